This is an optimization exercise on Yosys and OpenROAD, whose aim is small area, a short achievable clock period and few clock cycles per item, not a production implementation.
Where RTL was checked, it was by simulation tests only, not by an equivalence proof against the original.
Runs are listed by start time; runs that overlapped did not see each other's results, and the first one shown may already differ from the original design.
Not every run is shown, and edits may drop behaviour that the tests do not exercise.
The RTL of runs 3 to 5, 7, 8 and 13 to 15 was laid out without a check of its function.

[config.mk]
export PLATFORM = sky130hd
export DESIGN_NAME = mlp_seq_accel
export DESIGN_NICKNAME = mlp_seq_accel
export VERILOG_FILES = /design/flow/design.v
export SDC_FILE = /design/flow/constraint.sdc
export NUM_CORES = 4
export LEC_CHECK = 0
export CAP_MARGIN = 20
export CORE_MARGIN = 2
export CORE_UTILIZATION = 30
export SLEW_MARGIN = 20
[constraint.sdc]
create_clock -name core_clock -period 13.0 [get_ports {clk}]
set_input_delay 2.6000 -clock core_clock [delete_from_list [all_inputs] [get_ports {clk}]]
set_output_delay 2.6000 -clock core_clock [all_outputs]
set_load 0.01 [all_outputs]
[design.v]
module mlp_seq_accel (
  input  logic        clk,
  input  logic        reset,
  input  logic        start,
  output logic [9:0]  x_addr,
  input  logic [31:0] x_data,
  output logic [19:0] w_addr,
  input  logic [31:0] w_data,
  output logic        rd_en,
  output logic        busy,
  output logic        done,
  output logic [3:0]  predicted_digit,
  output logic [31:0] max_score
);
  localparam logic [3:0] S_IDLE = 4'd0, S_B2 = 4'd1, S_B1 = 4'd2, S_W1 = 4'd3,
                         S_W2 = 4'd4, S_FL = 4'd5, S_W2L = 4'd6, S_EVW = 4'd7,
                         S_EV = 4'd8;
  localparam logic [2:0] T_NONE = 3'd0, T_RFIRST = 3'd1, T_RADD = 3'd2,
                         T_CLR = 3'd3, T_ACC = 3'd4, T_FLUSH = 3'd5, T_EVAL = 3'd6;
  logic [3:0]  st_q, st_n;
  logic [3:0]  k_q, k_n;
  logic [6:0]  h_q, h_n;
  logic [6:0]  g_q, g_n;
  logic [9:0]  i_q, i_n;
  logic [16:0] wp_q, wp_n;
  logic [3:0]  po_q, po_n;
  logic [3:0]  hs_q;
  logic        busy_q, done_q;
  logic [9:0]  xa_q, xa_n;
  logic [19:0] wa_q, wa_n;
  logic        rd_q, rd_n;
  logic [2:0]  tag0_q, tag0_n, tag1_q, tag2_q, tag3_q;
  logic        accept;
  logic [12:0] w2row;
  assign accept = start && !busy_q && !done_q;
  assign po_n   = (po_q == 4'd9) ? 4'd0 : po_q + 4'd1;
  always_comb begin
    st_n = st_q;
    k_n  = k_q;
    h_n  = h_q;
    g_n  = g_q;
    i_n  = i_q;
    wp_n = wp_q;
    case (st_q)
      S_IDLE: if (accept) begin
        st_n = S_B2; k_n = 4'd0; h_n = 7'd0; g_n = 7'd0; i_n = 10'd0; wp_n = 17'd0;
      end
      S_B2: begin
        k_n = k_q + 4'd1;
        if (k_q == 4'd9) st_n = S_B1;
      end
      S_B1: begin
        st_n = S_W1; i_n = 10'd0;
      end
      S_W1: begin
        i_n  = i_q + 10'd1;
        wp_n = wp_q + 17'd1;
        if (i_q == 10'd783) begin
          k_n = 4'd0;
          if (h_q == 7'd0) begin st_n = S_B1; h_n = h_q + 7'd1; end
          else st_n = S_W2;
        end
      end
      S_W2: begin
        k_n = k_q + 4'd1;
        if (k_q == 4'd9) begin
          g_n = g_q + 7'd1;
          k_n = 4'd0;
          if (h_q == 7'd127) st_n = S_FL;
          else begin st_n = S_B1; h_n = h_q + 7'd1; end
        end
      end
      S_FL: begin
        k_n = k_q + 4'd1;
        if (k_q == 4'd2) begin st_n = S_W2L; k_n = 4'd0; end
      end
      S_W2L: begin
        k_n = k_q + 4'd1;
        if (k_q == 4'd9) begin
          k_n = 4'd0;
          st_n = (po_n == 4'd0) ? S_EV : S_EVW;
        end
      end
      S_EVW: if (po_n == 4'd0) begin st_n = S_EV; k_n = 4'd0; end
      S_EV: begin
        k_n = k_q + 4'd1;
        if (k_q == 4'd9) st_n = S_IDLE;
      end
      default: st_n = S_IDLE;
    endcase
  end
  assign w2row = 13'd785 + {9'd0, po_n};
  always_comb begin
    rd_n   = 1'b0;
    tag0_n = T_NONE;
    xa_n   = i_n;
    wa_n   = {3'd0, wp_n};
    case (st_n)
      S_B2:  begin rd_n = 1'b1; tag0_n = T_RFIRST; wa_n = {16'h18D8, po_n}; end
      S_B1:  begin rd_n = 1'b1; tag0_n = T_CLR;    wa_n = {13'd784, h_n}; end
      S_W1:  begin rd_n = 1'b1; tag0_n = T_ACC; end
      S_W2, S_W2L: begin rd_n = 1'b1; tag0_n = T_RADD; wa_n = {w2row, g_n}; end
      S_FL:  tag0_n = (k_n == 4'd0) ? T_FLUSH : T_NONE;
      S_EV:  tag0_n = T_EVAL;
      default: ;
    endcase
  end
  always_ff @(posedge clk or posedge reset) begin
    if (reset) begin
      st_q   <= S_IDLE;
      k_q    <= '0;
      h_q    <= '0;
      g_q    <= '0;
      i_q    <= '0;
      wp_q   <= '0;
      po_q   <= 4'd0;
      hs_q   <= 4'd7;
      xa_q   <= '0;
      wa_q   <= '0;
      rd_q   <= 1'b0;
      tag0_q <= T_NONE;
      tag1_q <= T_NONE;
      tag2_q <= T_NONE;
      tag3_q <= T_NONE;
    end else begin
      st_q   <= st_n;
      k_q    <= k_n;
      h_q    <= h_n;
      g_q    <= g_n;
      i_q    <= i_n;
      wp_q   <= wp_n;
      po_q   <= po_n;
      hs_q   <= (hs_q == 4'd9) ? 4'd0 : hs_q + 4'd1;
      xa_q   <= xa_n;
      wa_q   <= wa_n;
      rd_q   <= rd_n;
      tag0_q <= tag0_n;
      tag1_q <= tag0_q;
      tag2_q <= tag1_q;
      tag3_q <= tag2_q;
    end
  end
  logic [31:0] a_q;
  logic [15:0] bone_q, btwo_q, bneg_q;
  logic [30:0] act_q;
  logic [32:0] wx;
  assign wx = {w_data, 1'b0};
  always_ff @(posedge clk) begin
    case (tag1_q)
      T_ACC:   a_q <= x_data;
      T_RADD:  a_q <= {1'b0, act_q};
      default: a_q <= 32'h0100_0000;
    endcase
    for (int j = 0; j < 16; j++) begin
      bone_q[j] <= wx[2*j+1] ^ wx[2*j];
      btwo_q[j] <= (wx[2*j+2] & ~wx[2*j+1] & ~wx[2*j]) | (~wx[2*j+2] & wx[2*j+1] & wx[2*j]);
      bneg_q[j] <= wx[2*j+2];
    end
  end
  logic [71:0] mul_s, mul_c, s_q, c_q;
  wire [32:0] pp0;
  wire [32:0] pp1;
  wire [32:0] pp2;
  wire [32:0] pp3;
  wire [32:0] pp4;
  wire [32:0] pp5;
  wire [32:0] pp6;
  wire [32:0] pp7;
  wire [32:0] pp8;
  wire [32:0] pp9;
  wire [32:0] pp10;
  wire [32:0] pp11;
  wire [32:0] pp12;
  wire [32:0] pp13;
  wire [32:0] pp14;
  wire [32:0] pp15;
  assign pp0 = (({33{bone_q[0]}} & {a_q[31], a_q}) | ({33{btwo_q[0]}} & {a_q, 1'b0})) ^ {33{bneg_q[0]}};
  assign pp1 = (({33{bone_q[1]}} & {a_q[31], a_q}) | ({33{btwo_q[1]}} & {a_q, 1'b0})) ^ {33{bneg_q[1]}};
  assign pp2 = (({33{bone_q[2]}} & {a_q[31], a_q}) | ({33{btwo_q[2]}} & {a_q, 1'b0})) ^ {33{bneg_q[2]}};
  assign pp3 = (({33{bone_q[3]}} & {a_q[31], a_q}) | ({33{btwo_q[3]}} & {a_q, 1'b0})) ^ {33{bneg_q[3]}};
  assign pp4 = (({33{bone_q[4]}} & {a_q[31], a_q}) | ({33{btwo_q[4]}} & {a_q, 1'b0})) ^ {33{bneg_q[4]}};
  assign pp5 = (({33{bone_q[5]}} & {a_q[31], a_q}) | ({33{btwo_q[5]}} & {a_q, 1'b0})) ^ {33{bneg_q[5]}};
  assign pp6 = (({33{bone_q[6]}} & {a_q[31], a_q}) | ({33{btwo_q[6]}} & {a_q, 1'b0})) ^ {33{bneg_q[6]}};
  assign pp7 = (({33{bone_q[7]}} & {a_q[31], a_q}) | ({33{btwo_q[7]}} & {a_q, 1'b0})) ^ {33{bneg_q[7]}};
  assign pp8 = (({33{bone_q[8]}} & {a_q[31], a_q}) | ({33{btwo_q[8]}} & {a_q, 1'b0})) ^ {33{bneg_q[8]}};
  assign pp9 = (({33{bone_q[9]}} & {a_q[31], a_q}) | ({33{btwo_q[9]}} & {a_q, 1'b0})) ^ {33{bneg_q[9]}};
  assign pp10 = (({33{bone_q[10]}} & {a_q[31], a_q}) | ({33{btwo_q[10]}} & {a_q, 1'b0})) ^ {33{bneg_q[10]}};
  assign pp11 = (({33{bone_q[11]}} & {a_q[31], a_q}) | ({33{btwo_q[11]}} & {a_q, 1'b0})) ^ {33{bneg_q[11]}};
  assign pp12 = (({33{bone_q[12]}} & {a_q[31], a_q}) | ({33{btwo_q[12]}} & {a_q, 1'b0})) ^ {33{bneg_q[12]}};
  assign pp13 = (({33{bone_q[13]}} & {a_q[31], a_q}) | ({33{btwo_q[13]}} & {a_q, 1'b0})) ^ {33{bneg_q[13]}};
  assign pp14 = (({33{bone_q[14]}} & {a_q[31], a_q}) | ({33{btwo_q[14]}} & {a_q, 1'b0})) ^ {33{bneg_q[14]}};
  assign pp15 = (({33{bone_q[15]}} & {a_q[31], a_q}) | ({33{btwo_q[15]}} & {a_q, 1'b0})) ^ {33{bneg_q[15]}};
  wire hs0_0 = pp0[24] ^ pp1[22];
  wire hc0_0 = pp0[24] & pp1[22];
  wire hs0_1 = pp0[25] ^ pp1[23];
  wire hc0_1 = pp0[25] & pp1[23];
  wire fs0_0 = pp0[26] ^ pp1[24] ^ pp2[22];
  wire fc0_0 = (pp0[26] & pp1[24]) | (pp0[26] & pp2[22]) | (pp1[24] & pp2[22]);
  wire hs0_2 = pp3[20] ^ pp4[18];
  wire hc0_2 = pp3[20] & pp4[18];
  wire fs0_1 = pp0[27] ^ pp1[25] ^ pp2[23];
  wire fc0_1 = (pp0[27] & pp1[25]) | (pp0[27] & pp2[23]) | (pp1[25] & pp2[23]);
  wire hs0_3 = pp3[21] ^ pp4[19];
  wire hc0_3 = pp3[21] & pp4[19];
  wire fs0_2 = pp0[28] ^ pp1[26] ^ pp2[24];
  wire fc0_2 = (pp0[28] & pp1[26]) | (pp0[28] & pp2[24]) | (pp1[26] & pp2[24]);
  wire fs0_3 = pp3[22] ^ pp4[20] ^ pp5[18];
  wire fc0_3 = (pp3[22] & pp4[20]) | (pp3[22] & pp5[18]) | (pp4[20] & pp5[18]);
  wire hs0_4 = pp6[16] ^ pp7[14];
  wire hc0_4 = pp6[16] & pp7[14];
  wire fs0_4 = pp0[29] ^ pp1[27] ^ pp2[25];
  wire fc0_4 = (pp0[29] & pp1[27]) | (pp0[29] & pp2[25]) | (pp1[27] & pp2[25]);
  wire fs0_5 = pp3[23] ^ pp4[21] ^ pp5[19];
  wire fc0_5 = (pp3[23] & pp4[21]) | (pp3[23] & pp5[19]) | (pp4[21] & pp5[19]);
  wire hs0_5 = pp6[17] ^ pp7[15];
  wire hc0_5 = pp6[17] & pp7[15];
  wire fs0_6 = pp0[30] ^ pp1[28] ^ pp2[26];
  wire fc0_6 = (pp0[30] & pp1[28]) | (pp0[30] & pp2[26]) | (pp1[28] & pp2[26]);
  wire fs0_7 = pp3[24] ^ pp4[22] ^ pp5[20];
  wire fc0_7 = (pp3[24] & pp4[22]) | (pp3[24] & pp5[20]) | (pp4[22] & pp5[20]);
  wire fs0_8 = pp6[18] ^ pp7[16] ^ pp8[14];
  wire fc0_8 = (pp6[18] & pp7[16]) | (pp6[18] & pp8[14]) | (pp7[16] & pp8[14]);
  wire hs0_6 = pp9[12] ^ pp10[10];
  wire hc0_6 = pp9[12] & pp10[10];
  wire fs0_9 = pp0[31] ^ pp1[29] ^ pp2[27];
  wire fc0_9 = (pp0[31] & pp1[29]) | (pp0[31] & pp2[27]) | (pp1[29] & pp2[27]);
  wire fs0_10 = pp3[25] ^ pp4[23] ^ pp5[21];
  wire fc0_10 = (pp3[25] & pp4[23]) | (pp3[25] & pp5[21]) | (pp4[23] & pp5[21]);
  wire fs0_11 = pp6[19] ^ pp7[17] ^ pp8[15];
  wire fc0_11 = (pp6[19] & pp7[17]) | (pp6[19] & pp8[15]) | (pp7[17] & pp8[15]);
  wire hs0_7 = pp9[13] ^ pp10[11];
  wire hc0_7 = pp9[13] & pp10[11];
  wire fs0_12 = ~pp0[32] ^ pp1[30] ^ pp2[28];
  wire fc0_12 = (~pp0[32] & pp1[30]) | (~pp0[32] & pp2[28]) | (pp1[30] & pp2[28]);
  wire fs0_13 = pp3[26] ^ pp4[24] ^ pp5[22];
  wire fc0_13 = (pp3[26] & pp4[24]) | (pp3[26] & pp5[22]) | (pp4[24] & pp5[22]);
  wire fs0_14 = pp6[20] ^ pp7[18] ^ pp8[16];
  wire fc0_14 = (pp6[20] & pp7[18]) | (pp6[20] & pp8[16]) | (pp7[18] & pp8[16]);
  wire fs0_15 = pp9[14] ^ pp10[12] ^ pp11[10];
  wire fc0_15 = (pp9[14] & pp10[12]) | (pp9[14] & pp11[10]) | (pp10[12] & pp11[10]);
  wire fs0_16 = pp1[31] ^ pp2[29] ^ pp3[27];
  wire fc0_16 = (pp1[31] & pp2[29]) | (pp1[31] & pp3[27]) | (pp2[29] & pp3[27]);
  wire fs0_17 = pp4[25] ^ pp5[23] ^ pp6[21];
  wire fc0_17 = (pp4[25] & pp5[23]) | (pp4[25] & pp6[21]) | (pp5[23] & pp6[21]);
  wire fs0_18 = pp7[19] ^ pp8[17] ^ pp9[15];
  wire fc0_18 = (pp7[19] & pp8[17]) | (pp7[19] & pp9[15]) | (pp8[17] & pp9[15]);
  wire hs0_8 = pp10[13] ^ pp11[11];
  wire hc0_8 = pp10[13] & pp11[11];
  wire fs0_19 = ~pp1[32] ^ pp2[30] ^ pp3[28];
  wire fc0_19 = (~pp1[32] & pp2[30]) | (~pp1[32] & pp3[28]) | (pp2[30] & pp3[28]);
  wire fs0_20 = pp4[26] ^ pp5[24] ^ pp6[22];
  wire fc0_20 = (pp4[26] & pp5[24]) | (pp4[26] & pp6[22]) | (pp5[24] & pp6[22]);
  wire fs0_21 = pp7[20] ^ pp8[18] ^ pp9[16];
  wire fc0_21 = (pp7[20] & pp8[18]) | (pp7[20] & pp9[16]) | (pp8[18] & pp9[16]);
  wire fs0_22 = pp2[31] ^ pp3[29] ^ pp4[27];
  wire fc0_22 = (pp2[31] & pp3[29]) | (pp2[31] & pp4[27]) | (pp3[29] & pp4[27]);
  wire fs0_23 = pp5[25] ^ pp6[23] ^ pp7[21];
  wire fc0_23 = (pp5[25] & pp6[23]) | (pp5[25] & pp7[21]) | (pp6[23] & pp7[21]);
  wire hs0_9 = pp8[19] ^ pp9[17];
  wire hc0_9 = pp8[19] & pp9[17];
  wire fs0_24 = ~pp2[32] ^ pp3[30] ^ pp4[28];
  wire fc0_24 = (~pp2[32] & pp3[30]) | (~pp2[32] & pp4[28]) | (pp3[30] & pp4[28]);
  wire fs0_25 = pp5[26] ^ pp6[24] ^ pp7[22];
  wire fc0_25 = (pp5[26] & pp6[24]) | (pp5[26] & pp7[22]) | (pp6[24] & pp7[22]);
  wire fs0_26 = pp3[31] ^ pp4[29] ^ pp5[27];
  wire fc0_26 = (pp3[31] & pp4[29]) | (pp3[31] & pp5[27]) | (pp4[29] & pp5[27]);
  wire hs0_10 = pp6[25] ^ pp7[23];
  wire hc0_10 = pp6[25] & pp7[23];
  wire fs0_27 = ~pp3[32] ^ pp4[30] ^ pp5[28];
  wire fc0_27 = (~pp3[32] & pp4[30]) | (~pp3[32] & pp5[28]) | (pp4[30] & pp5[28]);
  wire hs0_11 = pp4[31] ^ pp5[29];
  wire hc0_11 = pp4[31] & pp5[29];
  wire hs1_12 = pp0[16] ^ pp1[14];
  wire hc1_12 = pp0[16] & pp1[14];
  wire hs1_13 = pp0[17] ^ pp1[15];
  wire hc1_13 = pp0[17] & pp1[15];
  wire fs1_28 = pp0[18] ^ pp1[16] ^ pp2[14];
  wire fc1_28 = (pp0[18] & pp1[16]) | (pp0[18] & pp2[14]) | (pp1[16] & pp2[14]);
  wire hs1_14 = pp3[12] ^ pp4[10];
  wire hc1_14 = pp3[12] & pp4[10];
  wire fs1_29 = pp0[19] ^ pp1[17] ^ pp2[15];
  wire fc1_29 = (pp0[19] & pp1[17]) | (pp0[19] & pp2[15]) | (pp1[17] & pp2[15]);
  wire hs1_15 = pp3[13] ^ pp4[11];
  wire hc1_15 = pp3[13] & pp4[11];
  wire fs1_30 = pp0[20] ^ pp1[18] ^ pp2[16];
  wire fc1_30 = (pp0[20] & pp1[18]) | (pp0[20] & pp2[16]) | (pp1[18] & pp2[16]);
  wire fs1_31 = pp3[14] ^ pp4[12] ^ pp5[10];
  wire fc1_31 = (pp3[14] & pp4[12]) | (pp3[14] & pp5[10]) | (pp4[12] & pp5[10]);
  wire hs1_16 = pp6[8] ^ pp7[6];
  wire hc1_16 = pp6[8] & pp7[6];
  wire fs1_32 = pp0[21] ^ pp1[19] ^ pp2[17];
  wire fc1_32 = (pp0[21] & pp1[19]) | (pp0[21] & pp2[17]) | (pp1[19] & pp2[17]);
  wire fs1_33 = pp3[15] ^ pp4[13] ^ pp5[11];
  wire fc1_33 = (pp3[15] & pp4[13]) | (pp3[15] & pp5[11]) | (pp4[13] & pp5[11]);
  wire hs1_17 = pp6[9] ^ pp7[7];
  wire hc1_17 = pp6[9] & pp7[7];
  wire fs1_34 = pp0[22] ^ pp1[20] ^ pp2[18];
  wire fc1_34 = (pp0[22] & pp1[20]) | (pp0[22] & pp2[18]) | (pp1[20] & pp2[18]);
  wire fs1_35 = pp3[16] ^ pp4[14] ^ pp5[12];
  wire fc1_35 = (pp3[16] & pp4[14]) | (pp3[16] & pp5[12]) | (pp4[14] & pp5[12]);
  wire fs1_36 = pp6[10] ^ pp7[8] ^ pp8[6];
  wire fc1_36 = (pp6[10] & pp7[8]) | (pp6[10] & pp8[6]) | (pp7[8] & pp8[6]);
  wire hs1_18 = pp9[4] ^ pp10[2];
  wire hc1_18 = pp9[4] & pp10[2];
  wire fs1_37 = pp0[23] ^ pp1[21] ^ pp2[19];
  wire fc1_37 = (pp0[23] & pp1[21]) | (pp0[23] & pp2[19]) | (pp1[21] & pp2[19]);
  wire fs1_38 = pp3[17] ^ pp4[15] ^ pp5[13];
  wire fc1_38 = (pp3[17] & pp4[15]) | (pp3[17] & pp5[13]) | (pp4[15] & pp5[13]);
  wire fs1_39 = pp6[11] ^ pp7[9] ^ pp8[7];
  wire fc1_39 = (pp6[11] & pp7[9]) | (pp6[11] & pp8[7]) | (pp7[9] & pp8[7]);
  wire hs1_19 = pp9[5] ^ pp10[3];
  wire hc1_19 = pp9[5] & pp10[3];
  wire fs1_40 = hs0_0 ^ pp2[20] ^ pp3[18];
  wire fc1_40 = (hs0_0 & pp2[20]) | (hs0_0 & pp3[18]) | (pp2[20] & pp3[18]);
  wire fs1_41 = pp4[16] ^ pp5[14] ^ pp6[12];
  wire fc1_41 = (pp4[16] & pp5[14]) | (pp4[16] & pp6[12]) | (pp5[14] & pp6[12]);
  wire fs1_42 = pp7[10] ^ pp8[8] ^ pp9[6];
  wire fc1_42 = (pp7[10] & pp8[8]) | (pp7[10] & pp9[6]) | (pp8[8] & pp9[6]);
  wire fs1_43 = pp10[4] ^ pp11[2] ^ pp12[0];
  wire fc1_43 = (pp10[4] & pp11[2]) | (pp10[4] & pp12[0]) | (pp11[2] & pp12[0]);
  wire fs1_44 = hc0_0 ^ hs0_1 ^ pp2[21];
  wire fc1_44 = (hc0_0 & hs0_1) | (hc0_0 & pp2[21]) | (hs0_1 & pp2[21]);
  wire fs1_45 = pp3[19] ^ pp4[17] ^ pp5[15];
  wire fc1_45 = (pp3[19] & pp4[17]) | (pp3[19] & pp5[15]) | (pp4[17] & pp5[15]);
  wire fs1_46 = pp6[13] ^ pp7[11] ^ pp8[9];
  wire fc1_46 = (pp6[13] & pp7[11]) | (pp6[13] & pp8[9]) | (pp7[11] & pp8[9]);
  wire fs1_47 = pp9[7] ^ pp10[5] ^ pp11[3];
  wire fc1_47 = (pp9[7] & pp10[5]) | (pp9[7] & pp11[3]) | (pp10[5] & pp11[3]);
  wire fs1_48 = hc0_1 ^ fs0_0 ^ hs0_2;
  wire fc1_48 = (hc0_1 & fs0_0) | (hc0_1 & hs0_2) | (fs0_0 & hs0_2);
  wire fs1_49 = pp5[16] ^ pp6[14] ^ pp7[12];
  wire fc1_49 = (pp5[16] & pp6[14]) | (pp5[16] & pp7[12]) | (pp6[14] & pp7[12]);
  wire fs1_50 = pp8[10] ^ pp9[8] ^ pp10[6];
  wire fc1_50 = (pp8[10] & pp9[8]) | (pp8[10] & pp10[6]) | (pp9[8] & pp10[6]);
  wire fs1_51 = pp11[4] ^ pp12[2] ^ pp13[0];
  wire fc1_51 = (pp11[4] & pp12[2]) | (pp11[4] & pp13[0]) | (pp12[2] & pp13[0]);
  wire fs1_52 = fc0_0 ^ hc0_2 ^ fs0_1;
  wire fc1_52 = (fc0_0 & hc0_2) | (fc0_0 & fs0_1) | (hc0_2 & fs0_1);
  wire fs1_53 = hs0_3 ^ pp5[17] ^ pp6[15];
  wire fc1_53 = (hs0_3 & pp5[17]) | (hs0_3 & pp6[15]) | (pp5[17] & pp6[15]);
  wire fs1_54 = pp7[13] ^ pp8[11] ^ pp9[9];
  wire fc1_54 = (pp7[13] & pp8[11]) | (pp7[13] & pp9[9]) | (pp8[11] & pp9[9]);
  wire fs1_55 = pp10[7] ^ pp11[5] ^ pp12[3];
  wire fc1_55 = (pp10[7] & pp11[5]) | (pp10[7] & pp12[3]) | (pp11[5] & pp12[3]);
  wire fs1_56 = fc0_1 ^ hc0_3 ^ fs0_2;
  wire fc1_56 = (fc0_1 & hc0_3) | (fc0_1 & fs0_2) | (hc0_3 & fs0_2);
  wire fs1_57 = fs0_3 ^ hs0_4 ^ pp8[12];
  wire fc1_57 = (fs0_3 & hs0_4) | (fs0_3 & pp8[12]) | (hs0_4 & pp8[12]);
  wire fs1_58 = pp9[10] ^ pp10[8] ^ pp11[6];
  wire fc1_58 = (pp9[10] & pp10[8]) | (pp9[10] & pp11[6]) | (pp10[8] & pp11[6]);
  wire fs1_59 = pp12[4] ^ pp13[2] ^ pp14[0];
  wire fc1_59 = (pp12[4] & pp13[2]) | (pp12[4] & pp14[0]) | (pp13[2] & pp14[0]);
  wire fs1_60 = fc0_2 ^ fc0_3 ^ hc0_4;
  wire fc1_60 = (fc0_2 & fc0_3) | (fc0_2 & hc0_4) | (fc0_3 & hc0_4);
  wire fs1_61 = fs0_4 ^ fs0_5 ^ hs0_5;
  wire fc1_61 = (fs0_4 & fs0_5) | (fs0_4 & hs0_5) | (fs0_5 & hs0_5);
  wire fs1_62 = pp8[13] ^ pp9[11] ^ pp10[9];
  wire fc1_62 = (pp8[13] & pp9[11]) | (pp8[13] & pp10[9]) | (pp9[11] & pp10[9]);
  wire fs1_63 = pp11[7] ^ pp12[5] ^ pp13[3];
  wire fc1_63 = (pp11[7] & pp12[5]) | (pp11[7] & pp13[3]) | (pp12[5] & pp13[3]);
  wire fs1_64 = fc0_4 ^ fc0_5 ^ hc0_5;
  wire fc1_64 = (fc0_4 & fc0_5) | (fc0_4 & hc0_5) | (fc0_5 & hc0_5);
  wire fs1_65 = fs0_6 ^ fs0_7 ^ fs0_8;
  wire fc1_65 = (fs0_6 & fs0_7) | (fs0_6 & fs0_8) | (fs0_7 & fs0_8);
  wire fs1_66 = hs0_6 ^ pp11[8] ^ pp12[6];
  wire fc1_66 = (hs0_6 & pp11[8]) | (hs0_6 & pp12[6]) | (pp11[8] & pp12[6]);
  wire fs1_67 = pp13[4] ^ pp14[2] ^ pp15[0];
  wire fc1_67 = (pp13[4] & pp14[2]) | (pp13[4] & pp15[0]) | (pp14[2] & pp15[0]);
  wire fs1_68 = fc0_6 ^ fc0_7 ^ fc0_8;
  wire fc1_68 = (fc0_6 & fc0_7) | (fc0_6 & fc0_8) | (fc0_7 & fc0_8);
  wire fs1_69 = hc0_6 ^ fs0_9 ^ fs0_10;
  wire fc1_69 = (hc0_6 & fs0_9) | (hc0_6 & fs0_10) | (fs0_9 & fs0_10);
  wire fs1_70 = fs0_11 ^ hs0_7 ^ pp11[9];
  wire fc1_70 = (fs0_11 & hs0_7) | (fs0_11 & pp11[9]) | (hs0_7 & pp11[9]);
  wire fs1_71 = pp12[7] ^ pp13[5] ^ pp14[3];
  wire fc1_71 = (pp12[7] & pp13[5]) | (pp12[7] & pp14[3]) | (pp13[5] & pp14[3]);
  wire fs1_72 = fc0_9 ^ fc0_10 ^ fc0_11;
  wire fc1_72 = (fc0_9 & fc0_10) | (fc0_9 & fc0_11) | (fc0_10 & fc0_11);
  wire fs1_73 = hc0_7 ^ fs0_12 ^ fs0_13;
  wire fc1_73 = (hc0_7 & fs0_12) | (hc0_7 & fs0_13) | (fs0_12 & fs0_13);
  wire fs1_74 = fs0_14 ^ fs0_15 ^ pp12[8];
  wire fc1_74 = (fs0_14 & fs0_15) | (fs0_14 & pp12[8]) | (fs0_15 & pp12[8]);
  wire fs1_75 = pp13[6] ^ pp14[4] ^ pp15[2];
  wire fc1_75 = (pp13[6] & pp14[4]) | (pp13[6] & pp15[2]) | (pp14[4] & pp15[2]);
  wire fs1_76 = fc0_12 ^ fc0_13 ^ fc0_14;
  wire fc1_76 = (fc0_12 & fc0_13) | (fc0_12 & fc0_14) | (fc0_13 & fc0_14);
  wire fs1_77 = fc0_15 ^ fs0_16 ^ fs0_17;
  wire fc1_77 = (fc0_15 & fs0_16) | (fc0_15 & fs0_17) | (fs0_16 & fs0_17);
  wire fs1_78 = fs0_18 ^ hs0_8 ^ pp12[9];
  wire fc1_78 = (fs0_18 & hs0_8) | (fs0_18 & pp12[9]) | (hs0_8 & pp12[9]);
  wire fs1_79 = pp13[7] ^ pp14[5] ^ pp15[3];
  wire fc1_79 = (pp13[7] & pp14[5]) | (pp13[7] & pp15[3]) | (pp14[5] & pp15[3]);
  wire fs1_80 = fc0_16 ^ fc0_17 ^ fc0_18;
  wire fc1_80 = (fc0_16 & fc0_17) | (fc0_16 & fc0_18) | (fc0_17 & fc0_18);
  wire fs1_81 = hc0_8 ^ fs0_19 ^ fs0_20;
  wire fc1_81 = (hc0_8 & fs0_19) | (hc0_8 & fs0_20) | (fs0_19 & fs0_20);
  wire fs1_82 = fs0_21 ^ pp10[14] ^ pp11[12];
  wire fc1_82 = (fs0_21 & pp10[14]) | (fs0_21 & pp11[12]) | (pp10[14] & pp11[12]);
  wire fs1_83 = pp12[10] ^ pp13[8] ^ pp14[6];
  wire fc1_83 = (pp12[10] & pp13[8]) | (pp12[10] & pp14[6]) | (pp13[8] & pp14[6]);
  wire fs1_84 = fc0_19 ^ fc0_20 ^ fc0_21;
  wire fc1_84 = (fc0_19 & fc0_20) | (fc0_19 & fc0_21) | (fc0_20 & fc0_21);
  wire fs1_85 = fs0_22 ^ fs0_23 ^ hs0_9;
  wire fc1_85 = (fs0_22 & fs0_23) | (fs0_22 & hs0_9) | (fs0_23 & hs0_9);
  wire fs1_86 = pp10[15] ^ pp11[13] ^ pp12[11];
  wire fc1_86 = (pp10[15] & pp11[13]) | (pp10[15] & pp12[11]) | (pp11[13] & pp12[11]);
  wire fs1_87 = pp13[9] ^ pp14[7] ^ pp15[5];
  wire fc1_87 = (pp13[9] & pp14[7]) | (pp13[9] & pp15[5]) | (pp14[7] & pp15[5]);
  wire fs1_88 = fc0_22 ^ fc0_23 ^ hc0_9;
  wire fc1_88 = (fc0_22 & fc0_23) | (fc0_22 & hc0_9) | (fc0_23 & hc0_9);
  wire fs1_89 = fs0_24 ^ fs0_25 ^ pp8[20];
  wire fc1_89 = (fs0_24 & fs0_25) | (fs0_24 & pp8[20]) | (fs0_25 & pp8[20]);
  wire fs1_90 = pp9[18] ^ pp10[16] ^ pp11[14];
  wire fc1_90 = (pp9[18] & pp10[16]) | (pp9[18] & pp11[14]) | (pp10[16] & pp11[14]);
  wire fs1_91 = pp12[12] ^ pp13[10] ^ pp14[8];
  wire fc1_91 = (pp12[12] & pp13[10]) | (pp12[12] & pp14[8]) | (pp13[10] & pp14[8]);
  wire fs1_92 = fc0_24 ^ fc0_25 ^ fs0_26;
  wire fc1_92 = (fc0_24 & fc0_25) | (fc0_24 & fs0_26) | (fc0_25 & fs0_26);
  wire fs1_93 = hs0_10 ^ pp8[21] ^ pp9[19];
  wire fc1_93 = (hs0_10 & pp8[21]) | (hs0_10 & pp9[19]) | (pp8[21] & pp9[19]);
  wire fs1_94 = pp10[17] ^ pp11[15] ^ pp12[13];
  wire fc1_94 = (pp10[17] & pp11[15]) | (pp10[17] & pp12[13]) | (pp11[15] & pp12[13]);
  wire fs1_95 = pp13[11] ^ pp14[9] ^ pp15[7];
  wire fc1_95 = (pp13[11] & pp14[9]) | (pp13[11] & pp15[7]) | (pp14[9] & pp15[7]);
  wire fs1_96 = fc0_26 ^ hc0_10 ^ fs0_27;
  wire fc1_96 = (fc0_26 & hc0_10) | (fc0_26 & fs0_27) | (hc0_10 & fs0_27);
  wire fs1_97 = pp6[26] ^ pp7[24] ^ pp8[22];
  wire fc1_97 = (pp6[26] & pp7[24]) | (pp6[26] & pp8[22]) | (pp7[24] & pp8[22]);
  wire fs1_98 = pp9[20] ^ pp10[18] ^ pp11[16];
  wire fc1_98 = (pp9[20] & pp10[18]) | (pp9[20] & pp11[16]) | (pp10[18] & pp11[16]);
  wire fs1_99 = pp12[14] ^ pp13[12] ^ pp14[10];
  wire fc1_99 = (pp12[14] & pp13[12]) | (pp12[14] & pp14[10]) | (pp13[12] & pp14[10]);
  wire fs1_100 = fc0_27 ^ hs0_11 ^ pp6[27];
  wire fc1_100 = (fc0_27 & hs0_11) | (fc0_27 & pp6[27]) | (hs0_11 & pp6[27]);
  wire fs1_101 = pp7[25] ^ pp8[23] ^ pp9[21];
  wire fc1_101 = (pp7[25] & pp8[23]) | (pp7[25] & pp9[21]) | (pp8[23] & pp9[21]);
  wire fs1_102 = pp10[19] ^ pp11[17] ^ pp12[15];
  wire fc1_102 = (pp10[19] & pp11[17]) | (pp10[19] & pp12[15]) | (pp11[17] & pp12[15]);
  wire fs1_103 = pp13[13] ^ pp14[11] ^ pp15[9];
  wire fc1_103 = (pp13[13] & pp14[11]) | (pp13[13] & pp15[9]) | (pp14[11] & pp15[9]);
  wire fs1_104 = hc0_11 ^ ~pp4[32] ^ pp5[30];
  wire fc1_104 = (hc0_11 & ~pp4[32]) | (hc0_11 & pp5[30]) | (~pp4[32] & pp5[30]);
  wire fs1_105 = pp6[28] ^ pp7[26] ^ pp8[24];
  wire fc1_105 = (pp6[28] & pp7[26]) | (pp6[28] & pp8[24]) | (pp7[26] & pp8[24]);
  wire fs1_106 = pp9[22] ^ pp10[20] ^ pp11[18];
  wire fc1_106 = (pp9[22] & pp10[20]) | (pp9[22] & pp11[18]) | (pp10[20] & pp11[18]);
  wire fs1_107 = pp12[16] ^ pp13[14] ^ pp14[12];
  wire fc1_107 = (pp12[16] & pp13[14]) | (pp12[16] & pp14[12]) | (pp13[14] & pp14[12]);
  wire fs1_108 = pp5[31] ^ pp6[29] ^ pp7[27];
  wire fc1_108 = (pp5[31] & pp6[29]) | (pp5[31] & pp7[27]) | (pp6[29] & pp7[27]);
  wire fs1_109 = pp8[25] ^ pp9[23] ^ pp10[21];
  wire fc1_109 = (pp8[25] & pp9[23]) | (pp8[25] & pp10[21]) | (pp9[23] & pp10[21]);
  wire fs1_110 = pp11[19] ^ pp12[17] ^ pp13[15];
  wire fc1_110 = (pp11[19] & pp12[17]) | (pp11[19] & pp13[15]) | (pp12[17] & pp13[15]);
  wire hs1_20 = pp14[13] ^ pp15[11];
  wire hc1_20 = pp14[13] & pp15[11];
  wire fs1_111 = ~pp5[32] ^ pp6[30] ^ pp7[28];
  wire fc1_111 = (~pp5[32] & pp6[30]) | (~pp5[32] & pp7[28]) | (pp6[30] & pp7[28]);
  wire fs1_112 = pp8[26] ^ pp9[24] ^ pp10[22];
  wire fc1_112 = (pp8[26] & pp9[24]) | (pp8[26] & pp10[22]) | (pp9[24] & pp10[22]);
  wire fs1_113 = pp11[20] ^ pp12[18] ^ pp13[16];
  wire fc1_113 = (pp11[20] & pp12[18]) | (pp11[20] & pp13[16]) | (pp12[18] & pp13[16]);
  wire fs1_114 = pp6[31] ^ pp7[29] ^ pp8[27];
  wire fc1_114 = (pp6[31] & pp7[29]) | (pp6[31] & pp8[27]) | (pp7[29] & pp8[27]);
  wire fs1_115 = pp9[25] ^ pp10[23] ^ pp11[21];
  wire fc1_115 = (pp9[25] & pp10[23]) | (pp9[25] & pp11[21]) | (pp10[23] & pp11[21]);
  wire hs1_21 = pp12[19] ^ pp13[17];
  wire hc1_21 = pp12[19] & pp13[17];
  wire fs1_116 = ~pp6[32] ^ pp7[30] ^ pp8[28];
  wire fc1_116 = (~pp6[32] & pp7[30]) | (~pp6[32] & pp8[28]) | (pp7[30] & pp8[28]);
  wire fs1_117 = pp9[26] ^ pp10[24] ^ pp11[22];
  wire fc1_117 = (pp9[26] & pp10[24]) | (pp9[26] & pp11[22]) | (pp10[24] & pp11[22]);
  wire fs1_118 = pp7[31] ^ pp8[29] ^ pp9[27];
  wire fc1_118 = (pp7[31] & pp8[29]) | (pp7[31] & pp9[27]) | (pp8[29] & pp9[27]);
  wire hs1_22 = pp10[25] ^ pp11[23];
  wire hc1_22 = pp10[25] & pp11[23];
  wire fs1_119 = ~pp7[32] ^ pp8[30] ^ pp9[28];
  wire fc1_119 = (~pp7[32] & pp8[30]) | (~pp7[32] & pp9[28]) | (pp8[30] & pp9[28]);
  wire hs1_23 = pp8[31] ^ pp9[29];
  wire hc1_23 = pp8[31] & pp9[29];
  wire hs2_24 = pp0[10] ^ pp1[8];
  wire hc2_24 = pp0[10] & pp1[8];
  wire hs2_25 = pp0[11] ^ pp1[9];
  wire hc2_25 = pp0[11] & pp1[9];
  wire fs2_120 = pp0[12] ^ pp1[10] ^ pp2[8];
  wire fc2_120 = (pp0[12] & pp1[10]) | (pp0[12] & pp2[8]) | (pp1[10] & pp2[8]);
  wire hs2_26 = pp3[6] ^ pp4[4];
  wire hc2_26 = pp3[6] & pp4[4];
  wire fs2_121 = pp0[13] ^ pp1[11] ^ pp2[9];
  wire fc2_121 = (pp0[13] & pp1[11]) | (pp0[13] & pp2[9]) | (pp1[11] & pp2[9]);
  wire hs2_27 = pp3[7] ^ pp4[5];
  wire hc2_27 = pp3[7] & pp4[5];
  wire fs2_122 = pp0[14] ^ pp1[12] ^ pp2[10];
  wire fc2_122 = (pp0[14] & pp1[12]) | (pp0[14] & pp2[10]) | (pp1[12] & pp2[10]);
  wire fs2_123 = pp3[8] ^ pp4[6] ^ pp5[4];
  wire fc2_123 = (pp3[8] & pp4[6]) | (pp3[8] & pp5[4]) | (pp4[6] & pp5[4]);
  wire hs2_28 = pp6[2] ^ pp7[0];
  wire hc2_28 = pp6[2] & pp7[0];
  wire fs2_124 = pp0[15] ^ pp1[13] ^ pp2[11];
  wire fc2_124 = (pp0[15] & pp1[13]) | (pp0[15] & pp2[11]) | (pp1[13] & pp2[11]);
  wire fs2_125 = pp3[9] ^ pp4[7] ^ pp5[5];
  wire fc2_125 = (pp3[9] & pp4[7]) | (pp3[9] & pp5[5]) | (pp4[7] & pp5[5]);
  wire hs2_29 = pp6[3] ^ pp7[1];
  wire hc2_29 = pp6[3] & pp7[1];
  wire fs2_126 = hs1_12 ^ pp2[12] ^ pp3[10];
  wire fc2_126 = (hs1_12 & pp2[12]) | (hs1_12 & pp3[10]) | (pp2[12] & pp3[10]);
  wire fs2_127 = pp4[8] ^ pp5[6] ^ pp6[4];
  wire fc2_127 = (pp4[8] & pp5[6]) | (pp4[8] & pp6[4]) | (pp5[6] & pp6[4]);
  wire fs2_128 = pp7[2] ^ pp8[0] ^ bneg_q[8];
  wire fc2_128 = (pp7[2] & pp8[0]) | (pp7[2] & bneg_q[8]) | (pp8[0] & bneg_q[8]);
  wire fs2_129 = hc1_12 ^ hs1_13 ^ pp2[13];
  wire fc2_129 = (hc1_12 & hs1_13) | (hc1_12 & pp2[13]) | (hs1_13 & pp2[13]);
  wire fs2_130 = pp3[11] ^ pp4[9] ^ pp5[7];
  wire fc2_130 = (pp3[11] & pp4[9]) | (pp3[11] & pp5[7]) | (pp4[9] & pp5[7]);
  wire fs2_131 = pp6[5] ^ pp7[3] ^ pp8[1];
  wire fc2_131 = (pp6[5] & pp7[3]) | (pp6[5] & pp8[1]) | (pp7[3] & pp8[1]);
  wire fs2_132 = hc1_13 ^ fs1_28 ^ hs1_14;
  wire fc2_132 = (hc1_13 & fs1_28) | (hc1_13 & hs1_14) | (fs1_28 & hs1_14);
  wire fs2_133 = pp5[8] ^ pp6[6] ^ pp7[4];
  wire fc2_133 = (pp5[8] & pp6[6]) | (pp5[8] & pp7[4]) | (pp6[6] & pp7[4]);
  wire fs2_134 = pp8[2] ^ pp9[0] ^ bneg_q[9];
  wire fc2_134 = (pp8[2] & pp9[0]) | (pp8[2] & bneg_q[9]) | (pp9[0] & bneg_q[9]);
  wire fs2_135 = fc1_28 ^ hc1_14 ^ fs1_29;
  wire fc2_135 = (fc1_28 & hc1_14) | (fc1_28 & fs1_29) | (hc1_14 & fs1_29);
  wire fs2_136 = hs1_15 ^ pp5[9] ^ pp6[7];
  wire fc2_136 = (hs1_15 & pp5[9]) | (hs1_15 & pp6[7]) | (pp5[9] & pp6[7]);
  wire fs2_137 = pp7[5] ^ pp8[3] ^ pp9[1];
  wire fc2_137 = (pp7[5] & pp8[3]) | (pp7[5] & pp9[1]) | (pp8[3] & pp9[1]);
  wire fs2_138 = fc1_29 ^ hc1_15 ^ fs1_30;
  wire fc2_138 = (fc1_29 & hc1_15) | (fc1_29 & fs1_30) | (hc1_15 & fs1_30);
  wire fs2_139 = fs1_31 ^ hs1_16 ^ pp8[4];
  wire fc2_139 = (fs1_31 & hs1_16) | (fs1_31 & pp8[4]) | (hs1_16 & pp8[4]);
  wire fs2_140 = pp9[2] ^ pp10[0] ^ bneg_q[10];
  wire fc2_140 = (pp9[2] & pp10[0]) | (pp9[2] & bneg_q[10]) | (pp10[0] & bneg_q[10]);
  wire fs2_141 = fc1_30 ^ fc1_31 ^ hc1_16;
  wire fc2_141 = (fc1_30 & fc1_31) | (fc1_30 & hc1_16) | (fc1_31 & hc1_16);
  wire fs2_142 = fs1_32 ^ fs1_33 ^ hs1_17;
  wire fc2_142 = (fs1_32 & fs1_33) | (fs1_32 & hs1_17) | (fs1_33 & hs1_17);
  wire fs2_143 = pp8[5] ^ pp9[3] ^ pp10[1];
  wire fc2_143 = (pp8[5] & pp9[3]) | (pp8[5] & pp10[1]) | (pp9[3] & pp10[1]);
  wire fs2_144 = fc1_32 ^ fc1_33 ^ hc1_17;
  wire fc2_144 = (fc1_32 & fc1_33) | (fc1_32 & hc1_17) | (fc1_33 & hc1_17);
  wire fs2_145 = fs1_34 ^ fs1_35 ^ fs1_36;
  wire fc2_145 = (fs1_34 & fs1_35) | (fs1_34 & fs1_36) | (fs1_35 & fs1_36);
  wire fs2_146 = hs1_18 ^ pp11[0] ^ bneg_q[11];
  wire fc2_146 = (hs1_18 & pp11[0]) | (hs1_18 & bneg_q[11]) | (pp11[0] & bneg_q[11]);
  wire fs2_147 = fc1_34 ^ fc1_35 ^ fc1_36;
  wire fc2_147 = (fc1_34 & fc1_35) | (fc1_34 & fc1_36) | (fc1_35 & fc1_36);
  wire fs2_148 = hc1_18 ^ fs1_37 ^ fs1_38;
  wire fc2_148 = (hc1_18 & fs1_37) | (hc1_18 & fs1_38) | (fs1_37 & fs1_38);
  wire fs2_149 = fs1_39 ^ hs1_19 ^ pp11[1];
  wire fc2_149 = (fs1_39 & hs1_19) | (fs1_39 & pp11[1]) | (hs1_19 & pp11[1]);
  wire fs2_150 = fc1_37 ^ fc1_38 ^ fc1_39;
  wire fc2_150 = (fc1_37 & fc1_38) | (fc1_37 & fc1_39) | (fc1_38 & fc1_39);
  wire fs2_151 = hc1_19 ^ fs1_40 ^ fs1_41;
  wire fc2_151 = (hc1_19 & fs1_40) | (hc1_19 & fs1_41) | (fs1_40 & fs1_41);
  wire fs2_152 = fs1_42 ^ fs1_43 ^ bneg_q[12];
  wire fc2_152 = (fs1_42 & fs1_43) | (fs1_42 & bneg_q[12]) | (fs1_43 & bneg_q[12]);
  wire fs2_153 = fc1_40 ^ fc1_41 ^ fc1_42;
  wire fc2_153 = (fc1_40 & fc1_41) | (fc1_40 & fc1_42) | (fc1_41 & fc1_42);
  wire fs2_154 = fc1_43 ^ fs1_44 ^ fs1_45;
  wire fc2_154 = (fc1_43 & fs1_44) | (fc1_43 & fs1_45) | (fs1_44 & fs1_45);
  wire fs2_155 = fs1_46 ^ fs1_47 ^ pp12[1];
  wire fc2_155 = (fs1_46 & fs1_47) | (fs1_46 & pp12[1]) | (fs1_47 & pp12[1]);
  wire fs2_156 = fc1_44 ^ fc1_45 ^ fc1_46;
  wire fc2_156 = (fc1_44 & fc1_45) | (fc1_44 & fc1_46) | (fc1_45 & fc1_46);
  wire fs2_157 = fc1_47 ^ fs1_48 ^ fs1_49;
  wire fc2_157 = (fc1_47 & fs1_48) | (fc1_47 & fs1_49) | (fs1_48 & fs1_49);
  wire fs2_158 = fs1_50 ^ fs1_51 ^ bneg_q[13];
  wire fc2_158 = (fs1_50 & fs1_51) | (fs1_50 & bneg_q[13]) | (fs1_51 & bneg_q[13]);
  wire fs2_159 = fc1_48 ^ fc1_49 ^ fc1_50;
  wire fc2_159 = (fc1_48 & fc1_49) | (fc1_48 & fc1_50) | (fc1_49 & fc1_50);
  wire fs2_160 = fc1_51 ^ fs1_52 ^ fs1_53;
  wire fc2_160 = (fc1_51 & fs1_52) | (fc1_51 & fs1_53) | (fs1_52 & fs1_53);
  wire fs2_161 = fs1_54 ^ fs1_55 ^ pp13[1];
  wire fc2_161 = (fs1_54 & fs1_55) | (fs1_54 & pp13[1]) | (fs1_55 & pp13[1]);
  wire fs2_162 = fc1_52 ^ fc1_53 ^ fc1_54;
  wire fc2_162 = (fc1_52 & fc1_53) | (fc1_52 & fc1_54) | (fc1_53 & fc1_54);
  wire fs2_163 = fc1_55 ^ fs1_56 ^ fs1_57;
  wire fc2_163 = (fc1_55 & fs1_56) | (fc1_55 & fs1_57) | (fs1_56 & fs1_57);
  wire fs2_164 = fs1_58 ^ fs1_59 ^ bneg_q[14];
  wire fc2_164 = (fs1_58 & fs1_59) | (fs1_58 & bneg_q[14]) | (fs1_59 & bneg_q[14]);
  wire fs2_165 = fc1_56 ^ fc1_57 ^ fc1_58;
  wire fc2_165 = (fc1_56 & fc1_57) | (fc1_56 & fc1_58) | (fc1_57 & fc1_58);
  wire fs2_166 = fc1_59 ^ fs1_60 ^ fs1_61;
  wire fc2_166 = (fc1_59 & fs1_60) | (fc1_59 & fs1_61) | (fs1_60 & fs1_61);
  wire fs2_167 = fs1_62 ^ fs1_63 ^ pp14[1];
  wire fc2_167 = (fs1_62 & fs1_63) | (fs1_62 & pp14[1]) | (fs1_63 & pp14[1]);
  wire fs2_168 = fc1_60 ^ fc1_61 ^ fc1_62;
  wire fc2_168 = (fc1_60 & fc1_61) | (fc1_60 & fc1_62) | (fc1_61 & fc1_62);
  wire fs2_169 = fc1_63 ^ fs1_64 ^ fs1_65;
  wire fc2_169 = (fc1_63 & fs1_64) | (fc1_63 & fs1_65) | (fs1_64 & fs1_65);
  wire fs2_170 = fs1_66 ^ fs1_67 ^ bneg_q[15];
  wire fc2_170 = (fs1_66 & fs1_67) | (fs1_66 & bneg_q[15]) | (fs1_67 & bneg_q[15]);
  wire fs2_171 = fc1_64 ^ fc1_65 ^ fc1_66;
  wire fc2_171 = (fc1_64 & fc1_65) | (fc1_64 & fc1_66) | (fc1_65 & fc1_66);
  wire fs2_172 = fc1_67 ^ fs1_68 ^ fs1_69;
  wire fc2_172 = (fc1_67 & fs1_68) | (fc1_67 & fs1_69) | (fs1_68 & fs1_69);
  wire fs2_173 = fs1_70 ^ fs1_71 ^ pp15[1];
  wire fc2_173 = (fs1_70 & fs1_71) | (fs1_70 & pp15[1]) | (fs1_71 & pp15[1]);
  wire fs2_174 = fc1_68 ^ fc1_69 ^ fc1_70;
  wire fc2_174 = (fc1_68 & fc1_69) | (fc1_68 & fc1_70) | (fc1_69 & fc1_70);
  wire fs2_175 = fc1_71 ^ fs1_72 ^ fs1_73;
  wire fc2_175 = (fc1_71 & fs1_72) | (fc1_71 & fs1_73) | (fs1_72 & fs1_73);
  wire fs2_176 = fs1_74 ^ fs1_75 ^ 1'b1;
  wire fc2_176 = (fs1_74 & fs1_75) | (fs1_74 & 1'b1) | (fs1_75 & 1'b1);
  wire fs2_177 = fc1_72 ^ fc1_73 ^ fc1_74;
  wire fc2_177 = (fc1_72 & fc1_73) | (fc1_72 & fc1_74) | (fc1_73 & fc1_74);
  wire fs2_178 = fc1_75 ^ fs1_76 ^ fs1_77;
  wire fc2_178 = (fc1_75 & fs1_76) | (fc1_75 & fs1_77) | (fs1_76 & fs1_77);
  wire fs2_179 = fs1_78 ^ fs1_79 ^ 1'b1;
  wire fc2_179 = (fs1_78 & fs1_79) | (fs1_78 & 1'b1) | (fs1_79 & 1'b1);
  wire fs2_180 = fc1_76 ^ fc1_77 ^ fc1_78;
  wire fc2_180 = (fc1_76 & fc1_77) | (fc1_76 & fc1_78) | (fc1_77 & fc1_78);
  wire fs2_181 = fc1_79 ^ fs1_80 ^ fs1_81;
  wire fc2_181 = (fc1_79 & fs1_80) | (fc1_79 & fs1_81) | (fs1_80 & fs1_81);
  wire fs2_182 = fs1_82 ^ fs1_83 ^ pp15[4];
  wire fc2_182 = (fs1_82 & fs1_83) | (fs1_82 & pp15[4]) | (fs1_83 & pp15[4]);
  wire fs2_183 = fc1_80 ^ fc1_81 ^ fc1_82;
  wire fc2_183 = (fc1_80 & fc1_81) | (fc1_80 & fc1_82) | (fc1_81 & fc1_82);
  wire fs2_184 = fc1_83 ^ fs1_84 ^ fs1_85;
  wire fc2_184 = (fc1_83 & fs1_84) | (fc1_83 & fs1_85) | (fs1_84 & fs1_85);
  wire fs2_185 = fs1_86 ^ fs1_87 ^ 1'b1;
  wire fc2_185 = (fs1_86 & fs1_87) | (fs1_86 & 1'b1) | (fs1_87 & 1'b1);
  wire fs2_186 = fc1_84 ^ fc1_85 ^ fc1_86;
  wire fc2_186 = (fc1_84 & fc1_85) | (fc1_84 & fc1_86) | (fc1_85 & fc1_86);
  wire fs2_187 = fc1_87 ^ fs1_88 ^ fs1_89;
  wire fc2_187 = (fc1_87 & fs1_88) | (fc1_87 & fs1_89) | (fs1_88 & fs1_89);
  wire fs2_188 = fs1_90 ^ fs1_91 ^ pp15[6];
  wire fc2_188 = (fs1_90 & fs1_91) | (fs1_90 & pp15[6]) | (fs1_91 & pp15[6]);
  wire fs2_189 = fc1_88 ^ fc1_89 ^ fc1_90;
  wire fc2_189 = (fc1_88 & fc1_89) | (fc1_88 & fc1_90) | (fc1_89 & fc1_90);
  wire fs2_190 = fc1_91 ^ fs1_92 ^ fs1_93;
  wire fc2_190 = (fc1_91 & fs1_92) | (fc1_91 & fs1_93) | (fs1_92 & fs1_93);
  wire fs2_191 = fs1_94 ^ fs1_95 ^ 1'b1;
  wire fc2_191 = (fs1_94 & fs1_95) | (fs1_94 & 1'b1) | (fs1_95 & 1'b1);
  wire fs2_192 = fc1_92 ^ fc1_93 ^ fc1_94;
  wire fc2_192 = (fc1_92 & fc1_93) | (fc1_92 & fc1_94) | (fc1_93 & fc1_94);
  wire fs2_193 = fc1_95 ^ fs1_96 ^ fs1_97;
  wire fc2_193 = (fc1_95 & fs1_96) | (fc1_95 & fs1_97) | (fs1_96 & fs1_97);
  wire fs2_194 = fs1_98 ^ fs1_99 ^ pp15[8];
  wire fc2_194 = (fs1_98 & fs1_99) | (fs1_98 & pp15[8]) | (fs1_99 & pp15[8]);
  wire fs2_195 = fc1_96 ^ fc1_97 ^ fc1_98;
  wire fc2_195 = (fc1_96 & fc1_97) | (fc1_96 & fc1_98) | (fc1_97 & fc1_98);
  wire fs2_196 = fc1_99 ^ fs1_100 ^ fs1_101;
  wire fc2_196 = (fc1_99 & fs1_100) | (fc1_99 & fs1_101) | (fs1_100 & fs1_101);
  wire fs2_197 = fs1_102 ^ fs1_103 ^ 1'b1;
  wire fc2_197 = (fs1_102 & fs1_103) | (fs1_102 & 1'b1) | (fs1_103 & 1'b1);
  wire fs2_198 = fc1_100 ^ fc1_101 ^ fc1_102;
  wire fc2_198 = (fc1_100 & fc1_101) | (fc1_100 & fc1_102) | (fc1_101 & fc1_102);
  wire fs2_199 = fc1_103 ^ fs1_104 ^ fs1_105;
  wire fc2_199 = (fc1_103 & fs1_104) | (fc1_103 & fs1_105) | (fs1_104 & fs1_105);
  wire fs2_200 = fs1_106 ^ fs1_107 ^ pp15[10];
  wire fc2_200 = (fs1_106 & fs1_107) | (fs1_106 & pp15[10]) | (fs1_107 & pp15[10]);
  wire fs2_201 = fc1_104 ^ fc1_105 ^ fc1_106;
  wire fc2_201 = (fc1_104 & fc1_105) | (fc1_104 & fc1_106) | (fc1_105 & fc1_106);
  wire fs2_202 = fc1_107 ^ fs1_108 ^ fs1_109;
  wire fc2_202 = (fc1_107 & fs1_108) | (fc1_107 & fs1_109) | (fs1_108 & fs1_109);
  wire fs2_203 = fs1_110 ^ hs1_20 ^ 1'b1;
  wire fc2_203 = (fs1_110 & hs1_20) | (fs1_110 & 1'b1) | (hs1_20 & 1'b1);
  wire fs2_204 = fc1_108 ^ fc1_109 ^ fc1_110;
  wire fc2_204 = (fc1_108 & fc1_109) | (fc1_108 & fc1_110) | (fc1_109 & fc1_110);
  wire fs2_205 = hc1_20 ^ fs1_111 ^ fs1_112;
  wire fc2_205 = (hc1_20 & fs1_111) | (hc1_20 & fs1_112) | (fs1_111 & fs1_112);
  wire fs2_206 = fs1_113 ^ pp14[14] ^ pp15[12];
  wire fc2_206 = (fs1_113 & pp14[14]) | (fs1_113 & pp15[12]) | (pp14[14] & pp15[12]);
  wire fs2_207 = fc1_111 ^ fc1_112 ^ fc1_113;
  wire fc2_207 = (fc1_111 & fc1_112) | (fc1_111 & fc1_113) | (fc1_112 & fc1_113);
  wire fs2_208 = fs1_114 ^ fs1_115 ^ hs1_21;
  wire fc2_208 = (fs1_114 & fs1_115) | (fs1_114 & hs1_21) | (fs1_115 & hs1_21);
  wire fs2_209 = pp14[15] ^ pp15[13] ^ 1'b1;
  wire fc2_209 = (pp14[15] & pp15[13]) | (pp14[15] & 1'b1) | (pp15[13] & 1'b1);
  wire fs2_210 = fc1_114 ^ fc1_115 ^ hc1_21;
  wire fc2_210 = (fc1_114 & fc1_115) | (fc1_114 & hc1_21) | (fc1_115 & hc1_21);
  wire fs2_211 = fs1_116 ^ fs1_117 ^ pp12[20];
  wire fc2_211 = (fs1_116 & fs1_117) | (fs1_116 & pp12[20]) | (fs1_117 & pp12[20]);
  wire fs2_212 = pp13[18] ^ pp14[16] ^ pp15[14];
  wire fc2_212 = (pp13[18] & pp14[16]) | (pp13[18] & pp15[14]) | (pp14[16] & pp15[14]);
  wire fs2_213 = fc1_116 ^ fc1_117 ^ fs1_118;
  wire fc2_213 = (fc1_116 & fc1_117) | (fc1_116 & fs1_118) | (fc1_117 & fs1_118);
  wire fs2_214 = hs1_22 ^ pp12[21] ^ pp13[19];
  wire fc2_214 = (hs1_22 & pp12[21]) | (hs1_22 & pp13[19]) | (pp12[21] & pp13[19]);
  wire fs2_215 = pp14[17] ^ pp15[15] ^ 1'b1;
  wire fc2_215 = (pp14[17] & pp15[15]) | (pp14[17] & 1'b1) | (pp15[15] & 1'b1);
  wire fs2_216 = fc1_118 ^ hc1_22 ^ fs1_119;
  wire fc2_216 = (fc1_118 & hc1_22) | (fc1_118 & fs1_119) | (hc1_22 & fs1_119);
  wire fs2_217 = pp10[26] ^ pp11[24] ^ pp12[22];
  wire fc2_217 = (pp10[26] & pp11[24]) | (pp10[26] & pp12[22]) | (pp11[24] & pp12[22]);
  wire fs2_218 = pp13[20] ^ pp14[18] ^ pp15[16];
  wire fc2_218 = (pp13[20] & pp14[18]) | (pp13[20] & pp15[16]) | (pp14[18] & pp15[16]);
  wire fs2_219 = fc1_119 ^ hs1_23 ^ pp10[27];
  wire fc2_219 = (fc1_119 & hs1_23) | (fc1_119 & pp10[27]) | (hs1_23 & pp10[27]);
  wire fs2_220 = pp11[25] ^ pp12[23] ^ pp13[21];
  wire fc2_220 = (pp11[25] & pp12[23]) | (pp11[25] & pp13[21]) | (pp12[23] & pp13[21]);
  wire fs2_221 = pp14[19] ^ pp15[17] ^ 1'b1;
  wire fc2_221 = (pp14[19] & pp15[17]) | (pp14[19] & 1'b1) | (pp15[17] & 1'b1);
  wire fs2_222 = hc1_23 ^ ~pp8[32] ^ pp9[30];
  wire fc2_222 = (hc1_23 & ~pp8[32]) | (hc1_23 & pp9[30]) | (~pp8[32] & pp9[30]);
  wire fs2_223 = pp10[28] ^ pp11[26] ^ pp12[24];
  wire fc2_223 = (pp10[28] & pp11[26]) | (pp10[28] & pp12[24]) | (pp11[26] & pp12[24]);
  wire fs2_224 = pp13[22] ^ pp14[20] ^ pp15[18];
  wire fc2_224 = (pp13[22] & pp14[20]) | (pp13[22] & pp15[18]) | (pp14[20] & pp15[18]);
  wire fs2_225 = pp9[31] ^ pp10[29] ^ pp11[27];
  wire fc2_225 = (pp9[31] & pp10[29]) | (pp9[31] & pp11[27]) | (pp10[29] & pp11[27]);
  wire fs2_226 = pp12[25] ^ pp13[23] ^ pp14[21];
  wire fc2_226 = (pp12[25] & pp13[23]) | (pp12[25] & pp14[21]) | (pp13[23] & pp14[21]);
  wire hs2_30 = pp15[19] ^ 1'b1;
  wire hc2_30 = pp15[19] & 1'b1;
  wire fs2_227 = ~pp9[32] ^ pp10[30] ^ pp11[28];
  wire fc2_227 = (~pp9[32] & pp10[30]) | (~pp9[32] & pp11[28]) | (pp10[30] & pp11[28]);
  wire fs2_228 = pp12[26] ^ pp13[24] ^ pp14[22];
  wire fc2_228 = (pp12[26] & pp13[24]) | (pp12[26] & pp14[22]) | (pp13[24] & pp14[22]);
  wire fs2_229 = pp10[31] ^ pp11[29] ^ pp12[27];
  wire fc2_229 = (pp10[31] & pp11[29]) | (pp10[31] & pp12[27]) | (pp11[29] & pp12[27]);
  wire hs2_31 = pp13[25] ^ pp14[23];
  wire hc2_31 = pp13[25] & pp14[23];
  wire fs2_230 = ~pp10[32] ^ pp11[30] ^ pp12[28];
  wire fc2_230 = (~pp10[32] & pp11[30]) | (~pp10[32] & pp12[28]) | (pp11[30] & pp12[28]);
  wire hs2_32 = pp11[31] ^ pp12[29];
  wire hc2_32 = pp11[31] & pp12[29];
  wire hs3_33 = pp0[6] ^ pp1[4];
  wire hc3_33 = pp0[6] & pp1[4];
  wire hs3_34 = pp0[7] ^ pp1[5];
  wire hc3_34 = pp0[7] & pp1[5];
  wire fs3_231 = pp0[8] ^ pp1[6] ^ pp2[4];
  wire fc3_231 = (pp0[8] & pp1[6]) | (pp0[8] & pp2[4]) | (pp1[6] & pp2[4]);
  wire hs3_35 = pp3[2] ^ pp4[0];
  wire hc3_35 = pp3[2] & pp4[0];
  wire fs3_232 = pp0[9] ^ pp1[7] ^ pp2[5];
  wire fc3_232 = (pp0[9] & pp1[7]) | (pp0[9] & pp2[5]) | (pp1[7] & pp2[5]);
  wire hs3_36 = pp3[3] ^ pp4[1];
  wire hc3_36 = pp3[3] & pp4[1];
  wire fs3_233 = hs2_24 ^ pp2[6] ^ pp3[4];
  wire fc3_233 = (hs2_24 & pp2[6]) | (hs2_24 & pp3[4]) | (pp2[6] & pp3[4]);
  wire fs3_234 = pp4[2] ^ pp5[0] ^ bneg_q[5];
  wire fc3_234 = (pp4[2] & pp5[0]) | (pp4[2] & bneg_q[5]) | (pp5[0] & bneg_q[5]);
  wire fs3_235 = hc2_24 ^ hs2_25 ^ pp2[7];
  wire fc3_235 = (hc2_24 & hs2_25) | (hc2_24 & pp2[7]) | (hs2_25 & pp2[7]);
  wire fs3_236 = pp3[5] ^ pp4[3] ^ pp5[1];
  wire fc3_236 = (pp3[5] & pp4[3]) | (pp3[5] & pp5[1]) | (pp4[3] & pp5[1]);
  wire fs3_237 = hc2_25 ^ fs2_120 ^ hs2_26;
  wire fc3_237 = (hc2_25 & fs2_120) | (hc2_25 & hs2_26) | (fs2_120 & hs2_26);
  wire fs3_238 = pp5[2] ^ pp6[0] ^ bneg_q[6];
  wire fc3_238 = (pp5[2] & pp6[0]) | (pp5[2] & bneg_q[6]) | (pp6[0] & bneg_q[6]);
  wire fs3_239 = fc2_120 ^ hc2_26 ^ fs2_121;
  wire fc3_239 = (fc2_120 & hc2_26) | (fc2_120 & fs2_121) | (hc2_26 & fs2_121);
  wire fs3_240 = hs2_27 ^ pp5[3] ^ pp6[1];
  wire fc3_240 = (hs2_27 & pp5[3]) | (hs2_27 & pp6[1]) | (pp5[3] & pp6[1]);
  wire fs3_241 = fc2_121 ^ hc2_27 ^ fs2_122;
  wire fc3_241 = (fc2_121 & hc2_27) | (fc2_121 & fs2_122) | (hc2_27 & fs2_122);
  wire fs3_242 = fs2_123 ^ hs2_28 ^ bneg_q[7];
  wire fc3_242 = (fs2_123 & hs2_28) | (fs2_123 & bneg_q[7]) | (hs2_28 & bneg_q[7]);
  wire fs3_243 = fc2_122 ^ fc2_123 ^ hc2_28;
  wire fc3_243 = (fc2_122 & fc2_123) | (fc2_122 & hc2_28) | (fc2_123 & hc2_28);
  wire fs3_244 = fs2_124 ^ fs2_125 ^ hs2_29;
  wire fc3_244 = (fs2_124 & fs2_125) | (fs2_124 & hs2_29) | (fs2_125 & hs2_29);
  wire fs3_245 = fc2_124 ^ fc2_125 ^ hc2_29;
  wire fc3_245 = (fc2_124 & fc2_125) | (fc2_124 & hc2_29) | (fc2_125 & hc2_29);
  wire fs3_246 = fs2_126 ^ fs2_127 ^ fs2_128;
  wire fc3_246 = (fs2_126 & fs2_127) | (fs2_126 & fs2_128) | (fs2_127 & fs2_128);
  wire fs3_247 = fc2_126 ^ fc2_127 ^ fc2_128;
  wire fc3_247 = (fc2_126 & fc2_127) | (fc2_126 & fc2_128) | (fc2_127 & fc2_128);
  wire fs3_248 = fs2_129 ^ fs2_130 ^ fs2_131;
  wire fc3_248 = (fs2_129 & fs2_130) | (fs2_129 & fs2_131) | (fs2_130 & fs2_131);
  wire fs3_249 = fc2_129 ^ fc2_130 ^ fc2_131;
  wire fc3_249 = (fc2_129 & fc2_130) | (fc2_129 & fc2_131) | (fc2_130 & fc2_131);
  wire fs3_250 = fs2_132 ^ fs2_133 ^ fs2_134;
  wire fc3_250 = (fs2_132 & fs2_133) | (fs2_132 & fs2_134) | (fs2_133 & fs2_134);
  wire fs3_251 = fc2_132 ^ fc2_133 ^ fc2_134;
  wire fc3_251 = (fc2_132 & fc2_133) | (fc2_132 & fc2_134) | (fc2_133 & fc2_134);
  wire fs3_252 = fs2_135 ^ fs2_136 ^ fs2_137;
  wire fc3_252 = (fs2_135 & fs2_136) | (fs2_135 & fs2_137) | (fs2_136 & fs2_137);
  wire fs3_253 = fc2_135 ^ fc2_136 ^ fc2_137;
  wire fc3_253 = (fc2_135 & fc2_136) | (fc2_135 & fc2_137) | (fc2_136 & fc2_137);
  wire fs3_254 = fs2_138 ^ fs2_139 ^ fs2_140;
  wire fc3_254 = (fs2_138 & fs2_139) | (fs2_138 & fs2_140) | (fs2_139 & fs2_140);
  wire fs3_255 = fc2_138 ^ fc2_139 ^ fc2_140;
  wire fc3_255 = (fc2_138 & fc2_139) | (fc2_138 & fc2_140) | (fc2_139 & fc2_140);
  wire fs3_256 = fs2_141 ^ fs2_142 ^ fs2_143;
  wire fc3_256 = (fs2_141 & fs2_142) | (fs2_141 & fs2_143) | (fs2_142 & fs2_143);
  wire fs3_257 = fc2_141 ^ fc2_142 ^ fc2_143;
  wire fc3_257 = (fc2_141 & fc2_142) | (fc2_141 & fc2_143) | (fc2_142 & fc2_143);
  wire fs3_258 = fs2_144 ^ fs2_145 ^ fs2_146;
  wire fc3_258 = (fs2_144 & fs2_145) | (fs2_144 & fs2_146) | (fs2_145 & fs2_146);
  wire fs3_259 = fc2_144 ^ fc2_145 ^ fc2_146;
  wire fc3_259 = (fc2_144 & fc2_145) | (fc2_144 & fc2_146) | (fc2_145 & fc2_146);
  wire fs3_260 = fs2_147 ^ fs2_148 ^ fs2_149;
  wire fc3_260 = (fs2_147 & fs2_148) | (fs2_147 & fs2_149) | (fs2_148 & fs2_149);
  wire fs3_261 = fc2_147 ^ fc2_148 ^ fc2_149;
  wire fc3_261 = (fc2_147 & fc2_148) | (fc2_147 & fc2_149) | (fc2_148 & fc2_149);
  wire fs3_262 = fs2_150 ^ fs2_151 ^ fs2_152;
  wire fc3_262 = (fs2_150 & fs2_151) | (fs2_150 & fs2_152) | (fs2_151 & fs2_152);
  wire fs3_263 = fc2_150 ^ fc2_151 ^ fc2_152;
  wire fc3_263 = (fc2_150 & fc2_151) | (fc2_150 & fc2_152) | (fc2_151 & fc2_152);
  wire fs3_264 = fs2_153 ^ fs2_154 ^ fs2_155;
  wire fc3_264 = (fs2_153 & fs2_154) | (fs2_153 & fs2_155) | (fs2_154 & fs2_155);
  wire fs3_265 = fc2_153 ^ fc2_154 ^ fc2_155;
  wire fc3_265 = (fc2_153 & fc2_154) | (fc2_153 & fc2_155) | (fc2_154 & fc2_155);
  wire fs3_266 = fs2_156 ^ fs2_157 ^ fs2_158;
  wire fc3_266 = (fs2_156 & fs2_157) | (fs2_156 & fs2_158) | (fs2_157 & fs2_158);
  wire fs3_267 = fc2_156 ^ fc2_157 ^ fc2_158;
  wire fc3_267 = (fc2_156 & fc2_157) | (fc2_156 & fc2_158) | (fc2_157 & fc2_158);
  wire fs3_268 = fs2_159 ^ fs2_160 ^ fs2_161;
  wire fc3_268 = (fs2_159 & fs2_160) | (fs2_159 & fs2_161) | (fs2_160 & fs2_161);
  wire fs3_269 = fc2_159 ^ fc2_160 ^ fc2_161;
  wire fc3_269 = (fc2_159 & fc2_160) | (fc2_159 & fc2_161) | (fc2_160 & fc2_161);
  wire fs3_270 = fs2_162 ^ fs2_163 ^ fs2_164;
  wire fc3_270 = (fs2_162 & fs2_163) | (fs2_162 & fs2_164) | (fs2_163 & fs2_164);
  wire fs3_271 = fc2_162 ^ fc2_163 ^ fc2_164;
  wire fc3_271 = (fc2_162 & fc2_163) | (fc2_162 & fc2_164) | (fc2_163 & fc2_164);
  wire fs3_272 = fs2_165 ^ fs2_166 ^ fs2_167;
  wire fc3_272 = (fs2_165 & fs2_166) | (fs2_165 & fs2_167) | (fs2_166 & fs2_167);
  wire fs3_273 = fc2_165 ^ fc2_166 ^ fc2_167;
  wire fc3_273 = (fc2_165 & fc2_166) | (fc2_165 & fc2_167) | (fc2_166 & fc2_167);
  wire fs3_274 = fs2_168 ^ fs2_169 ^ fs2_170;
  wire fc3_274 = (fs2_168 & fs2_169) | (fs2_168 & fs2_170) | (fs2_169 & fs2_170);
  wire fs3_275 = fc2_168 ^ fc2_169 ^ fc2_170;
  wire fc3_275 = (fc2_168 & fc2_169) | (fc2_168 & fc2_170) | (fc2_169 & fc2_170);
  wire fs3_276 = fs2_171 ^ fs2_172 ^ fs2_173;
  wire fc3_276 = (fs2_171 & fs2_172) | (fs2_171 & fs2_173) | (fs2_172 & fs2_173);
  wire fs3_277 = fc2_171 ^ fc2_172 ^ fc2_173;
  wire fc3_277 = (fc2_171 & fc2_172) | (fc2_171 & fc2_173) | (fc2_172 & fc2_173);
  wire fs3_278 = fs2_174 ^ fs2_175 ^ fs2_176;
  wire fc3_278 = (fs2_174 & fs2_175) | (fs2_174 & fs2_176) | (fs2_175 & fs2_176);
  wire fs3_279 = fc2_174 ^ fc2_175 ^ fc2_176;
  wire fc3_279 = (fc2_174 & fc2_175) | (fc2_174 & fc2_176) | (fc2_175 & fc2_176);
  wire fs3_280 = fs2_177 ^ fs2_178 ^ fs2_179;
  wire fc3_280 = (fs2_177 & fs2_178) | (fs2_177 & fs2_179) | (fs2_178 & fs2_179);
  wire fs3_281 = fc2_177 ^ fc2_178 ^ fc2_179;
  wire fc3_281 = (fc2_177 & fc2_178) | (fc2_177 & fc2_179) | (fc2_178 & fc2_179);
  wire fs3_282 = fs2_180 ^ fs2_181 ^ fs2_182;
  wire fc3_282 = (fs2_180 & fs2_181) | (fs2_180 & fs2_182) | (fs2_181 & fs2_182);
  wire fs3_283 = fc2_180 ^ fc2_181 ^ fc2_182;
  wire fc3_283 = (fc2_180 & fc2_181) | (fc2_180 & fc2_182) | (fc2_181 & fc2_182);
  wire fs3_284 = fs2_183 ^ fs2_184 ^ fs2_185;
  wire fc3_284 = (fs2_183 & fs2_184) | (fs2_183 & fs2_185) | (fs2_184 & fs2_185);
  wire fs3_285 = fc2_183 ^ fc2_184 ^ fc2_185;
  wire fc3_285 = (fc2_183 & fc2_184) | (fc2_183 & fc2_185) | (fc2_184 & fc2_185);
  wire fs3_286 = fs2_186 ^ fs2_187 ^ fs2_188;
  wire fc3_286 = (fs2_186 & fs2_187) | (fs2_186 & fs2_188) | (fs2_187 & fs2_188);
  wire fs3_287 = fc2_186 ^ fc2_187 ^ fc2_188;
  wire fc3_287 = (fc2_186 & fc2_187) | (fc2_186 & fc2_188) | (fc2_187 & fc2_188);
  wire fs3_288 = fs2_189 ^ fs2_190 ^ fs2_191;
  wire fc3_288 = (fs2_189 & fs2_190) | (fs2_189 & fs2_191) | (fs2_190 & fs2_191);
  wire fs3_289 = fc2_189 ^ fc2_190 ^ fc2_191;
  wire fc3_289 = (fc2_189 & fc2_190) | (fc2_189 & fc2_191) | (fc2_190 & fc2_191);
  wire fs3_290 = fs2_192 ^ fs2_193 ^ fs2_194;
  wire fc3_290 = (fs2_192 & fs2_193) | (fs2_192 & fs2_194) | (fs2_193 & fs2_194);
  wire fs3_291 = fc2_192 ^ fc2_193 ^ fc2_194;
  wire fc3_291 = (fc2_192 & fc2_193) | (fc2_192 & fc2_194) | (fc2_193 & fc2_194);
  wire fs3_292 = fs2_195 ^ fs2_196 ^ fs2_197;
  wire fc3_292 = (fs2_195 & fs2_196) | (fs2_195 & fs2_197) | (fs2_196 & fs2_197);
  wire fs3_293 = fc2_195 ^ fc2_196 ^ fc2_197;
  wire fc3_293 = (fc2_195 & fc2_196) | (fc2_195 & fc2_197) | (fc2_196 & fc2_197);
  wire fs3_294 = fs2_198 ^ fs2_199 ^ fs2_200;
  wire fc3_294 = (fs2_198 & fs2_199) | (fs2_198 & fs2_200) | (fs2_199 & fs2_200);
  wire fs3_295 = fc2_198 ^ fc2_199 ^ fc2_200;
  wire fc3_295 = (fc2_198 & fc2_199) | (fc2_198 & fc2_200) | (fc2_199 & fc2_200);
  wire fs3_296 = fs2_201 ^ fs2_202 ^ fs2_203;
  wire fc3_296 = (fs2_201 & fs2_202) | (fs2_201 & fs2_203) | (fs2_202 & fs2_203);
  wire fs3_297 = fc2_201 ^ fc2_202 ^ fc2_203;
  wire fc3_297 = (fc2_201 & fc2_202) | (fc2_201 & fc2_203) | (fc2_202 & fc2_203);
  wire fs3_298 = fs2_204 ^ fs2_205 ^ fs2_206;
  wire fc3_298 = (fs2_204 & fs2_205) | (fs2_204 & fs2_206) | (fs2_205 & fs2_206);
  wire fs3_299 = fc2_204 ^ fc2_205 ^ fc2_206;
  wire fc3_299 = (fc2_204 & fc2_205) | (fc2_204 & fc2_206) | (fc2_205 & fc2_206);
  wire fs3_300 = fs2_207 ^ fs2_208 ^ fs2_209;
  wire fc3_300 = (fs2_207 & fs2_208) | (fs2_207 & fs2_209) | (fs2_208 & fs2_209);
  wire fs3_301 = fc2_207 ^ fc2_208 ^ fc2_209;
  wire fc3_301 = (fc2_207 & fc2_208) | (fc2_207 & fc2_209) | (fc2_208 & fc2_209);
  wire fs3_302 = fs2_210 ^ fs2_211 ^ fs2_212;
  wire fc3_302 = (fs2_210 & fs2_211) | (fs2_210 & fs2_212) | (fs2_211 & fs2_212);
  wire fs3_303 = fc2_210 ^ fc2_211 ^ fc2_212;
  wire fc3_303 = (fc2_210 & fc2_211) | (fc2_210 & fc2_212) | (fc2_211 & fc2_212);
  wire fs3_304 = fs2_213 ^ fs2_214 ^ fs2_215;
  wire fc3_304 = (fs2_213 & fs2_214) | (fs2_213 & fs2_215) | (fs2_214 & fs2_215);
  wire fs3_305 = fc2_213 ^ fc2_214 ^ fc2_215;
  wire fc3_305 = (fc2_213 & fc2_214) | (fc2_213 & fc2_215) | (fc2_214 & fc2_215);
  wire fs3_306 = fs2_216 ^ fs2_217 ^ fs2_218;
  wire fc3_306 = (fs2_216 & fs2_217) | (fs2_216 & fs2_218) | (fs2_217 & fs2_218);
  wire fs3_307 = fc2_216 ^ fc2_217 ^ fc2_218;
  wire fc3_307 = (fc2_216 & fc2_217) | (fc2_216 & fc2_218) | (fc2_217 & fc2_218);
  wire fs3_308 = fs2_219 ^ fs2_220 ^ fs2_221;
  wire fc3_308 = (fs2_219 & fs2_220) | (fs2_219 & fs2_221) | (fs2_220 & fs2_221);
  wire fs3_309 = fc2_219 ^ fc2_220 ^ fc2_221;
  wire fc3_309 = (fc2_219 & fc2_220) | (fc2_219 & fc2_221) | (fc2_220 & fc2_221);
  wire fs3_310 = fs2_222 ^ fs2_223 ^ fs2_224;
  wire fc3_310 = (fs2_222 & fs2_223) | (fs2_222 & fs2_224) | (fs2_223 & fs2_224);
  wire fs3_311 = fc2_222 ^ fc2_223 ^ fc2_224;
  wire fc3_311 = (fc2_222 & fc2_223) | (fc2_222 & fc2_224) | (fc2_223 & fc2_224);
  wire fs3_312 = fs2_225 ^ fs2_226 ^ hs2_30;
  wire fc3_312 = (fs2_225 & fs2_226) | (fs2_225 & hs2_30) | (fs2_226 & hs2_30);
  wire fs3_313 = fc2_225 ^ fc2_226 ^ hc2_30;
  wire fc3_313 = (fc2_225 & fc2_226) | (fc2_225 & hc2_30) | (fc2_226 & hc2_30);
  wire fs3_314 = fs2_227 ^ fs2_228 ^ pp15[20];
  wire fc3_314 = (fs2_227 & fs2_228) | (fs2_227 & pp15[20]) | (fs2_228 & pp15[20]);
  wire fs3_315 = fc2_227 ^ fc2_228 ^ fs2_229;
  wire fc3_315 = (fc2_227 & fc2_228) | (fc2_227 & fs2_229) | (fc2_228 & fs2_229);
  wire fs3_316 = hs2_31 ^ pp15[21] ^ 1'b1;
  wire fc3_316 = (hs2_31 & pp15[21]) | (hs2_31 & 1'b1) | (pp15[21] & 1'b1);
  wire fs3_317 = fc2_229 ^ hc2_31 ^ fs2_230;
  wire fc3_317 = (fc2_229 & hc2_31) | (fc2_229 & fs2_230) | (hc2_31 & fs2_230);
  wire fs3_318 = pp13[26] ^ pp14[24] ^ pp15[22];
  wire fc3_318 = (pp13[26] & pp14[24]) | (pp13[26] & pp15[22]) | (pp14[24] & pp15[22]);
  wire fs3_319 = fc2_230 ^ hs2_32 ^ pp13[27];
  wire fc3_319 = (fc2_230 & hs2_32) | (fc2_230 & pp13[27]) | (hs2_32 & pp13[27]);
  wire fs3_320 = pp14[25] ^ pp15[23] ^ 1'b1;
  wire fc3_320 = (pp14[25] & pp15[23]) | (pp14[25] & 1'b1) | (pp15[23] & 1'b1);
  wire fs3_321 = hc2_32 ^ ~pp11[32] ^ pp12[30];
  wire fc3_321 = (hc2_32 & ~pp11[32]) | (hc2_32 & pp12[30]) | (~pp11[32] & pp12[30]);
  wire fs3_322 = pp13[28] ^ pp14[26] ^ pp15[24];
  wire fc3_322 = (pp13[28] & pp14[26]) | (pp13[28] & pp15[24]) | (pp14[26] & pp15[24]);
  wire fs3_323 = pp12[31] ^ pp13[29] ^ pp14[27];
  wire fc3_323 = (pp12[31] & pp13[29]) | (pp12[31] & pp14[27]) | (pp13[29] & pp14[27]);
  wire hs3_37 = pp15[25] ^ 1'b1;
  wire hc3_37 = pp15[25] & 1'b1;
  wire fs3_324 = ~pp12[32] ^ pp13[30] ^ pp14[28];
  wire fc3_324 = (~pp12[32] & pp13[30]) | (~pp12[32] & pp14[28]) | (pp13[30] & pp14[28]);
  wire hs3_38 = pp13[31] ^ pp14[29];
  wire hc3_38 = pp13[31] & pp14[29];
  wire hs4_39 = pp0[4] ^ pp1[2];
  wire hc4_39 = pp0[4] & pp1[2];
  wire hs4_40 = pp0[5] ^ pp1[3];
  wire hc4_40 = pp0[5] & pp1[3];
  wire fs4_325 = hs3_33 ^ pp2[2] ^ pp3[0];
  wire fc4_325 = (hs3_33 & pp2[2]) | (hs3_33 & pp3[0]) | (pp2[2] & pp3[0]);
  wire fs4_326 = hc3_33 ^ hs3_34 ^ pp2[3];
  wire fc4_326 = (hc3_33 & hs3_34) | (hc3_33 & pp2[3]) | (hs3_34 & pp2[3]);
  wire fs4_327 = hc3_34 ^ fs3_231 ^ hs3_35;
  wire fc4_327 = (hc3_34 & fs3_231) | (hc3_34 & hs3_35) | (fs3_231 & hs3_35);
  wire fs4_328 = fc3_231 ^ hc3_35 ^ fs3_232;
  wire fc4_328 = (fc3_231 & hc3_35) | (fc3_231 & fs3_232) | (hc3_35 & fs3_232);
  wire fs4_329 = fc3_232 ^ hc3_36 ^ fs3_233;
  wire fc4_329 = (fc3_232 & hc3_36) | (fc3_232 & fs3_233) | (hc3_36 & fs3_233);
  wire fs4_330 = fc3_233 ^ fc3_234 ^ fs3_235;
  wire fc4_330 = (fc3_233 & fc3_234) | (fc3_233 & fs3_235) | (fc3_234 & fs3_235);
  wire fs4_331 = fc3_235 ^ fc3_236 ^ fs3_237;
  wire fc4_331 = (fc3_235 & fc3_236) | (fc3_235 & fs3_237) | (fc3_236 & fs3_237);
  wire fs4_332 = fc3_237 ^ fc3_238 ^ fs3_239;
  wire fc4_332 = (fc3_237 & fc3_238) | (fc3_237 & fs3_239) | (fc3_238 & fs3_239);
  wire fs4_333 = fc3_239 ^ fc3_240 ^ fs3_241;
  wire fc4_333 = (fc3_239 & fc3_240) | (fc3_239 & fs3_241) | (fc3_240 & fs3_241);
  wire fs4_334 = fc3_241 ^ fc3_242 ^ fs3_243;
  wire fc4_334 = (fc3_241 & fc3_242) | (fc3_241 & fs3_243) | (fc3_242 & fs3_243);
  wire fs4_335 = fc3_243 ^ fc3_244 ^ fs3_245;
  wire fc4_335 = (fc3_243 & fc3_244) | (fc3_243 & fs3_245) | (fc3_244 & fs3_245);
  wire fs4_336 = fc3_245 ^ fc3_246 ^ fs3_247;
  wire fc4_336 = (fc3_245 & fc3_246) | (fc3_245 & fs3_247) | (fc3_246 & fs3_247);
  wire fs4_337 = fc3_247 ^ fc3_248 ^ fs3_249;
  wire fc4_337 = (fc3_247 & fc3_248) | (fc3_247 & fs3_249) | (fc3_248 & fs3_249);
  wire fs4_338 = fc3_249 ^ fc3_250 ^ fs3_251;
  wire fc4_338 = (fc3_249 & fc3_250) | (fc3_249 & fs3_251) | (fc3_250 & fs3_251);
  wire fs4_339 = fc3_251 ^ fc3_252 ^ fs3_253;
  wire fc4_339 = (fc3_251 & fc3_252) | (fc3_251 & fs3_253) | (fc3_252 & fs3_253);
  wire fs4_340 = fc3_253 ^ fc3_254 ^ fs3_255;
  wire fc4_340 = (fc3_253 & fc3_254) | (fc3_253 & fs3_255) | (fc3_254 & fs3_255);
  wire fs4_341 = fc3_255 ^ fc3_256 ^ fs3_257;
  wire fc4_341 = (fc3_255 & fc3_256) | (fc3_255 & fs3_257) | (fc3_256 & fs3_257);
  wire fs4_342 = fc3_257 ^ fc3_258 ^ fs3_259;
  wire fc4_342 = (fc3_257 & fc3_258) | (fc3_257 & fs3_259) | (fc3_258 & fs3_259);
  wire fs4_343 = fc3_259 ^ fc3_260 ^ fs3_261;
  wire fc4_343 = (fc3_259 & fc3_260) | (fc3_259 & fs3_261) | (fc3_260 & fs3_261);
  wire fs4_344 = fc3_261 ^ fc3_262 ^ fs3_263;
  wire fc4_344 = (fc3_261 & fc3_262) | (fc3_261 & fs3_263) | (fc3_262 & fs3_263);
  wire fs4_345 = fc3_263 ^ fc3_264 ^ fs3_265;
  wire fc4_345 = (fc3_263 & fc3_264) | (fc3_263 & fs3_265) | (fc3_264 & fs3_265);
  wire fs4_346 = fc3_265 ^ fc3_266 ^ fs3_267;
  wire fc4_346 = (fc3_265 & fc3_266) | (fc3_265 & fs3_267) | (fc3_266 & fs3_267);
  wire fs4_347 = fc3_267 ^ fc3_268 ^ fs3_269;
  wire fc4_347 = (fc3_267 & fc3_268) | (fc3_267 & fs3_269) | (fc3_268 & fs3_269);
  wire fs4_348 = fc3_269 ^ fc3_270 ^ fs3_271;
  wire fc4_348 = (fc3_269 & fc3_270) | (fc3_269 & fs3_271) | (fc3_270 & fs3_271);
  wire fs4_349 = fc3_271 ^ fc3_272 ^ fs3_273;
  wire fc4_349 = (fc3_271 & fc3_272) | (fc3_271 & fs3_273) | (fc3_272 & fs3_273);
  wire fs4_350 = fc3_273 ^ fc3_274 ^ fs3_275;
  wire fc4_350 = (fc3_273 & fc3_274) | (fc3_273 & fs3_275) | (fc3_274 & fs3_275);
  wire fs4_351 = fc3_275 ^ fc3_276 ^ fs3_277;
  wire fc4_351 = (fc3_275 & fc3_276) | (fc3_275 & fs3_277) | (fc3_276 & fs3_277);
  wire fs4_352 = fc3_277 ^ fc3_278 ^ fs3_279;
  wire fc4_352 = (fc3_277 & fc3_278) | (fc3_277 & fs3_279) | (fc3_278 & fs3_279);
  wire fs4_353 = fc3_279 ^ fc3_280 ^ fs3_281;
  wire fc4_353 = (fc3_279 & fc3_280) | (fc3_279 & fs3_281) | (fc3_280 & fs3_281);
  wire fs4_354 = fc3_281 ^ fc3_282 ^ fs3_283;
  wire fc4_354 = (fc3_281 & fc3_282) | (fc3_281 & fs3_283) | (fc3_282 & fs3_283);
  wire fs4_355 = fc3_283 ^ fc3_284 ^ fs3_285;
  wire fc4_355 = (fc3_283 & fc3_284) | (fc3_283 & fs3_285) | (fc3_284 & fs3_285);
  wire fs4_356 = fc3_285 ^ fc3_286 ^ fs3_287;
  wire fc4_356 = (fc3_285 & fc3_286) | (fc3_285 & fs3_287) | (fc3_286 & fs3_287);
  wire fs4_357 = fc3_287 ^ fc3_288 ^ fs3_289;
  wire fc4_357 = (fc3_287 & fc3_288) | (fc3_287 & fs3_289) | (fc3_288 & fs3_289);
  wire fs4_358 = fc3_289 ^ fc3_290 ^ fs3_291;
  wire fc4_358 = (fc3_289 & fc3_290) | (fc3_289 & fs3_291) | (fc3_290 & fs3_291);
  wire fs4_359 = fc3_291 ^ fc3_292 ^ fs3_293;
  wire fc4_359 = (fc3_291 & fc3_292) | (fc3_291 & fs3_293) | (fc3_292 & fs3_293);
  wire fs4_360 = fc3_293 ^ fc3_294 ^ fs3_295;
  wire fc4_360 = (fc3_293 & fc3_294) | (fc3_293 & fs3_295) | (fc3_294 & fs3_295);
  wire fs4_361 = fc3_295 ^ fc3_296 ^ fs3_297;
  wire fc4_361 = (fc3_295 & fc3_296) | (fc3_295 & fs3_297) | (fc3_296 & fs3_297);
  wire fs4_362 = fc3_297 ^ fc3_298 ^ fs3_299;
  wire fc4_362 = (fc3_297 & fc3_298) | (fc3_297 & fs3_299) | (fc3_298 & fs3_299);
  wire fs4_363 = fc3_299 ^ fc3_300 ^ fs3_301;
  wire fc4_363 = (fc3_299 & fc3_300) | (fc3_299 & fs3_301) | (fc3_300 & fs3_301);
  wire fs4_364 = fc3_301 ^ fc3_302 ^ fs3_303;
  wire fc4_364 = (fc3_301 & fc3_302) | (fc3_301 & fs3_303) | (fc3_302 & fs3_303);
  wire fs4_365 = fc3_303 ^ fc3_304 ^ fs3_305;
  wire fc4_365 = (fc3_303 & fc3_304) | (fc3_303 & fs3_305) | (fc3_304 & fs3_305);
  wire fs4_366 = fc3_305 ^ fc3_306 ^ fs3_307;
  wire fc4_366 = (fc3_305 & fc3_306) | (fc3_305 & fs3_307) | (fc3_306 & fs3_307);
  wire fs4_367 = fc3_307 ^ fc3_308 ^ fs3_309;
  wire fc4_367 = (fc3_307 & fc3_308) | (fc3_307 & fs3_309) | (fc3_308 & fs3_309);
  wire fs4_368 = fc3_309 ^ fc3_310 ^ fs3_311;
  wire fc4_368 = (fc3_309 & fc3_310) | (fc3_309 & fs3_311) | (fc3_310 & fs3_311);
  wire fs4_369 = fc3_311 ^ fc3_312 ^ fs3_313;
  wire fc4_369 = (fc3_311 & fc3_312) | (fc3_311 & fs3_313) | (fc3_312 & fs3_313);
  wire fs4_370 = fc3_313 ^ fc3_314 ^ fs3_315;
  wire fc4_370 = (fc3_313 & fc3_314) | (fc3_313 & fs3_315) | (fc3_314 & fs3_315);
  wire fs4_371 = fc3_315 ^ fc3_316 ^ fs3_317;
  wire fc4_371 = (fc3_315 & fc3_316) | (fc3_315 & fs3_317) | (fc3_316 & fs3_317);
  wire fs4_372 = fc3_317 ^ fc3_318 ^ fs3_319;
  wire fc4_372 = (fc3_317 & fc3_318) | (fc3_317 & fs3_319) | (fc3_318 & fs3_319);
  wire fs4_373 = fc3_319 ^ fc3_320 ^ fs3_321;
  wire fc4_373 = (fc3_319 & fc3_320) | (fc3_319 & fs3_321) | (fc3_320 & fs3_321);
  wire fs4_374 = fc3_321 ^ fc3_322 ^ fs3_323;
  wire fc4_374 = (fc3_321 & fc3_322) | (fc3_321 & fs3_323) | (fc3_322 & fs3_323);
  wire fs4_375 = fc3_323 ^ hc3_37 ^ fs3_324;
  wire fc4_375 = (fc3_323 & hc3_37) | (fc3_323 & fs3_324) | (hc3_37 & fs3_324);
  wire fs4_376 = fc3_324 ^ hs3_38 ^ pp15[27];
  wire fc4_376 = (fc3_324 & hs3_38) | (fc3_324 & pp15[27]) | (hs3_38 & pp15[27]);
  wire fs4_377 = hc3_38 ^ ~pp13[32] ^ pp14[30];
  wire fc4_377 = (hc3_38 & ~pp13[32]) | (hc3_38 & pp14[30]) | (~pp13[32] & pp14[30]);
  wire hs4_41 = pp14[31] ^ pp15[29];
  wire hc4_41 = pp14[31] & pp15[29];
  wire hs5_42 = pp0[2] ^ pp1[0];
  wire hc5_42 = pp0[2] & pp1[0];
  wire hs5_43 = pp0[3] ^ pp1[1];
  wire hc5_43 = pp0[3] & pp1[1];
  wire fs5_378 = hs4_39 ^ pp2[0] ^ bneg_q[2];
  wire fc5_378 = (hs4_39 & pp2[0]) | (hs4_39 & bneg_q[2]) | (pp2[0] & bneg_q[2]);
  wire fs5_379 = hc4_39 ^ hs4_40 ^ pp2[1];
  wire fc5_379 = (hc4_39 & hs4_40) | (hc4_39 & pp2[1]) | (hs4_40 & pp2[1]);
  wire fs5_380 = hc4_40 ^ fs4_325 ^ bneg_q[3];
  wire fc5_380 = (hc4_40 & fs4_325) | (hc4_40 & bneg_q[3]) | (fs4_325 & bneg_q[3]);
  wire fs5_381 = fc4_325 ^ fs4_326 ^ pp3[1];
  wire fc5_381 = (fc4_325 & fs4_326) | (fc4_325 & pp3[1]) | (fs4_326 & pp3[1]);
  wire fs5_382 = fc4_326 ^ fs4_327 ^ bneg_q[4];
  wire fc5_382 = (fc4_326 & fs4_327) | (fc4_326 & bneg_q[4]) | (fs4_327 & bneg_q[4]);
  wire fs5_383 = fc4_327 ^ fs4_328 ^ hs3_36;
  wire fc5_383 = (fc4_327 & fs4_328) | (fc4_327 & hs3_36) | (fs4_328 & hs3_36);
  wire fs5_384 = fc4_328 ^ fs4_329 ^ fs3_234;
  wire fc5_384 = (fc4_328 & fs4_329) | (fc4_328 & fs3_234) | (fs4_329 & fs3_234);
  wire fs5_385 = fc4_329 ^ fs4_330 ^ fs3_236;
  wire fc5_385 = (fc4_329 & fs4_330) | (fc4_329 & fs3_236) | (fs4_330 & fs3_236);
  wire fs5_386 = fc4_330 ^ fs4_331 ^ fs3_238;
  wire fc5_386 = (fc4_330 & fs4_331) | (fc4_330 & fs3_238) | (fs4_331 & fs3_238);
  wire fs5_387 = fc4_331 ^ fs4_332 ^ fs3_240;
  wire fc5_387 = (fc4_331 & fs4_332) | (fc4_331 & fs3_240) | (fs4_332 & fs3_240);
  wire fs5_388 = fc4_332 ^ fs4_333 ^ fs3_242;
  wire fc5_388 = (fc4_332 & fs4_333) | (fc4_332 & fs3_242) | (fs4_333 & fs3_242);
  wire fs5_389 = fc4_333 ^ fs4_334 ^ fs3_244;
  wire fc5_389 = (fc4_333 & fs4_334) | (fc4_333 & fs3_244) | (fs4_334 & fs3_244);
  wire fs5_390 = fc4_334 ^ fs4_335 ^ fs3_246;
  wire fc5_390 = (fc4_334 & fs4_335) | (fc4_334 & fs3_246) | (fs4_335 & fs3_246);
  wire fs5_391 = fc4_335 ^ fs4_336 ^ fs3_248;
  wire fc5_391 = (fc4_335 & fs4_336) | (fc4_335 & fs3_248) | (fs4_336 & fs3_248);
  wire fs5_392 = fc4_336 ^ fs4_337 ^ fs3_250;
  wire fc5_392 = (fc4_336 & fs4_337) | (fc4_336 & fs3_250) | (fs4_337 & fs3_250);
  wire fs5_393 = fc4_337 ^ fs4_338 ^ fs3_252;
  wire fc5_393 = (fc4_337 & fs4_338) | (fc4_337 & fs3_252) | (fs4_338 & fs3_252);
  wire fs5_394 = fc4_338 ^ fs4_339 ^ fs3_254;
  wire fc5_394 = (fc4_338 & fs4_339) | (fc4_338 & fs3_254) | (fs4_339 & fs3_254);
  wire fs5_395 = fc4_339 ^ fs4_340 ^ fs3_256;
  wire fc5_395 = (fc4_339 & fs4_340) | (fc4_339 & fs3_256) | (fs4_340 & fs3_256);
  wire fs5_396 = fc4_340 ^ fs4_341 ^ fs3_258;
  wire fc5_396 = (fc4_340 & fs4_341) | (fc4_340 & fs3_258) | (fs4_341 & fs3_258);
  wire fs5_397 = fc4_341 ^ fs4_342 ^ fs3_260;
  wire fc5_397 = (fc4_341 & fs4_342) | (fc4_341 & fs3_260) | (fs4_342 & fs3_260);
  wire fs5_398 = fc4_342 ^ fs4_343 ^ fs3_262;
  wire fc5_398 = (fc4_342 & fs4_343) | (fc4_342 & fs3_262) | (fs4_343 & fs3_262);
  wire fs5_399 = fc4_343 ^ fs4_344 ^ fs3_264;
  wire fc5_399 = (fc4_343 & fs4_344) | (fc4_343 & fs3_264) | (fs4_344 & fs3_264);
  wire fs5_400 = fc4_344 ^ fs4_345 ^ fs3_266;
  wire fc5_400 = (fc4_344 & fs4_345) | (fc4_344 & fs3_266) | (fs4_345 & fs3_266);
  wire fs5_401 = fc4_345 ^ fs4_346 ^ fs3_268;
  wire fc5_401 = (fc4_345 & fs4_346) | (fc4_345 & fs3_268) | (fs4_346 & fs3_268);
  wire fs5_402 = fc4_346 ^ fs4_347 ^ fs3_270;
  wire fc5_402 = (fc4_346 & fs4_347) | (fc4_346 & fs3_270) | (fs4_347 & fs3_270);
  wire fs5_403 = fc4_347 ^ fs4_348 ^ fs3_272;
  wire fc5_403 = (fc4_347 & fs4_348) | (fc4_347 & fs3_272) | (fs4_348 & fs3_272);
  wire fs5_404 = fc4_348 ^ fs4_349 ^ fs3_274;
  wire fc5_404 = (fc4_348 & fs4_349) | (fc4_348 & fs3_274) | (fs4_349 & fs3_274);
  wire fs5_405 = fc4_349 ^ fs4_350 ^ fs3_276;
  wire fc5_405 = (fc4_349 & fs4_350) | (fc4_349 & fs3_276) | (fs4_350 & fs3_276);
  wire fs5_406 = fc4_350 ^ fs4_351 ^ fs3_278;
  wire fc5_406 = (fc4_350 & fs4_351) | (fc4_350 & fs3_278) | (fs4_351 & fs3_278);
  wire fs5_407 = fc4_351 ^ fs4_352 ^ fs3_280;
  wire fc5_407 = (fc4_351 & fs4_352) | (fc4_351 & fs3_280) | (fs4_352 & fs3_280);
  wire fs5_408 = fc4_352 ^ fs4_353 ^ fs3_282;
  wire fc5_408 = (fc4_352 & fs4_353) | (fc4_352 & fs3_282) | (fs4_353 & fs3_282);
  wire fs5_409 = fc4_353 ^ fs4_354 ^ fs3_284;
  wire fc5_409 = (fc4_353 & fs4_354) | (fc4_353 & fs3_284) | (fs4_354 & fs3_284);
  wire fs5_410 = fc4_354 ^ fs4_355 ^ fs3_286;
  wire fc5_410 = (fc4_354 & fs4_355) | (fc4_354 & fs3_286) | (fs4_355 & fs3_286);
  wire fs5_411 = fc4_355 ^ fs4_356 ^ fs3_288;
  wire fc5_411 = (fc4_355 & fs4_356) | (fc4_355 & fs3_288) | (fs4_356 & fs3_288);
  wire fs5_412 = fc4_356 ^ fs4_357 ^ fs3_290;
  wire fc5_412 = (fc4_356 & fs4_357) | (fc4_356 & fs3_290) | (fs4_357 & fs3_290);
  wire fs5_413 = fc4_357 ^ fs4_358 ^ fs3_292;
  wire fc5_413 = (fc4_357 & fs4_358) | (fc4_357 & fs3_292) | (fs4_358 & fs3_292);
  wire fs5_414 = fc4_358 ^ fs4_359 ^ fs3_294;
  wire fc5_414 = (fc4_358 & fs4_359) | (fc4_358 & fs3_294) | (fs4_359 & fs3_294);
  wire fs5_415 = fc4_359 ^ fs4_360 ^ fs3_296;
  wire fc5_415 = (fc4_359 & fs4_360) | (fc4_359 & fs3_296) | (fs4_360 & fs3_296);
  wire fs5_416 = fc4_360 ^ fs4_361 ^ fs3_298;
  wire fc5_416 = (fc4_360 & fs4_361) | (fc4_360 & fs3_298) | (fs4_361 & fs3_298);
  wire fs5_417 = fc4_361 ^ fs4_362 ^ fs3_300;
  wire fc5_417 = (fc4_361 & fs4_362) | (fc4_361 & fs3_300) | (fs4_362 & fs3_300);
  wire fs5_418 = fc4_362 ^ fs4_363 ^ fs3_302;
  wire fc5_418 = (fc4_362 & fs4_363) | (fc4_362 & fs3_302) | (fs4_363 & fs3_302);
  wire fs5_419 = fc4_363 ^ fs4_364 ^ fs3_304;
  wire fc5_419 = (fc4_363 & fs4_364) | (fc4_363 & fs3_304) | (fs4_364 & fs3_304);
  wire fs5_420 = fc4_364 ^ fs4_365 ^ fs3_306;
  wire fc5_420 = (fc4_364 & fs4_365) | (fc4_364 & fs3_306) | (fs4_365 & fs3_306);
  wire fs5_421 = fc4_365 ^ fs4_366 ^ fs3_308;
  wire fc5_421 = (fc4_365 & fs4_366) | (fc4_365 & fs3_308) | (fs4_366 & fs3_308);
  wire fs5_422 = fc4_366 ^ fs4_367 ^ fs3_310;
  wire fc5_422 = (fc4_366 & fs4_367) | (fc4_366 & fs3_310) | (fs4_367 & fs3_310);
  wire fs5_423 = fc4_367 ^ fs4_368 ^ fs3_312;
  wire fc5_423 = (fc4_367 & fs4_368) | (fc4_367 & fs3_312) | (fs4_368 & fs3_312);
  wire fs5_424 = fc4_368 ^ fs4_369 ^ fs3_314;
  wire fc5_424 = (fc4_368 & fs4_369) | (fc4_368 & fs3_314) | (fs4_369 & fs3_314);
  wire fs5_425 = fc4_369 ^ fs4_370 ^ fs3_316;
  wire fc5_425 = (fc4_369 & fs4_370) | (fc4_369 & fs3_316) | (fs4_370 & fs3_316);
  wire fs5_426 = fc4_370 ^ fs4_371 ^ fs3_318;
  wire fc5_426 = (fc4_370 & fs4_371) | (fc4_370 & fs3_318) | (fs4_371 & fs3_318);
  wire fs5_427 = fc4_371 ^ fs4_372 ^ fs3_320;
  wire fc5_427 = (fc4_371 & fs4_372) | (fc4_371 & fs3_320) | (fs4_372 & fs3_320);
  wire fs5_428 = fc4_372 ^ fs4_373 ^ fs3_322;
  wire fc5_428 = (fc4_372 & fs4_373) | (fc4_372 & fs3_322) | (fs4_373 & fs3_322);
  wire fs5_429 = fc4_373 ^ fs4_374 ^ hs3_37;
  wire fc5_429 = (fc4_373 & fs4_374) | (fc4_373 & hs3_37) | (fs4_374 & hs3_37);
  wire fs5_430 = fc4_374 ^ fs4_375 ^ pp15[26];
  wire fc5_430 = (fc4_374 & fs4_375) | (fc4_374 & pp15[26]) | (fs4_375 & pp15[26]);
  wire fs5_431 = fc4_375 ^ fs4_376 ^ 1'b1;
  wire fc5_431 = (fc4_375 & fs4_376) | (fc4_375 & 1'b1) | (fs4_376 & 1'b1);
  wire fs5_432 = fc4_376 ^ fs4_377 ^ pp15[28];
  wire fc5_432 = (fc4_376 & fs4_377) | (fc4_376 & pp15[28]) | (fs4_377 & pp15[28]);
  wire fs5_433 = fc4_377 ^ hs4_41 ^ 1'b1;
  wire fc5_433 = (fc4_377 & hs4_41) | (fc4_377 & 1'b1) | (hs4_41 & 1'b1);
  wire fs5_434 = hc4_41 ^ ~pp14[32] ^ pp15[30];
  wire fc5_434 = (hc4_41 & ~pp14[32]) | (hc4_41 & pp15[30]) | (~pp14[32] & pp15[30]);
  wire hs5_44 = pp15[31] ^ 1'b1;
  wire hc5_44 = pp15[31] & 1'b1;
  assign mul_s = {1'b1, 1'b1, 1'b1, 1'b1, 1'b1, 1'b1, 1'b1, 1'b1, 1'b1, hc5_44, fc5_434, fc5_433, fc5_432, fc5_431, fc5_430, fc5_429, fc5_428, fc5_427, fc5_426, fc5_425, fc5_424, fc5_423, fc5_422, fc5_421, fc5_420, fc5_419, fc5_418, fc5_417, fc5_416, fc5_415, fc5_414, fc5_413, fc5_412, fc5_411, fc5_410, fc5_409, fc5_408, fc5_407, fc5_406, fc5_405, fc5_404, fc5_403, fc5_402, fc5_401, fc5_400, fc5_399, fc5_398, fc5_397, fc5_396, fc5_395, fc5_394, fc5_393, fc5_392, fc5_391, fc5_390, fc5_389, fc5_388, fc5_387, fc5_386, fc5_385, fc5_384, fc5_383, fc5_382, fc5_381, fc5_380, fc5_379, fc5_378, hc5_43, hc5_42, hs5_42, pp0[1], pp0[0]};
  assign mul_c = {1'b0, 1'b0, 1'b0, 1'b0, 1'b0, 1'b0, 1'b0, 1'b0, 1'b0, ~pp15[32], hs5_44, fs5_434, fs5_433, fs5_432, fs5_431, fs5_430, fs5_429, fs5_428, fs5_427, fs5_426, fs5_425, fs5_424, fs5_423, fs5_422, fs5_421, fs5_420, fs5_419, fs5_418, fs5_417, fs5_416, fs5_415, fs5_414, fs5_413, fs5_412, fs5_411, fs5_410, fs5_409, fs5_408, fs5_407, fs5_406, fs5_405, fs5_404, fs5_403, fs5_402, fs5_401, fs5_400, fs5_399, fs5_398, fs5_397, fs5_396, fs5_395, fs5_394, fs5_393, fs5_392, fs5_391, fs5_390, fs5_389, fs5_388, fs5_387, fs5_386, fs5_385, fs5_384, fs5_383, fs5_382, fs5_381, fs5_380, fs5_379, fs5_378, hs5_43, bneg_q[1], 1'b0, bneg_q[0]};
  always_ff @(posedge clk) begin
    s_q <= mul_s;
    c_q <= mul_c;
  end
  logic [71:0] acc_q, xin, t3, c3, sum;
  logic [70:0] ring_q [10];
  logic        ring_wr;
  logic [31:0] r_out, best_q;
  logic [3:0]  bidx_q;
  logic [3:0]  pred_q;
  logic [31:0] score_q;
  logic        take;
  logic [30:0] act_n;
  always_comb begin
    case (tag3_q)
      T_RADD:  xin = {ring_q[0][70], ring_q[0]};
      T_ACC:   xin = acc_q;
      default: xin = '0;
    endcase
    t3  = xin ^ s_q ^ c_q;
    c3  = {(xin[70:0] & s_q[70:0]) | (xin[70:0] & c_q[70:0]) | (s_q[70:0] & c_q[70:0]), 1'b0};
    sum = t3 + c3;
    ring_wr = (tag3_q == T_RADD) || (tag3_q == T_RFIRST);
    if (acc_q[71])          act_n = '0;
    else if (|acc_q[70:55]) act_n = 31'h7FFF_FFFF;
    else                    act_n = acc_q[54:24];
    if (ring_q[0][70]) r_out = (&ring_q[0][69:55]) ? ring_q[0][55:24] : 32'h8000_0000;
    else               r_out = (|ring_q[0][69:55]) ? 32'h7FFF_FFFF : ring_q[0][55:24];
    take = (hs_q == 4'd0) || ($signed(r_out) > $signed(best_q));
  end
  always_ff @(posedge clk) begin
    if (tag3_q == T_ACC || tag3_q == T_CLR) acc_q <= sum;
    if (tag3_q == T_CLR || tag3_q == T_FLUSH) act_q <= act_n;
    for (int r = 0; r < 9; r++) ring_q[r] <= ring_q[r+1];
    ring_q[9] <= ring_wr ? sum[70:0] : ring_q[0];
    if (tag3_q == T_EVAL && take) begin
      best_q <= r_out;
      bidx_q <= hs_q;
    end
  end
  always_ff @(posedge clk or posedge reset) begin
    if (reset) begin
      busy_q  <= 1'b0;
      done_q  <= 1'b0;
      pred_q  <= '0;
      score_q <= '0;
    end else begin
      done_q <= 1'b0;
      if (accept) busy_q <= 1'b1;
      if (tag3_q == T_EVAL && hs_q == 4'd9) begin
        busy_q  <= 1'b0;
        done_q  <= 1'b1;
        pred_q  <= take ? hs_q : bidx_q;
        score_q <= take ? r_out : best_q;
      end
    end
  end
  assign x_addr          = xa_q;
  assign w_addr          = wa_q;
  assign rd_en           = rd_q;
  assign busy            = busy_q;
  assign done            = done_q;
  assign predicted_digit = pred_q;
  assign max_score       = score_q;
endmodule
[run.sh]
#!/bin/bash
# synth_recipe.tcl (not shown) runs the flow's synth.tcl, then flattens the netlist and writes it again
# the make line also repeats each setting of config.mk as NAME=value (left out here)
make -C /OpenROAD-flow-scripts/flow DESIGN_CONFIG=/design/flow/config.mk WORK_HOME=/design/flow/orfs CLKGATE_MAP_FILE= SYNTH_SCRIPT=/design/flow/synth_recipe.tcl finish
==> results of run 1 <==
final timing paths:
| path | start | to | cells past startpoint |
|---|---|---|---|
| min reg2reg | ring_q[9][34] | ring_q[8][34] | 0 |
| min | ring_q[9][34] | ring_q[8][34] | 0 |
| min in group asynchronous | reset | done_q | 2 |
| max reg2reg | tag3_q[2] | acc_q[65] | 16 |
| max in group asynchronous | reset | g_q[1] | 3 |
| max | tag3_q[2] | acc_q[65] | 16 |
layer usage:
layer,GRT usage [%],share of wire [%],vias up
li1,-,-,18500
met1,21.7,41,20800
met2,27.6,46,1953
met3,3.28,8.1,487
met4,8.06,4.6,6
met5,0,0.021,-
cell type report:
cell class              count  area (um^2)  share of cell area, %
diodes                      1         2.50                0.00369
clock buffers             164         3500                   5.16
clock inverters            57          673                  0.994
inverters                 781         2930                   4.33
multi-input cells        3263        29700                   43.8
flip-flops and latches   1179        25700                   37.9
well taps                2640         3300                   4.88
repair buffers            223         2000                   2.96
cells by family (layout without fill, tap and decap cells):
| family | count (synthesis) | in the layout | synth area share [%] |
|---|---|---|---|
| AO/OA/AOI/OAI | 1181 | 1181 | 14.0 |
| XOR/XNOR | 619 | 619 | 9.09 |
| adder cells (fa/ha/maj) | 647 | 647 | 19.6 |
| buffers and inverters | 1180 | 1225 | 7.50 |
| flip-flops | 1179 | 1179 | 42.9 |
| multiplexers | 32 | 32 | 0.596 |
| other | 1 | 4 | 0.00628 |
| AND/OR/NAND/NOR | 781 | 781 | 6.25 |
state kept, by name (all words and copies together), names as in the netlist, 10 cells and up:
name / count
xa_q: 10
wa_q: 17
bone_q: 16
best_q: 32
btwo_q: 16
s_q: 63
score_q: 32
ring_q: 710
bneg_q: 16
act_q: 31
acc_q: 72
a_q: 32
wp_q: 17
c_q: 62
layout by cell type (no fill, tap or decap), types with 139 or more instances in the layout:
cell type  count
nor2_1       166
dfxtp_1      885
fa_1         478
nand2_1      288
a21oi_1      150
edfxtp_1     139
inv_1        778
xnor2_1      329
ha_1         169
xor2_1       290
a22oi_1      569
stage by stage:
| stage | hold WS, ns | area [um^2] | utilization, % | setup slack (ns) | instances |
|---|---|---|---|---|---|
| 4_1_cts | 0.274 | 67700 | 34.3 | 6.37 | 8307 |
| 5_1_grt | 0.294 | 67700 | 34.3 | 6.03 | 8307 |
| 2_1_floorplan | 0.310 | 59700 | - | 7.08 | 5622 |
| 6_report | 0.281 | 67700 | 34.3 | 6.29 | 8308 |
| 3_5_place_dp | 0.312 | 63600 | 32.2 | 6.49 | 8086 |
| 3_3_place_gp | 0.310 | 63600 | 32.2 | 6.66 | 8086 |
==> key figures, run 1 <==
Cells and area
  – Fillcell total: 19,800
  – Area grow syn2layout: 13.5%
  – Share of cells above drive strength 1: 7.02%
  – Nets@finish: 6,279

Clock network
  – Post-cts resize count: 0
  – Num Clock Sinks: 1,179
  – Clock Pin Slew Worst Setup and Hold Paths: 0.07 ns
  – Post-CTS setup buffers: 0
  – CTS tree: built
  – Clk Latency, worst-skew pair: 0.79 ns
  – Root Driver: clkbuf_16
  – Max Root-Sink Buffers: 3
  – TritonCTS buffer count: 117
  – Hold Buf Count CTS: 0
  – H-tree depth: 3

Floorplanning
  – DIE WIDTH: 450 um
  – Site Rows: 163
  – Core area: 0.197 mm^2
  – Initial Util: 30.2%
  – Die Ht: 450 um
  – Die area: 0.202 mm^2
  – # IOs: 136

Logic synthesis
  – Cells after synthesis: 5,620
  – Ranking of synthesized cells by area: dfxtp_1 (31%), fa_1 (16%), a22oi_1 (7.2%)
  – Post-Synthesis Cell Area: 0.0597 mm^2
  – Largest area contributor in the netlist: dfxtp_1
  – Area share of the largest cell type after synthesis: 30.7%
  – Seq/Total Area, Yosys: 42.9%
  – Synth cell types: 96
  – YS warnings: 2
  – Post-synth EDFFs: 139
  – Most frequent cell after synthesis: dfxtp_1
  – Post-synth top cells: dfxtp_1 (915), inv_1 (779), a22oi_1 (569), fa_1 (478), clkbuf_1 (346)
  – Most used DFF post-synth: dfxtp_1
  – Seq cells post-synth: 1,179
  – Async SR Flop Fraction: 10.6%
  – Mean Syn Cell Area: 10.6 um^2

Run status
  – Outcome: complete, no violations

Global route
  – Initial antenna violation count: 4
  – GRT Resource Usage Total: 17.0%
  – Largest net degree at the start of global routing: 65
  – First-pass GRT wire length: 266,000 um
  – Vias in the first global route: 43,200
  – Residual overflow from global routing: 0

Worst setup path
  – CP Cell Sequence: nor2b_1 > nor2b_4 > buf_4 > a22oi_1 > fa_1 > inv_1 > ha_1 > a21o_1 > a31oi_1 > a21boi_0 > o311ai_1 > a211oi_1 > o2111ai_1 > a21oi_1 > or2_1 > a311oi_1
  – Delay-heaviest family, CP: compound AO/OA/AOI/OAI gates
  – Setup crit start kind: register
  – Crit-path max cell delay: 0.89 ns
  – Critical Path AT: 7.25 ns
  – Worst path required time: 13.55 ns
  – Number of buffers and inverters on the critical path: 2
  – Slowest CP cell: o311ai_1
  – Worst Setup Path Type: reg2reg
  – Reg2reg setup slack: 6.29 ns
  – CP Capture Type: register
  – CP Max Fanout: 47

Flow run
  – Max-Cap Viols: 0

Detailed routing
  – Routed wire length: 175,000 um
  – Via/cell ratio: 5.02
  – DRC viols: 0
  – DR iter-0 viols: 3,994
  – Post-DRT Antenna Nets: 0
  – TritonRoute pass-1 iters: 6
  – Vias: 41,700
  – Routed len/inst: 21.1 um

Timing
  – Worst Tran Pin Value: 1.22 ns
  – Hold Vio Cnt, Final: 0
  – Max-Slew Margin vs Limit: 18.6%
  – Final period utilization: 51.6%
  – Fin Clk Skew: 0.0980 ns
  – Sum Neg Setup Slack: 0 ns
  – FMAX: 149 MHz
  – Final Setup Violations: 0
  – Unrepaired setup endpoints after global routing: false
  – Period minus WS final: 6.71 ns
  – Max Slew Vio Count: 0

Placed design
  – Port Buf Inserts: 132
  – Placer congestion estimate: 0.888
  – Post-DP HPWL: 116,000 um

Min path
  – Worst min-delay path class: reg2reg
Testbench counts, summed over its fixed seeds: cycles 814,328, items 8.
Power of run 1 is not shown: the default activity estimate is doubtful for this run.
==> run 2, diff against run 1 <==
--- a/design.v
+++ b/design.v
@@ -31,3 +31,4 @@
   logic        rd_q, rd_n;
-  logic [2:0]  tag0_q, tag0_n, tag1_q, tag2_q, tag3_q;
+  logic [2:0]  tag0_q, tag0_n, tag1_q, tag2_q;
+  logic        f_radd_q, f_acc_q, f_accen_q, f_ringwr_q, f_act_q, f_eval_q;
   logic        accept;
@@ -123,3 +124,8 @@
       tag2_q <= T_NONE;
-      tag3_q <= T_NONE;
+      f_radd_q   <= 1'b0;
+      f_acc_q    <= 1'b0;
+      f_accen_q  <= 1'b0;
+      f_ringwr_q <= 1'b0;
+      f_act_q    <= 1'b0;
+      f_eval_q   <= 1'b0;
     end else begin
@@ -139,3 +145,8 @@
       tag2_q <= tag1_q;
-      tag3_q <= tag2_q;
+      f_radd_q   <= (tag2_q == T_RADD);
+      f_acc_q    <= (tag2_q == T_ACC);
+      f_accen_q  <= (tag2_q == T_ACC) || (tag2_q == T_CLR);
+      f_ringwr_q <= (tag2_q == T_RADD) || (tag2_q == T_RFIRST);
+      f_act_q    <= (tag2_q == T_CLR) || (tag2_q == T_FLUSH);
+      f_eval_q   <= (tag2_q == T_EVAL);
     end
@@ -1160,3 +1171,2 @@
   logic [70:0] ring_q [10];
-  logic        ring_wr;
   logic [31:0] r_out, best_q;
@@ -1168,7 +1178,3 @@
   always_comb begin
-    case (tag3_q)
-      T_RADD:  xin = {ring_q[0][70], ring_q[0]};
-      T_ACC:   xin = acc_q;
-      default: xin = '0;
-    endcase
+    xin = ({72{f_radd_q}} & {ring_q[0][70], ring_q[0]}) | ({72{f_acc_q}} & acc_q);
     t3  = xin ^ s_q ^ c_q;
@@ -1176,3 +1182,2 @@
     sum = t3 + c3;
-    ring_wr = (tag3_q == T_RADD) || (tag3_q == T_RFIRST);
     if (acc_q[71])          act_n = '0;
@@ -1185,7 +1190,7 @@
   always_ff @(posedge clk) begin
-    if (tag3_q == T_ACC || tag3_q == T_CLR) acc_q <= sum;
-    if (tag3_q == T_CLR || tag3_q == T_FLUSH) act_q <= act_n;
+    if (f_accen_q) acc_q <= sum;
+    if (f_act_q) act_q <= act_n;
     for (int r = 0; r < 9; r++) ring_q[r] <= ring_q[r+1];
-    ring_q[9] <= ring_wr ? sum[70:0] : ring_q[0];
-    if (tag3_q == T_EVAL && take) begin
+    ring_q[9] <= f_ringwr_q ? sum[70:0] : ring_q[0];
+    if (f_eval_q && take) begin
       best_q <= r_out;
@@ -1203,3 +1208,3 @@
       if (accept) busy_q <= 1'b1;
-      if (tag3_q == T_EVAL && hs_q == 4'd9) begin
+      if (f_eval_q && hs_q == 4'd9) begin
         busy_q  <= 1'b0;
==> flow/run.sh (new file) <==
#!/bin/bash
set -uo pipefail
bash standard.sh SETUP_SLACK_MARGIN=9.0 finish > flow_make.log 2>&1
==> standard.sh (new file) <==
#!/bin/bash
# synth_recipe.tcl (not shown) runs the flow's synth.tcl, then flattens the netlist and writes it again
# the make line also repeats each setting of config.mk as NAME=value (left out here)
make -C /OpenROAD-flow-scripts/flow DESIGN_CONFIG=/design/flow/config.mk WORK_HOME=/design/flow/orfs CLKGATE_MAP_FILE= SYNTH_SCRIPT=/design/flow/synth_recipe.tcl "${@:-finish}"
--- a/config.mk
+++ b/config.mk
@@ -9,3 +9,3 @@
 export CORE_MARGIN = 2
-export CORE_UTILIZATION = 30
+export CORE_UTILIZATION = 45
 export SLEW_MARGIN = 20
removed: run.sh
==> run 2 against run 1 <==
Against the previous run:
- still clean on timing, DRC and antenna
- via count rose by 4.7%
- maximum frequency up 57%
- clock-buffer cell count fell by 5
- clock skew down 0.018 ns
- cell count shrank 8.5%
- cell area up 8.5%
- global-route usage increased by 11 points
- critical path depth increased by 2
- die area down 33%
- first-iteration DRC count increased by 9.6%
- critical path type unchanged
==> key figures, run 2 <==
Timing
  – Sum Neg Setup Slack: 0 ns (unchanged)
  – Fin Clk Skew: 0.0803 ns (-0.0177 ns)
  – Max Slew Vio Count: 0 (unchanged)
  – Worst Setup Slack, final: 8.74 ns (+2.45 ns)
  – Max-Slew Margin vs Limit: 29.4% (+11 points)
  – Worst Tran Pin Value: 1.06 ns (-0.163 ns)
  – Period minus WS final: 4.26 ns (-2.45 ns)
  – FMAX: 235 MHz (+57%)
  – Hold Vio Cnt, Final: 0 (unchanged)
  – Final period utilization: 32.8% (-19 points)
  – Unrepaired setup endpoints after global routing: true
  – Final Setup Violations: 0 (unchanged)

Detailed routing
  – Via/cell ratio: 5.74 (+14%)
  – Post-DRT Antenna Nets: 0 (unchanged)
  – Routed wire length: 193,000 um (+10%)
  – Routed len/inst: 25.4 um (+20%)
  – Vias: 43,700 (+4.7%)
  – DR iter-0 viols: 4,376 (+9.6%)
  – DRC viols: 0 (unchanged)
  – TritonRoute pass-1 iters: 6 (unchanged)

Cells and area
  – Nets@finish: 6,455 (+2.8%)
  – Largest regs: ring_q: 710 flops, acc_q: 72 flops, s_q: 63 flops
  – Share of cells above drive strength 1: 22.6% (+16 points)
  – Most frequent cells in the layout: dfxtp_1 (828), inv_1 (689), a22oi_1 (452)
  – Commonest non-fill, non-tap cell in the layout: dfxtp_1
  – Largest Register: ring_q
  – Area grow syn2layout: 23.6%
  – Final Cell Area: 0.0735 mm^2 (+8.5%)
  – Largest register FFs: 710 (unchanged)
  – Fin util: 56.0% (+22 points)

Global route
  – Residual overflow from global routing: 0 (unchanged)
  – Vias in the first global route: 44,300 (+2.5%)
  – Largest net degree at the start of global routing: 68 (+4.6%)
  – Initial antenna violation count: 10 (+6)
  – GRT Resource Usage Total: 27.8% (+11 points)
  – First-pass GRT wire length: 284,000 um (+6.8%)

Clock network
  – Clk Latency, worst-skew pair: 0.78 ns (about the same)
  – Num Clock Sinks: 1,182 (+0.25%)
  – Clock Pin Slew Worst Setup and Hold Paths: 0.07 ns (about the same)
  – CTS tree: built
  – Root Driver: clkbuf_16
  – TritonCTS buffer count: 117 (unchanged)
  – H-tree depth: 3 (unchanged)
  – Hold Buf Count CTS: 0 (unchanged)
  – Max Root-Sink Buffers: 3 (unchanged)

Flow run
  – Max-Cap Viols: 0 (unchanged)

Logic synthesis
  – Post-Synthesis Cell Area: 0.0595 mm^2 (-0.29%)
  – Mean Syn Cell Area: 10.8 um^2 (+1.8%)
  – Cells after synthesis: 5,505 (-2.0%)
  – Xor and xnor area share after synthesis: 9.01% (-0.076 points)
  – Simple-gate share of the synthesized area: 5.50% (-0.75 points)
  – Async SR Flop Fraction: 10.8% (+0.23 points)
  – Fraction of the mapped netlist area in adder cells: 19.6% (+0.036 points)
  – Ranking of synthesized cells by area: dfxtp_1 (31%), fa_1 (16%), a22oi_1 (7.2%)
  – Largest family of logic cells by synthesized area: adder cells
  – Post-synth EDFFs: 139 (unchanged)
  – Synth cell types: 93 (-3.1%)
  – Most used DFF post-synth: dfxtp_1
  – Most frequent cell after synthesis: dfxtp_1
  – Area share of the largest cell type after synthesis: 30.8% (+0.090 points)
  – Post-synth top cells: dfxtp_1 (915), inv_1 (737), a22oi_1 (568), fa_1 (478), clkbuf_1 (335)
  – Seq/Total Area, Yosys: 43.2% (+0.25 points)
  – YS warnings: 2 (unchanged)
  – Seq cells post-synth: 1,182 (+0.25%)
  – Mux cell area share after synthesis: 1.36% (+0.77 points)
  – Largest area contributor in the netlist: dfxtp_1
  – Compound-cell area share of the yosys netlist: 13.9% (-0.12 points)

Floorplanning
  – Site Rows: 133 (-18%)
  – DIE WIDTH: 368 um (-18%)
  – Die Ht: 368 um (-18%)
  – Initial Util: 45.3% (+15 points)
  – # IOs: 136 (unchanged)
  – Die area: 0.135 mm^2 (-33%)
  – Core area: 0.131 mm^2 (-33%)

Worst setup path
  – Critical Path AT: 4.73 ns (-2.52 ns)
  – Worst Setup Path Type: reg2reg
  – Worst path required time: 13.47 ns (-0.08 ns)
  – Reg2reg setup slack: 8.74 ns (+2.45 ns)
  – Reg2Reg Depth: 18 (+2)
  – Worst r2r src: f_radd_q
  – RR Endpoint: acc_q[66]
  – CP Capture Type: register
  – CP Max Fanout: 7 (-85%)
  – Setup crit start kind: register

Placed design
  – Placed inst area: 0.0623 mm^2 (-2.0%)
  – Placer congestion estimate: 0.926 (+4.3%)
  – Placement Setup Slack: 7.45 ns (+0.961 ns)
  – Port Buf Inserts: 132 (unchanged)
  – Post-DP HPWL: 112,000 um (-3.8%)

Min path
  – Hold Path Stages: 0 (unchanged)
  – Hold path start: ring_q[9][62]
  – Worst min-delay path class: reg2reg
  – Hold path endpoint: ring_q[8][62]

Run status
  – Outcome: complete, no violations
-- run 2: cell count changes after synthesis, moves of 17 or more --
cell,previous run,this run
a21oi_1,151,105
inv_1,779,737
a21o_1,92,71
a221o_1,39,4
buf_2,8,32
a21boi_0,6,35
nor3_1,62,29
o31ai_1,13,41
xnor2_1,329,312
nor2_1,166,206
mux2_2,28,59
nand2_1,288,179
-- run 2: final cells by class --
class	instances	area, um^2
Fill cell	10900	57800
Timing Repair Buffer	524	6130
Tap cell	1755	2200
Multi-Input combinational cell	3178	32400
Inverter	739	2790
Antenna cell	4	10.0
Clock inverter	62	743
Clock buffer	159	3380
Sequential cell	1182	25900
-- run 2: logic make-up after synthesis --
| family | Yosys count |
|---|---|
| buf+inv | 1149 |
| compound gates | 1164 |
| simple gates | 678 |
| fa+ha+maj | 646 |
| mux | 73 |
| other cells | 1 |
| xor+xnor | 612 |
| flops | 1182 |
-- run 2: worst max path at each step --
stage	cells after the start	slack, ns	end	from
after CTS	14	8.80	c_q[30]	a_q[27]
after floorplan	1	8.82	busy_q	reset
after global placement	14	7.57	acc_q[52]	f_radd_q
after detailed placement	14	7.45	acc_q[49]	f_radd_q
final	18	8.74	acc_q[66]	f_radd_q
after global routing	18	8.66	acc_q[66]	f_radd_q
-- run 2: timing repair --
item	CTS	global route
pin swaps	155	240
setup endpoints to repair	339	276
cloned	36	11
resized for setup	799	344
setup buffers	153	111
-- run 2: layer usage --
metal	up-vias	global-route usage [%]	share of wire [%]
met3	704	6.92	11
li1	18800	-	-
met1	21600	37.3	40
met5	-	0	0.029
met2	2568	41.6	43
met4	8	14.1	6.2
-- run 2: worst max-delay path: stages (launching register included) --
cell and delay (ns):
dfrtp_4 0.51, buf_12 0.17, buf_16 0.16, a22oi_2 0.21
fa_1 0.46, inv_2 0.09, ha_4 0.21, and3_4 0.19
nor2b_4 0.13, a311oi_4 0.31, buf_12 0.16, a211oi_4 0.05
buf_6 0.14, o21ai_4 0.17, a2111oi_4 0.09, buf_4 0.19
or2_4 0.29, a21oi_4 0.25, a311oi_2 0.13
-- run 2: through the flow --
stage	std cells	hold WS, ns
after floorplan	5507	0.310
after detailed placement	7067	0.312
after CTS	7477	0.298
after global placement	7067	0.310
after global routing	7600	0.307
final	7603	0.297
Testbench counts for the RTL of run 2, summed over its fixed seeds: cycles 814,328, items 8.
Power of run 2 is not shown: the default activity estimate is doubtful for this run.
==> run 3, diff against run 2 <==
--- a/design.v
+++ b/design.v
@@ -27,3 +27,3 @@
   logic [3:0]  hs_q;
-  logic        busy_q, done_q;
+  logic        busy_q, done_q, go_q;
   logic [9:0]  xa_q, xa_n;
@@ -45,3 +45,3 @@
     case (st_q)
-      S_IDLE: if (accept) begin
+      S_IDLE: if (go_q) begin
         st_n = S_B2; k_n = 4'd0; h_n = 7'd0; g_n = 7'd0; i_n = 10'd0; wp_n = 17'd0;
@@ -111,11 +111,4 @@
       st_q   <= S_IDLE;
-      k_q    <= '0;
-      h_q    <= '0;
-      g_q    <= '0;
-      i_q    <= '0;
-      wp_q   <= '0;
       po_q   <= 4'd0;
       hs_q   <= 4'd7;
-      xa_q   <= '0;
-      wa_q   <= '0;
       rd_q   <= 1'b0;
@@ -132,11 +125,4 @@
       st_q   <= st_n;
-      k_q    <= k_n;
-      h_q    <= h_n;
-      g_q    <= g_n;
-      i_q    <= i_n;
-      wp_q   <= wp_n;
       po_q   <= po_n;
       hs_q   <= (hs_q == 4'd9) ? 4'd0 : hs_q + 4'd1;
-      xa_q   <= xa_n;
-      wa_q   <= wa_n;
       rd_q   <= rd_n;
@@ -153,2 +139,11 @@
   end
+  always_ff @(posedge clk) begin
+    k_q  <= k_n;
+    h_q  <= h_n;
+    g_q  <= g_n;
+    i_q  <= i_n;
+    wp_q <= wp_n;
+    xa_q <= xa_n;
+    wa_q <= wa_n;
+  end
   logic [31:0] a_q;
@@ -1203,2 +1198,3 @@
       done_q  <= 1'b0;
+      go_q    <= 1'b0;
       pred_q  <= '0;
@@ -1207,2 +1203,3 @@
       done_q <= 1'b0;
+      go_q   <= accept;
       if (accept) busy_q <= 1'b1;
==> run 3 against run 2 <==
Against the previous run:
- cell area grew 1.8%
- area after synthesis shrank 0.49%
- largest cell class unchanged
- critical path depth decreased by 1
- critical endpoint is now best_q[0]
- utilization grew 1.2 points
- register-to-register slack gained 0.02 ns
==> key figures, run 3 <==
Logic synthesis
  – Async SR Flop Fraction: 5.66% (-5.2 points)
  – Most used DFF post-synth: dfxtp_1
  – Largest area contributor in the netlist: dfxtp_1
  – Mean Syn Cell Area: 10.8 um^2 (about the same)
  – Post-synth EDFFs: 149 (+7.2%)
  – Post-Synthesis Cell Area: 0.0592 mm^2 (-0.49%)
  – Post-synth top cells: dfxtp_1 (967), inv_1 (745), a22oi_1 (566), fa_1 (478), clkbuf_1 (320)
  – Seq cells post-synth: 1,183 (+0.085%)
  – Cells after synthesis: 5,474 (-0.56%)
  – Area share of the largest cell type after synthesis: 32.7% (+1.9 points)
  – Ranking of synthesized cells by area: dfxtp_1 (33%), fa_1 (16%), edfxtp_1 (7.6%)
  – Seq/Total Area, Yosys: 43.1% (-0.099 points)
  – Most frequent cell after synthesis: dfxtp_1
  – YS warnings: 2 (unchanged)
  – Synth cell types: 94 (+1.1%)

Worst setup path
  – Worst Setup Path Type: reg2reg
  – Crit-path max cell delay: 0.42 ns (-0.09 ns)
  – Setup crit start kind: register
  – Critical Path AT: 4.71 ns (-0.02 ns)
  – Worst path required time: 13.48 ns (about the same)
  – Number of buffers and inverters on the critical path: 5 (-1)
  – Cell mode on critical path: nand4_1
  – Slowest CP cell: a211oi_4
  – Delay-heaviest family, CP: simple AND/OR/NAND/NOR gates
  – CP Cell Sequence: nand4_1 > o41ai_4 > buf_6 > buf_12 > clkbuf_8 > a21o_1 > ha_1 > nand4_1 > or2_2 > nor4_4 > inv_2 > a31oi_2 > nor4_2 > a211oi_4 > nand2b_4 > and2_4 > buf_4
  – Worst r2r src: ring_q[0][61]
  – Reg2reg setup slack: 8.76 ns (+0.02 ns)
  – CP Capture Type: register
  – RR Endpoint: best_q[0]
  – Reg2Reg Depth: 17 (-1)
  – CP Max Fanout: 7 (unchanged)

Floorplanning
  – Die area: 0.134 mm^2 (-0.49%)
  – Initial Util: 45.2% (-0.11 points)
  – DIE WIDTH: 367 um (-0.24%)
  – Die Ht: 367 um (-0.24%)
  – Core area: 0.131 mm^2 (-0.25%)
  – # IOs: 136 (unchanged)
  – Site Rows: 133 (unchanged)

Cells and area
  – Largest register FFs: 710 (unchanged)
  – Most frequent cells in the layout: dfxtp_1 (877), inv_1 (669), a22oi_1 (413)
  – Commonest non-fill, non-tap cell in the layout: dfxtp_1
  – Area grow syn2layout: 26.4%
  – Largest regs: ring_q: 710 flops, acc_q: 72 flops, s_q: 63 flops
  – Largest Register: ring_q
  – Share of cells above drive strength 1: 25.7% (+3.1 points)
  – Nets@finish: 6,517 (+0.96%)
  – Final Cell Area: 0.0749 mm^2 (+1.8%)

Clock network
  – TritonCTS buffer count: 118 (+0.85%)
  – Num Clock Sinks: 1,183 (+0.085%)
  – Clock Pin Slew Worst Setup and Hold Paths: 0.06 ns (about the same)
  – Hold Buf Count CTS: 0 (unchanged)
  – Max Root-Sink Buffers: 3 (unchanged)
  – Clk Latency, worst-skew pair: 0.78 ns (about the same)
  – H-tree depth: 3 (unchanged)
  – Root Driver: clkbuf_16
  – CTS tree: built

Placed design
  – Placement Setup Slack: 7.42 ns (-0.0251 ns)
  – Post-DP HPWL: 112,000 um (-0.24%)
  – Placer congestion estimate: 0.917 (-0.98%)
  – Port Buf Inserts: 132 (unchanged)
  – Placed inst area: 0.0621 mm^2 (-0.34%)

Global route
  – Residual overflow from global routing: 0 (unchanged)
  – Met2 global-route usage: 41.3% (-0.26 points)
  – Largest net degree at the start of global routing: 69 (+1.5%)
  – GRT Max-Usage Layer: met2
  – First-pass GRT wire length: 283,000 um (-0.21%)
  – Vias in the first global route: 44,100 (-0.38%)
  – GR Util met1: 37.2% (-0.055 points)
  – Initial antenna violation count: 8 (-2)
  – GRT Resource Usage Total: 27.9% (+0.11 points)
  – Met3 GRT Util: 7.66% (+0.74 points)

Detailed routing
  – Vias: 43,500 (-0.38%)
  – TritonRoute pass-1 iters: 6 (unchanged)
  – Post-DRT Antenna Nets: 0 (unchanged)
  – DRC viols: 0 (unchanged)
  – DR iter-0 viols: 4,593 (+5.0%)
  – Via/cell ratio: 5.68 (-1.2%)
  – Routed len/inst: 25.1 um (-1.1%)
  – Routed wire length: 192,000 um (-0.31%)

Timing
  – Worst Setup Slack, final: 8.76 ns (+0.0247 ns)
  – Hold WS: 0.284 ns (-0.0132 ns)
  – Worst Tran Pin Value: 0.962 ns (-0.0947 ns)
  – Final period utilization: 32.6% (-0.19 points)
  – Hold Vio Cnt, Final: 0 (unchanged)
  – Fin Clk Skew: 0.0779 ns (-0.00246 ns)
  – Sum Neg Setup Slack: 0 ns (unchanged)
  – Max-Slew Margin vs Limit: 35.6% (+6.2 points)
  – Final Setup Violations: 0 (unchanged)
  – Max Slew Vio Count: 0 (unchanged)
  – Period minus WS final: 4.24 ns (-0.0247 ns)
  – FMAX: 236 MHz (+0.58%)
  – Unrepaired setup endpoints after global routing: true

Min path
  – Hold path endpoint: ring_q[8][20]
  – Worst min-delay path class: reg2reg
  – Hold Path Stages: 0 (unchanged)
  – Hold path start: ring_q[9][20]

Run status
  – Outcome: complete, no violations

Flow run
  – Max-Cap Viols: 0 (unchanged)
run 3: what timing repair did:
| item | CTS | global route |
|---|---|---|
| pin swaps | 237 | 288 |
| resized for setup | 939 | 352 |
| gates cloned | 48 | 9 |
| setup buffers | 224 | 99 |
| endpoints found under the setup margin | 311 | 229 |
run 3: worst reg2reg max path: cells and delay by family (launching register included):
kind	cells	cell delay, ns
buffers and inverters	5	0.82
adder cells (fa/ha/maj)	1	0.16
flip-flops	1	0.38
AND/OR/NAND/NOR	7	1.45
AO/OA/AOI/OAI	4	1.20
run 3: logic make-up (layout without fill, tap and decap cells):
logic type	count (synthesis)	after routing	synth area share [%]
simple gates	676	677	5.65
xor+xnor	621	621	9.19
flops	1183	1183	43.1
mux	71	71	1.34
compound gates	1137	1137	13.7
other cells	1	6	0.00633
fa+ha+maj	646	646	19.7
buf+inv	1139	1567	7.35
run 3: worst max path at each step:
| stage | start | end | slack, ns | cells past startpoint |
|---|---|---|---|---|
| finish | ring_q[0][61] | best_q[0] | 8.76 | 17 |
| global route | ring_q[0][61] | best_q[8] | 8.60 | 16 |
| CTS | bone_q[4] | c_q[30] | 8.78 | 13 |
| detailed placement | f_radd_q | ring_q[9][43] | 7.42 | 15 |
| global placement | f_radd_q | ring_q[9][43] | 7.46 | 15 |
| floorplan | bone_q[3] | c_q[32] | 8.99 | 13 |
run 3: stage by stage:
step	util [%]	cells
after global routing	57.1	7660
after floorplan	-	5476
after detailed placement	47.4	7059
final	57.2	7663
after CTS	55.2	7552
after global placement	47.4	7059
run 3: routing by layer:
layer,routed length (um),vias up
met4,11100,4
met1,77700,21700
li1,-,18800
met2,82700,2429
met3,20900,598
met5,28,-
run 3: final cells by class:
class	instances	area (um^2)
clock inverter	59	783
clock buffer	162	3440
inverter	747	2820
fill	10900	56100
sequential	1183	25800
multi-input combinational	3155	32700
tap	1755	2200
timing repair buffer	599	7200
antenna	3	7.51
Power of run 3 is not shown: default switching activity piles up to over one toggle a cycle in this logic, so the estimate is an artifact.
==> run 4, diff against run 3 <==
==> design.v (replaced) <==
module mlp_seq_accel (
  input  logic        clk,
  input  logic        reset,
  input  logic        start,
  output logic [9:0]  x_addr,
  input  logic [31:0] x_data,
  output logic [19:0] w_addr,
  input  logic [31:0] w_data,
  output logic        rd_en,
  output logic        busy,
  output logic        done,
  output logic [3:0]  predicted_digit,
  output logic [31:0] max_score
);
  localparam logic [3:0] S_IDLE = 4'd0, S_B2 = 4'd1, S_B1 = 4'd2, S_W1 = 4'd3,
                         S_W2 = 4'd4, S_FL = 4'd5, S_W2L = 4'd6, S_EVW = 4'd7,
                         S_EV = 4'd8;
  localparam logic [2:0] T_NONE = 3'd0, T_RFIRST = 3'd1, T_RADD = 3'd2,
                         T_CLR = 3'd3, T_ACC = 3'd4, T_FLUSH = 3'd5, T_EVAL = 3'd6;
  logic [3:0]  st_q, st_n;
  logic [3:0]  k_q, k_n;
  logic [6:0]  h_q, h_n;
  logic [6:0]  g_q, g_n;
  logic [9:0]  i_q, i_n;
  logic [16:0] wp_q, wp_n;
  logic [3:0]  po_q, po_n;
  logic [3:0]  hs_q;
  logic        busy_q, done_q, go_q;
  logic [9:0]  xa_q, xa_n;
  logic [19:0] wa_q, wa_n;
  logic        rd_q, rd_n;
  logic [2:0]  tag0_q, tag0_n, tag1_q, tag2_q;
  logic        f_radd_q, f_acc_q, f_accen_q, f_ringwr_q, f_act_q, f_eval_q;
  logic        accept;
  logic [12:0] w2row;
  assign accept = start && !busy_q && !done_q;
  assign po_n   = (po_q == 4'd9) ? 4'd0 : po_q + 4'd1;
  always_comb begin
    st_n = st_q;
    k_n  = k_q;
    h_n  = h_q;
    g_n  = g_q;
    i_n  = i_q;
    wp_n = wp_q;
    case (st_q)
      S_IDLE: if (go_q) begin
        st_n = S_B2; k_n = 4'd0; h_n = 7'd0; g_n = 7'd0; i_n = 10'd0; wp_n = 17'd0;
      end
      S_B2: begin
        k_n = k_q + 4'd1;
        if (k_q == 4'd9) st_n = S_B1;
      end
      S_B1: begin
        st_n = S_W1; i_n = 10'd0;
      end
      S_W1: begin
        i_n  = i_q + 10'd1;
        wp_n = wp_q + 17'd1;
        if (i_q == 10'd783) begin
          k_n = 4'd0;
          if (h_q == 7'd0) begin st_n = S_B1; h_n = h_q + 7'd1; end
          else st_n = S_W2;
        end
      end
      S_W2: begin
        k_n = k_q + 4'd1;
        if (k_q == 4'd9) begin
          g_n = g_q + 7'd1;
          k_n = 4'd0;
          if (h_q == 7'd127) st_n = S_FL;
          else begin st_n = S_B1; h_n = h_q + 7'd1; end
        end
      end
      S_FL: begin
        k_n = k_q + 4'd1;
        if (k_q == 4'd2) begin st_n = S_W2L; k_n = 4'd0; end
      end
      S_W2L: begin
        k_n = k_q + 4'd1;
        if (k_q == 4'd9) begin
          k_n = 4'd0;
          st_n = (po_n == 4'd0) ? S_EV : S_EVW;
        end
      end
      S_EVW: if (po_n == 4'd0) begin st_n = S_EV; k_n = 4'd0; end
      S_EV: begin
        k_n = k_q + 4'd1;
        if (k_q == 4'd9) st_n = S_IDLE;
      end
      default: st_n = S_IDLE;
    endcase
  end
  assign w2row = 13'd785 + {9'd0, po_n};
  always_comb begin
    rd_n   = 1'b0;
    tag0_n = T_NONE;
    xa_n   = (st_n == S_W1) ? i_n + 10'd1 : 10'd0;
    wa_n   = {3'd0, wp_n};
    case (st_n)
      S_B2:  begin rd_n = 1'b1; tag0_n = T_RFIRST; wa_n = {16'h18D8, po_n}; end
      S_B1:  begin rd_n = 1'b1; tag0_n = T_CLR;    wa_n = {13'd784, h_n}; end
      S_W1:  begin rd_n = 1'b1; tag0_n = T_ACC; end
      S_W2, S_W2L: begin rd_n = 1'b1; tag0_n = T_RADD; wa_n = {w2row, g_n}; end
      S_FL:  tag0_n = (k_n == 4'd0) ? T_FLUSH : T_NONE;
      S_EV:  tag0_n = T_EVAL;
      default: ;
    endcase
  end
  always_ff @(posedge clk or posedge reset) begin
    if (reset) begin
      st_q   <= S_IDLE;
      po_q   <= 4'd0;
      hs_q   <= 4'd7;
      rd_q   <= 1'b0;
      tag0_q <= T_NONE;
      tag1_q <= T_NONE;
      tag2_q <= T_NONE;
      f_radd_q   <= 1'b0;
      f_acc_q    <= 1'b0;
      f_accen_q  <= 1'b0;
      f_ringwr_q <= 1'b0;
      f_act_q    <= 1'b0;
      f_eval_q   <= 1'b0;
    end else begin
      st_q   <= st_n;
      po_q   <= po_n;
      hs_q   <= (hs_q == 4'd9) ? 4'd0 : hs_q + 4'd1;
      rd_q   <= rd_n;
      tag0_q <= tag0_n;
      tag1_q <= tag0_q;
      tag2_q <= tag1_q;
      f_radd_q   <= (tag2_q == T_RADD);
      f_acc_q    <= (tag2_q == T_ACC);
      f_accen_q  <= (tag2_q == T_ACC) || (tag2_q == T_CLR);
      f_ringwr_q <= (tag2_q == T_RADD) || (tag2_q == T_RFIRST);
      f_act_q    <= (tag2_q == T_CLR) || (tag2_q == T_FLUSH);
      f_eval_q   <= (tag2_q == T_EVAL);
    end
  end
  always_ff @(posedge clk) begin
    k_q  <= k_n;
    h_q  <= h_n;
    g_q  <= g_n;
    i_q  <= i_n;
    wp_q <= wp_n;
    xa_q <= xa_n;
    wa_q <= wa_n;
  end
  logic [31:0] xp_q, a_q, am;
  logic [33:0] a3_q;
  logic [10:0] bs1_q, bs2_q, bs3_q, bs4_q, bneg_q;
  logic [30:0] act_q;
  logic [33:0] wx;
  assign wx = {w_data[31], w_data, 1'b0};
  always_comb begin
    case (tag1_q)
      T_ACC:   am = xp_q;
      T_RADD:  am = {1'b0, act_q};
      default: am = 32'h0100_0000;
    endcase
  end
  always_ff @(posedge clk) begin
    xp_q <= x_data;
    a_q  <= am;
    a3_q <= {{2{am[31]}}, am} + {am[31], am, 1'b0};
    for (int j = 0; j < 11; j++) begin
      bneg_q[j] <= wx[3*j+3];
      case (wx[3*j+3 -: 4])
        4'b0001, 4'b0010, 4'b1101, 4'b1110: {bs4_q[j], bs3_q[j], bs2_q[j], bs1_q[j]} <= 4'b0001;
        4'b0011, 4'b0100, 4'b1011, 4'b1100: {bs4_q[j], bs3_q[j], bs2_q[j], bs1_q[j]} <= 4'b0010;
        4'b0101, 4'b0110, 4'b1001, 4'b1010: {bs4_q[j], bs3_q[j], bs2_q[j], bs1_q[j]} <= 4'b0100;
        4'b0111, 4'b1000:                   {bs4_q[j], bs3_q[j], bs2_q[j], bs1_q[j]} <= 4'b1000;
        default:                            {bs4_q[j], bs3_q[j], bs2_q[j], bs1_q[j]} <= 4'b0000;
      endcase
    end
  end
  logic [71:0] mul_s, mul_c, s_q, c_q;
  wire [34:0] pp0;
  wire [34:0] pp1;
  wire [34:0] pp2;
  wire [34:0] pp3;
  wire [34:0] pp4;
  wire [34:0] pp5;
  wire [34:0] pp6;
  wire [34:0] pp7;
  wire [34:0] pp8;
  wire [34:0] pp9;
  wire [34:0] pp10;
  assign pp0 = (({35{bs1_q[0]}} & {{3{a_q[31]}}, a_q}) | ({35{bs2_q[0]}} & {{2{a_q[31]}}, a_q, 1'b0}) | ({35{bs3_q[0]}} & {a3_q[33], a3_q}) | ({35{bs4_q[0]}} & {a_q[31], a_q, 2'b0})) ^ {35{bneg_q[0]}};
  assign pp1 = (({35{bs1_q[1]}} & {{3{a_q[31]}}, a_q}) | ({35{bs2_q[1]}} & {{2{a_q[31]}}, a_q, 1'b0}) | ({35{bs3_q[1]}} & {a3_q[33], a3_q}) | ({35{bs4_q[1]}} & {a_q[31], a_q, 2'b0})) ^ {35{bneg_q[1]}};
  assign pp2 = (({35{bs1_q[2]}} & {{3{a_q[31]}}, a_q}) | ({35{bs2_q[2]}} & {{2{a_q[31]}}, a_q, 1'b0}) | ({35{bs3_q[2]}} & {a3_q[33], a3_q}) | ({35{bs4_q[2]}} & {a_q[31], a_q, 2'b0})) ^ {35{bneg_q[2]}};
  assign pp3 = (({35{bs1_q[3]}} & {{3{a_q[31]}}, a_q}) | ({35{bs2_q[3]}} & {{2{a_q[31]}}, a_q, 1'b0}) | ({35{bs3_q[3]}} & {a3_q[33], a3_q}) | ({35{bs4_q[3]}} & {a_q[31], a_q, 2'b0})) ^ {35{bneg_q[3]}};
  assign pp4 = (({35{bs1_q[4]}} & {{3{a_q[31]}}, a_q}) | ({35{bs2_q[4]}} & {{2{a_q[31]}}, a_q, 1'b0}) | ({35{bs3_q[4]}} & {a3_q[33], a3_q}) | ({35{bs4_q[4]}} & {a_q[31], a_q, 2'b0})) ^ {35{bneg_q[4]}};
  assign pp5 = (({35{bs1_q[5]}} & {{3{a_q[31]}}, a_q}) | ({35{bs2_q[5]}} & {{2{a_q[31]}}, a_q, 1'b0}) | ({35{bs3_q[5]}} & {a3_q[33], a3_q}) | ({35{bs4_q[5]}} & {a_q[31], a_q, 2'b0})) ^ {35{bneg_q[5]}};
  assign pp6 = (({35{bs1_q[6]}} & {{3{a_q[31]}}, a_q}) | ({35{bs2_q[6]}} & {{2{a_q[31]}}, a_q, 1'b0}) | ({35{bs3_q[6]}} & {a3_q[33], a3_q}) | ({35{bs4_q[6]}} & {a_q[31], a_q, 2'b0})) ^ {35{bneg_q[6]}};
  assign pp7 = (({35{bs1_q[7]}} & {{3{a_q[31]}}, a_q}) | ({35{bs2_q[7]}} & {{2{a_q[31]}}, a_q, 1'b0}) | ({35{bs3_q[7]}} & {a3_q[33], a3_q}) | ({35{bs4_q[7]}} & {a_q[31], a_q, 2'b0})) ^ {35{bneg_q[7]}};
  assign pp8 = (({35{bs1_q[8]}} & {{3{a_q[31]}}, a_q}) | ({35{bs2_q[8]}} & {{2{a_q[31]}}, a_q, 1'b0}) | ({35{bs3_q[8]}} & {a3_q[33], a3_q}) | ({35{bs4_q[8]}} & {a_q[31], a_q, 2'b0})) ^ {35{bneg_q[8]}};
  assign pp9 = (({35{bs1_q[9]}} & {{3{a_q[31]}}, a_q}) | ({35{bs2_q[9]}} & {{2{a_q[31]}}, a_q, 1'b0}) | ({35{bs3_q[9]}} & {a3_q[33], a3_q}) | ({35{bs4_q[9]}} & {a_q[31], a_q, 2'b0})) ^ {35{bneg_q[9]}};
  assign pp10 = (({35{bs1_q[10]}} & {{3{a_q[31]}}, a_q}) | ({35{bs2_q[10]}} & {{2{a_q[31]}}, a_q, 1'b0}) | ({35{bs3_q[10]}} & {a3_q[33], a3_q}) | ({35{bs4_q[10]}} & {a_q[31], a_q, 2'b0})) ^ {35{bneg_q[10]}};
  wire hs0_0 = pp0[24] ^ pp1[21];
  wire hc0_0 = pp0[24] & pp1[21];
  wire hs0_1 = pp0[25] ^ pp1[22];
  wire hc0_1 = pp0[25] & pp1[22];
  wire hs0_2 = pp0[26] ^ pp1[23];
  wire hc0_2 = pp0[26] & pp1[23];
  wire fs0_0 = pp0[27] ^ pp1[24] ^ pp2[21];
  wire fc0_0 = (pp0[27] & pp1[24]) | (pp0[27] & pp2[21]) | (pp1[24] & pp2[21]);
  wire hs0_3 = pp3[18] ^ pp4[15];
  wire hc0_3 = pp3[18] & pp4[15];
  wire fs0_1 = pp0[28] ^ pp1[25] ^ pp2[22];
  wire fc0_1 = (pp0[28] & pp1[25]) | (pp0[28] & pp2[22]) | (pp1[25] & pp2[22]);
  wire hs0_4 = pp3[19] ^ pp4[16];
  wire hc0_4 = pp3[19] & pp4[16];
  wire fs0_2 = pp0[29] ^ pp1[26] ^ pp2[23];
  wire fc0_2 = (pp0[29] & pp1[26]) | (pp0[29] & pp2[23]) | (pp1[26] & pp2[23]);
  wire hs0_5 = pp3[20] ^ pp4[17];
  wire hc0_5 = pp3[20] & pp4[17];
  wire fs0_3 = pp0[30] ^ pp1[27] ^ pp2[24];
  wire fc0_3 = (pp0[30] & pp1[27]) | (pp0[30] & pp2[24]) | (pp1[27] & pp2[24]);
  wire fs0_4 = pp3[21] ^ pp4[18] ^ pp5[15];
  wire fc0_4 = (pp3[21] & pp4[18]) | (pp3[21] & pp5[15]) | (pp4[18] & pp5[15]);
  wire hs0_6 = pp6[12] ^ pp7[9];
  wire hc0_6 = pp6[12] & pp7[9];
  wire fs0_5 = pp0[31] ^ pp1[28] ^ pp2[25];
  wire fc0_5 = (pp0[31] & pp1[28]) | (pp0[31] & pp2[25]) | (pp1[28] & pp2[25]);
  wire fs0_6 = pp3[22] ^ pp4[19] ^ pp5[16];
  wire fc0_6 = (pp3[22] & pp4[19]) | (pp3[22] & pp5[16]) | (pp4[19] & pp5[16]);
  wire hs0_7 = pp6[13] ^ pp7[10];
  wire hc0_7 = pp6[13] & pp7[10];
  wire fs0_7 = pp0[32] ^ pp1[29] ^ pp2[26];
  wire fc0_7 = (pp0[32] & pp1[29]) | (pp0[32] & pp2[26]) | (pp1[29] & pp2[26]);
  wire fs0_8 = pp3[23] ^ pp4[20] ^ pp5[17];
  wire fc0_8 = (pp3[23] & pp4[20]) | (pp3[23] & pp5[17]) | (pp4[20] & pp5[17]);
  wire hs0_8 = pp6[14] ^ pp7[11];
  wire hc0_8 = pp6[14] & pp7[11];
  wire fs0_9 = pp0[33] ^ pp1[30] ^ pp2[27];
  wire fc0_9 = (pp0[33] & pp1[30]) | (pp0[33] & pp2[27]) | (pp1[30] & pp2[27]);
  wire fs0_10 = pp3[24] ^ pp4[21] ^ pp5[18];
  wire fc0_10 = (pp3[24] & pp4[21]) | (pp3[24] & pp5[18]) | (pp4[21] & pp5[18]);
  wire hs0_9 = pp6[15] ^ pp7[12];
  wire hc0_9 = pp6[15] & pp7[12];
  wire fs0_11 = ~pp0[34] ^ pp1[31] ^ pp2[28];
  wire fc0_11 = (~pp0[34] & pp1[31]) | (~pp0[34] & pp2[28]) | (pp1[31] & pp2[28]);
  wire fs0_12 = pp3[25] ^ pp4[22] ^ pp5[19];
  wire fc0_12 = (pp3[25] & pp4[22]) | (pp3[25] & pp5[19]) | (pp4[22] & pp5[19]);
  wire fs0_13 = pp6[16] ^ pp7[13] ^ pp8[10];
  wire fc0_13 = (pp6[16] & pp7[13]) | (pp6[16] & pp8[10]) | (pp7[13] & pp8[10]);
  wire fs0_14 = pp1[32] ^ pp2[29] ^ pp3[26];
  wire fc0_14 = (pp1[32] & pp2[29]) | (pp1[32] & pp3[26]) | (pp2[29] & pp3[26]);
  wire fs0_15 = pp4[23] ^ pp5[20] ^ pp6[17];
  wire fc0_15 = (pp4[23] & pp5[20]) | (pp4[23] & pp6[17]) | (pp5[20] & pp6[17]);
  wire hs0_10 = pp7[14] ^ pp8[11];
  wire hc0_10 = pp7[14] & pp8[11];
  wire fs0_16 = pp1[33] ^ pp2[30] ^ pp3[27];
  wire fc0_16 = (pp1[33] & pp2[30]) | (pp1[33] & pp3[27]) | (pp2[30] & pp3[27]);
  wire fs0_17 = pp4[24] ^ pp5[21] ^ pp6[18];
  wire fc0_17 = (pp4[24] & pp5[21]) | (pp4[24] & pp6[18]) | (pp5[21] & pp6[18]);
  wire hs0_11 = pp7[15] ^ pp8[12];
  wire hc0_11 = pp7[15] & pp8[12];
  wire fs0_18 = ~pp1[34] ^ pp2[31] ^ pp3[28];
  wire fc0_18 = (~pp1[34] & pp2[31]) | (~pp1[34] & pp3[28]) | (pp2[31] & pp3[28]);
  wire fs0_19 = pp4[25] ^ pp5[22] ^ pp6[19];
  wire fc0_19 = (pp4[25] & pp5[22]) | (pp4[25] & pp6[19]) | (pp5[22] & pp6[19]);
  wire fs0_20 = pp2[32] ^ pp3[29] ^ pp4[26];
  wire fc0_20 = (pp2[32] & pp3[29]) | (pp2[32] & pp4[26]) | (pp3[29] & pp4[26]);
  wire hs0_12 = pp5[23] ^ pp6[20];
  wire hc0_12 = pp5[23] & pp6[20];
  wire fs0_21 = pp2[33] ^ pp3[30] ^ pp4[27];
  wire fc0_21 = (pp2[33] & pp3[30]) | (pp2[33] & pp4[27]) | (pp3[30] & pp4[27]);
  wire hs0_13 = pp5[24] ^ pp6[21];
  wire hc0_13 = pp5[24] & pp6[21];
  wire fs0_22 = ~pp2[34] ^ pp3[31] ^ pp4[28];
  wire fc0_22 = (~pp2[34] & pp3[31]) | (~pp2[34] & pp4[28]) | (pp3[31] & pp4[28]);
  wire hs0_14 = pp3[32] ^ pp4[29];
  wire hc0_14 = pp3[32] & pp4[29];
  wire hs0_15 = pp3[33] ^ pp4[30];
  wire hc0_15 = pp3[33] & pp4[30];
  wire hs1_16 = pp0[15] ^ pp1[12];
  wire hc1_16 = pp0[15] & pp1[12];
  wire hs1_17 = pp0[16] ^ pp1[13];
  wire hc1_17 = pp0[16] & pp1[13];
  wire hs1_18 = pp0[17] ^ pp1[14];
  wire hc1_18 = pp0[17] & pp1[14];
  wire fs1_23 = pp0[18] ^ pp1[15] ^ pp2[12];
  wire fc1_23 = (pp0[18] & pp1[15]) | (pp0[18] & pp2[12]) | (pp1[15] & pp2[12]);
  wire hs1_19 = pp3[9] ^ pp4[6];
  wire hc1_19 = pp3[9] & pp4[6];
  wire fs1_24 = pp0[19] ^ pp1[16] ^ pp2[13];
  wire fc1_24 = (pp0[19] & pp1[16]) | (pp0[19] & pp2[13]) | (pp1[16] & pp2[13]);
  wire hs1_20 = pp3[10] ^ pp4[7];
  wire hc1_20 = pp3[10] & pp4[7];
  wire fs1_25 = pp0[20] ^ pp1[17] ^ pp2[14];
  wire fc1_25 = (pp0[20] & pp1[17]) | (pp0[20] & pp2[14]) | (pp1[17] & pp2[14]);
  wire hs1_21 = pp3[11] ^ pp4[8];
  wire hc1_21 = pp3[11] & pp4[8];
  wire fs1_26 = pp0[21] ^ pp1[18] ^ pp2[15];
  wire fc1_26 = (pp0[21] & pp1[18]) | (pp0[21] & pp2[15]) | (pp1[18] & pp2[15]);
  wire fs1_27 = pp3[12] ^ pp4[9] ^ pp5[6];
  wire fc1_27 = (pp3[12] & pp4[9]) | (pp3[12] & pp5[6]) | (pp4[9] & pp5[6]);
  wire hs1_22 = pp6[3] ^ pp7[0];
  wire hc1_22 = pp6[3] & pp7[0];
  wire fs1_28 = pp0[22] ^ pp1[19] ^ pp2[16];
  wire fc1_28 = (pp0[22] & pp1[19]) | (pp0[22] & pp2[16]) | (pp1[19] & pp2[16]);
  wire fs1_29 = pp3[13] ^ pp4[10] ^ pp5[7];
  wire fc1_29 = (pp3[13] & pp4[10]) | (pp3[13] & pp5[7]) | (pp4[10] & pp5[7]);
  wire hs1_23 = pp6[4] ^ pp7[1];
  wire hc1_23 = pp6[4] & pp7[1];
  wire fs1_30 = pp0[23] ^ pp1[20] ^ pp2[17];
  wire fc1_30 = (pp0[23] & pp1[20]) | (pp0[23] & pp2[17]) | (pp1[20] & pp2[17]);
  wire fs1_31 = pp3[14] ^ pp4[11] ^ pp5[8];
  wire fc1_31 = (pp3[14] & pp4[11]) | (pp3[14] & pp5[8]) | (pp4[11] & pp5[8]);
  wire hs1_24 = pp6[5] ^ pp7[2];
  wire hc1_24 = pp6[5] & pp7[2];
  wire fs1_32 = hs0_0 ^ pp2[18] ^ pp3[15];
  wire fc1_32 = (hs0_0 & pp2[18]) | (hs0_0 & pp3[15]) | (pp2[18] & pp3[15]);
  wire fs1_33 = pp4[12] ^ pp5[9] ^ pp6[6];
  wire fc1_33 = (pp4[12] & pp5[9]) | (pp4[12] & pp6[6]) | (pp5[9] & pp6[6]);
  wire fs1_34 = pp7[3] ^ pp8[0] ^ bneg_q[8];
  wire fc1_34 = (pp7[3] & pp8[0]) | (pp7[3] & bneg_q[8]) | (pp8[0] & bneg_q[8]);
  wire fs1_35 = hc0_0 ^ hs0_1 ^ pp2[19];
  wire fc1_35 = (hc0_0 & hs0_1) | (hc0_0 & pp2[19]) | (hs0_1 & pp2[19]);
  wire fs1_36 = pp3[16] ^ pp4[13] ^ pp5[10];
  wire fc1_36 = (pp3[16] & pp4[13]) | (pp3[16] & pp5[10]) | (pp4[13] & pp5[10]);
  wire fs1_37 = pp6[7] ^ pp7[4] ^ pp8[1];
  wire fc1_37 = (pp6[7] & pp7[4]) | (pp6[7] & pp8[1]) | (pp7[4] & pp8[1]);
  wire fs1_38 = hc0_1 ^ hs0_2 ^ pp2[20];
  wire fc1_38 = (hc0_1 & hs0_2) | (hc0_1 & pp2[20]) | (hs0_2 & pp2[20]);
  wire fs1_39 = pp3[17] ^ pp4[14] ^ pp5[11];
  wire fc1_39 = (pp3[17] & pp4[14]) | (pp3[17] & pp5[11]) | (pp4[14] & pp5[11]);
  wire fs1_40 = pp6[8] ^ pp7[5] ^ pp8[2];
  wire fc1_40 = (pp6[8] & pp7[5]) | (pp6[8] & pp8[2]) | (pp7[5] & pp8[2]);
  wire fs1_41 = hc0_2 ^ fs0_0 ^ hs0_3;
  wire fc1_41 = (hc0_2 & fs0_0) | (hc0_2 & hs0_3) | (fs0_0 & hs0_3);
  wire fs1_42 = pp5[12] ^ pp6[9] ^ pp7[6];
  wire fc1_42 = (pp5[12] & pp6[9]) | (pp5[12] & pp7[6]) | (pp6[9] & pp7[6]);
  wire fs1_43 = pp8[3] ^ pp9[0] ^ bneg_q[9];
  wire fc1_43 = (pp8[3] & pp9[0]) | (pp8[3] & bneg_q[9]) | (pp9[0] & bneg_q[9]);
  wire fs1_44 = fc0_0 ^ hc0_3 ^ fs0_1;
  wire fc1_44 = (fc0_0 & hc0_3) | (fc0_0 & fs0_1) | (hc0_3 & fs0_1);
  wire fs1_45 = hs0_4 ^ pp5[13] ^ pp6[10];
  wire fc1_45 = (hs0_4 & pp5[13]) | (hs0_4 & pp6[10]) | (pp5[13] & pp6[10]);
  wire fs1_46 = pp7[7] ^ pp8[4] ^ pp9[1];
  wire fc1_46 = (pp7[7] & pp8[4]) | (pp7[7] & pp9[1]) | (pp8[4] & pp9[1]);
  wire fs1_47 = fc0_1 ^ hc0_4 ^ fs0_2;
  wire fc1_47 = (fc0_1 & hc0_4) | (fc0_1 & fs0_2) | (hc0_4 & fs0_2);
  wire fs1_48 = hs0_5 ^ pp5[14] ^ pp6[11];
  wire fc1_48 = (hs0_5 & pp5[14]) | (hs0_5 & pp6[11]) | (pp5[14] & pp6[11]);
  wire fs1_49 = pp7[8] ^ pp8[5] ^ pp9[2];
  wire fc1_49 = (pp7[8] & pp8[5]) | (pp7[8] & pp9[2]) | (pp8[5] & pp9[2]);
  wire fs1_50 = fc0_2 ^ hc0_5 ^ fs0_3;
  wire fc1_50 = (fc0_2 & hc0_5) | (fc0_2 & fs0_3) | (hc0_5 & fs0_3);
  wire fs1_51 = fs0_4 ^ hs0_6 ^ pp8[6];
  wire fc1_51 = (fs0_4 & hs0_6) | (fs0_4 & pp8[6]) | (hs0_6 & pp8[6]);
  wire fs1_52 = pp9[3] ^ pp10[0] ^ bneg_q[10];
  wire fc1_52 = (pp9[3] & pp10[0]) | (pp9[3] & bneg_q[10]) | (pp10[0] & bneg_q[10]);
  wire fs1_53 = fc0_3 ^ fc0_4 ^ hc0_6;
  wire fc1_53 = (fc0_3 & fc0_4) | (fc0_3 & hc0_6) | (fc0_4 & hc0_6);
  wire fs1_54 = fs0_5 ^ fs0_6 ^ hs0_7;
  wire fc1_54 = (fs0_5 & fs0_6) | (fs0_5 & hs0_7) | (fs0_6 & hs0_7);
  wire fs1_55 = pp8[7] ^ pp9[4] ^ pp10[1];
  wire fc1_55 = (pp8[7] & pp9[4]) | (pp8[7] & pp10[1]) | (pp9[4] & pp10[1]);
  wire fs1_56 = fc0_5 ^ fc0_6 ^ hc0_7;
  wire fc1_56 = (fc0_5 & fc0_6) | (fc0_5 & hc0_7) | (fc0_6 & hc0_7);
  wire fs1_57 = fs0_7 ^ fs0_8 ^ hs0_8;
  wire fc1_57 = (fs0_7 & fs0_8) | (fs0_7 & hs0_8) | (fs0_8 & hs0_8);
  wire fs1_58 = pp8[8] ^ pp9[5] ^ pp10[2];
  wire fc1_58 = (pp8[8] & pp9[5]) | (pp8[8] & pp10[2]) | (pp9[5] & pp10[2]);
  wire fs1_59 = fc0_7 ^ fc0_8 ^ hc0_8;
  wire fc1_59 = (fc0_7 & fc0_8) | (fc0_7 & hc0_8) | (fc0_8 & hc0_8);
  wire fs1_60 = fs0_9 ^ fs0_10 ^ hs0_9;
  wire fc1_60 = (fs0_9 & fs0_10) | (fs0_9 & hs0_9) | (fs0_10 & hs0_9);
  wire fs1_61 = pp8[9] ^ pp9[6] ^ pp10[3];
  wire fc1_61 = (pp8[9] & pp9[6]) | (pp8[9] & pp10[3]) | (pp9[6] & pp10[3]);
  wire fs1_62 = fc0_9 ^ fc0_10 ^ hc0_9;
  wire fc1_62 = (fc0_9 & fc0_10) | (fc0_9 & hc0_9) | (fc0_10 & hc0_9);
  wire fs1_63 = fs0_11 ^ fs0_12 ^ fs0_13;
  wire fc1_63 = (fs0_11 & fs0_12) | (fs0_11 & fs0_13) | (fs0_12 & fs0_13);
  wire fs1_64 = pp9[7] ^ pp10[4] ^ 1'b1;
  wire fc1_64 = (pp9[7] & pp10[4]) | (pp9[7] & 1'b1) | (pp10[4] & 1'b1);
  wire fs1_65 = fc0_11 ^ fc0_12 ^ fc0_13;
  wire fc1_65 = (fc0_11 & fc0_12) | (fc0_11 & fc0_13) | (fc0_12 & fc0_13);
  wire fs1_66 = fs0_14 ^ fs0_15 ^ hs0_10;
  wire fc1_66 = (fs0_14 & fs0_15) | (fs0_14 & hs0_10) | (fs0_15 & hs0_10);
  wire fs1_67 = pp9[8] ^ pp10[5] ^ 1'b1;
  wire fc1_67 = (pp9[8] & pp10[5]) | (pp9[8] & 1'b1) | (pp10[5] & 1'b1);
  wire fs1_68 = fc0_14 ^ fc0_15 ^ hc0_10;
  wire fc1_68 = (fc0_14 & fc0_15) | (fc0_14 & hc0_10) | (fc0_15 & hc0_10);
  wire fs1_69 = fs0_16 ^ fs0_17 ^ hs0_11;
  wire fc1_69 = (fs0_16 & fs0_17) | (fs0_16 & hs0_11) | (fs0_17 & hs0_11);
  wire fs1_70 = pp9[9] ^ pp10[6] ^ 1'b1;
  wire fc1_70 = (pp9[9] & pp10[6]) | (pp9[9] & 1'b1) | (pp10[6] & 1'b1);
  wire fs1_71 = fc0_16 ^ fc0_17 ^ hc0_11;
  wire fc1_71 = (fc0_16 & fc0_17) | (fc0_16 & hc0_11) | (fc0_17 & hc0_11);
  wire fs1_72 = fs0_18 ^ fs0_19 ^ pp7[16];
  wire fc1_72 = (fs0_18 & fs0_19) | (fs0_18 & pp7[16]) | (fs0_19 & pp7[16]);
  wire fs1_73 = pp8[13] ^ pp9[10] ^ pp10[7];
  wire fc1_73 = (pp8[13] & pp9[10]) | (pp8[13] & pp10[7]) | (pp9[10] & pp10[7]);
  wire fs1_74 = fc0_18 ^ fc0_19 ^ fs0_20;
  wire fc1_74 = (fc0_18 & fc0_19) | (fc0_18 & fs0_20) | (fc0_19 & fs0_20);
  wire fs1_75 = hs0_12 ^ pp7[17] ^ pp8[14];
  wire fc1_75 = (hs0_12 & pp7[17]) | (hs0_12 & pp8[14]) | (pp7[17] & pp8[14]);
  wire fs1_76 = pp9[11] ^ pp10[8] ^ 1'b1;
  wire fc1_76 = (pp9[11] & pp10[8]) | (pp9[11] & 1'b1) | (pp10[8] & 1'b1);
  wire fs1_77 = fc0_20 ^ hc0_12 ^ fs0_21;
  wire fc1_77 = (fc0_20 & hc0_12) | (fc0_20 & fs0_21) | (hc0_12 & fs0_21);
  wire fs1_78 = hs0_13 ^ pp7[18] ^ pp8[15];
  wire fc1_78 = (hs0_13 & pp7[18]) | (hs0_13 & pp8[15]) | (pp7[18] & pp8[15]);
  wire fs1_79 = pp9[12] ^ pp10[9] ^ 1'b1;
  wire fc1_79 = (pp9[12] & pp10[9]) | (pp9[12] & 1'b1) | (pp10[9] & 1'b1);
  wire fs1_80 = fc0_21 ^ hc0_13 ^ fs0_22;
  wire fc1_80 = (fc0_21 & hc0_13) | (fc0_21 & fs0_22) | (hc0_13 & fs0_22);
  wire fs1_81 = pp5[25] ^ pp6[22] ^ pp7[19];
  wire fc1_81 = (pp5[25] & pp6[22]) | (pp5[25] & pp7[19]) | (pp6[22] & pp7[19]);
  wire fs1_82 = pp8[16] ^ pp9[13] ^ pp10[10];
  wire fc1_82 = (pp8[16] & pp9[13]) | (pp8[16] & pp10[10]) | (pp9[13] & pp10[10]);
  wire fs1_83 = fc0_22 ^ hs0_14 ^ pp5[26];
  wire fc1_83 = (fc0_22 & hs0_14) | (fc0_22 & pp5[26]) | (hs0_14 & pp5[26]);
  wire fs1_84 = pp6[23] ^ pp7[20] ^ pp8[17];
  wire fc1_84 = (pp6[23] & pp7[20]) | (pp6[23] & pp8[17]) | (pp7[20] & pp8[17]);
  wire fs1_85 = pp9[14] ^ pp10[11] ^ 1'b1;
  wire fc1_85 = (pp9[14] & pp10[11]) | (pp9[14] & 1'b1) | (pp10[11] & 1'b1);
  wire fs1_86 = hc0_14 ^ hs0_15 ^ pp5[27];
  wire fc1_86 = (hc0_14 & hs0_15) | (hc0_14 & pp5[27]) | (hs0_15 & pp5[27]);
  wire fs1_87 = pp6[24] ^ pp7[21] ^ pp8[18];
  wire fc1_87 = (pp6[24] & pp7[21]) | (pp6[24] & pp8[18]) | (pp7[21] & pp8[18]);
  wire fs1_88 = pp9[15] ^ pp10[12] ^ 1'b1;
  wire fc1_88 = (pp9[15] & pp10[12]) | (pp9[15] & 1'b1) | (pp10[12] & 1'b1);
  wire fs1_89 = hc0_15 ^ ~pp3[34] ^ pp4[31];
  wire fc1_89 = (hc0_15 & ~pp3[34]) | (hc0_15 & pp4[31]) | (~pp3[34] & pp4[31]);
  wire fs1_90 = pp5[28] ^ pp6[25] ^ pp7[22];
  wire fc1_90 = (pp5[28] & pp6[25]) | (pp5[28] & pp7[22]) | (pp6[25] & pp7[22]);
  wire fs1_91 = pp8[19] ^ pp9[16] ^ pp10[13];
  wire fc1_91 = (pp8[19] & pp9[16]) | (pp8[19] & pp10[13]) | (pp9[16] & pp10[13]);
  wire fs1_92 = pp4[32] ^ pp5[29] ^ pp6[26];
  wire fc1_92 = (pp4[32] & pp5[29]) | (pp4[32] & pp6[26]) | (pp5[29] & pp6[26]);
  wire fs1_93 = pp7[23] ^ pp8[20] ^ pp9[17];
  wire fc1_93 = (pp7[23] & pp8[20]) | (pp7[23] & pp9[17]) | (pp8[20] & pp9[17]);
  wire hs1_25 = pp10[14] ^ 1'b1;
  wire hc1_25 = pp10[14] & 1'b1;
  wire fs1_94 = pp4[33] ^ pp5[30] ^ pp6[27];
  wire fc1_94 = (pp4[33] & pp5[30]) | (pp4[33] & pp6[27]) | (pp5[30] & pp6[27]);
  wire fs1_95 = pp7[24] ^ pp8[21] ^ pp9[18];
  wire fc1_95 = (pp7[24] & pp8[21]) | (pp7[24] & pp9[18]) | (pp8[21] & pp9[18]);
  wire hs1_26 = pp10[15] ^ 1'b1;
  wire hc1_26 = pp10[15] & 1'b1;
  wire fs1_96 = ~pp4[34] ^ pp5[31] ^ pp6[28];
  wire fc1_96 = (~pp4[34] & pp5[31]) | (~pp4[34] & pp6[28]) | (pp5[31] & pp6[28]);
  wire fs1_97 = pp7[25] ^ pp8[22] ^ pp9[19];
  wire fc1_97 = (pp7[25] & pp8[22]) | (pp7[25] & pp9[19]) | (pp8[22] & pp9[19]);
  wire fs1_98 = pp5[32] ^ pp6[29] ^ pp7[26];
  wire fc1_98 = (pp5[32] & pp6[29]) | (pp5[32] & pp7[26]) | (pp6[29] & pp7[26]);
  wire hs1_27 = pp8[23] ^ pp9[20];
  wire hc1_27 = pp8[23] & pp9[20];
  wire fs1_99 = pp5[33] ^ pp6[30] ^ pp7[27];
  wire fc1_99 = (pp5[33] & pp6[30]) | (pp5[33] & pp7[27]) | (pp6[30] & pp7[27]);
  wire hs1_28 = pp8[24] ^ pp9[21];
  wire hc1_28 = pp8[24] & pp9[21];
  wire fs1_100 = ~pp5[34] ^ pp6[31] ^ pp7[28];
  wire fc1_100 = (~pp5[34] & pp6[31]) | (~pp5[34] & pp7[28]) | (pp6[31] & pp7[28]);
  wire hs1_29 = pp6[32] ^ pp7[29];
  wire hc1_29 = pp6[32] & pp7[29];
  wire hs1_30 = pp6[33] ^ pp7[30];
  wire hc1_30 = pp6[33] & pp7[30];
  wire hs2_31 = pp0[9] ^ pp1[6];
  wire hc2_31 = pp0[9] & pp1[6];
  wire hs2_32 = pp0[10] ^ pp1[7];
  wire hc2_32 = pp0[10] & pp1[7];
  wire hs2_33 = pp0[11] ^ pp1[8];
  wire hc2_33 = pp0[11] & pp1[8];
  wire fs2_101 = pp0[12] ^ pp1[9] ^ pp2[6];
  wire fc2_101 = (pp0[12] & pp1[9]) | (pp0[12] & pp2[6]) | (pp1[9] & pp2[6]);
  wire hs2_34 = pp3[3] ^ pp4[0];
  wire hc2_34 = pp3[3] & pp4[0];
  wire fs2_102 = pp0[13] ^ pp1[10] ^ pp2[7];
  wire fc2_102 = (pp0[13] & pp1[10]) | (pp0[13] & pp2[7]) | (pp1[10] & pp2[7]);
  wire hs2_35 = pp3[4] ^ pp4[1];
  wire hc2_35 = pp3[4] & pp4[1];
  wire fs2_103 = pp0[14] ^ pp1[11] ^ pp2[8];
  wire fc2_103 = (pp0[14] & pp1[11]) | (pp0[14] & pp2[8]) | (pp1[11] & pp2[8]);
  wire hs2_36 = pp3[5] ^ pp4[2];
  wire hc2_36 = pp3[5] & pp4[2];
  wire fs2_104 = hs1_16 ^ pp2[9] ^ pp3[6];
  wire fc2_104 = (hs1_16 & pp2[9]) | (hs1_16 & pp3[6]) | (pp2[9] & pp3[6]);
  wire fs2_105 = pp4[3] ^ pp5[0] ^ bneg_q[5];
  wire fc2_105 = (pp4[3] & pp5[0]) | (pp4[3] & bneg_q[5]) | (pp5[0] & bneg_q[5]);
  wire fs2_106 = hc1_16 ^ hs1_17 ^ pp2[10];
  wire fc2_106 = (hc1_16 & hs1_17) | (hc1_16 & pp2[10]) | (hs1_17 & pp2[10]);
  wire fs2_107 = pp3[7] ^ pp4[4] ^ pp5[1];
  wire fc2_107 = (pp3[7] & pp4[4]) | (pp3[7] & pp5[1]) | (pp4[4] & pp5[1]);
  wire fs2_108 = hc1_17 ^ hs1_18 ^ pp2[11];
  wire fc2_108 = (hc1_17 & hs1_18) | (hc1_17 & pp2[11]) | (hs1_18 & pp2[11]);
  wire fs2_109 = pp3[8] ^ pp4[5] ^ pp5[2];
  wire fc2_109 = (pp3[8] & pp4[5]) | (pp3[8] & pp5[2]) | (pp4[5] & pp5[2]);
  wire fs2_110 = hc1_18 ^ fs1_23 ^ hs1_19;
  wire fc2_110 = (hc1_18 & fs1_23) | (hc1_18 & hs1_19) | (fs1_23 & hs1_19);
  wire fs2_111 = pp5[3] ^ pp6[0] ^ bneg_q[6];
  wire fc2_111 = (pp5[3] & pp6[0]) | (pp5[3] & bneg_q[6]) | (pp6[0] & bneg_q[6]);
  wire fs2_112 = fc1_23 ^ hc1_19 ^ fs1_24;
  wire fc2_112 = (fc1_23 & hc1_19) | (fc1_23 & fs1_24) | (hc1_19 & fs1_24);
  wire fs2_113 = hs1_20 ^ pp5[4] ^ pp6[1];
  wire fc2_113 = (hs1_20 & pp5[4]) | (hs1_20 & pp6[1]) | (pp5[4] & pp6[1]);
  wire fs2_114 = fc1_24 ^ hc1_20 ^ fs1_25;
  wire fc2_114 = (fc1_24 & hc1_20) | (fc1_24 & fs1_25) | (hc1_20 & fs1_25);
  wire fs2_115 = hs1_21 ^ pp5[5] ^ pp6[2];
  wire fc2_115 = (hs1_21 & pp5[5]) | (hs1_21 & pp6[2]) | (pp5[5] & pp6[2]);
  wire fs2_116 = fc1_25 ^ hc1_21 ^ fs1_26;
  wire fc2_116 = (fc1_25 & hc1_21) | (fc1_25 & fs1_26) | (hc1_21 & fs1_26);
  wire fs2_117 = fs1_27 ^ hs1_22 ^ bneg_q[7];
  wire fc2_117 = (fs1_27 & hs1_22) | (fs1_27 & bneg_q[7]) | (hs1_22 & bneg_q[7]);
  wire fs2_118 = fc1_26 ^ fc1_27 ^ hc1_22;
  wire fc2_118 = (fc1_26 & fc1_27) | (fc1_26 & hc1_22) | (fc1_27 & hc1_22);
  wire fs2_119 = fs1_28 ^ fs1_29 ^ hs1_23;
  wire fc2_119 = (fs1_28 & fs1_29) | (fs1_28 & hs1_23) | (fs1_29 & hs1_23);
  wire fs2_120 = fc1_28 ^ fc1_29 ^ hc1_23;
  wire fc2_120 = (fc1_28 & fc1_29) | (fc1_28 & hc1_23) | (fc1_29 & hc1_23);
  wire fs2_121 = fs1_30 ^ fs1_31 ^ hs1_24;
  wire fc2_121 = (fs1_30 & fs1_31) | (fs1_30 & hs1_24) | (fs1_31 & hs1_24);
  wire fs2_122 = fc1_30 ^ fc1_31 ^ hc1_24;
  wire fc2_122 = (fc1_30 & fc1_31) | (fc1_30 & hc1_24) | (fc1_31 & hc1_24);
  wire fs2_123 = fs1_32 ^ fs1_33 ^ fs1_34;
  wire fc2_123 = (fs1_32 & fs1_33) | (fs1_32 & fs1_34) | (fs1_33 & fs1_34);
  wire fs2_124 = fc1_32 ^ fc1_33 ^ fc1_34;
  wire fc2_124 = (fc1_32 & fc1_33) | (fc1_32 & fc1_34) | (fc1_33 & fc1_34);
  wire fs2_125 = fs1_35 ^ fs1_36 ^ fs1_37;
  wire fc2_125 = (fs1_35 & fs1_36) | (fs1_35 & fs1_37) | (fs1_36 & fs1_37);
  wire fs2_126 = fc1_35 ^ fc1_36 ^ fc1_37;
  wire fc2_126 = (fc1_35 & fc1_36) | (fc1_35 & fc1_37) | (fc1_36 & fc1_37);
  wire fs2_127 = fs1_38 ^ fs1_39 ^ fs1_40;
  wire fc2_127 = (fs1_38 & fs1_39) | (fs1_38 & fs1_40) | (fs1_39 & fs1_40);
  wire fs2_128 = fc1_38 ^ fc1_39 ^ fc1_40;
  wire fc2_128 = (fc1_38 & fc1_39) | (fc1_38 & fc1_40) | (fc1_39 & fc1_40);
  wire fs2_129 = fs1_41 ^ fs1_42 ^ fs1_43;
  wire fc2_129 = (fs1_41 & fs1_42) | (fs1_41 & fs1_43) | (fs1_42 & fs1_43);
  wire fs2_130 = fc1_41 ^ fc1_42 ^ fc1_43;
  wire fc2_130 = (fc1_41 & fc1_42) | (fc1_41 & fc1_43) | (fc1_42 & fc1_43);
  wire fs2_131 = fs1_44 ^ fs1_45 ^ fs1_46;
  wire fc2_131 = (fs1_44 & fs1_45) | (fs1_44 & fs1_46) | (fs1_45 & fs1_46);
  wire fs2_132 = fc1_44 ^ fc1_45 ^ fc1_46;
  wire fc2_132 = (fc1_44 & fc1_45) | (fc1_44 & fc1_46) | (fc1_45 & fc1_46);
  wire fs2_133 = fs1_47 ^ fs1_48 ^ fs1_49;
  wire fc2_133 = (fs1_47 & fs1_48) | (fs1_47 & fs1_49) | (fs1_48 & fs1_49);
  wire fs2_134 = fc1_47 ^ fc1_48 ^ fc1_49;
  wire fc2_134 = (fc1_47 & fc1_48) | (fc1_47 & fc1_49) | (fc1_48 & fc1_49);
  wire fs2_135 = fs1_50 ^ fs1_51 ^ fs1_52;
  wire fc2_135 = (fs1_50 & fs1_51) | (fs1_50 & fs1_52) | (fs1_51 & fs1_52);
  wire fs2_136 = fc1_50 ^ fc1_51 ^ fc1_52;
  wire fc2_136 = (fc1_50 & fc1_51) | (fc1_50 & fc1_52) | (fc1_51 & fc1_52);
  wire fs2_137 = fs1_53 ^ fs1_54 ^ fs1_55;
  wire fc2_137 = (fs1_53 & fs1_54) | (fs1_53 & fs1_55) | (fs1_54 & fs1_55);
  wire fs2_138 = fc1_53 ^ fc1_54 ^ fc1_55;
  wire fc2_138 = (fc1_53 & fc1_54) | (fc1_53 & fc1_55) | (fc1_54 & fc1_55);
  wire fs2_139 = fs1_56 ^ fs1_57 ^ fs1_58;
  wire fc2_139 = (fs1_56 & fs1_57) | (fs1_56 & fs1_58) | (fs1_57 & fs1_58);
  wire fs2_140 = fc1_56 ^ fc1_57 ^ fc1_58;
  wire fc2_140 = (fc1_56 & fc1_57) | (fc1_56 & fc1_58) | (fc1_57 & fc1_58);
  wire fs2_141 = fs1_59 ^ fs1_60 ^ fs1_61;
  wire fc2_141 = (fs1_59 & fs1_60) | (fs1_59 & fs1_61) | (fs1_60 & fs1_61);
  wire fs2_142 = fc1_59 ^ fc1_60 ^ fc1_61;
  wire fc2_142 = (fc1_59 & fc1_60) | (fc1_59 & fc1_61) | (fc1_60 & fc1_61);
  wire fs2_143 = fs1_62 ^ fs1_63 ^ fs1_64;
  wire fc2_143 = (fs1_62 & fs1_63) | (fs1_62 & fs1_64) | (fs1_63 & fs1_64);
  wire fs2_144 = fc1_62 ^ fc1_63 ^ fc1_64;
  wire fc2_144 = (fc1_62 & fc1_63) | (fc1_62 & fc1_64) | (fc1_63 & fc1_64);
  wire fs2_145 = fs1_65 ^ fs1_66 ^ fs1_67;
  wire fc2_145 = (fs1_65 & fs1_66) | (fs1_65 & fs1_67) | (fs1_66 & fs1_67);
  wire fs2_146 = fc1_65 ^ fc1_66 ^ fc1_67;
  wire fc2_146 = (fc1_65 & fc1_66) | (fc1_65 & fc1_67) | (fc1_66 & fc1_67);
  wire fs2_147 = fs1_68 ^ fs1_69 ^ fs1_70;
  wire fc2_147 = (fs1_68 & fs1_69) | (fs1_68 & fs1_70) | (fs1_69 & fs1_70);
  wire fs2_148 = fc1_68 ^ fc1_69 ^ fc1_70;
  wire fc2_148 = (fc1_68 & fc1_69) | (fc1_68 & fc1_70) | (fc1_69 & fc1_70);
  wire fs2_149 = fs1_71 ^ fs1_72 ^ fs1_73;
  wire fc2_149 = (fs1_71 & fs1_72) | (fs1_71 & fs1_73) | (fs1_72 & fs1_73);
  wire fs2_150 = fc1_71 ^ fc1_72 ^ fc1_73;
  wire fc2_150 = (fc1_71 & fc1_72) | (fc1_71 & fc1_73) | (fc1_72 & fc1_73);
  wire fs2_151 = fs1_74 ^ fs1_75 ^ fs1_76;
  wire fc2_151 = (fs1_74 & fs1_75) | (fs1_74 & fs1_76) | (fs1_75 & fs1_76);
  wire fs2_152 = fc1_74 ^ fc1_75 ^ fc1_76;
  wire fc2_152 = (fc1_74 & fc1_75) | (fc1_74 & fc1_76) | (fc1_75 & fc1_76);
  wire fs2_153 = fs1_77 ^ fs1_78 ^ fs1_79;
  wire fc2_153 = (fs1_77 & fs1_78) | (fs1_77 & fs1_79) | (fs1_78 & fs1_79);
  wire fs2_154 = fc1_77 ^ fc1_78 ^ fc1_79;
  wire fc2_154 = (fc1_77 & fc1_78) | (fc1_77 & fc1_79) | (fc1_78 & fc1_79);
  wire fs2_155 = fs1_80 ^ fs1_81 ^ fs1_82;
  wire fc2_155 = (fs1_80 & fs1_81) | (fs1_80 & fs1_82) | (fs1_81 & fs1_82);
  wire fs2_156 = fc1_80 ^ fc1_81 ^ fc1_82;
  wire fc2_156 = (fc1_80 & fc1_81) | (fc1_80 & fc1_82) | (fc1_81 & fc1_82);
  wire fs2_157 = fs1_83 ^ fs1_84 ^ fs1_85;
  wire fc2_157 = (fs1_83 & fs1_84) | (fs1_83 & fs1_85) | (fs1_84 & fs1_85);
  wire fs2_158 = fc1_83 ^ fc1_84 ^ fc1_85;
  wire fc2_158 = (fc1_83 & fc1_84) | (fc1_83 & fc1_85) | (fc1_84 & fc1_85);
  wire fs2_159 = fs1_86 ^ fs1_87 ^ fs1_88;
  wire fc2_159 = (fs1_86 & fs1_87) | (fs1_86 & fs1_88) | (fs1_87 & fs1_88);
  wire fs2_160 = fc1_86 ^ fc1_87 ^ fc1_88;
  wire fc2_160 = (fc1_86 & fc1_87) | (fc1_86 & fc1_88) | (fc1_87 & fc1_88);
  wire fs2_161 = fs1_89 ^ fs1_90 ^ fs1_91;
  wire fc2_161 = (fs1_89 & fs1_90) | (fs1_89 & fs1_91) | (fs1_90 & fs1_91);
  wire fs2_162 = fc1_89 ^ fc1_90 ^ fc1_91;
  wire fc2_162 = (fc1_89 & fc1_90) | (fc1_89 & fc1_91) | (fc1_90 & fc1_91);
  wire fs2_163 = fs1_92 ^ fs1_93 ^ hs1_25;
  wire fc2_163 = (fs1_92 & fs1_93) | (fs1_92 & hs1_25) | (fs1_93 & hs1_25);
  wire fs2_164 = fc1_92 ^ fc1_93 ^ hc1_25;
  wire fc2_164 = (fc1_92 & fc1_93) | (fc1_92 & hc1_25) | (fc1_93 & hc1_25);
  wire fs2_165 = fs1_94 ^ fs1_95 ^ hs1_26;
  wire fc2_165 = (fs1_94 & fs1_95) | (fs1_94 & hs1_26) | (fs1_95 & hs1_26);
  wire fs2_166 = fc1_94 ^ fc1_95 ^ hc1_26;
  wire fc2_166 = (fc1_94 & fc1_95) | (fc1_94 & hc1_26) | (fc1_95 & hc1_26);
  wire fs2_167 = fs1_96 ^ fs1_97 ^ pp10[16];
  wire fc2_167 = (fs1_96 & fs1_97) | (fs1_96 & pp10[16]) | (fs1_97 & pp10[16]);
  wire fs2_168 = fc1_96 ^ fc1_97 ^ fs1_98;
  wire fc2_168 = (fc1_96 & fc1_97) | (fc1_96 & fs1_98) | (fc1_97 & fs1_98);
  wire fs2_169 = hs1_27 ^ pp10[17] ^ 1'b1;
  wire fc2_169 = (hs1_27 & pp10[17]) | (hs1_27 & 1'b1) | (pp10[17] & 1'b1);
  wire fs2_170 = fc1_98 ^ hc1_27 ^ fs1_99;
  wire fc2_170 = (fc1_98 & hc1_27) | (fc1_98 & fs1_99) | (hc1_27 & fs1_99);
  wire fs2_171 = hs1_28 ^ pp10[18] ^ 1'b1;
  wire fc2_171 = (hs1_28 & pp10[18]) | (hs1_28 & 1'b1) | (pp10[18] & 1'b1);
  wire fs2_172 = fc1_99 ^ hc1_28 ^ fs1_100;
  wire fc2_172 = (fc1_99 & hc1_28) | (fc1_99 & fs1_100) | (hc1_28 & fs1_100);
  wire fs2_173 = pp8[25] ^ pp9[22] ^ pp10[19];
  wire fc2_173 = (pp8[25] & pp9[22]) | (pp8[25] & pp10[19]) | (pp9[22] & pp10[19]);
  wire fs2_174 = fc1_100 ^ hs1_29 ^ pp8[26];
  wire fc2_174 = (fc1_100 & hs1_29) | (fc1_100 & pp8[26]) | (hs1_29 & pp8[26]);
  wire fs2_175 = pp9[23] ^ pp10[20] ^ 1'b1;
  wire fc2_175 = (pp9[23] & pp10[20]) | (pp9[23] & 1'b1) | (pp10[20] & 1'b1);
  wire fs2_176 = hc1_29 ^ hs1_30 ^ pp8[27];
  wire fc2_176 = (hc1_29 & hs1_30) | (hc1_29 & pp8[27]) | (hs1_30 & pp8[27]);
  wire fs2_177 = pp9[24] ^ pp10[21] ^ 1'b1;
  wire fc2_177 = (pp9[24] & pp10[21]) | (pp9[24] & 1'b1) | (pp10[21] & 1'b1);
  wire fs2_178 = hc1_30 ^ ~pp6[34] ^ pp7[31];
  wire fc2_178 = (hc1_30 & ~pp6[34]) | (hc1_30 & pp7[31]) | (~pp6[34] & pp7[31]);
  wire fs2_179 = pp8[28] ^ pp9[25] ^ pp10[22];
  wire fc2_179 = (pp8[28] & pp9[25]) | (pp8[28] & pp10[22]) | (pp9[25] & pp10[22]);
  wire fs2_180 = pp7[32] ^ pp8[29] ^ pp9[26];
  wire fc2_180 = (pp7[32] & pp8[29]) | (pp7[32] & pp9[26]) | (pp8[29] & pp9[26]);
  wire hs2_37 = pp10[23] ^ 1'b1;
  wire hc2_37 = pp10[23] & 1'b1;
  wire fs2_181 = pp7[33] ^ pp8[30] ^ pp9[27];
  wire fc2_181 = (pp7[33] & pp8[30]) | (pp7[33] & pp9[27]) | (pp8[30] & pp9[27]);
  wire hs2_38 = pp10[24] ^ 1'b1;
  wire hc2_38 = pp10[24] & 1'b1;
  wire fs2_182 = ~pp7[34] ^ pp8[31] ^ pp9[28];
  wire fc2_182 = (~pp7[34] & pp8[31]) | (~pp7[34] & pp9[28]) | (pp8[31] & pp9[28]);
  wire hs2_39 = pp8[32] ^ pp9[29];
  wire hc2_39 = pp8[32] & pp9[29];
  wire hs2_40 = pp8[33] ^ pp9[30];
  wire hc2_40 = pp8[33] & pp9[30];
  wire hs3_41 = pp0[6] ^ pp1[3];
  wire hc3_41 = pp0[6] & pp1[3];
  wire hs3_42 = pp0[7] ^ pp1[4];
  wire hc3_42 = pp0[7] & pp1[4];
  wire hs3_43 = pp0[8] ^ pp1[5];
  wire hc3_43 = pp0[8] & pp1[5];
  wire fs3_183 = hs2_31 ^ pp2[3] ^ pp3[0];
  wire fc3_183 = (hs2_31 & pp2[3]) | (hs2_31 & pp3[0]) | (pp2[3] & pp3[0]);
  wire fs3_184 = hc2_31 ^ hs2_32 ^ pp2[4];
  wire fc3_184 = (hc2_31 & hs2_32) | (hc2_31 & pp2[4]) | (hs2_32 & pp2[4]);
  wire fs3_185 = hc2_32 ^ hs2_33 ^ pp2[5];
  wire fc3_185 = (hc2_32 & hs2_33) | (hc2_32 & pp2[5]) | (hs2_33 & pp2[5]);
  wire fs3_186 = hc2_33 ^ fs2_101 ^ hs2_34;
  wire fc3_186 = (hc2_33 & fs2_101) | (hc2_33 & hs2_34) | (fs2_101 & hs2_34);
  wire fs3_187 = fc2_101 ^ hc2_34 ^ fs2_102;
  wire fc3_187 = (fc2_101 & hc2_34) | (fc2_101 & fs2_102) | (hc2_34 & fs2_102);
  wire fs3_188 = fc2_102 ^ hc2_35 ^ fs2_103;
  wire fc3_188 = (fc2_102 & hc2_35) | (fc2_102 & fs2_103) | (hc2_35 & fs2_103);
  wire fs3_189 = fc2_103 ^ hc2_36 ^ fs2_104;
  wire fc3_189 = (fc2_103 & hc2_36) | (fc2_103 & fs2_104) | (hc2_36 & fs2_104);
  wire fs3_190 = fc2_104 ^ fc2_105 ^ fs2_106;
  wire fc3_190 = (fc2_104 & fc2_105) | (fc2_104 & fs2_106) | (fc2_105 & fs2_106);
  wire fs3_191 = fc2_106 ^ fc2_107 ^ fs2_108;
  wire fc3_191 = (fc2_106 & fc2_107) | (fc2_106 & fs2_108) | (fc2_107 & fs2_108);
  wire fs3_192 = fc2_108 ^ fc2_109 ^ fs2_110;
  wire fc3_192 = (fc2_108 & fc2_109) | (fc2_108 & fs2_110) | (fc2_109 & fs2_110);
  wire fs3_193 = fc2_110 ^ fc2_111 ^ fs2_112;
  wire fc3_193 = (fc2_110 & fc2_111) | (fc2_110 & fs2_112) | (fc2_111 & fs2_112);
  wire fs3_194 = fc2_112 ^ fc2_113 ^ fs2_114;
  wire fc3_194 = (fc2_112 & fc2_113) | (fc2_112 & fs2_114) | (fc2_113 & fs2_114);
  wire fs3_195 = fc2_114 ^ fc2_115 ^ fs2_116;
  wire fc3_195 = (fc2_114 & fc2_115) | (fc2_114 & fs2_116) | (fc2_115 & fs2_116);
  wire fs3_196 = fc2_116 ^ fc2_117 ^ fs2_118;
  wire fc3_196 = (fc2_116 & fc2_117) | (fc2_116 & fs2_118) | (fc2_117 & fs2_118);
  wire fs3_197 = fc2_118 ^ fc2_119 ^ fs2_120;
  wire fc3_197 = (fc2_118 & fc2_119) | (fc2_118 & fs2_120) | (fc2_119 & fs2_120);
  wire fs3_198 = fc2_120 ^ fc2_121 ^ fs2_122;
  wire fc3_198 = (fc2_120 & fc2_121) | (fc2_120 & fs2_122) | (fc2_121 & fs2_122);
  wire fs3_199 = fc2_122 ^ fc2_123 ^ fs2_124;
  wire fc3_199 = (fc2_122 & fc2_123) | (fc2_122 & fs2_124) | (fc2_123 & fs2_124);
  wire fs3_200 = fc2_124 ^ fc2_125 ^ fs2_126;
  wire fc3_200 = (fc2_124 & fc2_125) | (fc2_124 & fs2_126) | (fc2_125 & fs2_126);
  wire fs3_201 = fc2_126 ^ fc2_127 ^ fs2_128;
  wire fc3_201 = (fc2_126 & fc2_127) | (fc2_126 & fs2_128) | (fc2_127 & fs2_128);
  wire fs3_202 = fc2_128 ^ fc2_129 ^ fs2_130;
  wire fc3_202 = (fc2_128 & fc2_129) | (fc2_128 & fs2_130) | (fc2_129 & fs2_130);
  wire fs3_203 = fc2_130 ^ fc2_131 ^ fs2_132;
  wire fc3_203 = (fc2_130 & fc2_131) | (fc2_130 & fs2_132) | (fc2_131 & fs2_132);
  wire fs3_204 = fc2_132 ^ fc2_133 ^ fs2_134;
  wire fc3_204 = (fc2_132 & fc2_133) | (fc2_132 & fs2_134) | (fc2_133 & fs2_134);
  wire fs3_205 = fc2_134 ^ fc2_135 ^ fs2_136;
  wire fc3_205 = (fc2_134 & fc2_135) | (fc2_134 & fs2_136) | (fc2_135 & fs2_136);
  wire fs3_206 = fc2_136 ^ fc2_137 ^ fs2_138;
  wire fc3_206 = (fc2_136 & fc2_137) | (fc2_136 & fs2_138) | (fc2_137 & fs2_138);
  wire fs3_207 = fc2_138 ^ fc2_139 ^ fs2_140;
  wire fc3_207 = (fc2_138 & fc2_139) | (fc2_138 & fs2_140) | (fc2_139 & fs2_140);
  wire fs3_208 = fc2_140 ^ fc2_141 ^ fs2_142;
  wire fc3_208 = (fc2_140 & fc2_141) | (fc2_140 & fs2_142) | (fc2_141 & fs2_142);
  wire fs3_209 = fc2_142 ^ fc2_143 ^ fs2_144;
  wire fc3_209 = (fc2_142 & fc2_143) | (fc2_142 & fs2_144) | (fc2_143 & fs2_144);
  wire fs3_210 = fc2_144 ^ fc2_145 ^ fs2_146;
  wire fc3_210 = (fc2_144 & fc2_145) | (fc2_144 & fs2_146) | (fc2_145 & fs2_146);
  wire fs3_211 = fc2_146 ^ fc2_147 ^ fs2_148;
  wire fc3_211 = (fc2_146 & fc2_147) | (fc2_146 & fs2_148) | (fc2_147 & fs2_148);
  wire fs3_212 = fc2_148 ^ fc2_149 ^ fs2_150;
  wire fc3_212 = (fc2_148 & fc2_149) | (fc2_148 & fs2_150) | (fc2_149 & fs2_150);
  wire fs3_213 = fc2_150 ^ fc2_151 ^ fs2_152;
  wire fc3_213 = (fc2_150 & fc2_151) | (fc2_150 & fs2_152) | (fc2_151 & fs2_152);
  wire fs3_214 = fc2_152 ^ fc2_153 ^ fs2_154;
  wire fc3_214 = (fc2_152 & fc2_153) | (fc2_152 & fs2_154) | (fc2_153 & fs2_154);
  wire fs3_215 = fc2_154 ^ fc2_155 ^ fs2_156;
  wire fc3_215 = (fc2_154 & fc2_155) | (fc2_154 & fs2_156) | (fc2_155 & fs2_156);
  wire fs3_216 = fc2_156 ^ fc2_157 ^ fs2_158;
  wire fc3_216 = (fc2_156 & fc2_157) | (fc2_156 & fs2_158) | (fc2_157 & fs2_158);
  wire fs3_217 = fc2_158 ^ fc2_159 ^ fs2_160;
  wire fc3_217 = (fc2_158 & fc2_159) | (fc2_158 & fs2_160) | (fc2_159 & fs2_160);
  wire fs3_218 = fc2_160 ^ fc2_161 ^ fs2_162;
  wire fc3_218 = (fc2_160 & fc2_161) | (fc2_160 & fs2_162) | (fc2_161 & fs2_162);
  wire fs3_219 = fc2_162 ^ fc2_163 ^ fs2_164;
  wire fc3_219 = (fc2_162 & fc2_163) | (fc2_162 & fs2_164) | (fc2_163 & fs2_164);
  wire fs3_220 = fc2_164 ^ fc2_165 ^ fs2_166;
  wire fc3_220 = (fc2_164 & fc2_165) | (fc2_164 & fs2_166) | (fc2_165 & fs2_166);
  wire fs3_221 = fc2_166 ^ fc2_167 ^ fs2_168;
  wire fc3_221 = (fc2_166 & fc2_167) | (fc2_166 & fs2_168) | (fc2_167 & fs2_168);
  wire fs3_222 = fc2_168 ^ fc2_169 ^ fs2_170;
  wire fc3_222 = (fc2_168 & fc2_169) | (fc2_168 & fs2_170) | (fc2_169 & fs2_170);
  wire fs3_223 = fc2_170 ^ fc2_171 ^ fs2_172;
  wire fc3_223 = (fc2_170 & fc2_171) | (fc2_170 & fs2_172) | (fc2_171 & fs2_172);
  wire fs3_224 = fc2_172 ^ fc2_173 ^ fs2_174;
  wire fc3_224 = (fc2_172 & fc2_173) | (fc2_172 & fs2_174) | (fc2_173 & fs2_174);
  wire fs3_225 = fc2_174 ^ fc2_175 ^ fs2_176;
  wire fc3_225 = (fc2_174 & fc2_175) | (fc2_174 & fs2_176) | (fc2_175 & fs2_176);
  wire fs3_226 = fc2_176 ^ fc2_177 ^ fs2_178;
  wire fc3_226 = (fc2_176 & fc2_177) | (fc2_176 & fs2_178) | (fc2_177 & fs2_178);
  wire fs3_227 = fc2_178 ^ fc2_179 ^ fs2_180;
  wire fc3_227 = (fc2_178 & fc2_179) | (fc2_178 & fs2_180) | (fc2_179 & fs2_180);
  wire fs3_228 = fc2_180 ^ hc2_37 ^ fs2_181;
  wire fc3_228 = (fc2_180 & hc2_37) | (fc2_180 & fs2_181) | (hc2_37 & fs2_181);
  wire fs3_229 = fc2_181 ^ hc2_38 ^ fs2_182;
  wire fc3_229 = (fc2_181 & hc2_38) | (fc2_181 & fs2_182) | (hc2_38 & fs2_182);
  wire fs3_230 = fc2_182 ^ hs2_39 ^ pp10[26];
  wire fc3_230 = (fc2_182 & hs2_39) | (fc2_182 & pp10[26]) | (hs2_39 & pp10[26]);
  wire fs3_231 = hc2_39 ^ hs2_40 ^ pp10[27];
  wire fc3_231 = (hc2_39 & hs2_40) | (hc2_39 & pp10[27]) | (hs2_40 & pp10[27]);
  wire fs3_232 = hc2_40 ^ ~pp8[34] ^ pp9[31];
  wire fc3_232 = (hc2_40 & ~pp8[34]) | (hc2_40 & pp9[31]) | (~pp8[34] & pp9[31]);
  wire hs3_44 = pp9[32] ^ pp10[29];
  wire hc3_44 = pp9[32] & pp10[29];
  wire hs3_45 = pp9[33] ^ pp10[30];
  wire hc3_45 = pp9[33] & pp10[30];
  wire hs4_46 = pp0[3] ^ pp1[0];
  wire hc4_46 = pp0[3] & pp1[0];
  wire hs4_47 = pp0[4] ^ pp1[1];
  wire hc4_47 = pp0[4] & pp1[1];
  wire hs4_48 = pp0[5] ^ pp1[2];
  wire hc4_48 = pp0[5] & pp1[2];
  wire fs4_233 = hs3_41 ^ pp2[0] ^ bneg_q[2];
  wire fc4_233 = (hs3_41 & pp2[0]) | (hs3_41 & bneg_q[2]) | (pp2[0] & bneg_q[2]);
  wire fs4_234 = hc3_41 ^ hs3_42 ^ pp2[1];
  wire fc4_234 = (hc3_41 & hs3_42) | (hc3_41 & pp2[1]) | (hs3_42 & pp2[1]);
  wire fs4_235 = hc3_42 ^ hs3_43 ^ pp2[2];
  wire fc4_235 = (hc3_42 & hs3_43) | (hc3_42 & pp2[2]) | (hs3_43 & pp2[2]);
  wire fs4_236 = hc3_43 ^ fs3_183 ^ bneg_q[3];
  wire fc4_236 = (hc3_43 & fs3_183) | (hc3_43 & bneg_q[3]) | (fs3_183 & bneg_q[3]);
  wire fs4_237 = fc3_183 ^ fs3_184 ^ pp3[1];
  wire fc4_237 = (fc3_183 & fs3_184) | (fc3_183 & pp3[1]) | (fs3_184 & pp3[1]);
  wire fs4_238 = fc3_184 ^ fs3_185 ^ pp3[2];
  wire fc4_238 = (fc3_184 & fs3_185) | (fc3_184 & pp3[2]) | (fs3_185 & pp3[2]);
  wire fs4_239 = fc3_185 ^ fs3_186 ^ bneg_q[4];
  wire fc4_239 = (fc3_185 & fs3_186) | (fc3_185 & bneg_q[4]) | (fs3_186 & bneg_q[4]);
  wire fs4_240 = fc3_186 ^ fs3_187 ^ hs2_35;
  wire fc4_240 = (fc3_186 & fs3_187) | (fc3_186 & hs2_35) | (fs3_187 & hs2_35);
  wire fs4_241 = fc3_187 ^ fs3_188 ^ hs2_36;
  wire fc4_241 = (fc3_187 & fs3_188) | (fc3_187 & hs2_36) | (fs3_188 & hs2_36);
  wire fs4_242 = fc3_188 ^ fs3_189 ^ fs2_105;
  wire fc4_242 = (fc3_188 & fs3_189) | (fc3_188 & fs2_105) | (fs3_189 & fs2_105);
  wire fs4_243 = fc3_189 ^ fs3_190 ^ fs2_107;
  wire fc4_243 = (fc3_189 & fs3_190) | (fc3_189 & fs2_107) | (fs3_190 & fs2_107);
  wire fs4_244 = fc3_190 ^ fs3_191 ^ fs2_109;
  wire fc4_244 = (fc3_190 & fs3_191) | (fc3_190 & fs2_109) | (fs3_191 & fs2_109);
  wire fs4_245 = fc3_191 ^ fs3_192 ^ fs2_111;
  wire fc4_245 = (fc3_191 & fs3_192) | (fc3_191 & fs2_111) | (fs3_192 & fs2_111);
  wire fs4_246 = fc3_192 ^ fs3_193 ^ fs2_113;
  wire fc4_246 = (fc3_192 & fs3_193) | (fc3_192 & fs2_113) | (fs3_193 & fs2_113);
  wire fs4_247 = fc3_193 ^ fs3_194 ^ fs2_115;
  wire fc4_247 = (fc3_193 & fs3_194) | (fc3_193 & fs2_115) | (fs3_194 & fs2_115);
  wire fs4_248 = fc3_194 ^ fs3_195 ^ fs2_117;
  wire fc4_248 = (fc3_194 & fs3_195) | (fc3_194 & fs2_117) | (fs3_195 & fs2_117);
  wire fs4_249 = fc3_195 ^ fs3_196 ^ fs2_119;
  wire fc4_249 = (fc3_195 & fs3_196) | (fc3_195 & fs2_119) | (fs3_196 & fs2_119);
  wire fs4_250 = fc3_196 ^ fs3_197 ^ fs2_121;
  wire fc4_250 = (fc3_196 & fs3_197) | (fc3_196 & fs2_121) | (fs3_197 & fs2_121);
  wire fs4_251 = fc3_197 ^ fs3_198 ^ fs2_123;
  wire fc4_251 = (fc3_197 & fs3_198) | (fc3_197 & fs2_123) | (fs3_198 & fs2_123);
  wire fs4_252 = fc3_198 ^ fs3_199 ^ fs2_125;
  wire fc4_252 = (fc3_198 & fs3_199) | (fc3_198 & fs2_125) | (fs3_199 & fs2_125);
  wire fs4_253 = fc3_199 ^ fs3_200 ^ fs2_127;
  wire fc4_253 = (fc3_199 & fs3_200) | (fc3_199 & fs2_127) | (fs3_200 & fs2_127);
  wire fs4_254 = fc3_200 ^ fs3_201 ^ fs2_129;
  wire fc4_254 = (fc3_200 & fs3_201) | (fc3_200 & fs2_129) | (fs3_201 & fs2_129);
  wire fs4_255 = fc3_201 ^ fs3_202 ^ fs2_131;
  wire fc4_255 = (fc3_201 & fs3_202) | (fc3_201 & fs2_131) | (fs3_202 & fs2_131);
  wire fs4_256 = fc3_202 ^ fs3_203 ^ fs2_133;
  wire fc4_256 = (fc3_202 & fs3_203) | (fc3_202 & fs2_133) | (fs3_203 & fs2_133);
  wire fs4_257 = fc3_203 ^ fs3_204 ^ fs2_135;
  wire fc4_257 = (fc3_203 & fs3_204) | (fc3_203 & fs2_135) | (fs3_204 & fs2_135);
  wire fs4_258 = fc3_204 ^ fs3_205 ^ fs2_137;
  wire fc4_258 = (fc3_204 & fs3_205) | (fc3_204 & fs2_137) | (fs3_205 & fs2_137);
  wire fs4_259 = fc3_205 ^ fs3_206 ^ fs2_139;
  wire fc4_259 = (fc3_205 & fs3_206) | (fc3_205 & fs2_139) | (fs3_206 & fs2_139);
  wire fs4_260 = fc3_206 ^ fs3_207 ^ fs2_141;
  wire fc4_260 = (fc3_206 & fs3_207) | (fc3_206 & fs2_141) | (fs3_207 & fs2_141);
  wire fs4_261 = fc3_207 ^ fs3_208 ^ fs2_143;
  wire fc4_261 = (fc3_207 & fs3_208) | (fc3_207 & fs2_143) | (fs3_208 & fs2_143);
  wire fs4_262 = fc3_208 ^ fs3_209 ^ fs2_145;
  wire fc4_262 = (fc3_208 & fs3_209) | (fc3_208 & fs2_145) | (fs3_209 & fs2_145);
  wire fs4_263 = fc3_209 ^ fs3_210 ^ fs2_147;
  wire fc4_263 = (fc3_209 & fs3_210) | (fc3_209 & fs2_147) | (fs3_210 & fs2_147);
  wire fs4_264 = fc3_210 ^ fs3_211 ^ fs2_149;
  wire fc4_264 = (fc3_210 & fs3_211) | (fc3_210 & fs2_149) | (fs3_211 & fs2_149);
  wire fs4_265 = fc3_211 ^ fs3_212 ^ fs2_151;
  wire fc4_265 = (fc3_211 & fs3_212) | (fc3_211 & fs2_151) | (fs3_212 & fs2_151);
  wire fs4_266 = fc3_212 ^ fs3_213 ^ fs2_153;
  wire fc4_266 = (fc3_212 & fs3_213) | (fc3_212 & fs2_153) | (fs3_213 & fs2_153);
  wire fs4_267 = fc3_213 ^ fs3_214 ^ fs2_155;
  wire fc4_267 = (fc3_213 & fs3_214) | (fc3_213 & fs2_155) | (fs3_214 & fs2_155);
  wire fs4_268 = fc3_214 ^ fs3_215 ^ fs2_157;
  wire fc4_268 = (fc3_214 & fs3_215) | (fc3_214 & fs2_157) | (fs3_215 & fs2_157);
  wire fs4_269 = fc3_215 ^ fs3_216 ^ fs2_159;
  wire fc4_269 = (fc3_215 & fs3_216) | (fc3_215 & fs2_159) | (fs3_216 & fs2_159);
  wire fs4_270 = fc3_216 ^ fs3_217 ^ fs2_161;
  wire fc4_270 = (fc3_216 & fs3_217) | (fc3_216 & fs2_161) | (fs3_217 & fs2_161);
  wire fs4_271 = fc3_217 ^ fs3_218 ^ fs2_163;
  wire fc4_271 = (fc3_217 & fs3_218) | (fc3_217 & fs2_163) | (fs3_218 & fs2_163);
  wire fs4_272 = fc3_218 ^ fs3_219 ^ fs2_165;
  wire fc4_272 = (fc3_218 & fs3_219) | (fc3_218 & fs2_165) | (fs3_219 & fs2_165);
  wire fs4_273 = fc3_219 ^ fs3_220 ^ fs2_167;
  wire fc4_273 = (fc3_219 & fs3_220) | (fc3_219 & fs2_167) | (fs3_220 & fs2_167);
  wire fs4_274 = fc3_220 ^ fs3_221 ^ fs2_169;
  wire fc4_274 = (fc3_220 & fs3_221) | (fc3_220 & fs2_169) | (fs3_221 & fs2_169);
  wire fs4_275 = fc3_221 ^ fs3_222 ^ fs2_171;
  wire fc4_275 = (fc3_221 & fs3_222) | (fc3_221 & fs2_171) | (fs3_222 & fs2_171);
  wire fs4_276 = fc3_222 ^ fs3_223 ^ fs2_173;
  wire fc4_276 = (fc3_222 & fs3_223) | (fc3_222 & fs2_173) | (fs3_223 & fs2_173);
  wire fs4_277 = fc3_223 ^ fs3_224 ^ fs2_175;
  wire fc4_277 = (fc3_223 & fs3_224) | (fc3_223 & fs2_175) | (fs3_224 & fs2_175);
  wire fs4_278 = fc3_224 ^ fs3_225 ^ fs2_177;
  wire fc4_278 = (fc3_224 & fs3_225) | (fc3_224 & fs2_177) | (fs3_225 & fs2_177);
  wire fs4_279 = fc3_225 ^ fs3_226 ^ fs2_179;
  wire fc4_279 = (fc3_225 & fs3_226) | (fc3_225 & fs2_179) | (fs3_226 & fs2_179);
  wire fs4_280 = fc3_226 ^ fs3_227 ^ hs2_37;
  wire fc4_280 = (fc3_226 & fs3_227) | (fc3_226 & hs2_37) | (fs3_227 & hs2_37);
  wire fs4_281 = fc3_227 ^ fs3_228 ^ hs2_38;
  wire fc4_281 = (fc3_227 & fs3_228) | (fc3_227 & hs2_38) | (fs3_228 & hs2_38);
  wire fs4_282 = fc3_228 ^ fs3_229 ^ pp10[25];
  wire fc4_282 = (fc3_228 & fs3_229) | (fc3_228 & pp10[25]) | (fs3_229 & pp10[25]);
  wire fs4_283 = fc3_229 ^ fs3_230 ^ 1'b1;
  wire fc4_283 = (fc3_229 & fs3_230) | (fc3_229 & 1'b1) | (fs3_230 & 1'b1);
  wire fs4_284 = fc3_230 ^ fs3_231 ^ 1'b1;
  wire fc4_284 = (fc3_230 & fs3_231) | (fc3_230 & 1'b1) | (fs3_231 & 1'b1);
  wire fs4_285 = fc3_231 ^ fs3_232 ^ pp10[28];
  wire fc4_285 = (fc3_231 & fs3_232) | (fc3_231 & pp10[28]) | (fs3_232 & pp10[28]);
  wire fs4_286 = fc3_232 ^ hs3_44 ^ 1'b1;
  wire fc4_286 = (fc3_232 & hs3_44) | (fc3_232 & 1'b1) | (hs3_44 & 1'b1);
  wire fs4_287 = hc3_44 ^ hs3_45 ^ 1'b1;
  wire fc4_287 = (hc3_44 & hs3_45) | (hc3_44 & 1'b1) | (hs3_45 & 1'b1);
  wire fs4_288 = hc3_45 ^ ~pp9[34] ^ pp10[31];
  wire fc4_288 = (hc3_45 & ~pp9[34]) | (hc3_45 & pp10[31]) | (~pp9[34] & pp10[31]);
  wire hs4_49 = pp10[32] ^ 1'b1;
  wire hc4_49 = pp10[32] & 1'b1;
  wire hs4_50 = pp10[33] ^ 1'b1;
  wire hc4_50 = pp10[33] & 1'b1;
  assign mul_s = {1'b1, 1'b1, 1'b1, 1'b1, 1'b1, 1'b1, 1'b1, hc4_50, hc4_49, fc4_288, fc4_287, fc4_286, fc4_285, fc4_284, fc4_283, fc4_282, fc4_281, fc4_280, fc4_279, fc4_278, fc4_277, fc4_276, fc4_275, fc4_274, fc4_273, fc4_272, fc4_271, fc4_270, fc4_269, fc4_268, fc4_267, fc4_266, fc4_265, fc4_264, fc4_263, fc4_262, fc4_261, fc4_260, fc4_259, fc4_258, fc4_257, fc4_256, fc4_255, fc4_254, fc4_253, fc4_252, fc4_251, fc4_250, fc4_249, fc4_248, fc4_247, fc4_246, fc4_245, fc4_244, fc4_243, fc4_242, fc4_241, fc4_240, fc4_239, fc4_238, fc4_237, fc4_236, fc4_235, fc4_234, fc4_233, hc4_48, hc4_47, hc4_46, hs4_46, pp0[2], pp0[1], pp0[0]};
  assign mul_c = {1'b0, 1'b0, 1'b0, 1'b0, 1'b0, 1'b0, 1'b0, ~pp10[34], hs4_50, hs4_49, fs4_288, fs4_287, fs4_286, fs4_285, fs4_284, fs4_283, fs4_282, fs4_281, fs4_280, fs4_279, fs4_278, fs4_277, fs4_276, fs4_275, fs4_274, fs4_273, fs4_272, fs4_271, fs4_270, fs4_269, fs4_268, fs4_267, fs4_266, fs4_265, fs4_264, fs4_263, fs4_262, fs4_261, fs4_260, fs4_259, fs4_258, fs4_257, fs4_256, fs4_255, fs4_254, fs4_253, fs4_252, fs4_251, fs4_250, fs4_249, fs4_248, fs4_247, fs4_246, fs4_245, fs4_244, fs4_243, fs4_242, fs4_241, fs4_240, fs4_239, fs4_238, fs4_237, fs4_236, fs4_235, fs4_234, fs4_233, hs4_48, hs4_47, bneg_q[1], 1'b0, 1'b0, bneg_q[0]};
  always_ff @(posedge clk) begin
    s_q <= mul_s;
    c_q <= mul_c;
  end
  logic [71:0] acc_q, xin, t3, c3, sum;
  logic [70:0] ring_q [10];
  logic [31:0] r_out, best_q;
  logic [3:0]  bidx_q;
  logic [3:0]  pred_q;
  logic [31:0] score_q;
  logic        take;
  logic [30:0] act_n;
  always_comb begin
    xin = ({72{f_radd_q}} & {ring_q[0][70], ring_q[0]}) | ({72{f_acc_q}} & acc_q);
    t3  = xin ^ s_q ^ c_q;
    c3  = {(xin[70:0] & s_q[70:0]) | (xin[70:0] & c_q[70:0]) | (s_q[70:0] & c_q[70:0]), 1'b0};
    sum = t3 + c3;
    if (acc_q[71])          act_n = '0;
    else if (|acc_q[70:55]) act_n = 31'h7FFF_FFFF;
    else                    act_n = acc_q[54:24];
    if (ring_q[0][70]) r_out = (&ring_q[0][69:55]) ? ring_q[0][55:24] : 32'h8000_0000;
    else               r_out = (|ring_q[0][69:55]) ? 32'h7FFF_FFFF : ring_q[0][55:24];
    take = (hs_q == 4'd0) || ($signed(r_out) > $signed(best_q));
  end
  always_ff @(posedge clk) begin
    if (f_accen_q) acc_q <= sum;
    if (f_act_q) act_q <= act_n;
    for (int r = 0; r < 9; r++) ring_q[r] <= ring_q[r+1];
    ring_q[9] <= f_ringwr_q ? sum[70:0] : ring_q[0];
    if (f_eval_q && take) begin
      best_q <= r_out;
      bidx_q <= hs_q;
    end
  end
  always_ff @(posedge clk or posedge reset) begin
    if (reset) begin
      busy_q  <= 1'b0;
      done_q  <= 1'b0;
      go_q    <= 1'b0;
      pred_q  <= '0;
      score_q <= '0;
    end else begin
      done_q <= 1'b0;
      go_q   <= accept;
      if (accept) busy_q <= 1'b1;
      if (f_eval_q && hs_q == 4'd9) begin
        busy_q  <= 1'b0;
        done_q  <= 1'b1;
        pred_q  <= take ? hs_q : bidx_q;
        score_q <= take ? r_out : best_q;
      end
    end
  end
  assign x_addr          = xa_q;
  assign w_addr          = wa_q;
  assign rd_en           = rd_q;
  assign busy            = busy_q;
  assign done            = done_q;
  assign predicted_digit = pred_q;
  assign max_score       = score_q;
endmodule
==> run 4 against run 3 <==
Against the previous run:
- die area is 0.81% higher
- clock skew down 0.048 ns
- register-to-register slack lost 0.17 ns
- worst setup slack lost 0.17 ns
- non-clock buffer count down 195
==> key figures, run 4 <==
Run status
  – Outcome: complete, no violations

Global route
  – GRT Resource Usage Total: 25.9% (-2.0 points)
  – Initial antenna violation count: 4 (-4)
  – First-pass GRT wire length: 269,000 um (-5.1%)
  – Residual overflow from global routing: 0 (unchanged)
  – Largest net degree at the start of global routing: 69 (unchanged)
  – Vias in the first global route: 42,300 (-4.2%)

Placed design
  – Placer congestion estimate: 0.930 (+1.5%)
  – Port Buf Inserts: 132 (unchanged)
  – Post-DP HPWL: 117,000 um (+5.1%)
  – Placed inst area: 0.0624 mm^2 (+0.49%)

Detailed routing
  – Post-DRT Antenna Nets: 0 (unchanged)
  – DR iter-0 viols: 4,964 (+8.1%)
  – TritonRoute pass-1 iters: 9 (+3)
  – Routed len/inst: 24.2 um (-3.7%)
  – DRC viols: 0 (unchanged)
  – Via/cell ratio: 5.80 (+2.1%)
  – Routed wire length: 183,000 um (-5.0%)
  – Vias: 43,800 (+0.65%)

Floorplanning
  – Site Rows: 133 (unchanged)
  – Die Ht: 368 um (+0.41%)
  – Die area: 0.136 mm^2 (+0.81%)
  – Initial Util: 45.3% (+0.14 points)
  – DIE WIDTH: 368 um (+0.41%)
  – # IOs: 136 (unchanged)
  – Core area: 0.132 mm^2 (+0.51%)

Clock network
  – CTS tree: built
  – Clock Pin Slew Worst Setup and Hold Paths: 0.06 ns (about the same)
  – H-tree depth: 4 (+1)
  – Hold Buf Count CTS: 0 (unchanged)
  – Clk Latency, worst-skew pair: 0.78 ns (about the same)
  – TritonCTS buffer count: 130 (+10%)
  – Num Clock Sinks: 1,262 (+6.7%)
  – Root Driver: clkbuf_16
  – Max Root-Sink Buffers: 3 (unchanged)

Logic synthesis
  – Ranking of synthesized cells by area: dfxtp_1 (35%), fa_1 (11%), edfxtp_1 (7.0%)
  – Largest area contributor in the netlist: dfxtp_1
  – Most used DFF post-synth: dfxtp_1
  – Post-Synthesis Cell Area: 0.0597 mm^2 (+0.82%)
  – Most frequent cell after synthesis: dfxtp_1
  – Async SR Flop Fraction: 5.31% (-0.35 points)
  – Post-synth EDFFs: 139 (-6.7%)
  – Seq cells post-synth: 1,262 (+6.7%)
  – YS warnings: 2 (unchanged)
  – Post-synth top cells: dfxtp_1 (1,056), inv_1 (661), clkbuf_1 (363), a22o_1 (339), fa_1 (323)
  – Mean Syn Cell Area: 10.7 um^2 (-1.2%)
  – Seq/Total Area, Yosys: 45.2% (+2.1 points)
  – Cells after synthesis: 5,587 (+2.1%)
  – Area share of the largest cell type after synthesis: 35.4% (+2.7 points)
  – Synth cell types: 81 (-14%)

Min path
  – Worst min-delay path class: reg2reg
  – Hold path start: ring_q[9][59]

Timing
  – Final Setup Violations: 0 (unchanged)
  – Sum Neg Setup Slack: 0 ns (unchanged)
  – Max Slew Vio Count: 0 (unchanged)
  – Max-Slew Margin vs Limit: 36.0% (+0.35 points)
  – Period minus WS final: 4.41 ns (+0.170 ns)
  – Hold WS: 0.312 ns (+0.0282 ns)
  – Hold Vio Cnt, Final: 0 (unchanged)
  – Unrepaired setup endpoints after global routing: true
  – Final period utilization: 33.9% (+1.3 points)
  – Fin Clk Skew: 0.0294 ns (-0.0484 ns)
  – FMAX: 227 MHz (-3.8%)
  – Worst Tran Pin Value: 0.961 ns (-0.00166 ns)

Cells and area
  – Ant diodes: 0 (-3)
  – Largest register FFs: 710 (unchanged)
  – Final Cell Area: 0.0709 mm^2 (-5.3%)
  – Nets@finish: 6,317 (-3.1%)
  – Fin util: 53.8% (-3.3 points)
  – Most frequent cells in the layout: dfxtp_1 (984), inv_1 (652), a22o_1 (338)
  – Commonest non-fill, non-tap cell in the layout: dfxtp_1
  – Largest regs: ring_q: 710 flops, acc_q: 72 flops, s_q: 64 flops
  – Area grow syn2layout: 18.7%
  – Largest Register: ring_q
  – Share of cells above drive strength 1: 16.9% (-8.8 points)

Worst setup path
  – Critical Path AT: 4.90 ns (+0.19 ns)
  – Worst r2r src: ring_q[0][58]
  – Worst Setup Path Type: reg2reg
  – Worst path required time: 13.50 ns (+0.02 ns)
  – CP Capture Type: register
  – Setup crit start kind: register
  – CP Max Fanout: 15 (+8)
  – Critical Path Start: ring_q[0][58]

Flow run
  – Max-Cap Viols: 0 (unchanged)
## run 4: changes by cell type in the layout (fill, tap and decap cells not counted), moves of 50 or more
cell	before	now
a221oi_1	1	257
a22o_1	50	338
a22oi_1	413	98
a22oi_2	153	24
buf_4	259	160
dfxtp_1	877	984
fa_1	402	295
ha_1	111	192
inv_2	73	9
o21ai_0	100	150
xor2_1	297	198
## run 4: critical path: stages (launching register included)
cell,delay (ns)
dfxtp_4,0.36
nor4_4,0.39
a41oi_4,0.19
buf_6,0.17
bufbuf_16,0.28
a21o_1,0.22
ha_4,0.30
nand4_1,0.13
nor3_4,0.31
nand2_2,0.11
a21oi_2,0.14
a211oi_2,0.06
nor3b_4,0.17
or3_4,0.44
buf_12,0.16
a21boi_4,0.22
buf_6,0.15
buf_12,0.11
buf_12,0.10
buf_16,0.10
## run 4: area by class of cell
class | count | area (um^2)
multi-input cells | 3237 | 30300
fillers | 11300 | 60800
clock buffers | 177 | 3650
repair buffers | 404 | 4350
well taps | 1755 | 2200
inverters | 662 | 2490
clock inverters | 60 | 658
flip-flops and latches | 1262 | 27200
## run 4: cell families after synthesis
group / after synthesis / share of synthesized area [%]
fa+ha+maj: 558 / 15.7
buf+inv: 1092 / 6.89
flops: 1262 / 45.2
simple gates: 769 / 6.32
other cells: 1 / 0.00628
compound gates: 1309 / 16.7
mux: 87 / 1.63
xor+xnor: 509 / 7.47
## run 4: routing by layer
| metal | wire (um) | GRT usage (%) | up-vias |
|---|---|---|---|
| met4 | 8690 | 10.9 | 8 |
| li1 | - | - | 19600 |
| met5 | 47 | 0.107 | - |
| met3 | 18200 | 6.56 | 512 |
| met1 | 78800 | 36.6 | 21400 |
| met2 | 76900 | 37.5 | 2332 |
## run 4: path summary, 6_finish.rpt
kind                                 endpoint  slack, ns  cells after the start
worst max-delay path               best_q[25]       8.59                     19
worst min-delay path            ring_q[8][59]       0.31                      0
worst max register to register     best_q[25]       8.59                     19
worst min register to register  ring_q[8][59]       0.31                      0
max in group asynchronous          f_ringwr_q       9.81                      3
min in group asynchronous              busy_q       2.49                      3
## run 4: timing repair
action,4_1_cts,5_1_grt
pin swaps,48,118
setup endpoints to repair,293,184
cloned,14,14
setup buffers,86,67
resized for setup,470,282
## run 4: stage by stage
stage | instances | setup WS, ns
2_1_floorplan | 5589 | 8.87
3_3_place_gp | 7139 | 7.34
3_5_place_dp | 7139 | 7.25
4_1_cts | 7476 | 8.61
5_1_grt | 7557 | 8.49
6_report | 7557 | 8.59
Power of run 4 is not shown: the default activity estimate is doubtful for this run.
==> run 5, diff against run 4 <==
==> design.v: back to that of run 3 <==
==> flow/run.sh (replaced) <==
#!/bin/bash
set -uo pipefail
bash standard.sh SETUP_SLACK_MARGIN=9.0 \
  "CTS_ARGS=-sink_clustering_enable -repair_clock_nets -dont_use_dummy_load -sink_clustering_size 30 -sink_clustering_max_diameter 100" \
  finish > flow_make.log 2>&1
==> run 5 against run 4 <==
Against the previous run:
- still clean on timing, DRC and antenna
- flip-flop and latch count is 79 lower
- register-to-register slack better by 0.13 ns
- cell area is 0.76% lower
- utilization is 0.14 points lower
- clock skew is 0.070 ns higher
- synthesized cell count is 2.0% lower
- critical path depth is 5 lower
- cell count is 2.2% lower
- global-route usage is 0.62 points higher
- die area is 0.81% lower
- via count is 3.7% lower
- highest routed layer unchanged
==> key figures, run 5 <==
Global route
  – Largest net degree at the start of global routing: 69 (unchanged)
  – Residual overflow from global routing: 0 (unchanged)
  – First-pass GRT wire length: 272,000 um (+1.1%)
  – GRT Resource Usage Total: 26.5% (+0.62 points)
  – Vias in the first global route: 42,400 (+0.27%)
  – Initial antenna violation count: 4 (unchanged)

Cells and area
  – Largest Register: ring_q
  – Commonest non-fill, non-tap cell in the layout: dfxtp_1
  – Area grow syn2layout: 18.8% (about the same)
  – Register area: 0.0257 mm^2 (-5.3%)
  – Largest register FFs: 710 (unchanged)
  – Fillcell total: 11,300 (-0.26%)
  – Share of cells above drive strength 1: 20.6% (+3.7 points)
  – Nets@finish: 6,347 (+0.47%)
  – Footprint of the multi-input gates: 0.0323 mm^2 (+6.4%)
  – Most frequent cells in the layout: dfxtp_1 (881), inv_1 (678), a22oi_1 (453)
  – Largest regs: ring_q: 710 flops, acc_q: 72 flops, s_q: 63 flops

Logic synthesis
  – Fraction of the mapped netlist area in adder cells: 19.7% (+4.0 points)
  – Compound-cell area share of the yosys netlist: 13.7% (-3.1 points)
  – Seq cells post-synth: 1,183 (-6.3%)
  – Async SR Flop Fraction: 5.66% (+0.35 points)
  – Seq/Total Area, Yosys: 43.1% (-2.1 points)
  – Largest family of logic cells by synthesized area: adder cells
  – Most used DFF post-synth: dfxtp_1
  – Post-synth EDFFs: 149 (+7.2%)
  – Cells after synthesis: 5,474 (-2.0%)
  – Mux cell area share after synthesis: 1.34% (-0.30 points)
  – Post-synth top cells: dfxtp_1 (967), inv_1 (745), a22oi_1 (566), fa_1 (478), clkbuf_1 (320)
  – Ranking of synthesized cells by area: dfxtp_1 (33%), fa_1 (16%), edfxtp_1 (7.6%)
  – Mean Syn Cell Area: 10.8 um^2 (+1.2%)
  – YS warnings: 2 (unchanged)
  – Area share of the largest cell type after synthesis: 32.7% (-2.7 points)
  – Post-Synthesis Cell Area: 0.0592 mm^2 (-0.82%)
  – Largest area contributor in the netlist: dfxtp_1
  – Synth cell types: 94 (+16%)
  – Simple-gate share of the synthesized area: 5.65% (-0.67 points)
  – Xor and xnor area share after synthesis: 9.19% (+1.7 points)
  – Most frequent cell after synthesis: dfxtp_1

Placed design
  – Port Buf Inserts: 132 (unchanged)
  – Placer congestion estimate: 0.917 (-1.4%)
  – Post-DP HPWL: 112,000 um (-4.8%)

Worst setup path
  – CP Max Fanout: 10 (-5)
  – Crit-path max cell delay: 0.56 ns (+0.12 ns)
  – Delay-heaviest family, CP: adder cells
  – Number of buffers and inverters on the critical path: 6 (-1)
  – Setup crit start kind: register
  – CP Cell Sequence: buf_12 > buf_4 > a22oi_2 > xnor2_2 > fa_1 > inv_1 > fa_1 > inv_2 > fa_2 > inv_2 > fa_2 > fa_1 > inv_2 > fa_2
  – CP Capture Type: register
  – Slowest CP cell: fa_2
  – Worst Setup Path Type: reg2reg
  – Worst path required time: 13.59 ns (+0.09 ns)
  – Critical Path AT: 4.86 ns (-0.04 ns)
  – Reg2reg setup slack: 8.73 ns (+0.13 ns)

Floorplanning
  – Die area: 0.134 mm^2 (-0.81%)
  – DIE WIDTH: 367 um (-0.40%)
  – Core area: 0.131 mm^2 (-0.51%)
  – # IOs: 136 (unchanged)
  – Die Ht: 367 um (-0.40%)
  – Initial Util: 45.2% (-0.14 points)
  – Site Rows: 133 (unchanged)

Detailed routing
  – Vias: 42,200 (-3.7%)
  – TritonRoute pass-1 iters: 7 (-2)
  – Post-DRT Antenna Nets: 0 (unchanged)
  – Routed wire length: 184,000 um (+1.0%)
  – DRC viols: 0 (unchanged)
  – DR iter-0 viols: 4,339 (-13%)
  – Via/cell ratio: 5.71 (-1.5%)
  – Routed len/inst: 25.0 um (+3.3%)

Clock network
  – Root Driver: clkbuf_16
  – Max Root-Sink Buffers: 3 (unchanged)
  – TritonCTS buffer count: 51 (-61%)
  – CTS tree: built
  – Clk Latency, worst-skew pair: 0.72 ns (-0.06 ns)
  – H-tree depth: 2 (-2)
  – Hold Buf Count CTS: 0 (unchanged)
  – Clock Pin Slew Worst Setup and Hold Paths: 0.11 ns (+0.05 ns)
  – Num Clock Sinks: 1,183 (-6.3%)

Timing
  – Hold Vio Cnt, Final: 0 (unchanged)
  – Fin Clk Skew: 0.0994 ns (+0.0699 ns)
  – Sum Neg Setup Slack: 0 ns (unchanged)
  – Unrepaired setup endpoints after global routing: true
  – Final period utilization: 32.9% (-1.0 points)
  – Period minus WS final: 4.27 ns (-0.135 ns)
  – FMAX: 234 MHz (+3.1%)
  – Max Slew Vio Count: 0 (unchanged)
  – Max-Slew Margin vs Limit: 33.0% (-3.0 points)
  – Final Setup Violations: 0 (unchanged)
  – Worst Tran Pin Value: 1.00 ns (+0.0436 ns)

Min path
  – Worst min-delay path class: reg2reg

Run status
  – Outcome: complete, no violations

Flow run
  – Max-Cap Viols: 0 (unchanged)
## run 5: changes by cell type in the layout (fill, tap and decap cells not counted), moves of 89 or more
cell and delta:
xor2_1 +107, a221oi_1 -256, a22oi_2 +89, dfxtp_1 -103
fa_1 +120, a22o_1 -289, a22oi_1 +355
## run 5: what timing repair did
action	in CTS	in global routing
setup buffers	145	81
resized for setup	737	338
setup endpoints to repair	307	201
pin swaps	210	229
cloned	37	14
## run 5: path summary, 6_finish.rpt
path,to,start,cells past startpoint
worst max register to register,c_q[36],a_q[28],14
min in group asynchronous,st_q[3],reset,3
worst min register to register,ring_q[5][38],ring_q[6][38],0
worst max-delay path,c_q[36],a_q[28],14
max in group asynchronous,f_ringwr_q,reset,3
worst min-delay path,ring_q[5][38],ring_q[6][38],0
## run 5: layout make-up
| class | count | share of cell area (%) |
|---|---|---|
| sequential | 1183 | 36.6 |
| tap | 1755 | 3.12 |
| inverter | 747 | 4.00 |
| multi-input combinational | 3155 | 45.9 |
| antenna | 3 | 0.0107 |
| timing repair buffer | 496 | 8.55 |
| clock buffer | 51 | 1.81 |
## run 5: kinds of logic after synthesis
group,count (synthesis)
flip-flops,1183
buffers and inverters,1139
AO/OA/AOI/OAI,1137
AND/OR/NAND/NOR,676
adder cells (fa/ha/maj),646
XOR/XNOR,621
multiplexers,71
other,1
## run 5: through the flow
stage / hold slack [ns] / instance area [um^2] / std cells / setup WS [ns] / utilization (%)
after floorplan: 0.310 / 59700 / 5476 / 8.99 / -
after global placement: 0.309 / 62100 / 7059 / 7.46 / 47.4
after detailed placement: 0.312 / 62100 / 7059 / 7.42 / 47.4
after CTS: 0.317 / 68000 / 7292 / 8.77 / 52.0
after global routing: 0.312 / 70300 / 7387 / 8.62 / 53.7
final: 0.310 / 70300 / 7390 / 8.73 / 53.7
## run 5: per-layer routing
metal / vias to the layer above / part of all wire, % / track usage [%]
li1: 18400 / - / -
met1: 21100 / 42 / 36.7
met2: 2212 / 43 / 40.2
met3: 450 / 9.9 / 5.84
met4: 2 / 5.1 / 11.1
met5: - / 0.0065 / 0
Power of run 5 is left out: the tool's default activity adds up to more than one toggle a clock period on the data nets, which glitch-free logic cannot reach.
==> run 6, diff against run 5 <==
==> design.v (replaced) <==
module mlp_seq_accel (
  input  logic        clk,
  input  logic        reset,
  input  logic        start,
  output logic [9:0]  x_addr,
  input  logic [31:0] x_data,
  output logic [19:0] w_addr,
  input  logic [31:0] w_data,
  output logic        rd_en,
  output logic        busy,
  output logic        done,
  output logic [3:0]  predicted_digit,
  output logic [31:0] max_score
);
  localparam logic [3:0] S_IDLE = 4'd0, S_B2 = 4'd1, S_B1 = 4'd2, S_W1 = 4'd3,
                         S_W2 = 4'd4, S_FL = 4'd5, S_W2L = 4'd6, S_EVW = 4'd7,
                         S_EV = 4'd8;
  localparam logic [2:0] T_NONE = 3'd0, T_RFIRST = 3'd1, T_RADD = 3'd2,
                         T_CLR = 3'd3, T_ACC = 3'd4, T_FLUSH = 3'd5, T_EVAL = 3'd6;
  logic [3:0]  st_q, st_n;
  logic [3:0]  k_q, k_n;
  logic [6:0]  h_q, h_n;
  logic [6:0]  g_q, g_n;
  logic [9:0]  i_q, i_n;
  logic [16:0] wp_q, wp_n;
  logic [3:0]  po_q, po_n;
  logic [3:0]  hs_q;
  logic        busy_q, done_q, go_q;
  logic [9:0]  xa_q, xa_n;
  logic [19:0] wa_q, wa_n;
  logic        rd_q, rd_n;
  logic [2:0]  tag0_q, tag0_n, tag1_q, tag2_q;
  logic        f_radd_q, f_acc_q, f_accen_q, f_ringwr_q, f_act_q, f_eval_q;
  logic        accept;
  logic [12:0] w2row;
  assign accept = start && !busy_q && !done_q;
  assign po_n   = (po_q == 4'd9) ? 4'd0 : po_q + 4'd1;
  always_comb begin
    st_n = st_q;
    k_n  = k_q;
    h_n  = h_q;
    g_n  = g_q;
    i_n  = i_q;
    wp_n = wp_q;
    case (st_q)
      S_IDLE: if (go_q) begin
        st_n = S_B2; k_n = 4'd0; h_n = 7'd0; g_n = 7'd0; i_n = 10'd0; wp_n = 17'd0;
      end
      S_B2: begin
        k_n = k_q + 4'd1;
        if (k_q == 4'd9) st_n = S_B1;
      end
      S_B1: begin
        st_n = S_W1; i_n = 10'd0;
      end
      S_W1: begin
        i_n  = i_q + 10'd1;
        wp_n = wp_q + 17'd1;
        if (i_q == 10'd783) begin
          k_n = 4'd0;
          if (h_q == 7'd0) begin st_n = S_B1; h_n = h_q + 7'd1; end
          else st_n = S_W2;
        end
      end
      S_W2: begin
        k_n = k_q + 4'd1;
        if (k_q == 4'd9) begin
          g_n = g_q + 7'd1;
          k_n = 4'd0;
          if (h_q == 7'd127) st_n = S_FL;
          else begin st_n = S_B1; h_n = h_q + 7'd1; end
        end
      end
      S_FL: begin
        k_n = k_q + 4'd1;
        if (k_q == 4'd2) begin st_n = S_W2L; k_n = 4'd0; end
      end
      S_W2L: begin
        k_n = k_q + 4'd1;
        if (k_q == 4'd9) begin
          k_n = 4'd0;
          st_n = (po_n == 4'd0) ? S_EV : S_EVW;
        end
      end
      S_EVW: if (po_n == 4'd0) begin st_n = S_EV; k_n = 4'd0; end
      S_EV: begin
        k_n = k_q + 4'd1;
        if (k_q == 4'd9) st_n = S_IDLE;
      end
      default: st_n = S_IDLE;
    endcase
  end
  assign w2row = 13'd785 + {9'd0, po_n};
  always_comb begin
    rd_n   = 1'b0;
    tag0_n = T_NONE;
    xa_n   = (st_n == S_W1) ? i_n + 10'd1 : 10'd0;
    wa_n   = {3'd0, wp_n};
    case (st_n)
      S_B2:  begin rd_n = 1'b1; tag0_n = T_RFIRST; wa_n = {16'h18D8, po_n}; end
      S_B1:  begin rd_n = 1'b1; tag0_n = T_CLR;    wa_n = {13'd784, h_n}; end
      S_W1:  begin rd_n = 1'b1; tag0_n = T_ACC; end
      S_W2, S_W2L: begin rd_n = 1'b1; tag0_n = T_RADD; wa_n = {w2row, g_n}; end
      S_FL:  tag0_n = (k_n == 4'd0) ? T_FLUSH : T_NONE;
      S_EV:  tag0_n = T_EVAL;
      default: ;
    endcase
  end
  always_ff @(posedge clk or posedge reset) begin
    if (reset) begin
      st_q   <= S_IDLE;
      po_q   <= 4'd0;
      hs_q   <= 4'd7;
      rd_q   <= 1'b0;
      tag0_q <= T_NONE;
      tag1_q <= T_NONE;
      tag2_q <= T_NONE;
      f_radd_q   <= 1'b0;
      f_acc_q    <= 1'b0;
      f_accen_q  <= 1'b0;
      f_ringwr_q <= 1'b0;
      f_act_q    <= 1'b0;
      f_eval_q   <= 1'b0;
    end else begin
      st_q   <= st_n;
      po_q   <= po_n;
      hs_q   <= (hs_q == 4'd9) ? 4'd0 : hs_q + 4'd1;
      rd_q   <= rd_n;
      tag0_q <= tag0_n;
      tag1_q <= tag0_q;
      tag2_q <= tag1_q;
      f_radd_q   <= (tag2_q == T_RADD);
      f_acc_q    <= (tag2_q == T_ACC);
      f_accen_q  <= (tag2_q == T_ACC) || (tag2_q == T_CLR);
      f_ringwr_q <= (tag2_q == T_RADD) || (tag2_q == T_RFIRST);
      f_act_q    <= (tag2_q == T_CLR) || (tag2_q == T_FLUSH);
      f_eval_q   <= (tag2_q == T_EVAL);
    end
  end
  always_ff @(posedge clk) begin
    k_q  <= k_n;
    h_q  <= h_n;
    g_q  <= g_n;
    i_q  <= i_n;
    wp_q <= wp_n;
    xa_q <= xa_n;
    wa_q <= wa_n;
  end
  logic [31:0] xp_q, a_q, am;
  logic [33:0] a3_q;
  logic [10:0] bs1_q, bs2_q, bs3_q, bs4_q, bneg_q;
  logic [30:0] act_q;
  logic [33:0] wx;
  assign wx = {w_data[31], w_data, 1'b0};
  always_comb begin
    case (tag1_q)
      T_ACC:   am = xp_q;
      T_RADD:  am = {1'b0, act_q};
      default: am = 32'h0100_0000;
    endcase
  end
  always_ff @(posedge clk) begin
    xp_q <= x_data;
    a_q  <= am;
    a3_q <= {{2{am[31]}}, am} + {am[31], am, 1'b0};
    for (int j = 0; j < 11; j++) begin
      bneg_q[j] <= wx[3*j+3];
      case (wx[3*j+3 -: 4])
        4'b0001, 4'b0010, 4'b1101, 4'b1110: {bs4_q[j], bs3_q[j], bs2_q[j], bs1_q[j]} <= 4'b0001;
        4'b0011, 4'b0100, 4'b1011, 4'b1100: {bs4_q[j], bs3_q[j], bs2_q[j], bs1_q[j]} <= 4'b0010;
        4'b0101, 4'b0110, 4'b1001, 4'b1010: {bs4_q[j], bs3_q[j], bs2_q[j], bs1_q[j]} <= 4'b0100;
        4'b0111, 4'b1000:                   {bs4_q[j], bs3_q[j], bs2_q[j], bs1_q[j]} <= 4'b1000;
        default:                            {bs4_q[j], bs3_q[j], bs2_q[j], bs1_q[j]} <= 4'b0000;
      endcase
    end
  end
  logic [71:0] mul_s, mul_c, s_q, c_q;
  wire [34:0] pp0;
  wire [34:0] pp1;
  wire [34:0] pp2;
  wire [34:0] pp3;
  wire [34:0] pp4;
  wire [34:0] pp5;
  wire [34:0] pp6;
  wire [34:0] pp7;
  wire [34:0] pp8;
  wire [34:0] pp9;
  wire [34:0] pp10;
  assign pp0 = (({35{bs1_q[0]}} & {{3{a_q[31]}}, a_q}) | ({35{bs2_q[0]}} & {{2{a_q[31]}}, a_q, 1'b0}) | ({35{bs3_q[0]}} & {a3_q[33], a3_q}) | ({35{bs4_q[0]}} & {a_q[31], a_q, 2'b0})) ^ {35{bneg_q[0]}};
  assign pp1 = (({35{bs1_q[1]}} & {{3{a_q[31]}}, a_q}) | ({35{bs2_q[1]}} & {{2{a_q[31]}}, a_q, 1'b0}) | ({35{bs3_q[1]}} & {a3_q[33], a3_q}) | ({35{bs4_q[1]}} & {a_q[31], a_q, 2'b0})) ^ {35{bneg_q[1]}};
  assign pp2 = (({35{bs1_q[2]}} & {{3{a_q[31]}}, a_q}) | ({35{bs2_q[2]}} & {{2{a_q[31]}}, a_q, 1'b0}) | ({35{bs3_q[2]}} & {a3_q[33], a3_q}) | ({35{bs4_q[2]}} & {a_q[31], a_q, 2'b0})) ^ {35{bneg_q[2]}};
  assign pp3 = (({35{bs1_q[3]}} & {{3{a_q[31]}}, a_q}) | ({35{bs2_q[3]}} & {{2{a_q[31]}}, a_q, 1'b0}) | ({35{bs3_q[3]}} & {a3_q[33], a3_q}) | ({35{bs4_q[3]}} & {a_q[31], a_q, 2'b0})) ^ {35{bneg_q[3]}};
  assign pp4 = (({35{bs1_q[4]}} & {{3{a_q[31]}}, a_q}) | ({35{bs2_q[4]}} & {{2{a_q[31]}}, a_q, 1'b0}) | ({35{bs3_q[4]}} & {a3_q[33], a3_q}) | ({35{bs4_q[4]}} & {a_q[31], a_q, 2'b0})) ^ {35{bneg_q[4]}};
  assign pp5 = (({35{bs1_q[5]}} & {{3{a_q[31]}}, a_q}) | ({35{bs2_q[5]}} & {{2{a_q[31]}}, a_q, 1'b0}) | ({35{bs3_q[5]}} & {a3_q[33], a3_q}) | ({35{bs4_q[5]}} & {a_q[31], a_q, 2'b0})) ^ {35{bneg_q[5]}};
  assign pp6 = (({35{bs1_q[6]}} & {{3{a_q[31]}}, a_q}) | ({35{bs2_q[6]}} & {{2{a_q[31]}}, a_q, 1'b0}) | ({35{bs3_q[6]}} & {a3_q[33], a3_q}) | ({35{bs4_q[6]}} & {a_q[31], a_q, 2'b0})) ^ {35{bneg_q[6]}};
  assign pp7 = (({35{bs1_q[7]}} & {{3{a_q[31]}}, a_q}) | ({35{bs2_q[7]}} & {{2{a_q[31]}}, a_q, 1'b0}) | ({35{bs3_q[7]}} & {a3_q[33], a3_q}) | ({35{bs4_q[7]}} & {a_q[31], a_q, 2'b0})) ^ {35{bneg_q[7]}};
  assign pp8 = (({35{bs1_q[8]}} & {{3{a_q[31]}}, a_q}) | ({35{bs2_q[8]}} & {{2{a_q[31]}}, a_q, 1'b0}) | ({35{bs3_q[8]}} & {a3_q[33], a3_q}) | ({35{bs4_q[8]}} & {a_q[31], a_q, 2'b0})) ^ {35{bneg_q[8]}};
  assign pp9 = (({35{bs1_q[9]}} & {{3{a_q[31]}}, a_q}) | ({35{bs2_q[9]}} & {{2{a_q[31]}}, a_q, 1'b0}) | ({35{bs3_q[9]}} & {a3_q[33], a3_q}) | ({35{bs4_q[9]}} & {a_q[31], a_q, 2'b0})) ^ {35{bneg_q[9]}};
  assign pp10 = (({35{bs1_q[10]}} & {{3{a_q[31]}}, a_q}) | ({35{bs2_q[10]}} & {{2{a_q[31]}}, a_q, 1'b0}) | ({35{bs3_q[10]}} & {a3_q[33], a3_q}) | ({35{bs4_q[10]}} & {a_q[31], a_q, 2'b0})) ^ {35{bneg_q[10]}};
  wire hs0_0 = pp0[24] ^ pp1[21];
  wire hc0_0 = pp0[24] & pp1[21];
  wire hs0_1 = pp0[25] ^ pp1[22];
  wire hc0_1 = pp0[25] & pp1[22];
  wire hs0_2 = pp0[26] ^ pp1[23];
  wire hc0_2 = pp0[26] & pp1[23];
  wire fs0_0 = pp0[27] ^ pp1[24] ^ pp2[21];
  wire fc0_0 = (pp0[27] & pp1[24]) | (pp0[27] & pp2[21]) | (pp1[24] & pp2[21]);
  wire hs0_3 = pp3[18] ^ pp4[15];
  wire hc0_3 = pp3[18] & pp4[15];
  wire fs0_1 = pp0[28] ^ pp1[25] ^ pp2[22];
  wire fc0_1 = (pp0[28] & pp1[25]) | (pp0[28] & pp2[22]) | (pp1[25] & pp2[22]);
  wire hs0_4 = pp3[19] ^ pp4[16];
  wire hc0_4 = pp3[19] & pp4[16];
  wire fs0_2 = pp0[29] ^ pp1[26] ^ pp2[23];
  wire fc0_2 = (pp0[29] & pp1[26]) | (pp0[29] & pp2[23]) | (pp1[26] & pp2[23]);
  wire hs0_5 = pp3[20] ^ pp4[17];
  wire hc0_5 = pp3[20] & pp4[17];
  wire fs0_3 = pp0[30] ^ pp1[27] ^ pp2[24];
  wire fc0_3 = (pp0[30] & pp1[27]) | (pp0[30] & pp2[24]) | (pp1[27] & pp2[24]);
  wire fs0_4 = pp3[21] ^ pp4[18] ^ pp5[15];
  wire fc0_4 = (pp3[21] & pp4[18]) | (pp3[21] & pp5[15]) | (pp4[18] & pp5[15]);
  wire hs0_6 = pp6[12] ^ pp7[9];
  wire hc0_6 = pp6[12] & pp7[9];
  wire fs0_5 = pp0[31] ^ pp1[28] ^ pp2[25];
  wire fc0_5 = (pp0[31] & pp1[28]) | (pp0[31] & pp2[25]) | (pp1[28] & pp2[25]);
  wire fs0_6 = pp3[22] ^ pp4[19] ^ pp5[16];
  wire fc0_6 = (pp3[22] & pp4[19]) | (pp3[22] & pp5[16]) | (pp4[19] & pp5[16]);
  wire hs0_7 = pp6[13] ^ pp7[10];
  wire hc0_7 = pp6[13] & pp7[10];
  wire fs0_7 = pp0[32] ^ pp1[29] ^ pp2[26];
  wire fc0_7 = (pp0[32] & pp1[29]) | (pp0[32] & pp2[26]) | (pp1[29] & pp2[26]);
  wire fs0_8 = pp3[23] ^ pp4[20] ^ pp5[17];
  wire fc0_8 = (pp3[23] & pp4[20]) | (pp3[23] & pp5[17]) | (pp4[20] & pp5[17]);
  wire hs0_8 = pp6[14] ^ pp7[11];
  wire hc0_8 = pp6[14] & pp7[11];
  wire fs0_9 = pp0[33] ^ pp1[30] ^ pp2[27];
  wire fc0_9 = (pp0[33] & pp1[30]) | (pp0[33] & pp2[27]) | (pp1[30] & pp2[27]);
  wire fs0_10 = pp3[24] ^ pp4[21] ^ pp5[18];
  wire fc0_10 = (pp3[24] & pp4[21]) | (pp3[24] & pp5[18]) | (pp4[21] & pp5[18]);
  wire hs0_9 = pp6[15] ^ pp7[12];
  wire hc0_9 = pp6[15] & pp7[12];
  wire fs0_11 = ~pp0[34] ^ pp1[31] ^ pp2[28];
  wire fc0_11 = (~pp0[34] & pp1[31]) | (~pp0[34] & pp2[28]) | (pp1[31] & pp2[28]);
  wire fs0_12 = pp3[25] ^ pp4[22] ^ pp5[19];
  wire fc0_12 = (pp3[25] & pp4[22]) | (pp3[25] & pp5[19]) | (pp4[22] & pp5[19]);
  wire fs0_13 = pp6[16] ^ pp7[13] ^ pp8[10];
  wire fc0_13 = (pp6[16] & pp7[13]) | (pp6[16] & pp8[10]) | (pp7[13] & pp8[10]);
  wire fs0_14 = pp1[32] ^ pp2[29] ^ pp3[26];
  wire fc0_14 = (pp1[32] & pp2[29]) | (pp1[32] & pp3[26]) | (pp2[29] & pp3[26]);
  wire fs0_15 = pp4[23] ^ pp5[20] ^ pp6[17];
  wire fc0_15 = (pp4[23] & pp5[20]) | (pp4[23] & pp6[17]) | (pp5[20] & pp6[17]);
  wire hs0_10 = pp7[14] ^ pp8[11];
  wire hc0_10 = pp7[14] & pp8[11];
  wire fs0_16 = pp1[33] ^ pp2[30] ^ pp3[27];
  wire fc0_16 = (pp1[33] & pp2[30]) | (pp1[33] & pp3[27]) | (pp2[30] & pp3[27]);
  wire fs0_17 = pp4[24] ^ pp5[21] ^ pp6[18];
  wire fc0_17 = (pp4[24] & pp5[21]) | (pp4[24] & pp6[18]) | (pp5[21] & pp6[18]);
  wire hs0_11 = pp7[15] ^ pp8[12];
  wire hc0_11 = pp7[15] & pp8[12];
  wire fs0_18 = ~pp1[34] ^ pp2[31] ^ pp3[28];
  wire fc0_18 = (~pp1[34] & pp2[31]) | (~pp1[34] & pp3[28]) | (pp2[31] & pp3[28]);
  wire fs0_19 = pp4[25] ^ pp5[22] ^ pp6[19];
  wire fc0_19 = (pp4[25] & pp5[22]) | (pp4[25] & pp6[19]) | (pp5[22] & pp6[19]);
  wire fs0_20 = pp2[32] ^ pp3[29] ^ pp4[26];
  wire fc0_20 = (pp2[32] & pp3[29]) | (pp2[32] & pp4[26]) | (pp3[29] & pp4[26]);
  wire hs0_12 = pp5[23] ^ pp6[20];
  wire hc0_12 = pp5[23] & pp6[20];
  wire fs0_21 = pp2[33] ^ pp3[30] ^ pp4[27];
  wire fc0_21 = (pp2[33] & pp3[30]) | (pp2[33] & pp4[27]) | (pp3[30] & pp4[27]);
  wire hs0_13 = pp5[24] ^ pp6[21];
  wire hc0_13 = pp5[24] & pp6[21];
  wire fs0_22 = ~pp2[34] ^ pp3[31] ^ pp4[28];
  wire fc0_22 = (~pp2[34] & pp3[31]) | (~pp2[34] & pp4[28]) | (pp3[31] & pp4[28]);
  wire hs0_14 = pp3[32] ^ pp4[29];
  wire hc0_14 = pp3[32] & pp4[29];
  wire hs0_15 = pp3[33] ^ pp4[30];
  wire hc0_15 = pp3[33] & pp4[30];
  wire hs1_16 = pp0[15] ^ pp1[12];
  wire hc1_16 = pp0[15] & pp1[12];
  wire hs1_17 = pp0[16] ^ pp1[13];
  wire hc1_17 = pp0[16] & pp1[13];
  wire hs1_18 = pp0[17] ^ pp1[14];
  wire hc1_18 = pp0[17] & pp1[14];
  wire fs1_23 = pp0[18] ^ pp1[15] ^ pp2[12];
  wire fc1_23 = (pp0[18] & pp1[15]) | (pp0[18] & pp2[12]) | (pp1[15] & pp2[12]);
  wire hs1_19 = pp3[9] ^ pp4[6];
  wire hc1_19 = pp3[9] & pp4[6];
  wire fs1_24 = pp0[19] ^ pp1[16] ^ pp2[13];
  wire fc1_24 = (pp0[19] & pp1[16]) | (pp0[19] & pp2[13]) | (pp1[16] & pp2[13]);
  wire hs1_20 = pp3[10] ^ pp4[7];
  wire hc1_20 = pp3[10] & pp4[7];
  wire fs1_25 = pp0[20] ^ pp1[17] ^ pp2[14];
  wire fc1_25 = (pp0[20] & pp1[17]) | (pp0[20] & pp2[14]) | (pp1[17] & pp2[14]);
  wire hs1_21 = pp3[11] ^ pp4[8];
  wire hc1_21 = pp3[11] & pp4[8];
  wire fs1_26 = pp0[21] ^ pp1[18] ^ pp2[15];
  wire fc1_26 = (pp0[21] & pp1[18]) | (pp0[21] & pp2[15]) | (pp1[18] & pp2[15]);
  wire fs1_27 = pp3[12] ^ pp4[9] ^ pp5[6];
  wire fc1_27 = (pp3[12] & pp4[9]) | (pp3[12] & pp5[6]) | (pp4[9] & pp5[6]);
  wire hs1_22 = pp6[3] ^ pp7[0];
  wire hc1_22 = pp6[3] & pp7[0];
  wire fs1_28 = pp0[22] ^ pp1[19] ^ pp2[16];
  wire fc1_28 = (pp0[22] & pp1[19]) | (pp0[22] & pp2[16]) | (pp1[19] & pp2[16]);
  wire fs1_29 = pp3[13] ^ pp4[10] ^ pp5[7];
  wire fc1_29 = (pp3[13] & pp4[10]) | (pp3[13] & pp5[7]) | (pp4[10] & pp5[7]);
  wire hs1_23 = pp6[4] ^ pp7[1];
  wire hc1_23 = pp6[4] & pp7[1];
  wire fs1_30 = pp0[23] ^ pp1[20] ^ pp2[17];
  wire fc1_30 = (pp0[23] & pp1[20]) | (pp0[23] & pp2[17]) | (pp1[20] & pp2[17]);
  wire fs1_31 = pp3[14] ^ pp4[11] ^ pp5[8];
  wire fc1_31 = (pp3[14] & pp4[11]) | (pp3[14] & pp5[8]) | (pp4[11] & pp5[8]);
  wire hs1_24 = pp6[5] ^ pp7[2];
  wire hc1_24 = pp6[5] & pp7[2];
  wire fs1_32 = hs0_0 ^ pp2[18] ^ pp3[15];
  wire fc1_32 = (hs0_0 & pp2[18]) | (hs0_0 & pp3[15]) | (pp2[18] & pp3[15]);
  wire fs1_33 = pp4[12] ^ pp5[9] ^ pp6[6];
  wire fc1_33 = (pp4[12] & pp5[9]) | (pp4[12] & pp6[6]) | (pp5[9] & pp6[6]);
  wire fs1_34 = pp7[3] ^ pp8[0] ^ bneg_q[8];
  wire fc1_34 = (pp7[3] & pp8[0]) | (pp7[3] & bneg_q[8]) | (pp8[0] & bneg_q[8]);
  wire fs1_35 = hc0_0 ^ hs0_1 ^ pp2[19];
  wire fc1_35 = (hc0_0 & hs0_1) | (hc0_0 & pp2[19]) | (hs0_1 & pp2[19]);
  wire fs1_36 = pp3[16] ^ pp4[13] ^ pp5[10];
  wire fc1_36 = (pp3[16] & pp4[13]) | (pp3[16] & pp5[10]) | (pp4[13] & pp5[10]);
  wire fs1_37 = pp6[7] ^ pp7[4] ^ pp8[1];
  wire fc1_37 = (pp6[7] & pp7[4]) | (pp6[7] & pp8[1]) | (pp7[4] & pp8[1]);
  wire fs1_38 = hc0_1 ^ hs0_2 ^ pp2[20];
  wire fc1_38 = (hc0_1 & hs0_2) | (hc0_1 & pp2[20]) | (hs0_2 & pp2[20]);
  wire fs1_39 = pp3[17] ^ pp4[14] ^ pp5[11];
  wire fc1_39 = (pp3[17] & pp4[14]) | (pp3[17] & pp5[11]) | (pp4[14] & pp5[11]);
  wire fs1_40 = pp6[8] ^ pp7[5] ^ pp8[2];
  wire fc1_40 = (pp6[8] & pp7[5]) | (pp6[8] & pp8[2]) | (pp7[5] & pp8[2]);
  wire fs1_41 = hc0_2 ^ fs0_0 ^ hs0_3;
  wire fc1_41 = (hc0_2 & fs0_0) | (hc0_2 & hs0_3) | (fs0_0 & hs0_3);
  wire fs1_42 = pp5[12] ^ pp6[9] ^ pp7[6];
  wire fc1_42 = (pp5[12] & pp6[9]) | (pp5[12] & pp7[6]) | (pp6[9] & pp7[6]);
  wire fs1_43 = pp8[3] ^ pp9[0] ^ bneg_q[9];
  wire fc1_43 = (pp8[3] & pp9[0]) | (pp8[3] & bneg_q[9]) | (pp9[0] & bneg_q[9]);
  wire fs1_44 = fc0_0 ^ hc0_3 ^ fs0_1;
  wire fc1_44 = (fc0_0 & hc0_3) | (fc0_0 & fs0_1) | (hc0_3 & fs0_1);
  wire fs1_45 = hs0_4 ^ pp5[13] ^ pp6[10];
  wire fc1_45 = (hs0_4 & pp5[13]) | (hs0_4 & pp6[10]) | (pp5[13] & pp6[10]);
  wire fs1_46 = pp7[7] ^ pp8[4] ^ pp9[1];
  wire fc1_46 = (pp7[7] & pp8[4]) | (pp7[7] & pp9[1]) | (pp8[4] & pp9[1]);
  wire fs1_47 = fc0_1 ^ hc0_4 ^ fs0_2;
  wire fc1_47 = (fc0_1 & hc0_4) | (fc0_1 & fs0_2) | (hc0_4 & fs0_2);
  wire fs1_48 = hs0_5 ^ pp5[14] ^ pp6[11];
  wire fc1_48 = (hs0_5 & pp5[14]) | (hs0_5 & pp6[11]) | (pp5[14] & pp6[11]);
  wire fs1_49 = pp7[8] ^ pp8[5] ^ pp9[2];
  wire fc1_49 = (pp7[8] & pp8[5]) | (pp7[8] & pp9[2]) | (pp8[5] & pp9[2]);
  wire fs1_50 = fc0_2 ^ hc0_5 ^ fs0_3;
  wire fc1_50 = (fc0_2 & hc0_5) | (fc0_2 & fs0_3) | (hc0_5 & fs0_3);
  wire fs1_51 = fs0_4 ^ hs0_6 ^ pp8[6];
  wire fc1_51 = (fs0_4 & hs0_6) | (fs0_4 & pp8[6]) | (hs0_6 & pp8[6]);
  wire fs1_52 = pp9[3] ^ pp10[0] ^ bneg_q[10];
  wire fc1_52 = (pp9[3] & pp10[0]) | (pp9[3] & bneg_q[10]) | (pp10[0] & bneg_q[10]);
  wire fs1_53 = fc0_3 ^ fc0_4 ^ hc0_6;
  wire fc1_53 = (fc0_3 & fc0_4) | (fc0_3 & hc0_6) | (fc0_4 & hc0_6);
  wire fs1_54 = fs0_5 ^ fs0_6 ^ hs0_7;
  wire fc1_54 = (fs0_5 & fs0_6) | (fs0_5 & hs0_7) | (fs0_6 & hs0_7);
  wire fs1_55 = pp8[7] ^ pp9[4] ^ pp10[1];
  wire fc1_55 = (pp8[7] & pp9[4]) | (pp8[7] & pp10[1]) | (pp9[4] & pp10[1]);
  wire fs1_56 = fc0_5 ^ fc0_6 ^ hc0_7;
  wire fc1_56 = (fc0_5 & fc0_6) | (fc0_5 & hc0_7) | (fc0_6 & hc0_7);
  wire fs1_57 = fs0_7 ^ fs0_8 ^ hs0_8;
  wire fc1_57 = (fs0_7 & fs0_8) | (fs0_7 & hs0_8) | (fs0_8 & hs0_8);
  wire fs1_58 = pp8[8] ^ pp9[5] ^ pp10[2];
  wire fc1_58 = (pp8[8] & pp9[5]) | (pp8[8] & pp10[2]) | (pp9[5] & pp10[2]);
  wire fs1_59 = fc0_7 ^ fc0_8 ^ hc0_8;
  wire fc1_59 = (fc0_7 & fc0_8) | (fc0_7 & hc0_8) | (fc0_8 & hc0_8);
  wire fs1_60 = fs0_9 ^ fs0_10 ^ hs0_9;
  wire fc1_60 = (fs0_9 & fs0_10) | (fs0_9 & hs0_9) | (fs0_10 & hs0_9);
  wire fs1_61 = pp8[9] ^ pp9[6] ^ pp10[3];
  wire fc1_61 = (pp8[9] & pp9[6]) | (pp8[9] & pp10[3]) | (pp9[6] & pp10[3]);
  wire fs1_62 = fc0_9 ^ fc0_10 ^ hc0_9;
  wire fc1_62 = (fc0_9 & fc0_10) | (fc0_9 & hc0_9) | (fc0_10 & hc0_9);
  wire fs1_63 = fs0_11 ^ fs0_12 ^ fs0_13;
  wire fc1_63 = (fs0_11 & fs0_12) | (fs0_11 & fs0_13) | (fs0_12 & fs0_13);
  wire fs1_64 = pp9[7] ^ pp10[4] ^ 1'b1;
  wire fc1_64 = (pp9[7] & pp10[4]) | (pp9[7] & 1'b1) | (pp10[4] & 1'b1);
  wire fs1_65 = fc0_11 ^ fc0_12 ^ fc0_13;
  wire fc1_65 = (fc0_11 & fc0_12) | (fc0_11 & fc0_13) | (fc0_12 & fc0_13);
  wire fs1_66 = fs0_14 ^ fs0_15 ^ hs0_10;
  wire fc1_66 = (fs0_14 & fs0_15) | (fs0_14 & hs0_10) | (fs0_15 & hs0_10);
  wire fs1_67 = pp9[8] ^ pp10[5] ^ 1'b1;
  wire fc1_67 = (pp9[8] & pp10[5]) | (pp9[8] & 1'b1) | (pp10[5] & 1'b1);
  wire fs1_68 = fc0_14 ^ fc0_15 ^ hc0_10;
  wire fc1_68 = (fc0_14 & fc0_15) | (fc0_14 & hc0_10) | (fc0_15 & hc0_10);
  wire fs1_69 = fs0_16 ^ fs0_17 ^ hs0_11;
  wire fc1_69 = (fs0_16 & fs0_17) | (fs0_16 & hs0_11) | (fs0_17 & hs0_11);
  wire fs1_70 = pp9[9] ^ pp10[6] ^ 1'b1;
  wire fc1_70 = (pp9[9] & pp10[6]) | (pp9[9] & 1'b1) | (pp10[6] & 1'b1);
  wire fs1_71 = fc0_16 ^ fc0_17 ^ hc0_11;
  wire fc1_71 = (fc0_16 & fc0_17) | (fc0_16 & hc0_11) | (fc0_17 & hc0_11);
  wire fs1_72 = fs0_18 ^ fs0_19 ^ pp7[16];
  wire fc1_72 = (fs0_18 & fs0_19) | (fs0_18 & pp7[16]) | (fs0_19 & pp7[16]);
  wire fs1_73 = pp8[13] ^ pp9[10] ^ pp10[7];
  wire fc1_73 = (pp8[13] & pp9[10]) | (pp8[13] & pp10[7]) | (pp9[10] & pp10[7]);
  wire fs1_74 = fc0_18 ^ fc0_19 ^ fs0_20;
  wire fc1_74 = (fc0_18 & fc0_19) | (fc0_18 & fs0_20) | (fc0_19 & fs0_20);
  wire fs1_75 = hs0_12 ^ pp7[17] ^ pp8[14];
  wire fc1_75 = (hs0_12 & pp7[17]) | (hs0_12 & pp8[14]) | (pp7[17] & pp8[14]);
  wire fs1_76 = pp9[11] ^ pp10[8] ^ 1'b1;
  wire fc1_76 = (pp9[11] & pp10[8]) | (pp9[11] & 1'b1) | (pp10[8] & 1'b1);
  wire fs1_77 = fc0_20 ^ hc0_12 ^ fs0_21;
  wire fc1_77 = (fc0_20 & hc0_12) | (fc0_20 & fs0_21) | (hc0_12 & fs0_21);
  wire fs1_78 = hs0_13 ^ pp7[18] ^ pp8[15];
  wire fc1_78 = (hs0_13 & pp7[18]) | (hs0_13 & pp8[15]) | (pp7[18] & pp8[15]);
  wire fs1_79 = pp9[12] ^ pp10[9] ^ 1'b1;
  wire fc1_79 = (pp9[12] & pp10[9]) | (pp9[12] & 1'b1) | (pp10[9] & 1'b1);
  wire fs1_80 = fc0_21 ^ hc0_13 ^ fs0_22;
  wire fc1_80 = (fc0_21 & hc0_13) | (fc0_21 & fs0_22) | (hc0_13 & fs0_22);
  wire fs1_81 = pp5[25] ^ pp6[22] ^ pp7[19];
  wire fc1_81 = (pp5[25] & pp6[22]) | (pp5[25] & pp7[19]) | (pp6[22] & pp7[19]);
  wire fs1_82 = pp8[16] ^ pp9[13] ^ pp10[10];
  wire fc1_82 = (pp8[16] & pp9[13]) | (pp8[16] & pp10[10]) | (pp9[13] & pp10[10]);
  wire fs1_83 = fc0_22 ^ hs0_14 ^ pp5[26];
  wire fc1_83 = (fc0_22 & hs0_14) | (fc0_22 & pp5[26]) | (hs0_14 & pp5[26]);
  wire fs1_84 = pp6[23] ^ pp7[20] ^ pp8[17];
  wire fc1_84 = (pp6[23] & pp7[20]) | (pp6[23] & pp8[17]) | (pp7[20] & pp8[17]);
  wire fs1_85 = pp9[14] ^ pp10[11] ^ 1'b1;
  wire fc1_85 = (pp9[14] & pp10[11]) | (pp9[14] & 1'b1) | (pp10[11] & 1'b1);
  wire fs1_86 = hc0_14 ^ hs0_15 ^ pp5[27];
  wire fc1_86 = (hc0_14 & hs0_15) | (hc0_14 & pp5[27]) | (hs0_15 & pp5[27]);
  wire fs1_87 = pp6[24] ^ pp7[21] ^ pp8[18];
  wire fc1_87 = (pp6[24] & pp7[21]) | (pp6[24] & pp8[18]) | (pp7[21] & pp8[18]);
  wire fs1_88 = pp9[15] ^ pp10[12] ^ 1'b1;
  wire fc1_88 = (pp9[15] & pp10[12]) | (pp9[15] & 1'b1) | (pp10[12] & 1'b1);
  wire fs1_89 = hc0_15 ^ ~pp3[34] ^ pp4[31];
  wire fc1_89 = (hc0_15 & ~pp3[34]) | (hc0_15 & pp4[31]) | (~pp3[34] & pp4[31]);
  wire fs1_90 = pp5[28] ^ pp6[25] ^ pp7[22];
  wire fc1_90 = (pp5[28] & pp6[25]) | (pp5[28] & pp7[22]) | (pp6[25] & pp7[22]);
  wire fs1_91 = pp8[19] ^ pp9[16] ^ pp10[13];
  wire fc1_91 = (pp8[19] & pp9[16]) | (pp8[19] & pp10[13]) | (pp9[16] & pp10[13]);
  wire fs1_92 = pp4[32] ^ pp5[29] ^ pp6[26];
  wire fc1_92 = (pp4[32] & pp5[29]) | (pp4[32] & pp6[26]) | (pp5[29] & pp6[26]);
  wire fs1_93 = pp7[23] ^ pp8[20] ^ pp9[17];
  wire fc1_93 = (pp7[23] & pp8[20]) | (pp7[23] & pp9[17]) | (pp8[20] & pp9[17]);
  wire hs1_25 = pp10[14] ^ 1'b1;
  wire hc1_25 = pp10[14] & 1'b1;
  wire fs1_94 = pp4[33] ^ pp5[30] ^ pp6[27];
  wire fc1_94 = (pp4[33] & pp5[30]) | (pp4[33] & pp6[27]) | (pp5[30] & pp6[27]);
  wire fs1_95 = pp7[24] ^ pp8[21] ^ pp9[18];
  wire fc1_95 = (pp7[24] & pp8[21]) | (pp7[24] & pp9[18]) | (pp8[21] & pp9[18]);
  wire hs1_26 = pp10[15] ^ 1'b1;
  wire hc1_26 = pp10[15] & 1'b1;
  wire fs1_96 = ~pp4[34] ^ pp5[31] ^ pp6[28];
  wire fc1_96 = (~pp4[34] & pp5[31]) | (~pp4[34] & pp6[28]) | (pp5[31] & pp6[28]);
  wire fs1_97 = pp7[25] ^ pp8[22] ^ pp9[19];
  wire fc1_97 = (pp7[25] & pp8[22]) | (pp7[25] & pp9[19]) | (pp8[22] & pp9[19]);
  wire fs1_98 = pp5[32] ^ pp6[29] ^ pp7[26];
  wire fc1_98 = (pp5[32] & pp6[29]) | (pp5[32] & pp7[26]) | (pp6[29] & pp7[26]);
  wire hs1_27 = pp8[23] ^ pp9[20];
  wire hc1_27 = pp8[23] & pp9[20];
  wire fs1_99 = pp5[33] ^ pp6[30] ^ pp7[27];
  wire fc1_99 = (pp5[33] & pp6[30]) | (pp5[33] & pp7[27]) | (pp6[30] & pp7[27]);
  wire hs1_28 = pp8[24] ^ pp9[21];
  wire hc1_28 = pp8[24] & pp9[21];
  wire fs1_100 = ~pp5[34] ^ pp6[31] ^ pp7[28];
  wire fc1_100 = (~pp5[34] & pp6[31]) | (~pp5[34] & pp7[28]) | (pp6[31] & pp7[28]);
  wire hs1_29 = pp6[32] ^ pp7[29];
  wire hc1_29 = pp6[32] & pp7[29];
  wire hs1_30 = pp6[33] ^ pp7[30];
  wire hc1_30 = pp6[33] & pp7[30];
  wire hs2_31 = pp0[9] ^ pp1[6];
  wire hc2_31 = pp0[9] & pp1[6];
  wire hs2_32 = pp0[10] ^ pp1[7];
  wire hc2_32 = pp0[10] & pp1[7];
  wire hs2_33 = pp0[11] ^ pp1[8];
  wire hc2_33 = pp0[11] & pp1[8];
  wire fs2_101 = pp0[12] ^ pp1[9] ^ pp2[6];
  wire fc2_101 = (pp0[12] & pp1[9]) | (pp0[12] & pp2[6]) | (pp1[9] & pp2[6]);
  wire hs2_34 = pp3[3] ^ pp4[0];
  wire hc2_34 = pp3[3] & pp4[0];
  wire fs2_102 = pp0[13] ^ pp1[10] ^ pp2[7];
  wire fc2_102 = (pp0[13] & pp1[10]) | (pp0[13] & pp2[7]) | (pp1[10] & pp2[7]);
  wire hs2_35 = pp3[4] ^ pp4[1];
  wire hc2_35 = pp3[4] & pp4[1];
  wire fs2_103 = pp0[14] ^ pp1[11] ^ pp2[8];
  wire fc2_103 = (pp0[14] & pp1[11]) | (pp0[14] & pp2[8]) | (pp1[11] & pp2[8]);
  wire hs2_36 = pp3[5] ^ pp4[2];
  wire hc2_36 = pp3[5] & pp4[2];
  wire fs2_104 = hs1_16 ^ pp2[9] ^ pp3[6];
  wire fc2_104 = (hs1_16 & pp2[9]) | (hs1_16 & pp3[6]) | (pp2[9] & pp3[6]);
  wire fs2_105 = pp4[3] ^ pp5[0] ^ bneg_q[5];
  wire fc2_105 = (pp4[3] & pp5[0]) | (pp4[3] & bneg_q[5]) | (pp5[0] & bneg_q[5]);
  wire fs2_106 = hc1_16 ^ hs1_17 ^ pp2[10];
  wire fc2_106 = (hc1_16 & hs1_17) | (hc1_16 & pp2[10]) | (hs1_17 & pp2[10]);
  wire fs2_107 = pp3[7] ^ pp4[4] ^ pp5[1];
  wire fc2_107 = (pp3[7] & pp4[4]) | (pp3[7] & pp5[1]) | (pp4[4] & pp5[1]);
  wire fs2_108 = hc1_17 ^ hs1_18 ^ pp2[11];
  wire fc2_108 = (hc1_17 & hs1_18) | (hc1_17 & pp2[11]) | (hs1_18 & pp2[11]);
  wire fs2_109 = pp3[8] ^ pp4[5] ^ pp5[2];
  wire fc2_109 = (pp3[8] & pp4[5]) | (pp3[8] & pp5[2]) | (pp4[5] & pp5[2]);
  wire fs2_110 = hc1_18 ^ fs1_23 ^ hs1_19;
  wire fc2_110 = (hc1_18 & fs1_23) | (hc1_18 & hs1_19) | (fs1_23 & hs1_19);
  wire fs2_111 = pp5[3] ^ pp6[0] ^ bneg_q[6];
  wire fc2_111 = (pp5[3] & pp6[0]) | (pp5[3] & bneg_q[6]) | (pp6[0] & bneg_q[6]);
  wire fs2_112 = fc1_23 ^ hc1_19 ^ fs1_24;
  wire fc2_112 = (fc1_23 & hc1_19) | (fc1_23 & fs1_24) | (hc1_19 & fs1_24);
  wire fs2_113 = hs1_20 ^ pp5[4] ^ pp6[1];
  wire fc2_113 = (hs1_20 & pp5[4]) | (hs1_20 & pp6[1]) | (pp5[4] & pp6[1]);
  wire fs2_114 = fc1_24 ^ hc1_20 ^ fs1_25;
  wire fc2_114 = (fc1_24 & hc1_20) | (fc1_24 & fs1_25) | (hc1_20 & fs1_25);
  wire fs2_115 = hs1_21 ^ pp5[5] ^ pp6[2];
  wire fc2_115 = (hs1_21 & pp5[5]) | (hs1_21 & pp6[2]) | (pp5[5] & pp6[2]);
  wire fs2_116 = fc1_25 ^ hc1_21 ^ fs1_26;
  wire fc2_116 = (fc1_25 & hc1_21) | (fc1_25 & fs1_26) | (hc1_21 & fs1_26);
  wire fs2_117 = fs1_27 ^ hs1_22 ^ bneg_q[7];
  wire fc2_117 = (fs1_27 & hs1_22) | (fs1_27 & bneg_q[7]) | (hs1_22 & bneg_q[7]);
  wire fs2_118 = fc1_26 ^ fc1_27 ^ hc1_22;
  wire fc2_118 = (fc1_26 & fc1_27) | (fc1_26 & hc1_22) | (fc1_27 & hc1_22);
  wire fs2_119 = fs1_28 ^ fs1_29 ^ hs1_23;
  wire fc2_119 = (fs1_28 & fs1_29) | (fs1_28 & hs1_23) | (fs1_29 & hs1_23);
  wire fs2_120 = fc1_28 ^ fc1_29 ^ hc1_23;
  wire fc2_120 = (fc1_28 & fc1_29) | (fc1_28 & hc1_23) | (fc1_29 & hc1_23);
  wire fs2_121 = fs1_30 ^ fs1_31 ^ hs1_24;
  wire fc2_121 = (fs1_30 & fs1_31) | (fs1_30 & hs1_24) | (fs1_31 & hs1_24);
  wire fs2_122 = fc1_30 ^ fc1_31 ^ hc1_24;
  wire fc2_122 = (fc1_30 & fc1_31) | (fc1_30 & hc1_24) | (fc1_31 & hc1_24);
  wire fs2_123 = fs1_32 ^ fs1_33 ^ fs1_34;
  wire fc2_123 = (fs1_32 & fs1_33) | (fs1_32 & fs1_34) | (fs1_33 & fs1_34);
  wire fs2_124 = fc1_32 ^ fc1_33 ^ fc1_34;
  wire fc2_124 = (fc1_32 & fc1_33) | (fc1_32 & fc1_34) | (fc1_33 & fc1_34);
  wire fs2_125 = fs1_35 ^ fs1_36 ^ fs1_37;
  wire fc2_125 = (fs1_35 & fs1_36) | (fs1_35 & fs1_37) | (fs1_36 & fs1_37);
  wire fs2_126 = fc1_35 ^ fc1_36 ^ fc1_37;
  wire fc2_126 = (fc1_35 & fc1_36) | (fc1_35 & fc1_37) | (fc1_36 & fc1_37);
  wire fs2_127 = fs1_38 ^ fs1_39 ^ fs1_40;
  wire fc2_127 = (fs1_38 & fs1_39) | (fs1_38 & fs1_40) | (fs1_39 & fs1_40);
  wire fs2_128 = fc1_38 ^ fc1_39 ^ fc1_40;
  wire fc2_128 = (fc1_38 & fc1_39) | (fc1_38 & fc1_40) | (fc1_39 & fc1_40);
  wire fs2_129 = fs1_41 ^ fs1_42 ^ fs1_43;
  wire fc2_129 = (fs1_41 & fs1_42) | (fs1_41 & fs1_43) | (fs1_42 & fs1_43);
  wire fs2_130 = fc1_41 ^ fc1_42 ^ fc1_43;
  wire fc2_130 = (fc1_41 & fc1_42) | (fc1_41 & fc1_43) | (fc1_42 & fc1_43);
  wire fs2_131 = fs1_44 ^ fs1_45 ^ fs1_46;
  wire fc2_131 = (fs1_44 & fs1_45) | (fs1_44 & fs1_46) | (fs1_45 & fs1_46);
  wire fs2_132 = fc1_44 ^ fc1_45 ^ fc1_46;
  wire fc2_132 = (fc1_44 & fc1_45) | (fc1_44 & fc1_46) | (fc1_45 & fc1_46);
  wire fs2_133 = fs1_47 ^ fs1_48 ^ fs1_49;
  wire fc2_133 = (fs1_47 & fs1_48) | (fs1_47 & fs1_49) | (fs1_48 & fs1_49);
  wire fs2_134 = fc1_47 ^ fc1_48 ^ fc1_49;
  wire fc2_134 = (fc1_47 & fc1_48) | (fc1_47 & fc1_49) | (fc1_48 & fc1_49);
  wire fs2_135 = fs1_50 ^ fs1_51 ^ fs1_52;
  wire fc2_135 = (fs1_50 & fs1_51) | (fs1_50 & fs1_52) | (fs1_51 & fs1_52);
  wire fs2_136 = fc1_50 ^ fc1_51 ^ fc1_52;
  wire fc2_136 = (fc1_50 & fc1_51) | (fc1_50 & fc1_52) | (fc1_51 & fc1_52);
  wire fs2_137 = fs1_53 ^ fs1_54 ^ fs1_55;
  wire fc2_137 = (fs1_53 & fs1_54) | (fs1_53 & fs1_55) | (fs1_54 & fs1_55);
  wire fs2_138 = fc1_53 ^ fc1_54 ^ fc1_55;
  wire fc2_138 = (fc1_53 & fc1_54) | (fc1_53 & fc1_55) | (fc1_54 & fc1_55);
  wire fs2_139 = fs1_56 ^ fs1_57 ^ fs1_58;
  wire fc2_139 = (fs1_56 & fs1_57) | (fs1_56 & fs1_58) | (fs1_57 & fs1_58);
  wire fs2_140 = fc1_56 ^ fc1_57 ^ fc1_58;
  wire fc2_140 = (fc1_56 & fc1_57) | (fc1_56 & fc1_58) | (fc1_57 & fc1_58);
  wire fs2_141 = fs1_59 ^ fs1_60 ^ fs1_61;
  wire fc2_141 = (fs1_59 & fs1_60) | (fs1_59 & fs1_61) | (fs1_60 & fs1_61);
  wire fs2_142 = fc1_59 ^ fc1_60 ^ fc1_61;
  wire fc2_142 = (fc1_59 & fc1_60) | (fc1_59 & fc1_61) | (fc1_60 & fc1_61);
  wire fs2_143 = fs1_62 ^ fs1_63 ^ fs1_64;
  wire fc2_143 = (fs1_62 & fs1_63) | (fs1_62 & fs1_64) | (fs1_63 & fs1_64);
  wire fs2_144 = fc1_62 ^ fc1_63 ^ fc1_64;
  wire fc2_144 = (fc1_62 & fc1_63) | (fc1_62 & fc1_64) | (fc1_63 & fc1_64);
  wire fs2_145 = fs1_65 ^ fs1_66 ^ fs1_67;
  wire fc2_145 = (fs1_65 & fs1_66) | (fs1_65 & fs1_67) | (fs1_66 & fs1_67);
  wire fs2_146 = fc1_65 ^ fc1_66 ^ fc1_67;
  wire fc2_146 = (fc1_65 & fc1_66) | (fc1_65 & fc1_67) | (fc1_66 & fc1_67);
  wire fs2_147 = fs1_68 ^ fs1_69 ^ fs1_70;
  wire fc2_147 = (fs1_68 & fs1_69) | (fs1_68 & fs1_70) | (fs1_69 & fs1_70);
  wire fs2_148 = fc1_68 ^ fc1_69 ^ fc1_70;
  wire fc2_148 = (fc1_68 & fc1_69) | (fc1_68 & fc1_70) | (fc1_69 & fc1_70);
  wire fs2_149 = fs1_71 ^ fs1_72 ^ fs1_73;
  wire fc2_149 = (fs1_71 & fs1_72) | (fs1_71 & fs1_73) | (fs1_72 & fs1_73);
  wire fs2_150 = fc1_71 ^ fc1_72 ^ fc1_73;
  wire fc2_150 = (fc1_71 & fc1_72) | (fc1_71 & fc1_73) | (fc1_72 & fc1_73);
  wire fs2_151 = fs1_74 ^ fs1_75 ^ fs1_76;
  wire fc2_151 = (fs1_74 & fs1_75) | (fs1_74 & fs1_76) | (fs1_75 & fs1_76);
  wire fs2_152 = fc1_74 ^ fc1_75 ^ fc1_76;
  wire fc2_152 = (fc1_74 & fc1_75) | (fc1_74 & fc1_76) | (fc1_75 & fc1_76);
  wire fs2_153 = fs1_77 ^ fs1_78 ^ fs1_79;
  wire fc2_153 = (fs1_77 & fs1_78) | (fs1_77 & fs1_79) | (fs1_78 & fs1_79);
  wire fs2_154 = fc1_77 ^ fc1_78 ^ fc1_79;
  wire fc2_154 = (fc1_77 & fc1_78) | (fc1_77 & fc1_79) | (fc1_78 & fc1_79);
  wire fs2_155 = fs1_80 ^ fs1_81 ^ fs1_82;
  wire fc2_155 = (fs1_80 & fs1_81) | (fs1_80 & fs1_82) | (fs1_81 & fs1_82);
  wire fs2_156 = fc1_80 ^ fc1_81 ^ fc1_82;
  wire fc2_156 = (fc1_80 & fc1_81) | (fc1_80 & fc1_82) | (fc1_81 & fc1_82);
  wire fs2_157 = fs1_83 ^ fs1_84 ^ fs1_85;
  wire fc2_157 = (fs1_83 & fs1_84) | (fs1_83 & fs1_85) | (fs1_84 & fs1_85);
  wire fs2_158 = fc1_83 ^ fc1_84 ^ fc1_85;
  wire fc2_158 = (fc1_83 & fc1_84) | (fc1_83 & fc1_85) | (fc1_84 & fc1_85);
  wire fs2_159 = fs1_86 ^ fs1_87 ^ fs1_88;
  wire fc2_159 = (fs1_86 & fs1_87) | (fs1_86 & fs1_88) | (fs1_87 & fs1_88);
  wire fs2_160 = fc1_86 ^ fc1_87 ^ fc1_88;
  wire fc2_160 = (fc1_86 & fc1_87) | (fc1_86 & fc1_88) | (fc1_87 & fc1_88);
  wire fs2_161 = fs1_89 ^ fs1_90 ^ fs1_91;
  wire fc2_161 = (fs1_89 & fs1_90) | (fs1_89 & fs1_91) | (fs1_90 & fs1_91);
  wire fs2_162 = fc1_89 ^ fc1_90 ^ fc1_91;
  wire fc2_162 = (fc1_89 & fc1_90) | (fc1_89 & fc1_91) | (fc1_90 & fc1_91);
  wire fs2_163 = fs1_92 ^ fs1_93 ^ hs1_25;
  wire fc2_163 = (fs1_92 & fs1_93) | (fs1_92 & hs1_25) | (fs1_93 & hs1_25);
  wire fs2_164 = fc1_92 ^ fc1_93 ^ hc1_25;
  wire fc2_164 = (fc1_92 & fc1_93) | (fc1_92 & hc1_25) | (fc1_93 & hc1_25);
  wire fs2_165 = fs1_94 ^ fs1_95 ^ hs1_26;
  wire fc2_165 = (fs1_94 & fs1_95) | (fs1_94 & hs1_26) | (fs1_95 & hs1_26);
  wire fs2_166 = fc1_94 ^ fc1_95 ^ hc1_26;
  wire fc2_166 = (fc1_94 & fc1_95) | (fc1_94 & hc1_26) | (fc1_95 & hc1_26);
  wire fs2_167 = fs1_96 ^ fs1_97 ^ pp10[16];
  wire fc2_167 = (fs1_96 & fs1_97) | (fs1_96 & pp10[16]) | (fs1_97 & pp10[16]);
  wire fs2_168 = fc1_96 ^ fc1_97 ^ fs1_98;
  wire fc2_168 = (fc1_96 & fc1_97) | (fc1_96 & fs1_98) | (fc1_97 & fs1_98);
  wire fs2_169 = hs1_27 ^ pp10[17] ^ 1'b1;
  wire fc2_169 = (hs1_27 & pp10[17]) | (hs1_27 & 1'b1) | (pp10[17] & 1'b1);
  wire fs2_170 = fc1_98 ^ hc1_27 ^ fs1_99;
  wire fc2_170 = (fc1_98 & hc1_27) | (fc1_98 & fs1_99) | (hc1_27 & fs1_99);
  wire fs2_171 = hs1_28 ^ pp10[18] ^ 1'b1;
  wire fc2_171 = (hs1_28 & pp10[18]) | (hs1_28 & 1'b1) | (pp10[18] & 1'b1);
  wire fs2_172 = fc1_99 ^ hc1_28 ^ fs1_100;
  wire fc2_172 = (fc1_99 & hc1_28) | (fc1_99 & fs1_100) | (hc1_28 & fs1_100);
  wire fs2_173 = pp8[25] ^ pp9[22] ^ pp10[19];
  wire fc2_173 = (pp8[25] & pp9[22]) | (pp8[25] & pp10[19]) | (pp9[22] & pp10[19]);
  wire fs2_174 = fc1_100 ^ hs1_29 ^ pp8[26];
  wire fc2_174 = (fc1_100 & hs1_29) | (fc1_100 & pp8[26]) | (hs1_29 & pp8[26]);
  wire fs2_175 = pp9[23] ^ pp10[20] ^ 1'b1;
  wire fc2_175 = (pp9[23] & pp10[20]) | (pp9[23] & 1'b1) | (pp10[20] & 1'b1);
  wire fs2_176 = hc1_29 ^ hs1_30 ^ pp8[27];
  wire fc2_176 = (hc1_29 & hs1_30) | (hc1_29 & pp8[27]) | (hs1_30 & pp8[27]);
  wire fs2_177 = pp9[24] ^ pp10[21] ^ 1'b1;
  wire fc2_177 = (pp9[24] & pp10[21]) | (pp9[24] & 1'b1) | (pp10[21] & 1'b1);
  wire fs2_178 = hc1_30 ^ ~pp6[34] ^ pp7[31];
  wire fc2_178 = (hc1_30 & ~pp6[34]) | (hc1_30 & pp7[31]) | (~pp6[34] & pp7[31]);
  wire fs2_179 = pp8[28] ^ pp9[25] ^ pp10[22];
  wire fc2_179 = (pp8[28] & pp9[25]) | (pp8[28] & pp10[22]) | (pp9[25] & pp10[22]);
  wire fs2_180 = pp7[32] ^ pp8[29] ^ pp9[26];
  wire fc2_180 = (pp7[32] & pp8[29]) | (pp7[32] & pp9[26]) | (pp8[29] & pp9[26]);
  wire hs2_37 = pp10[23] ^ 1'b1;
  wire hc2_37 = pp10[23] & 1'b1;
  wire fs2_181 = pp7[33] ^ pp8[30] ^ pp9[27];
  wire fc2_181 = (pp7[33] & pp8[30]) | (pp7[33] & pp9[27]) | (pp8[30] & pp9[27]);
  wire hs2_38 = pp10[24] ^ 1'b1;
  wire hc2_38 = pp10[24] & 1'b1;
  wire fs2_182 = ~pp7[34] ^ pp8[31] ^ pp9[28];
  wire fc2_182 = (~pp7[34] & pp8[31]) | (~pp7[34] & pp9[28]) | (pp8[31] & pp9[28]);
  wire hs2_39 = pp8[32] ^ pp9[29];
  wire hc2_39 = pp8[32] & pp9[29];
  wire hs2_40 = pp8[33] ^ pp9[30];
  wire hc2_40 = pp8[33] & pp9[30];
  wire hs3_41 = pp0[6] ^ pp1[3];
  wire hc3_41 = pp0[6] & pp1[3];
  wire hs3_42 = pp0[7] ^ pp1[4];
  wire hc3_42 = pp0[7] & pp1[4];
  wire hs3_43 = pp0[8] ^ pp1[5];
  wire hc3_43 = pp0[8] & pp1[5];
  wire fs3_183 = hs2_31 ^ pp2[3] ^ pp3[0];
  wire fc3_183 = (hs2_31 & pp2[3]) | (hs2_31 & pp3[0]) | (pp2[3] & pp3[0]);
  wire fs3_184 = hc2_31 ^ hs2_32 ^ pp2[4];
  wire fc3_184 = (hc2_31 & hs2_32) | (hc2_31 & pp2[4]) | (hs2_32 & pp2[4]);
  wire fs3_185 = hc2_32 ^ hs2_33 ^ pp2[5];
  wire fc3_185 = (hc2_32 & hs2_33) | (hc2_32 & pp2[5]) | (hs2_33 & pp2[5]);
  wire fs3_186 = hc2_33 ^ fs2_101 ^ hs2_34;
  wire fc3_186 = (hc2_33 & fs2_101) | (hc2_33 & hs2_34) | (fs2_101 & hs2_34);
  wire fs3_187 = fc2_101 ^ hc2_34 ^ fs2_102;
  wire fc3_187 = (fc2_101 & hc2_34) | (fc2_101 & fs2_102) | (hc2_34 & fs2_102);
  wire fs3_188 = fc2_102 ^ hc2_35 ^ fs2_103;
  wire fc3_188 = (fc2_102 & hc2_35) | (fc2_102 & fs2_103) | (hc2_35 & fs2_103);
  wire fs3_189 = fc2_103 ^ hc2_36 ^ fs2_104;
  wire fc3_189 = (fc2_103 & hc2_36) | (fc2_103 & fs2_104) | (hc2_36 & fs2_104);
  wire fs3_190 = fc2_104 ^ fc2_105 ^ fs2_106;
  wire fc3_190 = (fc2_104 & fc2_105) | (fc2_104 & fs2_106) | (fc2_105 & fs2_106);
  wire fs3_191 = fc2_106 ^ fc2_107 ^ fs2_108;
  wire fc3_191 = (fc2_106 & fc2_107) | (fc2_106 & fs2_108) | (fc2_107 & fs2_108);
  wire fs3_192 = fc2_108 ^ fc2_109 ^ fs2_110;
  wire fc3_192 = (fc2_108 & fc2_109) | (fc2_108 & fs2_110) | (fc2_109 & fs2_110);
  wire fs3_193 = fc2_110 ^ fc2_111 ^ fs2_112;
  wire fc3_193 = (fc2_110 & fc2_111) | (fc2_110 & fs2_112) | (fc2_111 & fs2_112);
  wire fs3_194 = fc2_112 ^ fc2_113 ^ fs2_114;
  wire fc3_194 = (fc2_112 & fc2_113) | (fc2_112 & fs2_114) | (fc2_113 & fs2_114);
  wire fs3_195 = fc2_114 ^ fc2_115 ^ fs2_116;
  wire fc3_195 = (fc2_114 & fc2_115) | (fc2_114 & fs2_116) | (fc2_115 & fs2_116);
  wire fs3_196 = fc2_116 ^ fc2_117 ^ fs2_118;
  wire fc3_196 = (fc2_116 & fc2_117) | (fc2_116 & fs2_118) | (fc2_117 & fs2_118);
  wire fs3_197 = fc2_118 ^ fc2_119 ^ fs2_120;
  wire fc3_197 = (fc2_118 & fc2_119) | (fc2_118 & fs2_120) | (fc2_119 & fs2_120);
  wire fs3_198 = fc2_120 ^ fc2_121 ^ fs2_122;
  wire fc3_198 = (fc2_120 & fc2_121) | (fc2_120 & fs2_122) | (fc2_121 & fs2_122);
  wire fs3_199 = fc2_122 ^ fc2_123 ^ fs2_124;
  wire fc3_199 = (fc2_122 & fc2_123) | (fc2_122 & fs2_124) | (fc2_123 & fs2_124);
  wire fs3_200 = fc2_124 ^ fc2_125 ^ fs2_126;
  wire fc3_200 = (fc2_124 & fc2_125) | (fc2_124 & fs2_126) | (fc2_125 & fs2_126);
  wire fs3_201 = fc2_126 ^ fc2_127 ^ fs2_128;
  wire fc3_201 = (fc2_126 & fc2_127) | (fc2_126 & fs2_128) | (fc2_127 & fs2_128);
  wire fs3_202 = fc2_128 ^ fc2_129 ^ fs2_130;
  wire fc3_202 = (fc2_128 & fc2_129) | (fc2_128 & fs2_130) | (fc2_129 & fs2_130);
  wire fs3_203 = fc2_130 ^ fc2_131 ^ fs2_132;
  wire fc3_203 = (fc2_130 & fc2_131) | (fc2_130 & fs2_132) | (fc2_131 & fs2_132);
  wire fs3_204 = fc2_132 ^ fc2_133 ^ fs2_134;
  wire fc3_204 = (fc2_132 & fc2_133) | (fc2_132 & fs2_134) | (fc2_133 & fs2_134);
  wire fs3_205 = fc2_134 ^ fc2_135 ^ fs2_136;
  wire fc3_205 = (fc2_134 & fc2_135) | (fc2_134 & fs2_136) | (fc2_135 & fs2_136);
  wire fs3_206 = fc2_136 ^ fc2_137 ^ fs2_138;
  wire fc3_206 = (fc2_136 & fc2_137) | (fc2_136 & fs2_138) | (fc2_137 & fs2_138);
  wire fs3_207 = fc2_138 ^ fc2_139 ^ fs2_140;
  wire fc3_207 = (fc2_138 & fc2_139) | (fc2_138 & fs2_140) | (fc2_139 & fs2_140);
  wire fs3_208 = fc2_140 ^ fc2_141 ^ fs2_142;
  wire fc3_208 = (fc2_140 & fc2_141) | (fc2_140 & fs2_142) | (fc2_141 & fs2_142);
  wire fs3_209 = fc2_142 ^ fc2_143 ^ fs2_144;
  wire fc3_209 = (fc2_142 & fc2_143) | (fc2_142 & fs2_144) | (fc2_143 & fs2_144);
  wire fs3_210 = fc2_144 ^ fc2_145 ^ fs2_146;
  wire fc3_210 = (fc2_144 & fc2_145) | (fc2_144 & fs2_146) | (fc2_145 & fs2_146);
  wire fs3_211 = fc2_146 ^ fc2_147 ^ fs2_148;
  wire fc3_211 = (fc2_146 & fc2_147) | (fc2_146 & fs2_148) | (fc2_147 & fs2_148);
  wire fs3_212 = fc2_148 ^ fc2_149 ^ fs2_150;
  wire fc3_212 = (fc2_148 & fc2_149) | (fc2_148 & fs2_150) | (fc2_149 & fs2_150);
  wire fs3_213 = fc2_150 ^ fc2_151 ^ fs2_152;
  wire fc3_213 = (fc2_150 & fc2_151) | (fc2_150 & fs2_152) | (fc2_151 & fs2_152);
  wire fs3_214 = fc2_152 ^ fc2_153 ^ fs2_154;
  wire fc3_214 = (fc2_152 & fc2_153) | (fc2_152 & fs2_154) | (fc2_153 & fs2_154);
  wire fs3_215 = fc2_154 ^ fc2_155 ^ fs2_156;
  wire fc3_215 = (fc2_154 & fc2_155) | (fc2_154 & fs2_156) | (fc2_155 & fs2_156);
  wire fs3_216 = fc2_156 ^ fc2_157 ^ fs2_158;
  wire fc3_216 = (fc2_156 & fc2_157) | (fc2_156 & fs2_158) | (fc2_157 & fs2_158);
  wire fs3_217 = fc2_158 ^ fc2_159 ^ fs2_160;
  wire fc3_217 = (fc2_158 & fc2_159) | (fc2_158 & fs2_160) | (fc2_159 & fs2_160);
  wire fs3_218 = fc2_160 ^ fc2_161 ^ fs2_162;
  wire fc3_218 = (fc2_160 & fc2_161) | (fc2_160 & fs2_162) | (fc2_161 & fs2_162);
  wire fs3_219 = fc2_162 ^ fc2_163 ^ fs2_164;
  wire fc3_219 = (fc2_162 & fc2_163) | (fc2_162 & fs2_164) | (fc2_163 & fs2_164);
  wire fs3_220 = fc2_164 ^ fc2_165 ^ fs2_166;
  wire fc3_220 = (fc2_164 & fc2_165) | (fc2_164 & fs2_166) | (fc2_165 & fs2_166);
  wire fs3_221 = fc2_166 ^ fc2_167 ^ fs2_168;
  wire fc3_221 = (fc2_166 & fc2_167) | (fc2_166 & fs2_168) | (fc2_167 & fs2_168);
  wire fs3_222 = fc2_168 ^ fc2_169 ^ fs2_170;
  wire fc3_222 = (fc2_168 & fc2_169) | (fc2_168 & fs2_170) | (fc2_169 & fs2_170);
  wire fs3_223 = fc2_170 ^ fc2_171 ^ fs2_172;
  wire fc3_223 = (fc2_170 & fc2_171) | (fc2_170 & fs2_172) | (fc2_171 & fs2_172);
  wire fs3_224 = fc2_172 ^ fc2_173 ^ fs2_174;
  wire fc3_224 = (fc2_172 & fc2_173) | (fc2_172 & fs2_174) | (fc2_173 & fs2_174);
  wire fs3_225 = fc2_174 ^ fc2_175 ^ fs2_176;
  wire fc3_225 = (fc2_174 & fc2_175) | (fc2_174 & fs2_176) | (fc2_175 & fs2_176);
  wire fs3_226 = fc2_176 ^ fc2_177 ^ fs2_178;
  wire fc3_226 = (fc2_176 & fc2_177) | (fc2_176 & fs2_178) | (fc2_177 & fs2_178);
  wire fs3_227 = fc2_178 ^ fc2_179 ^ fs2_180;
  wire fc3_227 = (fc2_178 & fc2_179) | (fc2_178 & fs2_180) | (fc2_179 & fs2_180);
  wire fs3_228 = fc2_180 ^ hc2_37 ^ fs2_181;
  wire fc3_228 = (fc2_180 & hc2_37) | (fc2_180 & fs2_181) | (hc2_37 & fs2_181);
  wire fs3_229 = fc2_181 ^ hc2_38 ^ fs2_182;
  wire fc3_229 = (fc2_181 & hc2_38) | (fc2_181 & fs2_182) | (hc2_38 & fs2_182);
  wire fs3_230 = fc2_182 ^ hs2_39 ^ pp10[26];
  wire fc3_230 = (fc2_182 & hs2_39) | (fc2_182 & pp10[26]) | (hs2_39 & pp10[26]);
  wire fs3_231 = hc2_39 ^ hs2_40 ^ pp10[27];
  wire fc3_231 = (hc2_39 & hs2_40) | (hc2_39 & pp10[27]) | (hs2_40 & pp10[27]);
  wire fs3_232 = hc2_40 ^ ~pp8[34] ^ pp9[31];
  wire fc3_232 = (hc2_40 & ~pp8[34]) | (hc2_40 & pp9[31]) | (~pp8[34] & pp9[31]);
  wire hs3_44 = pp9[32] ^ pp10[29];
  wire hc3_44 = pp9[32] & pp10[29];
  wire hs3_45 = pp9[33] ^ pp10[30];
  wire hc3_45 = pp9[33] & pp10[30];
  wire hs4_46 = pp0[3] ^ pp1[0];
  wire hc4_46 = pp0[3] & pp1[0];
  wire hs4_47 = pp0[4] ^ pp1[1];
  wire hc4_47 = pp0[4] & pp1[1];
  wire hs4_48 = pp0[5] ^ pp1[2];
  wire hc4_48 = pp0[5] & pp1[2];
  wire fs4_233 = hs3_41 ^ pp2[0] ^ bneg_q[2];
  wire fc4_233 = (hs3_41 & pp2[0]) | (hs3_41 & bneg_q[2]) | (pp2[0] & bneg_q[2]);
  wire fs4_234 = hc3_41 ^ hs3_42 ^ pp2[1];
  wire fc4_234 = (hc3_41 & hs3_42) | (hc3_41 & pp2[1]) | (hs3_42 & pp2[1]);
  wire fs4_235 = hc3_42 ^ hs3_43 ^ pp2[2];
  wire fc4_235 = (hc3_42 & hs3_43) | (hc3_42 & pp2[2]) | (hs3_43 & pp2[2]);
  wire fs4_236 = hc3_43 ^ fs3_183 ^ bneg_q[3];
  wire fc4_236 = (hc3_43 & fs3_183) | (hc3_43 & bneg_q[3]) | (fs3_183 & bneg_q[3]);
  wire fs4_237 = fc3_183 ^ fs3_184 ^ pp3[1];
  wire fc4_237 = (fc3_183 & fs3_184) | (fc3_183 & pp3[1]) | (fs3_184 & pp3[1]);
  wire fs4_238 = fc3_184 ^ fs3_185 ^ pp3[2];
  wire fc4_238 = (fc3_184 & fs3_185) | (fc3_184 & pp3[2]) | (fs3_185 & pp3[2]);
  wire fs4_239 = fc3_185 ^ fs3_186 ^ bneg_q[4];
  wire fc4_239 = (fc3_185 & fs3_186) | (fc3_185 & bneg_q[4]) | (fs3_186 & bneg_q[4]);
  wire fs4_240 = fc3_186 ^ fs3_187 ^ hs2_35;
  wire fc4_240 = (fc3_186 & fs3_187) | (fc3_186 & hs2_35) | (fs3_187 & hs2_35);
  wire fs4_241 = fc3_187 ^ fs3_188 ^ hs2_36;
  wire fc4_241 = (fc3_187 & fs3_188) | (fc3_187 & hs2_36) | (fs3_188 & hs2_36);
  wire fs4_242 = fc3_188 ^ fs3_189 ^ fs2_105;
  wire fc4_242 = (fc3_188 & fs3_189) | (fc3_188 & fs2_105) | (fs3_189 & fs2_105);
  wire fs4_243 = fc3_189 ^ fs3_190 ^ fs2_107;
  wire fc4_243 = (fc3_189 & fs3_190) | (fc3_189 & fs2_107) | (fs3_190 & fs2_107);
  wire fs4_244 = fc3_190 ^ fs3_191 ^ fs2_109;
  wire fc4_244 = (fc3_190 & fs3_191) | (fc3_190 & fs2_109) | (fs3_191 & fs2_109);
  wire fs4_245 = fc3_191 ^ fs3_192 ^ fs2_111;
  wire fc4_245 = (fc3_191 & fs3_192) | (fc3_191 & fs2_111) | (fs3_192 & fs2_111);
  wire fs4_246 = fc3_192 ^ fs3_193 ^ fs2_113;
  wire fc4_246 = (fc3_192 & fs3_193) | (fc3_192 & fs2_113) | (fs3_193 & fs2_113);
  wire fs4_247 = fc3_193 ^ fs3_194 ^ fs2_115;
  wire fc4_247 = (fc3_193 & fs3_194) | (fc3_193 & fs2_115) | (fs3_194 & fs2_115);
  wire fs4_248 = fc3_194 ^ fs3_195 ^ fs2_117;
  wire fc4_248 = (fc3_194 & fs3_195) | (fc3_194 & fs2_117) | (fs3_195 & fs2_117);
  wire fs4_249 = fc3_195 ^ fs3_196 ^ fs2_119;
  wire fc4_249 = (fc3_195 & fs3_196) | (fc3_195 & fs2_119) | (fs3_196 & fs2_119);
  wire fs4_250 = fc3_196 ^ fs3_197 ^ fs2_121;
  wire fc4_250 = (fc3_196 & fs3_197) | (fc3_196 & fs2_121) | (fs3_197 & fs2_121);
  wire fs4_251 = fc3_197 ^ fs3_198 ^ fs2_123;
  wire fc4_251 = (fc3_197 & fs3_198) | (fc3_197 & fs2_123) | (fs3_198 & fs2_123);
  wire fs4_252 = fc3_198 ^ fs3_199 ^ fs2_125;
  wire fc4_252 = (fc3_198 & fs3_199) | (fc3_198 & fs2_125) | (fs3_199 & fs2_125);
  wire fs4_253 = fc3_199 ^ fs3_200 ^ fs2_127;
  wire fc4_253 = (fc3_199 & fs3_200) | (fc3_199 & fs2_127) | (fs3_200 & fs2_127);
  wire fs4_254 = fc3_200 ^ fs3_201 ^ fs2_129;
  wire fc4_254 = (fc3_200 & fs3_201) | (fc3_200 & fs2_129) | (fs3_201 & fs2_129);
  wire fs4_255 = fc3_201 ^ fs3_202 ^ fs2_131;
  wire fc4_255 = (fc3_201 & fs3_202) | (fc3_201 & fs2_131) | (fs3_202 & fs2_131);
  wire fs4_256 = fc3_202 ^ fs3_203 ^ fs2_133;
  wire fc4_256 = (fc3_202 & fs3_203) | (fc3_202 & fs2_133) | (fs3_203 & fs2_133);
  wire fs4_257 = fc3_203 ^ fs3_204 ^ fs2_135;
  wire fc4_257 = (fc3_203 & fs3_204) | (fc3_203 & fs2_135) | (fs3_204 & fs2_135);
  wire fs4_258 = fc3_204 ^ fs3_205 ^ fs2_137;
  wire fc4_258 = (fc3_204 & fs3_205) | (fc3_204 & fs2_137) | (fs3_205 & fs2_137);
  wire fs4_259 = fc3_205 ^ fs3_206 ^ fs2_139;
  wire fc4_259 = (fc3_205 & fs3_206) | (fc3_205 & fs2_139) | (fs3_206 & fs2_139);
  wire fs4_260 = fc3_206 ^ fs3_207 ^ fs2_141;
  wire fc4_260 = (fc3_206 & fs3_207) | (fc3_206 & fs2_141) | (fs3_207 & fs2_141);
  wire fs4_261 = fc3_207 ^ fs3_208 ^ fs2_143;
  wire fc4_261 = (fc3_207 & fs3_208) | (fc3_207 & fs2_143) | (fs3_208 & fs2_143);
  wire fs4_262 = fc3_208 ^ fs3_209 ^ fs2_145;
  wire fc4_262 = (fc3_208 & fs3_209) | (fc3_208 & fs2_145) | (fs3_209 & fs2_145);
  wire fs4_263 = fc3_209 ^ fs3_210 ^ fs2_147;
  wire fc4_263 = (fc3_209 & fs3_210) | (fc3_209 & fs2_147) | (fs3_210 & fs2_147);
  wire fs4_264 = fc3_210 ^ fs3_211 ^ fs2_149;
  wire fc4_264 = (fc3_210 & fs3_211) | (fc3_210 & fs2_149) | (fs3_211 & fs2_149);
  wire fs4_265 = fc3_211 ^ fs3_212 ^ fs2_151;
  wire fc4_265 = (fc3_211 & fs3_212) | (fc3_211 & fs2_151) | (fs3_212 & fs2_151);
  wire fs4_266 = fc3_212 ^ fs3_213 ^ fs2_153;
  wire fc4_266 = (fc3_212 & fs3_213) | (fc3_212 & fs2_153) | (fs3_213 & fs2_153);
  wire fs4_267 = fc3_213 ^ fs3_214 ^ fs2_155;
  wire fc4_267 = (fc3_213 & fs3_214) | (fc3_213 & fs2_155) | (fs3_214 & fs2_155);
  wire fs4_268 = fc3_214 ^ fs3_215 ^ fs2_157;
  wire fc4_268 = (fc3_214 & fs3_215) | (fc3_214 & fs2_157) | (fs3_215 & fs2_157);
  wire fs4_269 = fc3_215 ^ fs3_216 ^ fs2_159;
  wire fc4_269 = (fc3_215 & fs3_216) | (fc3_215 & fs2_159) | (fs3_216 & fs2_159);
  wire fs4_270 = fc3_216 ^ fs3_217 ^ fs2_161;
  wire fc4_270 = (fc3_216 & fs3_217) | (fc3_216 & fs2_161) | (fs3_217 & fs2_161);
  wire fs4_271 = fc3_217 ^ fs3_218 ^ fs2_163;
  wire fc4_271 = (fc3_217 & fs3_218) | (fc3_217 & fs2_163) | (fs3_218 & fs2_163);
  wire fs4_272 = fc3_218 ^ fs3_219 ^ fs2_165;
  wire fc4_272 = (fc3_218 & fs3_219) | (fc3_218 & fs2_165) | (fs3_219 & fs2_165);
  wire fs4_273 = fc3_219 ^ fs3_220 ^ fs2_167;
  wire fc4_273 = (fc3_219 & fs3_220) | (fc3_219 & fs2_167) | (fs3_220 & fs2_167);
  wire fs4_274 = fc3_220 ^ fs3_221 ^ fs2_169;
  wire fc4_274 = (fc3_220 & fs3_221) | (fc3_220 & fs2_169) | (fs3_221 & fs2_169);
  wire fs4_275 = fc3_221 ^ fs3_222 ^ fs2_171;
  wire fc4_275 = (fc3_221 & fs3_222) | (fc3_221 & fs2_171) | (fs3_222 & fs2_171);
  wire fs4_276 = fc3_222 ^ fs3_223 ^ fs2_173;
  wire fc4_276 = (fc3_222 & fs3_223) | (fc3_222 & fs2_173) | (fs3_223 & fs2_173);
  wire fs4_277 = fc3_223 ^ fs3_224 ^ fs2_175;
  wire fc4_277 = (fc3_223 & fs3_224) | (fc3_223 & fs2_175) | (fs3_224 & fs2_175);
  wire fs4_278 = fc3_224 ^ fs3_225 ^ fs2_177;
  wire fc4_278 = (fc3_224 & fs3_225) | (fc3_224 & fs2_177) | (fs3_225 & fs2_177);
  wire fs4_279 = fc3_225 ^ fs3_226 ^ fs2_179;
  wire fc4_279 = (fc3_225 & fs3_226) | (fc3_225 & fs2_179) | (fs3_226 & fs2_179);
  wire fs4_280 = fc3_226 ^ fs3_227 ^ hs2_37;
  wire fc4_280 = (fc3_226 & fs3_227) | (fc3_226 & hs2_37) | (fs3_227 & hs2_37);
  wire fs4_281 = fc3_227 ^ fs3_228 ^ hs2_38;
  wire fc4_281 = (fc3_227 & fs3_228) | (fc3_227 & hs2_38) | (fs3_228 & hs2_38);
  wire fs4_282 = fc3_228 ^ fs3_229 ^ pp10[25];
  wire fc4_282 = (fc3_228 & fs3_229) | (fc3_228 & pp10[25]) | (fs3_229 & pp10[25]);
  wire fs4_283 = fc3_229 ^ fs3_230 ^ 1'b1;
  wire fc4_283 = (fc3_229 & fs3_230) | (fc3_229 & 1'b1) | (fs3_230 & 1'b1);
  wire fs4_284 = fc3_230 ^ fs3_231 ^ 1'b1;
  wire fc4_284 = (fc3_230 & fs3_231) | (fc3_230 & 1'b1) | (fs3_231 & 1'b1);
  wire fs4_285 = fc3_231 ^ fs3_232 ^ pp10[28];
  wire fc4_285 = (fc3_231 & fs3_232) | (fc3_231 & pp10[28]) | (fs3_232 & pp10[28]);
  wire fs4_286 = fc3_232 ^ hs3_44 ^ 1'b1;
  wire fc4_286 = (fc3_232 & hs3_44) | (fc3_232 & 1'b1) | (hs3_44 & 1'b1);
  wire fs4_287 = hc3_44 ^ hs3_45 ^ 1'b1;
  wire fc4_287 = (hc3_44 & hs3_45) | (hc3_44 & 1'b1) | (hs3_45 & 1'b1);
  wire fs4_288 = hc3_45 ^ ~pp9[34] ^ pp10[31];
  wire fc4_288 = (hc3_45 & ~pp9[34]) | (hc3_45 & pp10[31]) | (~pp9[34] & pp10[31]);
  wire hs4_49 = pp10[32] ^ 1'b1;
  wire hc4_49 = pp10[32] & 1'b1;
  wire hs4_50 = pp10[33] ^ 1'b1;
  wire hc4_50 = pp10[33] & 1'b1;
  assign mul_s = {1'b1, 1'b1, 1'b1, 1'b1, 1'b1, 1'b1, 1'b1, hc4_50, hc4_49, fc4_288, fc4_287, fc4_286, fc4_285, fc4_284, fc4_283, fc4_282, fc4_281, fc4_280, fc4_279, fc4_278, fc4_277, fc4_276, fc4_275, fc4_274, fc4_273, fc4_272, fc4_271, fc4_270, fc4_269, fc4_268, fc4_267, fc4_266, fc4_265, fc4_264, fc4_263, fc4_262, fc4_261, fc4_260, fc4_259, fc4_258, fc4_257, fc4_256, fc4_255, fc4_254, fc4_253, fc4_252, fc4_251, fc4_250, fc4_249, fc4_248, fc4_247, fc4_246, fc4_245, fc4_244, fc4_243, fc4_242, fc4_241, fc4_240, fc4_239, fc4_238, fc4_237, fc4_236, fc4_235, fc4_234, fc4_233, hc4_48, hc4_47, hc4_46, hs4_46, pp0[2], pp0[1], pp0[0]};
  assign mul_c = {1'b0, 1'b0, 1'b0, 1'b0, 1'b0, 1'b0, 1'b0, ~pp10[34], hs4_50, hs4_49, fs4_288, fs4_287, fs4_286, fs4_285, fs4_284, fs4_283, fs4_282, fs4_281, fs4_280, fs4_279, fs4_278, fs4_277, fs4_276, fs4_275, fs4_274, fs4_273, fs4_272, fs4_271, fs4_270, fs4_269, fs4_268, fs4_267, fs4_266, fs4_265, fs4_264, fs4_263, fs4_262, fs4_261, fs4_260, fs4_259, fs4_258, fs4_257, fs4_256, fs4_255, fs4_254, fs4_253, fs4_252, fs4_251, fs4_250, fs4_249, fs4_248, fs4_247, fs4_246, fs4_245, fs4_244, fs4_243, fs4_242, fs4_241, fs4_240, fs4_239, fs4_238, fs4_237, fs4_236, fs4_235, fs4_234, fs4_233, hs4_48, hs4_47, bneg_q[1], 1'b0, 1'b0, bneg_q[0]};
  always_ff @(posedge clk) begin
    s_q <= mul_s;
    c_q <= mul_c;
  end
  logic [71:0] acc_q, xin, t3, c3, sum;
  logic [70:0] ring_q [10];
  logic [31:0] r_out, best_q;
  logic [3:0]  bidx_q;
  logic [3:0]  pred_q;
  logic [31:0] score_q;
  logic        take;
  logic        sp_q, sn_q;    
  logic [30:0] act_n;
  always_comb begin
    xin = ({72{f_radd_q}} & {ring_q[0][70], ring_q[0]}) | ({72{f_acc_q}} & acc_q);
    t3  = xin ^ s_q ^ c_q;
    c3  = {(xin[70:0] & s_q[70:0]) | (xin[70:0] & c_q[70:0]) | (s_q[70:0] & c_q[70:0]), 1'b0};
    sum = t3 + c3;
    if (acc_q[71])          act_n = '0;
    else if (|acc_q[70:55]) act_n = 31'h7FFF_FFFF;
    else                    act_n = acc_q[54:24];
    if (sn_q)      r_out = 32'h8000_0000;
    else if (sp_q) r_out = 32'h7FFF_FFFF;
    else           r_out = ring_q[0][55:24];
    take = (hs_q == 4'd0) || ($signed(r_out) > $signed(best_q));
  end
  always_ff @(posedge clk) begin
    if (f_accen_q) acc_q <= sum;
    if (f_act_q) act_q <= act_n;
    for (int r = 0; r < 9; r++) ring_q[r] <= ring_q[r+1];
    sn_q <= ring_q[1][70] && !(&ring_q[1][69:55]);
    sp_q <= !ring_q[1][70] && (|ring_q[1][69:55]);
    ring_q[9] <= f_ringwr_q ? sum[70:0] : ring_q[0];
    if (f_eval_q && take) begin
      best_q <= r_out;
      bidx_q <= hs_q;
    end
  end
  always_ff @(posedge clk or posedge reset) begin
    if (reset) begin
      busy_q  <= 1'b0;
      done_q  <= 1'b0;
      go_q    <= 1'b0;
      pred_q  <= '0;
      score_q <= '0;
    end else begin
      done_q <= 1'b0;
      go_q   <= accept;
      if (accept) busy_q <= 1'b1;
      if (f_eval_q && hs_q == 4'd9) begin
        busy_q  <= 1'b0;
        done_q  <= 1'b1;
        pred_q  <= take ? hs_q : bidx_q;
        score_q <= take ? r_out : best_q;
      end
    end
  end
  assign x_addr          = xa_q;
  assign w_addr          = wa_q;
  assign rd_en           = rd_q;
  assign busy            = busy_q;
  assign done            = done_q;
  assign predicted_digit = pred_q;
  assign max_score       = score_q;
endmodule
==> flow/run.sh (replaced) <==
#!/bin/bash
set -uo pipefail
bash standard.sh SETUP_SLACK_MARGIN=9.0 \
  "CTS_ARGS=-sink_clustering_enable -repair_clock_nets -dont_use_dummy_load -sink_clustering_size 24 -sink_clustering_max_diameter 100" \
  finish > flow_make.log 2>&1
==> run 6 against run 5 <==
Against the previous run:
- cell count is 1.9% higher
- critical path depth increased by 3
- via count up 4.4%
- routed wire length increased by 2.1%
- die area up 2.1%
- non-clock buffer count is 108 lower
- first-iteration DRC count grew 17%
- worst setup slack improved by 0.025 ns
- global-route usage up 0.094 points
- synthesized cell count increased by 5.1%
- clock-buffer cell count rose by 16
- critical path type unchanged
- highest routed layer unchanged
==> key figures, run 6 <==
Run status
  – Outcome: complete, no violations

Worst setup path
  – Worst Setup Path Type: reg2reg
  – CP Capture Type: register
  – Reg2reg setup slack: 8.75 ns (+0.03 ns)
  – Worst path required time: 13.55 ns (-0.04 ns)
  – Critical Path AT: 4.79 ns (-0.07 ns)
  – CP Max Fanout: 5 (-5)
  – Setup crit start kind: register

Cells and area
  – Commonest non-fill, non-tap cell in the layout: dfxtp_1
  – Most frequent cells in the layout: dfxtp_1 (986), inv_1 (645), a22o_1 (336)
  – Largest register FFs: 710 (unchanged)
  – Largest regs: ring_q: 710 flops, acc_q: 72 flops, s_q: 64 flops
  – Largest Register: ring_q
  – Ant diodes: 0 (-3)
  – Nets@finish: 6,381 (+0.54%)
  – Area grow syn2layout: 14.2%
  – Share of cells above drive strength 1: 14.8% (-5.8 points)
  – Fin util: 51.7% (-2.0 points)

Timing
  – Max-Slew Margin vs Limit: 29.1% (-3.9 points)
  – Fin Clk Skew: 0.0849 ns (-0.0145 ns)
  – FMAX: 235 MHz (+0.60%)
  – Worst Tran Pin Value: 1.06 ns (+0.0575 ns)
  – Hold Vio Cnt, Final: 0 (unchanged)
  – Final period utilization: 32.7% (-0.20 points)
  – Period minus WS final: 4.25 ns (-0.0255 ns)
  – Sum Neg Setup Slack: 0 ns (unchanged)
  – Final Setup Violations: 0 (unchanged)
  – Max Slew Vio Count: 0 (unchanged)
  – Unrepaired setup endpoints after global routing: true

Detailed routing
  – Vias: 44,000 (+4.4%)
  – Routed wire length: 188,000 um (+2.1%)
  – Routed len/inst: 25.0 um (+0.23%)
  – TritonRoute pass-1 iters: 7 (unchanged)
  – DRC viols: 0 (unchanged)
  – Post-DRT Antenna Nets: 0 (unchanged)
  – DR iter-0 viols: 5,070 (+17%)
  – Via/cell ratio: 5.85 (+2.5%)

Placed design
  – Port Buf Inserts: 132 (unchanged)
  – Post-DP HPWL: 121,000 um (+8.1%)
  – Placer congestion estimate: 0.915 (-0.17%)

Floorplanning
  – Die area: 0.137 mm^2 (+2.1%)
  – DIE WIDTH: 371 um (+1.0%)
  – Core area: 0.133 mm^2 (+1.9%)
  – Die Ht: 371 um (+1.0%)
  – Initial Util: 45.3% (+0.096 points)
  – # IOs: 136 (unchanged)
  – Site Rows: 134 (+0.75%)

Global route
  – Largest net degree at the start of global routing: 63 (-8.7%)
  – Vias in the first global route: 43,300 (+2.2%)
  – First-pass GRT wire length: 277,000 um (+2.2%)
  – GRT Resource Usage Total: 26.6% (+0.094 points)
  – Initial antenna violation count: 6 (+2)
  – Residual overflow from global routing: 0 (unchanged)

Logic synthesis
  – Post-synth top cells: dfxtp_1 (1,058), inv_1 (672), clkbuf_1 (372), a22o_1 (337), fa_1 (323)
  – Area share of the largest cell type after synthesis: 35.0% (+2.3 points)
  – Ranking of synthesized cells by area: dfxtp_1 (35%), fa_1 (11%), edfxtp_1 (6.9%)
  – Most frequent cell after synthesis: dfxtp_1
  – Seq cells post-synth: 1,264 (+6.8%)
  – Most used DFF post-synth: dfxtp_1
  – Post-synth EDFFs: 139 (-6.7%)
  – Synth cell types: 94 (unchanged)
  – YS warnings: 2 (unchanged)
  – Async SR Flop Fraction: 5.30% (-0.36 points)
  – Mean Syn Cell Area: 10.5 um^2 (-2.8%)
  – Post-Synthesis Cell Area: 0.0605 mm^2 (+2.1%)
  – Cells after synthesis: 5,751 (+5.1%)
  – Largest area contributor in the netlist: dfxtp_1
  – Seq/Total Area, Yosys: 44.7% (+1.6 points)

Clock network
  – H-tree depth: 3 (+1)
  – TritonCTS buffer count: 67 (+31%)
  – Root Driver: clkbuf_16
  – CTS tree: built
  – Max Root-Sink Buffers: 3 (unchanged)
  – Hold Buf Count CTS: 0 (unchanged)
  – Clock Pin Slew Worst Setup and Hold Paths: 0.08 ns (-0.03 ns)
  – Clk Latency, worst-skew pair: 0.69 ns (-0.03 ns)
  – Num Clock Sinks: 1,264 (+6.8%)

Min path
  – Worst min-delay path class: reg2reg

Flow run
  – Max-Cap Viols: 0 (unchanged)
-- run 6: cell count changes after synthesis, sizes merged, moves of 74 or more --
cell and change:
a22oi -446, a221oi +300, a22o +287, fa -155, xor2 -111, dfxtp +91, nor2 +83, inv -74
-- run 6: repair_timing --
item | 4_1_cts | 5_1_grt
endpoints found under the setup margin | 293 | 207
gates resized for setup | 436 | 297
setup buffers | 99 | 57
pin swaps | 61 | 112
gates cloned | 11 | 7
-- run 6: layout make-up --
cell class	count	area, um^2
fillers	12000	64400
multi-input cells	3367	31200
flip-flops and latches	1264	27200
repair buffers	388	4150
inverters	673	2530
well taps	1768	2210
clock buffers	67	1680
-- run 6: final timing paths --
| path | from | to | cells past startpoint |
|---|---|---|---|
| setup / recovery | f_radd_q | ring_q[9][59] | 17 |
| hold / removal | ring_q[8][23] | ring_q[7][23] | 0 |
| setup reg to reg | f_radd_q | ring_q[9][59] | 17 |
| hold reg to reg | ring_q[8][23] | ring_q[7][23] | 0 |
| max in group asynchronous | reset | f_radd_q | 3 |
| min in group asynchronous | reset | po_q[3] | 2 |
-- run 6: kinds of logic after synthesis --
logic type      count (synthesis)  share of synthesized area [%]
xor+xnor                      506                           7.36
compound gates               1336                           16.9
mux                            84                           1.55
fa+ha+maj                     558                           15.5
simple gates                  879                           6.91
buf+inv                      1123                           7.03
flops                        1264                           44.7
other cells                     1                        0.00620
-- run 6: layer usage --
layer	share of wire, %	track usage (%)	up-vias
met1	43	36.5	21300
met4	4.7	9.98	8
met5	0.070	0.280	-
met2	40	37.8	2381
met3	12	10.2	595
li1	-	-	19800
-- run 6: worst max-delay path, cell delays in order (launching register included) --
cell	delay [ns]
dfrtp_4	0.54
buf_12	0.17
bufbuf_16	0.29
a22oi_2	0.17
fa_1	0.45
inv_2	0.09
ha_4	0.16
buf_4	0.17
nand2_1	0.12
o211ai_1	0.25
a21oi_2	0.09
buf_4	0.17
a2111o_1	0.40
a31oi_4	0.29
a21oi_4	0.14
nand2b_4	0.17
xnor2_2	0.17
mux2_2	0.27
-- run 6: stage by stage --
stage	worst slack, ns	instance area, um^2	instances	hold WS, ns
global route	8.65	69000	7527	0.290
global placement	7.46	63000	7285	0.310
detailed placement	7.44	63000	7286	0.312
CTS	8.75	67300	7463	0.292
floorplan	9.00	60500	5753	0.310
finish	8.75	69000	7527	0.293
Testbench counts for the RTL of run 6, summed over its fixed seeds: cycles 814,328, items 8.
Power of run 6 is left out for the same reason.
==> run 7, diff against run 6 <==
--- a/design.v
+++ b/design.v
@@ -96,3 +96,3 @@
     tag0_n = T_NONE;
-    xa_n   = (st_n == S_W1) ? i_n + 10'd1 : 10'd0;
+    xa_n   = i_n;
     wa_n   = {3'd0, wp_n};
@@ -148,3 +148,3 @@
   end
-  logic [31:0] xp_q, a_q, am;
+  logic [31:0] a_q, am;
   logic [33:0] a3_q;
@@ -156,3 +156,3 @@
     case (tag1_q)
-      T_ACC:   am = xp_q;
+      T_ACC:   am = x_data;
       T_RADD:  am = {1'b0, act_q};
@@ -162,3 +162,2 @@
   always_ff @(posedge clk) begin
-    xp_q <= x_data;
     a_q  <= am;
==> run 7 against run 6 <==
Against the previous run:
- via count decreased by 1.9%
- first-iteration DRC count rose by 5.6%
- clock skew is 0.0013 ns higher
- sequential share of layout area is 1.3 points lower
- still clean
- hold slack got worse by 0.017 ns
==> key figures, run 7 <==
Placed design
  – Port Buf Inserts: 132 (unchanged)
  – Post-DP HPWL: 118,000 um (-2.1%)
  – Placer congestion estimate: 0.959 (+4.8%)

Cells and area
  – Largest Register: ring_q
  – Largest register FFs: 710 (unchanged)
  – Share of cells above drive strength 1: 19.3% (+4.6 points)
  – Nets@finish: 6,227 (-2.4%)
  – Area grow syn2layout: 18.0%
  – Most frequent cells in the layout: dfxtp_1 (931), inv_1 (634), a22o_1 (325)
  – Commonest non-fill, non-tap cell in the layout: dfxtp_1
  – Largest regs: ring_q: 710 flops, acc_q: 72 flops, s_q: 64 flops

Timing
  – Period minus WS final: 4.58 ns (+0.328 ns)
  – Final Setup Violations: 0 (unchanged)
  – Unrepaired setup endpoints after global routing: true
  – Worst Tran Pin Value: 1.18 ns (+0.114 ns)
  – Sum Neg Setup Slack: 0 ns (unchanged)
  – Max Slew Vio Count: 0 (unchanged)
  – Final period utilization: 35.2% (+2.5 points)
  – Hold Vio Cnt, Final: 0 (unchanged)
  – Fin Clk Skew: 0.0861 ns (+0.00128 ns)
  – Max-Slew Margin vs Limit: 20.9% (-8.2 points)
  – FMAX: 219 MHz (-7.2%)

Clock network
  – Max Root-Sink Buffers: 3 (unchanged)
  – Clk Latency, worst-skew pair: 0.69 ns (about the same)
  – Clock Pin Slew Worst Setup and Hold Paths: 0.10 ns (+0.02 ns)
  – Num Clock Sinks: 1,222 (-3.3%)
  – TritonCTS buffer count: 66 (-1.5%)
  – Hold Buf Count CTS: 0 (unchanged)
  – Root Driver: clkbuf_16
  – CTS tree: built
  – H-tree depth: 3 (unchanged)

Logic synthesis
  – Cells after synthesis: 5,503 (-4.3%)
  – Post-synth top cells: dfxtp_1 (1,006), inv_1 (662), clkbuf_1 (341), a22o_1 (339), fa_1 (323)
  – Post-synth EDFFs: 149 (+7.2%)
  – Area share of the largest cell type after synthesis: 34.2% (-0.81 points)
  – Synth cell types: 95 (+1.1%)
  – Largest area contributor in the netlist: dfxtp_1
  – Post-Synthesis Cell Area: 0.0589 mm^2 (-2.7%)
  – YS warnings: 2 (unchanged)
  – Mean Syn Cell Area: 10.7 um^2 (+1.7%)
  – Seq/Total Area, Yosys: 44.7% (about the same)
  – Seq cells post-synth: 1,222 (-3.3%)
  – Most used DFF post-synth: dfxtp_1
  – Ranking of synthesized cells by area: dfxtp_1 (34%), fa_1 (11%), edfxtp_1 (7.6%)
  – Async SR Flop Fraction: 5.48% (+0.18 points)
  – Most frequent cell after synthesis: dfxtp_1

Detailed routing
  – Via/cell ratio: 5.88 (+0.47%)
  – Wl on met1: 78,500 um (-2.7%)
  – Met3 Routed Length: 21,100 um (-7.4%)
  – DRC viols: 0 (unchanged)
  – Top sig layer: met5
  – Vias: 43,200 (-1.9%)
  – Routed len/inst: 25.6 um (+2.5%)
  – Routed wire length: 188,000 um (about the same)
  – TritonRoute pass-1 iters: 9 (+2)
  – Post-DRT Antenna Nets: 0 (unchanged)
  – Detail Route met2 WL: 78,600 um (+3.7%)
  – DR iter-0 viols: 5,353 (+5.6%)

Min path
  – Hold path start: ring_q[3][65]
  – Hold path endpoint: ring_q[2][65]
  – Worst min-delay path class: reg2reg
  – Hold Path Stages: 0 (unchanged)

Worst setup path
  – Setup crit start kind: input port
  – Reg2Reg Depth: 18 (+1)
  – CP Max Fanout: 3 (-2)
  – Worst path required time: 13.56 ns (about the same)
  – Worst r2r src: f_radd_q
  – Reg2reg setup slack: 8.68 ns (-0.07 ns)
  – CP Capture Type: register
  – RR Endpoint: ring_q[9][64]
  – Critical Path AT: 5.13 ns (+0.34 ns)
  – Worst Setup Path Type: in2reg

Global route
  – Largest net degree at the start of global routing: 68 (+7.9%)
  – Vias in the first global route: 41,900 (-3.2%)
  – Initial antenna violation count: 10 (+4)
  – First-pass GRT wire length: 272,000 um (-1.9%)
  – GRT Resource Usage Total: 27.3% (+0.64 points)
  – Residual overflow from global routing: 0 (unchanged)

Floorplanning
  – Site Rows: 132 (-1.5%)
  – Die Ht: 366 um (-1.3%)
  – Die area: 0.134 mm^2 (-2.6%)
  – Core area: 0.130 mm^2 (-2.9%)
  – Initial Util: 45.4% (+0.093 points)
  – DIE WIDTH: 366 um (-1.3%)
  – # IOs: 136 (unchanged)

Flow run
  – Max-Cap Viols: 0 (unchanged)

Run status
  – Outcome: complete, no violations
run 7: cell count changes in the layout (fill, tap and decap cells not counted), sizes merged, moves of 15 or more:
cell	before	now
clkdlybuf4s50	66	46
nand2	231	193
mux2i	7	38
nand4	76	41
clkdlybuf4s15	20	38
nand3	112	58
nor3	43	28
dfxtp	1058	1006
nor2	264	242
buf	252	335
run 7: area by class of cell:
class	count	area, um^2
Antenna cell	1	2.50
Clock buffer	66	1650
Fill cell	11200	60200
Inverter	663	2490
Multi-Input combinational cell	3194	31900
Sequential cell	1222	26500
Tap cell	1742	2180
Timing Repair Buffer	461	4780
run 7: kinds of logic (layout without fill, tap and decap cells):
| logic type | count (synthesis) | in the layout | synth area share [%] |
|---|---|---|---|
| AO/OA/AOI/OAI | 1316 | 1316 | 17.1 |
| buffers and inverters | 1089 | 1190 | 7.15 |
| adder cells (fa/ha/maj) | 557 | 557 | 15.9 |
| flip-flops | 1222 | 1222 | 44.7 |
| other | 1 | 4 | 0.00637 |
| multiplexers | 117 | 117 | 2.16 |
| AND/OR/NAND/NOR | 695 | 695 | 5.48 |
| XOR/XNOR | 506 | 506 | 7.54 |
run 7: how the worst max path moves through the flow:
stage	from	endpoint	slack, ns	cells after the start
finish	x_data[1]	a3_q[27]	8.42	18
floorplan	x_data[1]	a3_q[32]	8.06	13
global placement	x_data[11]	a3_q[32]	7.15	13
CTS	x_data[1]	a3_q[32]	8.47	14
global route	x_data[1]	a3_q[27]	8.29	18
detailed placement	x_data[11]	a3_q[32]	7.16	13
run 7: routing by layer:
metal | track usage, % | vias up
met1 | 37.1 | 21100
met3 | 8.24 | 602
met2 | 40.0 | 2388
met4 | 11.9 | 8
li1 | - | 19100
met5 | 0 | -
run 7: timing repair:
| item | CTS | global route |
|---|---|---|
| pin swaps | 181 | 203 |
| setup endpoints to repair | 237 | 153 |
| gates resized for setup | 650 | 350 |
| gates cloned | 8 | 5 |
| setup buffers | 143 | 102 |
| endpoints found under the hold margin | 0 | 0 |
run 7: stage by stage:
step / hold slack, ns / instance area, um^2 / utilization [%] / cells / setup WS (ns)
after CTS: 0.278 / 66900 / 51.6 / 7240 / 8.47
after floorplan: 0.310 / 59000 / - / 5505 / 8.06
after global routing: 0.272 / 69500 / 53.6 / 7348 / 8.29
after detailed placement: 0.312 / 61500 / 47.4 / 7023 / 7.16
final: 0.276 / 69500 / 53.6 / 7349 / 8.42
after global placement: 0.310 / 61400 / 47.4 / 7023 / 7.15
run 7: critical path, cell delays in order:
cell and delay (ns):
buf_6 0.09, a22oi_2 0.15, inv_2 0.11, ha_4 0.18, inv_2 0.05, fa_2 0.23
nor2b_4 0.04, o21ai_1 0.11, nand2b_1 0.13, a21oi_4 0.20, o31ai_4 0.09, o41ai_4 0.36
o21ai_2 0.12, buf_4 0.16, a21oi_4 0.14, buf_6 0.14, o31ai_2 0.06, xor2_1 0.18
Power of run 7 is left out for the same reason.
==> run 8, diff against run 7 <==
--- a/design.v
+++ b/design.v
@@ -96,3 +96,3 @@
     tag0_n = T_NONE;
-    xa_n   = i_n;
+    xa_n   = (st_n == S_W1) ? i_n + 10'd1 : 10'd0;
     wa_n   = {3'd0, wp_n};
@@ -148,3 +148,3 @@
   end
-  logic [31:0] a_q, am;
+  logic [31:0] xp_q, a_q, am;
   logic [33:0] a3_q;
@@ -156,3 +156,3 @@
     case (tag1_q)
-      T_ACC:   am = x_data;
+      T_ACC:   am = xp_q;
       T_RADD:  am = {1'b0, act_q};
@@ -162,2 +162,3 @@
   always_ff @(posedge clk) begin
+    xp_q <= x_data;
     a_q  <= am;
@@ -893,2 +894,4 @@
   logic [30:0] act_n;
+  logic        co_lo, cya_q, cyr_q;
+  logic [71:0] acc_res;
   always_comb begin
@@ -897,6 +900,8 @@
     c3  = {(xin[70:0] & s_q[70:0]) | (xin[70:0] & c_q[70:0]) | (s_q[70:0] & c_q[70:0]), 1'b0};
-    sum = t3 + c3;
-    if (acc_q[71])          act_n = '0;
-    else if (|acc_q[70:55]) act_n = 31'h7FFF_FFFF;
-    else                    act_n = acc_q[54:24];
+    {co_lo, sum[35:0]} = {1'b0, t3[35:0]} + {1'b0, c3[35:0]};
+    sum[71:36] = t3[71:36] + c3[71:36] + {35'd0, f_acc_q & cya_q};
+    acc_res = {acc_q[71:36] + {35'd0, cya_q}, acc_q[35:0]};
+    if (acc_res[71])          act_n = '0;
+    else if (|acc_res[70:55]) act_n = 31'h7FFF_FFFF;
+    else                      act_n = acc_res[54:24];
     if (sn_q)      r_out = 32'h8000_0000;
@@ -907,5 +912,10 @@
   always_ff @(posedge clk) begin
-    if (f_accen_q) acc_q <= sum;
+    if (f_accen_q) begin
+      acc_q <= sum;
+      cya_q <= co_lo;
+    end
+    cyr_q <= f_ringwr_q & co_lo;
     if (f_act_q) act_q <= act_n;
-    for (int r = 0; r < 9; r++) ring_q[r] <= ring_q[r+1];
+    for (int r = 0; r < 8; r++) ring_q[r] <= ring_q[r+1];
+    ring_q[8] <= {ring_q[9][70:36] + {34'd0, cyr_q}, ring_q[9][35:0]};
     sn_q <= ring_q[1][70] && !(&ring_q[1][69:55]);
==> run 8 against run 7 <==
Against the previous run:
- still clean
- critical path depth down 1
- maximum frequency up 11%
- hold slack better by 0.012 ns
- via count up 0.99%
- clock-buffer cell count unchanged
- cell area down 2.5%
- clock skew down 0.0012 ns
- sequential share of layout area up 2.1 points
- first-iteration DRC count down 18%
- cell count up 1.5%
==> key figures, run 8 <==
Cells and area
  – Commonest non-fill, non-tap cell in the layout: dfxtp_1
  – Nets@finish: 6,303 (+1.2%)
  – Register area: 0.0272 mm^2 (+2.8%)
  – Largest Register: ring_q
  – Footprint of the multi-input gates: 0.0309 mm^2 (-3.0%)
  – Fin util: 50.2% (-3.4 points)
  – Fillcell total: 12,100 (+7.7%)
  – Area grow syn2layout: 11.2%
  – Largest regs: ring_q: 710 flops, acc_q: 72 flops, s_q: 64 flops
  – Most frequent cells in the layout: dfxtp_1 (1,000), inv_1 (651), a22o_1 (341)
  – Largest register FFs: 710 (unchanged)
  – Share of cells above drive strength 1: 11.3% (-8.0 points)

Logic synthesis
  – Post-Synthesis Cell Area: 0.0609 mm^2 (+3.5%)
  – Largest area contributor in the netlist: dfxtp_1
  – Synth cell types: 96 (+1.1%)
  – Async SR Flop Fraction: 5.29% (-0.19 points)
  – Seq cells post-synth: 1,266 (+3.6%)
  – Most used DFF post-synth: dfxtp_1
  – Area share of the largest cell type after synthesis: 34.8% (+0.58 points)
  – Seq/Total Area, Yosys: 44.5% (-0.22 points)
  – Most frequent cell after synthesis: dfxtp_1
  – Post-synth top cells: dfxtp_1 (1,059), inv_1 (662), a22o_1 (343), clkbuf_1 (335), fa_1 (325)
  – Cells after synthesis: 5,722 (+4.0%)
  – Post-synth EDFFs: 140 (-6.0%)
  – YS warnings: 2 (unchanged)
  – Ranking of synthesized cells by area: dfxtp_1 (35%), fa_1 (11%), edfxtp_1 (6.9%)
  – Mean Syn Cell Area: 10.6 um^2 (-0.44%)

Floorplanning
  – DIE WIDTH: 372 um (+1.7%)
  – Site Rows: 135 (+2.3%)
  – Core area: 0.135 mm^2 (+4.1%)
  – Die area: 0.138 mm^2 (+3.5%)
  – # IOs: 136 (unchanged)
  – Die Ht: 372 um (+1.7%)
  – Initial Util: 45.1% (-0.25 points)

Worst setup path
  – Worst Setup Path Type: reg2reg
  – Reg2reg setup slack: 8.87 ns (+0.19 ns)
  – Critical Path Start: f_radd_q
  – Reg2Reg Depth: 17 (-1)
  – CP Max Fanout: 12 (+9)
  – CP Capture Type: register
  – RR Endpoint: ring_q[9][66]
  – Worst path required time: 13.57 ns (about the same)
  – Worst r2r src: f_radd_q
  – Critical Path AT: 4.70 ns (-0.43 ns)
  – Critical path endpoint: ring_q[9][66]
  – Setup crit start kind: register

Timing
  – Max-Slew Margin vs Limit: 27.9% (+7.0 points)
  – Worst Tran Pin Value: 1.08 ns (-0.0941 ns)
  – FMAX: 242 MHz (+11%)
  – Final period utilization: 31.8% (-3.4 points)
  – Max Slew Vio Count: 0 (unchanged)
  – Period minus WS final: 4.13 ns (-0.443 ns)
  – Sum Neg Setup Slack: 0 ns (unchanged)
  – Hold Vio Cnt, Final: 0 (unchanged)
  – Fin Clk Skew: 0.0850 ns (-0.00117 ns)
  – Final Setup Violations: 0 (unchanged)
  – Unrepaired setup endpoints after global routing: true

Clock network
  – TritonCTS buffer count: 66 (unchanged)
  – CTS tree: built
  – Root Driver: clkbuf_16
  – Max Root-Sink Buffers: 3 (unchanged)
  – Hold Buf Count CTS: 0 (unchanged)
  – Clk Latency, worst-skew pair: 0.71 ns (+0.02 ns)
  – Num Clock Sinks: 1,266 (+3.6%)
  – H-tree depth: 3 (unchanged)
  – Clock Pin Slew Worst Setup and Hold Paths: 0.10 ns (about the same)

Global route
  – First-pass GRT wire length: 265,000 um (-2.8%)
  – Vias in the first global route: 42,400 (+1.0%)
  – GR Util met1: 34.1% (-2.9 points)
  – Largest net degree at the start of global routing: 68 (unchanged)
  – GRT Max-Usage Layer: met2
  – Met2 global-route usage: 36.6% (-3.5 points)
  – Met3 GRT Util: 8.42% (+0.18 points)
  – Initial antenna violation count: 4 (-6)
  – Residual overflow from global routing: 0 (unchanged)
  – GRT Resource Usage Total: 25.1% (-2.2 points)

Placed design
  – Post-DP HPWL: 117,000 um (-1.1%)
  – Port Buf Inserts: 132 (unchanged)
  – Placer congestion estimate: 0.935 (-2.6%)

Flow run
  – Max-Cap Viols: 0 (unchanged)

Detailed routing
  – Via/cell ratio: 5.85 (-0.47%)
  – DR iter-0 viols: 4,414 (-18%)
  – Routed wire length: 179,000 um (-5.0%)
  – Routed len/inst: 24.0 um (-6.3%)
  – DRC viols: 0 (unchanged)
  – Vias: 43,600 (+0.99%)
  – TritonRoute pass-1 iters: 9 (unchanged)
  – Post-DRT Antenna Nets: 0 (unchanged)

Min path
  – Worst min-delay path class: reg2reg

Run status
  – Outcome: complete, no violations
==> run 8: timing repair <==
item | in CTS | in global routing
gates resized for setup | 240 | 258
pin swaps | 35 | 86
setup buffers | 39 | 31
gates cloned | 3 | 8
setup endpoints to repair | 286 | 160
==> run 8: layer usage <==
layer | up-vias | part of all wire (%)
met1 | 21300 | 42
met2 | 2210 | 42
met5 | - | 0.056
li1 | 19600 | -
met3 | 525 | 11
met4 | 6 | 4.6
==> run 8: per-stage QoR <==
stage                     instances  instance area [um^2]  hold WS (ns)  setup slack (ns)
final                          7457                 67700         0.288              8.87
after floorplan                5724                 60900         0.310              9.03
after CTS                      7417                 66200         0.295              8.88
after global routing           7456                 67700         0.291              8.73
after global placement         7309                 63600         0.310              7.86
after detailed placement       7309                 63600         0.312              7.84
==> run 8: cell type report <==
| class | instances | share of cell area [%] |
|---|---|---|
| antenna | 1 | 0.00369 |
| clock buffer | 66 | 2.44 |
| inverter | 663 | 3.69 |
| multi-input combinational | 3375 | 45.6 |
| sequential | 1266 | 40.2 |
| tap | 1781 | 3.29 |
| timing repair buffer | 305 | 4.75 |
==> run 8: critical path, stage by stage, from the launching register on <==
cell and delay, ns:
dfrtp_4 0.56, buf_4 0.17, buf_8 0.15, buf_4 0.19, a22oi_1 0.23, fa_1 0.46
inv_1 0.07, ha_2 0.32, a21oi_1 0.13, o21ai_0 0.16, a211oi_2 0.26, nor2_1 0.10
a21oi_4 0.18, a21oi_2 0.09, buf_4 0.14, o211a_1 0.22, or4_1 0.46, o311ai_1 0.10
==> run 8: worst min path at each step <==
stage / endpoint / cells after the start / slack, ns / startpoint
floorplan: ring_q[0][0] / 0 / 0.31 / ring_q[1][0]
finish: ring_q[1][28] / 0 / 0.29 / ring_q[2][28]
global placement: ring_q[6][8] / 0 / 0.31 / ring_q[7][8]
CTS: ring_q[1][28] / 0 / 0.29 / ring_q[2][28]
detailed placement: ring_q[0][47] / 0 / 0.31 / ring_q[1][47]
global route: ring_q[0][25] / 0 / 0.29 / ring_q[1][25]
==> run 8: cell families (layout without fill, tap and decap cells) <==
kind of cell / after synthesis / after routing / synth area share (%)
adder cells (fa/ha/maj): 564 / 564 / 15.6
AND/OR/NAND/NOR: 802 / 803 / 6.47
AO/OA/AOI/OAI: 1345 / 1345 / 16.8
other: 1 / 4 / 0.00616
multiplexers: 115 / 115 / 2.05
buffers and inverters: 1084 / 1034 / 6.84
XOR/XNOR: 545 / 545 / 7.83
flip-flops: 1266 / 1266 / 44.5
Power of run 8 is not shown: the default activity estimate is doubtful for this run.
==> run 9, diff against run 8 <==
--- a/design.v
+++ b/design.v
@@ -176,3 +176,3 @@
   end
-  logic [71:0] mul_s, mul_c, s_q, c_q;
+  logic [71:0] mul_s, mul_c, mul_e, s_q, c_q, e_q;
   wire [34:0] pp0;
@@ -757,126 +757,5 @@
   wire hc3_45 = pp9[33] & pp10[30];
-  wire hs4_46 = pp0[3] ^ pp1[0];
-  wire hc4_46 = pp0[3] & pp1[0];
-  wire hs4_47 = pp0[4] ^ pp1[1];
-  wire hc4_47 = pp0[4] & pp1[1];
-  wire hs4_48 = pp0[5] ^ pp1[2];
-  wire hc4_48 = pp0[5] & pp1[2];
-  wire fs4_233 = hs3_41 ^ pp2[0] ^ bneg_q[2];
-  wire fc4_233 = (hs3_41 & pp2[0]) | (hs3_41 & bneg_q[2]) | (pp2[0] & bneg_q[2]);
-  wire fs4_234 = hc3_41 ^ hs3_42 ^ pp2[1];
-  wire fc4_234 = (hc3_41 & hs3_42) | (hc3_41 & pp2[1]) | (hs3_42 & pp2[1]);
-  wire fs4_235 = hc3_42 ^ hs3_43 ^ pp2[2];
-  wire fc4_235 = (hc3_42 & hs3_43) | (hc3_42 & pp2[2]) | (hs3_43 & pp2[2]);
-  wire fs4_236 = hc3_43 ^ fs3_183 ^ bneg_q[3];
-  wire fc4_236 = (hc3_43 & fs3_183) | (hc3_43 & bneg_q[3]) | (fs3_183 & bneg_q[3]);
-  wire fs4_237 = fc3_183 ^ fs3_184 ^ pp3[1];
-  wire fc4_237 = (fc3_183 & fs3_184) | (fc3_183 & pp3[1]) | (fs3_184 & pp3[1]);
-  wire fs4_238 = fc3_184 ^ fs3_185 ^ pp3[2];
-  wire fc4_238 = (fc3_184 & fs3_185) | (fc3_184 & pp3[2]) | (fs3_185 & pp3[2]);
-  wire fs4_239 = fc3_185 ^ fs3_186 ^ bneg_q[4];
-  wire fc4_239 = (fc3_185 & fs3_186) | (fc3_185 & bneg_q[4]) | (fs3_186 & bneg_q[4]);
-  wire fs4_240 = fc3_186 ^ fs3_187 ^ hs2_35;
-  wire fc4_240 = (fc3_186 & fs3_187) | (fc3_186 & hs2_35) | (fs3_187 & hs2_35);
-  wire fs4_241 = fc3_187 ^ fs3_188 ^ hs2_36;
-  wire fc4_241 = (fc3_187 & fs3_188) | (fc3_187 & hs2_36) | (fs3_188 & hs2_36);
-  wire fs4_242 = fc3_188 ^ fs3_189 ^ fs2_105;
-  wire fc4_242 = (fc3_188 & fs3_189) | (fc3_188 & fs2_105) | (fs3_189 & fs2_105);
-  wire fs4_243 = fc3_189 ^ fs3_190 ^ fs2_107;
-  wire fc4_243 = (fc3_189 & fs3_190) | (fc3_189 & fs2_107) | (fs3_190 & fs2_107);
-  wire fs4_244 = fc3_190 ^ fs3_191 ^ fs2_109;
-  wire fc4_244 = (fc3_190 & fs3_191) | (fc3_190 & fs2_109) | (fs3_191 & fs2_109);
-  wire fs4_245 = fc3_191 ^ fs3_192 ^ fs2_111;
-  wire fc4_245 = (fc3_191 & fs3_192) | (fc3_191 & fs2_111) | (fs3_192 & fs2_111);
-  wire fs4_246 = fc3_192 ^ fs3_193 ^ fs2_113;
-  wire fc4_246 = (fc3_192 & fs3_193) | (fc3_192 & fs2_113) | (fs3_193 & fs2_113);
-  wire fs4_247 = fc3_193 ^ fs3_194 ^ fs2_115;
-  wire fc4_247 = (fc3_193 & fs3_194) | (fc3_193 & fs2_115) | (fs3_194 & fs2_115);
-  wire fs4_248 = fc3_194 ^ fs3_195 ^ fs2_117;
-  wire fc4_248 = (fc3_194 & fs3_195) | (fc3_194 & fs2_117) | (fs3_195 & fs2_117);
-  wire fs4_249 = fc3_195 ^ fs3_196 ^ fs2_119;
-  wire fc4_249 = (fc3_195 & fs3_196) | (fc3_195 & fs2_119) | (fs3_196 & fs2_119);
-  wire fs4_250 = fc3_196 ^ fs3_197 ^ fs2_121;
-  wire fc4_250 = (fc3_196 & fs3_197) | (fc3_196 & fs2_121) | (fs3_197 & fs2_121);
-  wire fs4_251 = fc3_197 ^ fs3_198 ^ fs2_123;
-  wire fc4_251 = (fc3_197 & fs3_198) | (fc3_197 & fs2_123) | (fs3_198 & fs2_123);
-  wire fs4_252 = fc3_198 ^ fs3_199 ^ fs2_125;
-  wire fc4_252 = (fc3_198 & fs3_199) | (fc3_198 & fs2_125) | (fs3_199 & fs2_125);
-  wire fs4_253 = fc3_199 ^ fs3_200 ^ fs2_127;
-  wire fc4_253 = (fc3_199 & fs3_200) | (fc3_199 & fs2_127) | (fs3_200 & fs2_127);
-  wire fs4_254 = fc3_200 ^ fs3_201 ^ fs2_129;
-  wire fc4_254 = (fc3_200 & fs3_201) | (fc3_200 & fs2_129) | (fs3_201 & fs2_129);
-  wire fs4_255 = fc3_201 ^ fs3_202 ^ fs2_131;
-  wire fc4_255 = (fc3_201 & fs3_202) | (fc3_201 & fs2_131) | (fs3_202 & fs2_131);
-  wire fs4_256 = fc3_202 ^ fs3_203 ^ fs2_133;
-  wire fc4_256 = (fc3_202 & fs3_203) | (fc3_202 & fs2_133) | (fs3_203 & fs2_133);
-  wire fs4_257 = fc3_203 ^ fs3_204 ^ fs2_135;
-  wire fc4_257 = (fc3_203 & fs3_204) | (fc3_203 & fs2_135) | (fs3_204 & fs2_135);
-  wire fs4_258 = fc3_204 ^ fs3_205 ^ fs2_137;
-  wire fc4_258 = (fc3_204 & fs3_205) | (fc3_204 & fs2_137) | (fs3_205 & fs2_137);
-  wire fs4_259 = fc3_205 ^ fs3_206 ^ fs2_139;
-  wire fc4_259 = (fc3_205 & fs3_206) | (fc3_205 & fs2_139) | (fs3_206 & fs2_139);
-  wire fs4_260 = fc3_206 ^ fs3_207 ^ fs2_141;
-  wire fc4_260 = (fc3_206 & fs3_207) | (fc3_206 & fs2_141) | (fs3_207 & fs2_141);
-  wire fs4_261 = fc3_207 ^ fs3_208 ^ fs2_143;
-  wire fc4_261 = (fc3_207 & fs3_208) | (fc3_207 & fs2_143) | (fs3_208 & fs2_143);
-  wire fs4_262 = fc3_208 ^ fs3_209 ^ fs2_145;
-  wire fc4_262 = (fc3_208 & fs3_209) | (fc3_208 & fs2_145) | (fs3_209 & fs2_145);
-  wire fs4_263 = fc3_209 ^ fs3_210 ^ fs2_147;
-  wire fc4_263 = (fc3_209 & fs3_210) | (fc3_209 & fs2_147) | (fs3_210 & fs2_147);
-  wire fs4_264 = fc3_210 ^ fs3_211 ^ fs2_149;
-  wire fc4_264 = (fc3_210 & fs3_211) | (fc3_210 & fs2_149) | (fs3_211 & fs2_149);
-  wire fs4_265 = fc3_211 ^ fs3_212 ^ fs2_151;
-  wire fc4_265 = (fc3_211 & fs3_212) | (fc3_211 & fs2_151) | (fs3_212 & fs2_151);
-  wire fs4_266 = fc3_212 ^ fs3_213 ^ fs2_153;
-  wire fc4_266 = (fc3_212 & fs3_213) | (fc3_212 & fs2_153) | (fs3_213 & fs2_153);
-  wire fs4_267 = fc3_213 ^ fs3_214 ^ fs2_155;
-  wire fc4_267 = (fc3_213 & fs3_214) | (fc3_213 & fs2_155) | (fs3_214 & fs2_155);
-  wire fs4_268 = fc3_214 ^ fs3_215 ^ fs2_157;
-  wire fc4_268 = (fc3_214 & fs3_215) | (fc3_214 & fs2_157) | (fs3_215 & fs2_157);
-  wire fs4_269 = fc3_215 ^ fs3_216 ^ fs2_159;
-  wire fc4_269 = (fc3_215 & fs3_216) | (fc3_215 & fs2_159) | (fs3_216 & fs2_159);
-  wire fs4_270 = fc3_216 ^ fs3_217 ^ fs2_161;
-  wire fc4_270 = (fc3_216 & fs3_217) | (fc3_216 & fs2_161) | (fs3_217 & fs2_161);
-  wire fs4_271 = fc3_217 ^ fs3_218 ^ fs2_163;
-  wire fc4_271 = (fc3_217 & fs3_218) | (fc3_217 & fs2_163) | (fs3_218 & fs2_163);
-  wire fs4_272 = fc3_218 ^ fs3_219 ^ fs2_165;
-  wire fc4_272 = (fc3_218 & fs3_219) | (fc3_218 & fs2_165) | (fs3_219 & fs2_165);
-  wire fs4_273 = fc3_219 ^ fs3_220 ^ fs2_167;
-  wire fc4_273 = (fc3_219 & fs3_220) | (fc3_219 & fs2_167) | (fs3_220 & fs2_167);
-  wire fs4_274 = fc3_220 ^ fs3_221 ^ fs2_169;
-  wire fc4_274 = (fc3_220 & fs3_221) | (fc3_220 & fs2_169) | (fs3_221 & fs2_169);
-  wire fs4_275 = fc3_221 ^ fs3_222 ^ fs2_171;
-  wire fc4_275 = (fc3_221 & fs3_222) | (fc3_221 & fs2_171) | (fs3_222 & fs2_171);
-  wire fs4_276 = fc3_222 ^ fs3_223 ^ fs2_173;
-  wire fc4_276 = (fc3_222 & fs3_223) | (fc3_222 & fs2_173) | (fs3_223 & fs2_173);
-  wire fs4_277 = fc3_223 ^ fs3_224 ^ fs2_175;
-  wire fc4_277 = (fc3_223 & fs3_224) | (fc3_223 & fs2_175) | (fs3_224 & fs2_175);
-  wire fs4_278 = fc3_224 ^ fs3_225 ^ fs2_177;
-  wire fc4_278 = (fc3_224 & fs3_225) | (fc3_224 & fs2_177) | (fs3_225 & fs2_177);
-  wire fs4_279 = fc3_225 ^ fs3_226 ^ fs2_179;
-  wire fc4_279 = (fc3_225 & fs3_226) | (fc3_225 & fs2_179) | (fs3_226 & fs2_179);
-  wire fs4_280 = fc3_226 ^ fs3_227 ^ hs2_37;
-  wire fc4_280 = (fc3_226 & fs3_227) | (fc3_226 & hs2_37) | (fs3_227 & hs2_37);
-  wire fs4_281 = fc3_227 ^ fs3_228 ^ hs2_38;
-  wire fc4_281 = (fc3_227 & fs3_228) | (fc3_227 & hs2_38) | (fs3_228 & hs2_38);
-  wire fs4_282 = fc3_228 ^ fs3_229 ^ pp10[25];
-  wire fc4_282 = (fc3_228 & fs3_229) | (fc3_228 & pp10[25]) | (fs3_229 & pp10[25]);
-  wire fs4_283 = fc3_229 ^ fs3_230 ^ 1'b1;
-  wire fc4_283 = (fc3_229 & fs3_230) | (fc3_229 & 1'b1) | (fs3_230 & 1'b1);
-  wire fs4_284 = fc3_230 ^ fs3_231 ^ 1'b1;
-  wire fc4_284 = (fc3_230 & fs3_231) | (fc3_230 & 1'b1) | (fs3_231 & 1'b1);
-  wire fs4_285 = fc3_231 ^ fs3_232 ^ pp10[28];
-  wire fc4_285 = (fc3_231 & fs3_232) | (fc3_231 & pp10[28]) | (fs3_232 & pp10[28]);
-  wire fs4_286 = fc3_232 ^ hs3_44 ^ 1'b1;
-  wire fc4_286 = (fc3_232 & hs3_44) | (fc3_232 & 1'b1) | (hs3_44 & 1'b1);
-  wire fs4_287 = hc3_44 ^ hs3_45 ^ 1'b1;
-  wire fc4_287 = (hc3_44 & hs3_45) | (hc3_44 & 1'b1) | (hs3_45 & 1'b1);
-  wire fs4_288 = hc3_45 ^ ~pp9[34] ^ pp10[31];
-  wire fc4_288 = (hc3_45 & ~pp9[34]) | (hc3_45 & pp10[31]) | (~pp9[34] & pp10[31]);
-  wire hs4_49 = pp10[32] ^ 1'b1;
-  wire hc4_49 = pp10[32] & 1'b1;
-  wire hs4_50 = pp10[33] ^ 1'b1;
-  wire hc4_50 = pp10[33] & 1'b1;
-  assign mul_s = {1'b1, 1'b1, 1'b1, 1'b1, 1'b1, 1'b1, 1'b1, hc4_50, hc4_49, fc4_288, fc4_287, fc4_286, fc4_285, fc4_284, fc4_283, fc4_282, fc4_281, fc4_280, fc4_279, fc4_278, fc4_277, fc4_276, fc4_275, fc4_274, fc4_273, fc4_272, fc4_271, fc4_270, fc4_269, fc4_268, fc4_267, fc4_266, fc4_265, fc4_264, fc4_263, fc4_262, fc4_261, fc4_260, fc4_259, fc4_258, fc4_257, fc4_256, fc4_255, fc4_254, fc4_253, fc4_252, fc4_251, fc4_250, fc4_249, fc4_248, fc4_247, fc4_246, fc4_245, fc4_244, fc4_243, fc4_242, fc4_241, fc4_240, fc4_239, fc4_238, fc4_237, fc4_236, fc4_235, fc4_234, fc4_233, hc4_48, hc4_47, hc4_46, hs4_46, pp0[2], pp0[1], pp0[0]};
-  assign mul_c = {1'b0, 1'b0, 1'b0, 1'b0, 1'b0, 1'b0, 1'b0, ~pp10[34], hs4_50, hs4_49, fs4_288, fs4_287, fs4_286, fs4_285, fs4_284, fs4_283, fs4_282, fs4_281, fs4_280, fs4_279, fs4_278, fs4_277, fs4_276, fs4_275, fs4_274, fs4_273, fs4_272, fs4_271, fs4_270, fs4_269, fs4_268, fs4_267, fs4_266, fs4_265, fs4_264, fs4_263, fs4_262, fs4_261, fs4_260, fs4_259, fs4_258, fs4_257, fs4_256, fs4_255, fs4_254, fs4_253, fs4_252, fs4_251, fs4_250, fs4_249, fs4_248, fs4_247, fs4_246, fs4_245, fs4_244, fs4_243, fs4_242, fs4_241, fs4_240, fs4_239, fs4_238, fs4_237, fs4_236, fs4_235, fs4_234, fs4_233, hs4_48, hs4_47, bneg_q[1], 1'b0, 1'b0, bneg_q[0]};
+  assign mul_s = {1'b1, 1'b1, 1'b1, 1'b1, 1'b1, 1'b1, 1'b1, ~pp10[34], pp10[33], pp10[32], hc3_45, hc3_44, fc3_232, fc3_231, fc3_230, fc3_229, fc3_228, fc3_227, fc3_226, fc3_225, fc3_224, fc3_223, fc3_222, fc3_221, fc3_220, fc3_219, fc3_218, fc3_217, fc3_216, fc3_215, fc3_214, fc3_213, fc3_212, fc3_211, fc3_210, fc3_209, fc3_208, fc3_207, fc3_206, fc3_205, fc3_204, fc3_203, fc3_202, fc3_201, fc3_200, fc3_199, fc3_198, fc3_197, fc3_196, fc3_195, fc3_194, fc3_193, fc3_192, fc3_191, fc3_190, fc3_189, fc3_188, fc3_187, fc3_186, fc3_185, fc3_184, fc3_183, hc3_43, hc3_42, hc3_41, hs3_41, pp0[5], pp0[4], pp0[3], pp0[2], pp0[1], pp0[0]};
+  assign mul_c = {1'b0, 1'b0, 1'b0, 1'b0, 1'b0, 1'b0, 1'b0, 1'b0, 1'b1, 1'b1, ~pp9[34], hs3_45, hs3_44, fs3_232, fs3_231, fs3_230, fs3_229, fs3_228, fs3_227, fs3_226, fs3_225, fs3_224, fs3_223, fs3_222, fs3_221, fs3_220, fs3_219, fs3_218, fs3_217, fs3_216, fs3_215, fs3_214, fs3_213, fs3_212, fs3_211, fs3_210, fs3_209, fs3_208, fs3_207, fs3_206, fs3_205, fs3_204, fs3_203, fs3_202, fs3_201, fs3_200, fs3_199, fs3_198, fs3_197, fs3_196, fs3_195, fs3_194, fs3_193, fs3_192, fs3_191, fs3_190, fs3_189, fs3_188, fs3_187, fs3_186, fs3_185, fs3_184, fs3_183, hs3_43, hs3_42, pp2[0], pp1[2], pp1[1], pp1[0], 1'b0, 1'b0, bneg_q[0]};
+  assign mul_e = {1'b0, 1'b0, 1'b0, 1'b0, 1'b0, 1'b0, 1'b0, 1'b0, 1'b0, 1'b0, pp10[31], 1'b1, 1'b1, pp10[28], 1'b1, 1'b1, pp10[25], hs2_38, hs2_37, fs2_179, fs2_177, fs2_175, fs2_173, fs2_171, fs2_169, fs2_167, fs2_165, fs2_163, fs2_161, fs2_159, fs2_157, fs2_155, fs2_153, fs2_151, fs2_149, fs2_147, fs2_145, fs2_143, fs2_141, fs2_139, fs2_137, fs2_135, fs2_133, fs2_131, fs2_129, fs2_127, fs2_125, fs2_123, fs2_121, fs2_119, fs2_117, fs2_115, fs2_113, fs2_111, fs2_109, fs2_107, fs2_105, hs2_36, hs2_35, bneg_q[4], pp3[2], pp3[1], bneg_q[3], pp2[2], pp2[1], bneg_q[2], 1'b0, 1'b0, bneg_q[1], 1'b0, 1'b0, 1'b0};
   always_ff @(posedge clk) begin
@@ -884,4 +763,5 @@
     c_q <= mul_c;
+    e_q <= mul_e;
   end
-  logic [71:0] acc_q, xin, t3, c3, sum;
+  logic [71:0] acc_q, xin, t3, c3, sum, s2, c2;
   logic [70:0] ring_q [10];
@@ -898,4 +778,6 @@
     xin = ({72{f_radd_q}} & {ring_q[0][70], ring_q[0]}) | ({72{f_acc_q}} & acc_q);
-    t3  = xin ^ s_q ^ c_q;
-    c3  = {(xin[70:0] & s_q[70:0]) | (xin[70:0] & c_q[70:0]) | (s_q[70:0] & c_q[70:0]), 1'b0};
+    s2  = s_q ^ c_q ^ e_q;
+    c2  = {(s_q[70:0] & c_q[70:0]) | (s_q[70:0] & e_q[70:0]) | (c_q[70:0] & e_q[70:0]), 1'b0};
+    t3  = xin ^ s2 ^ c2;
+    c3  = {(xin[70:0] & s2[70:0]) | (xin[70:0] & c2[70:0]) | (s2[70:0] & c2[70:0]), 1'b0};
     {co_lo, sum[35:0]} = {1'b0, t3[35:0]} + {1'b0, c3[35:0]};
==> flow/run.sh (replaced) <==
#!/bin/bash
set -uo pipefail
bash standard.sh SETUP_SLACK_MARGIN=9.3 \
  "CTS_ARGS=-sink_clustering_enable -repair_clock_nets -dont_use_dummy_load -sink_clustering_size 24 -sink_clustering_max_diameter 100" \
  finish > flow_make.log 2>&1
==> run 9 against run 8 <==
Against the previous run:
- critical path type is now reg2out
- global-route usage grew 0.30 points
- still clean on timing, DRC and antenna
- first-iteration DRC count grew 12%
- area after synthesis grew 1.1%
- cell count shrank 0.23%
- synthesized cell count shrank 0.59%
- clock skew shrank 0.019 ns
- clock-buffer cell count grew 4
- critical path depth shrank 16
- utilization grew 0.44 points
- worst setup slack gained 0.26 ns
==> key figures, run 9 <==
Run status
  – Outcome: complete, no violations

Timing
  – Period minus WS final: 3.87 ns (-0.265 ns)
  – Unrepaired setup endpoints after global routing: true
  – Max Slew Vio Count: 0 (unchanged)
  – FMAX: 259 MHz (+6.8%)
  – Worst Tran Pin Value: 1.06 ns (-0.0243 ns)
  – Sum Neg Setup Slack: 0 ns (unchanged)
  – Final Setup Violations: 0 (unchanged)
  – Final period utilization: 29.8% (-2.0 points)
  – Fin Clk Skew: 0.0660 ns (-0.0189 ns)
  – Hold Vio Cnt, Final: 0 (unchanged)
  – Max-Slew Margin vs Limit: 29.1% (+1.2 points)

Cells and area
  – Fin util: 50.6% (+0.44 points)
  – Share of cells above drive strength 1: 13.3% (+2.0 points)
  – Commonest non-fill, non-tap cell in the layout: dfxtp_1
  – Largest regs: ring_q: 710 flops, acc_q: 72 flops, s_q: 64 flops
  – Fillcell total: 11,900 (-1.0%)
  – Area grow syn2layout: 11.5%
  – Nets@finish: 6,294 (-0.14%)
  – Most frequent cells in the layout: dfxtp_1 (1,025), inv_1 (513), a22o_1 (357)
  – Largest Register: ring_q
  – Largest register FFs: 710 (unchanged)
  – Final Cell Area: 0.0687 mm^2 (+1.4%)

Clock network
  – TritonCTS buffer count: 70 (+6.1%)
  – CTS tree: built
  – Hold Buf Count CTS: 0 (unchanged)
  – H-tree depth: 3 (unchanged)
  – Root Driver: clkbuf_16
  – Max Root-Sink Buffers: 3 (unchanged)
  – Num Clock Sinks: 1,318 (+4.1%)
  – Clock Pin Slew Worst Setup and Hold Paths: 0.09 ns (about the same)
  – Clk Latency, worst-skew pair: 0.68 ns (-0.03 ns)

Min path
  – Worst min-delay path class: reg2reg

Floorplanning
  – Core area: 0.136 mm^2 (+0.50%)
  – # IOs: 136 (unchanged)
  – DIE WIDTH: 374 um (+0.56%)
  – Initial Util: 45.4% (+0.29 points)
  – Die Ht: 374 um (+0.56%)
  – Site Rows: 135 (unchanged)
  – Die area: 0.140 mm^2 (+1.1%)

Detailed routing
  – Post-DRT Antenna Nets: 0 (unchanged)
  – TritonRoute pass-1 iters: 10 (+1)
  – Routed len/inst: 24.8 um (+3.3%)
  – DRC viols: 0 (unchanged)
  – DR iter-0 viols: 4,944 (+12%)
  – Routed wire length: 185,000 um (+3.1%)
  – Via/cell ratio: 5.94 (+1.6%)
  – Vias: 44,200 (+1.4%)

Worst setup path
  – Stages on the worst setup path: 1 (-16)
  – Number of buffers and inverters on the critical path: 1 (-4)
  – Delay-heaviest family, CP: flip-flops
  – Reg2Reg Depth: 16 (-1)
  – CP Cell Sequence: buf_2
  – CP Max Fanout: 2 (-10)
  – Worst path required time: 10.40 ns (-3.17 ns)
  – Worst r2r src: s_q[36]
  – Critical Path AT: 1.27 ns (-3.43 ns)
  – RR Endpoint: ring_q[9][68]
  – Slowest CP cell: dfrtp_1
  – Crit-path max cell delay: 0.43 ns (-0.13 ns)
  – CP Capture Type: output pin
  – Reg2reg setup slack: 9.16 ns (+0.29 ns)
  – Worst Setup Path Type: reg2out
  – Critical path endpoint: max_score[3]
  – Setup crit start kind: register
  – Critical Path Start: score_q[3]

Placed design
  – Port Buf Inserts: 132 (unchanged)
  – Placer congestion estimate: 0.906 (-3.1%)
  – Placed inst area: 0.0642 mm^2 (+1.0%)
  – Post-DP HPWL: 118,000 um (+1.1%)

Logic synthesis
  – Largest area contributor in the netlist: dfxtp_1
  – YS warnings: 2 (unchanged)
  – Synth cell types: 93 (-3.1%)
  – Seq/Total Area, Yosys: 45.6% (+1.2 points)
  – Most frequent cell after synthesis: dfxtp_1
  – Seq cells post-synth: 1,318 (+4.1%)
  – Post-synth EDFFs: 140 (unchanged)
  – Post-synth top cells: dfxtp_1 (1,111), inv_1 (522), a22o_1 (370), clkbuf_1 (364), fa_1 (332)
  – Ranking of synthesized cells by area: dfxtp_1 (36%), fa_1 (11%), edfxtp_1 (6.8%)
  – Area share of the largest cell type after synthesis: 36.1% (+1.3 points)
  – Most used DFF post-synth: dfxtp_1
  – Cells after synthesis: 5,688 (-0.59%)
  – Async SR Flop Fraction: 5.08% (-0.21 points)
  – Mean Syn Cell Area: 10.8 um^2 (+1.7%)
  – Post-Synthesis Cell Area: 0.0616 mm^2 (+1.1%)

Global route
  – Vias in the first global route: 42,800 (+1.1%)
  – GRT Resource Usage Total: 25.4% (+0.30 points)
  – Initial antenna violation count: 6 (+2)
  – First-pass GRT wire length: 273,000 um (+3.1%)
  – Largest net degree at the start of global routing: 67 (-1.5%)
  – Residual overflow from global routing: 0 (unchanged)

Flow run
  – Max-Cap Viols: 0 (unchanged)
## run 9: stage by stage
stage          instances  hold WS (ns)  setup slack [ns]
6_report            7440         0.293              9.13
5_1_grt             7439         0.301              9.06
4_1_cts             7388         0.303              9.06
3_5_place_dp        7242         0.312              8.00
3_3_place_gp        7242         0.309              7.98
2_1_floorplan       5690         0.310              9.22
## run 9: cell type report
type | instances | area [um^2] | area share, %
antenna | 1 | 2.50 | 0.00364
timing repair buffer | 333 | 3020 | 4.40
inverter | 524 | 1970 | 2.87
clock buffer | 70 | 1750 | 2.55
sequential | 1318 | 28300 | 41.2
multi-input combinational | 3413 | 31400 | 45.7
tap | 1781 | 2230 | 3.24
## run 9: timing repair
action | 4_1_cts | 5_1_grt
pin swaps | 52 | 67
cloned | 5 | 6
setup buffers | 71 | 45
resized for setup | 468 | 221
setup endpoints to repair | 295 | 236
## run 9: logic make-up after synthesis
family,after synthesis,share of synthesized area [%]
fa+ha+maj,570,15.6
flops,1318,45.6
compound gates,1419,17.4
simple gates,806,6.45
xor+xnor,537,7.63
other cells,1,0.00609
mux,76,1.39
buf+inv,961,5.91
## run 9: how the worst min path moves through the flow
stage                               end  slack [ns]  cells past startpoint          start
final                      ring_q[5][8]        0.29                      0   ring_q[6][8]
after global placement     ring_q[2][0]        0.31                      0   ring_q[3][0]
after floorplan            ring_q[0][0]        0.31                      0   ring_q[1][0]
after CTS                  ring_q[5][8]        0.30                      0   ring_q[6][8]
after detailed placement  ring_q[0][21]        0.31                      0  ring_q[1][21]
after global routing       ring_q[5][8]        0.30                      0   ring_q[6][8]
## run 9: metal layers
metal | global-route usage [%] | part of all wire [%] | vias to the layer above
li1 | - | - | 19800
met1 | 36.6 | 45 | 21400
met2 | 35.3 | 40 | 2468
met3 | 8.30 | 12 | 465
met4 | 9.02 | 3.5 | 4
met5 | 0 | 0.012 | -
Testbench counts for the RTL of run 9, summed over its fixed seeds: cycles 814,328, items 8.
Power of run 9 is not shown: default switching activity piles up to over one toggle a cycle in this logic, so the estimate is an artifact.
==> run 10, diff against run 9 <==
==> flow/run.sh (replaced) <==
#!/bin/bash
set -uo pipefail
bash standard.sh SETUP_SLACK_MARGIN=9.3 TNS_END_PERCENT=5 \
  "CTS_ARGS=-sink_clustering_enable -repair_clock_nets -dont_use_dummy_load -sink_clustering_size 24 -sink_clustering_max_diameter 100" \
  finish > flow_make.log 2>&1
==> run 10 against run 9 <==
Against the previous run:
- still clean on timing, DRC and antenna
- worst setup slack lost 0.059 ns
- hold slack gained 0.018 ns
- first-iteration DRC count shrank 0.63%
- utilization shrank 0.98 points
- critical path type unchanged
==> key figures, run 10 <==
Clock network
  – Clock Pin Slew Worst Setup and Hold Paths: 0.09 ns (about the same)
  – Num Clock Sinks: 1,318 (unchanged)
  – Root Driver: clkbuf_16
  – Clk Latency, worst-skew pair: 0.69 ns (about the same)
  – Hold Buf Count CTS: 0 (unchanged)
  – Max Root-Sink Buffers: 3 (unchanged)
  – H-tree depth: 3 (unchanged)
  – CTS tree: built
  – TritonCTS buffer count: 67 (-4.3%)

Logic synthesis
  – Mux cell area share after synthesis: 1.39% (unchanged)
  – YS warnings: 2 (unchanged)
  – Mean Syn Cell Area: 10.8 um^2 (unchanged)
  – Cells after synthesis: 5,688 (unchanged)
  – Area share of the largest cell type after synthesis: 36.1% (unchanged)
  – Seq/Total Area, Yosys: 45.6% (unchanged)
  – Most used DFF post-synth: dfxtp_1
  – Post-Synthesis Cell Area: 0.0616 mm^2 (unchanged)
  – Fraction of the mapped netlist area in adder cells: 15.6% (unchanged)
  – Largest area contributor in the netlist: dfxtp_1
  – Post-synth top cells: dfxtp_1 (1,111), inv_1 (522), a22o_1 (370), clkbuf_1 (364), fa_1 (332)
  – Xor and xnor area share after synthesis: 7.63% (unchanged)
  – Async SR Flop Fraction: 5.08% (unchanged)
  – Simple-gate share of the synthesized area: 6.45% (unchanged)
  – Compound-cell area share of the yosys netlist: 17.4% (unchanged)
  – Post-synth EDFFs: 140 (unchanged)
  – Synth cell types: 93 (unchanged)
  – Most frequent cell after synthesis: dfxtp_1
  – Largest family of logic cells by synthesized area: compound AO/OA/AOI/OAI gates
  – Ranking of synthesized cells by area: dfxtp_1 (36%), fa_1 (11%), edfxtp_1 (6.8%)
  – Seq cells post-synth: 1,318 (unchanged)

Floorplanning
  – Initial Util: 45.4% (unchanged)
  – DIE WIDTH: 374 um (unchanged)
  – Die Ht: 374 um (unchanged)
  – # IOs: 136 (unchanged)
  – Core area: 0.136 mm^2 (unchanged)
  – Die area: 0.140 mm^2 (unchanged)
  – Site Rows: 135 (unchanged)

Worst setup path
  – Setup crit start kind: register
  – Worst Setup Path Type: reg2out
  – Critical Path AT: 1.33 ns (+0.06 ns)
  – Slowest CP cell: dfrtp_1
  – CP Capture Type: output pin
  – CP Max Fanout: 2 (unchanged)
  – Worst path required time: 10.40 ns (about the same)
  – Delay-heaviest family, CP: flip-flops
  – CP Cell Sequence: dlygate4sd2_1
  – Crit-path max cell delay: 0.39 ns (-0.04 ns)
  – Number of buffers and inverters on the critical path: 1 (unchanged)
  – Reg2reg setup slack: 9.09 ns (-0.07 ns)

Detailed routing
  – Via/cell ratio: 5.95 (about the same)
  – TritonRoute pass-1 iters: 6 (-4)
  – Post-DRT Antenna Nets: 0 (unchanged)
  – Routed len/inst: 24.4 um (-1.8%)
  – Routed wire length: 180,000 um (-2.4%)
  – DRC viols: 0 (unchanged)
  – Vias: 44,000 (-0.52%)
  – DR iter-0 viols: 4,913 (-0.63%)

Global route
  – Initial antenna violation count: 11 (+5)
  – GRT Resource Usage Total: 25.0% (-0.41 points)
  – Vias in the first global route: 42,700 (-0.32%)
  – First-pass GRT wire length: 269,000 um (-1.4%)
  – Largest net degree at the start of global routing: 54 (-19%)
  – Residual overflow from global routing: 0 (unchanged)

Cells and area
  – Largest register FFs: 710 (unchanged)
  – Share of cells above drive strength 1: 9.80% (-3.5 points)
  – Fillcell total: 12,200 (+2.3%)
  – Fin util: 49.6% (-0.98 points)
  – Largest Register: ring_q
  – Register area: 0.0282 mm^2 (-0.38%)
  – Footprint of the multi-input gates: 0.0307 mm^2 (-2.2%)
  – Commonest non-fill, non-tap cell in the layout: dfxtp_1
  – Most frequent cells in the layout: dfxtp_1 (1,058), inv_1 (519), a22o_1 (363)
  – Area grow syn2layout: 9.29%
  – Largest regs: ring_q: 710 flops, acc_q: 72 flops, s_q: 64 flops
  – Nets@finish: 6,247 (-0.75%)

Flow run
  – Max-Cap Viols: 0 (unchanged)

Min path
  – Worst min-delay path class: reg2reg

Timing
  – Hold WS: 0.311 ns (+0.0178 ns)
  – Hold Vio Cnt, Final: 0 (unchanged)
  – FMAX: 255 MHz (-1.5%)
  – Worst Tran Pin Value: 1.11 ns (+0.0543 ns)
  – Fin Clk Skew: 0.0838 ns (+0.0178 ns)
  – Final period utilization: 30.2% (+0.45 points)
  – Worst Setup Slack, final: 9.07 ns (-0.0586 ns)
  – Sum Neg Setup Slack: 0 ns (unchanged)
  – Max-Slew Margin vs Limit: 25.9% (-3.2 points)
  – Period minus WS final: 3.93 ns (+0.0586 ns)
  – Final Setup Violations: 0 (unchanged)
  – Max Slew Vio Count: 0 (unchanged)
  – Unrepaired setup endpoints after global routing: true

Placed design
  – Port Buf Inserts: 132 (unchanged)
  – Placer congestion estimate: 0.903 (-0.33%)
  – Placement Setup Slack: 7.57 ns (-0.422 ns)
  – Post-DP HPWL: 117,000 um (-0.64%)

Run status
  – Outcome: complete, no violations
## run 10: layer usage
layer  GRT usage (%)  wire length [um]  vias up
met1            37.1             82700    21500
met3            6.97             19800      464
li1                -                 -    19700
met5               0                32        -
met4            8.67              6260        6
met2            34.6             71400     2303
## run 10: cell families (layout without fill, tap and decap cells)
family / after synthesis / count (layout)
multiplexers: 76 / 76
AO/OA/AOI/OAI: 1419 / 1420
XOR/XNOR: 537 / 537
other: 1 / 5
AND/OR/NAND/NOR: 806 / 806
buffers and inverters: 961 / 881
flip-flops: 1318 / 1318
adder cells (fa/ha/maj): 570 / 570
## run 10: final cells by class
type	instances	share of cell area, %
inverters	524	2.93
diodes	2	0.00743
flip-flops and latches	1318	41.9
well taps	1781	3.31
clock buffers	67	2.49
multi-input cells	3412	45.6
repair buffers	290	3.80
## run 10: what timing repair did
item,in CTS,in global routing
setup endpoints to repair,280,244
cloned,4,3
resized for setup,189,140
setup buffers,28,38
pin swaps,15,39
## run 10: worst paths after layout
path,from,cells past startpoint,to
min reg2reg,ring_q[2][36],0,ring_q[1][36]
min in group asynchronous,reset,2,po_q[1]
max reg2reg,f_radd_q,14,acc_q[29]
min,ring_q[2][36],0,ring_q[1][36]
max,score_q[8],1,max_score[8]
max in group asynchronous,reset,3,score_q[0]
## run 10: through the flow
step	cell area [um^2]	instances
5_1_grt	67300	7392
3_5_place_dp	64300	7252
2_1_floorplan	61600	5690
3_3_place_gp	64300	7252
6_report	67300	7394
4_1_cts	66500	7351
Power of run 10 is left out for the same reason.
==> run 11, diff against run 10 <==
==> flow/run.sh (replaced) <==
#!/bin/bash
set -uo pipefail
bash standard.sh SETUP_SLACK_MARGIN=9.0 \
  "CTS_ARGS=-sink_clustering_enable -repair_clock_nets -dont_use_dummy_load -sink_clustering_size 24 -sink_clustering_max_diameter 100" \
  finish > flow_make.log 2>&1
==> run 11 against run 10 <==
Against the previous run:
- critical path depth is the same
- cell count shrank 0.68%
- clock-buffer cell count grew 1
- critical path type unchanged
==> key figures, run 11 <==
Run status
  – Outcome: complete, no violations

Detailed routing
  – Post-DRT Antenna Nets: 0 (unchanged)
  – TritonRoute pass-1 iters: 8 (+2)
  – Vias: 43,800 (-0.47%)
  – Routed len/inst: 24.6 um (+0.89%)
  – DR iter-0 viols: 4,849 (-1.3%)
  – Routed wire length: 181,000 um (+0.21%)
  – DRC viols: 0 (unchanged)
  – Via/cell ratio: 5.96 (+0.20%)

Worst setup path
  – CP Cell Sequence: dlygate4sd2_1
  – Worst path required time: 10.40 ns (about the same)
  – Delay-heaviest family, CP: flip-flops
  – Crit-path max cell delay: 0.39 ns (about the same)
  – Critical Path AT: 1.34 ns (about the same)
  – Number of buffers and inverters on the critical path: 1 (unchanged)
  – CP Capture Type: output pin
  – CP Max Fanout: 2 (unchanged)
  – Setup crit start kind: register
  – Slowest CP cell: dfrtp_1
  – Worst Setup Path Type: reg2out

Global route
  – Largest net degree at the start of global routing: 57 (+5.6%)
  – Residual overflow from global routing: 0 (unchanged)
  – Vias in the first global route: 42,800 (+0.24%)
  – Initial antenna violation count: 4 (-7)
  – First-pass GRT wire length: 271,000 um (+0.82%)
  – GRT Resource Usage Total: 25.3% (+0.25 points)

Timing
  – Period minus WS final: 3.94 ns (+0.0165 ns)
  – Sum Neg Setup Slack: 0 ns (unchanged)
  – Max-Slew Margin vs Limit: 25.2% (-0.69 points)
  – Hold Vio Cnt, Final: 0 (unchanged)
  – Final Setup Violations: 0 (unchanged)
  – Fin Clk Skew: 0.0616 ns (-0.0222 ns)
  – FMAX: 254 MHz (-0.42%)
  – Unrepaired setup endpoints after global routing: true
  – Max Slew Vio Count: 0 (unchanged)
  – Worst Tran Pin Value: 1.12 ns (+0.0103 ns)
  – Final period utilization: 30.3% (+0.13 points)

Clock network
  – Num Clock Sinks: 1,318 (unchanged)
  – CTS tree: built
  – H-tree depth: 3 (unchanged)
  – Clock Pin Slew Worst Setup and Hold Paths: 0.09 ns (about the same)
  – Clk Latency, worst-skew pair: 0.69 ns (about the same)
  – Max Root-Sink Buffers: 3 (unchanged)
  – TritonCTS buffer count: 68 (+1.5%)
  – Root Driver: clkbuf_16
  – Hold Buf Count CTS: 0 (unchanged)

Floorplanning
  – Die Ht: 374 um (unchanged)
  – Site Rows: 135 (unchanged)
  – Core area: 0.136 mm^2 (unchanged)
  – Die area: 0.140 mm^2 (unchanged)
  – Initial Util: 45.4% (unchanged)
  – # IOs: 136 (unchanged)
  – DIE WIDTH: 374 um (unchanged)

Logic synthesis
  – YS warnings: 2 (unchanged)
  – Async SR Flop Fraction: 5.08% (unchanged)
  – Area share of the largest cell type after synthesis: 36.1% (unchanged)
  – Post-synth EDFFs: 140 (unchanged)
  – Post-synth top cells: dfxtp_1 (1,111), inv_1 (522), a22o_1 (370), clkbuf_1 (364), fa_1 (332)
  – Largest area contributor in the netlist: dfxtp_1
  – Ranking of synthesized cells by area: dfxtp_1 (36%), fa_1 (11%), edfxtp_1 (6.8%)
  – Seq/Total Area, Yosys: 45.6% (unchanged)
  – Post-Synthesis Cell Area: 0.0616 mm^2 (unchanged)
  – Synth cell types: 93 (unchanged)
  – Most used DFF post-synth: dfxtp_1
  – Seq cells post-synth: 1,318 (unchanged)
  – Mean Syn Cell Area: 10.8 um^2 (unchanged)
  – Cells after synthesis: 5,688 (unchanged)
  – Most frequent cell after synthesis: dfxtp_1

Cells and area
  – Commonest non-fill, non-tap cell in the layout: dfxtp_1
  – Footprint of the multi-input gates: 0.0303 mm^2 (-1.4%)
  – Nets@finish: 6,197 (-0.80%)
  – Largest regs: ring_q: 710 flops, acc_q: 72 flops, s_q: 64 flops
  – Register area: 0.0282 mm^2 (about the same)
  – Most frequent cells in the layout: dfxtp_1 (1,056), inv_1 (519), a22o_1 (370)
  – Area grow syn2layout: 8.01%
  – Largest Register: ring_q
  – Largest register FFs: 710 (unchanged)
  – Fillcell total: 12,300 (+0.41%)
  – Share of cells above drive strength 1: 7.62% (-2.2 points)

Placed design
  – Port Buf Inserts: 132 (unchanged)
  – Placer congestion estimate: 0.901 (-0.22%)
  – Post-DP HPWL: 120,000 um (+2.0%)

Min path
  – Worst min-delay path class: reg2reg

Flow run
  – Max-Cap Viols: 0 (unchanged)
==> run 11: cell counts after synthesis <==
No cell type changed its count.
==> run 11: path summary, 6_finish.rpt <==
path,depth (start not counted),start,slack (ns),to
max in group asynchronous,3,reset,9.58,f_radd_q
hold reg to reg,0,ring_q[5][1],0.28,ring_q[4][1]
hold / removal,0,ring_q[5][1],0.28,ring_q[4][1]
min in group asynchronous,2,reset,2.31,tag2_q[2]
setup reg to reg,9,a_q[23],9.07,c_q[38]
setup / recovery,1,score_q[6],9.06,max_score[6]
==> run 11: worst register-to-register path, delay by kind of cell, from the launching register on <==
kind | cells | cell delay (ns)
AO/OA/AOI/OAI | 2 | 0.38
XOR/XNOR | 1 | 0.22
adder cells (fa/ha/maj) | 4 | 2.10
flip-flops | 1 | 0.98
buffers and inverters | 2 | 0.15
==> run 11: cell families (layout without fill, tap and decap cells) <==
kind of cell,count (synthesis),in the layout,synth area share [%]
compound gates,1419,1420,17.4
xor+xnor,537,537,7.63
fa+ha+maj,570,570,15.6
buf+inv,961,831,5.91
flops,1318,1318,45.6
mux,76,76,1.39
other cells,1,5,0.00609
simple gates,806,806,6.45
==> run 11: stage by stage <==
| stage | hold slack [ns] | utilization (%) | instance area, um^2 | setup slack (ns) | instances |
|---|---|---|---|---|---|
| finish | 0.281 | 49.1 | 66600 | 9.06 | 7344 |
| global route | 0.287 | 49.1 | 66600 | 8.93 | 7342 |
| CTS | 0.280 | 48.9 | 66300 | 8.90 | 7335 |
| floorplan | 0.310 | - | 61600 | 9.10 | 5690 |
| detailed placement | 0.312 | 47.3 | 64200 | 7.86 | 7241 |
| global placement | 0.310 | 47.3 | 64200 | 7.79 | 7241 |
==> run 11: per-layer routing <==
| metal | global-route usage, % | up-vias | wire length (um) |
|---|---|---|---|
| met5 | 0 | - | 27 |
| li1 | - | 19600 | - |
| met2 | 34.8 | 2285 | 71400 |
| met1 | 37.5 | 21400 | 83300 |
| met4 | 8.31 | 4 | 5800 |
| met3 | 7.49 | 462 | 20000 |
==> run 11: final cells by class <==
class	count	area share (%)
flip-flops and latches	1318	42.4
diodes	2	0.00752
well taps	1781	3.35
repair buffers	239	3.26
multi-input cells	3412	45.5
clock buffers	68	2.56
inverters	524	2.96
==> run 11: timing repair <==
action | CTS | global route
cloned | 1 | 1
pin swaps | 7 | 22
setup buffers | 25 | 6
endpoints found under the hold margin | 0 | 0
endpoints found under the setup margin | 232 | 111
resized for setup | 145 | 63
Power of run 11 is left out for the same reason.
==> run 12, diff against run 11 <==
==> flow/run.sh (replaced) <==
#!/bin/bash
set -uo pipefail
bash standard.sh SETUP_SLACK_MARGIN=9.0 TNS_END_PERCENT=5 \
  "CTS_ARGS=-sink_clustering_enable -repair_clock_nets -dont_use_dummy_load -sink_clustering_size 24 -sink_clustering_max_diameter 100" \
  finish > flow_make.log 2>&1
--- a/config.mk
+++ b/config.mk
@@ -9,3 +9,3 @@
 export CORE_MARGIN = 2
-export CORE_UTILIZATION = 45
+export CORE_UTILIZATION = 55
 export SLEW_MARGIN = 20
==> run 12 against run 11 <==
Against the previous run:
- still clean
- first-iteration DRC count decreased by 8.5%
- routed wire length down 4.7%
- synthesized cell count stayed put
- hold slack improved by 0.016 ns
- worst setup slack got worse by 0.23 ns
- clock-buffer cell count did not move
- critical path depth did not move
- utilization grew 10 points
- via count decreased by 1.5%
- critical endpoint is now max_score[3]
- largest cell class unchanged
==> key figures, run 12 <==
Run status
  – Outcome: complete, no violations

Logic synthesis
  – Seq cells post-synth: 1,318 (unchanged)
  – Mux cell area share after synthesis: 1.39% (unchanged)
  – Xor and xnor area share after synthesis: 7.63% (unchanged)
  – Most frequent cell after synthesis: dfxtp_1
  – Async SR Flop Fraction: 5.08% (unchanged)
  – Synth cell types: 93 (unchanged)
  – Most used DFF post-synth: dfxtp_1
  – Fraction of the mapped netlist area in adder cells: 15.6% (unchanged)
  – Compound-cell area share of the yosys netlist: 17.4% (unchanged)
  – Post-synth EDFFs: 140 (unchanged)
  – Simple-gate share of the synthesized area: 6.45% (unchanged)
  – Ranking of synthesized cells by area: dfxtp_1 (36%), fa_1 (11%), edfxtp_1 (6.8%)
  – Mean Syn Cell Area: 10.8 um^2 (unchanged)
  – Post-synth top cells: dfxtp_1 (1,111), inv_1 (522), a22o_1 (370), clkbuf_1 (364), fa_1 (332)
  – YS warnings: 2 (unchanged)
  – Cells after synthesis: 5,688 (unchanged)
  – Largest family of logic cells by synthesized area: compound AO/OA/AOI/OAI gates
  – Area share of the largest cell type after synthesis: 36.1% (unchanged)
  – Post-Synthesis Cell Area: 0.0616 mm^2 (unchanged)
  – Largest area contributor in the netlist: dfxtp_1
  – Seq/Total Area, Yosys: 45.6% (unchanged)

Cells and area
  – Largest register FFs: 710 (unchanged)
  – Largest regs: ring_q: 710 flops, acc_q: 72 flops, s_q: 64 flops
  – Share of cells above drive strength 1: 6.40% (-1.2 points)
  – Commonest non-fill, non-tap cell in the layout: dfxtp_1
  – Most frequent cells in the layout: dfxtp_1 (1,063), inv_1 (520), a22o_1 (370)
  – Nets@finish: 6,183 (-0.23%)
  – Fin util: 59.5% (+10 points)
  – Area grow syn2layout: 7.00%
  – Fillcell total: 9,405 (-23%)
  – Largest Register: ring_q

Worst setup path
  – Setup crit start kind: register
  – CP Capture Type: output pin
  – Slowest CP cell: clkdlybuf4s50_1
  – Worst r2r src: s_q[9]
  – Reg2reg setup slack: 8.86 ns (-0.21 ns)
  – Crit-path max cell delay: 0.54 ns (+0.15 ns)
  – Worst Setup Path Type: reg2out
  – RR Endpoint: ring_q[9][34]
  – Reg2Reg Depth: 13 (+4)
  – CP Cell Sequence: clkdlybuf4s50_1
  – Number of buffers and inverters on the critical path: 1 (unchanged)
  – Worst path required time: 10.40 ns (about the same)
  – CP Max Fanout: 2 (unchanged)
  – Critical Path AT: 1.58 ns (+0.24 ns)
  – Delay-heaviest family, CP: buffers and inverters

Detailed routing
  – TritonRoute pass-1 iters: 7 (-1)
  – Vias: 43,100 (-1.5%)
  – Routed len/inst: 24.4 um (-0.62%)
  – Post-DRT Antenna Nets: 0 (unchanged)
  – Routed wire length: 172,000 um (-4.7%)
  – DRC viols: 0 (unchanged)
  – DR iter-0 viols: 4,439 (-8.5%)
  – Via/cell ratio: 6.13 (+2.8%)

Timing
  – Hold Vio Cnt, Final: 0 (unchanged)
  – Final Setup Violations: 0 (unchanged)
  – FMAX: 239 MHz (-5.6%)
  – Worst Tran Pin Value: 1.09 ns (-0.0291 ns)
  – Unrepaired setup endpoints after global routing: true
  – Fin Clk Skew: 0.0499 ns (-0.0116 ns)
  – Hold WS: 0.297 ns (+0.0164 ns)
  – Max-Slew Margin vs Limit: 27.1% (+1.9 points)
  – Sum Neg Setup Slack: 0 ns (unchanged)
  – Period minus WS final: 4.18 ns (+0.233 ns)
  – Worst Setup Slack, final: 8.82 ns (-0.233 ns)
  – Final period utilization: 32.1% (+1.8 points)
  – Max Slew Vio Count: 0 (unchanged)

Clock network
  – CTS tree: built
  – TritonCTS buffer count: 68 (unchanged)
  – H-tree depth: 3 (unchanged)
  – Clock Pin Slew Worst Setup and Hold Paths: 0.09 ns (about the same)
  – Num Clock Sinks: 1,318 (unchanged)
  – Max Root-Sink Buffers: 3 (unchanged)
  – Hold Buf Count CTS: 0 (unchanged)
  – Clk Latency, worst-skew pair: 0.67 ns (-0.02 ns)
  – Root Driver: clkbuf_16

Min path
  – Hold Path Stages: 0 (unchanged)
  – Hold path start: ring_q[4][65]
  – Worst min-delay path class: reg2reg
  – Hold path endpoint: ring_q[3][65]

Placed design
  – Placer congestion estimate: 0.903 (+0.31%)
  – Port Buf Inserts: 132 (unchanged)
  – Post-DP HPWL: 119,000 um (-0.47%)
  – Placement Setup Slack: 7.68 ns (-0.174 ns)

Floorplanning
  – DIE WIDTH: 339 um (-9.4%)
  – Initial Util: 55.6% (+10 points)
  – # IOs: 136 (unchanged)
  – Die Ht: 339 um (-9.4%)
  – Site Rows: 122 (-9.6%)
  – Core area: 0.111 mm^2 (-18%)
  – Die area: 0.115 mm^2 (-18%)

Global route
  – Largest net degree at the start of global routing: 70 (+23%)
  – First-pass GRT wire length: 260,000 um (-4.3%)
  – GRT Resource Usage Total: 29.3% (+4.1 points)
  – Initial antenna violation count: 6 (+2)
  – Vias in the first global route: 41,200 (-3.8%)
  – Residual overflow from global routing: 0 (unchanged)

Flow run
  – Max-Cap Viols: 0 (unchanged)
[run 12: cell counts after synthesis]
Identical to the previous run, type by type.
[run 12: how the worst max path moves through the flow]
stage	startpoint	to	depth (start not counted)
2_1_floorplan	f_acc_q	ring_q[9][68]	16
3_3_place_gp	f_radd_q	ring_q[9][68]	15
3_5_place_dp	f_radd_q	ring_q[9][68]	15
4_1_cts	score_q[4]	max_score[4]	1
5_1_grt	s_q[9]	ring_q[9][34]	13
6_report	score_q[3]	max_score[3]	1
[run 12: final cells by class]
type	count	area (um^2)	area share (%)
Multi-Input combinational cell	3411	30000	45.6
Sequential cell	1318	28200	42.8
Clock buffer	68	1700	2.58
Antenna cell	4	10.0	0.0152
Timing Repair Buffer	226	2150	3.26
Tap cell	1488	1860	2.82
Inverter	524	1970	2.99
[run 12: metal layers]
metal / GRT usage [%] / wire length (um) / up-vias
met2: 42.0 / 71000 / 2142
met3: 7.74 / 17600 / 429
met4: 10.6 / 6570 / 2
met5: 0 / 9 / -
met1: 42.6 / 76800 / 20900
li1: - / - / 19600
[run 12: cell families after synthesis]
family | count (synthesis)
compound gates | 1419
xor+xnor | 537
fa+ha+maj | 570
buf+inv | 961
flops | 1318
mux | 76
other cells | 1
simple gates | 806
[run 12: metrics by stage]
| step | instances | instance area (um^2) |
|---|---|---|
| after floorplan | 5690 | 61600 |
| after global placement | 6948 | 63800 |
| after detailed placement | 6948 | 63800 |
| after CTS | 7030 | 65800 |
| after global routing | 7036 | 65900 |
| final | 7039 | 65900 |
[run 12: timing repair]
action | in CTS | in global routing
gates cloned | 1 | 0
pin swaps | 4 | 2
setup buffers | 13 | 4
endpoints found under the setup margin | 210 | 209
resized for setup | 33 | 21
Power of run 12 is left out for the same reason.
==> run 13, diff against run 12 <==
--- a/design.v
+++ b/design.v
@@ -151,3 +151,3 @@
   logic [10:0] bs1_q, bs2_q, bs3_q, bs4_q, bneg_q;
-  logic [30:0] act_q;
+  logic [31:0] act_q;
   logic [33:0] wx;
@@ -157,3 +157,3 @@
       T_ACC:   am = xp_q;
-      T_RADD:  am = {1'b0, act_q};
+      T_RADD:  am = {1'b0, act_q[30:0]};
       default: am = 32'h0100_0000;
@@ -767,3 +767,3 @@
   logic [70:0] ring_q [10];
-  logic [31:0] r_out, best_q;
+  logic [31:0] r_out;
   logic [3:0]  bidx_q;
@@ -791,3 +791,3 @@
     else           r_out = ring_q[0][55:24];
-    take = (hs_q == 4'd0) || ($signed(r_out) > $signed(best_q));
+    take = (hs_q == 4'd0) || ($signed(r_out) > $signed(act_q));
   end
@@ -799,3 +799,4 @@
     cyr_q <= f_ringwr_q & co_lo;
-    if (f_act_q) act_q <= act_n;
+    if (f_act_q) act_q <= {1'b0, act_n};
+    else if (f_eval_q && take) act_q <= r_out;
     for (int r = 0; r < 8; r++) ring_q[r] <= ring_q[r+1];
@@ -805,6 +806,3 @@
     ring_q[9] <= f_ringwr_q ? sum[70:0] : ring_q[0];
-    if (f_eval_q && take) begin
-      best_q <= r_out;
-      bidx_q <= hs_q;
-    end
+    if (f_eval_q && take) bidx_q <= hs_q;
   end
@@ -825,3 +823,3 @@
         pred_q  <= take ? hs_q : bidx_q;
-        score_q <= take ? r_out : best_q;
+        score_q <= take ? r_out : act_q;
       end
==> flow/run.sh (replaced) <==
#!/bin/bash
set -uo pipefail
bash standard.sh SETUP_SLACK_MARGIN=9.2 \
  "CTS_ARGS=-sink_clustering_enable -repair_clock_nets -dont_use_dummy_load -sink_clustering_size 24 -sink_clustering_max_diameter 100" \
  finish > flow_make.log 2>&1
--- a/config.mk
+++ b/config.mk
@@ -9,3 +9,3 @@
 export CORE_MARGIN = 2
-export CORE_UTILIZATION = 55
+export CORE_UTILIZATION = 45
 export SLEW_MARGIN = 20
==> run 13 against run 12 <==
Against the previous run:
- still clean
- sequential share of layout area fell by 2.2 points
- hold slack worse by 0.019 ns
- first-iteration DRC count rose by 16%
- non-clock buffer count grew 70
- worst setup slack improved by 0.13 ns
- critical path depth up 12
- area after synthesis down 1.1%
- synthesized cell count shrank 0.79%
==> key figures, run 13 <==
Worst setup path
  – Setup crit start kind: register
  – Worst path required time: 13.58 ns (+3.18 ns)
  – Critical Path AT: 4.63 ns (+3.05 ns)
  – CP Max Fanout: 8 (+6)
  – Worst Setup Path Type: reg2reg
  – CP Capture Type: register

Timing
  – Final Setup Violations: 0 (unchanged)
  – Unrepaired setup endpoints after global routing: true
  – Period minus WS final: 4.05 ns (-0.131 ns)
  – Hold Vio Cnt, Final: 0 (unchanged)
  – Fin Clk Skew: 0.0590 ns (+0.00904 ns)
  – Max-Slew Margin vs Limit: 20.1% (-7.1 points)
  – FMAX: 247 MHz (+3.2%)
  – Sum Neg Setup Slack: 0 ns (unchanged)
  – Worst Tran Pin Value: 1.20 ns (+0.106 ns)
  – Final period utilization: 31.1% (-1.0 points)
  – Max Slew Vio Count: 0 (unchanged)

Logic synthesis
  – Most frequent cell after synthesis: dfxtp_1
  – Largest area contributor in the netlist: dfxtp_1
  – Seq/Total Area, Yosys: 44.6% (-1.0 points)
  – Seq cells post-synth: 1,287 (-2.4%)
  – Ranking of synthesized cells by area: dfxtp_1 (37%), fa_1 (11%), a22o_1 (5.4%)
  – Post-synth EDFFs: 108 (-23%)
  – Area share of the largest cell type after synthesis: 36.5% (+0.44 points)
  – Async SR Flop Fraction: 5.21% (+0.12 points)
  – Post-synth top cells: dfxtp_1 (1,112), inv_1 (506), a22o_1 (379), clkbuf_1 (362), fa_1 (332)
  – Most used DFF post-synth: dfxtp_1
  – Mean Syn Cell Area: 10.8 um^2 (-0.32%)
  – Post-Synthesis Cell Area: 0.0609 mm^2 (-1.1%)
  – Synth cell types: 101 (+8.6%)
  – Cells after synthesis: 5,643 (-0.79%)
  – YS warnings: 2 (unchanged)

Cells and area
  – Most frequent cells in the layout: dfxtp_1 (1,049), inv_1 (501), a22o_1 (376)
  – Fin util: 49.8% (-9.7 points)
  – Commonest non-fill, non-tap cell in the layout: dfxtp_1
  – Largest regs: ring_q: 710 flops, acc_q: 72 flops, s_q: 64 flops
  – Fillcell total: 12,100 (+28%)
  – Largest Register: ring_q
  – Share of cells above drive strength 1: 12.2% (+5.8 points)
  – Nets@finish: 6,210 (+0.44%)
  – Area grow syn2layout: 10.4%
  – Final Cell Area: 0.0672 mm^2 (+2.0%)
  – Largest register FFs: 710 (unchanged)
  – Non-filler instance count after layout: 7,356 (+4.5%)

Placed design
  – Placed cell count: 7,207 (+3.7%)
  – Placed inst area: 0.0636 mm^2 (-0.42%)
  – Post-DP HPWL: 126,000 um (+5.8%)
  – Placer congestion estimate: 0.941 (+4.2%)
  – Port Buf Inserts: 132 (unchanged)

Run status
  – Outcome: complete, no violations

Global route
  – First-pass GRT wire length: 278,000 um (+7.3%)
  – GRT Resource Usage Total: 26.9% (-2.4 points)
  – Residual overflow from global routing: 0 (unchanged)
  – Initial antenna violation count: 8 (+2)
  – Largest net degree at the start of global routing: 70 (unchanged)
  – Vias in the first global route: 42,100 (+2.2%)

Clock network
  – CTS tree: built
  – Num Clock Sinks: 1,287 (-2.4%)
  – Clock Pin Slew Worst Setup and Hold Paths: 0.10 ns (about the same)
  – H-tree depth: 3 (unchanged)
  – Hold Buf Count CTS: 0 (unchanged)
  – Clk Latency, worst-skew pair: 0.70 ns (+0.03 ns)
  – Max Root-Sink Buffers: 3 (unchanged)
  – TritonCTS buffer count: 67 (-1.5%)
  – Root Driver: clkbuf_16

Detailed routing
  – DR iter-0 viols: 5,156 (+16%)
  – Routed len/inst: 26.0 um (+6.4%)
  – TritonRoute pass-1 iters: 9 (+2)
  – Routed wire length: 191,000 um (+11%)
  – DRC viols: 0 (unchanged)
  – Post-DRT Antenna Nets: 0 (unchanged)
  – Vias: 44,500 (+3.3%)
  – Via/cell ratio: 6.05 (-1.2%)

Flow run
  – Max-Cap Viols: 0 (unchanged)

Floorplanning
  – DIE WIDTH: 372 um (+9.8%)
  – Die Ht: 372 um (+9.8%)
  – # IOs: 136 (unchanged)
  – Die area: 0.138 mm^2 (+21%)
  – Core area: 0.135 mm^2 (+22%)
  – Initial Util: 45.1% (-10 points)
  – Site Rows: 135 (+11%)

Min path
  – Worst min-delay path class: reg2reg
-- run 13: cell types whose count changed after synthesis, moves of 19 or more --
cell / previous run / this run
nand2_1: 153 / 225
edfxtp_1: 140 / 108
a31oi_1: 60 / 28
o311ai_1: 1 / 20
mux2i_1: 3 / 37
nor2_1: 249 / 222
a21oi_1: 166 / 122
nand3_1: 126 / 83
-- run 13: metrics by stage --
| stage | hold WS [ns] | worst slack, ns |
|---|---|---|
| after floorplan | 0.310 | 9.21 |
| after global placement | 0.310 | 8.44 |
| after detailed placement | 0.312 | 8.39 |
| after CTS | 0.294 | 8.92 |
| after global routing | 0.286 | 8.82 |
| final | 0.278 | 8.95 |
-- run 13: cell families after synthesis --
| kind of cell | Yosys count | share of synthesized area (%) |
|---|---|---|
| adders and majority gates | 570 | 15.8 |
| xor gates and xnor gates | 528 | 7.59 |
| DFF | 1287 | 44.6 |
| muxes | 106 | 1.88 |
| AOI/OAI and AO/OA | 1377 | 17.5 |
| other | 1 | 0.00615 |
| buffers and inverters | 942 | 5.87 |
| and+or+nand+nor | 832 | 6.71 |
-- run 13: final cells by class --
class	instances	area (um^2)	share of cell area, %
Multi-Input combinational cell	3417	31600	47.0
Clock buffer	67	1680	2.49
Tap cell	1781	2230	3.31
Timing Repair Buffer	296	2550	3.79
Inverter	507	1910	2.84
Antenna cell	1	2.50	0.00372
Sequential cell	1287	27300	40.6
-- run 13: repair_timing --
action                     4_1_cts  5_1_grt
cloned                           3        3
setup buffers                   28       47
pin swaps                       50       87
gates resized for setup        432      195
setup endpoints to repair      220      247
-- run 13: path summary, 6_finish.rpt --
kind                               startpoint             to  slack, ns  cells after the start
worst max-delay path                 f_radd_q  ring_q[9][70]       8.95                     13
worst min-delay path            ring_q[9][32]  ring_q[8][32]       0.28                      0
worst max register to register       f_radd_q  ring_q[9][70]       8.95                     13
worst min register to register  ring_q[9][32]  ring_q[8][32]       0.28                      0
max in group asynchronous               reset       f_radd_q       9.78                      3
min in group asynchronous               reset         done_q       2.53                      3
-- run 13: layer usage --
layer  track usage [%]  vias up  wire [um]
met5             0.245        -        128
met4              11.5       16       9020
met3              7.78      516      21000
met2              39.5     2493      81100
met1              36.9    21900      80000
li1                  -    19600          -
-- run 13: critical path, stage by stage, from the launching register on --
cell and delay (ns):
dfrtp_4 0.54, buf_12 0.17, buf_4 0.16, a22o_1 0.21, fa_1 0.44, ha_1 0.41
a211oi_1 0.35, nor3_1 0.12, a211oi_2 0.31, o2111ai_2 0.22, a22o_4 0.31, a311oi_2 0.27
xnor2_1 0.14, mux2_4 0.27
Power of run 13 is not shown: the default activity estimate is doubtful for this run.
==> run 14, diff against run 13 <==
==> flow/run.sh (replaced) <==
#!/bin/bash
set -uo pipefail
bash standard.sh SETUP_SLACK_MARGIN=9.0 \
  "CTS_ARGS=-sink_clustering_enable -repair_clock_nets -dont_use_dummy_load -sink_clustering_size 24 -sink_clustering_max_diameter 100" \
  finish > flow_make.log 2>&1
==> run 14 against run 13 <==
Against the previous run:
- worst setup slack got worse by 0.055 ns
- hold slack gained 0.017 ns
- maximum frequency decreased by 1.4%
- flip-flop and latch count is the same
- cell area shrank 2.0%
- largest cell class unchanged
- clock-buffer cell count is the same
- highest routed layer unchanged
- register-to-register slack got worse by 0.06 ns
- first-iteration DRC count fell by 5.3%
==> key figures, run 14 <==
Global route
  – Largest net degree at the start of global routing: 70 (unchanged)
  – GRT Resource Usage Total: 26.9% (about the same)
  – Vias in the first global route: 42,500 (+0.85%)
  – Residual overflow from global routing: 0 (unchanged)
  – Initial antenna violation count: 9 (+1)
  – First-pass GRT wire length: 278,000 um (about the same)

Detailed routing
  – Routed wire length: 191,000 um (-0.17%)
  – Post-DRT Antenna Nets: 0 (unchanged)
  – Vias: 44,000 (-1.1%)
  – Via/cell ratio: 6.03 (-0.40%)
  – Routed len/inst: 26.1 um (+0.58%)
  – TritonRoute pass-1 iters: 6 (-3)
  – DRC viols: 0 (unchanged)
  – DR iter-0 viols: 4,884 (-5.3%)

Cells and area
  – Fillcell total: 12,200 (+1.1%)
  – Most frequent cells in the layout: dfxtp_1 (1,061), inv_1 (501), a22o_1 (378)
  – Largest register FFs: 710 (unchanged)
  – Nets@finish: 6,156 (-0.87%)
  – Commonest non-fill, non-tap cell in the layout: dfxtp_1
  – Largest regs: ring_q: 710 flops, acc_q: 72 flops, s_q: 64 flops
  – Area grow syn2layout: 8.13%
  – Largest Register: ring_q
  – Ant diodes: 0 (-1)
  – Share of cells above drive strength 1: 8.39% (-3.8 points)
  – Final Cell Area: 0.0659 mm^2 (-2.0%)

Worst setup path
  – CP Max Fanout: 4 (-4)
  – CP Capture Type: register
  – Setup crit start kind: register
  – Critical Path AT: 4.49 ns (-0.14 ns)
  – Worst path required time: 13.39 ns (-0.19 ns)
  – Worst Setup Path Type: reg2reg

Placed design
  – Port Buf Inserts: 132 (unchanged)
  – Placer congestion estimate: 0.909 (-3.4%)
  – Placed inst area: 0.0635 mm^2 (about the same)
  – Post-DP HPWL: 127,000 um (+0.55%)

Logic synthesis
  – Most used DFF post-synth: dfxtp_1
  – Mean Syn Cell Area: 10.8 um^2 (unchanged)
  – YS warnings: 2 (unchanged)
  – Seq cells post-synth: 1,287 (unchanged)
  – Post-synth EDFFs: 108 (unchanged)
  – Seq/Total Area, Yosys: 44.6% (unchanged)
  – Ranking of synthesized cells by area: dfxtp_1 (37%), fa_1 (11%), a22o_1 (5.4%)
  – Synth cell types: 101 (unchanged)
  – Cells after synthesis: 5,643 (unchanged)
  – Most frequent cell after synthesis: dfxtp_1
  – Largest area contributor in the netlist: dfxtp_1
  – Post-Synthesis Cell Area: 0.0609 mm^2 (unchanged)
  – Area share of the largest cell type after synthesis: 36.5% (unchanged)
  – Post-synth top cells: dfxtp_1 (1,112), inv_1 (506), a22o_1 (379), clkbuf_1 (362), fa_1 (332)
  – Async SR Flop Fraction: 5.21% (unchanged)

Clock network
  – CTS tree: built
  – Hold Buf Count CTS: 0 (unchanged)
  – TritonCTS buffer count: 67 (unchanged)
  – Clk Latency, worst-skew pair: 0.72 ns (+0.02 ns)
  – Root Driver: clkbuf_16
  – Num Clock Sinks: 1,287 (unchanged)
  – Max Root-Sink Buffers: 3 (unchanged)
  – H-tree depth: 3 (unchanged)
  – Clock Pin Slew Worst Setup and Hold Paths: 0.10 ns (about the same)

Floorplanning
  – DIE WIDTH: 372 um (unchanged)
  – Initial Util: 45.1% (unchanged)
  – Site Rows: 135 (unchanged)
  – Core area: 0.135 mm^2 (unchanged)
  – Die Ht: 372 um (unchanged)
  – Die area: 0.138 mm^2 (unchanged)
  – # IOs: 136 (unchanged)

Timing
  – Hold Vio Cnt, Final: 0 (unchanged)
  – Final period utilization: 31.5% (+0.43 points)
  – Max-Slew Margin vs Limit: 21.9% (+1.8 points)
  – Period minus WS final: 4.10 ns (+0.0554 ns)
  – Max Slew Vio Count: 0 (unchanged)
  – Fin Clk Skew: 0.0764 ns (+0.0174 ns)
  – Final Setup Violations: 0 (unchanged)
  – Worst Tran Pin Value: 1.17 ns (-0.0269 ns)
  – Unrepaired setup endpoints after global routing: true
  – Sum Neg Setup Slack: 0 ns (unchanged)
  – Hold WS: 0.295 ns (+0.0172 ns)
  – FMAX: 244 MHz (-1.4%)

Run status
  – Outcome: complete, no violations

Flow run
  – Max-Cap Viols: 0 (unchanged)

Min path
  – Worst min-delay path class: reg2reg
[run 14: worst paths after layout]
path	slack, ns	from	cells after the start	endpoint
max in group asynchronous	9.77	reset	3	f_accen_q
setup reg to reg	8.90	s_q[36]	16	acc_q[64]
hold reg to reg	0.29	ring_q[2][46]	0	ring_q[1][46]
min in group asynchronous	2.52	reset	3	done_q
hold / removal	0.29	ring_q[2][46]	0	ring_q[1][46]
setup / recovery	8.90	s_q[36]	16	acc_q[64]
[run 14: cell type report]
cell class	instances	area [um^2]	share of cell area, %
clock buffer	67	1680	2.54
multi-input combinational	3417	30700	46.5
sequential	1287	27300	41.4
timing repair buffer	242	2140	3.25
tap	1781	2230	3.38
inverter	507	1910	2.89
[run 14: what timing repair did]
item / CTS / global route
setup buffers: 14 / 11
gates resized for setup: 203 / 78
setup endpoints to repair: 229 / 101
cloned: 0 / 3
pin swaps: 21 / 32
[run 14: kinds of logic (layout without fill, tap and decap cells)]
| kind of cell | after synthesis | in the layout | share of synthesized area (%) |
|---|---|---|---|
| AO/OA/AOI/OAI | 1377 | 1378 | 17.5 |
| AND/OR/NAND/NOR | 832 | 832 | 6.71 |
| buffers and inverters | 942 | 816 | 5.87 |
| flip-flops | 1287 | 1287 | 44.6 |
| XOR/XNOR | 528 | 528 | 7.59 |
| other | 1 | 3 | 0.00615 |
| multiplexers | 106 | 106 | 1.88 |
| adder cells (fa/ha/maj) | 570 | 570 | 15.8 |
[run 14: metrics by stage]
step,worst slack (ns),instances,utilization [%]
2_1_floorplan,9.03,5645,-
3_3_place_gp,7.84,7206,47.1
3_5_place_dp,7.81,7206,47.1
4_1_cts,8.89,7287,48.5
5_1_grt,8.80,7301,48.8
6_report,8.90,7301,48.8
[run 14: metal layers]
metal  global-route usage, %  share of wire (%)
met1                    35.6                 41
met3                    8.26                 11
met2                    40.5                 43
met5                       0              0.034
met4                    11.6                4.7
[run 14: critical path, cell delays in order (launching register included)]
cell       delay, ns
dfxtp_2         0.34
inv_2           0.03
fa_1            0.50
fa_1            0.57
inv_2           0.04
fa_2            0.37
inv_2           0.07
fa_2            0.20
nor2b_2         0.05
o31a_1          0.28
o311ai_2        0.29
o2111ai_2       0.23
a22o_4          0.31
buf_6           0.14
o21ai_4         0.15
and3_4          0.21
nor2_2          0.03
Power of run 14 is not shown: the default activity estimate is doubtful for this run.
==> run 15, diff against run 14 <==
--- a/design.v
+++ b/design.v
@@ -22,4 +22,3 @@
   logic [6:0]  h_q, h_n;
-  logic [6:0]  g_q, g_n;
-  logic [9:0]  i_q, i_n;
+  logic [6:0]  g_n;    
   logic [16:0] wp_q, wp_n;
@@ -41,4 +40,2 @@
     h_n  = h_q;
-    g_n  = g_q;
-    i_n  = i_q;
     wp_n = wp_q;
@@ -46,3 +43,3 @@
       S_IDLE: if (go_q) begin
-        st_n = S_B2; k_n = 4'd0; h_n = 7'd0; g_n = 7'd0; i_n = 10'd0; wp_n = 17'd0;
+        st_n = S_B2; k_n = 4'd0; h_n = 7'd0; wp_n = 17'd0;
       end
@@ -53,8 +50,7 @@
       S_B1: begin
-        st_n = S_W1; i_n = 10'd0;
+        st_n = S_W1;
       end
       S_W1: begin
-        i_n  = i_q + 10'd1;
         wp_n = wp_q + 17'd1;
-        if (i_q == 10'd783) begin
+        if (xa_q == 10'd784) begin
           k_n = 4'd0;
@@ -67,3 +63,2 @@
         if (k_q == 4'd9) begin
-          g_n = g_q + 7'd1;
           k_n = 4'd0;
@@ -93,2 +88,3 @@
   assign w2row = 13'd785 + {9'd0, po_n};
+  assign g_n   = (st_n == S_W2L) ? h_n : h_n - 7'd1;
   always_comb begin
@@ -96,3 +92,3 @@
     tag0_n = T_NONE;
-    xa_n   = (st_n == S_W1) ? i_n + 10'd1 : 10'd0;
+    xa_n   = (st_n == S_W1) ? xa_q + 10'd1 : 10'd0;
     wa_n   = {3'd0, wp_n};
@@ -142,4 +138,2 @@
     h_q  <= h_n;
-    g_q  <= g_n;
-    i_q  <= i_n;
     wp_q <= wp_n;
==> run 15 against run 14 <==
Against the previous run:
- clock skew fell by 0.0047 ns
- global-route usage fell by 1.0 points
- critical path depth did not move
- cell area decreased by 0.43%
- critical endpoint is now ring_q[9][70]
- synthesized cell count down 3.2%
- routed wire length shrank 5.8%
==> key figures, run 15 <==
Placed design
  – Placer congestion estimate: 0.897 (-1.4%)
  – Port Buf Inserts: 132 (unchanged)
  – Post-DP HPWL: 121,000 um (-4.5%)

Logic synthesis
  – Post-Synthesis Cell Area: 0.0596 mm^2 (-2.2%)
  – Cells after synthesis: 5,465 (-3.2%)
  – Synth cell types: 88 (-13%)
  – Post-synth top cells: dfxtp_1 (1,095), inv_1 (504), a22o_1 (369), clkbuf_1 (348), fa_1 (332)
  – Most frequent cell after synthesis: dfxtp_1
  – Seq/Total Area, Yosys: 45.1% (+0.44 points)
  – Async SR Flop Fraction: 5.28% (+0.070 points)
  – Largest area contributor in the netlist: dfxtp_1
  – Ranking of synthesized cells by area: dfxtp_1 (37%), fa_1 (11%), edfxtp_1 (5.4%)
  – Area share of the largest cell type after synthesis: 36.8% (+0.26 points)
  – Seq cells post-synth: 1,270 (-1.3%)
  – Post-synth EDFFs: 108 (unchanged)
  – YS warnings: 2 (unchanged)
  – Mean Syn Cell Area: 10.9 um^2 (+0.97%)
  – Most used DFF post-synth: dfxtp_1

Detailed routing
  – Routed len/inst: 25.1 um (-4.0%)
  – DR iter-0 viols: 4,716 (-3.4%)
  – Via/cell ratio: 5.85 (-2.9%)
  – TritonRoute pass-1 iters: 7 (+1)
  – Post-DRT Antenna Nets: 0 (unchanged)
  – Vias: 41,900 (-4.7%)
  – DRC viols: 0 (unchanged)
  – Routed wire length: 180,000 um (-5.8%)

Clock network
  – Clock Pin Slew Worst Setup and Hold Paths: 0.09 ns (about the same)
  – CTS tree: built
  – Max Root-Sink Buffers: 3 (unchanged)
  – Num Clock Sinks: 1,270 (-1.3%)
  – Hold Buf Count CTS: 0 (unchanged)
  – TritonCTS buffer count: 66 (-1.5%)
  – Clk Latency, worst-skew pair: 0.70 ns (-0.02 ns)
  – H-tree depth: 3 (unchanged)
  – Root Driver: clkbuf_16

Timing
  – FMAX: 240 MHz (-1.7%)
  – Final period utilization: 32.1% (+0.54 points)
  – Hold Vio Cnt, Final: 0 (unchanged)
  – Unrepaired setup endpoints after global routing: true
  – Max-Slew Margin vs Limit: 25.6% (+3.8 points)
  – Fin Clk Skew: 0.0717 ns (-0.00466 ns)
  – Sum Neg Setup Slack: 0 ns (unchanged)
  – Worst Tran Pin Value: 1.12 ns (-0.0568 ns)
  – Period minus WS final: 4.17 ns (+0.0708 ns)
  – Final Setup Violations: 0 (unchanged)
  – Max Slew Vio Count: 0 (unchanged)

Worst setup path
  – CP Capture Type: register
  – Worst path required time: 13.57 ns (+0.18 ns)
  – Reg2reg setup slack: 8.83 ns (-0.07 ns)
  – Critical Path Start: f_radd_q
  – Number of buffers and inverters on the critical path: 3 (-1)
  – Setup crit start kind: register
  – Crit-path max cell delay: 0.55 ns (-0.02 ns)
  – Critical path endpoint: ring_q[9][70]
  – Slowest CP cell: dfrtp_4
  – Reg2Reg Depth: 16 (unchanged)
  – Delay-heaviest family, CP: adder cells
  – CP Cell Sequence: buf_16 > a22oi_2 > fa_1 > inv_2 > fa_2 > inv_2 > fa_2 > nor2b_4 > o2111ai_2 > and3_4 > or4b_4 > a21oi_4 > a41o_1 > o41ai_2 > xnor2_1 > mux2_4
  – Critical Path AT: 4.74 ns (+0.25 ns)
  – Stages on the worst setup path: 16 (unchanged)
  – RR Endpoint: ring_q[9][70]
  – Worst Setup Path Type: reg2reg
  – CP Max Fanout: 5 (+1)
  – Worst r2r src: f_radd_q

Cells and area
  – Commonest non-fill, non-tap cell in the layout: dfxtp_1
  – Largest Register: ring_q
  – Share of cells above drive strength 1: 10.6% (+2.2 points)
  – Most frequent cells in the layout: dfxtp_1 (1,036), inv_1 (495), a22o_1 (366)
  – Fin util: 49.9% (+1.1 points)
  – Nets@finish: 6,042 (-1.9%)
  – Largest register FFs: 710 (unchanged)
  – Area grow syn2layout: 10.1%
  – Largest regs: ring_q: 710 flops, acc_q: 72 flops, s_q: 64 flops

Floorplanning
  – DIE WIDTH: 368 um (-1.1%)
  – Die area: 0.135 mm^2 (-2.2%)
  – Die Ht: 368 um (-1.1%)
  – Site Rows: 133 (-1.5%)
  – # IOs: 136 (unchanged)
  – Initial Util: 45.3% (+0.17 points)
  – Core area: 0.131 mm^2 (-2.6%)

Global route
  – GRT Resource Usage Total: 25.8% (-1.0 points)
  – Largest net degree at the start of global routing: 68 (-2.9%)
  – First-pass GRT wire length: 266,000 um (-4.4%)
  – Residual overflow from global routing: 0 (unchanged)
  – Vias in the first global route: 40,900 (-3.6%)
  – Initial antenna violation count: 6 (-3)

Min path
  – Hold path start: ring_q[8][43]
  – Worst min-delay path class: reg2reg

Run status
  – Outcome: complete, no violations

Flow run
  – Max-Cap Viols: 0 (unchanged)
run 15: cell families (layout without fill, tap and decap cells):
logic type                 Yosys count  count (layout)  synth area share [%]
buffers and inverters              920             857                  5.83
xor gates and xnor gates           533             533                  7.83
other                                1               5               0.00629
and+or+nand+nor                    761             762                  6.13
AOI/OAI and AO/OA                 1289            1289                  16.8
muxes                              120             120                  2.18
DFF                               1270            1270                  45.1
adders and majority gates          571             571                  16.2
run 15: worst min-delay path by stage:
stage          cells after the start            end
2_1_floorplan                      0   ring_q[0][0]
3_3_place_gp                       0  ring_q[4][20]
3_5_place_dp                       0  ring_q[0][24]
4_1_cts                            0  ring_q[7][43]
5_1_grt                            0  ring_q[7][43]
6_report                           0  ring_q[7][43]
run 15: final cells by class:
type                       instances  area (um^2)
fill                           11800        65900
multi-input combinational       3278        30200
sequential                      1270        26900
timing repair buffer             283         2660
tap                             1755         2200
inverter                         508         1910
clock buffer                      66         1650
antenna                            2         5.00
run 15: metal layers:
metal  GRT usage [%]  share of wire, %  up-vias
met3            10.4                13      451
met2            35.9                40     2225
met5               0             0.052        -
li1                -                 -    18900
met1            36.4                44    20400
met4            8.27               3.4        6
run 15: repair_timing:
action | in CTS | in global routing
setup endpoints to repair | 204 | 120
pin swaps | 56 | 70
setup buffers | 42 | 22
endpoints found under the hold margin | 0 | 0
gates resized for setup | 264 | 118
gates cloned | 5 | 3
run 15: per-stage QoR:
stage               worst slack (ns)  hold WS (ns)  area (um^2)  cells
global placement                8.11         0.310        62300   7022
global route                    8.76         0.300        65600   7160
detailed placement              8.02         0.312        62300   7022
finish                          8.83         0.308        65600   7162
floorplan                       9.01         0.310        59600   5467
CTS                             8.85         0.301        64900   7135
Power of run 15 is not shown: the default activity estimate is doubtful for this run.
==> run 16, diff against run 15 <==
--- a/design.v
+++ b/design.v
@@ -768,3 +768,3 @@
   logic [30:0] act_n;
-  logic        co_lo, cya_q, cyr_q;
+  logic        co0, co1, cya0_q, cya1_q, cyr0_q, cyr1_q;
   logic [71:0] acc_res;
@@ -776,5 +776,6 @@
     c3  = {(xin[70:0] & s2[70:0]) | (xin[70:0] & c2[70:0]) | (s2[70:0] & c2[70:0]), 1'b0};
-    {co_lo, sum[35:0]} = {1'b0, t3[35:0]} + {1'b0, c3[35:0]};
-    sum[71:36] = t3[71:36] + c3[71:36] + {35'd0, f_acc_q & cya_q};
-    acc_res = {acc_q[71:36] + {35'd0, cya_q}, acc_q[35:0]};
+    {co0, sum[23:0]}  = {1'b0, t3[23:0]} + {1'b0, c3[23:0]};
+    {co1, sum[47:24]} = {1'b0, t3[47:24]} + {1'b0, c3[47:24]} + {24'd0, f_acc_q & cya0_q};
+    sum[71:48]        = t3[71:48] + c3[71:48] + {23'd0, f_acc_q & cya1_q};
+    acc_res = acc_q + {23'd0, cya1_q, 23'd0, cya0_q, 24'd0};
     if (acc_res[71])          act_n = '0;
@@ -789,6 +790,8 @@
     if (f_accen_q) begin
-      acc_q <= sum;
-      cya_q <= co_lo;
+      acc_q  <= sum;
+      cya0_q <= co0;
+      cya1_q <= co1;
     end
-    cyr_q <= f_ringwr_q & co_lo;
+    cyr0_q <= f_ringwr_q & co0;
+    cyr1_q <= f_ringwr_q & co1;
     if (f_act_q) act_q <= {1'b0, act_n};
@@ -796,3 +799,3 @@
     for (int r = 0; r < 8; r++) ring_q[r] <= ring_q[r+1];
-    ring_q[8] <= {ring_q[9][70:36] + {34'd0, cyr_q}, ring_q[9][35:0]};
+    ring_q[8] <= {ring_q[9][70:24] + {22'd0, cyr1_q, 23'd0, cyr0_q}, ring_q[9][23:0]};
     sn_q <= ring_q[1][70] && !(&ring_q[1][69:55]);
==> run 16 against run 15 <==
Against the previous run:
- register-to-register slack gained 0.18 ns
- hold slack worse by 0.030 ns
- utilization fell by 1.1 points
- largest cell class unchanged
- non-clock buffer count fell by 43
- still clean
- critical path depth fell by 8
- via count grew 2.5%
- worst setup slack better by 0.18 ns
- cell area shrank 0.88%
- global-route usage is 0.36 points higher
- highest routed layer unchanged
==> key figures, run 16 <==
Placed design
  – Placer congestion estimate: 0.903 (+0.70%)
  – Port Buf Inserts: 132 (unchanged)
  – Post-DP HPWL: 118,000 um (-2.5%)
  – Placed cell count: 7,102 (+1.1%)

Flow run
  – Max-Cap Viols: 0 (unchanged)

Logic synthesis
  – Post-synth EDFFs: 109 (+0.93%)
  – Async SR Flop Fraction: 5.27% (-0.0083 points)
  – Mean Syn Cell Area: 10.8 um^2 (-0.55%)
  – Largest area contributor in the netlist: dfxtp_1
  – Most frequent cell after synthesis: dfxtp_1
  – Seq/Total Area, Yosys: 44.7% (-0.33 points)
  – Synth cell types: 96 (+9.1%)
  – Cells after synthesis: 5,546 (+1.5%)
  – Most used DFF post-synth: dfxtp_1
  – Area share of the largest cell type after synthesis: 36.5% (-0.30 points)
  – Seq cells post-synth: 1,272 (+0.16%)
  – YS warnings: 2 (unchanged)
  – Post-Synthesis Cell Area: 0.0601 mm^2 (+0.92%)
  – Ranking of synthesized cells by area: dfxtp_1 (36%), fa_1 (11%), edfxtp_1 (5.4%)
  – Post-synth top cells: dfxtp_1 (1,096), inv_1 (545), a22o_1 (365), clkbuf_1 (352), xnor2_1 (336)

Global route
  – Largest net degree at the start of global routing: 68 (unchanged)
  – GRT Resource Usage Total: 26.2% (+0.36 points)
  – Initial antenna violation count: 6 (unchanged)
  – Residual overflow from global routing: 0 (unchanged)
  – First-pass GRT wire length: 270,000 um (+1.5%)
  – Vias in the first global route: 42,300 (+3.3%)

Floorplanning
  – # IOs: 136 (unchanged)
  – DIE WIDTH: 370 um (+0.45%)
  – Core area: 0.133 mm^2 (+1.3%)
  – Die area: 0.137 mm^2 (+0.91%)
  – Initial Util: 45.2% (-0.15 points)
  – Die Ht: 370 um (+0.45%)
  – Site Rows: 134 (+0.75%)

Timing
  – Fin Clk Skew: 0.0965 ns (+0.0248 ns)
  – Final Setup Violations: 0 (unchanged)
  – Period minus WS final: 3.99 ns (-0.183 ns)
  – Max Slew Vio Count: 0 (unchanged)
  – FMAX: 251 MHz (+4.6%)
  – Max-Slew Margin vs Limit: 19.0% (-6.7 points)
  – Worst Tran Pin Value: 1.21 ns (+0.0986 ns)
  – Unrepaired setup endpoints after global routing: true
  – Sum Neg Setup Slack: 0 ns (unchanged)
  – Final period utilization: 30.7% (-1.4 points)
  – Hold Vio Cnt, Final: 0 (unchanged)

Worst setup path
  – Crit-path max cell delay: 1.12 ns (+0.57 ns)
  – Worst path required time: 13.54 ns (-0.03 ns)
  – CP Capture Type: register
  – Number of buffers and inverters on the critical path: 1 (-2)
  – Worst Setup Path Type: reg2reg
  – Setup crit start kind: register
  – CP Cell Sequence: a22o_1 > a221oi_1 > xor2_1 > fa_1 > fa_1 > fa_1 > inv_1 > fa_1
  – Critical Path AT: 4.53 ns (-0.21 ns)
  – Slowest CP cell: dfxtp_1
  – Cell mode on critical path: fa_1
  – CP Max Fanout: 10 (+5)
  – Delay-heaviest family, CP: adder cells

Clock network
  – Clk Latency, worst-skew pair: 0.74 ns (+0.04 ns)
  – Clock Pin Slew Worst Setup and Hold Paths: 0.09 ns (about the same)
  – Root Driver: clkbuf_16
  – CTS tree: built
  – Max Root-Sink Buffers: 3 (unchanged)
  – Num Clock Sinks: 1,272 (+0.16%)
  – H-tree depth: 3 (unchanged)
  – TritonCTS buffer count: 67 (+1.5%)

Cells and area
  – Ant diodes: 0 (-2)
  – Nets@finish: 6,077 (+0.58%)
  – Largest Register: ring_q
  – Area grow syn2layout: 8.14%
  – Most frequent cells in the layout: dfxtp_1 (1,020), inv_1 (539), a22o_1 (363)
  – Fin util: 48.8% (-1.1 points)
  – Share of cells above drive strength 1: 8.92% (-1.6 points)
  – Largest register FFs: 710 (unchanged)
  – Commonest non-fill, non-tap cell in the layout: dfxtp_1
  – Largest regs: ring_q: 710 flops, acc_q: 72 flops, s_q: 64 flops
  – Non-filler instance count after layout: 7,206 (+0.61%)

Run status
  – Outcome: complete, no violations

Detailed routing
  – Routed wire length: 182,000 um (+1.2%)
  – DRC viols: 0 (unchanged)
  – TritonRoute pass-1 iters: 9 (+2)
  – Routed len/inst: 25.3 um (+0.57%)
  – Via/cell ratio: 5.97 (+1.9%)
  – Vias: 43,000 (+2.5%)
  – DR iter-0 viols: 4,882 (+3.5%)
  – Post-DRT Antenna Nets: 0 (unchanged)

Min path
  – Worst min-delay path class: reg2reg
## run 16: cell types whose count changed after synthesis, sizes merged, moves of 8 or more
cell,previous run,this run
inv,507,546
nand2,198,187
xnor2,322,336
o21ai,165,190
xor2,211,224
nor2,238,214
o32ai,30,2
or4,9,1
a21oi,104,120
or3,13,21
nand3,68,84
## run 16: stage by stage
stage / instance area (um^2) / setup WS, ns / hold slack (ns)
after floorplan: 60100 / 9.07 / 0.310
after global placement: 62700 / 8.17 / 0.310
after detailed placement: 62700 / 8.12 / 0.312
after CTS: 64600 / 9.00 / 0.285
after global routing: 65000 / 8.88 / 0.287
final: 65000 / 9.01 / 0.278
## run 16: cells by family after synthesis
group	after synthesis	share of synthesized area, %
AOI/OAI and AO/OA	1305	16.7
xor gates and xnor gates	560	8.16
adders and majority gates	573	16.1
buffers and inverters	963	6.06
DFF	1272	44.7
muxes	117	2.11
other	1	0.00624
and+or+nand+nor	755	6.16
## run 16: layout make-up
class,count,area [um^2]
Fill cell,12200,68100
Multi-Input combinational cell,3313,29900
Sequential cell,1272,27000
Tap cell,1768,2210
Timing Repair Buffer,240,2140
Inverter,546,2050
Clock buffer,67,1680
## run 16: routing by layer
layer / track usage [%] / share of wire (%)
met2: 38.7 / 42
met5: 0 / 0.0077
met4: 11.6 / 5.2
met1: 35.4 / 42
met3: 7.88 / 10
## run 16: final timing paths
| path | from | to | slack, ns | cells past startpoint |
|---|---|---|---|---|
| worst max-delay path | a3_q[24] | c_q[38] | 9.01 | 8 |
| worst min-delay path | ring_q[7][9] | ring_q[6][9] | 0.28 | 0 |
| worst max register to register | a3_q[24] | c_q[38] | 9.01 | 8 |
| worst min register to register | ring_q[7][9] | ring_q[6][9] | 0.28 | 0 |
| max in group asynchronous | reset | f_ringwr_q | 9.75 | 3 |
| min in group asynchronous | reset | done_q | 2.51 | 3 |
## run 16: repair_timing
action,4_1_cts,5_1_grt
setup buffers,16,16
hold buffers,0,0
gates resized for setup,211,77
endpoints found under the setup margin,224,165
pin swaps,11,33
gates cloned,2,3
Testbench counts for the RTL of run 16, summed over its fixed seeds: cycles 814,328, items 8.
Power of run 16 is not shown: the default activity estimate is doubtful for this run.
==> run 17, diff against run 16 <==
==> flow/run.sh (replaced) <==
#!/bin/bash
set -uo pipefail
bash standard.sh SETUP_SLACK_MARGIN=9.25 \
  "CTS_ARGS=-sink_clustering_enable -repair_clock_nets -dont_use_dummy_load -sink_clustering_size 24 -sink_clustering_max_diameter 100" \
  finish > flow_make.log 2>&1
==> run 17 against run 16 <==
Against the previous run:
- critical path type unchanged
- highest routed layer is now met4
- clock-buffer cell count is the same
- die area stayed put
- clock skew up 0.014 ns
- maximum frequency is 0.34% lower
- routed wire length grew 1.2%
==> key figures, run 17 <==
Global route
  – First-pass GRT wire length: 273,000 um (+1.2%)
  – Initial antenna violation count: 2 (-4)
  – Largest net degree at the start of global routing: 72 (+5.9%)
  – Vias in the first global route: 42,500 (+0.52%)
  – Residual overflow from global routing: 0 (unchanged)
  – GRT Resource Usage Total: 26.6% (+0.36 points)

Detailed routing
  – Via/cell ratio: 5.92 (-0.83%)
  – Routed len/inst: 25.3 um (+0.16%)
  – Vias: 43,100 (+0.24%)
  – DRC viols: 0 (unchanged)
  – Routed wire length: 184,000 um (+1.2%)
  – TritonRoute pass-1 iters: 7 (-2)
  – Post-DRT Antenna Nets: 0 (unchanged)
  – DR iter-0 viols: 4,576 (-6.3%)

Cells and area
  – Final Cell Area: 0.0666 mm^2 (+2.5%)
  – Share of cells above drive strength 1: 13.2% (+4.3 points)
  – Nets@finish: 6,153 (+1.3%)
  – Largest regs: ring_q: 710 flops, acc_q: 72 flops, s_q: 64 flops
  – Most frequent cells in the layout: dfxtp_1 (995), inv_1 (534), a22o_1 (355)
  – Area grow syn2layout: 10.8%
  – Largest Register: ring_q
  – Footprint of the multi-input gates: 0.0307 mm^2 (+2.7%)
  – Fillcell total: 12,000 (-1.3%)
  – Largest register FFs: 710 (unchanged)
  – Register area: 0.0271 mm^2 (+0.36%)
  – Commonest non-fill, non-tap cell in the layout: dfxtp_1

Logic synthesis
  – Area share of the largest cell type after synthesis: 36.5% (unchanged)
  – Post-Synthesis Cell Area: 0.0601 mm^2 (unchanged)
  – Most used DFF post-synth: dfxtp_1
  – Post-synth EDFFs: 109 (unchanged)
  – Largest family of logic cells by synthesized area: compound AO/OA/AOI/OAI gates
  – Seq cells post-synth: 1,272 (unchanged)
  – Simple-gate share of the synthesized area: 6.16% (unchanged)
  – Compound-cell area share of the yosys netlist: 16.7% (unchanged)
  – Post-synth top cells: dfxtp_1 (1,096), inv_1 (545), a22o_1 (365), clkbuf_1 (352), xnor2_1 (336)
  – Synth cell types: 96 (unchanged)
  – Mux cell area share after synthesis: 2.11% (unchanged)
  – Fraction of the mapped netlist area in adder cells: 16.1% (unchanged)
  – Ranking of synthesized cells by area: dfxtp_1 (36%), fa_1 (11%), edfxtp_1 (5.4%)
  – Mean Syn Cell Area: 10.8 um^2 (unchanged)
  – Xor and xnor area share after synthesis: 8.16% (unchanged)
  – Largest area contributor in the netlist: dfxtp_1
  – Cells after synthesis: 5,546 (unchanged)
  – Async SR Flop Fraction: 5.27% (unchanged)
  – YS warnings: 2 (unchanged)
  – Most frequent cell after synthesis: dfxtp_1
  – Seq/Total Area, Yosys: 44.7% (unchanged)

Timing
  – Hold Vio Cnt, Final: 0 (unchanged)
  – Max-Slew Margin vs Limit: 23.2% (+4.3 points)
  – Max Slew Vio Count: 0 (unchanged)
  – Unrepaired setup endpoints after global routing: true
  – Final Setup Violations: 0 (unchanged)
  – Hold WS: 0.263 ns (-0.0154 ns)
  – Worst Tran Pin Value: 1.15 ns (-0.0624 ns)
  – Final period utilization: 30.8% (+0.11 points)
  – Sum Neg Setup Slack: 0 ns (unchanged)
  – Period minus WS final: 4.00 ns (+0.0137 ns)
  – FMAX: 250 MHz (-0.34%)
  – Fin Clk Skew: 0.111 ns (+0.0145 ns)

Clock network
  – CTS tree: built
  – Num Clock Sinks: 1,272 (unchanged)
  – H-tree depth: 3 (unchanged)
  – Clock Pin Slew Worst Setup and Hold Paths: 0.09 ns (about the same)
  – TritonCTS buffer count: 67 (unchanged)
  – Root Driver: clkbuf_16
  – Clk Latency, worst-skew pair: 0.71 ns (-0.03 ns)
  – Max Root-Sink Buffers: 3 (unchanged)
  – Hold Buf Count CTS: 0 (unchanged)

Flow run
  – Max-Cap Viols: 0 (unchanged)

Floorplanning
  – Die area: 0.137 mm^2 (unchanged)
  – Die Ht: 370 um (unchanged)
  – Core area: 0.133 mm^2 (unchanged)
  – Site Rows: 134 (unchanged)
  – Initial Util: 45.2% (unchanged)
  – DIE WIDTH: 370 um (unchanged)
  – # IOs: 136 (unchanged)

Placed design
  – Post-DP HPWL: 117,000 um (-0.49%)
  – Placer congestion estimate: 0.908 (+0.49%)
  – Port Buf Inserts: 132 (unchanged)
  – Placed inst area: 0.0627 mm^2 (about the same)

Run status
  – Outcome: complete, no violations

Min path
  – Worst min-delay path class: reg2reg
  – Hold Path Stages: 0 (unchanged)

Worst setup path
  – Reg2Reg Depth: 16 (+8)
  – CP Capture Type: register
  – Critical Path AT: 4.57 ns (+0.04 ns)
  – Worst path required time: 13.57 ns (+0.03 ns)
  – CP Max Fanout: 5 (-5)
  – Worst Setup Path Type: reg2reg
  – Setup crit start kind: register
[run 17: cell type report]
cell class                      count  area share (%)
Clock buffer                       67            2.52
Timing Repair Buffer              313            4.26
Multi-Input combinational cell   3316            46.1
Inverter                          546            3.08
Tap cell                         1768            3.32
Sequential cell                  1272            40.7
Antenna cell                        2         0.00751
[run 17: final timing paths]
check                                    from            end  slack (ns)
worst max-delay path                 f_radd_q  ring_q[9][46]        9.00
max in group asynchronous               reset        f_acc_q        9.71
min in group asynchronous               reset         busy_q        2.12
worst min register to register  ring_q[8][62]  ring_q[7][62]        0.26
worst min-delay path            ring_q[8][62]  ring_q[7][62]        0.26
worst max register to register       f_radd_q  ring_q[9][46]        9.00
[run 17: cells by family (layout without fill, tap and decap cells)]
group	Yosys count	after routing
AOI/OAI and AO/OA	1305	1305
DFF	1272	1272
buffers and inverters	963	926
and+or+nand+nor	755	758
adders and majority gates	573	573
xor gates and xnor gates	560	560
muxes	117	117
other	1	5
[run 17: critical path, cell delays in order, from the launching register on]
cell      delay (ns)
dfrtp_4         0.54
buf_16          0.17
a22oi_2         0.19
fa_1            0.45
inv_2           0.07
fa_2            0.27
inv_2           0.05
fa_2            0.35
nor2b_2         0.15
o31a_1          0.19
nor3_2          0.05
o21a_2          0.23
o211ai_1        0.32
o221ai_2        0.19
o21a_1          0.22
xnor2_1         0.15
mux2_2          0.27
[run 17: what timing repair did]
item / CTS / global route
pin swaps: 41 / 68
gates resized for setup: 452 / 177
setup buffers: 63 / 41
gates cloned: 8 / 2
setup endpoints to repair: 299 / 254
endpoints found under the hold margin: 0 / 0
[run 17: stage by stage]
step	setup WS (ns)	std cells	util, %
finish	9.00	7284	50.1
global route	8.90	7283	50.1
CTS	9.08	7239	49.2
detailed placement	8.10	7101	47.1
global placement	8.13	7101	47.1
floorplan	9.26	5548	-
[run 17: metal layers]
layer	wire (um)	global-route usage, %
met1	77500	35.7
met3	19900	8.02
met4	9810	13.0
met5	0	0
met2	77000	38.9
Power of run 17 is not shown: default switching activity piles up to over one toggle a cycle in this logic, so the estimate is an artifact.
==> run 18, diff against run 17 <==
==> flow/run.sh (replaced) <==
#!/bin/bash
set -uo pipefail
bash standard.sh SETUP_SLACK_MARGIN=9.0 TNS_END_PERCENT=5 \
  "CTS_ARGS=-sink_clustering_enable -repair_clock_nets -dont_use_dummy_load -sink_clustering_size 24 -sink_clustering_max_diameter 100" \
  finish > flow_make.log 2>&1
==> run 18 against run 17 <==
Against the previous run:
- clock skew is 0.015 ns lower
- still clean on timing, DRC and antenna
- largest cell class unchanged
- cell count is 1.4% lower
- maximum frequency is 4.9% lower
==> key figures, run 18 <==
Worst setup path
  – Worst r2r src: f_radd_q
  – Reg2Reg Depth: 16 (unchanged)
  – Crit-path max cell delay: 0.54 ns (about the same)
  – Number of buffers and inverters on the critical path: 1 (-2)
  – Reg2reg setup slack: 8.90 ns (-0.10 ns)
  – Delay-heaviest family, CP: buffers and inverters
  – Stages on the worst setup path: 1 (-15)
  – Setup crit start kind: register
  – RR Endpoint: ring_q[9][46]
  – CP Max Fanout: 2 (-3)
  – Slowest CP cell: clkdlybuf4s50_1
  – CP Cell Sequence: clkdlybuf4s50_1
  – Worst Setup Path Type: reg2out
  – Worst path required time: 10.40 ns (-3.17 ns)
  – CP Capture Type: output pin
  – Critical Path AT: 1.61 ns (-2.96 ns)

Clock network
  – CTS tree: built
  – H-tree depth: 3 (unchanged)
  – Root Driver: clkbuf_16
  – Num Clock Sinks: 1,272 (unchanged)
  – Clk Latency, worst-skew pair: 0.74 ns (+0.03 ns)
  – TritonCTS buffer count: 67 (unchanged)
  – Clock Pin Slew Worst Setup and Hold Paths: 0.09 ns (about the same)
  – Max Root-Sink Buffers: 3 (unchanged)

Floorplanning
  – DIE WIDTH: 370 um (unchanged)
  – Die area: 0.137 mm^2 (unchanged)
  – Initial Util: 45.2% (unchanged)
  – Core area: 0.133 mm^2 (unchanged)
  – Site Rows: 134 (unchanged)
  – Die Ht: 370 um (unchanged)
  – # IOs: 136 (unchanged)

Timing
  – Worst Tran Pin Value: 1.21 ns (+0.0555 ns)
  – Unrepaired setup endpoints after global routing: true
  – Final period utilization: 32.4% (+1.6 points)
  – Fin Clk Skew: 0.0962 ns (-0.0147 ns)
  – Hold Vio Cnt, Final: 0 (unchanged)
  – Period minus WS final: 4.21 ns (+0.206 ns)
  – Final Setup Violations: 0 (unchanged)
  – Sum Neg Setup Slack: 0 ns (unchanged)
  – Max-Slew Margin vs Limit: 19.4% (-3.8 points)
  – FMAX: 238 MHz (-4.9%)
  – Max Slew Vio Count: 0 (unchanged)

Detailed routing
  – Routed wire length: 180,000 um (-2.2%)
  – Post-DRT Antenna Nets: 0 (unchanged)
  – DRC viols: 0 (unchanged)
  – Via/cell ratio: 5.92 (about the same)
  – Vias: 42,500 (-1.3%)
  – DR iter-0 viols: 5,007 (+9.4%)
  – Routed len/inst: 25.1 um (-0.81%)
  – TritonRoute pass-1 iters: 6 (-1)

Cells and area
  – Footprint of the multi-input gates: 0.0297 mm^2 (-3.3%)
  – Largest register FFs: 710 (unchanged)
  – Share of cells above drive strength 1: 7.16% (-6.0 points)
  – Fin util: 48.6% (-1.5 points)
  – Area grow syn2layout: 7.61%
  – Fillcell total: 12,200 (+1.6%)
  – Non-filler instance count after layout: 7,184 (-1.4%)
  – Largest Register: ring_q
  – Ant diodes: 0 (-2)
  – Register area: 0.0270 mm^2 (-0.39%)
  – Most frequent cells in the layout: dfxtp_1 (1,023), inv_1 (544), a22o_1 (365)
  – Commonest non-fill, non-tap cell in the layout: dfxtp_1
  – Nets@finish: 6,055 (-1.6%)
  – Largest regs: ring_q: 710 flops, acc_q: 72 flops, s_q: 64 flops

Logic synthesis
  – Ranking of synthesized cells by area: dfxtp_1 (36%), fa_1 (11%), edfxtp_1 (5.4%)
  – Post-synth top cells: dfxtp_1 (1,096), inv_1 (545), a22o_1 (365), clkbuf_1 (352), xnor2_1 (336)
  – YS warnings: 2 (unchanged)
  – Mean Syn Cell Area: 10.8 um^2 (unchanged)
  – Seq/Total Area, Yosys: 44.7% (unchanged)
  – Largest area contributor in the netlist: dfxtp_1
  – Area share of the largest cell type after synthesis: 36.5% (unchanged)
  – Most used DFF post-synth: dfxtp_1
  – Post-Synthesis Cell Area: 0.0601 mm^2 (unchanged)
  – Post-synth EDFFs: 109 (unchanged)
  – Seq cells post-synth: 1,272 (unchanged)
  – Most frequent cell after synthesis: dfxtp_1
  – Synth cell types: 96 (unchanged)
  – Async SR Flop Fraction: 5.27% (unchanged)
  – Cells after synthesis: 5,546 (unchanged)

Min path
  – Worst min-delay path class: reg2reg
  – Hold Path Stages: 0 (unchanged)
  – Hold path endpoint: ring_q[6][9]
  – Hold path start: ring_q[7][9]

Placed design
  – Post-DP HPWL: 118,000 um (+0.50%)
  – Placer congestion estimate: 0.903 (-0.48%)
  – Placed cell count: 7,102 (+0.014%)
  – Port Buf Inserts: 132 (unchanged)

Flow run
  – Max-Cap Viols: 0 (unchanged)

Global route
  – Initial antenna violation count: 5 (+3)
  – Largest net degree at the start of global routing: 68 (-5.6%)
  – First-pass GRT wire length: 270,000 um (-1.2%)
  – GRT Resource Usage Total: 26.2% (-0.37 points)
  – Residual overflow from global routing: 0 (unchanged)
  – Vias in the first global route: 42,200 (-0.73%)

Run status
  – Outcome: complete, no violations
==> run 18: cell families (layout without fill, tap and decap cells) <==
family | Yosys count | in the layout | synth area share (%)
compound gates | 1305 | 1305 | 16.7
flops | 1272 | 1272 | 44.7
buf+inv | 963 | 831 | 6.06
simple gates | 755 | 755 | 6.16
fa+ha+maj | 573 | 573 | 16.1
xor+xnor | 560 | 560 | 8.16
mux | 117 | 117 | 2.11
other cells | 1 | 3 | 0.00624
==> run 18: what timing repair did <==
item | CTS | global route
setup buffers | 9 | 4
setup endpoints to repair | 224 | 223
resized for setup | 75 | 16
gates cloned | 2 | 0
hold buffers | 0 | 0
pin swaps | 8 | 5
==> run 18: worst max-delay path by stage <==
stage | start | endpoint | slack [ns]
after CTS | score_q[13] | max_score[13] | 8.73
after global routing | f_acc_q | acc_q[43] | 8.70
final | score_q[13] | max_score[13] | 8.79
after floorplan | sp_q | act_q[0] | 9.07
after global placement | f_radd_q | ring_q[9][46] | 8.17
after detailed placement | f_radd_q | ring_q[9][46] | 8.12
==> run 18: metal layers <==
metal / up-vias / track usage (%) / part of all wire, %
met5: - / 0 / 0
met4: 0 / 11.6 / 5.0
met3: 488 / 7.74 / 10
met2: 2199 / 38.7 / 42
met1: 20900 / 35.4 / 43
li1: 18900 / - / -
==> run 18: cell type report <==
class                           count  area share, %
Tap cell                         1768           3.42
Timing Repair Buffer              218           3.14
Sequential cell                  1272           41.7
Multi-Input combinational cell   3313           46.0
Clock buffer                       67           2.59
Inverter                          546           3.17
==> run 18: metrics by stage <==
stage | worst slack (ns) | area (um^2) | hold slack (ns)
CTS | 8.73 | 64600 | 0.285
global placement | 8.17 | 62700 | 0.310
global route | 8.70 | 64700 | 0.287
finish | 8.79 | 64700 | 0.278
floorplan | 9.07 | 60100 | 0.310
detailed placement | 8.12 | 62700 | 0.312
Power of run 18 is not shown: the default activity estimate is doubtful for this run.
==> run 19, diff against run 18 <==
==> flow/run.sh (replaced) <==
#!/bin/bash
set -uo pipefail
bash standard.sh SETUP_SLACK_MARGIN=9.0 \
  "CTS_ARGS=-sink_clustering_enable -repair_clock_nets -dont_use_dummy_load -sink_clustering_size 24 -sink_clustering_max_diameter 100" \
  finish > flow_make.log 2>&1
--- a/config.mk
+++ b/config.mk
@@ -9,3 +9,3 @@
 export CORE_MARGIN = 2
-export CORE_UTILIZATION = 45
+export CORE_UTILIZATION = 40
 export SLEW_MARGIN = 20
==> run 19 against run 18 <==
Against the previous run:
- utilization fell by 4.8 points
- sequential share of layout area fell by 0.49 points
- cell count rose by 3.8%
- largest cell class unchanged
- critical endpoint is now ring_q[9][46]
- highest routed layer is now met5
- first-iteration DRC count fell by 8.6%
- die area rose by 12%
- critical path depth rose by 14
- clock-buffer cell count fell by 1
==> key figures, run 19 <==
Min path
  – Worst min-delay path class: reg2reg

Global route
  – Largest net degree at the start of global routing: 72 (+5.9%)
  – GRT Resource Usage Total: 23.1% (-3.1 points)
  – Vias in the first global route: 42,400 (+0.58%)
  – Residual overflow from global routing: 0 (unchanged)
  – First-pass GRT wire length: 268,000 um (-0.76%)
  – Initial antenna violation count: 11 (+6)

Worst setup path
  – Reg2reg setup slack: 8.95 ns (+0.05 ns)
  – RR Endpoint: ring_q[9][46]
  – Stages on the worst setup path: 15 (+14)
  – Crit-path max cell delay: 0.55 ns (about the same)
  – CP Capture Type: register
  – Reg2Reg Depth: 15 (-1)
  – Cell mode on critical path: buf_6
  – Critical path endpoint: ring_q[9][46]
  – Slowest CP cell: dfrtp_4
  – CP Max Fanout: 13 (+11)
  – Number of buffers and inverters on the critical path: 4 (+3)
  – Worst path required time: 13.60 ns (+3.20 ns)
  – Delay-heaviest family, CP: compound AO/OA/AOI/OAI gates
  – Worst Setup Path Type: reg2reg
  – Setup crit start kind: register
  – Worst r2r src: f_radd_q
  – CP Cell Sequence: buf_6 > buf_6 > buf_6 > a22o_1 > fa_1 > ha_4 > nand2_1 > or3_4 > inv_2 > nand3_1 > o211ai_1 > o221ai_2 > o21a_1 > xnor2_1 > mux2_2
  – Critical Path Start: f_radd_q
  – Critical Path AT: 4.65 ns (+3.04 ns)

Logic synthesis
  – Most frequent cell after synthesis: dfxtp_1
  – Fraction of the mapped netlist area in adder cells: 16.1% (unchanged)
  – YS warnings: 2 (unchanged)
  – Most used DFF post-synth: dfxtp_1
  – Async SR Flop Fraction: 5.27% (unchanged)
  – Post-Synthesis Cell Area: 0.0601 mm^2 (unchanged)
  – Synth cell types: 96 (unchanged)
  – Largest area contributor in the netlist: dfxtp_1
  – Largest family of logic cells by synthesized area: compound AO/OA/AOI/OAI gates
  – Post-synth EDFFs: 109 (unchanged)
  – Ranking of synthesized cells by area: dfxtp_1 (36%), fa_1 (11%), edfxtp_1 (5.4%)
  – Seq/Total Area, Yosys: 44.7% (unchanged)
  – Mux cell area share after synthesis: 2.11% (unchanged)
  – Simple-gate share of the synthesized area: 6.16% (unchanged)
  – Cells after synthesis: 5,546 (unchanged)
  – Xor and xnor area share after synthesis: 8.16% (unchanged)
  – Seq cells post-synth: 1,272 (unchanged)
  – Compound-cell area share of the yosys netlist: 16.7% (unchanged)
  – Post-synth top cells: dfxtp_1 (1,096), inv_1 (545), a22o_1 (365), clkbuf_1 (352), xnor2_1 (336)
  – Mean Syn Cell Area: 10.8 um^2 (unchanged)
  – Area share of the largest cell type after synthesis: 36.5% (unchanged)

Detailed routing
  – Routed wire length: 180,000 um (-0.14%)
  – Post-DRT Antenna Nets: 0 (unchanged)
  – TritonRoute pass-1 iters: 6 (unchanged)
  – DRC viols: 0 (unchanged)
  – Routed len/inst: 24.1 um (-3.8%)
  – Via/cell ratio: 5.76 (-2.7%)
  – DR iter-0 viols: 4,574 (-8.6%)
  – Vias: 42,900 (+0.98%)

Floorplanning
  – # IOs: 136 (unchanged)
  – Site Rows: 142 (+6.0%)
  – Die area: 0.153 mm^2 (+12%)
  – Die Ht: 392 um (+6.0%)
  – Core area: 0.150 mm^2 (+12%)
  – DIE WIDTH: 392 um (+6.0%)
  – Initial Util: 40.2% (-5.0 points)

Clock network
  – Root Driver: clkbuf_16
  – Num Clock Sinks: 1,272 (unchanged)
  – TritonCTS buffer count: 66 (-1.5%)
  – Clock Pin Slew Worst Setup and Hold Paths: 0.10 ns (about the same)
  – CTS tree: built
  – H-tree depth: 3 (unchanged)
  – Max Root-Sink Buffers: 3 (unchanged)
  – Hold Buf Count CTS: 0 (unchanged)
  – Clk Latency, worst-skew pair: 0.71 ns (-0.03 ns)

Flow run
  – Max-Cap Viols: 0 (unchanged)

Cells and area
  – Area grow syn2layout: 8.98%
  – Largest Register: ring_q
  – Nets@finish: 6,074 (+0.31%)
  – Footprint of the multi-input gates: 0.0300 mm^2 (+1.0%)
  – Share of cells above drive strength 1: 9.07% (+1.9 points)
  – Register area: 0.0270 mm^2 (about the same)
  – Largest regs: ring_q: 710 flops, acc_q: 72 flops, s_q: 64 flops
  – Most frequent cells in the layout: dfxtp_1 (1,013), inv_1 (541), a22o_1 (364)
  – Fillcell total: 14,100 (+15%)
  – Largest register FFs: 710 (unchanged)
  – Commonest non-fill, non-tap cell in the layout: dfxtp_1

Timing
  – Sum Neg Setup Slack: 0 ns (unchanged)
  – Period minus WS final: 4.05 ns (-0.160 ns)
  – Fin Clk Skew: 0.0747 ns (-0.0215 ns)
  – Final Setup Violations: 0 (unchanged)
  – Max-Slew Margin vs Limit: 19.8% (+0.35 points)
  – Final period utilization: 31.1% (-1.2 points)
  – Hold Vio Cnt, Final: 0 (unchanged)
  – FMAX: 247 MHz (+3.9%)
  – Worst Tran Pin Value: 1.20 ns (-0.00517 ns)
  – Unrepaired setup endpoints after global routing: true
  – Max Slew Vio Count: 0 (unchanged)

Run status
  – Outcome: complete, no violations

Placed design
  – Placer congestion estimate: 0.917 (+1.5%)
  – Port Buf Inserts: 132 (unchanged)
  – Post-DP HPWL: 117,000 um (-1.2%)
[run 19: layout make-up]
type | instances | share of cell area [%]
multi-input cells | 3313 | 45.8
flip-flops and latches | 1272 | 41.2
well taps | 2016 | 3.85
repair buffers | 238 | 3.41
inverters | 546 | 3.13
clock buffers | 66 | 2.52
diodes | 3 | 0.0115
[run 19: routing by layer]
| layer | vias up | routed length [um] | track usage [%] |
|---|---|---|---|
| met5 | - | 201 | 0.159 |
| met2 | 2321 | 77200 | 34.7 |
| li1 | 18900 | - | - |
| met4 | 16 | 9690 | 11.4 |
| met3 | 596 | 17900 | 6.51 |
| met1 | 21100 | 75000 | 30.5 |
[run 19: logic make-up (layout without fill, tap and decap cells)]
logic type / count (synthesis) / count (layout)
adder cells (fa/ha/maj): 573 / 573
AND/OR/NAND/NOR: 755 / 755
XOR/XNOR: 560 / 560
buffers and inverters: 963 / 850
AO/OA/AOI/OAI: 1305 / 1305
flip-flops: 1272 / 1272
other: 1 / 6
multiplexers: 117 / 117
[run 19: repair_timing]
item	4_1_cts	5_1_grt
cloned	4	1
setup endpoints to repair	276	180
gates resized for setup	177	119
pin swaps	9	28
setup buffers	24	14
[run 19: per-stage QoR]
step / utilization [%] / cell area, um^2 / setup slack, ns / std cells / hold slack [ns]
after global placement: 42.1 / 63000 / 8.03 / 7342 / 0.310
after floorplan: - / 60100 / 9.07 / 5548 / 0.310
after global routing: 43.8 / 65500 / 8.82 / 7451 / 0.300
final: 43.8 / 65500 / 8.95 / 7454 / 0.290
after detailed placement: 42.1 / 63000 / 7.98 / 7342 / 0.312
after CTS: 43.6 / 65200 / 8.95 / 7436 / 0.294
[run 19: worst min-delay path by stage]
stage | from | endpoint | slack [ns] | cells after the start
3_5_place_dp | ring_q[2][16] | ring_q[1][16] | 0.31 | 0
4_1_cts | ring_q[2][50] | ring_q[1][50] | 0.29 | 0
5_1_grt | ring_q[2][50] | ring_q[1][50] | 0.30 | 0
2_1_floorplan | ring_q[1][0] | ring_q[0][0] | 0.31 | 0
6_report | ring_q[2][26] | ring_q[1][26] | 0.29 | 0
3_3_place_gp | ring_q[5][60] | ring_q[4][60] | 0.31 | 0
Power of run 19 is not shown: the default activity estimate is doubtful for this run.

## static timing again, ports no longer ideal
The flow's constraints put no driver on any port. The routed layouts listed below were extracted and timed again, unchanged, in two steps.
Step 1 assumes that a clkbuf_16 drives the clock port and a buf_2 every other input.
Step 2 also shifts input and output timing later by t, the mid clock arrival at the registers, as if the neighbouring blocks saw the same clock.
Three values: ideal ports, drivers, drivers and shift; two values: the first two.
| run | t (ns) | setup slack, ns | worst data-port slew with drivers (ns) |
|---|---|---|---|
| run 1 | 0.824 | 6.291 / 6.291 / 6.291 | 0.12 |
| run 2 | 0.817 | 8.737 / 8.737 / 8.344 | 0.08 |
| run 3 | 0.819 | 8.762 / 8.762 / 8.762 | 0.16 |
| run 4 | 0.848 | 8.592 / 8.592 / 8.592 | 0.05 |
| run 5 | 0.752 | 8.727 / 8.727 / 8.727 | 0.15 |
| run 6 | 0.729 | 8.752 / 8.752 / 8.752 | 0.08 |
| run 7 | 0.719 | 8.424 / 8.459 / 7.740 | 0.07 |
| run 8 | 0.742 | 8.867 / 8.867 / 8.867 | 0.10 |
| run 9 | 0.729 | 9.132 / 9.052 / 8.859 | 0.06 |
| run 10 | 0.722 | 9.073 / 8.996 / 8.933 | 0.06 |
| run 11 | 0.738 | 9.057 / 8.974 / 8.907 | 0.06 |
| run 12 | 0.720 | 8.824 / 8.748 / 8.858 | 0.05 |
| run 13 | 0.756 | 8.955 / 8.955 / 8.955 | 0.10 |
| run 14 | 0.758 | 8.900 / 8.900 / 8.900 | 0.09 |
| run 15 | 0.733 | 8.829 / 8.829 / 8.829 | 0.06 |
| run 16 | 0.775 | 9.012 / 8.966 / 9.012 | 0.09 |
| run 17 | 0.736 | 8.998 / 8.998 / 8.998 | 0.08 |
| run 18 | 0.774 | 8.793 / 8.711 / 8.899 | 0.09 |
| run 19 | 0.758 | 8.952 / 8.952 / 8.952 | 0.06 |
After both steps every run listed still meets setup and hold. For run 7, which loses most, drivers alone change the setup slack by +0.035 ns; drivers and shift together by -0.684 ns. The worst setup slack also covers recovery checks on asynchronous resets.
